Context: an optimization exercise on an open-source flow, tuned for small area, a short achievable clock period and few clock cycles per item. The choices shown serve that exercise and are no tape-out recipe. Where RTL was checked, it was by simulation tests only, not by an equivalence proof against the original. The runs stand in the order in which they began. Some may have run side by side, so a run need not build on the results above it, and the first need not be the original design. Not every run is shown, and edits may drop behaviour that the tests do not exercise. Only the layout flow was run in runs 2 to 12, 23 and 25 to 27; the RTL was not checked for function there.

File: flow/design.v
package sha1_pkg;
  typedef enum logic [1:0] {
    ST_LOAD  = 2'd0,
    ST_ROUND = 2'd1,
    ST_FINAL = 2'd2
  } sha1_state_e;
  localparam logic [159:0] H_INIT = 160'h67452301_EFCDAB89_98BADCFE_10325476_C3D2E1F0;
  localparam logic [31:0] K_0_19  = 32'h5A827999;
  localparam logic [31:0] K_20_39 = 32'h6ED9EBA1;
  localparam logic [31:0] K_40_59 = 32'h8F1BBCDC;
  localparam logic [31:0] K_60_79 = 32'hCA62C1D6;
  function automatic logic [31:0] rotl1(input logic [31:0] x);
    rotl1 = {x[30:0], x[31]};
  endfunction
  function automatic logic [31:0] rotl5(input logic [31:0] x);
    rotl5 = {x[26:0], x[31:27]};
  endfunction
  function automatic logic [31:0] rotl30(input logic [31:0] x);
    rotl30 = {x[1:0], x[31:2]};
  endfunction
  function automatic logic [31:0] f_sel(input logic [6:0] t, input logic [31:0] b,
                                        input logic [31:0] c, input logic [31:0] d);
    logic [31:0] f;
    if (t < 7'd20) begin
      f = (b & c) | (~b & d);
    end else if (t < 7'd40) begin
      f = b ^ c ^ d;
    end else if (t < 7'd60) begin
      f = (b & c) | (b & d) | (c & d);
    end else begin
      f = b ^ c ^ d;
    end
    f_sel = f;
  endfunction
  function automatic logic [31:0] k_sel(input logic [6:0] t);
    logic [31:0] k;
    if (t < 7'd20) begin
      k = K_0_19;
    end else if (t < 7'd40) begin
      k = K_20_39;
    end else if (t < 7'd60) begin
      k = K_40_59;
    end else begin
      k = K_60_79;
    end
    k_sel = k;
  endfunction
endpackage
module sha1_round (
  input  logic [31:0] a_i,
  input  logic [31:0] b_i,
  input  logic [31:0] c_i,
  input  logic [31:0] d_i,
  input  logic [31:0] e_i,
  input  logic [31:0] w_i,
  input  logic [6:0]  t_i,
  output logic [31:0] a_o,
  output logic [31:0] b_o,
  output logic [31:0] c_o,
  output logic [31:0] d_o,
  output logic [31:0] e_o
);
  assign a_o = sha1_pkg::rotl5(a_i) + sha1_pkg::f_sel(t_i, b_i, c_i, d_i) + e_i + sha1_pkg::k_sel(t_i) + w_i;
  assign b_o = a_i;
  assign c_o = sha1_pkg::rotl30(b_i);
  assign d_o = c_i;
  assign e_o = d_i;
endmodule
module sha1_block_ctrl (
  input  logic         clk,
  input  logic         reset,
  input  logic         init,
  input  logic         word_valid,
  output logic         word_ready,
  input  logic [31:0]  word_data,
  output logic         busy,
  output logic         digest_valid,
  output logic [159:0] digest
);
  localparam logic [1:0] S_LOAD  = sha1_pkg::ST_LOAD;
  localparam logic [1:0] S_ROUND = sha1_pkg::ST_ROUND;
  localparam logic [1:0] S_FINAL = sha1_pkg::ST_FINAL;
  localparam logic [6:0] T_STEP = 7'd1;
  localparam logic [6:0] T_LAST = 7'd79;
  logic [1:0]   state_q, state_d;
  logic [3:0]   cnt_q, cnt_d;
  logic [6:0]   t_q, t_d;
  logic [159:0] h_q, h_d;
  logic [31:0]  a_q, b_q, c_q, d_q, e_q;
  logic [31:0]  a_d, b_d, c_d, d_d, e_d;
  logic         dv_q, dv_d;
  logic [31:0]  w_q [16];
  logic [31:0]  w_d [16];
  logic [3:0]   i0_s;
  logic [31:0]  w0_s;
  logic [31:0]  ra_s, rb_s, rc_s, rd_s, re_s;
  logic [31:0]  r0a_s, r0b_s, r0c_s, r0d_s, r0e_s;
  assign i0_s = t_q[3:0];
  always_comb begin
    logic [3:0] im3, im8, im14;
    im3  = i0_s - 4'd3;
    im8  = i0_s - 4'd8;
    im14 = i0_s - 4'd14;
    if (t_q < 7'd16) begin
      w0_s = w_q[i0_s];
    end else begin
      w0_s = sha1_pkg::rotl1(w_q[im3] ^ w_q[im8] ^ w_q[im14] ^ w_q[i0_s]);
    end
  end
  sha1_round u_round0 (
    .a_i(a_q), .b_i(b_q), .c_i(c_q), .d_i(d_q), .e_i(e_q),
    .w_i(w0_s), .t_i(t_q),
    .a_o(r0a_s), .b_o(r0b_s), .c_o(r0c_s), .d_o(r0d_s), .e_o(r0e_s)
  );
  assign ra_s = r0a_s;
  assign rb_s = r0b_s;
  assign rc_s = r0c_s;
  assign rd_s = r0d_s;
  assign re_s = r0e_s;
  assign word_ready   = (state_q == S_LOAD) && !init;
  assign busy         = (state_q != S_LOAD);
  assign digest_valid = dv_q;
  assign digest       = h_q;
  always_comb begin
    state_d = state_q;
    cnt_d   = cnt_q;
    t_d     = t_q;
    h_d     = h_q;
    dv_d    = dv_q;
    a_d = a_q; b_d = b_q; c_d = c_q; d_d = d_q; e_d = e_q;
    for (int i = 0; i < 16; i++) begin
      w_d[i] = w_q[i];
    end
    if (init) begin
      state_d = S_LOAD;
      cnt_d   = 4'd0;
      t_d     = 7'd0;
      h_d     = sha1_pkg::H_INIT;
      dv_d    = 1'b0;
    end else begin
      case (state_q)
        S_LOAD: begin
          if (word_valid) begin
            w_d[cnt_q] = word_data;
            cnt_d      = cnt_q + 4'd1;
            if (cnt_q == 4'd0) begin
              dv_d = 1'b0;
            end else begin
              dv_d = dv_q;
            end
            if (cnt_q == 4'd15) begin
              a_d = h_q[159:128]; b_d = h_q[127:96]; c_d = h_q[95:64];
              d_d = h_q[63:32];   e_d = h_q[31:0];
              dv_d    = 1'b0;
              t_d     = 7'd0;
              state_d = S_ROUND;
            end else begin
              state_d = S_LOAD;
            end
          end else begin
            state_d = S_LOAD;
          end
        end
        S_ROUND: begin
          a_d = ra_s; b_d = rb_s; c_d = rc_s; d_d = rd_s; e_d = re_s;
          w_d[i0_s] = w0_s;
          if (t_q == T_LAST) begin
            t_d     = 7'd0;
            state_d = S_FINAL;
          end else begin
            t_d     = t_q + T_STEP;
            state_d = S_ROUND;
          end
        end
        S_FINAL: begin
          h_d = {h_q[159:128] + a_q, h_q[127:96] + b_q, h_q[95:64] + c_q,
                 h_q[63:32] + d_q, h_q[31:0] + e_q};
          dv_d    = 1'b1;
          cnt_d   = 4'd0;
          state_d = S_LOAD;
        end
        default: begin
          state_d = S_LOAD;
          cnt_d   = 4'd0;
          t_d     = 7'd0;
        end
      endcase
    end
  end
  always_ff @(posedge clk or posedge reset) begin
    if (reset) begin
      state_q <= S_LOAD;
      cnt_q   <= 4'd0;
      t_q     <= 7'd0;
      h_q     <= sha1_pkg::H_INIT;
      dv_q    <= 1'b0;
      a_q <= 32'd0; b_q <= 32'd0; c_q <= 32'd0; d_q <= 32'd0; e_q <= 32'd0;
      for (int i = 0; i < 16; i++) begin
        w_q[i] <= 32'd0;
      end
    end else begin
      state_q <= state_d;
      cnt_q   <= cnt_d;
      t_q     <= t_d;
      h_q     <= h_d;
      dv_q    <= dv_d;
      a_q <= a_d; b_q <= b_d; c_q <= c_d; d_q <= d_d; e_q <= e_d;
      for (int i = 0; i < 16; i++) begin
        w_q[i] <= w_d[i];
      end
    end
  end
endmodule
File: flow/run.sh
#!/bin/bash
# synth_recipe.tcl (not shown) runs the flow's synth.tcl, then flattens the netlist and writes it again
# the make line also repeats each setting of config.mk as NAME=value (left out here)
make -C /OpenROAD-flow-scripts/flow DESIGN_CONFIG=/design/flow/config.mk WORK_HOME=/design/flow/orfs CLKGATE_MAP_FILE= SYNTH_SCRIPT=/design/flow/synth_recipe.tcl finish
File: flow/config.mk
export PLATFORM = sky130hd
export DESIGN_NAME = sha1_block_ctrl
export DESIGN_NICKNAME = sha1_block_ctrl
export VERILOG_FILES = /design/flow/design.v
export SDC_FILE = /design/flow/constraint.sdc
export NUM_CORES = 4
export LEC_CHECK = 0
export CAP_MARGIN = 20
export CORE_MARGIN = 2
export CORE_UTILIZATION = 30
export PLACE_DENSITY = 0.42
export SLEW_MARGIN = 20
File: flow/constraint.sdc
create_clock -name core_clock -period 10.0 [get_ports {clk}]
set_input_delay 2.0000 -clock core_clock [delete_from_list [all_inputs] [get_ports {clk}]]
set_output_delay 2.0000 -clock core_clock [all_outputs]
set_load 0.01 [all_outputs]
==> impl_metrics.py, run 1 <==
metrics = {
    "outcome": {
        "status": "complete, no violations",
    },
    "die": {
        "die_y_um": 462,
        "rows": 168,
        "io_pins": 199,
        "core_area_sq_mm": 0.209,
        "dieArea_sq_mm": 0.213,
        "start_util": 0.301,
        "die_x_um": 462,
    },
    "timing": {
        "min_period_ps": 9040,
        "setup_viol": 0,
        "skew_ps": 79.7,
        "rsz0062_at_grt": "false",
        "max_freq_ghz": 0.111,
        "maxSlewViolCount": 0,
        "hold_violations": 0,
        "slew-limit-headroom": 0.147,
        "worstMarginPinSlew_ps": 1280,
        "finalCritPeriodShare": 0.904,
        "layout_setup_ws_ps": 956,
        "hold_slack_ps": 499,
    },
    "place": {
        "pre_cts_ws_ps": 1180,
        "dpl.hpwl_um": 265000,
        "io_buffers": 198,
        "finalWeightedCongestion": 1.01,
        "dpl.cell_count": 9903,
    },
    "logic_synthesis": {
        "ys_async_sr_fraction": 1.00,
        "synth_flop_cell": "dfrtp_1",
        "ys_warn_count": 4,
        "synthMuxAreaShare": 0.0631,
        "synth_compound_area_frac": 0.274,
        "seq_area_frac_synth": 0.338,
        "synth_cells": 7203,
        "synth-edff-count": 0,
        "synth_top_area_cell": "dfrtp_1",
        "avgSynthCellArea_sq_um": 8.73,
        "syn-num-nets": 7569,
        "synth_comb_area_leader": "compound AO/OA/AOI/OAI gates",
        "ys_types": 100,
        "netlist_area_sq_mm": 0.0629,
        "synthAdderAreaFrac": 0.0809,
        "synth_xor_area_frac": 0.0346,
        "synth-seq-cells": 846,
        "synth_simple_gate_area_frac": 0.154,
        "synth_top_cell_area_share": 0.305,
        "synthTopCellsByArea": "dfrtp_1, nand2_1, ha_1",
    },
    "grt": {
        "grt.busiest_layer": "met2",
        "grt_pass1_vias": 62104,
        "grt_max_degree": 187,
        "gr-total-overflow": 0,
        "grtUsageTotal": 0.342,
        "use_met2": 0.539,
        "use_met1": 0.426,
        "grt_pass1_wl_um": 516000,
        "antenna_found_initial": 14,
        "grtUsageMet3": 0.0759,
    },
    "finish": {
        "final_nets": 7575,
        "utilization": 0.346,
        "synthToLayoutAreaGrowth_pct": 15.1,
        "finalNonFillerCells": 10118,
        "drive_above_1_share": 0.122,
    },
    "cts": {
        "htree_levels": 3,
        "post-cts-setup-buffers": 0,
        "cts_inserted_buffers": 108,
        "clk_path_buf_depth": 3,
        "clock_sinks": 846,
        "clkTransAtPathRegs_ps": 70,
        "clkLatencyLatePin_ps": 820,
        "holdBufCountCts": 0,
        "cts_tree": "built",
        "cts_resized": 0,
        "cts_root_buffer": "clkbuf_16",
    },
    "route": {
        "drt-total-wl_um": 374000,
        "dr.pass1.iters": 10,
        "remaining_drc_errors": 0,
        "drt-initial-drc-count": 9180,
        "via_per_inst": 6.40,
        "avgRoutedWirePerCell_um": 37.0,
        "vias": 64758,
        "ant_nets": 0,
    },
    "worst_setup_path": {
        "cp-end-kind": "register",
        "path_max_fanout": 34,
        "start_kind": "register",
        "critPathArrivalTime_ps": 9720,
        "setup.worst_path.class": "reg2reg",
        "worstPathRequired_ps": 10670,
    },
    "flow_run": {
        "maxCapViolations": 0,
    },
    "min_path": {
        "hold_class": "reg2reg",
    },
}
## logic make-up after synthesis
| logic type | after synthesis |
|---|---|
| XOR/XNOR | 242 |
| AND/OR/NAND/NOR | 2172 |
| buffers and inverters | 802 |
| multiplexers | 355 |
| flip-flops | 846 |
| AO/OA/AOI/OAI | 2454 |
| adder cells (fa/ha/maj) | 332 |
## cell usage after synthesis, drive strengths merged, types with 19 or more instances
master / n
ha: 205
nor2b: 31
a41oi: 38
a221o: 21
or3: 39
nand2b: 43
and2: 21
a211oi: 50
nand4: 70
xor2: 74
and4: 21
dfrtp: 766
nor4: 33
inv: 223
a221oi: 121
a2111oi: 24
buf: 229
and3: 91
dfstp: 80
o21bai: 26
o21ai: 478
xnor2: 165
fa: 125
a21oi: 393
nand3: 161
a22oi: 307
a31oi: 208
nor2: 408
nor3: 40
a22o: 112
o221ai: 173
o21a: 34
o22ai: 19
a222oi: 114
or2: 20
mux2: 206
a21o: 87
mux2i: 145
clkbuf: 347
o211ai: 71
nand2: 1131
## cell usage in the layout (no fill, tap or decap), types with 71 or more instances in the layout
cell                n
nand2_1          1124
dfrtp_1           764
o21ai_0           450
nor2_1            399
a21oi_1           389
a22oi_1           307
buf_4             253
inv_1             221
a31oi_1           207
mux2_2            205
ha_1              200
clkdlybuf4s50_1   197
xnor2_1           164
o221ai_1          162
nand3_1           159
mux2i_1           133
fa_1              125
a221oi_1          121
a222oi_1          114
a22o_1            112
clkbuf_16         108
and3_1             88
a21o_1             86
dfstp_2            80
xor2_1             73
o211ai_1           71
## critical path: stages, from the launching register on
cell and delay [ps]:
dfrtp_1 800, inv_1 250, ha_4 410, buf_4 350, a211o_1 350, or4_2 1130
buf_4 410, a21oi_1 500, xnor3_1 520, xor2_1 240, o21ai_1 600, fa_1 530
ha_1 330, o21ai_0 160, o2111ai_1 230, a31oi_1 440, a21oi_1 200, a31oi_1 350
o21ai_0 190, o21ai_0 390, o21ai_0 190, xnor2_1 170, o21ai_0 90
## per-layer routing
metal / routed length [um] / vias to the layer above / part of all wire
li1: - / 27000 / -
met1: 147000 / 32522 / 0.39
met2: 168000 / 4005 / 0.45
met3: 31800 / 1219 / 0.085
met4: 26800 / 12 / 0.072
met5: 72 / - / 0.00019
## area by class of cell
class | count | area (sq um)
tap | 2805 | 3510
clock buffer | 160 | 3120
sequential | 846 | 21300
multi-input combinational | 5555 | 38700
timing repair buffer | 472 | 4300
fill | 21610 | 137000
antenna | 12 | 30.0
inverter | 226 | 852
clock inverter | 42 | 541
## registers in the layout, indices dropped and copies added (netlist names), 2 cells and up
register,flops
c_q,32
state_q,2
t_q,7
a_q,32
cnt_q,4
b_q,32
h_q,160
w_q,512
d_q,32
e_q,32
## path summary, 6_finish.rpt
check,start,slack [ps],to,depth (start not counted)
max,t_q[0],960,a_q[28],22
min,h_q[126],500,h_q[126],2
max reg2reg,t_q[0],960,a_q[28],22
min reg2reg,h_q[126],500,h_q[126],2
max in group asynchronous,reset,6370,w_q[11][0],4
min in group asynchronous,reset,1570,w_q[6][24],2
## stage by stage
step | TNS [ps] | cell area (sq um)
2_1_floorplan | -2746940 | 62900
6_report | 0 | 72300
5_1_grt | 0 | 72300
4_1_cts | 0 | 72300
3_3_place_gp | 0 | 68600
3_5_place_dp | 0 | 68600
Testbench counts, summed over its fixed seeds: cycles 12,424, blocks 128.
Power of run 1 is not shown: the default activity estimate is doubtful for this run.
==> run 2, diff against run 1 <==
==> flow/design.v (replaced) <==
package sha1_pkg;
  localparam logic [159:0] H_INIT = 160'h67452301_EFCDAB89_98BADCFE_10325476_C3D2E1F0;
  localparam logic [31:0] K_0_19  = 32'h5A827999;
  localparam logic [31:0] K_20_39 = 32'h6ED9EBA1;
  localparam logic [31:0] K_40_59 = 32'h8F1BBCDC;
  localparam logic [31:0] K_60_79 = 32'hCA62C1D6;
  function automatic logic [31:0] rotl1(input logic [31:0] x);
    rotl1 = {x[30:0], x[31]};
  endfunction
  function automatic logic [31:0] rotl5(input logic [31:0] x);
    rotl5 = {x[26:0], x[31:27]};
  endfunction
  function automatic logic [31:0] rotl30(input logic [31:0] x);
    rotl30 = {x[1:0], x[31:2]};
  endfunction
  function automatic logic [31:0] f_sel(input logic [1:0] g, input logic [31:0] b,
                                        input logic [31:0] c, input logic [31:0] d);
    logic [31:0] f;
    if (g == 2'd0) begin
      f = (b & c) | (~b & d);
    end else if (g == 2'd2) begin
      f = (b & c) | (b & d) | (c & d);
    end else begin
      f = b ^ c ^ d;
    end
    f_sel = f;
  endfunction
  function automatic logic [31:0] k_sel(input logic [1:0] g);
    logic [31:0] k;
    case (g)
      2'd0:    k = K_0_19;
      2'd1:    k = K_20_39;
      2'd2:    k = K_40_59;
      default: k = K_60_79;
    endcase
    k_sel = k;
  endfunction
endpackage
module sha1_round (
  input  logic [31:0] a_i,
  input  logic [31:0] b_i,
  input  logic [31:0] c_i,
  input  logic [31:0] d_i,
  input  logic [31:0] e_i,
  input  logic [31:0] w0_i,
  input  logic [31:0] w1_i,
  input  logic [1:0]  g_i,
  output logic [31:0] a1_o,
  output logic [31:0] a2_o
);
  logic [31:0] k, f0, f1, z1;
  assign k  = sha1_pkg::k_sel(g_i);
  assign f0 = sha1_pkg::f_sel(g_i, b_i, c_i, d_i);
  assign f1 = sha1_pkg::f_sel(g_i, a_i, sha1_pkg::rotl30(b_i), c_i);
  assign z1 = f1 + d_i + k + w1_i;
  assign a1_o = sha1_pkg::rotl5(a_i) + f0 + e_i + k + w0_i;
  assign a2_o = sha1_pkg::rotl5(a1_o) + z1;
endmodule
module sha1_block_ctrl (
  input  logic         clk,
  input  logic         reset,
  input  logic         init,
  input  logic         word_valid,
  output logic         word_ready,
  input  logic [31:0]  word_data,
  output logic         busy,
  output logic         digest_valid,
  output logic [159:0] digest
);
  logic [3:0]   cnt_q;
  logic [5:0]   p_q;
  logic [1:0]   g_q;
  logic         busy_q, dv_q, first_q;
  logic [159:0] h_q;
  logic [31:0]  a_q, b_q, c_q, d_q, e_q;
  logic [31:0]  we_q [8];
  logic [31:0]  wo_q [8];
  logic         take, ld, step, last;
  logic [159:0] sum_s, h_next;
  logic [31:0]  a1_s, a2_s, wen_s, won_s;
  assign word_ready   = !busy_q && !init;
  assign busy         = busy_q;
  assign digest_valid = dv_q;
  assign take = word_valid && word_ready;
  assign ld   = take && (cnt_q == 4'd0);
  assign step = busy_q || (take && !cnt_q[0] && (cnt_q != 4'd0));
  assign last = busy_q && (p_q == 6'd39);
  assign sum_s  = {h_q[159:128] + a_q, h_q[127:96] + b_q, h_q[95:64] + c_q,
                   h_q[63:32] + d_q, h_q[31:0] + e_q};
  assign digest = sum_s;
  assign h_next = first_q ? sha1_pkg::H_INIT : sum_s;
  assign wen_s = sha1_pkg::rotl1(wo_q[6] ^ we_q[4] ^ we_q[1] ^ we_q[0]);
  assign won_s = sha1_pkg::rotl1(we_q[7] ^ wo_q[4] ^ wo_q[1] ^ wo_q[0]);
  sha1_round u_round (
    .a_i(a_q), .b_i(b_q), .c_i(c_q), .d_i(d_q), .e_i(e_q),
    .w0_i(we_q[7]), .w1_i(wo_q[7]), .g_i(g_q),
    .a1_o(a1_s), .a2_o(a2_s)
  );
  always_ff @(posedge clk or posedge reset) begin
    if (reset) begin
      cnt_q   <= 4'd0;
      p_q     <= 6'd0;
      g_q     <= 2'd0;
      busy_q  <= 1'b0;
      dv_q    <= 1'b0;
      first_q <= 1'b1;
    end else if (init) begin
      cnt_q   <= 4'd0;
      p_q     <= 6'd0;
      g_q     <= 2'd0;
      busy_q  <= 1'b0;
      dv_q    <= 1'b0;
      first_q <= 1'b1;
    end else begin
      if (take) begin
        cnt_q <= cnt_q + 4'd1;
        dv_q  <= 1'b0;
        if (cnt_q == 4'd15) busy_q <= 1'b1;
      end
      if (ld) begin
        first_q <= 1'b0;
        p_q     <= 6'd0;
        g_q     <= 2'd0;
      end else if (step) begin
        p_q <= p_q + 6'd1;
        if (p_q == 6'd9 || p_q == 6'd19 || p_q == 6'd29) g_q <= g_q + 2'd1;
      end
      if (last) begin
        busy_q <= 1'b0;
        dv_q   <= 1'b1;
      end
    end
  end
  always_ff @(posedge clk) begin
    if (ld) begin
      h_q <= h_next;
      {a_q, b_q, c_q, d_q, e_q} <= h_next;
    end else if (step) begin
      a_q <= a2_s;
      b_q <= a1_s;
      c_q <= sha1_pkg::rotl30(a_q);
      d_q <= sha1_pkg::rotl30(b_q);
      e_q <= c_q;
    end
  end
  always_ff @(posedge clk) begin
    if (busy_q || (take && !cnt_q[0])) begin
      for (int i = 0; i < 7; i++) we_q[i] <= we_q[i+1];
      we_q[7] <= busy_q ? wen_s : word_data;
    end
    if (busy_q || (take && cnt_q[0])) begin
      for (int i = 0; i < 7; i++) wo_q[i] <= wo_q[i+1];
      wo_q[7] <= busy_q ? won_s : word_data;
    end
  end
endmodule
==> impl_metrics.py, run 2 <==
metrics = {
    "die": {
        "dieArea_sq_mm": 0.168,
        "die_y_um": 410,
        "start_util": 0.301,
        "die_x_um": 410,
        "rows": 149,
        "core_area_sq_mm": 0.164,
        "io_pins": 199,
    },
    "grt": {
        "grt_pass1_vias": 32300,
        "grt_max_degree": 156,
        "antenna_found_initial": 6,
        "gr-total-overflow": 0,
        "grtUsageTotal": 0.189,
        "grt_pass1_wl_um": 230000,
    },
    "worst_setup_path": {
        "worst_path_max_delay_cell": "fa_1",
        "setup.worst_path.class": "reg2reg",
        "cp-end-kind": "register",
        "crit_top_cell": "fa_1",
        "critPathArrivalTime_ps": 10020,
        "path_max_fanout": 13,
        "worstPathRequired_ps": 10460,
        "r2r_slack_ps": 440,
        "start_kind": "register",
        "slowest_delay_ps": 560,
    },
    "timing": {
        "worstMarginPinSlew_ps": 1010,
        "min_period_ps": 9560,
        "max_freq_ghz": 0.105,
        "slew-limit-headroom": 0.328,
        "maxSlewViolCount": 0,
        "skew_ps": 55.5,
        "hold_violations": 0,
        "fin_tns_setup_ps": 0,
        "finalCritPeriodShare": 0.956,
        "rsz0062_at_grt": "false",
        "setup_viol": 0,
    },
    "logic_synthesis": {
        "synthMuxAreaShare": 0.0319,
        "synth_flop_cell": "edfxtp_1",
        "synthTopCellsByArea": "edfxtp_1, fa_1, ha_1",
        "ys_warn_count": 6,
        "ys_async_sr_fraction": 0.0177,
        "synth_top_cell_area_share": 0.504,
        "synth_simple_gate_area_frac": 0.0782,
        "synth_cells": 4042,
        "synth-seq-cells": 847,
        "ys_types": 87,
        "synth-edff-count": 832,
        "synth_xor_area_frac": 0.0714,
        "yosysMostFrequentCell": "edfxtp_1",
        "synth_compound_area_frac": 0.108,
        "synth_comb_area_leader": "adder cells",
        "synth_top_area_cell": "edfxtp_1",
        "avgSynthCellArea_sq_um": 12.3,
        "synth_commonest_cells": "edfxtp_1, inv_1, a21oi_1",
        "syn-num-nets": 4558,
        "seq_area_frac_synth": 0.512,
        "netlist_area_sq_mm": 0.0496,
        "synthAdderAreaFrac": 0.158,
    },
    "finish": {
        "synthToLayoutAreaGrowth_pct": 17.9,
        "final_common_cell": "edfxtp_1",
        "drive_above_1_share": 0.0980,
        "reg_top3": "we_q (256), wo_q (256), h_q (160)",
        "mostFrequentLayoutCells": "edfxtp_1, inv_1, a21oi_1",
        "final_nets": 4867,
    },
    "place": {
        "finalWeightedCongestion": 0.902,
        "dpl.hpwl_um": 122000,
        "io_buffers": 198,
    },
    "outcome": {
        "status": "complete, no violations",
    },
    "cts": {
        "cts_root_buffer": "clkbuf_16",
        "clk_path_buf_depth": 3,
        "clock_sinks": 847,
        "clkTransAtPathRegs_ps": 60,
        "htree_levels": 3,
        "cts_tree": "built",
        "cts_inserted_buffers": 103,
        "clkLatencyLatePin_ps": 760,
    },
    "route": {
        "avgRoutedWirePerCell_um": 24.2,
        "dr.pass1.iters": 5,
        "ant_nets": 0,
        "drt-initial-drc-count": 2338,
        "remaining_drc_errors": 0,
        "via_per_inst": 4.84,
        "vias": 32086,
        "drt-total-wl_um": 161000,
    },
    "flow_run": {
        "maxCapViolations": 0,
    },
    "min_path": {
        "hold_class": "reg2reg",
    },
}
## run 2: cell count changes after synthesis, moves of 129 or more
cell | previous run | this run
nand2_1 | 1131 | 173
clkbuf_1 | 344 | 92
o21ai_0 | 452 | 134
nand3_1 | 161 | 32
inv_1 | 223 | 426
nor2_1 | 408 | 213
mux2_2 | 205 | 72
edfxtp_1 | 0 | 832
a31oi_1 | 208 | 23
a22oi_1 | 307 | 3
o221ai_1 | 165 | 2
buf_2 | 156 | 2
dfrtp_1 | 766 | 14
## run 2: per-stage QoR
stage	area, sq um	setup slack (ps)	utilization	hold slack, ps	std cells
finish	58400	438	0.355	394	6628
global route	58400	24.8	0.355	402	6627
CTS	58400	266	0.355	390	6626
detailed placement	54800	332	0.333	405	6434
global placement	54800	352	0.333	400	6434
floorplan	49600	1060	-	400	4042
## run 2: repair_timing
action / in CTS / in global routing
setup buffers: 0 / 1
hold buffers: 0 / 0
setup endpoints to repair: 0 / 5
gates resized for setup: 0 / 8
## run 2: worst max-delay path: cells and delay by family (launching register included)
| family | cells | cell delay (ps) |
|---|---|---|
| flip-flops | 1 | 420 |
| multiplexers | 2 | 640 |
| adder cells (fa/ha/maj) | 9 | 3730 |
| AND/OR/NAND/NOR | 1 | 180 |
| XOR/XNOR | 2 | 390 |
| buffers and inverters | 6 | 560 |
| AO/OA/AOI/OAI | 15 | 3320 |
## run 2: logic make-up after synthesis
group                    after synthesis
AO/OA/AOI/OAI                        850
flip-flops                           847
XOR/XNOR                             404
multiplexers                         149
adder cells (fa/ha/maj)              480
buffers and inverters                530
AND/OR/NAND/NOR                      782
## run 2: worst paths after layout
kind | startpoint | to | cells past startpoint
max reg2reg | g_q[0] | a_q[30] | 35
min | wo_q[3][26] | wo_q[2][26] | 0
min reg2reg | wo_q[3][26] | wo_q[2][26] | 0
min in group asynchronous | reset | p_q[4] | 2
max in group asynchronous | reset | busy_q | 2
max | g_q[0] | a_q[30] | 35
## run 2: cell type report
cell class | instances | area, sq um
Clock inverter | 61 | 820
Timing Repair Buffer | 307 | 2860
Inverter | 427 | 1610
Antenna cell | 1 | 2.50
Clock buffer | 131 | 2710
Sequential cell | 847 | 25400
Fill cell | 16354 | 106000
Multi-Input combinational cell | 2665 | 22300
Tap cell | 2189 | 2740
## run 2: metal layers
metal | vias to the layer above | GRT usage | wire, um
li1 | 14949 | - | -
met1 | 16144 | 0.286 | 79400
met2 | 804 | 0.272 | 67200
met3 | 189 | 0.0298 | 8540
met4 | 0 | 0.0676 | 5480
met5 | - | 0 | 0
Power of run 2 is left out: the tool's default activity adds up to more than one toggle a clock period on the data nets, which glitch-free logic cannot reach.
==> run 3, diff against run 2 <==
--- a/flow/config.mk
+++ b/flow/config.mk
@@ -5,8 +5,10 @@
 export SDC_FILE = /design/flow/constraint.sdc
 export NUM_CORES = 4
 export LEC_CHECK = 0
+export ABC_CLOCK_PERIOD_IN_PS = 6000
 export CAP_MARGIN = 20
 export CORE_MARGIN = 2
-export CORE_UTILIZATION = 30
-export PLACE_DENSITY = 0.42
+export CORE_UTILIZATION = 40
+export PLACE_DENSITY = 0.55
+export SETUP_SLACK_MARGIN = 4.0
 export SLEW_MARGIN = 20
==> impl_metrics.py, run 3 <==
metrics = {
    "outcome": {
        "status": "complete, no violations",
    },
    "worst_setup_path": {
        "critPathArrivalTime_ps": 9080,
        "worst_path_max_delay_cell": "fa_1",
        "start_kind": "register",
        "path_max_fanout": 4,
        "r2r_slack_ps": 1320,
        "setup.worst_path.class": "reg2reg",
        "cp-end-kind": "register",
        "slowest_delay_ps": 570,
        "worstPathRequired_ps": 10410,
        "crit_top_cell": "fa_1",
    },
    "logic_synthesis": {
        "netlist_area_sq_mm": 0.0496,
        "ys_warn_count": 6,
        "syn-num-nets": 4558,
        "yosysMostFrequentCell": "edfxtp_1",
        "synth_top_area_cell": "edfxtp_1",
        "seq_area_frac_synth": 0.512,
        "synth_top_cell_area_share": 0.504,
        "synthTopCellsByArea": "edfxtp_1, fa_1, ha_1",
        "synth-edff-count": 832,
        "synth_cells": 4042,
        "synth-seq-cells": 847,
        "avgSynthCellArea_sq_um": 12.3,
        "synth_flop_cell": "edfxtp_1",
        "ys_async_sr_fraction": 0.0177,
        "ys_types": 87,
        "synth_commonest_cells": "edfxtp_1, inv_1, a21oi_1",
    },
    "die": {
        "die_y_um": 356,
        "start_util": 0.402,
        "dieArea_sq_mm": 0.127,
        "rows": 129,
        "io_pins": 199,
        "die_x_um": 356,
        "core_area_sq_mm": 0.123,
    },
    "cts": {
        "htree_levels": 3,
        "cts_root_buffer": "clkbuf_16",
        "clkLatencyLatePin_ps": 700,
        "clock_sinks": 847,
        "cts_inserted_buffers": 96,
        "holdBufCountCts": 0,
        "cts_tree": "built",
        "clkTransAtPathRegs_ps": 70,
        "clk_path_buf_depth": 3,
    },
    "place": {
        "finalWeightedCongestion": 0.937,
        "dpl.hpwl_um": 111000,
        "io_buffers": 198,
    },
    "route": {
        "drt-initial-drc-count": 3174,
        "ant_nets": 0,
        "drt-total-wl_um": 153000,
        "dr.pass1.iters": 6,
        "vias": 33885,
        "avgRoutedWirePerCell_um": 24.4,
        "remaining_drc_errors": 0,
        "via_per_inst": 5.40,
    },
    "finish": {
        "synthToLayoutAreaGrowth_pct": 24.2,
        "mostFrequentLayoutCells": "edfxtp_1, inv_1, buf_4",
        "drive_above_1_share": 0.214,
        "final_common_cell": "edfxtp_1",
        "fillers": 10955,
        "reg_top3": "we_q (256), wo_q (256), h_q (160)",
        "final_nets": 5076,
    },
    "timing": {
        "finalCritPeriodShare": 0.868,
        "slew-limit-headroom": 0.113,
        "worstMarginPinSlew_ps": 1330,
        "fin_tns_setup_ps": 0,
        "skew_ps": 60.4,
        "setup_viol": 0,
        "hold_violations": 0,
        "maxSlewViolCount": 0,
        "max_freq_ghz": 0.115,
        "rsz0062_at_grt": "true",
        "min_period_ps": 8680,
    },
    "grt": {
        "grt_pass1_wl_um": 223000,
        "antenna_found_initial": 4,
        "grtUsageTotal": 0.240,
        "gr-total-overflow": 0,
        "grt_max_degree": 180,
        "grt_pass1_vias": 33360,
    },
    "flow_run": {
        "maxCapViolations": 0,
    },
    "min_path": {
        "hold_class": "reg2reg",
    },
}
==> run 3: cell counts after synthesis <==
No cell type changed its count.
==> run 3: final cells by class <==
cell class,count,area [sq um],share of cell area
flip-flops and latches,847,25400,0.412
multi-input cells,2665,24800,0.402
repair buffers,523,4540,0.0737
clock buffers,118,2490,0.0405
well taps,1637,2050,0.0333
inverters,427,1620,0.0262
clock inverters,59,716,0.0116
diodes,1,2.50,0.0000407
==> run 3: path summary, 6_finish.rpt <==
kind,start,cells after the start,endpoint
max in group asynchronous,reset,2,busy_q
min in group asynchronous,reset,2,g_q[0]
min,we_q[6][30],0,we_q[5][30]
min reg2reg,we_q[6][30],0,we_q[5][30]
max reg2reg,b_q[5],34,a_q[31]
max,b_q[5],34,a_q[31]
==> run 3: repair_timing <==
item	in CTS	in global routing
pin swaps	174	143
hold endpoints to repair	0	0
gates resized for setup	477	209
setup buffers	175	75
cloned	1	0
setup endpoints to repair	129	109
==> run 3: cells by family (layout without fill, tap and decap cells) <==
| family | Yosys count | after routing | synth area share |
|---|---|---|---|
| AOI/OAI and AO/OA | 850 | 850 | 0.108 |
| xor gates and xnor gates | 404 | 404 | 0.0714 |
| adders and majority gates | 480 | 480 | 0.158 |
| buffers and inverters | 530 | 1127 | 0.0402 |
| DFF | 847 | 847 | 0.512 |
| muxes | 149 | 149 | 0.0319 |
| other | 0 | 1 | 0 |
| and+or+nand+nor | 782 | 782 | 0.0782 |
==> run 3: worst max-delay path, delay by kind of cell (launching register included) <==
kind | cells | cell delay (ps)
xor gates and xnor gates | 1 | 150
DFF | 1 | 470
muxes | 1 | 280
and+or+nand+nor | 4 | 560
AOI/OAI and AO/OA | 16 | 3170
buffers and inverters | 4 | 250
adders and majority gates | 8 | 3480
==> run 3: per-stage QoR <==
step / hold WS (ps) / cell area [sq um] / std cells / utilization / setup slack, ps
4_1_cts: 374 / 60300 / 6201 / 0.489 / 1360
5_1_grt: 399 / 61600 / 6277 / 0.499 / 1010
3_5_place_dp: 405 / 54100 / 5848 / 0.438 / 463
3_3_place_gp: 400 / 54100 / 5848 / 0.438 / 583
6_report: 381 / 61600 / 6277 / 0.499 / 1320
2_1_floorplan: 400 / 49800 / 4042 / - / 1830
==> run 3: per-layer routing <==
layer	share of wire	routed length [um]	vias up	global-route usage
met5	0	0	-	0
met4	0.036	5490	0	0.0813
met3	0.070	10700	221	0.0364
met2	0.43	65800	1175	0.350
met1	0.47	71300	17149	0.362
li1	-	-	15340	-
Power of run 3 is left out for the same reason.
==> run 4, diff against run 3 <==
--- a/flow/design.v
+++ b/flow/design.v
@@ -34,6 +34,46 @@
       default: k = K_60_79;
     endcase
     k_sel = k;
+  endfunction
+  function automatic logic [31:0] csa_s(input logic [31:0] x, input logic [31:0] y,
+                                        input logic [31:0] z);
+    csa_s = x ^ y ^ z;
+  endfunction
+  function automatic logic [31:0] csa_c(input logic [31:0] x, input logic [31:0] y,
+                                        input logic [31:0] z);
+    logic [31:0] m;
+    m = (x & y) | (x & z) | (y & z);
+    csa_c = {m[30:0], 1'b0};
+  endfunction
+  function automatic logic [31:0] add_ks(input logic [31:0] x, input logic [31:0] y);
+    logic [31:0] g, p;
+    g = x & y;
+    p = x ^ y;
+    for (int l = 0; l < 5; l++) begin
+      for (int i = 31; i >= (1 << l); i--) begin
+        g[i] = g[i] | (p[i] & g[i - (1 << l)]);
+        p[i] = p[i] & p[i - (1 << l)];
+      end
+    end
+    add_ks = (x ^ y) ^ {g[30:0], 1'b0};
+  endfunction
+  function automatic logic [31:0] add_bk(input logic [31:0] x, input logic [31:0] y);
+    logic [31:0] g, p;
+    g = x & y;
+    p = x ^ y;
+    for (int l = 0; l < 5; l++) begin
+      for (int i = (2 << l) - 1; i < 32; i += (2 << l)) begin
+        g[i] = g[i] | (p[i] & g[i - (1 << l)]);
+        p[i] = p[i] & p[i - (1 << l)];
+      end
+    end
+    for (int l = 3; l >= 0; l--) begin
+      for (int i = (3 << l) - 1; i < 32; i += (2 << l)) begin
+        g[i] = g[i] | (p[i] & g[i - (1 << l)]);
+        p[i] = p[i] & p[i - (1 << l)];
+      end
+    end
+    add_bk = (x ^ y) ^ {g[30:0], 1'b0};
   endfunction
 endpackage
 module sha1_round (
@@ -49,12 +89,23 @@
   output logic [31:0] a2_o
 );
   logic [31:0] k, f0, f1, z1;
+  logic [31:0] s1, c1, s2, c2, s3, c3, u1, v1, u2, v2;
   assign k  = sha1_pkg::k_sel(g_i);
   assign f0 = sha1_pkg::f_sel(g_i, b_i, c_i, d_i);
   assign f1 = sha1_pkg::f_sel(g_i, a_i, sha1_pkg::rotl30(b_i), c_i);
-  assign z1 = f1 + d_i + k + w1_i;
-  assign a1_o = sha1_pkg::rotl5(a_i) + f0 + e_i + k + w0_i;
-  assign a2_o = sha1_pkg::rotl5(a1_o) + z1;
+  assign s1 = sha1_pkg::csa_s(e_i, k, w0_i);
+  assign c1 = sha1_pkg::csa_c(e_i, k, w0_i);
+  assign s2 = sha1_pkg::csa_s(s1, c1, sha1_pkg::rotl5(a_i));
+  assign c2 = sha1_pkg::csa_c(s1, c1, sha1_pkg::rotl5(a_i));
+  assign s3 = sha1_pkg::csa_s(s2, c2, f0);
+  assign c3 = sha1_pkg::csa_c(s2, c2, f0);
+  assign a1_o = sha1_pkg::add_ks(s3, c3);
+  assign u1 = sha1_pkg::csa_s(d_i, k, w1_i);
+  assign v1 = sha1_pkg::csa_c(d_i, k, w1_i);
+  assign u2 = sha1_pkg::csa_s(u1, v1, f1);
+  assign v2 = sha1_pkg::csa_c(u1, v1, f1);
+  assign z1 = sha1_pkg::add_ks(u2, v2);
+  assign a2_o = sha1_pkg::add_ks(sha1_pkg::rotl5(a1_o), z1);
 endmodule
 module sha1_block_ctrl (
   input  logic         clk,
@@ -85,8 +136,9 @@
   assign ld   = take && (cnt_q == 4'd0);
   assign step = busy_q || (take && !cnt_q[0] && (cnt_q != 4'd0));
   assign last = busy_q && (p_q == 6'd39);
-  assign sum_s  = {h_q[159:128] + a_q, h_q[127:96] + b_q, h_q[95:64] + c_q,
-                   h_q[63:32] + d_q, h_q[31:0] + e_q};
+  assign sum_s  = {sha1_pkg::add_ks(h_q[159:128], a_q), sha1_pkg::add_ks(h_q[127:96], b_q),
+                   sha1_pkg::add_ks(h_q[95:64], c_q), sha1_pkg::add_ks(h_q[63:32], d_q),
+                   sha1_pkg::add_ks(h_q[31:0], e_q)};
   assign digest = sum_s;
   assign h_next = first_q ? sha1_pkg::H_INIT : sum_s;
   assign wen_s = sha1_pkg::rotl1(wo_q[6] ^ we_q[4] ^ we_q[1] ^ we_q[0]);
==> impl_metrics.py, run 4 <==
metrics = {
    "route": {
        "via_per_inst": 5.43,
        "remaining_drc_errors": 0,
        "ant_nets": 0,
        "drt-total-wl_um": 156000,
        "dr.pass1.iters": 6,
        "vias": 35128,
        "avgRoutedWirePerCell_um": 24.1,
        "drt-initial-drc-count": 3234,
    },
    "logic_synthesis": {
        "avgSynthCellArea_sq_um": 11.9,
        "synth_cells": 4291,
        "synth-seq-cells": 847,
        "synth_compound_area_frac": 0.120,
        "syn-num-nets": 4796,
        "synth_top_area_cell": "edfxtp_1",
        "ys_async_sr_fraction": 0.0177,
        "ys_warn_count": 6,
        "synth_xor_area_frac": 0.0767,
        "synth_flop_cell": "edfxtp_1",
        "netlist_area_sq_mm": 0.0510,
        "synth_comb_area_leader": "adder cells",
        "synth_top_cell_area_share": 0.490,
        "synth_commonest_cells": "edfxtp_1, inv_1, a21oi_1",
        "synth_simple_gate_area_frac": 0.0849,
        "synthMuxAreaShare": 0.0371,
        "seq_area_frac_synth": 0.498,
        "ys_types": 89,
        "yosysMostFrequentCell": "edfxtp_1",
        "synth-edff-count": 832,
        "synthAdderAreaFrac": 0.146,
        "synthTopCellsByArea": "edfxtp_1, fa_1, ha_1",
    },
    "cts": {
        "cts_inserted_buffers": 96,
        "cts_tree": "built",
        "htree_levels": 3,
        "clock_sinks": 847,
        "holdBufCountCts": 0,
        "cts_root_buffer": "clkbuf_16",
        "clk_path_buf_depth": 3,
        "clkTransAtPathRegs_ps": 60,
        "clkLatencyLatePin_ps": 690,
    },
    "die": {
        "core_area_sq_mm": 0.126,
        "die_y_um": 361,
        "start_util": 0.404,
        "io_pins": 199,
        "dieArea_sq_mm": 0.130,
        "rows": 130,
        "die_x_um": 361,
    },
    "worst_setup_path": {
        "worst_path_max_delay_cell": "dfrtp_4",
        "reg2reg_depth": 31,
        "r2r_slack_ps": 2860,
        "slowest_delay_ps": 560,
        "setup.worst_path.class": "reg2reg",
        "path_max_fanout": 6,
        "start_kind": "register",
        "worstPathRequired_ps": 10440,
        "critPathArrivalTime_ps": 7580,
        "cp-end-kind": "register",
    },
    "timing": {
        "slew-limit-headroom": 0.240,
        "maxSlewViolCount": 0,
        "hold_slack_ps": 407,
        "rsz0062_at_grt": "true",
        "max_freq_ghz": 0.140,
        "min_period_ps": 7140,
        "setup_viol": 0,
        "finalCritPeriodShare": 0.714,
        "worstMarginPinSlew_ps": 1140,
        "hold_violations": 0,
        "skew_ps": 26.9,
        "fin_tns_setup_ps": 0,
    },
    "place": {
        "placed_area_sq_mm": 0.0550,
        "io_buffers": 198,
        "dpl.hpwl_um": 114000,
        "finalWeightedCongestion": 0.958,
    },
    "grt": {
        "grt_max_degree": 173,
        "grt_pass1_vias": 34439,
        "grtUsageTotal": 0.234,
        "grt_pass1_wl_um": 227000,
        "gr-total-overflow": 0,
        "antenna_found_initial": 1,
    },
    "outcome": {
        "status": "complete, no violations",
    },
    "finish": {
        "utilization": 0.493,
        "finish.instance_area_sq_mm": 0.0621,
        "drive_above_1_share": 0.194,
        "final_nets": 5243,
        "final_common_cell": "edfxtp_1",
        "reg_top3": "we_q (256), wo_q (256), h_q (160)",
        "mostFrequentLayoutCells": "edfxtp_1, inv_1, a21oi_1",
        "synthToLayoutAreaGrowth_pct": 21.8,
    },
    "min_path": {
        "hold_class": "reg2reg",
        "hold-path-cell-count": 0,
    },
    "flow_run": {
        "maxCapViolations": 0,
    },
}
[run 4: kinds of logic (layout without fill, tap and decap cells)]
group / Yosys count / in the layout
compound gates: 952 / 952
simple gates: 883 / 883
mux: 176 / 176
other cells: 0 / 2
flops: 847 / 847
buf+inv: 514 / 1039
fa+ha+maj: 474 / 474
xor+xnor: 445 / 445
[run 4: layout make-up]
cell class              instances  area (sq um)
clock buffers                 120          2540
multi-input cells            2930         25800
flip-flops and latches        847         25400
inverters                     402          1530
diodes                          2          5.00
well taps                    1650          2060
fillers                     11253         64000
repair buffers                461          4070
clock inverters                56           716
[run 4: worst max-delay path, delay by kind of cell (launching register included)]
family	cells	cell delay [ps]
adders and majority gates	6	2260
AOI/OAI and AO/OA	11	2230
and+or+nand+nor	5	750
DFF	1	560
buffers and inverters	6	500
xor gates and xnor gates	2	320
muxes	1	260
[run 4: worst paths after layout]
path / start / endpoint
setup / recovery: g_q[0] / a_q[31]
hold / removal: wo_q[5][30] / wo_q[4][30]
setup reg to reg: g_q[0] / a_q[31]
hold reg to reg: wo_q[5][30] / wo_q[4][30]
max in group asynchronous: reset / busy_q
min in group asynchronous: reset / p_q[4]
[run 4: per-layer routing]
metal / part of all wire / track usage / wire length (um) / vias to the layer above
met5: 0 / 0 / 0 / -
met4: 0.033 / 0.0781 / 5190 / 0
met3: 0.050 / 0.0293 / 7770 / 194
met2: 0.45 / 0.360 / 69600 / 938
met1: 0.47 / 0.343 / 73200 / 17740
li1: - / - / - / 16256
[run 4: stage by stage]
step,setup WS [ps],instances
2_1_floorplan,3060,4291
3_3_place_gp,1810,6052
6_report,2860,6468
3_5_place_dp,1670,6052
4_1_cts,2930,6405
5_1_grt,2620,6466
[run 4: timing repair]
item                       in CTS  in global routing
pin swaps                     124                129
setup buffers                 177                 61
gates resized for setup       363                208
hold endpoints to repair        0                  0
setup endpoints to repair     146                104
Power of run 4 is left out for the same reason.
==> run 5, diff against run 4 <==
--- a/flow/design.v
+++ b/flow/design.v
@@ -74,6 +74,20 @@
       end
     end
     add_bk = (x ^ y) ^ {g[30:0], 1'b0};
+  endfunction
+  function automatic logic [26:0] add_ks27c(input logic [26:0] x, input logic [26:0] y,
+                                            input logic cin);
+    logic [26:0] g, p, cy;
+    g = x & y;
+    p = x ^ y;
+    for (int l = 0; l < 5; l++) begin
+      for (int i = 26; i >= (1 << l); i--) begin
+        g[i] = g[i] | (p[i] & g[i - (1 << l)]);
+        p[i] = p[i] & p[i - (1 << l)];
+      end
+    end
+    cy = {g[25:0], 1'b0} | ({p[25:0], 1'b1} & {27{cin}});
+    add_ks27c = (x ^ y) ^ cy;
   endfunction
 endpackage
 module sha1_round (
@@ -90,6 +104,8 @@
 );
   logic [31:0] k, f0, f1, z1;
   logic [31:0] s1, c1, s2, c2, s3, c3, u1, v1, u2, v2;
+  logic [26:0] xs, xc;
+  logic [5:0]  lo;
   assign k  = sha1_pkg::k_sel(g_i);
   assign f0 = sha1_pkg::f_sel(g_i, b_i, c_i, d_i);
   assign f1 = sha1_pkg::f_sel(g_i, a_i, sha1_pkg::rotl30(b_i), c_i);
@@ -105,7 +121,10 @@
   assign u2 = sha1_pkg::csa_s(u1, v1, f1);
   assign v2 = sha1_pkg::csa_c(u1, v1, f1);
   assign z1 = sha1_pkg::add_ks(u2, v2);
-  assign a2_o = sha1_pkg::add_ks(sha1_pkg::rotl5(a1_o), z1);
+  assign lo = {1'b0, z1[4:0]} + {1'b0, a1_o[31:27]};
+  assign xs = s3[26:0] ^ c3[26:0] ^ z1[31:5];
+  assign xc = {(s3[25:0] & c3[25:0]) | (s3[25:0] & z1[30:5]) | (c3[25:0] & z1[30:5]), 1'b0};
+  assign a2_o = {sha1_pkg::add_ks27c(xs, xc, lo[5]), lo[4:0]};
 endmodule
 module sha1_block_ctrl (
   input  logic         clk,
==> impl_metrics.py, run 5 <==
metrics = {
    "route": {
        "drt-total-wl_um": 154000,
        "dr.pass1.iters": 5,
        "via_per_inst": 5.40,
        "avgRoutedWirePerCell_um": 24.0,
        "drt-initial-drc-count": 3239,
        "remaining_drc_errors": 0,
        "ant_nets": 0,
        "vias": 34695,
    },
    "die": {
        "rows": 130,
        "die_x_um": 360,
        "core_area_sq_mm": 0.126,
        "start_util": 0.403,
        "io_pins": 199,
        "die_y_um": 360,
        "dieArea_sq_mm": 0.129,
    },
    "logic_synthesis": {
        "ys_warn_count": 6,
        "ys_types": 87,
        "synthTopCellsByArea": "edfxtp_1, fa_1, ha_1",
        "synth-seq-cells": 847,
        "synth-edff-count": 832,
        "yosysMostFrequentCell": "edfxtp_1",
        "avgSynthCellArea_sq_um": 12.1,
        "netlist_area_sq_mm": 0.0506,
        "synth_commonest_cells": "edfxtp_1, inv_1, a21oi_1",
        "synth_top_area_cell": "edfxtp_1",
        "synth_cells": 4193,
        "ys_async_sr_fraction": 0.0177,
        "seq_area_frac_synth": 0.502,
        "synth_top_cell_area_share": 0.494,
        "syn-num-nets": 4733,
        "synth_flop_cell": "edfxtp_1",
    },
    "worst_setup_path": {
        "slowest_delay_ps": 540,
        "path_max_fanout": 4,
        "cp_top_family": "compound AO/OA/AOI/OAI gates",
        "critPathArrivalTime_ps": 8150,
        "worstPathRequired_ps": 10470,
        "worst_path_max_delay_cell": "dfrtp_4",
        "start_kind": "register",
        "cp-end-kind": "register",
        "setup.worst_path.class": "reg2reg",
        "crit_buf_inv": 6,
    },
    "finish": {
        "diodes": 0,
        "utilization": 0.503,
        "reg_top3": "we_q (256), wo_q (256), h_q (160)",
        "synthToLayoutAreaGrowth_pct": 24.8,
        "final_common_cell": "edfxtp_1",
        "finish.instance_area_sq_mm": 0.0631,
        "final_nets": 5238,
        "drive_above_1_share": 0.214,
        "mostFrequentLayoutCells": "edfxtp_1, inv_1, a21oi_1",
    },
    "flow_run": {
        "maxCapViolations": 0,
    },
    "grt": {
        "grt_pass1_vias": 33827,
        "antenna_found_initial": 4,
        "grt_pass1_wl_um": 223000,
        "grt_max_degree": 154,
        "grtUsageTotal": 0.233,
        "gr-total-overflow": 0,
    },
    "cts": {
        "cts_root_buffer": "clkbuf_16",
        "htree_levels": 3,
        "clkTransAtPathRegs_ps": 60,
        "clk_path_buf_depth": 3,
        "clkLatencyLatePin_ps": 750,
        "clock_sinks": 847,
        "cts_inserted_buffers": 94,
        "cts_tree": "built",
        "holdBufCountCts": 0,
    },
    "timing": {
        "rsz0062_at_grt": "true",
        "max_freq_ghz": 0.130,
        "worstMarginPinSlew_ps": 1060,
        "slew-limit-headroom": 0.297,
        "hold_violations": 0,
        "skew_ps": 50.5,
        "min_period_ps": 7680,
        "maxSlewViolCount": 0,
        "setup_viol": 0,
        "finalCritPeriodShare": 0.768,
        "fin_tns_setup_ps": 0,
    },
    "place": {
        "io_buffers": 198,
        "placed_area_sq_mm": 0.0547,
        "dpl.hpwl_um": 110000,
        "finalWeightedCongestion": 0.937,
    },
    "min_path": {
        "hold_class": "reg2reg",
    },
    "outcome": {
        "status": "complete, no violations",
    },
}
-- run 5: cell count changes after synthesis, moves of 21 or more --
cell and delta:
a211oi_1 +21, fa_1 +33, inv_1 +24, mux2_2 -39, nor3_1 -32, xnor2_1 -26
xor2_1 +31
-- run 5: stage by stage --
step | setup slack [ps] | std cells | hold slack [ps]
final | 2320 | 6429 | 402
after CTS | 2440 | 6303 | 397
after global placement | 1390 | 5959 | 400
after floorplan | 2890 | 4193 | 400
after global routing | 2110 | 6429 | 407
after detailed placement | 1300 | 5959 | 405
-- run 5: cell type report --
class	instances	area, sq um
repair buffers	513	4590
well taps	1650	2060
clock inverters	58	795
multi-input cells	2818	26200
flip-flops and latches	847	25400
clock buffers	119	2500
fillers	11076	62500
inverters	424	1620
-- run 5: kinds of logic (layout without fill, tap and decap cells) --
group,Yosys count,in the layout,share of synthesized area
compound gates,931,931,0.117
xor+xnor,450,450,0.0781
fa+ha+maj,504,504,0.160
buf+inv,528,1114,0.0394
flops,847,847,0.502
mux,133,133,0.0281
simple gates,800,800,0.0762
-- run 5: timing repair --
item / 4_1_cts / 5_1_grt
setup buffers: 166 / 126
pin swaps: 161 / 179
endpoints found under the setup margin: 136 / 107
resized for setup: 464 / 277
cloned: 1 / 0
-- run 5: per-layer routing --
layer / vias up / global-route usage / wire (um)
met5: - / 0 / 13
met4: 2 / 0.0687 / 4930
met3: 187 / 0.0454 / 10300
met2: 1050 / 0.345 / 66600
met1: 17609 / 0.347 / 72500
li1: 15847 / - / -
-- run 5: path summary, 6_finish.rpt --
| path | cells past startpoint | endpoint | slack [ps] | from |
|---|---|---|---|---|
| setup / recovery | 32 | a_q[31] | 2320 | g_q[0] |
| hold / removal | 0 | wo_q[1][1] | 400 | wo_q[2][1] |
| setup reg to reg | 32 | a_q[31] | 2320 | g_q[0] |
| hold reg to reg | 0 | wo_q[1][1] | 400 | wo_q[2][1] |
| max in group asynchronous | 2 | busy_q | 7680 | reset |
| min in group asynchronous | 2 | g_q[0] | 1790 | reset |
Power of run 5 is left out for the same reason.
==> run 6, diff against run 5 <==
--- a/flow/design.v
+++ b/flow/design.v
@@ -95,36 +95,27 @@
   input  logic [31:0] b_i,
   input  logic [31:0] c_i,
   input  logic [31:0] d_i,
-  input  logic [31:0] e_i,
-  input  logic [31:0] w0_i,
-  input  logic [31:0] w1_i,
+  input  logic [31:0] p_i,
+  input  logic [31:0] q_i,
   input  logic [1:0]  g_i,
   output logic [31:0] a1_o,
   output logic [31:0] a2_o
 );
-  logic [31:0] k, f0, f1, z1;
-  logic [31:0] s1, c1, s2, c2, s3, c3, u1, v1, u2, v2;
-  logic [26:0] xs, xc;
-  logic [5:0]  lo;
-  assign k  = sha1_pkg::k_sel(g_i);
+  logic [31:0] f0, f1, s1, c1;
+  logic [26:0] x1, y1, x2, y2;
+  logic [5:0]  zl, lo;
   assign f0 = sha1_pkg::f_sel(g_i, b_i, c_i, d_i);
   assign f1 = sha1_pkg::f_sel(g_i, a_i, sha1_pkg::rotl30(b_i), c_i);
-  assign s1 = sha1_pkg::csa_s(e_i, k, w0_i);
-  assign c1 = sha1_pkg::csa_c(e_i, k, w0_i);
-  assign s2 = sha1_pkg::csa_s(s1, c1, sha1_pkg::rotl5(a_i));
-  assign c2 = sha1_pkg::csa_c(s1, c1, sha1_pkg::rotl5(a_i));
-  assign s3 = sha1_pkg::csa_s(s2, c2, f0);
-  assign c3 = sha1_pkg::csa_c(s2, c2, f0);
-  assign a1_o = sha1_pkg::add_ks(s3, c3);
-  assign u1 = sha1_pkg::csa_s(d_i, k, w1_i);
-  assign v1 = sha1_pkg::csa_c(d_i, k, w1_i);
-  assign u2 = sha1_pkg::csa_s(u1, v1, f1);
-  assign v2 = sha1_pkg::csa_c(u1, v1, f1);
-  assign z1 = sha1_pkg::add_ks(u2, v2);
-  assign lo = {1'b0, z1[4:0]} + {1'b0, a1_o[31:27]};
-  assign xs = s3[26:0] ^ c3[26:0] ^ z1[31:5];
-  assign xc = {(s3[25:0] & c3[25:0]) | (s3[25:0] & z1[30:5]) | (c3[25:0] & z1[30:5]), 1'b0};
-  assign a2_o = {sha1_pkg::add_ks27c(xs, xc, lo[5]), lo[4:0]};
+  assign s1 = sha1_pkg::csa_s(sha1_pkg::rotl5(a_i), f0, p_i);
+  assign c1 = sha1_pkg::csa_c(sha1_pkg::rotl5(a_i), f0, p_i);
+  assign a1_o = sha1_pkg::add_ks(s1, c1);
+  assign zl = {1'b0, f1[4:0]} + {1'b0, q_i[4:0]};
+  assign lo = {1'b0, a1_o[31:27]} + {1'b0, zl[4:0]};
+  assign x1 = s1[26:0] ^ c1[26:0] ^ f1[31:5];
+  assign y1 = {(s1[25:0] & c1[25:0]) | (s1[25:0] & f1[30:5]) | (c1[25:0] & f1[30:5]), 1'b0};
+  assign x2 = x1 ^ y1 ^ q_i[31:5];
+  assign y2 = {(x1[25:0] & y1[25:0]) | (x1[25:0] & q_i[30:5]) | (y1[25:0] & q_i[30:5]), zl[5]};
+  assign a2_o = {sha1_pkg::add_ks27c(x2, y2, lo[5]), lo[4:0]};
 endmodule
 module sha1_block_ctrl (
   input  logic         clk,
@@ -142,10 +133,13 @@
   logic [1:0]   g_q;
   logic         busy_q, dv_q, first_q;
   logic [159:0] h_q;
-  logic [31:0]  a_q, b_q, c_q, d_q, e_q;
+  logic [31:0]  a_q, b_q, c_q, d_q, pe_q, qd_q;
   logic [31:0]  we_q [8];
   logic [31:0]  wo_q [8];
-  logic         take, ld, step, last;
+  logic         take, ld, pq0, step, last;
+  logic [1:0]   gn_s;
+  logic [5:0]   pn_s;
+  logic [31:0]  k_s, pe_x, qd_x, pe_d, qd_d;
   logic [159:0] sum_s, h_next;
   logic [31:0]  a1_s, a2_s, wen_s, won_s;
   assign word_ready   = !busy_q && !init;
@@ -153,19 +147,28 @@
   assign digest_valid = dv_q;
   assign take = word_valid && word_ready;
   assign ld   = take && (cnt_q == 4'd0);
-  assign step = busy_q || (take && !cnt_q[0] && (cnt_q != 4'd0));
+  assign pq0  = take && (cnt_q == 4'd2);
+  assign step = busy_q || (take && !cnt_q[0] && (cnt_q[3:2] != 2'd0));
   assign last = busy_q && (p_q == 6'd39);
   assign sum_s  = {sha1_pkg::add_ks(h_q[159:128], a_q), sha1_pkg::add_ks(h_q[127:96], b_q),
                    sha1_pkg::add_ks(h_q[95:64], c_q), sha1_pkg::add_ks(h_q[63:32], d_q),
-                   sha1_pkg::add_ks(h_q[31:0], e_q)};
+                   h_q[31:0]};
   assign digest = sum_s;
   assign h_next = first_q ? sha1_pkg::H_INIT : sum_s;
+  assign pn_s = p_q + 6'd1;
+  assign gn_s = (pn_s < 6'd10) ? 2'd0 : (pn_s < 6'd20) ? 2'd1 : (pn_s < 6'd30) ? 2'd2 : 2'd3;
+  assign k_s  = sha1_pkg::k_sel(gn_s);
+  assign pe_x = pq0 ? h_q[31:0] : c_q;
+  assign qd_x = pq0 ? d_q : sha1_pkg::rotl30(b_q);
+  assign pe_d = sha1_pkg::add_ks(sha1_pkg::csa_s(pe_x, k_s, we_q[7]),
+                                 sha1_pkg::csa_c(pe_x, k_s, we_q[7]));
+  assign qd_d = sha1_pkg::add_ks(sha1_pkg::csa_s(qd_x, k_s, wo_q[7]),
+                                 sha1_pkg::csa_c(qd_x, k_s, wo_q[7]));
   assign wen_s = sha1_pkg::rotl1(wo_q[6] ^ we_q[4] ^ we_q[1] ^ we_q[0]);
   assign won_s = sha1_pkg::rotl1(we_q[7] ^ wo_q[4] ^ wo_q[1] ^ wo_q[0]);
   sha1_round u_round (
-    .a_i(a_q), .b_i(b_q), .c_i(c_q), .d_i(d_q), .e_i(e_q),
-    .w0_i(we_q[7]), .w1_i(wo_q[7]), .g_i(g_q),
-    .a1_o(a1_s), .a2_o(a2_s)
+    .a_i(a_q), .b_i(b_q), .c_i(c_q), .d_i(d_q), .p_i(pe_q), .q_i(qd_q),
+    .g_i(g_q), .a1_o(a1_s), .a2_o(a2_s)
   );
   always_ff @(posedge clk or posedge reset) begin
     if (reset) begin
@@ -193,8 +196,8 @@
         p_q     <= 6'd0;
         g_q     <= 2'd0;
       end else if (step) begin
-        p_q <= p_q + 6'd1;
-        if (p_q == 6'd9 || p_q == 6'd19 || p_q == 6'd29) g_q <= g_q + 2'd1;
+        p_q <= pn_s;
+        g_q <= gn_s;
       end
       if (last) begin
         busy_q <= 1'b0;
@@ -205,13 +208,20 @@
   always_ff @(posedge clk) begin
     if (ld) begin
       h_q <= h_next;
-      {a_q, b_q, c_q, d_q, e_q} <= h_next;
+    end else if (last) begin
+      h_q[31:0] <= sha1_pkg::add_ks(h_q[31:0], c_q);
+    end
+    if (ld) begin
+      {a_q, b_q, c_q, d_q} <= h_next[159:32];
     end else if (step) begin
       a_q <= a2_s;
       b_q <= a1_s;
       c_q <= sha1_pkg::rotl30(a_q);
       d_q <= sha1_pkg::rotl30(b_q);
-      e_q <= c_q;
+    end
+    if (pq0 || step) begin
+      pe_q <= pe_d;
+      qd_q <= qd_d;
     end
   end
   always_ff @(posedge clk) begin
--- a/flow/config.mk
+++ b/flow/config.mk
@@ -5,10 +5,10 @@
 export SDC_FILE = /design/flow/constraint.sdc
 export NUM_CORES = 4
 export LEC_CHECK = 0
-export ABC_CLOCK_PERIOD_IN_PS = 6000
+export ABC_CLOCK_PERIOD_IN_PS = 5000
 export CAP_MARGIN = 20
 export CORE_MARGIN = 2
 export CORE_UTILIZATION = 40
 export PLACE_DENSITY = 0.55
-export SETUP_SLACK_MARGIN = 4.0
+export SETUP_SLACK_MARGIN = 5.0
 export SLEW_MARGIN = 20
==> impl_metrics.py, run 6 <==
metrics = {
    "logic_synthesis": {
        "synthMuxAreaShare": 0.0313,
        "synth_top_cell_area_share": 0.494,
        "ys_warn_count": 4,
        "ys_types": 85,
        "synthAdderAreaFrac": 0.151,
        "synth_cells": 4442,
        "synth_flop_cell": "edfxtp_1",
        "ys_async_sr_fraction": 0.0171,
        "netlist_area_sq_mm": 0.0526,
        "synth-seq-cells": 879,
        "synth_compound_area_frac": 0.119,
        "synth_commonest_cells": "edfxtp_1, a21oi_1, nor2_1",
        "synth_xor_area_frac": 0.0751,
        "synth_comb_area_leader": "adder cells",
        "synth_simple_gate_area_frac": 0.0878,
        "synth-edff-count": 864,
        "syn-num-nets": 4988,
        "avgSynthCellArea_sq_um": 11.8,
        "synthTopCellsByArea": "edfxtp_1, fa_1, ha_1",
        "yosysMostFrequentCell": "edfxtp_1",
        "seq_area_frac_synth": 0.501,
        "synth_top_area_cell": "edfxtp_1",
    },
    "finish": {
        "final_nets": 5602,
        "reg_top3": "we_q (256), wo_q (256), h_q (160)",
        "diodes": 0,
        "register_area_sq_mm": 0.0263,
        "multi_input_area_sq_mm": 0.0283,
        "fillers": 11397,
        "mostFrequentLayoutCells": "edfxtp_1, a21oi_1, nor2_1, buf_4, inv_1",
        "synthToLayoutAreaGrowth_pct": 27.6,
        "final_common_cell": "edfxtp_1",
        "drive_above_1_share": 0.259,
    },
    "worst_setup_path": {
        "cp-end-kind": "register",
        "cp_top_family": "compound AO/OA/AOI/OAI gates",
        "path_max_fanout": 4,
        "slowest_delay_ps": 560,
        "setup.worst_path.class": "reg2reg",
        "worst_path_max_delay_cell": "fa_1",
        "critPathArrivalTime_ps": 7410,
        "worstPathRequired_ps": 10560,
        "crit_buf_inv": 3,
        "start_kind": "register",
    },
    "timing": {
        "rsz0062_at_grt": "true",
        "finalCritPeriodShare": 0.685,
        "hold_violations": 0,
        "min_period_ps": 6850,
        "worstMarginPinSlew_ps": 1030,
        "max_freq_ghz": 0.146,
        "fin_tns_setup_ps": 0,
        "slew-limit-headroom": 0.313,
        "skew_ps": 47.3,
        "maxSlewViolCount": 0,
        "setup_viol": 0,
    },
    "cts": {
        "cts_root_buffer": "clkbuf_16",
        "cts_tree": "built",
        "clkLatencyLatePin_ps": 740,
        "cts_inserted_buffers": 102,
        "clock_sinks": 879,
        "clk_path_buf_depth": 3,
        "htree_levels": 3,
        "clkTransAtPathRegs_ps": 60,
    },
    "die": {
        "die_y_um": 367,
        "io_pins": 199,
        "core_area_sq_mm": 0.131,
        "dieArea_sq_mm": 0.134,
        "rows": 133,
        "die_x_um": 367,
        "start_util": 0.401,
    },
    "place": {
        "dpl.hpwl_um": 117000,
        "io_buffers": 198,
        "finalWeightedCongestion": 0.912,
    },
    "route": {
        "wl_met2_um": 73200,
        "ant_nets": 0,
        "via_per_inst": 5.47,
        "dr.pass1.iters": 5,
        "avgRoutedWirePerCell_um": 24.3,
        "vias": 37719,
        "remaining_drc_errors": 0,
        "wl_met1_um": 77400,
        "highest_layer": "met4",
        "wl_met3_um": 10600,
        "drt-initial-drc-count": 3171,
        "drt-total-wl_um": 168000,
    },
    "outcome": {
        "status": "complete, no violations",
    },
    "grt": {
        "grt_max_degree": 177,
        "grtUsageTotal": 0.244,
        "gr-total-overflow": 0,
        "grt_pass1_wl_um": 244000,
        "antenna_found_initial": 2,
        "grt_pass1_vias": 36866,
    },
    "flow_run": {
        "maxCapViolations": 0,
    },
    "min_path": {
        "hold_class": "reg2reg",
    },
}
run 6: stage by stage:
step                utilization  instances  cell area [sq um]  hold slack (ps)  setup WS (ps)
floorplan                     -       4442              52900              400           3870
global placement          0.433       6278              56700              400           2130
detailed placement        0.433       6278              56700              405           2040
CTS                       0.496       6790              64900              403           3250
global route              0.512       6900              67100              399           2990
finish                    0.512       6900              67100              406           3150
run 6: repair_timing:
action                                  in CTS  in global routing
pin swaps                                  286                216
resized for setup                          931                262
endpoints found under the setup margin     226                179
gates cloned                                 2                  0
hold buffers                                 0                  0
setup buffers                              317                110
run 6: kinds of logic after synthesis:
kind of cell	after synthesis
buffers and inverters	453
DFF	879
and+or+nand+nor	987
AOI/OAI and AO/OA	1006
muxes	155
adders and majority gates	511
xor gates and xnor gates	451
run 6: layout make-up:
cell class                      count  share of cell area
Multi-Input combinational cell   3112               0.422
Sequential cell                   879               0.393
Timing Repair Buffer              655              0.0852
Clock buffer                      128              0.0402
Tap cell                         1755              0.0327
Inverter                          306              0.0177
Clock inverter                     65             0.00944
run 6: routing by layer:
metal  vias up  GRT usage
li1      17170          -
met1     19036      0.360
met2      1255      0.367
met3       258     0.0353
met4         0     0.0860
met5         -          0
run 6: path summary, 6_finish.rpt:
kind / from / depth (start not counted) / endpoint / slack [ps]
worst max-delay path: b_q[1] / 27 / a_q[31] / 3150
worst min register to register: we_q[5][8] / 0 / we_q[4][8] / 410
worst min-delay path: we_q[5][8] / 0 / we_q[4][8] / 410
worst max register to register: b_q[1] / 27 / a_q[31] / 3150
min in group asynchronous: reset / 2 / g_q[1] / 1900
max in group asynchronous: reset / 2 / g_q[0] / 7470
Power of run 6 is not shown: the default activity estimate is doubtful for this run.
==> run 7, diff against run 6 <==
--- a/flow/design.v
+++ b/flow/design.v
@@ -131,51 +131,52 @@
   logic [3:0]   cnt_q;
   logic [5:0]   p_q;
   logic [1:0]   g_q;
-  logic         busy_q, dv_q, first_q;
+  logic         busy_q, fin_q, dv_q, first_q;
   logic [159:0] h_q;
   logic [31:0]  a_q, b_q, c_q, d_q, pe_q, qd_q;
   logic [31:0]  we_q [8];
   logic [31:0]  wo_q [8];
-  logic         take, ld, pq0, step, last;
+  logic         take, ld, pq0, step, last, fold;
   logic [1:0]   gn_s;
   logic [5:0]   pn_s;
-  logic [31:0]  k_s, pe_x, qd_x, pe_d, qd_d;
-  logic [159:0] sum_s, h_next;
+  logic [31:0]  k_s, pe_x, pe_w, qd_x, qd_w, pe_d, qd_d;
+  logic [127:0] st_init;
   logic [31:0]  a1_s, a2_s, wen_s, won_s;
   assign word_ready   = !busy_q && !init;
   assign busy         = busy_q;
   assign digest_valid = dv_q;
+  assign digest       = h_q;
   assign take = word_valid && word_ready;
   assign ld   = take && (cnt_q == 4'd0);
   assign pq0  = take && (cnt_q == 4'd2);
-  assign step = busy_q || (take && !cnt_q[0] && (cnt_q[3:2] != 2'd0));
-  assign last = busy_q && (p_q == 6'd39);
-  assign sum_s  = {sha1_pkg::add_ks(h_q[159:128], a_q), sha1_pkg::add_ks(h_q[127:96], b_q),
-                   sha1_pkg::add_ks(h_q[95:64], c_q), sha1_pkg::add_ks(h_q[63:32], d_q),
-                   h_q[31:0]};
-  assign digest = sum_s;
-  assign h_next = first_q ? sha1_pkg::H_INIT : sum_s;
+  assign step = (busy_q && !fin_q) || (take && !cnt_q[0] && (cnt_q[3:2] != 2'd0));
+  assign last = busy_q && !fin_q && (p_q == 6'd39);
+  assign fold = last || fin_q;
   assign pn_s = p_q + 6'd1;
   assign gn_s = (pn_s < 6'd10) ? 2'd0 : (pn_s < 6'd20) ? 2'd1 : (pn_s < 6'd30) ? 2'd2 : 2'd3;
-  assign k_s  = sha1_pkg::k_sel(gn_s);
+  assign k_s  = fold ? 32'd0 : sha1_pkg::k_sel(gn_s);
   assign pe_x = pq0 ? h_q[31:0] : c_q;
-  assign qd_x = pq0 ? d_q : sha1_pkg::rotl30(b_q);
-  assign pe_d = sha1_pkg::add_ks(sha1_pkg::csa_s(pe_x, k_s, we_q[7]),
-                                 sha1_pkg::csa_c(pe_x, k_s, we_q[7]));
-  assign qd_d = sha1_pkg::add_ks(sha1_pkg::csa_s(qd_x, k_s, wo_q[7]),
-                                 sha1_pkg::csa_c(qd_x, k_s, wo_q[7]));
+  assign pe_w = last ? h_q[31:0] : fin_q ? h_q[95:64] : we_q[7];
+  assign qd_x = pq0 ? d_q : fin_q ? b_q : sha1_pkg::rotl30(b_q);
+  assign qd_w = last ? h_q[63:32] : fin_q ? h_q[127:96] : wo_q[7];
+  assign pe_d = sha1_pkg::add_ks(sha1_pkg::csa_s(pe_x, k_s, pe_w),
+                                 sha1_pkg::csa_c(pe_x, k_s, pe_w));
+  assign qd_d = sha1_pkg::add_ks(sha1_pkg::csa_s(qd_x, k_s, qd_w),
+                                 sha1_pkg::csa_c(qd_x, k_s, qd_w));
   assign wen_s = sha1_pkg::rotl1(wo_q[6] ^ we_q[4] ^ we_q[1] ^ we_q[0]);
   assign won_s = sha1_pkg::rotl1(we_q[7] ^ wo_q[4] ^ wo_q[1] ^ wo_q[0]);
   sha1_round u_round (
     .a_i(a_q), .b_i(b_q), .c_i(c_q), .d_i(d_q), .p_i(pe_q), .q_i(qd_q),
     .g_i(g_q), .a1_o(a1_s), .a2_o(a2_s)
   );
+  assign st_init = first_q ? sha1_pkg::H_INIT[159:32] : h_q[159:32];
   always_ff @(posedge clk or posedge reset) begin
     if (reset) begin
       cnt_q   <= 4'd0;
       p_q     <= 6'd0;
       g_q     <= 2'd0;
       busy_q  <= 1'b0;
+      fin_q   <= 1'b0;
       dv_q    <= 1'b0;
       first_q <= 1'b1;
     end else if (init) begin
@@ -183,6 +184,7 @@
       p_q     <= 6'd0;
       g_q     <= 2'd0;
       busy_q  <= 1'b0;
+      fin_q   <= 1'b0;
       dv_q    <= 1'b0;
       first_q <= 1'b1;
     end else begin
@@ -199,20 +201,27 @@
         p_q <= pn_s;
         g_q <= gn_s;
       end
-      if (last) begin
+      if (last) fin_q <= 1'b1;
+      if (fin_q) begin
+        fin_q  <= 1'b0;
         busy_q <= 1'b0;
         dv_q   <= 1'b1;
       end
     end
   end
   always_ff @(posedge clk) begin
+    if (ld && first_q) begin
+      h_q <= sha1_pkg::H_INIT;
+    end else if (last) begin
+      h_q[31:0]  <= pe_d;
+      h_q[63:32] <= qd_d;
+    end else if (fin_q) begin
+      h_q[95:64]   <= pe_d;
+      h_q[127:96]  <= qd_d;
+      h_q[159:128] <= sha1_pkg::add_bk(h_q[159:128], a_q);
+    end
     if (ld) begin
-      h_q <= h_next;
-    end else if (last) begin
-      h_q[31:0] <= sha1_pkg::add_ks(h_q[31:0], c_q);
-    end
-    if (ld) begin
-      {a_q, b_q, c_q, d_q} <= h_next[159:32];
+      {a_q, b_q, c_q, d_q} <= st_init;
     end else if (step) begin
       a_q <= a2_s;
       b_q <= a1_s;
==> impl_metrics.py, run 7 <==
metrics = {
    "worst_setup_path": {
        "start_kind": "register",
        "cp-end-kind": "register",
        "setup.worst_path.class": "reg2reg",
        "worst_path_max_delay_cell": "fa_1",
        "crit_top_cell": "a21oi_2",
        "slowest_delay_ps": 580,
        "worstPathRequired_ps": 10420,
        "path_max_fanout": 4,
        "critPathArrivalTime_ps": 7130,
    },
    "cts": {
        "clkTransAtPathRegs_ps": 60,
        "clkLatencyLatePin_ps": 710,
        "clock_sinks": 880,
        "cts_inserted_buffers": 99,
        "htree_levels": 3,
        "cts_tree": "built",
        "cts_root_buffer": "clkbuf_16",
        "clk_path_buf_depth": 3,
        "holdBufCountCts": 0,
    },
    "route": {
        "drt-initial-drc-count": 3379,
        "remaining_drc_errors": 0,
        "avgRoutedWirePerCell_um": 25.9,
        "dr.pass1.iters": 6,
        "ant_nets": 0,
        "drt-total-wl_um": 158000,
        "vias": 33910,
        "via_per_inst": 5.54,
    },
    "logic_synthesis": {
        "netlist_area_sq_mm": 0.0476,
        "synthTopCellsByArea": "edfxtp_1, fa_1, dfxtp_1",
        "yosysMostFrequentCell": "edfxtp_1",
        "synth_cells": 4118,
        "synth-seq-cells": 880,
        "synth-edff-count": 704,
        "syn-num-nets": 4549,
        "ys_types": 88,
        "ys_async_sr_fraction": 0.0182,
        "synth_commonest_cells": "edfxtp_1, a21oi_1, nand2_1",
        "synth_flop_cell": "edfxtp_1",
        "avgSynthCellArea_sq_um": 11.6,
        "synth_top_area_cell": "edfxtp_1",
        "seq_area_frac_synth": 0.520,
        "synth_top_cell_area_share": 0.444,
        "ys_warn_count": 4,
    },
    "timing": {
        "worstMarginPinSlew_ps": 1010,
        "max_freq_ghz": 0.149,
        "hold_slack_ps": 407,
        "hold_violations": 0,
        "min_period_ps": 6710,
        "slew-limit-headroom": 0.325,
        "setup_viol": 0,
        "maxSlewViolCount": 0,
        "finalCritPeriodShare": 0.671,
        "fin_tns_setup_ps": 0,
        "skew_ps": 38.5,
        "rsz0062_at_grt": "true",
    },
    "finish": {
        "synthToLayoutAreaGrowth_pct": 24.1,
        "mostFrequentLayoutCells": "edfxtp_1, nand2_1, nor2_1",
        "multi_input_area_sq_mm": 0.0232,
        "drive_above_1_share": 0.165,
        "utilization": 0.500,
        "register_area_sq_mm": 0.0248,
        "final_common_cell": "edfxtp_1",
        "diodes": 0,
        "fillers": 10445,
        "final_nets": 4933,
        "reg_top3": "we_q (256), wo_q (256), h_q (160)",
    },
    "place": {
        "io_buffers": 198,
        "dpl.hpwl_um": 108000,
        "finalWeightedCongestion": 0.939,
    },
    "grt": {
        "grt_pass1_vias": 32755,
        "gr-total-overflow": 0,
        "antenna_found_initial": 5,
        "grtUsageTotal": 0.255,
        "grt_pass1_wl_um": 227000,
        "grt_max_degree": 159,
    },
    "die": {
        "die_x_um": 349,
        "die_y_um": 349,
        "rows": 126,
        "dieArea_sq_mm": 0.122,
        "io_pins": 199,
        "core_area_sq_mm": 0.118,
        "start_util": 0.403,
    },
    "flow_run": {
        "maxCapViolations": 0,
    },
    "outcome": {
        "status": "complete, no violations",
    },
    "min_path": {
        "hold_class": "reg2reg",
    },
}
==> run 7: critical path, delay by kind of cell, from the launching register on <==
kind                       cells  cell delay (ps)
adders and majority gates      5             1980
buffers and inverters          4              400
and+or+nand+nor                3              340
xor gates and xnor gates       2              270
AOI/OAI and AO/OA             17             2960
DFF                            1              460
==> run 7: stage by stage <==
step | cell area, sq um | instances | setup WS, ps
floorplan | 48000 | 4118 | 3750
global placement | 51500 | 5707 | 2060
detailed placement | 51500 | 5707 | 1970
CTS | 57200 | 6023 | 3370
global route | 59100 | 6122 | 3040
finish | 59100 | 6122 | 3290
==> run 7: layer usage <==
layer	track usage	wire length, um	vias to the layer above
met5	0	0	-
met4	0.119	8690	0
met3	0.0428	10600	371
met2	0.396	71100	1302
met1	0.349	68000	16954
li1	-	-	15283
==> run 7: cells by family after synthesis <==
group,after synthesis,synth area share
AOI/OAI and AO/OA,907,0.115
xor gates and xnor gates,342,0.0632
adders and majority gates,396,0.140
buffers and inverters,484,0.0390
DFF,880,0.520
muxes,168,0.0357
and+or+nand+nor,941,0.0869
==> run 7: area by class of cell <==
cell class / instances / share of cell area
Clock buffer: 122 / 0.0452
Clock inverter: 63 / 0.0119
Inverter: 301 / 0.0199
Multi-Input combinational cell: 2757 / 0.392
Sequential cell: 880 / 0.419
Tap cell: 1536 / 0.0325
Timing Repair Buffer: 463 / 0.0787
==> run 7: timing repair <==
item | CTS | global route
setup buffers | 128 | 97
cloned | 3 | 2
endpoints found under the setup margin | 219 | 183
pin swaps | 157 | 135
resized for setup | 233 | 197
==> run 7: path summary, 6_finish.rpt <==
kind	startpoint	endpoint	slack (ps)	cells past startpoint
setup / recovery	b_q[1]	a_q[27]	3290	31
max in group asynchronous	reset	fin_q	7590	2
hold / removal	we_q[5][22]	we_q[4][22]	410	0
hold reg to reg	we_q[5][22]	we_q[4][22]	410	0
setup reg to reg	b_q[1]	a_q[27]	3290	31
min in group asynchronous	reset	cnt_q[0]	1840	2
Power of run 7 is not shown: the default activity estimate is doubtful for this run.
==> run 8, diff against run 7 <==
--- a/flow/design.v
+++ b/flow/design.v
@@ -88,6 +88,18 @@
     end
     cy = {g[25:0], 1'b0} | ({p[25:0], 1'b1} & {27{cin}});
     add_ks27c = (x ^ y) ^ cy;
+  endfunction
+  function automatic logic carry27(input logic [26:0] x, input logic [26:0] y);
+    logic [26:0] g, p;
+    g = x & y;
+    p = x ^ y;
+    for (int l = 0; l < 5; l++) begin
+      for (int i = 26; i >= (1 << l); i--) begin
+        g[i] = g[i] | (p[i] & g[i - (1 << l)]);
+        p[i] = p[i] & p[i - (1 << l)];
+      end
+    end
+    carry27 = g[26];
   endfunction
 endpackage
 module sha1_round (
@@ -101,21 +113,31 @@
   output logic [31:0] a1_o,
   output logic [31:0] a2_o
 );
-  logic [31:0] f0, f1, s1, c1;
-  logic [26:0] x1, y1, x2, y2;
-  logic [5:0]  zl, lo;
+  logic [31:0] ra, f0, f1, s0, c0;
+  logic [26:0] s1, c1, s2, c2, s3, c3;
+  logic [5:0]  zl, e0, e1;
+  logic [4:0]  h0, h1;
+  logic        k27, c5;
+  assign ra = sha1_pkg::rotl5(a_i);
   assign f0 = sha1_pkg::f_sel(g_i, b_i, c_i, d_i);
   assign f1 = sha1_pkg::f_sel(g_i, a_i, sha1_pkg::rotl30(b_i), c_i);
-  assign s1 = sha1_pkg::csa_s(sha1_pkg::rotl5(a_i), f0, p_i);
-  assign c1 = sha1_pkg::csa_c(sha1_pkg::rotl5(a_i), f0, p_i);
-  assign a1_o = sha1_pkg::add_ks(s1, c1);
-  assign zl = {1'b0, f1[4:0]} + {1'b0, q_i[4:0]};
-  assign lo = {1'b0, a1_o[31:27]} + {1'b0, zl[4:0]};
-  assign x1 = s1[26:0] ^ c1[26:0] ^ f1[31:5];
-  assign y1 = {(s1[25:0] & c1[25:0]) | (s1[25:0] & f1[30:5]) | (c1[25:0] & f1[30:5]), 1'b0};
-  assign x2 = x1 ^ y1 ^ q_i[31:5];
-  assign y2 = {(x1[25:0] & y1[25:0]) | (x1[25:0] & q_i[30:5]) | (y1[25:0] & q_i[30:5]), zl[5]};
-  assign a2_o = {sha1_pkg::add_ks27c(x2, y2, lo[5]), lo[4:0]};
+  assign s0 = sha1_pkg::csa_s(ra, f0, p_i);
+  assign c0 = sha1_pkg::csa_c(ra, f0, p_i);
+  assign a1_o = sha1_pkg::add_ks(s0, c0);
+  assign zl  = {1'b0, f1[4:0]} + {1'b0, q_i[4:0]};
+  assign h0  = s0[31:27] + c0[31:27];
+  assign h1  = s0[31:27] + c0[31:27] + 5'd1;
+  assign e0  = {1'b0, h0} + {1'b0, zl[4:0]};
+  assign e1  = {1'b0, h1} + {1'b0, zl[4:0]};
+  assign k27 = sha1_pkg::carry27(s0[26:0], c0[26:0]);
+  assign c5  = k27 ? e1[5] : e0[5];
+  assign s1 = ra[26:0] ^ p_i[26:0] ^ q_i[31:5];
+  assign c1 = {(ra[25:0] & p_i[25:0]) | (ra[25:0] & q_i[30:5]) | (p_i[25:0] & q_i[30:5]), 1'b0};
+  assign s2 = s1 ^ c1 ^ f0[26:0];
+  assign c2 = {(s1[25:0] & c1[25:0]) | (s1[25:0] & f0[25:0]) | (c1[25:0] & f0[25:0]), 1'b0};
+  assign s3 = s2 ^ c2 ^ f1[31:5];
+  assign c3 = {(s2[25:0] & c2[25:0]) | (s2[25:0] & f1[30:5]) | (c2[25:0] & f1[30:5]), zl[5]};
+  assign a2_o = {sha1_pkg::add_ks27c(s3, c3, c5), k27 ? e1[4:0] : e0[4:0]};
 endmodule
 module sha1_block_ctrl (
   input  logic         clk,
@@ -130,15 +152,15 @@
 );
   logic [3:0]   cnt_q;
   logic [5:0]   p_q;
-  logic [1:0]   g_q;
-  logic         busy_q, fin_q, dv_q, first_q;
+  logic [1:0]   g_q, gn_q;
+  logic         busy_q, fin_q, dv_q, first_q, l39_q;
   logic [159:0] h_q;
   logic [31:0]  a_q, b_q, c_q, d_q, pe_q, qd_q;
   logic [31:0]  we_q [8];
   logic [31:0]  wo_q [8];
-  logic         take, ld, pq0, step, last, fold;
-  logic [1:0]   gn_s;
-  logic [5:0]   pn_s;
+  logic         take, ld, pq0, sel0, step, last, fold;
+  logic [1:0]   gnn_s;
+  logic [5:0]   pnn_s;
   logic [31:0]  k_s, pe_x, pe_w, qd_x, qd_w, pe_d, qd_d;
   logic [127:0] st_init;
   logic [31:0]  a1_s, a2_s, wen_s, won_s;
@@ -149,15 +171,16 @@
   assign take = word_valid && word_ready;
   assign ld   = take && (cnt_q == 4'd0);
   assign pq0  = take && (cnt_q == 4'd2);
+  assign sel0 = !busy_q && (cnt_q == 4'd2);
   assign step = (busy_q && !fin_q) || (take && !cnt_q[0] && (cnt_q[3:2] != 2'd0));
-  assign last = busy_q && !fin_q && (p_q == 6'd39);
+  assign last = busy_q && !fin_q && l39_q;
   assign fold = last || fin_q;
-  assign pn_s = p_q + 6'd1;
-  assign gn_s = (pn_s < 6'd10) ? 2'd0 : (pn_s < 6'd20) ? 2'd1 : (pn_s < 6'd30) ? 2'd2 : 2'd3;
-  assign k_s  = fold ? 32'd0 : sha1_pkg::k_sel(gn_s);
-  assign pe_x = pq0 ? h_q[31:0] : c_q;
+  assign pnn_s = p_q + 6'd2;
+  assign gnn_s = (pnn_s < 6'd10) ? 2'd0 : (pnn_s < 6'd20) ? 2'd1 : (pnn_s < 6'd30) ? 2'd2 : 2'd3;
+  assign k_s   = fold ? 32'd0 : sha1_pkg::k_sel(gn_q);
+  assign pe_x = sel0 ? h_q[31:0] : c_q;
   assign pe_w = last ? h_q[31:0] : fin_q ? h_q[95:64] : we_q[7];
-  assign qd_x = pq0 ? d_q : fin_q ? b_q : sha1_pkg::rotl30(b_q);
+  assign qd_x = sel0 ? d_q : fin_q ? b_q : sha1_pkg::rotl30(b_q);
   assign qd_w = last ? h_q[63:32] : fin_q ? h_q[127:96] : wo_q[7];
   assign pe_d = sha1_pkg::add_ks(sha1_pkg::csa_s(pe_x, k_s, pe_w),
                                  sha1_pkg::csa_c(pe_x, k_s, pe_w));
@@ -175,6 +198,8 @@
       cnt_q   <= 4'd0;
       p_q     <= 6'd0;
       g_q     <= 2'd0;
+      gn_q    <= 2'd0;
+      l39_q   <= 1'b0;
       busy_q  <= 1'b0;
       fin_q   <= 1'b0;
       dv_q    <= 1'b0;
@@ -183,6 +208,8 @@
       cnt_q   <= 4'd0;
       p_q     <= 6'd0;
       g_q     <= 2'd0;
+      gn_q    <= 2'd0;
+      l39_q   <= 1'b0;
       busy_q  <= 1'b0;
       fin_q   <= 1'b0;
       dv_q    <= 1'b0;
@@ -197,9 +224,13 @@
         first_q <= 1'b0;
         p_q     <= 6'd0;
         g_q     <= 2'd0;
+        gn_q    <= 2'd0;
+        l39_q   <= 1'b0;
       end else if (step) begin
-        p_q <= pn_s;
-        g_q <= gn_s;
+        p_q   <= p_q + 6'd1;
+        g_q   <= gn_q;
+        gn_q  <= gnn_s;
+        l39_q <= (p_q == 6'd38);
       end
       if (last) fin_q <= 1'b1;
       if (fin_q) begin
--- a/flow/config.mk
+++ b/flow/config.mk
@@ -5,10 +5,9 @@
 export SDC_FILE = /design/flow/constraint.sdc
 export NUM_CORES = 4
 export LEC_CHECK = 0
-export ABC_CLOCK_PERIOD_IN_PS = 5000
 export CAP_MARGIN = 20
 export CORE_MARGIN = 2
 export CORE_UTILIZATION = 40
 export PLACE_DENSITY = 0.55
-export SETUP_SLACK_MARGIN = 5.0
+export SETUP_SLACK_MARGIN = 4.0
 export SLEW_MARGIN = 20
==> impl_metrics.py, run 8 <==
metrics = {
    "logic_synthesis": {
        "synth_cells": 4320,
        "synth_top_cell_area_share": 0.431,
        "synthTopCellsByArea": "edfxtp_1, fa_1, dfxtp_1",
        "synth_top_area_cell": "edfxtp_1",
        "synth-seq-cells": 883,
        "ys_async_sr_fraction": 0.0215,
        "ys_types": 73,
        "avgSynthCellArea_sq_um": 11.4,
        "synth-edff-count": 704,
        "seq_area_frac_synth": 0.506,
        "netlist_area_sq_mm": 0.0491,
        "yosysMostFrequentCell": "edfxtp_1",
        "synth_flop_cell": "edfxtp_1",
        "ys_warn_count": 4,
        "syn-num-nets": 4790,
        "synth_commonest_cells": "edfxtp_1, a21oi_1, inv_1",
    },
    "flow_run": {
        "maxCapViolations": 0,
    },
    "min_path": {
        "hold_class": "reg2reg",
        "min_to": "we_q[4][16]",
        "hold-path-cell-count": 0,
        "worstHoldStart": "we_q[5][16]",
    },
    "worst_setup_path": {
        "r2r_slack_ps": 4240,
        "r2r-end": "h_q[28]",
        "worstPathRequired_ps": 10290,
        "cp-end-kind": "register",
        "path_max_fanout": 68,
        "reg2reg_from": "fin_q",
        "start_kind": "input port",
        "setup.worst_path.class": "in2reg",
        "reg2reg_depth": 18,
        "critPathArrivalTime_ps": 6060,
    },
    "timing": {
        "worstMarginPinSlew_ps": 1150,
        "setup_viol": 0,
        "maxSlewViolCount": 0,
        "skew_ps": 38.1,
        "rsz0062_at_grt": "false",
        "min_period_ps": 5770,
        "layout_setup_ws_ps": 4230,
        "hold_slack_ps": 408,
        "slew-limit-headroom": 0.233,
        "max_freq_ghz": 0.173,
        "fin_tns_setup_ps": 0,
        "finalCritPeriodShare": 0.577,
        "hold_violations": 0,
    },
    "place": {
        "pre_cts_ws_ps": 3330,
        "dpl.hpwl_um": 113000,
        "io_buffers": 198,
        "dpl.cell_count": 5994,
        "finalWeightedCongestion": 0.929,
    },
    "route": {
        "via_per_inst": 5.47,
        "remaining_drc_errors": 0,
        "vias": 33881,
        "avgRoutedWirePerCell_um": 25.0,
        "drt-total-wl_um": 155000,
        "ant_nets": 0,
        "dr.pass1.iters": 5,
        "drt-initial-drc-count": 3550,
    },
    "finish": {
        "synthToLayoutAreaGrowth_pct": 14.8,
        "register_area_sq_mm": 0.0248,
        "final_common_cell": "edfxtp_1",
        "multi_input_area_sq_mm": 0.0222,
        "drive_above_1_share": 0.0535,
        "reg_top3": "we_q (256), wo_q (256), h_q (160)",
        "fillers": 11251,
        "mostFrequentLayoutCells": "edfxtp_1, a21oi_1, inv_1",
        "final_nets": 4950,
        "diodes": 0,
        "finalNonFillerCells": 6190,
    },
    "grt": {
        "grt_max_degree": 182,
        "grt_pass1_wl_um": 226000,
        "gr-total-overflow": 0,
        "grtUsageTotal": 0.244,
        "grt_pass1_vias": 32539,
        "antenna_found_initial": 10,
    },
    "outcome": {
        "status": "complete, no violations",
    },
    "cts": {
        "clkLatencyLatePin_ps": 700,
        "cts_tree": "built",
        "htree_levels": 3,
        "clkTransAtPathRegs_ps": 60,
        "clk_path_buf_depth": 3,
        "cts_inserted_buffers": 99,
        "cts_root_buffer": "clkbuf_16",
        "clock_sinks": 883,
    },
    "die": {
        "die_x_um": 354,
        "core_area_sq_mm": 0.122,
        "die_y_um": 354,
        "rows": 128,
        "io_pins": 199,
        "start_util": 0.403,
        "dieArea_sq_mm": 0.125,
    },
}
-- run 8: metal layers --
metal,share of wire,up-vias,wire length [um],GRT usage
met3,0.084,211,13000,0.0441
li1,-,15410,-,-
met1,0.46,16935,72000,0.371
met4,0.034,4,5190,0.0819
met2,0.42,1321,64700,0.350
met5,0.00021,-,33,0
-- run 8: logic make-up after synthesis --
family | count (synthesis) | synth area share
flops | 883 | 0.506
simple gates | 945 | 0.0858
buf+inv | 566 | 0.0433
xor+xnor | 346 | 0.0618
fa+ha+maj | 434 | 0.150
compound gates | 984 | 0.120
mux | 162 | 0.0331
-- run 8: worst max-delay path, stage by stage --
cell	delay [ps]
clkdlybuf4s50_1	600
inv_1	290
nand3_1	190
nor3_1	590
a21o_1	620
nand2b_4	950
buf_6	690
-- run 8: final cells by class --
cell class | instances | area share
Sequential cell | 883 | 0.441
Multi-Input combinational cell | 2872 | 0.395
Clock buffer | 139 | 0.0499
Timing Repair Buffer | 245 | 0.0437
Tap cell | 1625 | 0.0361
Inverter | 379 | 0.0253
Clock inverter | 47 | 0.00893
-- run 8: worst max-delay path by stage --
| stage | start | to | cells past startpoint |
|---|---|---|---|
| 3_5_place_dp | init | a_q[5] | 7 |
| 4_1_cts | g_q[0] | a_q[17] | 19 |
| 3_3_place_gp | init | a_q[5] | 7 |
| 6_report | init | c_q[1] | 7 |
| 2_1_floorplan | init | we_q[0][0] | 4 |
| 5_1_grt | c_q[27] | a_q[31] | 23 |
-- run 8: metrics by stage --
stage	instance area, sq um	utilization
after floorplan	49100	-
after global placement	52800	0.434
after CTS	56200	0.461
after global routing	56300	0.463
after detailed placement	52800	0.434
final	56300	0.463
-- run 8: what timing repair did --
action,in CTS,in global routing
cloned,1,0
endpoints found under the hold margin,0,0
endpoints found under the setup margin,86,121
gates resized for setup,10,24
pin swaps,1,1
hold buffers,0,0
setup buffers,3,5
Power of run 8 is not shown: the default activity estimate is doubtful for this run.
==> run 9, diff against run 8 <==
--- a/flow/design.v
+++ b/flow/design.v
@@ -106,7 +106,7 @@
   input  logic [31:0] a_i,
   input  logic [31:0] b_i,
   input  logic [31:0] c_i,
-  input  logic [31:0] d_i,
+  input  logic [31:0] f0_i,
   input  logic [31:0] p_i,
   input  logic [31:0] q_i,
   input  logic [1:0]  g_i,
@@ -119,7 +119,7 @@
   logic [4:0]  h0, h1;
   logic        k27, c5;
   assign ra = sha1_pkg::rotl5(a_i);
-  assign f0 = sha1_pkg::f_sel(g_i, b_i, c_i, d_i);
+  assign f0 = f0_i;
   assign f1 = sha1_pkg::f_sel(g_i, a_i, sha1_pkg::rotl30(b_i), c_i);
   assign s0 = sha1_pkg::csa_s(ra, f0, p_i);
   assign c0 = sha1_pkg::csa_c(ra, f0, p_i);
@@ -155,15 +155,15 @@
   logic [1:0]   g_q, gn_q;
   logic         busy_q, fin_q, dv_q, first_q, l39_q;
   logic [159:0] h_q;
-  logic [31:0]  a_q, b_q, c_q, d_q, pe_q, qd_q;
+  logic [31:0]  a_q, b_q, c_q, f0_q, pe_q, qd_q;
   logic [31:0]  we_q [8];
   logic [31:0]  wo_q [8];
-  logic         take, ld, pq0, sel0, step, last, fold;
+  logic         take, ld, ldsel, pq0, sel0, step, last, fold;
   logic [1:0]   gnn_s;
   logic [5:0]   pnn_s;
   logic [31:0]  k_s, pe_x, pe_w, qd_x, qd_w, pe_d, qd_d;
   logic [127:0] st_init;
-  logic [31:0]  a1_s, a2_s, wen_s, won_s;
+  logic [31:0]  a1_s, a2_s, wen_s, won_s, f0_d;
   assign word_ready   = !busy_q && !init;
   assign busy         = busy_q;
   assign digest_valid = dv_q;
@@ -172,6 +172,7 @@
   assign ld   = take && (cnt_q == 4'd0);
   assign pq0  = take && (cnt_q == 4'd2);
   assign sel0 = !busy_q && (cnt_q == 4'd2);
+  assign ldsel = !busy_q && (cnt_q == 4'd0);
   assign step = (busy_q && !fin_q) || (take && !cnt_q[0] && (cnt_q[3:2] != 2'd0));
   assign last = busy_q && !fin_q && l39_q;
   assign fold = last || fin_q;
@@ -180,7 +181,7 @@
   assign k_s   = fold ? 32'd0 : sha1_pkg::k_sel(gn_q);
   assign pe_x = sel0 ? h_q[31:0] : c_q;
   assign pe_w = last ? h_q[31:0] : fin_q ? h_q[95:64] : we_q[7];
-  assign qd_x = sel0 ? d_q : fin_q ? b_q : sha1_pkg::rotl30(b_q);
+  assign qd_x = sel0 ? h_q[63:32] : fin_q ? b_q : sha1_pkg::rotl30(b_q);
   assign qd_w = last ? h_q[63:32] : fin_q ? h_q[127:96] : wo_q[7];
   assign pe_d = sha1_pkg::add_ks(sha1_pkg::csa_s(pe_x, k_s, pe_w),
                                  sha1_pkg::csa_c(pe_x, k_s, pe_w));
@@ -189,10 +190,12 @@
   assign wen_s = sha1_pkg::rotl1(wo_q[6] ^ we_q[4] ^ we_q[1] ^ we_q[0]);
   assign won_s = sha1_pkg::rotl1(we_q[7] ^ wo_q[4] ^ wo_q[1] ^ wo_q[0]);
   sha1_round u_round (
-    .a_i(a_q), .b_i(b_q), .c_i(c_q), .d_i(d_q), .p_i(pe_q), .q_i(qd_q),
+    .a_i(a_q), .b_i(b_q), .c_i(c_q), .f0_i(f0_q), .p_i(pe_q), .q_i(qd_q),
     .g_i(g_q), .a1_o(a1_s), .a2_o(a2_s)
   );
   assign st_init = first_q ? sha1_pkg::H_INIT[159:32] : h_q[159:32];
+  assign f0_d = ldsel ? sha1_pkg::f_sel(2'd0, st_init[95:64], st_init[63:32], st_init[31:0])
+                      : sha1_pkg::f_sel(gn_q, a1_s, sha1_pkg::rotl30(a_q), sha1_pkg::rotl30(b_q));
   always_ff @(posedge clk or posedge reset) begin
     if (reset) begin
       cnt_q   <= 4'd0;
@@ -251,13 +254,11 @@
       h_q[127:96]  <= qd_d;
       h_q[159:128] <= sha1_pkg::add_bk(h_q[159:128], a_q);
     end
-    if (ld) begin
-      {a_q, b_q, c_q, d_q} <= st_init;
-    end else if (step) begin
-      a_q <= a2_s;
-      b_q <= a1_s;
-      c_q <= sha1_pkg::rotl30(a_q);
-      d_q <= sha1_pkg::rotl30(b_q);
+    if (ld || step) begin
+      a_q  <= ldsel ? st_init[127:96] : a2_s;
+      b_q  <= ldsel ? st_init[95:64]  : a1_s;
+      c_q  <= ldsel ? st_init[63:32]  : sha1_pkg::rotl30(a_q);
+      f0_q <= f0_d;
     end
     if (pq0 || step) begin
       pe_q <= pe_d;
==> impl_metrics.py, run 9 <==
metrics = {
    "finish": {
        "reg_top3": "we_q (256), wo_q (256), h_q (160)",
        "synthToLayoutAreaGrowth_pct": 15.0,
        "drive_above_1_share": 0.0623,
        "final_common_cell": "edfxtp_1",
        "final_nets": 4878,
        "mostFrequentLayoutCells": "edfxtp_1, a21oi_1, inv_1",
        "finalNonFillerCells": 6117,
        "diodes": 0,
    },
    "worst_setup_path": {
        "cp-end-kind": "register",
        "critPathArrivalTime_ps": 6400,
        "path_max_fanout": 11,
        "worstPathRequired_ps": 10650,
        "start_kind": "register",
        "setup.worst_path.class": "reg2reg",
    },
    "logic_synthesis": {
        "synth_top_area_cell": "edfxtp_1",
        "synth_top_cell_area_share": 0.431,
        "synth_simple_gate_area_frac": 0.0779,
        "netlist_area_sq_mm": 0.0490,
        "avgSynthCellArea_sq_um": 11.6,
        "synth_cells": 4221,
        "synth_commonest_cells": "edfxtp_1, a21oi_1, inv_1",
        "yosysMostFrequentCell": "edfxtp_1",
        "synth_comb_area_leader": "adder cells",
        "syn-num-nets": 4691,
        "synth_xor_area_frac": 0.0624,
        "seq_area_frac_synth": 0.506,
        "synth-edff-count": 704,
        "ys_types": 86,
        "synth_flop_cell": "edfxtp_1",
        "ys_async_sr_fraction": 0.0215,
        "synth-seq-cells": 883,
        "ys_warn_count": 4,
        "synth_compound_area_frac": 0.123,
        "synthAdderAreaFrac": 0.150,
        "synthMuxAreaShare": 0.0389,
        "synthTopCellsByArea": "edfxtp_1, fa_1, dfxtp_1",
    },
    "die": {
        "core_area_sq_mm": 0.122,
        "io_pins": 199,
        "start_util": 0.403,
        "die_x_um": 354,
        "die_y_um": 354,
        "dieArea_sq_mm": 0.125,
        "rows": 128,
    },
    "cts": {
        "cts_root_buffer": "clkbuf_16",
        "clock_sinks": 883,
        "holdBufCountCts": 0,
        "clkLatencyLatePin_ps": 740,
        "cts_tree": "built",
        "clk_path_buf_depth": 3,
        "htree_levels": 3,
        "clkTransAtPathRegs_ps": 60,
        "cts_inserted_buffers": 99,
    },
    "route": {
        "dr.pass1.iters": 5,
        "remaining_drc_errors": 0,
        "via_per_inst": 5.51,
        "wl_met2_um": 65100,
        "drt-total-wl_um": 153000,
        "vias": 33698,
        "drt-initial-drc-count": 3569,
        "ant_nets": 0,
        "wl_met3_um": 13600,
        "highest_layer": "met5",
        "wl_met1_um": 70900,
        "avgRoutedWirePerCell_um": 25.1,
    },
    "timing": {
        "rsz0062_at_grt": "true",
        "maxSlewViolCount": 0,
        "skew_ps": 56.6,
        "worstMarginPinSlew_ps": 1120,
        "hold_violations": 0,
        "setup_viol": 0,
        "min_period_ps": 5760,
        "slew-limit-headroom": 0.232,
        "fin_tns_setup_ps": 0,
        "finalCritPeriodShare": 0.576,
        "max_freq_ghz": 0.174,
    },
    "grt": {
        "grtUsageTotal": 0.243,
        "grt_max_degree": 151,
        "grt_pass1_vias": 32472,
        "antenna_found_initial": 5,
        "grt_pass1_wl_um": 224000,
        "gr-total-overflow": 0,
    },
    "place": {
        "dpl.hpwl_um": 111000,
        "dpl.cell_count": 5913,
        "io_buffers": 198,
        "finalWeightedCongestion": 0.912,
    },
    "outcome": {
        "status": "complete, no violations",
    },
    "min_path": {
        "hold_class": "reg2reg",
    },
    "flow_run": {
        "maxCapViolations": 0,
    },
}
run 9: changes by cell type in the layout (fill, tap and decap cells not counted), sizes merged, moves of 17 or more:
cell	before	now
o211ai	10	37
o21bai	11	30
nand2	365	289
nor2	316	289
a2111oi	1	21
mux2i	159	184
nor3	35	61
a21o	109	74
o21ai	223	192
nand3b	51	34
run 9: cell families after synthesis:
| kind of cell | count (synthesis) |
|---|---|
| AO/OA/AOI/OAI | 973 |
| buffers and inverters | 542 |
| XOR/XNOR | 349 |
| AND/OR/NAND/NOR | 850 |
| flip-flops | 883 |
| multiplexers | 190 |
| adder cells (fa/ha/maj) | 434 |
run 9: critical path, stage by stage, from the launching register on:
cell and delay [ps]:
dfrtp_4 580, inv_2 170, and3_4 280, or3_1 530, o21bai_1 460, fa_1 610
inv_1 50, ha_1 310, nor2b_1 140, o21ai_1 100, a21boi_2 190, o211ai_1 150
a2111oi_2 470, o311a_1 290, o21ai_1 170, a311oi_4 410, a41oi_1 210, xnor2_1 300
nand2_1 90, a21oi_1 140
run 9: layout make-up:
class | instances | area (sq um)
clock buffer | 138 | 2740
clock inverter | 47 | 487
fill | 11257 | 65400
inverter | 371 | 1390
multi-input combinational | 2799 | 22400
sequential | 883 | 24800
tap | 1625 | 2030
timing repair buffer | 254 | 2520
run 9: metal layers:
layer,vias up,track usage
met5,-,0
met4,2,0.0613
met3,178,0.0566
met2,1343,0.347
met1,16894,0.369
li1,15281,-
run 9: final timing paths:
| path | startpoint | to | slack [ps] | cells past startpoint |
|---|---|---|---|---|
| setup / recovery | fin_q | h_q[63] | 4250 | 19 |
| hold / removal | we_q[2][30] | we_q[1][30] | 400 | 0 |
| setup reg to reg | fin_q | h_q[63] | 4250 | 19 |
| hold reg to reg | we_q[2][30] | we_q[1][30] | 400 | 0 |
| max in group asynchronous | reset | fin_q | 7680 | 2 |
| min in group asynchronous | reset | busy_q | 1730 | 2 |
run 9: timing repair:
action	in CTS	in global routing
gates resized for setup	7	13
pin swaps	2	1
cloned	2	1
endpoints found under the setup margin	62	58
setup buffers	2	14
run 9: through the flow:
| stage | setup WS, ps | utilization | hold slack, ps | instance area [sq um] |
|---|---|---|---|---|
| floorplan | 3080 | - | 400 | 49100 |
| global placement | 3290 | 0.434 | 400 | 52900 |
| detailed placement | 3370 | 0.434 | 405 | 52900 |
| CTS | 4010 | 0.461 | 398 | 56200 |
| global route | 3970 | 0.463 | 399 | 56400 |
| finish | 4250 | 0.463 | 404 | 56400 |
Power of run 9 is not shown: the default activity estimate is doubtful for this run.
==> run 10, diff against run 9 <==
--- a/flow/config.mk
+++ b/flow/config.mk
@@ -9,5 +9,5 @@
 export CORE_MARGIN = 2
 export CORE_UTILIZATION = 40
 export PLACE_DENSITY = 0.55
-export SETUP_SLACK_MARGIN = 4.0
+export SETUP_SLACK_MARGIN = 4.6
 export SLEW_MARGIN = 20
==> impl_metrics.py, run 10 <==
metrics = {
    "finish": {
        "final_common_cell": "edfxtp_1",
        "synthToLayoutAreaGrowth_pct": 17.1,
        "final_nets": 4932,
        "reg_top3": "we_q (256), wo_q (256), h_q (160)",
        "finish.instance_area_sq_mm": 0.0574,
        "mostFrequentLayoutCells": "edfxtp_1, a21oi_1, inv_1",
        "drive_above_1_share": 0.0816,
    },
    "grt": {
        "grt_pass1_wl_um": 223000,
        "antenna_found_initial": 1,
        "grt_pass1_vias": 32066,
        "gr-total-overflow": 0,
        "grtUsageTotal": 0.241,
        "grt_max_degree": 192,
    },
    "place": {
        "placed_area_sq_mm": 0.0529,
        "io_buffers": 198,
        "finalWeightedCongestion": 0.917,
        "dpl.hpwl_um": 110000,
    },
    "route": {
        "via_per_inst": 5.51,
        "dr.pass1.iters": 6,
        "ant_nets": 0,
        "drt-initial-drc-count": 3707,
        "drt-total-wl_um": 155000,
        "vias": 34006,
        "remaining_drc_errors": 0,
        "avgRoutedWirePerCell_um": 25.0,
    },
    "die": {
        "core_area_sq_mm": 0.122,
        "rows": 128,
        "die_x_um": 354,
        "io_pins": 199,
        "start_util": 0.403,
        "die_y_um": 354,
        "dieArea_sq_mm": 0.125,
    },
    "logic_synthesis": {
        "ys_types": 86,
        "yosysMostFrequentCell": "edfxtp_1",
        "synth_top_cell_area_share": 0.431,
        "synth_commonest_cells": "edfxtp_1, a21oi_1, inv_1",
        "synth-edff-count": 704,
        "synth_top_area_cell": "edfxtp_1",
        "seq_area_frac_synth": 0.506,
        "synth_flop_cell": "edfxtp_1",
        "synthTopCellsByArea": "edfxtp_1, fa_1, dfxtp_1",
        "ys_warn_count": 4,
        "synth_cells": 4221,
        "synth-seq-cells": 883,
        "avgSynthCellArea_sq_um": 11.6,
        "syn-num-nets": 4691,
        "ys_async_sr_fraction": 0.0215,
        "netlist_area_sq_mm": 0.0490,
    },
    "worst_setup_path": {
        "cp-end-kind": "register",
        "critPathArrivalTime_ps": 5780,
        "worstPathRequired_ps": 10420,
        "crit_top_cell": "fa_1",
        "path_max_fanout": 5,
        "start_kind": "register",
        "path_cells": "buf_4 > fa_1 > fa_1 > inv_1 > fa_1 > inv_1 > ha_1 > and3_1 > nand2_1 > nor3_1 > nand2_1 > a2111oi_4 > nor2_2 > o31ai_4 > a2111oi_4 > nor3_2 > xnor2_1 > o21ai_1",
        "worst_path_max_delay_cell": "edfxtp_1",
        "setup.worst_path.class": "reg2reg",
        "slowest_delay_ps": 530,
    },
    "flow_run": {
        "maxCapViolations": 0,
    },
    "cts": {
        "holdBufCountCts": 0,
        "clock_sinks": 883,
        "clk_path_buf_depth": 3,
        "clkTransAtPathRegs_ps": 60,
        "cts_inserted_buffers": 99,
        "clkLatencyLatePin_ps": 700,
        "cts_tree": "built",
        "htree_levels": 3,
        "cts_root_buffer": "clkbuf_16",
    },
    "timing": {
        "max_freq_ghz": 0.187,
        "rsz0062_at_grt": "true",
        "hold_violations": 0,
        "slew-limit-headroom": 0.211,
        "skew_ps": 40.1,
        "finalCritPeriodShare": 0.536,
        "worstMarginPinSlew_ps": 1180,
        "fin_tns_setup_ps": 0,
        "maxSlewViolCount": 0,
        "setup_viol": 0,
        "min_period_ps": 5360,
    },
    "outcome": {
        "status": "complete, no violations",
    },
    "min_path": {
        "hold_class": "reg2reg",
    },
}
[run 10: cell count changes in the layout (fill, tap and decap cells not counted), sizes merged, moves of 2 or more]
cell      previous run  this run
inv                374       372
bufinv               3         7
diode                0         2
clkbuf             140       151
bufbuf               0         2
buf                 54       107
clkinvlp             3         6
clkinv              38        22
[run 10: final timing paths]
path	slack, ps	start	endpoint	depth (start not counted)
max	4640	a_q[0]	a_q[31]	18
min reg2reg	410	wo_q[2][14]	wo_q[1][14]	0
max reg2reg	4640	a_q[0]	a_q[31]	18
min in group asynchronous	1780	reset	p_q[4]	2
min	410	wo_q[2][14]	wo_q[1][14]	0
max in group asynchronous	7630	reset	busy_q	2
[run 10: through the flow]
step	hold WS, ps	util	setup WS (ps)	cells
after global routing	413	0.472	4560	6170
after detailed placement	405	0.434	2620	5912
after CTS	410	0.467	4580	6131
final	407	0.472	4640	6172
after floorplan	400	-	3080	4221
after global placement	400	0.434	2730	5912
[run 10: routing by layer]
metal  GRT usage  vias to the layer above  share of wire
li1            -                    15402              -
met1       0.375                    17131           0.47
met2       0.348                     1305           0.43
met3      0.0383                      168          0.078
met4      0.0620                        0          0.024
met5           0                        -              0
[run 10: cell families (layout without fill, tap and decap cells)]
logic type / count (synthesis) / in the layout / synth area share
buffers and inverters: 542 / 865 / 0.0416
and+or+nand+nor: 850 / 851 / 0.0779
AOI/OAI and AO/OA: 973 / 973 / 0.123
other: 0 / 2 / 0
DFF: 883 / 883 / 0.506
adders and majority gates: 434 / 434 / 0.150
muxes: 190 / 190 / 0.0389
xor gates and xnor gates: 349 / 349 / 0.0624
[run 10: area by class of cell]
class	instances	area (sq um)
diodes	2	5.00
clock buffers	148	2920
clock inverters	36	455
fillers	11094	64300
inverters	371	1420
multi-input cells	2797	22600
flip-flops and latches	883	24800
well taps	1625	2030
repair buffers	310	3170
[run 10: timing repair]
action	in CTS	in global routing
setup buffers	32	35
resized for setup	45	56
cloned	3	3
endpoints found under the setup margin	192	70
pin swaps	10	27
[run 10: critical path, delay by kind of cell (launching register included)]
kind / cells / cell delay (ps)
AO/OA/AOI/OAI: 4 / 880
XOR/XNOR: 1 / 160
adder cells (fa/ha/maj): 4 / 1820
buffers and inverters: 3 / 350
flip-flops: 1 / 530
AND/OR/NAND/NOR: 6 / 1360
Power of run 10 is not shown: the default activity estimate is doubtful for this run.
==> run 11, diff against run 10 <==
--- a/flow/design.v
+++ b/flow/design.v
@@ -123,7 +123,7 @@
   assign f1 = sha1_pkg::f_sel(g_i, a_i, sha1_pkg::rotl30(b_i), c_i);
   assign s0 = sha1_pkg::csa_s(ra, f0, p_i);
   assign c0 = sha1_pkg::csa_c(ra, f0, p_i);
-  assign a1_o = sha1_pkg::add_ks(s0, c0);
+  assign a1_o = sha1_pkg::add_bk(s0, c0);
   assign zl  = {1'b0, f1[4:0]} + {1'b0, q_i[4:0]};
   assign h0  = s0[31:27] + c0[31:27];
   assign h1  = s0[31:27] + c0[31:27] + 5'd1;
@@ -183,9 +183,9 @@
   assign pe_w = last ? h_q[31:0] : fin_q ? h_q[95:64] : we_q[7];
   assign qd_x = sel0 ? h_q[63:32] : fin_q ? b_q : sha1_pkg::rotl30(b_q);
   assign qd_w = last ? h_q[63:32] : fin_q ? h_q[127:96] : wo_q[7];
-  assign pe_d = sha1_pkg::add_ks(sha1_pkg::csa_s(pe_x, k_s, pe_w),
+  assign pe_d = sha1_pkg::add_bk(sha1_pkg::csa_s(pe_x, k_s, pe_w),
                                  sha1_pkg::csa_c(pe_x, k_s, pe_w));
-  assign qd_d = sha1_pkg::add_ks(sha1_pkg::csa_s(qd_x, k_s, qd_w),
+  assign qd_d = sha1_pkg::add_bk(sha1_pkg::csa_s(qd_x, k_s, qd_w),
                                  sha1_pkg::csa_c(qd_x, k_s, qd_w));
   assign wen_s = sha1_pkg::rotl1(wo_q[6] ^ we_q[4] ^ we_q[1] ^ we_q[0]);
   assign won_s = sha1_pkg::rotl1(we_q[7] ^ wo_q[4] ^ wo_q[1] ^ wo_q[0]);
==> impl_metrics.py, run 11 <==
metrics = {
    "die": {
        "die_y_um": 351,
        "die_x_um": 351,
        "dieArea_sq_mm": 0.123,
        "start_util": 0.403,
        "rows": 127,
        "core_area_sq_mm": 0.120,
        "io_pins": 199,
    },
    "place": {
        "placed_area_sq_mm": 0.0520,
        "dpl.hpwl_um": 107000,
        "finalWeightedCongestion": 0.913,
        "io_buffers": 198,
        "pre_cts_ws_ps": 2290,
    },
    "timing": {
        "rsz0062_at_grt": "true",
        "worstMarginPinSlew_ps": 1110,
        "maxSlewViolCount": 0,
        "layout_setup_ws_ps": 4440,
        "hold_violations": 0,
        "max_freq_ghz": 0.180,
        "skew_ps": 30.7,
        "fin_tns_setup_ps": 0,
        "slew-limit-headroom": 0.262,
        "min_period_ps": 5560,
        "setup_viol": 0,
        "finalCritPeriodShare": 0.556,
    },
    "route": {
        "drt-initial-drc-count": 3054,
        "highest_layer": "met5",
        "remaining_drc_errors": 0,
        "ant_nets": 0,
        "dr.pass1.iters": 5,
        "via_per_inst": 5.46,
        "drt-total-wl_um": 153000,
        "wl_met2_um": 69500,
        "avgRoutedWirePerCell_um": 25.7,
        "vias": 32637,
        "wl_met1_um": 65500,
        "wl_met3_um": 12400,
    },
    "cts": {
        "cts_root_buffer": "clkbuf_16",
        "cts_inserted_buffers": 96,
        "clkTransAtPathRegs_ps": 60,
        "clock_sinks": 883,
        "htree_levels": 3,
        "clk_path_buf_depth": 3,
        "cts_tree": "built",
        "clkLatencyLatePin_ps": 720,
    },
    "logic_synthesis": {
        "avgSynthCellArea_sq_um": 12.0,
        "ys_warn_count": 4,
        "synth_top_area_cell": "edfxtp_1",
        "synth_commonest_cells": "edfxtp_1, inv_1, a21oi_1",
        "syn-num-nets": 4523,
        "netlist_area_sq_mm": 0.0482,
        "seq_area_frac_synth": 0.515,
        "synthTopCellsByArea": "edfxtp_1, fa_1, dfxtp_1",
        "synth_cells": 4013,
        "ys_async_sr_fraction": 0.0215,
        "synth-edff-count": 704,
        "synth_top_cell_area_share": 0.439,
        "ys_types": 74,
        "synth_flop_cell": "edfxtp_1",
        "synth-seq-cells": 883,
        "yosysMostFrequentCell": "edfxtp_1",
    },
    "outcome": {
        "status": "complete, no violations",
    },
    "worst_setup_path": {
        "reg2reg_depth": 22,
        "crit_buf_inv": 2,
        "slowest_delay_ps": 490,
        "path_cells": "nor2b_4 > and2_4 > or3_4 > nor2_4 > buf_12 > fa_1 > ha_1 > a21oi_2 > o21ai_2 > and4_1 > a31o_4 > nor4b_4 > o31ai_2 > o41a_1 > a21boi_2 > o21ai_2 > fa_2 > xnor2_2 > xnor2_1 > xnor2_1 > buf_4 > o211ai_1",
        "worstPathRequired_ps": 10550,
        "worst_path_max_delay_cell": "dfrtp_4",
        "path_max_fanout": 8,
        "cp_top_family": "simple AND/OR/NAND/NOR gates",
        "start_kind": "register",
        "cp-end-kind": "register",
        "path_depth": 22,
        "critPathArrivalTime_ps": 6110,
        "setup.worst_path.class": "reg2reg",
    },
    "finish": {
        "drive_above_1_share": 0.103,
        "register_area_sq_mm": 0.0248,
        "fillers": 10681,
        "multi_input_area_sq_mm": 0.0221,
        "finish.instance_area_sq_mm": 0.0572,
        "synthToLayoutAreaGrowth_pct": 18.8,
        "final_nets": 4790,
        "mostFrequentLayoutCells": "edfxtp_1, inv_1, a21oi_1",
        "reg_top3": "we_q (256), wo_q (256), h_q (160)",
        "diodes": 0,
        "final_common_cell": "edfxtp_1",
    },
    "grt": {
        "grtUsageTotal": 0.249,
        "grt_pass1_vias": 32169,
        "antenna_found_initial": 4,
        "grt_pass1_wl_um": 222000,
        "gr-total-overflow": 0,
        "grt_max_degree": 151,
    },
    "min_path": {
        "hold_class": "reg2reg",
        "hold-path-cell-count": 0,
    },
    "flow_run": {
        "maxCapViolations": 0,
    },
}
[run 11: changes by cell type in the layout (fill, tap and decap cells not counted), sizes merged, moves of 24 or more]
| cell | delta |
|---|---|
| a22o | -33 |
| xnor2 | -24 |
| a21oi | -111 |
| nand3b | -32 |
| nor3 | -30 |
| a211oi | +30 |
| o21ai | +24 |
| fa | +42 |
[run 11: worst paths after layout]
kind / from / end / slack [ps]
min in group asynchronous: reset / p_q[3] / 1740
min reg2reg: wo_q[5][18] / wo_q[4][18] / 410
max: busy_q / h_q[31] / 4440
max reg2reg: busy_q / h_q[31] / 4440
min: wo_q[5][18] / wo_q[4][18] / 410
max in group asynchronous: reset / fin_q / 7670
[run 11: worst reg2reg max path, stage by stage, from the launching register on]
cell      delay [ps]
dfrtp_4          490
nor2b_4          160
and2_4           230
or3_4            450
nor2_4           130
buf_12           140
fa_1             390
ha_1             320
a21oi_2          200
o21ai_2          100
and4_1           170
a31o_4           240
nor4b_4          380
o31ai_2          100
o41a_1           410
a21boi_2         220
o21ai_2           90
fa_2             380
xnor2_2          160
xnor2_1          140
xnor2_1          260
buf_4            160
o211ai_1          70
[run 11: timing repair]
| action | CTS | global route |
|---|---|---|
| cloned | 12 | 5 |
| gates resized for setup | 120 | 76 |
| setup endpoints to repair | 177 | 38 |
| pin swaps | 44 | 56 |
| hold buffers | 0 | 0 |
| hold endpoints to repair | 0 | 0 |
| setup buffers | 45 | 36 |
[run 11: per-layer routing]
metal | global-route usage | vias up
met5 | 0 | -
met4 | 0.0918 | 2
met3 | 0.0552 | 257
met2 | 0.390 | 1210
met1 | 0.337 | 16475
li1 | - | 14693
[run 11: kinds of logic (layout without fill, tap and decap cells)]
| logic type | Yosys count | after routing | synth area share |
|---|---|---|---|
| DFF | 883 | 883 | 0.515 |
| AOI/OAI and AO/OA | 876 | 876 | 0.111 |
| and+or+nand+nor | 763 | 766 | 0.0683 |
| buffers and inverters | 523 | 869 | 0.0407 |
| adders and majority gates | 474 | 474 | 0.169 |
| xor gates and xnor gates | 311 | 311 | 0.0565 |
| muxes | 183 | 183 | 0.0385 |
[run 11: layout make-up]
class,count,share of cell area
timing repair buffer,335,0.0637
clock buffer,138,0.0480
tap,1612,0.0352
clock inverter,42,0.00933
sequential,883,0.434
inverter,354,0.0237
multi-input combinational,2610,0.386
[run 11: per-stage QoR]
step | hold slack, ps | utilization | instances
final | 406 | 0.478 | 5974
after global routing | 417 | 0.478 | 5974
after CTS | 412 | 0.472 | 5933
after detailed placement | 405 | 0.435 | 5696
after global placement | 401 | 0.435 | 5696
after floorplan | 400 | - | 4013
Power of run 11 is not shown: the default activity estimate is doubtful for this run.
==> run 12, diff against run 11 <==
--- a/flow/config.mk
+++ b/flow/config.mk
@@ -7,7 +7,8 @@
 export LEC_CHECK = 0
 export CAP_MARGIN = 20
 export CORE_MARGIN = 2
-export CORE_UTILIZATION = 40
-export PLACE_DENSITY = 0.55
+export CORE_UTILIZATION = 55
+export CTS_BUF_LIST = sky130_fd_sc_hd__clkbuf_4 sky130_fd_sc_hd__clkbuf_8
+export PLACE_DENSITY = 0.65
 export SETUP_SLACK_MARGIN = 4.6
 export SLEW_MARGIN = 20
==> impl_metrics.py, run 12 <==
metrics = {
    "route": {
        "via_per_inst": 5.93,
        "dr.pass1.iters": 7,
        "avgRoutedWirePerCell_um": 26.0,
        "ant_nets": 0,
        "remaining_drc_errors": 0,
        "vias": 33454,
        "drt-total-wl_um": 147000,
        "drt-initial-drc-count": 3504,
    },
    "logic_synthesis": {
        "synth_compound_area_frac": 0.111,
        "synth_flop_cell": "edfxtp_1",
        "synth-seq-cells": 883,
        "seq_area_frac_synth": 0.515,
        "ys_warn_count": 4,
        "synth_cells": 4013,
        "synth_top_cell_area_share": 0.439,
        "avgSynthCellArea_sq_um": 12.0,
        "synth_comb_area_leader": "adder cells",
        "netlist_area_sq_mm": 0.0482,
        "syn-num-nets": 4523,
        "ys_types": 74,
        "synth_xor_area_frac": 0.0565,
        "synth_top_area_cell": "edfxtp_1",
        "synthAdderAreaFrac": 0.169,
        "synth_simple_gate_area_frac": 0.0683,
        "synthTopCellsByArea": "edfxtp_1, fa_1, dfxtp_1",
        "synth-edff-count": 704,
        "ys_async_sr_fraction": 0.0215,
        "yosysMostFrequentCell": "edfxtp_1",
        "synthMuxAreaShare": 0.0385,
        "synth_commonest_cells": "edfxtp_1, inv_1, a21oi_1",
    },
    "timing": {
        "setup_viol": 0,
        "rsz0062_at_grt": "true",
        "hold_slack_ps": 389,
        "skew_ps": 50.0,
        "slew-limit-headroom": 0.241,
        "min_period_ps": 5480,
        "max_freq_ghz": 0.182,
        "worstMarginPinSlew_ps": 1140,
        "hold_violations": 0,
        "fin_tns_setup_ps": 0,
        "maxSlewViolCount": 0,
        "finalCritPeriodShare": 0.548,
    },
    "worst_setup_path": {
        "setup.worst_path.class": "reg2reg",
        "crit_start": "fin_q",
        "cp-end-kind": "register",
        "start_kind": "register",
        "reg2reg_from": "fin_q",
        "worstPathRequired_ps": 10630,
        "path_max_fanout": 6,
        "reg2reg_depth": 25,
        "critPathArrivalTime_ps": 6110,
    },
    "grt": {
        "antenna_found_initial": 4,
        "gr-total-overflow": 0,
        "grtUsageTotal": 0.327,
        "grt_max_degree": 173,
        "grt_pass1_wl_um": 214000,
        "grt_pass1_vias": 32739,
    },
    "finish": {
        "reg_top3": "we_q (256), wo_q (256), h_q (160)",
        "finalNonFillerCells": 5637,
        "synthToLayoutAreaGrowth_pct": 17.7,
        "drive_above_1_share": 0.128,
        "final_common_cell": "edfxtp_1",
        "fillers": 6802,
        "mostFrequentLayoutCells": "edfxtp_1, inv_1, a21oi_1",
        "finish.instance_area_sq_mm": 0.0567,
        "final_nets": 4864,
    },
    "cts": {
        "cts_root_buffer": "clkbuf_8",
        "clock_sinks": 883,
        "htree_levels": 4,
        "clkLatencyLatePin_ps": 860,
        "cts_tree": "built",
        "clkTransAtPathRegs_ps": 60,
        "cts_inserted_buffers": 150,
        "clk_path_buf_depth": 3,
    },
    "flow_run": {
        "maxCapViolations": 0,
    },
    "die": {
        "die_x_um": 300,
        "die_y_um": 300,
        "io_pins": 199,
        "dieArea_sq_mm": 0.0900,
        "rows": 108,
        "core_area_sq_mm": 0.0868,
        "start_util": 0.555,
    },
    "place": {
        "dpl.hpwl_um": 101000,
        "placed_area_sq_mm": 0.0514,
        "io_buffers": 198,
        "finalWeightedCongestion": 0.943,
        "dpl.cell_count": 5236,
    },
    "min_path": {
        "hold_class": "reg2reg",
        "worstHoldStart": "wo_q[3][12]",
        "hold-path-cell-count": 0,
    },
    "outcome": {
        "status": "complete, no violations",
    },
}
-- run 12: cell counts after synthesis --
Identical to the previous run, type by type.
-- run 12: cell type report --
type / instances / area [sq um] / area share
multi-input cells: 2612 / 22100 / 0.390
inverters: 354 / 1370 / 0.0242
clock inverters: 51 / 325 / 0.00574
flip-flops and latches: 883 / 24800 / 0.438
well taps: 1155 / 1450 / 0.0255
clock buffers: 226 / 2760 / 0.0487
repair buffers: 353 / 3830 / 0.0676
diodes: 3 / 7.51 / 0.000132
-- run 12: critical path, stage by stage, from the launching register on --
cell      delay (ps)
dfrtp_4          530
nor2b_4          220
nand2_8          120
nand2_8          120
clkinv_8          80
buf_16           140
nand2_8           80
clkinv_8          60
fa_1             590
ha_4             230
a21o_1           190
a21o_1           160
a221o_1          350
a22oi_2          270
o21ai_2          150
o22ai_2          250
o311a_1          230
a21oi_2           80
a21boi_2         180
o21ai_2          100
fa_2             410
xnor2_4          220
xnor2_2          160
xnor2_2          150
buf_4            150
inv_1             40
-- run 12: metal layers --
metal,part of all wire,up-vias,global-route usage
met3,0.091,312,0.0789
met4,0.044,6,0.146
li1,-,14875,-
met1,0.42,16732,0.456
met2,0.44,1529,0.489
met5,0.00017,-,0
-- run 12: timing repair --
item	4_1_cts	5_1_grt
setup buffers	61	39
resized for setup	133	58
setup endpoints to repair	167	35
gates cloned	16	4
endpoints found under the hold margin	0	0
hold buffers	0	0
pin swaps	52	40
-- run 12: worst paths after layout --
path | endpoint | slack [ps]
worst max-delay path | qd_q[31] | 4520
worst min-delay path | wo_q[2][12] | 390
worst max register to register | qd_q[31] | 4520
worst min register to register | wo_q[2][12] | 390
max in group asynchronous | fin_q | 7780
min in group asynchronous | dv_q | 1600
-- run 12: cell families after synthesis --
| kind of cell | after synthesis |
|---|---|
| adder cells (fa/ha/maj) | 474 |
| flip-flops | 883 |
| multiplexers | 183 |
| AO/OA/AOI/OAI | 876 |
| buffers and inverters | 523 |
| XOR/XNOR | 311 |
| AND/OR/NAND/NOR | 763 |
-- run 12: through the flow --
stage,utilization,setup WS (ps)
finish,0.654,4520
global route,0.654,4340
CTS,0.645,4540
detailed placement,0.593,2210
global placement,0.592,2260
floorplan,-,4010
Power of run 12 is not shown: the default activity estimate is doubtful for this run.
==> run 13, diff against run 12 <==
--- a/flow/design.v
+++ b/flow/design.v
@@ -123,7 +123,7 @@
   assign f1 = sha1_pkg::f_sel(g_i, a_i, sha1_pkg::rotl30(b_i), c_i);
   assign s0 = sha1_pkg::csa_s(ra, f0, p_i);
   assign c0 = sha1_pkg::csa_c(ra, f0, p_i);
-  assign a1_o = sha1_pkg::add_bk(s0, c0);
+  assign a1_o = sha1_pkg::add_ks(s0, c0);
   assign zl  = {1'b0, f1[4:0]} + {1'b0, q_i[4:0]};
   assign h0  = s0[31:27] + c0[31:27];
   assign h1  = s0[31:27] + c0[31:27] + 5'd1;
@@ -153,7 +153,7 @@
   logic [3:0]   cnt_q;
   logic [5:0]   p_q;
   logic [1:0]   g_q, gn_q;
-  logic         busy_q, fin_q, dv_q, first_q, l39_q;
+  logic         busy_q, fin_q, dv_q, first_q, l39_q, sel0_q, ldsel_q;
   logic [159:0] h_q;
   logic [31:0]  a_q, b_q, c_q, f0_q, pe_q, qd_q;
   logic [31:0]  we_q [8];
@@ -171,10 +171,10 @@
   assign take = word_valid && word_ready;
   assign ld   = take && (cnt_q == 4'd0);
   assign pq0  = take && (cnt_q == 4'd2);
-  assign sel0 = !busy_q && (cnt_q == 4'd2);
-  assign ldsel = !busy_q && (cnt_q == 4'd0);
+  assign sel0  = sel0_q;    
+  assign ldsel = ldsel_q;   
   assign step = (busy_q && !fin_q) || (take && !cnt_q[0] && (cnt_q[3:2] != 2'd0));
-  assign last = busy_q && !fin_q && l39_q;
+  assign last = l39_q;      
   assign fold = last || fin_q;
   assign pnn_s = p_q + 6'd2;
   assign gnn_s = (pnn_s < 6'd10) ? 2'd0 : (pnn_s < 6'd20) ? 2'd1 : (pnn_s < 6'd30) ? 2'd2 : 2'd3;
@@ -183,9 +183,9 @@
   assign pe_w = last ? h_q[31:0] : fin_q ? h_q[95:64] : we_q[7];
   assign qd_x = sel0 ? h_q[63:32] : fin_q ? b_q : sha1_pkg::rotl30(b_q);
   assign qd_w = last ? h_q[63:32] : fin_q ? h_q[127:96] : wo_q[7];
-  assign pe_d = sha1_pkg::add_bk(sha1_pkg::csa_s(pe_x, k_s, pe_w),
+  assign pe_d = sha1_pkg::add_ks(sha1_pkg::csa_s(pe_x, k_s, pe_w),
                                  sha1_pkg::csa_c(pe_x, k_s, pe_w));
-  assign qd_d = sha1_pkg::add_bk(sha1_pkg::csa_s(qd_x, k_s, qd_w),
+  assign qd_d = sha1_pkg::add_ks(sha1_pkg::csa_s(qd_x, k_s, qd_w),
                                  sha1_pkg::csa_c(qd_x, k_s, qd_w));
   assign wen_s = sha1_pkg::rotl1(wo_q[6] ^ we_q[4] ^ we_q[1] ^ we_q[0]);
   assign won_s = sha1_pkg::rotl1(we_q[7] ^ wo_q[4] ^ wo_q[1] ^ wo_q[0]);
@@ -203,6 +203,8 @@
       g_q     <= 2'd0;
       gn_q    <= 2'd0;
       l39_q   <= 1'b0;
+      sel0_q  <= 1'b0;
+      ldsel_q <= 1'b1;
       busy_q  <= 1'b0;
       fin_q   <= 1'b0;
       dv_q    <= 1'b0;
@@ -213,14 +215,18 @@
       g_q     <= 2'd0;
       gn_q    <= 2'd0;
       l39_q   <= 1'b0;
+      sel0_q  <= 1'b0;
+      ldsel_q <= 1'b1;
       busy_q  <= 1'b0;
       fin_q   <= 1'b0;
       dv_q    <= 1'b0;
       first_q <= 1'b1;
     end else begin
       if (take) begin
-        cnt_q <= cnt_q + 4'd1;
-        dv_q  <= 1'b0;
+        cnt_q   <= cnt_q + 4'd1;
+        dv_q    <= 1'b0;
+        sel0_q  <= (cnt_q == 4'd1);
+        ldsel_q <= 1'b0;
         if (cnt_q == 4'd15) busy_q <= 1'b1;
       end
       if (ld) begin
@@ -235,9 +241,13 @@
         gn_q  <= gnn_s;
         l39_q <= (p_q == 6'd38);
       end
-      if (last) fin_q <= 1'b1;
+      if (last) begin
+        fin_q <= 1'b1;
+        l39_q <= 1'b0;
+      end
       if (fin_q) begin
-        fin_q  <= 1'b0;
+        fin_q   <= 1'b0;
+        ldsel_q <= 1'b1;
         busy_q <= 1'b0;
         dv_q   <= 1'b1;
       end
--- a/flow/config.mk
+++ b/flow/config.mk
@@ -8,7 +8,8 @@
 export CAP_MARGIN = 20
 export CORE_MARGIN = 2
 export CORE_UTILIZATION = 55
-export CTS_BUF_LIST = sky130_fd_sc_hd__clkbuf_4 sky130_fd_sc_hd__clkbuf_8
+export CTS_CLUSTER_DIAMETER = 80
+export CTS_CLUSTER_SIZE = 30
 export PLACE_DENSITY = 0.65
 export SETUP_SLACK_MARGIN = 4.6
 export SLEW_MARGIN = 20
==> impl_metrics.py, run 13 <==
metrics = {
    "outcome": {
        "status": "complete, no violations",
    },
    "logic_synthesis": {
        "synth_cells": 4277,
        "synthAdderAreaFrac": 0.149,
        "synth_top_cell_area_share": 0.428,
        "synth_xor_area_frac": 0.0616,
        "synth_top_area_cell": "edfxtp_1",
        "synthMuxAreaShare": 0.0564,
        "ys_warn_count": 4,
        "synth-seq-cells": 885,
        "synth_comb_area_leader": "adder cells",
        "synthTopCellsByArea": "edfxtp_1, fa_1, dfxtp_1",
        "netlist_area_sq_mm": 0.0494,
        "synth_flop_cell": "edfxtp_1",
        "ys_async_sr_fraction": 0.0237,
        "synth_compound_area_frac": 0.108,
        "synth_simple_gate_area_frac": 0.0831,
        "avgSynthCellArea_sq_um": 11.5,
        "syn-num-nets": 4748,
        "seq_area_frac_synth": 0.504,
        "yosysMostFrequentCell": "edfxtp_1",
        "synth_commonest_cells": "edfxtp_1, nand2_1, a21oi_1",
        "ys_types": 80,
        "synth-edff-count": 704,
    },
    "cts": {
        "clock_sinks": 885,
        "cts_inserted_buffers": 48,
        "cts_tree": "built",
        "clkTransAtPathRegs_ps": 110,
        "cts_root_buffer": "clkbuf_16",
        "clk_path_buf_depth": 3,
        "htree_levels": 2,
        "clkLatencyLatePin_ps": 670,
    },
    "min_path": {
        "hold_class": "reg2reg",
    },
    "finish": {
        "reg_top3": "we_q (256), wo_q (256), h_q (160)",
        "finalNonFillerCells": 5640,
        "drive_above_1_share": 0.0559,
        "mostFrequentLayoutCells": "edfxtp_1, nand2_1, a21oi_1",
        "final_nets": 4905,
        "finish.instance_area_sq_mm": 0.0551,
        "synthToLayoutAreaGrowth_pct": 11.7,
        "fillers": 7193,
        "final_common_cell": "edfxtp_1",
    },
    "route": {
        "drt-total-wl_um": 153000,
        "ant_nets": 0,
        "drt-initial-drc-count": 3605,
        "vias": 34173,
        "avgRoutedWirePerCell_um": 27.2,
        "remaining_drc_errors": 0,
        "dr.pass1.iters": 8,
        "via_per_inst": 6.06,
    },
    "grt": {
        "grt_pass1_vias": 32992,
        "grt_max_degree": 152,
        "grt_pass1_wl_um": 223000,
        "grtUsageTotal": 0.333,
        "gr-total-overflow": 0,
        "antenna_found_initial": 1,
    },
    "timing": {
        "max_freq_ghz": 0.189,
        "min_period_ps": 5280,
        "slew-limit-headroom": 0.149,
        "hold_slack_ps": 406,
        "worstMarginPinSlew_ps": 1260,
        "setup_viol": 0,
        "finalCritPeriodShare": 0.528,
        "maxSlewViolCount": 0,
        "rsz0062_at_grt": "true",
        "skew_ps": 36.0,
        "hold_violations": 0,
        "fin_tns_setup_ps": 0,
    },
    "worst_setup_path": {
        "worstPathRequired_ps": 10370,
        "critPathArrivalTime_ps": 5660,
        "cp-end-kind": "register",
        "setup.worst_path.class": "reg2reg",
        "path_max_fanout": 5,
        "start_kind": "register",
    },
    "place": {
        "io_buffers": 198,
        "finalWeightedCongestion": 1.00,
        "dpl.hpwl_um": 111000,
        "dpl.cell_count": 5506,
        "placed_area_sq_mm": 0.0526,
    },
    "die": {
        "dieArea_sq_mm": 0.0921,
        "start_util": 0.557,
        "io_pins": 199,
        "die_x_um": 304,
        "die_y_um": 304,
        "core_area_sq_mm": 0.0886,
        "rows": 109,
    },
    "flow_run": {
        "maxCapViolations": 0,
    },
}
-- run 13: layout make-up --
class                           instances  area [sq um]  share of cell area
Sequential cell                       885         24900               0.452
Multi-Input combinational cell       2899         22900               0.415
Timing Repair Buffer                  279          2830              0.0513
Tap cell                             1165          1460              0.0264
Clock buffer                           61          1330              0.0242
Inverter                              321          1200              0.0219
Clock inverter                         29           512             0.00929
Antenna cell                            1          2.50           0.0000454
-- run 13: final timing paths --
kind / start / end / slack [ps] / depth (start not counted)
max reg2reg: a_q[0] / a_q[25] / 4720 / 17
min in group asynchronous: reset / p_q[2] / 1710 / 2
max in group asynchronous: reset / g_q[1] / 7820 / 2
max: a_q[0] / a_q[25] / 4720 / 17
min reg2reg: we_q[3][2] / we_q[2][2] / 410 / 0
min: we_q[3][2] / we_q[2][2] / 410 / 0
-- run 13: through the flow --
stage	utilization	setup WS [ps]
after floorplan	-	4930
after global placement	0.593	3670
after detailed placement	0.593	3570
after CTS	0.618	4610
after global routing	0.622	4520
final	0.622	4720
-- run 13: critical path: stages (launching register included) --
cell      delay, ps
edfxtp_1        450
buf_12          180
fa_1            420
a21oi_1         140
o21ai_0          90
ha_1            250
fa_1            480
a21o_1          220
a21oi_1         210
xnor2_1         390
ha_1            380
a21oi_1         440
nand3_1         310
nand2_1         300
o31a_1          270
o311ai_1        180
xnor2_1         200
a21oi_1          90
-- run 13: cell families after synthesis --
kind of cell,after synthesis
compound gates,894
flops,885
simple gates,947
fa+ha+maj,435
xor+xnor,347
mux,276
buf+inv,493
-- run 13: layer usage --
metal / wire length (um) / vias up / track usage
li1: - / 15323 / -
met1: 63700 / 16978 / 0.464
met2: 68000 / 1560 / 0.513
met3: 13000 / 312 / 0.0612
met4: 8460 / 0 / 0.148
met5: 0 / - / 0
-- run 13: repair_timing --
action,in CTS,in global routing
setup buffers,26,14
pin swaps,2,8
hold buffers,0,0
cloned,1,2
setup endpoints to repair,130,64
gates resized for setup,18,30
Testbench counts for the RTL of run 13, summed over its fixed seeds: cycles 6,536, blocks 128.
Power of run 13 is not shown: the default activity estimate is doubtful for this run.
==> run 14, diff against run 13 <==
--- a/flow/config.mk
+++ b/flow/config.mk
@@ -7,9 +7,7 @@
 export LEC_CHECK = 0
 export CAP_MARGIN = 20
 export CORE_MARGIN = 2
-export CORE_UTILIZATION = 55
-export CTS_CLUSTER_DIAMETER = 80
-export CTS_CLUSTER_SIZE = 30
-export PLACE_DENSITY = 0.65
+export CORE_UTILIZATION = 40
+export PLACE_DENSITY = 0.55
 export SETUP_SLACK_MARGIN = 4.6
 export SLEW_MARGIN = 20
==> impl_metrics.py, run 14 <==
metrics = {
    "outcome": {
        "status": "complete, no violations",
    },
    "timing": {
        "min_period_ps": 5260,
        "setup_viol": 0,
        "maxSlewViolCount": 0,
        "finalCritPeriodShare": 0.526,
        "worstMarginPinSlew_ps": 1280,
        "fin_tns_setup_ps": 0,
        "rsz0062_at_grt": "true",
        "max_freq_ghz": 0.190,
        "layout_setup_ws_ps": 4740,
        "hold_violations": 0,
        "skew_ps": 63.1,
        "slew-limit-headroom": 0.141,
    },
    "finish": {
        "drive_above_1_share": 0.0693,
        "fillers": 11168,
        "reg_top3": "we_q (256), wo_q (256), h_q (160)",
        "register_area_sq_mm": 0.0249,
        "mostFrequentLayoutCells": "edfxtp_1, a21oi_1, nand2_1",
        "multi_input_area_sq_mm": 0.0229,
        "synthToLayoutAreaGrowth_pct": 16.2,
        "final_nets": 4955,
        "final_common_cell": "edfxtp_1",
    },
    "route": {
        "dr.pass1.iters": 6,
        "vias": 34476,
        "drt-total-wl_um": 163000,
        "drt-initial-drc-count": 3643,
        "remaining_drc_errors": 0,
        "via_per_inst": 5.56,
        "highest_layer": "met4",
        "ant_nets": 0,
        "wl_met3_um": 11800,
        "wl_met2_um": 72800,
        "wl_met1_um": 70300,
        "avgRoutedWirePerCell_um": 26.3,
    },
    "die": {
        "dieArea_sq_mm": 0.126,
        "rows": 128,
        "io_pins": 199,
        "die_y_um": 355,
        "die_x_um": 355,
        "core_area_sq_mm": 0.122,
        "start_util": 0.404,
    },
    "worst_setup_path": {
        "crit_buf_inv": 3,
        "path_max_fanout": 4,
        "setup.worst_path.class": "reg2reg",
        "crit_top_cell": "fa_1",
        "worstPathRequired_ps": 10550,
        "r2r-end": "a_q[30]",
        "path_cells": "buf_12 > fa_1 > fa_1 > inv_1 > fa_1 > inv_1 > ha_1 > a21oi_1 > o21ai_1 > a221o_1 > a31oi_1 > o211ai_1 > a32oi_1 > o31ai_4 > o21ai_1 > mux2_1 > a211oi_1",
        "start_kind": "register",
        "cp-end-kind": "register",
        "cp_top_family": "compound AO/OA/AOI/OAI gates",
        "reg2reg_depth": 17,
        "slowest_delay_ps": 500,
        "worst_path_max_delay_cell": "fa_1",
        "r2r_slack_ps": 4740,
        "reg2reg_from": "a_q[30]",
        "critPathArrivalTime_ps": 5810,
    },
    "logic_synthesis": {
        "synth_commonest_cells": "edfxtp_1, nand2_1, a21oi_1",
        "avgSynthCellArea_sq_um": 11.5,
        "yosysMostFrequentCell": "edfxtp_1",
        "seq_area_frac_synth": 0.504,
        "synthTopCellsByArea": "edfxtp_1, fa_1, dfxtp_1",
        "synth_top_area_cell": "edfxtp_1",
        "synth_cells": 4277,
        "netlist_area_sq_mm": 0.0494,
        "ys_async_sr_fraction": 0.0237,
        "synth_top_cell_area_share": 0.428,
        "synth-seq-cells": 885,
        "synth_flop_cell": "edfxtp_1",
        "ys_warn_count": 4,
        "synth-edff-count": 704,
        "syn-num-nets": 4748,
        "ys_types": 80,
    },
    "cts": {
        "cts_tree": "built",
        "clkLatencyLatePin_ps": 730,
        "clock_sinks": 885,
        "holdBufCountCts": 0,
        "clk_path_buf_depth": 3,
        "cts_root_buffer": "clkbuf_16",
        "cts_inserted_buffers": 101,
        "htree_levels": 3,
        "clkTransAtPathRegs_ps": 60,
    },
    "min_path": {
        "hold_class": "reg2reg",
        "worstHoldStart": "we_q[6][13]",
        "min_to": "we_q[5][13]",
        "hold-path-cell-count": 0,
    },
    "place": {
        "pre_cts_ws_ps": 4050,
        "finalWeightedCongestion": 0.976,
        "dpl.hpwl_um": 119000,
        "io_buffers": 198,
    },
    "grt": {
        "grtUsageTotal": 0.256,
        "grt_pass1_vias": 33357,
        "grt_pass1_wl_um": 235000,
        "antenna_found_initial": 6,
        "gr-total-overflow": 0,
        "grt_max_degree": 145,
    },
    "flow_run": {
        "maxCapViolations": 0,
    },
}
==> run 14: cell counts after synthesis <==
No cell type changed its count.
==> run 14: stage by stage <==
stage	util	hold WS (ps)	cell area, sq um	std cells
finish	0.470	390	57400	6200
global route	0.470	414	57400	6197
CTS	0.468	402	57100	6181
detailed placement	0.436	405	53200	5973
global placement	0.436	401	53200	5973
floorplan	-	400	49400	4277
==> run 14: worst reg2reg max path, delay by kind of cell, from the launching register on <==
kind            cells  cell delay, ps
compound gates      9            2280
fa+ha+maj           4            1800
buf+inv             3             270
flops               1             420
mux                 1             330
==> run 14: cells by family after synthesis <==
family	Yosys count	synth area share
and+or+nand+nor	947	0.0831
AOI/OAI and AO/OA	894	0.108
DFF	885	0.504
buffers and inverters	493	0.0376
adders and majority gates	435	0.149
xor gates and xnor gates	347	0.0616
muxes	276	0.0564
==> run 14: cell type report <==
class                           count  share of cell area
Sequential cell                   885               0.434
Timing Repair Buffer              276              0.0491
Clock buffer                      130              0.0481
Multi-Input combinational cell   2899               0.399
Antenna cell                        3            0.000131
Clock inverter                     61              0.0136
Tap cell                         1625              0.0354
Inverter                          321              0.0210
==> run 14: repair_timing <==
action                     4_1_cts  5_1_grt
setup endpoints to repair       74       70
pin swaps                        1        6
hold endpoints to repair         0        0
gates cloned                     1        0
resized for setup               18       22
setup buffers                   16       16
==> run 14: how the worst max path moves through the flow <==
stage	cells after the start	to	from	slack, ps
final	17	a_q[30]	a_q[30]	4740
after global routing	19	a_q[30]	a_q[1]	4570
after CTS	15	f0_q[31]	a_q[7]	4600
after detailed placement	17	h_q[94]	fin_q	4050
after global placement	17	h_q[94]	fin_q	4070
after floorplan	5	a_q[0]	init	4930
==> run 14: routing by layer <==
layer  vias up  GRT usage
li1      15482          -
met1     17271      0.355
met2      1413      0.395
met3       310     0.0422
met4         0      0.113
met5         -          0
Power of run 14 is not shown: the default activity estimate is doubtful for this run.
==> run 15, diff against run 14 <==
--- a/flow/config.mk
+++ b/flow/config.mk
@@ -9,5 +9,5 @@
 export CORE_MARGIN = 2
 export CORE_UTILIZATION = 40
 export PLACE_DENSITY = 0.55
-export SETUP_SLACK_MARGIN = 4.6
+export SETUP_SLACK_MARGIN = 5.0
 export SLEW_MARGIN = 20
==> impl_metrics.py, run 15 <==
metrics = {
    "die": {
        "start_util": 0.404,
        "core_area_sq_mm": 0.122,
        "rows": 128,
        "io_pins": 199,
        "die_x_um": 355,
        "dieArea_sq_mm": 0.126,
        "die_y_um": 355,
    },
    "cts": {
        "clkTransAtPathRegs_ps": 60,
        "cts_root_buffer": "clkbuf_16",
        "holdBufCountCts": 0,
        "clock_sinks": 885,
        "cts_tree": "built",
        "clk_path_buf_depth": 3,
        "cts_inserted_buffers": 99,
        "htree_levels": 3,
        "clkLatencyLatePin_ps": 740,
    },
    "worst_setup_path": {
        "worstPathRequired_ps": 10560,
        "slowest_delay_ps": 590,
        "start_kind": "register",
        "worst_path_max_delay_cell": "fa_2",
        "critPathArrivalTime_ps": 5560,
        "path_max_fanout": 4,
        "setup.worst_path.class": "reg2reg",
        "cp-end-kind": "register",
        "path_cells": "buf_12 > buf_12 > fa_1 > fa_1 > inv_2 > fa_2 > inv_2 > ha_4 > and3_4 > nand3_4 > or4_4 > a211oi_4 > a21oi_2 > o31ai_4 > o21ai_1 > mux2_4 > a211oi_2",
    },
    "timing": {
        "min_period_ps": 5010,
        "hold_violations": 0,
        "max_freq_ghz": 0.200,
        "maxSlewViolCount": 0,
        "skew_ps": 36.9,
        "fin_tns_setup_ps": 0,
        "slew-limit-headroom": 0.172,
        "rsz0062_at_grt": "true",
        "setup_viol": 0,
        "worstMarginPinSlew_ps": 1240,
        "finalCritPeriodShare": 0.501,
    },
    "place": {
        "placed_area_sq_mm": 0.0532,
        "finalWeightedCongestion": 0.970,
        "dpl.hpwl_um": 119000,
        "io_buffers": 198,
    },
    "finish": {
        "reg_top3": "we_q (256), wo_q (256), h_q (160)",
        "fillers": 11110,
        "synthToLayoutAreaGrowth_pct": 17.7,
        "drive_above_1_share": 0.0919,
        "finish.instance_area_sq_mm": 0.0581,
        "final_common_cell": "edfxtp_1",
        "mostFrequentLayoutCells": "edfxtp_1, nand2_1, a21oi_1",
        "utilization": 0.476,
        "final_nets": 5007,
    },
    "logic_synthesis": {
        "ys_async_sr_fraction": 0.0237,
        "synth_flop_cell": "edfxtp_1",
        "synth_top_cell_area_share": 0.428,
        "synth_top_area_cell": "edfxtp_1",
        "yosysMostFrequentCell": "edfxtp_1",
        "synthTopCellsByArea": "edfxtp_1, fa_1, dfxtp_1",
        "synth-edff-count": 704,
        "ys_types": 80,
        "netlist_area_sq_mm": 0.0494,
        "synth_commonest_cells": "edfxtp_1, nand2_1, a21oi_1",
        "synth_cells": 4277,
        "synth-seq-cells": 885,
        "syn-num-nets": 4748,
        "seq_area_frac_synth": 0.504,
        "ys_warn_count": 4,
        "avgSynthCellArea_sq_um": 11.5,
    },
    "grt": {
        "gr-total-overflow": 0,
        "grtUsageTotal": 0.261,
        "antenna_found_initial": 3,
        "grt_pass1_vias": 33886,
        "grt_max_degree": 152,
        "grt_pass1_wl_um": 240000,
    },
    "route": {
        "dr.pass1.iters": 5,
        "drt-total-wl_um": 166000,
        "remaining_drc_errors": 0,
        "ant_nets": 0,
        "vias": 34845,
        "drt-initial-drc-count": 3550,
        "via_per_inst": 5.58,
        "avgRoutedWirePerCell_um": 26.6,
    },
    "min_path": {
        "hold_class": "reg2reg",
    },
    "outcome": {
        "status": "complete, no violations",
    },
    "flow_run": {
        "maxCapViolations": 0,
    },
}
[run 15: kinds of logic (layout without fill, tap and decap cells)]
group / count (synthesis) / in the layout / share of synthesized area
adder cells (fa/ha/maj): 435 / 435 / 0.149
multiplexers: 276 / 276 / 0.0564
other: 0 / 1 / 0
AND/OR/NAND/NOR: 947 / 948 / 0.0831
buffers and inverters: 493 / 838 / 0.0376
AO/OA/AOI/OAI: 894 / 894 / 0.108
XOR/XNOR: 347 / 347 / 0.0616
flip-flops: 885 / 885 / 0.504
[run 15: worst max-delay path, delay by kind of cell, from the launching register on]
kind / cells / cell delay, ps
compound gates: 5 / 1000
fa+ha+maj: 4 / 1860
buf+inv: 4 / 420
flops: 1 / 420
mux: 1 / 320
simple gates: 3 / 790
[run 15: metal layers]
layer	vias up	part of all wire	GRT usage
li1	15581	-	-
met1	17574	0.43	0.361
met2	1367	0.45	0.401
met3	319	0.074	0.0476
met4	4	0.048	0.112
met5	-	0.00016	0
[run 15: cell type report]
cell class | count | area, sq um | share of cell area
Multi-Input combinational cell | 2900 | 23300 | 0.402
Timing Repair Buffer | 329 | 3420 | 0.0589
Inverter | 321 | 1220 | 0.0210
Sequential cell | 885 | 24900 | 0.429
Antenna cell | 1 | 2.50 | 0.0000431
Tap cell | 1625 | 2030 | 0.0350
Clock buffer | 133 | 2680 | 0.0461
Clock inverter | 55 | 513 | 0.00883
[run 15: worst paths after layout]
check / startpoint / to / slack, ps / cells after the start
worst min-delay path: we_q[5][17] / we_q[4][17] / 410 / 0
worst max-delay path: a_q[0] / a_q[30] / 4990 / 17
worst min register to register: we_q[5][17] / we_q[4][17] / 410 / 0
worst max register to register: a_q[0] / a_q[30] / 4990 / 17
max in group asynchronous: reset / fin_q / 7480 / 2
min in group asynchronous: reset / p_q[4] / 1840 / 2
[run 15: stage by stage]
step,hold WS (ps),worst slack (ps),std cells
floorplan,400,5040,4277
global placement,401,4070,5974
detailed placement,405,4060,5974
CTS,403,4940,6222
global route,417,4870,6248
finish,413,4990,6249
[run 15: timing repair]
item | in CTS | in global routing
gates resized for setup | 76 | 85
setup endpoints to repair | 149 | 144
pin swaps | 12 | 45
cloned | 4 | 1
setup buffers | 56 | 25
Power of run 15 is not shown: the default activity estimate is doubtful for this run.
==> run 16, diff against run 15 <==
==> flow/flow/run.sh (new file) <==
#!/bin/bash
# The standard layout (standard.sh), with two repair settings changed:
# the port buffers are sky130_fd_sc_hd__buf_2 rather than the delay buffer
# buffer_ports picks by default, and timing repair aims for 5.4 ns of setup
# slack. Each tool's output is in standard.log and ORFS's logs under orfs/.
set -o pipefail
export BUFFER_PORTS_ARGS="-buffer_cell sky130_fd_sc_hd__buf_2"
bash standard.sh SETUP_SLACK_MARGIN=5.4 finish > standard.log 2>&1
==> flow/standard.sh (new file) <==
#!/bin/bash
# synth_recipe.tcl (not shown) runs the flow's synth.tcl, then flattens the netlist and writes it again
# the make line also repeats each setting of config.mk as NAME=value (left out here)
make -C /OpenROAD-flow-scripts/flow DESIGN_CONFIG=/design/flow/config.mk WORK_HOME=/design/flow/orfs CLKGATE_MAP_FILE= SYNTH_SCRIPT=/design/flow/synth_recipe.tcl "${@:-finish}"
--- a/flow/config.mk
+++ b/flow/config.mk
@@ -7,7 +7,9 @@
 export LEC_CHECK = 0
 export CAP_MARGIN = 20
 export CORE_MARGIN = 2
-export CORE_UTILIZATION = 40
-export PLACE_DENSITY = 0.55
+export CORE_UTILIZATION = 55
+export CTS_CLUSTER_DIAMETER = 60
+export CTS_CLUSTER_SIZE = 24
+export PLACE_DENSITY = 0.65
 export SETUP_SLACK_MARGIN = 5.0
 export SLEW_MARGIN = 20
removed: flow/run.sh
==> impl_metrics.py, run 16 <==
metrics = {
    "cts": {
        "clk_path_buf_depth": 3,
        "cts_inserted_buffers": 79,
        "cts_root_buffer": "clkbuf_16",
        "cts_tree": "built",
        "htree_levels": 3,
        "clock_sinks": 885,
        "clkLatencyLatePin_ps": 690,
        "clkTransAtPathRegs_ps": 80,
    },
    "finish": {
        "final_common_cell": "edfxtp_1",
        "drive_above_1_share": 0.181,
        "mostFrequentLayoutCells": "edfxtp_1, nand2_1, a21oi_1",
        "synthToLayoutAreaGrowth_pct": 17.4,
        "fillers": 6768,
        "final_nets": 5073,
        "reg_top3": "we_q (256), wo_q (256), h_q (160)",
        "finish.instance_area_sq_mm": 0.0579,
        "diodes": 0,
    },
    "grt": {
        "grt_pass1_wl_um": 227000,
        "gr-total-overflow": 0,
        "grt_pass1_vias": 33530,
        "antenna_found_initial": 3,
        "grt_max_degree": 169,
        "grtUsageTotal": 0.340,
    },
    "die": {
        "core_area_sq_mm": 0.0886,
        "start_util": 0.557,
        "rows": 109,
        "io_pins": 199,
        "die_x_um": 304,
        "dieArea_sq_mm": 0.0921,
        "die_y_um": 304,
    },
    "route": {
        "ant_nets": 0,
        "vias": 35597,
        "dr.pass1.iters": 5,
        "drt-total-wl_um": 159000,
        "remaining_drc_errors": 0,
        "drt-initial-drc-count": 4106,
        "avgRoutedWirePerCell_um": 27.3,
        "via_per_inst": 6.10,
    },
    "logic_synthesis": {
        "synthTopCellsByArea": "edfxtp_1, fa_1, dfxtp_1",
        "synth_top_area_cell": "edfxtp_1",
        "ys_async_sr_fraction": 0.0237,
        "synthAdderAreaFrac": 0.149,
        "synthMuxAreaShare": 0.0564,
        "synth_commonest_cells": "edfxtp_1, nand2_1, a21oi_1",
        "synth_comb_area_leader": "adder cells",
        "synth_compound_area_frac": 0.108,
        "synth_cells": 4277,
        "synth_top_cell_area_share": 0.428,
        "synth_xor_area_frac": 0.0616,
        "synth-seq-cells": 885,
        "synth_simple_gate_area_frac": 0.0831,
        "yosysMostFrequentCell": "edfxtp_1",
        "netlist_area_sq_mm": 0.0494,
        "synth-edff-count": 704,
        "synth_flop_cell": "edfxtp_1",
        "avgSynthCellArea_sq_um": 11.5,
        "ys_types": 80,
        "seq_area_frac_synth": 0.504,
        "ys_warn_count": 4,
        "syn-num-nets": 4748,
    },
    "timing": {
        "maxSlewViolCount": 0,
        "hold_violations": 0,
        "rsz0062_at_grt": "true",
        "layout_setup_ws_ps": 5100,
        "setup_viol": 0,
        "min_period_ps": 4900,
        "fin_tns_setup_ps": 0,
        "slew-limit-headroom": 0.164,
        "skew_ps": 47.4,
        "finalCritPeriodShare": 0.490,
        "max_freq_ghz": 0.204,
        "worstMarginPinSlew_ps": 1250,
    },
    "worst_setup_path": {
        "worstPathRequired_ps": 10510,
        "cp-end-kind": "register",
        "path_max_fanout": 3,
        "start_kind": "register",
        "critPathArrivalTime_ps": 5400,
        "setup.worst_path.class": "reg2reg",
    },
    "outcome": {
        "status": "complete, no violations",
    },
    "place": {
        "finalWeightedCongestion": 1.04,
        "pre_cts_ws_ps": 3860,
        "placed_area_sq_mm": 0.0516,
        "io_buffers": 198,
        "dpl.hpwl_um": 111000,
    },
    "min_path": {
        "hold_class": "reg2reg",
    },
    "flow_run": {
        "maxCapViolations": 0,
    },
}
[run 16: cell counts after synthesis]
No cell type changed its count.
[run 16: timing repair]
item | CTS | global route
resized for setup | 173 | 202
setup buffers | 94 | 74
pin swaps | 58 | 114
cloned | 4 | 5
endpoints found under the setup margin | 195 | 116
hold buffers | 0 | 0
[run 16: final timing paths]
check,start,to,slack [ps],depth (start not counted)
worst max-delay path,a_q[28],a_q[30],5100,18
worst min-delay path,we_q[5][19],we_q[4][19],390,0
worst max register to register,a_q[28],a_q[30],5100,18
worst min register to register,we_q[5][19],we_q[4][19],390,0
max in group asynchronous,reset,fin_q,7800,2
min in group asynchronous,reset,cnt_q[0],1540,2
[run 16: cells by family (layout without fill, tap and decap cells)]
kind of cell | Yosys count | in the layout
AND/OR/NAND/NOR | 947 | 947
buffers and inverters | 493 | 884
flip-flops | 885 | 885
XOR/XNOR | 347 | 347
adder cells (fa/ha/maj) | 435 | 435
AO/OA/AOI/OAI | 894 | 894
multiplexers | 276 | 276
[run 16: area by class of cell]
class | count | area (sq um) | area share
Clock inverter | 56 | 749 | 0.0129
Inverter | 321 | 1220 | 0.0211
Timing Repair Buffer | 416 | 3190 | 0.0551
Sequential cell | 885 | 24900 | 0.430
Tap cell | 1165 | 1460 | 0.0252
Multi-Input combinational cell | 2899 | 24300 | 0.419
Clock buffer | 91 | 2120 | 0.0365
[run 16: metrics by stage]
step           hold WS [ps]   util  cells
6_report                394  0.654   5833
5_1_grt                 399  0.654   5833
4_1_cts                 403  0.635   5754
3_5_place_dp            405  0.582   5509
2_1_floorplan           400      -   4277
3_3_place_gp            401  0.582   5509
[run 16: per-layer routing]
layer	part of all wire	wire (um)	vias to the layer above	track usage
met4	0.056	8930	2	0.171
li1	-	-	15717	-
met5	0.000082	13	-	0
met2	0.43	69000	1900	0.499
met3	0.11	17300	374	0.0872
met1	0.40	64000	17604	0.472
[run 16: worst max-delay path: stages, from the launching register on]
cell and delay [ps]:
edfxtp_1 430, buf_8 160, fa_2 520, inv_2 40, fa_2 480, fa_2 600
inv_2 60, ha_4 240, a21oi_4 160, o21ai_2 90, a221o_1 350, a31oi_2 190
o211ai_1 260, a32oi_2 300, o31ai_4 100, buf_6 150, o21ai_2 150, mux2_4 320
a211oi_2 130
Power of run 16 is not shown: the default activity estimate is doubtful for this run.
==> run 17, diff against run 16 <==
==> flow/run.sh (new file) <==
#!/bin/bash
# synth_recipe.tcl (not shown) runs the flow's synth.tcl, then flattens the netlist and writes it again
# the make line also repeats each setting of config.mk as NAME=value (left out here)
make -C /OpenROAD-flow-scripts/flow DESIGN_CONFIG=/design/flow/config.mk WORK_HOME=/design/flow/orfs CLKGATE_MAP_FILE= SYNTH_SCRIPT=/design/flow/synth_recipe.tcl finish
removed: flow/flow/run.sh
removed: flow/standard.sh
==> impl_metrics.py, run 17 <==
metrics = {
    "cts": {
        "clock_sinks": 885,
        "holdBufCountCts": 0,
        "cts_root_buffer": "clkbuf_16",
        "htree_levels": 3,
        "clkTransAtPathRegs_ps": 90,
        "clkLatencyLatePin_ps": 690,
        "clk_path_buf_depth": 3,
        "cts_tree": "built",
        "cts_inserted_buffers": 77,
    },
    "worst_setup_path": {
        "path_max_fanout": 4,
        "r2r-end": "a_q[8]",
        "start_kind": "register",
        "endpoint": "a_q[8]",
        "r2r_slack_ps": 5010,
        "reg2reg_depth": 17,
        "critPathArrivalTime_ps": 5380,
        "reg2reg_from": "a_q[22]",
        "worstPathRequired_ps": 10390,
        "cp-end-kind": "register",
        "crit_start": "a_q[22]",
        "setup.worst_path.class": "reg2reg",
    },
    "die": {
        "die_x_um": 304,
        "core_area_sq_mm": 0.0886,
        "start_util": 0.557,
        "io_pins": 199,
        "die_y_um": 304,
        "dieArea_sq_mm": 0.0921,
        "rows": 109,
    },
    "logic_synthesis": {
        "synth_flop_cell": "edfxtp_1",
        "syn-num-nets": 4748,
        "avgSynthCellArea_sq_um": 11.5,
        "synth_top_area_cell": "edfxtp_1",
        "synth-seq-cells": 885,
        "ys_types": 80,
        "seq_area_frac_synth": 0.504,
        "synth-edff-count": 704,
        "synth_commonest_cells": "edfxtp_1, nand2_1, a21oi_1",
        "ys_warn_count": 4,
        "synth_top_cell_area_share": 0.428,
        "netlist_area_sq_mm": 0.0494,
        "ys_async_sr_fraction": 0.0237,
        "synth_cells": 4277,
        "synthTopCellsByArea": "edfxtp_1, fa_1, dfxtp_1",
        "yosysMostFrequentCell": "edfxtp_1",
    },
    "timing": {
        "max_freq_ghz": 0.200,
        "worstMarginPinSlew_ps": 1200,
        "rsz0062_at_grt": "true",
        "fin_tns_setup_ps": 0,
        "skew_ps": 37.4,
        "hold_violations": 0,
        "maxSlewViolCount": 0,
        "setup_viol": 0,
        "finalCritPeriodShare": 0.499,
        "min_period_ps": 4990,
        "slew-limit-headroom": 0.202,
        "hold_slack_ps": 410,
        "layout_setup_ws_ps": 5010,
    },
    "route": {
        "dr.pass1.iters": 6,
        "drt-initial-drc-count": 3659,
        "wl_met2_um": 67400,
        "wl_met1_um": 62900,
        "ant_nets": 0,
        "vias": 35065,
        "remaining_drc_errors": 0,
        "drt-total-wl_um": 155000,
        "highest_layer": "met5",
        "wl_met3_um": 15200,
        "avgRoutedWirePerCell_um": 27.0,
        "via_per_inst": 6.11,
    },
    "min_path": {
        "hold-path-cell-count": 0,
        "hold_class": "reg2reg",
    },
    "finish": {
        "utilization": 0.644,
        "multi_input_area_sq_mm": 0.0234,
        "diodes": 0,
        "synthToLayoutAreaGrowth_pct": 15.6,
        "reg_top3": "we_q (256), wo_q (256), h_q (160)",
        "register_area_sq_mm": 0.0249,
        "mostFrequentLayoutCells": "edfxtp_1, nand2_1, a21oi_1",
        "final_common_cell": "edfxtp_1",
        "drive_above_1_share": 0.0942,
        "fillers": 6917,
        "final_nets": 4981,
    },
    "grt": {
        "grtUsageTotal": 0.337,
        "grt_pass1_wl_um": 225000,
        "antenna_found_initial": 2,
        "gr-total-overflow": 0,
        "grt_pass1_vias": 33649,
        "grt_max_degree": 149,
    },
    "outcome": {
        "status": "complete, no violations",
    },
    "place": {
        "pre_cts_ws_ps": 3840,
        "dpl.hpwl_um": 110000,
        "finalWeightedCongestion": 0.984,
        "io_buffers": 198,
    },
    "flow_run": {
        "maxCapViolations": 0,
    },
}
[run 17: worst max-delay path, stage by stage (launching register included)]
cell and delay [ps]:
edfxtp_1 520, fa_1 620, ha_4 160, inv_1 60, fa_1 580, inv_1 90
ha_1 320, ha_1 300, a21o_1 200, a21oi_2 180, o21bai_1 130, a21oi_2 310
a21bo_4 300, a31o_2 270, a21oi_4 180, o21bai_1 90, xnor2_1 280, o21ai_0 130
[run 17: what timing repair did]
action                                  in CTS  in global routing
resized for setup                           90                 80
cloned                                       2                  3
setup buffers                               54                 26
endpoints found under the setup margin     227                157
pin swaps                                   23                 45
[run 17: area by class of cell]
| class | instances | area share |
|---|---|---|
| clock inverters | 60 | 0.0129 |
| well taps | 1165 | 0.0255 |
| repair buffers | 325 | 0.0585 |
| multi-input cells | 2900 | 0.410 |
| inverters | 321 | 0.0214 |
| clock buffers | 83 | 0.0355 |
| flip-flops and latches | 885 | 0.436 |
[run 17: how the worst min path moves through the flow]
| stage | start | end |
|---|---|---|
| 3_3_place_gp | wo_q[2][22] | wo_q[1][22] |
| 4_1_cts | we_q[5][9] | we_q[4][9] |
| 6_report | wo_q[3][1] | wo_q[2][1] |
| 5_1_grt | we_q[2][1] | we_q[1][1] |
| 2_1_floorplan | we_q[2][0] | we_q[1][0] |
| 3_5_place_dp | we_q[3][13] | we_q[2][13] |
[run 17: cells by family (layout without fill, tap and decap cells)]
family,count (synthesis),in the layout,synth area share
and+or+nand+nor,947,948,0.0831
xor gates and xnor gates,347,347,0.0616
AOI/OAI and AO/OA,894,894,0.108
DFF,885,885,0.504
adders and majority gates,435,435,0.149
muxes,276,276,0.0564
buffers and inverters,493,789,0.0376
[run 17: metrics by stage]
stage	std cells	instance area, sq um
floorplan	4277	49400
global placement	5511	52600
detailed placement	5511	52600
CTS	5710	56400
global route	5739	57100
finish	5739	57100
[run 17: routing by layer]
layer | up-vias | track usage
met2 | 1805 | 0.507
met5 | - | 0
met1 | 17307 | 0.463
met3 | 415 | 0.0751
met4 | 2 | 0.167
li1 | 15536 | -
Power of run 17 is not shown: the default activity estimate is doubtful for this run.
==> run 18, diff against run 17 <==
--- a/flow/design.v
+++ b/flow/design.v
@@ -163,7 +163,7 @@
   logic [5:0]   pnn_s;
   logic [31:0]  k_s, pe_x, pe_w, qd_x, qd_w, pe_d, qd_d;
   logic [127:0] st_init;
-  logic [31:0]  a1_s, a2_s, wen_s, won_s, f0_d;
+  logic [31:0]  a1_s, a2_s, wen_s, won_s, f0_d, f0_h, f0_1, f0_0;
   assign word_ready   = !busy_q && !init;
   assign busy         = busy_q;
   assign digest_valid = dv_q;
@@ -180,9 +180,9 @@
   assign gnn_s = (pnn_s < 6'd10) ? 2'd0 : (pnn_s < 6'd20) ? 2'd1 : (pnn_s < 6'd30) ? 2'd2 : 2'd3;
   assign k_s   = fold ? 32'd0 : sha1_pkg::k_sel(gn_q);
   assign pe_x = sel0 ? h_q[31:0] : c_q;
-  assign pe_w = last ? h_q[31:0] : fin_q ? h_q[95:64] : we_q[7];
+  assign pe_w = fold ? h_q[31:0] : we_q[7];
   assign qd_x = sel0 ? h_q[63:32] : fin_q ? b_q : sha1_pkg::rotl30(b_q);
-  assign qd_w = last ? h_q[63:32] : fin_q ? h_q[127:96] : wo_q[7];
+  assign qd_w = fold ? h_q[63:32] : wo_q[7];
   assign pe_d = sha1_pkg::add_ks(sha1_pkg::csa_s(pe_x, k_s, pe_w),
                                  sha1_pkg::csa_c(pe_x, k_s, pe_w));
   assign qd_d = sha1_pkg::add_ks(sha1_pkg::csa_s(qd_x, k_s, qd_w),
@@ -194,8 +194,12 @@
     .g_i(g_q), .a1_o(a1_s), .a2_o(a2_s)
   );
   assign st_init = first_q ? sha1_pkg::H_INIT[159:32] : h_q[159:32];
-  assign f0_d = ldsel ? sha1_pkg::f_sel(2'd0, st_init[95:64], st_init[63:32], st_init[31:0])
-                      : sha1_pkg::f_sel(gn_q, a1_s, sha1_pkg::rotl30(a_q), sha1_pkg::rotl30(b_q));
+  assign f0_h = sha1_pkg::f_sel(2'd0, st_init[95:64], st_init[63:32], st_init[31:0]);
+  assign f0_1 = ldsel ? f0_h : sha1_pkg::f_sel(gn_q, 32'hFFFFFFFF, sha1_pkg::rotl30(a_q),
+                                               sha1_pkg::rotl30(b_q));
+  assign f0_0 = ldsel ? f0_h : sha1_pkg::f_sel(gn_q, 32'h00000000, sha1_pkg::rotl30(a_q),
+                                               sha1_pkg::rotl30(b_q));
+  assign f0_d = (a1_s & f0_1) | (~a1_s & f0_0);
   always_ff @(posedge clk or posedge reset) begin
     if (reset) begin
       cnt_q   <= 4'd0;
@@ -257,12 +261,9 @@
     if (ld && first_q) begin
       h_q <= sha1_pkg::H_INIT;
     end else if (last) begin
-      h_q[31:0]  <= pe_d;
-      h_q[63:32] <= qd_d;
+      h_q <= {pe_d, qd_d, h_q[159:64]};
     end else if (fin_q) begin
-      h_q[95:64]   <= pe_d;
-      h_q[127:96]  <= qd_d;
-      h_q[159:128] <= sha1_pkg::add_bk(h_q[159:128], a_q);
+      h_q <= {sha1_pkg::add_bk(h_q[95:64], a_q), qd_d, pe_d, h_q[127:96], h_q[159:128]};
     end
     if (ld || step) begin
       a_q  <= ldsel ? st_init[127:96] : a2_s;
==> impl_metrics.py, run 18 <==
metrics = {
    "logic_synthesis": {
        "synth_top_area_cell": "edfxtp_1",
        "synth-edff-count": 704,
        "ys_warn_count": 4,
        "synth_top_cell_area_share": 0.420,
        "seq_area_frac_synth": 0.494,
        "avgSynthCellArea_sq_um": 11.4,
        "synthTopCellsByArea": "edfxtp_1, fa_1, dfxtp_1",
        "syn-num-nets": 4927,
        "netlist_area_sq_mm": 0.0503,
        "synth-seq-cells": 885,
        "ys_async_sr_fraction": 0.0237,
        "yosysMostFrequentCell": "edfxtp_1",
        "ys_types": 102,
        "synth_cells": 4424,
        "synth_flop_cell": "edfxtp_1",
        "synth_commonest_cells": "edfxtp_1, nand2_1, a21oi_1",
    },
    "place": {
        "io_buffers": 198,
        "dpl.hpwl_um": 116000,
        "dpl.cell_count": 5665,
        "pre_cts_ws_ps": 3580,
        "finalWeightedCongestion": 0.975,
    },
    "timing": {
        "fin_tns_setup_ps": 0,
        "setup_viol": 0,
        "min_period_ps": 4910,
        "rsz0062_at_grt": "false",
        "max_freq_ghz": 0.204,
        "worstMarginPinSlew_ps": 1110,
        "skew_ps": 30.4,
        "layout_setup_ws_ps": 5090,
        "finalCritPeriodShare": 0.491,
        "maxSlewViolCount": 0,
        "slew-limit-headroom": 0.262,
        "hold_violations": 0,
    },
    "die": {
        "core_area_sq_mm": 0.0904,
        "io_pins": 199,
        "start_util": 0.557,
        "dieArea_sq_mm": 0.0940,
        "rows": 110,
        "die_x_um": 307,
        "die_y_um": 307,
    },
    "finish": {
        "final_common_cell": "edfxtp_1",
        "finalNonFillerCells": 5858,
        "reg_top3": "we_q (256), wo_q (256), h_q (160)",
        "final_nets": 5120,
        "mostFrequentLayoutCells": "edfxtp_1, nand2_1, a21oi_1",
        "drive_above_1_share": 0.0772,
        "register_area_sq_mm": 0.0249,
        "synthToLayoutAreaGrowth_pct": 13.4,
        "fillers": 7264,
        "multi_input_area_sq_mm": 0.0240,
    },
    "worst_setup_path": {
        "setup.worst_path.class": "reg2reg",
        "r2r-end": "a_q[15]",
        "reg2reg_from": "a_q[21]",
        "start_kind": "register",
        "cp-end-kind": "register",
        "path_max_fanout": 8,
        "reg2reg_depth": 17,
        "critPathArrivalTime_ps": 5310,
        "worstPathRequired_ps": 10410,
        "r2r_slack_ps": 5090,
    },
    "cts": {
        "cts_tree": "built",
        "htree_levels": 3,
        "clkTransAtPathRegs_ps": 90,
        "holdBufCountCts": 0,
        "cts_root_buffer": "clkbuf_16",
        "clock_sinks": 885,
        "cts_inserted_buffers": 77,
        "clkLatencyLatePin_ps": 670,
        "clk_path_buf_depth": 3,
    },
    "grt": {
        "grt_pass1_wl_um": 235000,
        "grt_pass1_vias": 33982,
        "antenna_found_initial": 10,
        "grtUsageTotal": 0.346,
        "gr-total-overflow": 0,
        "grt_max_degree": 180,
    },
    "min_path": {
        "hold-path-cell-count": 0,
        "hold_class": "reg2reg",
        "min_to": "wo_q[2][0]",
        "worstHoldStart": "wo_q[3][0]",
    },
    "route": {
        "remaining_drc_errors": 0,
        "dr.pass1.iters": 8,
        "drt-total-wl_um": 164000,
        "drt-initial-drc-count": 4336,
        "ant_nets": 0,
        "vias": 36244,
        "avgRoutedWirePerCell_um": 28.0,
        "via_per_inst": 6.19,
    },
    "outcome": {
        "status": "complete, no violations",
    },
    "flow_run": {
        "maxCapViolations": 0,
    },
}
run 18: changes by cell type after synthesis, sizes merged, moves of 21 or more:
| cell | previous run | this run |
|---|---|---|
| ha | 180 | 244 |
| fa | 255 | 223 |
| mux2i | 261 | 240 |
| a211oi | 27 | 60 |
| xor2 | 176 | 197 |
| nand2 | 378 | 434 |
run 18: timing repair:
| item | CTS | global route |
|---|---|---|
| hold endpoints to repair | 0 | 0 |
| pin swaps | 5 | 18 |
| gates cloned | 4 | 3 |
| endpoints found under the setup margin | 159 | 50 |
| gates resized for setup | 43 | 46 |
| setup buffers | 23 | 18 |
run 18: critical path: stages, from the launching register on:
cell,delay (ps)
edfxtp_1,610
fa_1,580
ha_4,220
inv_1,150
fa_2,510
inv_1,140
ha_1,280
ha_1,300
a21o_1,170
a21oi_2,170
o21bai_1,100
a21oi_2,190
o21ai_4,180
a41oi_2,250
o21ai_1,80
and2_1,180
or3_1,310
a32o_1,250
run 18: worst max path at each step:
stage / slack (ps) / depth (start not counted) / from / endpoint
6_report: 5090 / 17 / a_q[21] / a_q[15]
5_1_grt: 5000 / 19 / fin_q / h_q[121]
4_1_cts: 5010 / 20 / gn_q[0] / h_q[95]
3_5_place_dp: 3580 / 20 / fin_q / h_q[95]
3_3_place_gp: 3670 / 19 / fin_q / h_q[121]
2_1_floorplan: 5010 / 22 / l39_q / h_q[121]
run 18: logic make-up (layout without fill, tap and decap cells):
| family | after synthesis | count (layout) | share of synthesized area |
|---|---|---|---|
| fa+ha+maj | 467 | 467 | 0.149 |
| flops | 885 | 885 | 0.494 |
| compound gates | 944 | 944 | 0.117 |
| buf+inv | 488 | 741 | 0.0365 |
| xor+xnor | 361 | 361 | 0.0629 |
| mux | 260 | 260 | 0.0531 |
| other cells | 0 | 3 | 0 |
| simple gates | 1019 | 1021 | 0.0868 |
run 18: cell type report:
type,count,share of cell area
timing repair inverter,2,0.000351
antenna,3,0.000131
sequential,885,0.436
inverter,309,0.0208
tap,1176,0.0258
clock buffer,84,0.0351
timing repair buffer,289,0.0506
clock inverter,57,0.0112
multi-input combinational,3053,0.420
run 18: per-layer routing:
layer,share of wire,global-route usage,routed length (um),up-vias
met5,0.00036,0,59,-
met3,0.11,0.0884,18800,322
met1,0.43,0.517,70300,18042
met2,0.41,0.485,67900,1895
li1,-,-,-,15975
met4,0.041,0.126,6700,10
run 18: stage by stage:
stage / util / hold slack, ps / instance area, sq um
2_1_floorplan: - / 400 / 50400
3_3_place_gp: 0.593 / 401 / 53600
3_5_place_dp: 0.593 / 405 / 53600
4_1_cts: 0.627 / 401 / 56700
5_1_grt: 0.631 / 411 / 57100
6_report: 0.631 / 406 / 57100
Testbench counts for the RTL of run 18, summed over its fixed seeds: cycles 6,536, blocks 128.
Power of run 18 is not shown: the default activity estimate is doubtful for this run.
==> run 19, diff against run 18 <==
==> flow/design.v: back to that of run 13 <==
==> flow/flow/run.sh (new file) <==
#!/bin/bash
# The standard layout (standard.sh), with three repair settings changed:
# the port buffers are sky130_fd_sc_hd__buf_2 rather than the delay buffer
# buffer_ports picks by default, clock tree synthesis adds no dummy loads, and
# timing repair aims for 5.4 ns of setup slack. Each tool's output is in
# standard.log and ORFS's logs under orfs/.
set -o pipefail
export BUFFER_PORTS_ARGS="-buffer_cell sky130_fd_sc_hd__buf_2"
export CTS_ARGS="-sink_clustering_enable -repair_clock_nets -sink_clustering_size 24 -sink_clustering_max_diameter 60 -dont_use_dummy_load"
bash standard.sh SETUP_SLACK_MARGIN=5.4 finish > standard.log 2>&1
==> flow/standard.sh (new file) <==
#!/bin/bash
# synth_recipe.tcl (not shown) runs the flow's synth.tcl, then flattens the netlist and writes it again
# the make line also repeats each setting of config.mk as NAME=value (left out here)
make -C /OpenROAD-flow-scripts/flow DESIGN_CONFIG=/design/flow/config.mk WORK_HOME=/design/flow/orfs CLKGATE_MAP_FILE= SYNTH_SCRIPT=/design/flow/synth_recipe.tcl "${@:-finish}"
removed: flow/run.sh
==> impl_metrics.py, run 19 <==
metrics = {
    "finish": {
        "synthToLayoutAreaGrowth_pct": 15.4,
        "mostFrequentLayoutCells": "edfxtp_1, nand2_1, a21oi_1",
        "final_nets": 5059,
        "final_common_cell": "edfxtp_1",
        "finalNonFillerCells": 5753,
        "reg_top3": "we_q (256), wo_q (256), h_q (160)",
        "utilization": 0.642,
        "drive_above_1_share": 0.172,
    },
    "die": {
        "core_area_sq_mm": 0.0886,
        "dieArea_sq_mm": 0.0921,
        "die_y_um": 304,
        "die_x_um": 304,
        "rows": 109,
        "io_pins": 199,
        "start_util": 0.557,
    },
    "timing": {
        "hold_violations": 0,
        "skew_ps": 85.1,
        "rsz0062_at_grt": "true",
        "finalCritPeriodShare": 0.486,
        "max_freq_ghz": 0.206,
        "maxSlewViolCount": 0,
        "layout_setup_ws_ps": 5140,
        "setup_viol": 0,
        "slew-limit-headroom": 0.211,
        "min_period_ps": 4860,
        "fin_tns_setup_ps": 0,
        "worstMarginPinSlew_ps": 1180,
    },
    "logic_synthesis": {
        "seq_area_frac_synth": 0.504,
        "synth-edff-count": 704,
        "netlist_area_sq_mm": 0.0494,
        "ys_async_sr_fraction": 0.0237,
        "avgSynthCellArea_sq_um": 11.5,
        "syn-num-nets": 4748,
        "synth_cells": 4277,
        "synth_commonest_cells": "edfxtp_1, nand2_1, a21oi_1",
        "synth_top_area_cell": "edfxtp_1",
        "synth_flop_cell": "edfxtp_1",
        "synthTopCellsByArea": "edfxtp_1, fa_1, dfxtp_1",
        "yosysMostFrequentCell": "edfxtp_1",
        "ys_types": 80,
        "synth_top_cell_area_share": 0.428,
        "synth-seq-cells": 885,
        "ys_warn_count": 4,
    },
    "cts": {
        "cts_inserted_buffers": 79,
        "htree_levels": 3,
        "holdBufCountCts": 0,
        "cts_tree": "built",
        "clkLatencyLatePin_ps": 680,
        "clock_sinks": 885,
        "clk_path_buf_depth": 3,
        "cts_root_buffer": "clkbuf_16",
        "clkTransAtPathRegs_ps": 90,
    },
    "place": {
        "pre_cts_ws_ps": 3860,
        "dpl.hpwl_um": 111000,
        "io_buffers": 198,
        "finalWeightedCongestion": 1.04,
        "dpl.cell_count": 5509,
    },
    "route": {
        "drt-initial-drc-count": 4267,
        "avgRoutedWirePerCell_um": 27.4,
        "dr.pass1.iters": 6,
        "drt-total-wl_um": 157000,
        "remaining_drc_errors": 0,
        "ant_nets": 0,
        "vias": 35450,
        "via_per_inst": 6.16,
    },
    "grt": {
        "grt_pass1_vias": 33334,
        "gr-total-overflow": 0,
        "grtUsageTotal": 0.340,
        "antenna_found_initial": 4,
        "grt_max_degree": 169,
        "grt_pass1_wl_um": 226000,
    },
    "flow_run": {
        "maxCapViolations": 0,
    },
    "min_path": {
        "hold-path-cell-count": 0,
        "min_to": "we_q[1][22]",
        "worstHoldStart": "we_q[2][22]",
        "hold_class": "reg2reg",
    },
    "worst_setup_path": {
        "reg2reg_from": "a_q[29]",
        "cp-end-kind": "register",
        "reg2reg_depth": 18,
        "path_max_fanout": 3,
        "r2r-end": "a_q[30]",
        "r2r_slack_ps": 5140,
        "worstPathRequired_ps": 10470,
        "setup.worst_path.class": "reg2reg",
        "critPathArrivalTime_ps": 5330,
        "start_kind": "register",
    },
    "outcome": {
        "status": "complete, no violations",
    },
}
[run 19: cell types whose count changed after synthesis, moves of 14 or more]
cell | before | now
a31oi_1 | 9 | 23
nor2_1 | 346 | 331
o21a_1 | 26 | 12
nand2_1 | 434 | 378
xor2_1 | 197 | 176
o22a_1 | 18 | 2
fa_1 | 223 | 255
mux2i_1 | 240 | 261
ha_1 | 244 | 180
a211oi_1 | 60 | 26
[run 19: worst max-delay path by stage]
stage,endpoint,cells after the start,from,slack (ps)
after global placement,pe_q[28],16,gn_q[0],3920
after CTS,a_q[30],17,a_q[28],5240
after floorplan,pe_q[0],5,init,5320
final,a_q[30],18,a_q[29],5140
after global routing,a_q[30],18,a_q[29],5110
after detailed placement,pe_q[28],16,gn_q[0],3860
[run 19: timing repair]
item | 4_1_cts | 5_1_grt
gates resized for setup | 188 | 201
pin swaps | 74 | 110
setup buffers | 96 | 60
gates cloned | 5 | 2
endpoints found under the setup margin | 196 | 115
[run 19: area by class of cell]
class	instances	area, sq um
Antenna cell	2	5.00
Clock buffer	79	1980
Fill cell	6854	31700
Inverter	321	1220
Multi-Input combinational cell	2899	24300
Sequential cell	885	24900
Tap cell	1165	1460
Timing Repair Buffer	402	3060
[run 19: cells by family (layout without fill, tap and decap cells)]
family          count (synthesis)  in the layout  synth area share
fa+ha+maj                     435            435             0.149
mux                           276            276            0.0564
buf+inv                       493            802            0.0376
xor+xnor                      347            347            0.0616
compound gates                894            894             0.108
flops                         885            885             0.504
simple gates                  947            947            0.0831
other cells                     0              2                 0
[run 19: routing by layer]
metal  share of wire  vias up  GRT usage  wire [um]
li1                -    15601          -          -
met1            0.41    17598      0.477      64200
met2            0.43     1874      0.502      68300
met3            0.10      377     0.0775      16300
met4           0.054        0      0.162       8530
met5               0        -          0          0
[run 19: worst max-delay path: stages, from the launching register on]
cell      delay, ps
edfxtp_1        390
buf_8           170
fa_1            490
fa_1            520
inv_1            70
fa_2            610
inv_2            60
ha_4            290
nand2_4          80
nor2_4          130
nand3_4          90
or4_4           530
a211oi_2        230
a21oi_2          80
o31ai_4         240
buf_6           180
o21ai_2          70
mux2_4          310
a211oi_2        140
[run 19: stage by stage]
| stage | cell area (sq um) | hold WS (ps) |
|---|---|---|
| floorplan | 49400 | 400 |
| global placement | 51600 | 401 |
| detailed placement | 51600 | 405 |
| CTS | 55500 | 376 |
| global route | 56900 | 381 |
| finish | 56900 | 372 |
Testbench counts for the RTL of run 19, summed over its fixed seeds: cycles 6,536, blocks 128.
Power of run 19 is not shown: the default activity estimate is doubtful for this run.
==> run 20, diff against run 19 <==
==> flow/design.v: back to that of run 18 <==
==> flow/run.sh (new file) <==
#!/bin/bash
# synth_recipe.tcl (not shown) runs the flow's synth.tcl, then flattens the netlist and writes it again
# the make line also repeats each setting of config.mk as NAME=value (left out here)
make -C /OpenROAD-flow-scripts/flow DESIGN_CONFIG=/design/flow/config.mk WORK_HOME=/design/flow/orfs CLKGATE_MAP_FILE= SYNTH_SCRIPT=/design/flow/synth_recipe.tcl finish
--- a/flow/config.mk
+++ b/flow/config.mk
@@ -7,9 +7,9 @@
 export LEC_CHECK = 0
 export CAP_MARGIN = 20
 export CORE_MARGIN = 2
-export CORE_UTILIZATION = 55
+export CORE_UTILIZATION = 65
 export CTS_CLUSTER_DIAMETER = 60
 export CTS_CLUSTER_SIZE = 24
-export PLACE_DENSITY = 0.65
+export PLACE_DENSITY = 0.75
 export SETUP_SLACK_MARGIN = 5.0
 export SLEW_MARGIN = 20
removed: flow/flow/run.sh
removed: flow/standard.sh
==> impl_metrics.py, run 20 <==
metrics = {
    "outcome": {
        "status": "complete, no violations",
    },
    "logic_synthesis": {
        "synth_simple_gate_area_frac": 0.0868,
        "ys_types": 102,
        "synth-edff-count": 704,
        "yosysMostFrequentCell": "edfxtp_1",
        "synthAdderAreaFrac": 0.149,
        "synthMuxAreaShare": 0.0531,
        "synth_xor_area_frac": 0.0629,
        "synth_compound_area_frac": 0.117,
        "ys_async_sr_fraction": 0.0237,
        "synth_cells": 4424,
        "synth_comb_area_leader": "adder cells",
        "synth-seq-cells": 885,
        "synth_top_cell_area_share": 0.420,
        "netlist_area_sq_mm": 0.0503,
        "synthTopCellsByArea": "edfxtp_1, fa_1, dfxtp_1",
        "synth_commonest_cells": "edfxtp_1, nand2_1, a21oi_1",
        "synth_flop_cell": "edfxtp_1",
        "syn-num-nets": 4927,
        "seq_area_frac_synth": 0.494,
        "ys_warn_count": 4,
        "avgSynthCellArea_sq_um": 11.4,
        "synth_top_area_cell": "edfxtp_1",
    },
    "finish": {
        "fillers": 5358,
        "reg_top3": "we_q (256), wo_q (256), h_q (160)",
        "multi_input_area_sq_mm": 0.0240,
        "final_common_cell": "edfxtp_1",
        "synthToLayoutAreaGrowth_pct": 12.8,
        "drive_above_1_share": 0.0764,
        "register_area_sq_mm": 0.0249,
        "final_nets": 5126,
        "mostFrequentLayoutCells": "edfxtp_1, nand2_1, a21oi_1",
    },
    "grt": {
        "antenna_found_initial": 8,
        "gr-total-overflow": 0,
        "grtUsageTotal": 0.400,
        "grt_pass1_vias": 34760,
        "grt_max_degree": 191,
        "grt_pass1_wl_um": 229000,
    },
    "die": {
        "io_pins": 199,
        "start_util": 0.653,
        "core_area_sq_mm": 0.0771,
        "rows": 102,
        "die_y_um": 282,
        "dieArea_sq_mm": 0.0797,
        "die_x_um": 282,
    },
    "timing": {
        "finalCritPeriodShare": 0.490,
        "hold_violations": 0,
        "maxSlewViolCount": 0,
        "fin_tns_setup_ps": 0,
        "setup_viol": 0,
        "skew_ps": 34.5,
        "min_period_ps": 4900,
        "slew-limit-headroom": 0.175,
        "rsz0062_at_grt": "true",
        "worstMarginPinSlew_ps": 1240,
        "max_freq_ghz": 0.204,
    },
    "worst_setup_path": {
        "cp_top_family": "adder cells",
        "path_max_fanout": 7,
        "crit_buf_inv": 4,
        "path_cells": "fa_1 > ha_4 > inv_1 > fa_1 > inv_1 > ha_1 > xor2_1 > ha_1 > a21oi_2 > o21bai_1 > a21oi_2 > o21ai_4 > nand4_1 > a21boi_4 > o211ai_1 > buf_4 > buf_4 > a311oi_1",
        "worstPathRequired_ps": 10470,
        "worst_path_max_delay_cell": "fa_1",
        "cp-end-kind": "register",
        "setup.worst_path.class": "reg2reg",
        "slowest_delay_ps": 630,
        "critPathArrivalTime_ps": 5360,
        "start_kind": "register",
    },
    "cts": {
        "cts_tree": "built",
        "holdBufCountCts": 0,
        "clkTransAtPathRegs_ps": 90,
        "cts_root_buffer": "clkbuf_16",
        "clk_path_buf_depth": 3,
        "htree_levels": 3,
        "clkLatencyLatePin_ps": 670,
        "clock_sinks": 885,
        "cts_inserted_buffers": 68,
    },
    "route": {
        "drt-initial-drc-count": 4610,
        "ant_nets": 0,
        "vias": 36645,
        "drt-total-wl_um": 160000,
        "remaining_drc_errors": 0,
        "dr.pass1.iters": 6,
        "avgRoutedWirePerCell_um": 28.0,
        "via_per_inst": 6.42,
    },
    "place": {
        "io_buffers": 198,
        "dpl.hpwl_um": 113000,
        "finalWeightedCongestion": 0.998,
    },
    "flow_run": {
        "maxCapViolations": 0,
    },
    "min_path": {
        "hold_class": "reg2reg",
    },
}
run 20: per-stage QoR:
stage	util	hold WS, ps	worst slack (ps)	instances	cell area [sq um]
floorplan	-	400	5010	4424	50400
global placement	0.693	400	3570	5528	53400
detailed placement	0.693	405	3550	5528	53400
CTS	0.729	405	4960	5668	56200
global route	0.737	420	4960	5710	56800
finish	0.737	410	5100	5711	56800
run 20: kinds of logic (layout without fill, tap and decap cells):
family,Yosys count,in the layout
flops,885,885
mux,260,260
fa+ha+maj,467,467
compound gates,944,944
simple gates,1019,1021
buf+inv,488,732
other cells,0,1
xor+xnor,361,361
run 20: path summary, 6_finish.rpt:
check,from,cells past startpoint,to,slack [ps]
max in group asynchronous,reset,2,l39_q,7540
worst min-delay path,wo_q[3][6],0,wo_q[2][6],410
worst min register to register,wo_q[3][6],0,wo_q[2][6],410
worst max register to register,a_q[22],18,a_q[30],5100
worst max-delay path,a_q[22],18,a_q[30],5100
min in group asynchronous,reset,2,sel0_q,1820
run 20: metal layers:
metal  track usage  share of wire  wire (um)
met4         0.184          0.054       8570
met2         0.553           0.41      65500
met5             0        0.00035         56
met3         0.129           0.14      22600
met1         0.573           0.40      63100
run 20: final cells by class:
cell class / count / share of cell area
Antenna cell: 1 / 0.0000441
Clock buffer: 78 / 0.0321
Clock inverter: 39 / 0.00965
Inverter: 309 / 0.0209
Multi-Input combinational cell: 3053 / 0.422
Sequential cell: 885 / 0.438
Tap cell: 1040 / 0.0229
Timing Repair Buffer: 305 / 0.0535
Timing Repair inverter: 1 / 0.000154
run 20: repair_timing:
item                       in CTS  in global routing
gates resized for setup        46                 47
gates cloned                    4                  3
pin swaps                       8                 18
setup endpoints to repair     218                 63
setup buffers                  19                 38
Testbench counts for the RTL of run 20, summed over its fixed seeds: cycles 6,536, blocks 128.
Power of run 20 is not shown: the default activity estimate is doubtful for this run.
==> run 21, diff against run 20 <==
==> flow/flow/run.sh (new file) <==
#!/bin/bash
# The standard layout (standard.sh), with three repair settings changed:
# the port buffers are sky130_fd_sc_hd__buf_2 rather than the delay buffer
# buffer_ports picks by default, clock tree synthesis adds no dummy loads, and
# timing repair aims for 5.4 ns of setup slack. Each tool's output is in
# standard.log and ORFS's logs under orfs/.
set -o pipefail
export BUFFER_PORTS_ARGS="-buffer_cell sky130_fd_sc_hd__buf_2"
export CTS_ARGS="-sink_clustering_enable -repair_clock_nets -sink_clustering_size 24 -sink_clustering_max_diameter 60 -dont_use_dummy_load"
bash standard.sh SETUP_SLACK_MARGIN=5.4 finish > standard.log 2>&1
==> flow/standard.sh (new file) <==
#!/bin/bash
# synth_recipe.tcl (not shown) runs the flow's synth.tcl, then flattens the netlist and writes it again
# the make line also repeats each setting of config.mk as NAME=value (left out here)
make -C /OpenROAD-flow-scripts/flow DESIGN_CONFIG=/design/flow/config.mk WORK_HOME=/design/flow/orfs CLKGATE_MAP_FILE= SYNTH_SCRIPT=/design/flow/synth_recipe.tcl "${@:-finish}"
removed: flow/run.sh
==> impl_metrics.py, run 21 <==
metrics = {
    "finish": {
        "utilization": 0.739,
        "final_common_cell": "edfxtp_1",
        "reg_top3": "we_q (256), wo_q (256), h_q (160)",
        "register_area_sq_mm": 0.0249,
        "multi_input_area_sq_mm": 0.0249,
        "drive_above_1_share": 0.151,
        "mostFrequentLayoutCells": "edfxtp_1, nand2_1, a21oi_1",
        "fillers": 5293,
        "final_nets": 5197,
        "synthToLayoutAreaGrowth_pct": 13.2,
    },
    "min_path": {
        "min_to": "wo_q[1][10]",
        "hold-path-cell-count": 0,
        "hold_class": "reg2reg",
        "worstHoldStart": "wo_q[2][10]",
    },
    "grt": {
        "grt_pass1_wl_um": 232000,
        "gr-total-overflow": 0,
        "antenna_found_initial": 6,
        "grtUsageTotal": 0.407,
        "grt_pass1_vias": 34688,
        "grt_max_degree": 195,
    },
    "timing": {
        "min_period_ps": 4620,
        "setup_viol": 0,
        "hold_violations": 0,
        "fin_tns_setup_ps": 0,
        "finalCritPeriodShare": 0.462,
        "max_freq_ghz": 0.217,
        "maxSlewViolCount": 0,
        "slew-limit-headroom": 0.228,
        "rsz0062_at_grt": "true",
        "skew_ps": 74.5,
        "worstMarginPinSlew_ps": 1160,
    },
    "worst_setup_path": {
        "r2r-end": "a_q[15]",
        "reg2reg_from": "a_q[22]",
        "setup.worst_path.class": "reg2reg",
        "cp-end-kind": "register",
        "path_max_fanout": 5,
        "critPathArrivalTime_ps": 4970,
        "r2r_slack_ps": 5380,
        "worstPathRequired_ps": 10350,
        "start_kind": "register",
        "reg2reg_depth": 17,
    },
    "logic_synthesis": {
        "synth-seq-cells": 885,
        "yosysMostFrequentCell": "edfxtp_1",
        "netlist_area_sq_mm": 0.0503,
        "synthTopCellsByArea": "edfxtp_1, fa_1, dfxtp_1",
        "syn-num-nets": 4927,
        "synth_flop_cell": "edfxtp_1",
        "synth-edff-count": 704,
        "synth_cells": 4424,
        "synth_top_cell_area_share": 0.420,
        "seq_area_frac_synth": 0.494,
        "synth_commonest_cells": "edfxtp_1, nand2_1, a21oi_1",
        "ys_types": 102,
        "ys_async_sr_fraction": 0.0237,
        "avgSynthCellArea_sq_um": 11.4,
        "synth_top_area_cell": "edfxtp_1",
        "ys_warn_count": 4,
    },
    "cts": {
        "holdBufCountCts": 0,
        "clk_path_buf_depth": 3,
        "cts_tree": "built",
        "cts_root_buffer": "clkbuf_16",
        "clkLatencyLatePin_ps": 650,
        "clkTransAtPathRegs_ps": 90,
        "cts_inserted_buffers": 73,
        "htree_levels": 3,
        "clock_sinks": 885,
    },
    "die": {
        "io_pins": 199,
        "dieArea_sq_mm": 0.0797,
        "die_y_um": 282,
        "die_x_um": 282,
        "core_area_sq_mm": 0.0771,
        "start_util": 0.653,
        "rows": 102,
    },
    "route": {
        "dr.pass1.iters": 8,
        "via_per_inst": 6.52,
        "ant_nets": 0,
        "drt-total-wl_um": 164000,
        "avgRoutedWirePerCell_um": 28.6,
        "vias": 37435,
        "remaining_drc_errors": 0,
        "drt-initial-drc-count": 4999,
    },
    "place": {
        "dpl.hpwl_um": 110000,
        "io_buffers": 198,
        "finalWeightedCongestion": 1.02,
    },
    "outcome": {
        "status": "complete, no violations",
    },
    "flow_run": {
        "maxCapViolations": 0,
    },
}
## run 21: cell counts after synthesis
Identical to the previous run, type by type.
## run 21: metal layers
| layer | routed length (um) | up-vias | track usage | share of wire |
|---|---|---|---|---|
| met5 | 13 | - | 0 | 0.000079 |
| met4 | 9960 | 2 | 0.196 | 0.061 |
| met3 | 23900 | 534 | 0.134 | 0.15 |
| met2 | 67000 | 2525 | 0.565 | 0.41 |
| met1 | 63000 | 18318 | 0.576 | 0.38 |
| li1 | - | 16056 | - | - |
## run 21: cell type report
| type | instances | share of cell area |
|---|---|---|
| Timing Repair inverter | 2 | 0.000307 |
| Inverter | 309 | 0.0208 |
| Clock buffer | 73 | 0.0321 |
| Tap cell | 1040 | 0.0228 |
| Timing Repair Buffer | 370 | 0.0492 |
| Sequential cell | 885 | 0.437 |
| Multi-Input combinational cell | 3053 | 0.438 |
| Antenna cell | 6 | 0.000263 |
## run 21: cells by family (layout without fill, tap and decap cells)
logic type | after synthesis | in the layout | share of synthesized area
other | 0 | 6 | 0
AND/OR/NAND/NOR | 1019 | 1021 | 0.0868
adder cells (fa/ha/maj) | 467 | 467 | 0.149
flip-flops | 885 | 885 | 0.494
AO/OA/AOI/OAI | 944 | 944 | 0.117
multiplexers | 260 | 260 | 0.0531
buffers and inverters | 488 | 754 | 0.0365
XOR/XNOR | 361 | 361 | 0.0629
## run 21: metrics by stage
step	cells	hold WS (ps)	setup WS, ps	cell area (sq um)
5_1_grt	5732	376	5240	57000
3_3_place_gp	5526	400	3530	52400
6_report	5738	373	5380	57000
4_1_cts	5684	377	5360	55700
2_1_floorplan	4424	400	5400	50400
3_5_place_dp	5526	405	3500	52400
## run 21: repair_timing
item | CTS | global route
setup buffers | 73 | 48
endpoints found under the setup margin | 187 | 81
cloned | 12 | 0
pin swaps | 32 | 91
resized for setup | 112 | 169
## run 21: how the worst max path moves through the flow
| stage | slack (ps) | start | endpoint |
|---|---|---|---|
| global placement | 3530 | fin_q | pe_q[31] |
| finish | 5380 | a_q[22] | a_q[15] |
| floorplan | 5400 | l39_q | pe_q[28] |
| detailed placement | 3500 | fin_q | pe_q[31] |
| CTS | 5360 | a_q[0] | a_q[27] |
| global route | 5240 | b_q[2] | a_q[15] |
## run 21: worst max-delay path, cell delays in order (launching register included)
cell and delay, ps:
edfxtp_1 520, fa_1 630, ha_4 170, inv_4 50
fa_2 570, inv_2 70, ha_4 290, ha_4 190
a21o_1 200, a21oi_4 170, o21bai_2 90, a21oi_2 190
o21ai_4 160, a41oi_2 260, o21ai_1 90, and2_4 140
or3_1 300, a32o_1 260
Power of run 21 is not shown: the default activity estimate is doubtful for this run.
==> run 22, diff against run 21 <==
--- a/flow/config.mk
+++ b/flow/config.mk
@@ -7,9 +7,9 @@
 export LEC_CHECK = 0
 export CAP_MARGIN = 20
 export CORE_MARGIN = 2
-export CORE_UTILIZATION = 65
+export CORE_UTILIZATION = 55
 export CTS_CLUSTER_DIAMETER = 60
 export CTS_CLUSTER_SIZE = 24
-export PLACE_DENSITY = 0.75
+export PLACE_DENSITY = 0.65
 export SETUP_SLACK_MARGIN = 5.0
 export SLEW_MARGIN = 20
==> impl_metrics.py, run 22 <==
metrics = {
    "outcome": {
        "status": "complete, no violations",
    },
    "cts": {
        "cts_inserted_buffers": 78,
        "cts_root_buffer": "clkbuf_16",
        "clkTransAtPathRegs_ps": 90,
        "clock_sinks": 885,
        "htree_levels": 3,
        "clk_path_buf_depth": 3,
        "cts_tree": "built",
        "clkLatencyLatePin_ps": 690,
        "holdBufCountCts": 0,
    },
    "grt": {
        "grtUsageMet3": 0.0709,
        "grt_pass1_wl_um": 238000,
        "use_met1": 0.525,
        "gr-total-overflow": 0,
        "use_met2": 0.497,
        "antenna_found_initial": 5,
        "grtUsageTotal": 0.351,
        "grt_max_degree": 153,
        "grt_pass1_vias": 34512,
        "grt.busiest_layer": "met1",
    },
    "route": {
        "via_per_inst": 6.28,
        "avgRoutedWirePerCell_um": 28.5,
        "remaining_drc_errors": 0,
        "vias": 37010,
        "drt-initial-drc-count": 4852,
        "dr.pass1.iters": 6,
        "drt-total-wl_um": 168000,
        "ant_nets": 0,
    },
    "finish": {
        "final_nets": 5220,
        "reg_top3": "we_q (256), wo_q (256), h_q (160)",
        "diodes": 0,
        "fillers": 7217,
        "final_common_cell": "edfxtp_1",
        "drive_above_1_share": 0.158,
        "mostFrequentLayoutCells": "edfxtp_1, nand2_1, a21oi_1",
        "synthToLayoutAreaGrowth_pct": 14.2,
        "finish.instance_area_sq_mm": 0.0575,
    },
    "timing": {
        "finalCritPeriodShare": 0.461,
        "fin_tns_setup_ps": 0,
        "setup_viol": 0,
        "min_period_ps": 4610,
        "maxSlewViolCount": 0,
        "skew_ps": 74.3,
        "worstMarginPinSlew_ps": 1150,
        "hold_violations": 0,
        "max_freq_ghz": 0.217,
        "hold_slack_ps": 391,
        "slew-limit-headroom": 0.235,
        "rsz0062_at_grt": "true",
        "layout_setup_ws_ps": 5390,
    },
    "worst_setup_path": {
        "path_max_fanout": 5,
        "setup.worst_path.class": "reg2reg",
        "critPathArrivalTime_ps": 5010,
        "start_kind": "register",
        "cp-end-kind": "register",
        "worstPathRequired_ps": 10400,
        "reg2reg_from": "a_q[22]",
        "crit_start": "a_q[22]",
    },
    "logic_synthesis": {
        "synth_top_area_cell": "edfxtp_1",
        "syn-num-nets": 4927,
        "avgSynthCellArea_sq_um": 11.4,
        "synth-edff-count": 704,
        "seq_area_frac_synth": 0.494,
        "synth_flop_cell": "edfxtp_1",
        "netlist_area_sq_mm": 0.0503,
        "synth-seq-cells": 885,
        "synth_commonest_cells": "edfxtp_1, nand2_1, a21oi_1",
        "ys_types": 102,
        "yosysMostFrequentCell": "edfxtp_1",
        "synth_cells": 4424,
        "ys_async_sr_fraction": 0.0237,
        "ys_warn_count": 4,
        "synthTopCellsByArea": "edfxtp_1, fa_1, dfxtp_1",
        "synth_top_cell_area_share": 0.420,
    },
    "place": {
        "finalWeightedCongestion": 0.990,
        "pre_cts_ws_ps": 3770,
        "dpl.hpwl_um": 116000,
        "placed_area_sq_mm": 0.0526,
        "io_buffers": 198,
    },
    "die": {
        "dieArea_sq_mm": 0.0940,
        "io_pins": 199,
        "die_y_um": 307,
        "core_area_sq_mm": 0.0904,
        "rows": 110,
        "start_util": 0.557,
        "die_x_um": 307,
    },
    "min_path": {
        "hold_class": "reg2reg",
        "worstHoldStart": "we_q[6][12]",
    },
    "flow_run": {
        "maxCapViolations": 0,
    },
}
-- run 22: cell counts after synthesis --
No cell type changed its count.
-- run 22: repair_timing --
item,CTS,global route
pin swaps,33,94
resized for setup,104,199
setup buffers,67,72
gates cloned,4,5
setup endpoints to repair,253,84
-- run 22: path summary, 6_finish.rpt --
path | to | slack [ps] | cells past startpoint
max reg2reg | a_q[15] | 5390 | 17
min | we_q[5][12] | 390 | 0
max | a_q[15] | 5390 | 17
min reg2reg | we_q[5][12] | 390 | 0
min in group asynchronous | dv_q | 1550 | 2
max in group asynchronous | l39_q | 7690 | 2
-- run 22: per-stage QoR --
stage               utilization  cells
finish                    0.636   5891
global route              0.636   5891
CTS                       0.616   5814
detailed placement        0.582   5665
global placement          0.582   5665
floorplan                     -   4424
-- run 22: cell type report --
class                      instances  area (sq um)  area share
clock buffer                      78          1950      0.0339
inverter                         309          1190      0.0207
multi-input combinational       3051         25100       0.436
sequential                       885         24900       0.433
tap                             1176          1470      0.0256
timing repair buffer             390          2900      0.0505
timing repair inverter             2          17.5    0.000305
-- run 22: critical path: stages, from the launching register on --
cell and delay [ps]:
edfxtp_1 550, fa_1 630, ha_4 170, inv_4 50
fa_2 570, inv_2 60, ha_4 250, ha_4 230
a21o_1 160, a21oi_2 150, o21bai_1 90, a21oi_2 220
o21ai_4 190, a41oi_2 260, o21ai_1 70, and2_1 170
or3_1 300, a32o_1 250
-- run 22: cell families after synthesis --
family,count (synthesis),synth area share
AOI/OAI and AO/OA,944,0.117
xor gates and xnor gates,361,0.0629
adders and majority gates,467,0.149
buffers and inverters,488,0.0365
DFF,885,0.494
muxes,260,0.0531
and+or+nand+nor,1019,0.0868
-- run 22: metal layers --
layer / vias up / routed length, um
met1: 18421 / 70400
met5: - / 0
met3: 377 / 19100
met4: 0 / 8380
met2: 2137 / 70100
li1: 16075 / -
Power of run 22 is not shown: the default activity estimate is doubtful for this run.
==> run 23, diff against run 22 <==
--- a/flow/design.v
+++ b/flow/design.v
@@ -163,7 +163,7 @@
   logic [5:0]   pnn_s;
   logic [31:0]  k_s, pe_x, pe_w, qd_x, qd_w, pe_d, qd_d;
   logic [127:0] st_init;
-  logic [31:0]  a1_s, a2_s, wen_s, won_s, f0_d, f0_h, f0_1, f0_0;
+  logic [31:0]  a1_s, a2_s, wen_s, won_s, f0_d;
   assign word_ready   = !busy_q && !init;
   assign busy         = busy_q;
   assign digest_valid = dv_q;
@@ -194,12 +194,8 @@
     .g_i(g_q), .a1_o(a1_s), .a2_o(a2_s)
   );
   assign st_init = first_q ? sha1_pkg::H_INIT[159:32] : h_q[159:32];
-  assign f0_h = sha1_pkg::f_sel(2'd0, st_init[95:64], st_init[63:32], st_init[31:0]);
-  assign f0_1 = ldsel ? f0_h : sha1_pkg::f_sel(gn_q, 32'hFFFFFFFF, sha1_pkg::rotl30(a_q),
-                                               sha1_pkg::rotl30(b_q));
-  assign f0_0 = ldsel ? f0_h : sha1_pkg::f_sel(gn_q, 32'h00000000, sha1_pkg::rotl30(a_q),
-                                               sha1_pkg::rotl30(b_q));
-  assign f0_d = (a1_s & f0_1) | (~a1_s & f0_0);
+  assign f0_d = ldsel ? sha1_pkg::f_sel(2'd0, st_init[95:64], st_init[63:32], st_init[31:0])
+                      : sha1_pkg::f_sel(gn_q, a1_s, sha1_pkg::rotl30(a_q), sha1_pkg::rotl30(b_q));
   always_ff @(posedge clk or posedge reset) begin
     if (reset) begin
       cnt_q   <= 4'd0;
--- a/flow/config.mk
+++ b/flow/config.mk
@@ -7,9 +7,9 @@
 export LEC_CHECK = 0
 export CAP_MARGIN = 20
 export CORE_MARGIN = 2
-export CORE_UTILIZATION = 55
+export CORE_UTILIZATION = 65
 export CTS_CLUSTER_DIAMETER = 60
 export CTS_CLUSTER_SIZE = 24
-export PLACE_DENSITY = 0.65
+export PLACE_DENSITY = 0.75
 export SETUP_SLACK_MARGIN = 5.0
 export SLEW_MARGIN = 20
==> impl_metrics.py, run 23 <==
metrics = {
    "die": {
        "io_pins": 199,
        "start_util": 0.655,
        "die_y_um": 280,
        "dieArea_sq_mm": 0.0785,
        "rows": 101,
        "die_x_um": 280,
        "core_area_sq_mm": 0.0757,
    },
    "timing": {
        "setup_viol": 0,
        "skew_ps": 84.7,
        "max_freq_ghz": 0.210,
        "layout_setup_ws_ps": 5230,
        "hold_violations": 0,
        "worstMarginPinSlew_ps": 1170,
        "maxSlewViolCount": 0,
        "finalCritPeriodShare": 0.477,
        "min_period_ps": 4770,
        "slew-limit-headroom": 0.219,
        "fin_tns_setup_ps": 0,
        "rsz0062_at_grt": "true",
    },
    "finish": {
        "drive_above_1_share": 0.174,
        "mostFrequentLayoutCells": "edfxtp_1, nand2_1, a21oi_1",
        "utilization": 0.748,
        "final_common_cell": "edfxtp_1",
        "reg_top3": "we_q (256), wo_q (256), h_q (160)",
        "finish.instance_area_sq_mm": 0.0566,
        "final_nets": 5104,
        "synthToLayoutAreaGrowth_pct": 14.3,
        "fillers": 5065,
    },
    "route": {
        "drt-total-wl_um": 158000,
        "vias": 36219,
        "via_per_inst": 6.45,
        "ant_nets": 0,
        "drt-initial-drc-count": 4713,
        "remaining_drc_errors": 0,
        "avgRoutedWirePerCell_um": 28.2,
        "dr.pass1.iters": 12,
    },
    "grt": {
        "grt_pass1_vias": 33991,
        "grt_max_degree": 186,
        "gr-total-overflow": 0,
        "antenna_found_initial": 7,
        "grtUsageTotal": 0.397,
        "grt_pass1_wl_um": 225000,
    },
    "logic_synthesis": {
        "synth-seq-cells": 885,
        "netlist_area_sq_mm": 0.0496,
        "syn-num-nets": 4771,
        "ys_async_sr_fraction": 0.0237,
        "synth_top_cell_area_share": 0.427,
        "synth-edff-count": 704,
        "seq_area_frac_synth": 0.502,
        "synth_top_area_cell": "edfxtp_1",
        "synth_flop_cell": "edfxtp_1",
        "synthTopCellsByArea": "edfxtp_1, fa_1, dfxtp_1",
        "avgSynthCellArea_sq_um": 11.5,
        "synth_cells": 4300,
        "synth_commonest_cells": "edfxtp_1, nand2_1, a21oi_1",
        "yosysMostFrequentCell": "edfxtp_1",
        "ys_types": 89,
        "ys_warn_count": 4,
    },
    "cts": {
        "clkLatencyLatePin_ps": 660,
        "cts_tree": "built",
        "cts_root_buffer": "clkbuf_16",
        "clock_sinks": 885,
        "holdBufCountCts": 0,
        "clk_path_buf_depth": 3,
        "htree_levels": 3,
        "clkTransAtPathRegs_ps": 90,
        "cts_inserted_buffers": 71,
    },
    "flow_run": {
        "maxCapViolations": 0,
    },
    "worst_setup_path": {
        "cp_top_family": "adder cells",
        "crit_top_cell": "fa_1",
        "start_kind": "register",
        "path_max_fanout": 4,
        "slowest_delay_ps": 560,
        "crit_buf_inv": 2,
        "worst_path_max_delay_cell": "fa_1",
        "critPathArrivalTime_ps": 5120,
        "cp-end-kind": "register",
        "worstPathRequired_ps": 10340,
        "setup.worst_path.class": "reg2reg",
        "path_cells": "fa_1 > inv_1 > fa_1 > fa_1 > inv_2 > ha_4 > a21oi_2 > nand2_2 > a2111oi_4 > nor3_4 > o21ai_2 > o22ai_2 > a21oi_4 > o2111ai_4 > a31oi_2 > xor2_1 > o21ai_1",
    },
    "place": {
        "io_buffers": 198,
        "dpl.hpwl_um": 109000,
        "finalWeightedCongestion": 0.986,
        "pre_cts_ws_ps": 3310,
        "placed_area_sq_mm": 0.0515,
    },
    "outcome": {
        "status": "complete, no violations",
    },
    "min_path": {
        "hold_class": "reg2reg",
    },
}
## run 23: cell types whose count changed after synthesis, sizes merged, moves of 13 or more
| cell | delta |
|---|---|
| mux2 | +22 |
| ha | -64 |
| a211oi | -20 |
| a21oi | +15 |
| o21a | -14 |
| o22a | -18 |
| a221oi | -13 |
| o21ai | -45 |
| fa | +32 |
## run 23: final cells by class
class,instances,area (sq um),area share
Multi-Input combinational cell,2926,24200,0.428
Tap cell,978,1220,0.0216
Clock buffer,71,1780,0.0314
Antenna cell,2,5.00,0.0000883
Sequential cell,885,24900,0.439
Inverter,312,1240,0.0220
Timing Repair inverter,4,48.8,0.000861
Timing Repair Buffer,433,3240,0.0571
## run 23: layer usage
layer / track usage / vias up / part of all wire
li1: - / 15646 / -
met1: 0.576 / 17721 / 0.39
met2: 0.543 / 2399 / 0.41
met3: 0.128 / 443 / 0.15
met4: 0.180 / 10 / 0.055
met5: 0.0188 / - / 0.0016
## run 23: worst paths after layout
| kind | endpoint | startpoint | depth (start not counted) | slack (ps) |
|---|---|---|---|---|
| min | wo_q[4][15] | wo_q[5][15] | 0 | 360 |
| max in group asynchronous | l39_q | reset | 2 | 7750 |
| max | a_q[30] | qd_q[6] | 17 | 5230 |
| min reg2reg | wo_q[4][15] | wo_q[5][15] | 0 | 360 |
| min in group asynchronous | cnt_q[0] | reset | 2 | 1550 |
| max reg2reg | a_q[30] | qd_q[6] | 17 | 5230 |
## run 23: timing repair
| item | in CTS | in global routing |
|---|---|---|
| cloned | 9 | 1 |
| pin swaps | 84 | 127 |
| endpoints found under the setup margin | 258 | 159 |
| setup buffers | 97 | 92 |
| resized for setup | 156 | 169 |
## run 23: cell families after synthesis
group	Yosys count	share of synthesized area
xor+xnor	348	0.0616
compound gates	883	0.110
buf+inv	492	0.0376
flops	885	0.502
fa+ha+maj	435	0.148
mux	285	0.0586
simple gates	972	0.0818
## run 23: through the flow
step / hold slack (ps) / instances
finish: 361 / 5611
floorplan: 400 / 4300
detailed placement: 405 / 5338
global placement: 400 / 5338
CTS: 344 / 5515
global route: 354 / 5609
Power of run 23 is not shown: the default activity estimate is doubtful for this run.
==> run 24, diff against run 23 <==
--- a/flow/design.v
+++ b/flow/design.v
@@ -163,7 +163,7 @@
   logic [5:0]   pnn_s;
   logic [31:0]  k_s, pe_x, pe_w, qd_x, qd_w, pe_d, qd_d;
   logic [127:0] st_init;
-  logic [31:0]  a1_s, a2_s, wen_s, won_s, f0_d;
+  logic [31:0]  a1_s, a2_s, wen_s, won_s, f0_d, f0_h, f0_1, f0_0;
   assign word_ready   = !busy_q && !init;
   assign busy         = busy_q;
   assign digest_valid = dv_q;
@@ -194,8 +194,12 @@
     .g_i(g_q), .a1_o(a1_s), .a2_o(a2_s)
   );
   assign st_init = first_q ? sha1_pkg::H_INIT[159:32] : h_q[159:32];
-  assign f0_d = ldsel ? sha1_pkg::f_sel(2'd0, st_init[95:64], st_init[63:32], st_init[31:0])
-                      : sha1_pkg::f_sel(gn_q, a1_s, sha1_pkg::rotl30(a_q), sha1_pkg::rotl30(b_q));
+  assign f0_h = sha1_pkg::f_sel(2'd0, st_init[95:64], st_init[63:32], st_init[31:0]);
+  assign f0_1 = ldsel ? f0_h : sha1_pkg::f_sel(gn_q, 32'hFFFFFFFF, sha1_pkg::rotl30(a_q),
+                                               sha1_pkg::rotl30(b_q));
+  assign f0_0 = ldsel ? f0_h : sha1_pkg::f_sel(gn_q, 32'h00000000, sha1_pkg::rotl30(a_q),
+                                               sha1_pkg::rotl30(b_q));
+  assign f0_d = (a1_s & f0_1) | (~a1_s & f0_0);
   always_ff @(posedge clk or posedge reset) begin
     if (reset) begin
       cnt_q   <= 4'd0;
==> flow/flow/run.sh (replaced) <==
#!/bin/bash
# The standard layout (standard.sh), with three repair settings changed:
# the port buffers are sky130_fd_sc_hd__buf_2 rather than the delay buffer
# buffer_ports picks by default, clock tree synthesis adds no dummy loads, and
# timing repair aims for 5.55 ns of setup slack. Each tool's output is in
# standard.log and ORFS's logs under orfs/.
set -o pipefail
export BUFFER_PORTS_ARGS="-buffer_cell sky130_fd_sc_hd__buf_2"
export CTS_ARGS="-sink_clustering_enable -repair_clock_nets -sink_clustering_size 24 -sink_clustering_max_diameter 60 -dont_use_dummy_load"
bash standard.sh SETUP_SLACK_MARGIN=5.55 finish > standard.log 2>&1
==> impl_metrics.py, run 24 <==
metrics = {
    "route": {
        "drt-initial-drc-count": 4983,
        "avgRoutedWirePerCell_um": 29.0,
        "remaining_drc_errors": 0,
        "via_per_inst": 6.54,
        "dr.pass1.iters": 8,
        "ant_nets": 0,
        "vias": 37988,
        "drt-total-wl_um": 168000,
    },
    "min_path": {
        "hold-path-cell-count": 0,
        "hold_class": "reg2reg",
    },
    "timing": {
        "rsz0062_at_grt": "true",
        "setup_viol": 0,
        "maxSlewViolCount": 0,
        "fin_tns_setup_ps": 0,
        "min_period_ps": 4610,
        "hold_slack_ps": 377,
        "finalCritPeriodShare": 0.461,
        "max_freq_ghz": 0.217,
        "hold_violations": 0,
        "worstMarginPinSlew_ps": 1200,
        "slew-limit-headroom": 0.194,
        "skew_ps": 94.1,
    },
    "die": {
        "rows": 102,
        "io_pins": 199,
        "die_y_um": 282,
        "die_x_um": 282,
        "start_util": 0.653,
        "core_area_sq_mm": 0.0771,
        "dieArea_sq_mm": 0.0797,
    },
    "logic_synthesis": {
        "ys_types": 102,
        "ys_async_sr_fraction": 0.0237,
        "syn-num-nets": 4927,
        "synth_commonest_cells": "edfxtp_1, nand2_1, a21oi_1",
        "synth_top_area_cell": "edfxtp_1",
        "synth_cells": 4424,
        "seq_area_frac_synth": 0.494,
        "synth_flop_cell": "edfxtp_1",
        "yosysMostFrequentCell": "edfxtp_1",
        "netlist_area_sq_mm": 0.0503,
        "synth-seq-cells": 885,
        "avgSynthCellArea_sq_um": 11.4,
        "synth_top_cell_area_share": 0.420,
        "synth-edff-count": 704,
        "ys_warn_count": 4,
        "synthTopCellsByArea": "edfxtp_1, fa_1, dfxtp_1",
    },
    "cts": {
        "clk_path_buf_depth": 3,
        "clock_sinks": 885,
        "cts_root_buffer": "clkbuf_16",
        "cts_tree": "built",
        "clkLatencyLatePin_ps": 670,
        "htree_levels": 3,
        "cts_inserted_buffers": 74,
        "holdBufCountCts": 0,
        "clkTransAtPathRegs_ps": 70,
    },
    "worst_setup_path": {
        "setup.worst_path.class": "reg2reg",
        "critPathArrivalTime_ps": 4920,
        "worstPathRequired_ps": 10310,
        "cp-end-kind": "register",
        "reg2reg_depth": 20,
        "path_max_fanout": 5,
        "start_kind": "register",
    },
    "grt": {
        "grt_pass1_vias": 35235,
        "grt_max_degree": 181,
        "gr-total-overflow": 0,
        "grt_pass1_wl_um": 237000,
        "antenna_found_initial": 6,
        "grtUsageTotal": 0.415,
    },
    "outcome": {
        "status": "complete, no violations",
    },
    "finish": {
        "synthToLayoutAreaGrowth_pct": 15.5,
        "finalNonFillerCells": 5805,
        "final_common_cell": "edfxtp_1",
        "register_area_sq_mm": 0.0249,
        "drive_above_1_share": 0.175,
        "final_nets": 5266,
        "fillers": 5140,
        "utilization": 0.754,
        "reg_top3": "we_q (256), wo_q (256), h_q (160)",
        "multi_input_area_sq_mm": 0.0253,
        "mostFrequentLayoutCells": "edfxtp_1, nand2_1, a21oi_1",
    },
    "place": {
        "finalWeightedCongestion": 1.02,
        "dpl.cell_count": 5529,
        "dpl.hpwl_um": 113000,
        "io_buffers": 198,
    },
    "flow_run": {
        "maxCapViolations": 0,
    },
}
[run 24: cell count changes after synthesis, moves of 13 or more]
cell      change
o21a_1       +13
a211oi_1     +27
o21ai_0      +48
ha_1         +64
fa_1         -32
o22a_1       +18
mux2_2       -22
[run 24: cell families after synthesis]
| family | synth area share |
|---|---|
| simple gates | 0.0868 |
| compound gates | 0.117 |
| flops | 0.494 |
| buf+inv | 0.0365 |
| fa+ha+maj | 0.149 |
| xor+xnor | 0.0629 |
| mux | 0.0531 |
[run 24: per-layer routing]
| layer | vias to the layer above | wire length, um | GRT usage |
|---|---|---|---|
| li1 | 16209 | - | - |
| met1 | 18671 | 64300 | 0.583 |
| met2 | 2511 | 70300 | 0.590 |
| met3 | 593 | 22100 | 0.110 |
| met4 | 4 | 11800 | 0.228 |
| met5 | - | 37 | 0 |
[run 24: metrics by stage]
stage	area, sq um	setup slack (ps)
detailed placement	52500	4240
finish	58100	5390
global placement	52500	4250
global route	58100	5270
floorplan	50600	5550
CTS	56300	5410
[run 24: what timing repair did]
action                     CTS  global route
pin swaps                   74           140
cloned                      14             4
gates resized for setup    166           229
setup endpoints to repair  185            97
setup buffers              101            79
[run 24: worst max-delay path, cell delays in order, from the launching register on]
cell	delay, ps
edfxtp_1	390
buf_6	160
fa_2	600
ha_4	160
inv_4	40
fa_2	590
inv_2	80
ha_4	260
ha_4	230
a21o_1	160
a21oi_2	170
o21bai_1	100
a21oi_2	190
o21ai_4	160
buf_6	170
nand3_4	90
o31ai_4	70
buf_6	150
o31ai_2	210
xor2_1	210
o21ai_1	90
[run 24: final timing paths]
path,from,endpoint,slack [ps]
max,a_q[22],a_q[19],5390
min,we_q[5][1],we_q[4][1],380
max reg2reg,a_q[22],a_q[19],5390
min reg2reg,we_q[5][1],we_q[4][1],380
max in group asynchronous,reset,fin_q,7640
min in group asynchronous,reset,dv_q,1590
[run 24: final cells by class]
type,instances,share of cell area
sequential,885,0.428
antenna,4,0.000172
multi-input combinational,3053,0.436
timing repair buffer,434,0.0593
inverter,309,0.0206
tap,1040,0.0224
clock buffer,74,0.0319
timing repair inverter,6,0.00161
Testbench counts for the RTL of run 24, summed over its fixed seeds: cycles 6,536, blocks 128.
Power of run 24 is not shown: the default activity estimate is doubtful for this run.
==> run 25, diff against run 24 <==
--- a/flow/design.v
+++ b/flow/design.v
@@ -114,7 +114,7 @@
   output logic [31:0] a2_o
 );
   logic [31:0] ra, f0, f1, s0, c0;
-  logic [26:0] s1, c1, s2, c2, s3, c3;
+  logic [26:0] s2, c2, s3, c3;
   logic [5:0]  zl, e0, e1;
   logic [4:0]  h0, h1;
   logic        k27, c5;
@@ -131,10 +131,8 @@
   assign e1  = {1'b0, h1} + {1'b0, zl[4:0]};
   assign k27 = sha1_pkg::carry27(s0[26:0], c0[26:0]);
   assign c5  = k27 ? e1[5] : e0[5];
-  assign s1 = ra[26:0] ^ p_i[26:0] ^ q_i[31:5];
-  assign c1 = {(ra[25:0] & p_i[25:0]) | (ra[25:0] & q_i[30:5]) | (p_i[25:0] & q_i[30:5]), 1'b0};
-  assign s2 = s1 ^ c1 ^ f0[26:0];
-  assign c2 = {(s1[25:0] & c1[25:0]) | (s1[25:0] & f0[25:0]) | (c1[25:0] & f0[25:0]), 1'b0};
+  assign s2 = s0[26:0] ^ c0[26:0] ^ q_i[31:5];
+  assign c2 = {(s0[25:0] & c0[25:0]) | (s0[25:0] & q_i[30:5]) | (c0[25:0] & q_i[30:5]), 1'b0};
   assign s3 = s2 ^ c2 ^ f1[31:5];
   assign c3 = {(s2[25:0] & c2[25:0]) | (s2[25:0] & f1[30:5]) | (c2[25:0] & f1[30:5]), zl[5]};
   assign a2_o = {sha1_pkg::add_ks27c(s3, c3, c5), k27 ? e1[4:0] : e0[4:0]};
==> flow/flow/run.sh (replaced) <==
#!/bin/bash
# The standard layout (standard.sh), with three repair settings changed:
# the port buffers are sky130_fd_sc_hd__buf_2 rather than the delay buffer
# buffer_ports picks by default, clock tree synthesis adds no dummy loads and uses clkbuf_8, and
# timing repair aims for 5.4 ns of setup slack. Each tool's output is in
# standard.log and ORFS's logs under orfs/.
set -o pipefail
export BUFFER_PORTS_ARGS="-buffer_cell sky130_fd_sc_hd__buf_2"
export CTS_ARGS="-sink_clustering_enable -repair_clock_nets -sink_clustering_size 16 -sink_clustering_max_diameter 50 -dont_use_dummy_load -buf_list sky130_fd_sc_hd__clkbuf_8"
bash standard.sh SETUP_SLACK_MARGIN=5.4 finish > standard.log 2>&1
==> impl_metrics.py, run 25 <==
metrics = {
    "logic_synthesis": {
        "synthTopCellsByArea": "edfxtp_1, fa_1, dfxtp_1",
        "ys_types": 85,
        "synth_top_area_cell": "edfxtp_1",
        "synth-edff-count": 704,
        "avgSynthCellArea_sq_um": 11.4,
        "ys_warn_count": 4,
        "yosysMostFrequentCell": "edfxtp_1",
        "synth_cells": 4362,
        "netlist_area_sq_mm": 0.0495,
        "syn-num-nets": 4838,
        "synth_flop_cell": "edfxtp_1",
        "synth-seq-cells": 885,
        "synth_top_cell_area_share": 0.427,
        "ys_async_sr_fraction": 0.0237,
        "seq_area_frac_synth": 0.502,
        "synth_commonest_cells": "edfxtp_1, nand2_1, a21oi_1",
    },
    "die": {
        "io_pins": 199,
        "dieArea_sq_mm": 0.0784,
        "die_x_um": 280,
        "core_area_sq_mm": 0.0757,
        "die_y_um": 280,
        "start_util": 0.654,
        "rows": 101,
    },
    "finish": {
        "reg_top3": "we_q (256), wo_q (256), h_q (160)",
        "utilization": 0.741,
        "synthToLayoutAreaGrowth_pct": 13.3,
        "mostFrequentLayoutCells": "edfxtp_1, nand2_1, a21oi_1",
        "drive_above_1_share": 0.165,
        "final_common_cell": "edfxtp_1",
        "fillers": 5147,
        "final_nets": 5171,
    },
    "worst_setup_path": {
        "setup.worst_path.class": "reg2reg",
        "start_kind": "register",
        "slowest_delay_ps": 510,
        "crit_buf_inv": 3,
        "cp_top_family": "compound AO/OA/AOI/OAI gates",
        "r2r-end": "a_q[29]",
        "worst_path_max_delay_cell": "edfxtp_1",
        "r2r_slack_ps": 4730,
        "reg2reg_from": "a_q[0]",
        "path_max_fanout": 4,
        "reg2reg_depth": 24,
        "cp-end-kind": "register",
        "critPathArrivalTime_ps": 5680,
        "worstPathRequired_ps": 10410,
        "path_cells": "buf_6 > buf_6 > buf_6 > mux2i_1 > nor2_1 > a21oi_1 > o21ai_2 > ha_2 > a21o_1 > a21oi_2 > o21bai_1 > a21o_2 > ha_4 > a21o_1 > a21o_1 > a2111oi_4 > o31ai_4 > nand2_2 > a31oi_4 > or3_4 > o21ai_4 > o311a_1 > xor2_2 > a21oi_1",
    },
    "cts": {
        "clock_sinks": 885,
        "clkLatencyLatePin_ps": 770,
        "cts_inserted_buffers": 98,
        "clkTransAtPathRegs_ps": 90,
        "cts_root_buffer": "clkbuf_8",
        "htree_levels": 3,
        "clk_path_buf_depth": 3,
        "cts_tree": "built",
    },
    "timing": {
        "fin_tns_setup_ps": 0,
        "worstMarginPinSlew_ps": 1240,
        "finalCritPeriodShare": 0.527,
        "min_period_ps": 5270,
        "maxSlewViolCount": 0,
        "max_freq_ghz": 0.190,
        "skew_ps": 102,
        "slew-limit-headroom": 0.176,
        "hold_violations": 0,
        "rsz0062_at_grt": "true",
        "setup_viol": 0,
    },
    "route": {
        "via_per_inst": 6.51,
        "drt-initial-drc-count": 5458,
        "drt-total-wl_um": 161000,
        "remaining_drc_errors": 0,
        "vias": 36935,
        "dr.pass1.iters": 6,
        "ant_nets": 0,
        "avgRoutedWirePerCell_um": 28.4,
    },
    "grt": {
        "gr-total-overflow": 0,
        "grt_pass1_wl_um": 227000,
        "grt_max_degree": 178,
        "grt_pass1_vias": 34389,
        "grtUsageTotal": 0.401,
        "antenna_found_initial": 7,
    },
    "flow_run": {
        "maxCapViolations": 0,
    },
    "place": {
        "dpl.hpwl_um": 108000,
        "io_buffers": 198,
        "finalWeightedCongestion": 0.999,
    },
    "min_path": {
        "min_to": "we_q[5][18]",
        "worstHoldStart": "we_q[6][18]",
        "hold-path-cell-count": 0,
        "hold_class": "reg2reg",
    },
    "outcome": {
        "status": "complete, no violations",
    },
}
[run 25: changes by cell type after synthesis, moves of 10 or more]
cell	delta
nand2b_1	-12
xnor2_1	+15
a31oi_1	+10
fa_1	-26
nand3_1	-11
o21ai_0	+12
a21o_1	+17
nor2_1	-15
a21oi_1	-13
a211oi_1	+10
[run 25: logic make-up after synthesis]
kind of cell             share of synthesized area
AND/OR/NAND/NOR                             0.0827
AO/OA/AOI/OAI                                0.118
buffers and inverters                       0.0372
adder cells (fa/ha/maj)                      0.141
multiplexers                                0.0529
flip-flops                                   0.502
XOR/XNOR                                    0.0661
[run 25: area by class of cell]
cell class,count,area [sq um],area share
antenna,6,15.0,0.000268
clock buffer,98,1350,0.0240
inverter,313,1230,0.0219
multi-input combinational,2989,24200,0.431
sequential,885,24900,0.444
tap,978,1220,0.0218
timing repair buffer,405,3130,0.0557
timing repair inverter,3,56.3,0.00100
[run 25: metal layers]
layer	routed length, um	GRT usage
met1	61600	0.570
met2	67700	0.571
met3	22600	0.111
met4	9400	0.194
met5	36	0
[run 25: timing repair]
action,CTS,global route
gates cloned,8,3
hold endpoints to repair,0,0
hold buffers,0,0
setup buffers,86,74
endpoints found under the setup margin,250,94
pin swaps,63,102
resized for setup,183,166
[run 25: worst max path at each step]
stage | start | endpoint | slack (ps) | cells after the start
finish | a_q[0] | a_q[29] | 4730 | 24
global route | a_q[0] | a_q[29] | 4740 | 24
CTS | pe_q[1] | a_q[31] | 4830 | 17
detailed placement | fin_q | h_q[121] | 3240 | 21
global placement | fin_q | h_q[121] | 3360 | 21
floorplan | init | wo_q[0][0] | 5400 | 3
[run 25: metrics by stage]
step / cell area (sq um) / hold WS (ps) / instances / worst slack, ps
finish: 56100 / 364 / 5677 / 4730
global route: 56100 / 348 / 5672 / 4740
CTS: 54700 / 350 / 5593 / 4830
detailed placement: 51500 / 405 / 5401 / 3240
global placement: 51500 / 400 / 5401 / 3360
floorplan: 49700 / 400 / 4362 / 5400
Power of run 25 is not shown: the default activity estimate is doubtful for this run.
==> run 26, diff against run 25 <==
--- a/flow/design.v
+++ b/flow/design.v
@@ -100,6 +100,20 @@
       end
     end
     carry27 = g[26];
+  endfunction
+  function automatic logic [31:0] add_sk(input logic [31:0] x, input logic [31:0] y);
+    logic [31:0] g, p;
+    g = x & y;
+    p = x ^ y;
+    for (int l = 0; l < 5; l++) begin
+      for (int i = 0; i < 32; i++) begin
+        if (i[l]) begin
+          g[i] = g[i] | (p[i] & g[((i >> l) << l) - 1]);
+          p[i] = p[i] & p[((i >> l) << l) - 1];
+        end
+      end
+    end
+    add_sk = (x ^ y) ^ {g[30:0], 1'b0};
   endfunction
 endpackage
 module sha1_round (
@@ -181,9 +195,9 @@
   assign pe_w = fold ? h_q[31:0] : we_q[7];
   assign qd_x = sel0 ? h_q[63:32] : fin_q ? b_q : sha1_pkg::rotl30(b_q);
   assign qd_w = fold ? h_q[63:32] : wo_q[7];
-  assign pe_d = sha1_pkg::add_ks(sha1_pkg::csa_s(pe_x, k_s, pe_w),
+  assign pe_d = sha1_pkg::add_sk(sha1_pkg::csa_s(pe_x, k_s, pe_w),
                                  sha1_pkg::csa_c(pe_x, k_s, pe_w));
-  assign qd_d = sha1_pkg::add_ks(sha1_pkg::csa_s(qd_x, k_s, qd_w),
+  assign qd_d = sha1_pkg::add_sk(sha1_pkg::csa_s(qd_x, k_s, qd_w),
                                  sha1_pkg::csa_c(qd_x, k_s, qd_w));
   assign wen_s = sha1_pkg::rotl1(wo_q[6] ^ we_q[4] ^ we_q[1] ^ we_q[0]);
   assign won_s = sha1_pkg::rotl1(we_q[7] ^ wo_q[4] ^ wo_q[1] ^ wo_q[0]);
==> impl_metrics.py, run 26 <==
metrics = {
    "route": {
        "dr.pass1.iters": 8,
        "avgRoutedWirePerCell_um": 28.5,
        "wl_met2_um": 64700,
        "via_per_inst": 6.52,
        "drt-initial-drc-count": 5111,
        "vias": 36150,
        "wl_met3_um": 22600,
        "drt-total-wl_um": 158000,
        "wl_met1_um": 59700,
        "highest_layer": "met5",
        "ant_nets": 0,
        "remaining_drc_errors": 0,
    },
    "grt": {
        "grtUsageTotal": 0.400,
        "gr-total-overflow": 0,
        "antenna_found_initial": 8,
        "grt_pass1_vias": 34087,
        "grt_pass1_wl_um": 225000,
        "grt_max_degree": 185,
    },
    "worst_setup_path": {
        "setup.worst_path.class": "reg2reg",
        "worst_path_max_delay_cell": "fa_1",
        "cp-end-kind": "register",
        "worstPathRequired_ps": 10410,
        "critPathArrivalTime_ps": 5840,
        "slowest_delay_ps": 520,
        "path_max_fanout": 5,
        "start_kind": "register",
        "path_cells": "buf_6 > fa_2 > fa_1 > inv_1 > fa_1 > inv_2 > ha_4 > a2111oi_4 > o21ai_2 > a221o_1 > a221o_1 > nand3_2 > a21boi_4 > a221oi_4 > a21oi_2 > or4_1 > a21oi_2 > a21oi_1",
        "cp_top_family": "compound AO/OA/AOI/OAI gates",
        "crit_buf_inv": 3,
    },
    "logic_synthesis": {
        "netlist_area_sq_mm": 0.0491,
        "synth_cells": 4274,
        "ys_types": 89,
        "ys_async_sr_fraction": 0.0237,
        "avgSynthCellArea_sq_um": 11.5,
        "synthTopCellsByArea": "edfxtp_1, fa_1, dfxtp_1",
        "seq_area_frac_synth": 0.506,
        "syn-num-nets": 4756,
        "synth_flop_cell": "edfxtp_1",
        "yosysMostFrequentCell": "edfxtp_1",
        "synth_commonest_cells": "edfxtp_1, nand2_1, a21oi_1",
        "ys_warn_count": 4,
        "synth_top_cell_area_share": 0.431,
        "synth_top_area_cell": "edfxtp_1",
        "synth-edff-count": 704,
        "synth-seq-cells": 885,
    },
    "die": {
        "dieArea_sq_mm": 0.0778,
        "core_area_sq_mm": 0.0746,
        "die_y_um": 279,
        "rows": 100,
        "io_pins": 199,
        "die_x_um": 279,
        "start_util": 0.659,
    },
    "timing": {
        "finalCritPeriodShare": 0.543,
        "maxSlewViolCount": 0,
        "hold_violations": 0,
        "setup_viol": 0,
        "max_freq_ghz": 0.184,
        "worstMarginPinSlew_ps": 1240,
        "fin_tns_setup_ps": 0,
        "min_period_ps": 5430,
        "rsz0062_at_grt": "true",
        "layout_setup_ws_ps": 4570,
        "slew-limit-headroom": 0.175,
        "skew_ps": 104,
    },
    "finish": {
        "final_nets": 5050,
        "final_common_cell": "edfxtp_1",
        "fillers": 5039,
        "drive_above_1_share": 0.152,
        "synthToLayoutAreaGrowth_pct": 12.2,
        "mostFrequentLayoutCells": "edfxtp_1, nand2_1, a21oi_1",
        "finish.instance_area_sq_mm": 0.0551,
        "reg_top3": "we_q (256), wo_q (256), h_q (160)",
    },
    "cts": {
        "cts_tree": "built",
        "clk_path_buf_depth": 3,
        "htree_levels": 3,
        "clock_sinks": 885,
        "clkLatencyLatePin_ps": 770,
        "cts_inserted_buffers": 93,
        "holdBufCountCts": 0,
        "clkTransAtPathRegs_ps": 90,
        "cts_root_buffer": "clkbuf_8",
    },
    "place": {
        "pre_cts_ws_ps": 3640,
        "finalWeightedCongestion": 1.03,
        "placed_area_sq_mm": 0.0511,
        "dpl.hpwl_um": 105000,
        "io_buffers": 198,
    },
    "min_path": {
        "hold_class": "reg2reg",
    },
    "flow_run": {
        "maxCapViolations": 0,
    },
    "outcome": {
        "status": "complete, no violations",
    },
}
run 26: routing by layer:
layer,vias to the layer above,track usage
li1,15567,-
met1,17623,0.544
met2,2380,0.561
met3,574,0.150
met4,6,0.211
met5,-,0
run 26: repair_timing:
item / in CTS / in global routing
endpoints found under the setup margin: 223 / 142
setup buffers: 92 / 44
pin swaps: 46 / 68
cloned: 8 / 3
gates resized for setup: 141 / 126
run 26: area by class of cell:
type                       instances  area, sq um  area share
timing repair buffer             372         2800      0.0509
clock buffer                      93         1280      0.0232
timing repair inverter             4         68.8     0.00125
tap                              969         1210      0.0220
antenna                            6         15.0    0.000273
inverter                         307         1170      0.0213
multi-input combinational       2905        23600       0.429
sequential                       885        24900       0.452
run 26: path summary, 6_finish.rpt:
| path | from | to | slack, ps | cells after the start |
|---|---|---|---|---|
| min in group asynchronous | reset | cnt_q[0] | 1430 | 2 |
| max in group asynchronous | reset | l39_q | 7880 | 2 |
| worst min register to register | we_q[5][5] | we_q[4][5] | 350 | 0 |
| worst max-delay path | a_q[1] | a_q[30] | 4570 | 18 |
| worst min-delay path | we_q[5][5] | we_q[4][5] | 350 | 0 |
| worst max register to register | a_q[1] | a_q[30] | 4570 | 18 |
run 26: stage by stage:
| stage | instances | utilization | hold WS (ps) |
|---|---|---|---|
| 2_1_floorplan | 4274 | - | 400 |
| 3_5_place_dp | 5295 | 0.685 | 405 |
| 3_3_place_gp | 5295 | 0.685 | 400 |
| 6_report | 5541 | 0.739 | 349 |
| 4_1_cts | 5488 | 0.724 | 340 |
| 5_1_grt | 5536 | 0.739 | 352 |
run 26: cells by family after synthesis:
group / Yosys count / synth area share
AND/OR/NAND/NOR: 954 / 0.0822
flip-flops: 885 / 0.506
AO/OA/AOI/OAI: 872 / 0.108
buffers and inverters: 485 / 0.0371
adder cells (fa/ha/maj): 446 / 0.145
XOR/XNOR: 359 / 0.0643
multiplexers: 273 / 0.0568
Power of run 26 is not shown: the default activity estimate is doubtful for this run.
==> run 27, diff against run 26 <==
--- a/flow/design.v
+++ b/flow/design.v
@@ -128,7 +128,7 @@
   output logic [31:0] a2_o
 );
   logic [31:0] ra, f0, f1, s0, c0;
-  logic [26:0] s2, c2, s3, c3;
+  logic [26:0] s1, c1, s2, c2, s3, c3;
   logic [5:0]  zl, e0, e1;
   logic [4:0]  h0, h1;
   logic        k27, c5;
@@ -145,8 +145,10 @@
   assign e1  = {1'b0, h1} + {1'b0, zl[4:0]};
   assign k27 = sha1_pkg::carry27(s0[26:0], c0[26:0]);
   assign c5  = k27 ? e1[5] : e0[5];
-  assign s2 = s0[26:0] ^ c0[26:0] ^ q_i[31:5];
-  assign c2 = {(s0[25:0] & c0[25:0]) | (s0[25:0] & q_i[30:5]) | (c0[25:0] & q_i[30:5]), 1'b0};
+  assign s1 = ra[26:0] ^ p_i[26:0] ^ q_i[31:5];
+  assign c1 = {(ra[25:0] & p_i[25:0]) | (ra[25:0] & q_i[30:5]) | (p_i[25:0] & q_i[30:5]), 1'b0};
+  assign s2 = s1 ^ c1 ^ f0[26:0];
+  assign c2 = {(s1[25:0] & c1[25:0]) | (s1[25:0] & f0[25:0]) | (c1[25:0] & f0[25:0]), 1'b0};
   assign s3 = s2 ^ c2 ^ f1[31:5];
   assign c3 = {(s2[25:0] & c2[25:0]) | (s2[25:0] & f1[30:5]) | (c2[25:0] & f1[30:5]), zl[5]};
   assign a2_o = {sha1_pkg::add_ks27c(s3, c3, c5), k27 ? e1[4:0] : e0[4:0]};
==> impl_metrics.py, run 27 <==
metrics = {
    "outcome": {
        "status": "complete, no violations",
    },
    "timing": {
        "finalCritPeriodShare": 0.476,
        "worstMarginPinSlew_ps": 1170,
        "setup_viol": 0,
        "hold_slack_ps": 373,
        "rsz0062_at_grt": "true",
        "maxSlewViolCount": 0,
        "fin_tns_setup_ps": 0,
        "max_freq_ghz": 0.210,
        "skew_ps": 75.6,
        "min_period_ps": 4760,
        "slew-limit-headroom": 0.218,
        "hold_violations": 0,
    },
    "finish": {
        "mostFrequentLayoutCells": "edfxtp_1, nand2_1, a21oi_1",
        "synthToLayoutAreaGrowth_pct": 13.1,
        "final_nets": 5128,
        "drive_above_1_share": 0.177,
        "finish.instance_area_sq_mm": 0.0563,
        "reg_top3": "we_q (256), wo_q (256), h_q (160)",
        "final_common_cell": "edfxtp_1",
    },
    "worst_setup_path": {
        "worstPathRequired_ps": 10450,
        "slowest_delay_ps": 560,
        "worst_path_max_delay_cell": "fa_1",
        "path_max_fanout": 3,
        "cp-end-kind": "register",
        "start_kind": "register",
        "critPathArrivalTime_ps": 5200,
        "path_cells": "fa_1 > fa_1 > inv_1 > fa_1 > inv_2 > ha_4 > a21o_1 > a21o_1 > a21o_1 > a31o_2 > a221o_1 > a21oi_2 > o21ai_2 > a311oi_4 > xnor2_2 > o22ai_1",
        "setup.worst_path.class": "reg2reg",
    },
    "route": {
        "avgRoutedWirePerCell_um": 28.1,
        "drt-total-wl_um": 159000,
        "wl_met3_um": 21100,
        "wl_met2_um": 66300,
        "ant_nets": 0,
        "dr.pass1.iters": 5,
        "drt-initial-drc-count": 4597,
        "via_per_inst": 6.43,
        "highest_layer": "met5",
        "vias": 36294,
        "remaining_drc_errors": 0,
        "wl_met1_um": 61000,
    },
    "logic_synthesis": {
        "netlist_area_sq_mm": 0.0498,
        "synthTopCellsByArea": "edfxtp_1, fa_1, dfxtp_1",
        "ys_async_sr_fraction": 0.0237,
        "synth-seq-cells": 885,
        "seq_area_frac_synth": 0.499,
        "synth_commonest_cells": "edfxtp_1, nand2_1, a21oi_1",
        "synth_cells": 4280,
        "avgSynthCellArea_sq_um": 11.6,
        "synth_top_area_cell": "edfxtp_1",
        "ys_types": 87,
        "synth-edff-count": 704,
        "synth_top_cell_area_share": 0.424,
        "yosysMostFrequentCell": "edfxtp_1",
        "synth_flop_cell": "edfxtp_1",
        "syn-num-nets": 4789,
        "ys_warn_count": 4,
    },
    "die": {
        "start_util": 0.656,
        "io_pins": 199,
        "dieArea_sq_mm": 0.0789,
        "core_area_sq_mm": 0.0759,
        "die_y_um": 281,
        "rows": 101,
        "die_x_um": 281,
    },
    "place": {
        "finalWeightedCongestion": 0.988,
        "dpl.hpwl_um": 108000,
        "placed_area_sq_mm": 0.0519,
        "io_buffers": 198,
    },
    "grt": {
        "antenna_found_initial": 5,
        "grt_pass1_vias": 34378,
        "grt_pass1_wl_um": 225000,
        "grtUsageTotal": 0.398,
        "grt_max_degree": 195,
        "gr-total-overflow": 0,
    },
    "cts": {
        "cts_inserted_buffers": 102,
        "htree_levels": 3,
        "clkLatencyLatePin_ps": 770,
        "cts_root_buffer": "clkbuf_8",
        "clkTransAtPathRegs_ps": 80,
        "holdBufCountCts": 0,
        "clock_sinks": 885,
        "clk_path_buf_depth": 3,
        "cts_tree": "built",
    },
    "flow_run": {
        "maxCapViolations": 0,
    },
    "min_path": {
        "hold_class": "reg2reg",
    },
}
## run 27: cell count changes after synthesis, moves of 11 or more
cell	delta
a21o_1	-11
fa_1	+26
mux2_2	+29
nand2_1	-16
nand3_1	-16
o21ai_0	-35
xnor2_1	+12
## run 27: final timing paths
path | start | to | slack [ps] | cells after the start
min in group asynchronous | reset | fin_q | 1460 | 2
min | we_q[5][18] | we_q[4][18] | 370 | 0
max in group asynchronous | reset | g_q[0] | 7830 | 2
max | a_q[13] | a_q[31] | 5240 | 16
max reg2reg | a_q[13] | a_q[31] | 5240 | 16
min reg2reg | we_q[5][18] | we_q[4][18] | 370 | 0
## run 27: worst max-delay path, delay by kind of cell, from the launching register on
kind                       cells  cell delay [ps]
adders and majority gates      4             1840
buffers and inverters          2              110
DFF                            1              520
AOI/OAI and AO/OA              9             1800
xor gates and xnor gates       1              200
## run 27: final cells by class
cell class              instances  area (sq um)
multi-input cells            2908         24500
diodes                          1          2.50
inverters                     317          1220
well taps                    1030          1290
fillers                      5141         19600
repair buffers                401          2950
clock buffers                 102          1400
repair inverters                4          35.0
flip-flops and latches        885         24900
## run 27: stage by stage
stage          worst slack (ps)  instances   util
2_1_floorplan              5400       4280      -
3_3_place_gp               3520       5375  0.683
3_5_place_dp               3430       5375  0.683
4_1_cts                    5260       5583  0.722
5_1_grt                    5090       5648  0.742
6_report                   5240       5648  0.742
## run 27: kinds of logic (layout without fill, tap and decap cells)
logic type | after synthesis | count (layout) | synth area share
adders and majority gates | 473 | 473 | 0.153
muxes | 301 | 301 | 0.0626
DFF | 885 | 885 | 0.499
xor gates and xnor gates | 370 | 370 | 0.0658
other | 0 | 1 | 0
AOI/OAI and AO/OA | 848 | 848 | 0.105
buffers and inverters | 488 | 824 | 0.0369
and+or+nand+nor | 915 | 916 | 0.0769
## run 27: repair_timing
action                                  4_1_cts  5_1_grt
gates resized for setup                     134      182
pin swaps                                    59       78
endpoints found under the setup margin      176       82
gates cloned                                  6        2
setup buffers                               100       62
## run 27: routing by layer
metal | vias to the layer above | track usage
li1 | 15639 | -
met1 | 17812 | 0.553
met2 | 2320 | 0.567
met3 | 521 | 0.113
met4 | 2 | 0.216
met5 | - | 0
Power of run 27 is not shown: the default activity estimate is doubtful for this run.
==> run 28, diff against run 27 <==
--- a/flow/design.v
+++ b/flow/design.v
@@ -100,20 +100,6 @@
       end
     end
     carry27 = g[26];
-  endfunction
-  function automatic logic [31:0] add_sk(input logic [31:0] x, input logic [31:0] y);
-    logic [31:0] g, p;
-    g = x & y;
-    p = x ^ y;
-    for (int l = 0; l < 5; l++) begin
-      for (int i = 0; i < 32; i++) begin
-        if (i[l]) begin
-          g[i] = g[i] | (p[i] & g[((i >> l) << l) - 1]);
-          p[i] = p[i] & p[((i >> l) << l) - 1];
-        end
-      end
-    end
-    add_sk = (x ^ y) ^ {g[30:0], 1'b0};
   endfunction
 endpackage
 module sha1_round (
@@ -197,9 +183,9 @@
   assign pe_w = fold ? h_q[31:0] : we_q[7];
   assign qd_x = sel0 ? h_q[63:32] : fin_q ? b_q : sha1_pkg::rotl30(b_q);
   assign qd_w = fold ? h_q[63:32] : wo_q[7];
-  assign pe_d = sha1_pkg::add_sk(sha1_pkg::csa_s(pe_x, k_s, pe_w),
+  assign pe_d = sha1_pkg::add_ks(sha1_pkg::csa_s(pe_x, k_s, pe_w),
                                  sha1_pkg::csa_c(pe_x, k_s, pe_w));
-  assign qd_d = sha1_pkg::add_sk(sha1_pkg::csa_s(qd_x, k_s, qd_w),
+  assign qd_d = sha1_pkg::add_ks(sha1_pkg::csa_s(qd_x, k_s, qd_w),
                                  sha1_pkg::csa_c(qd_x, k_s, qd_w));
   assign wen_s = sha1_pkg::rotl1(wo_q[6] ^ we_q[4] ^ we_q[1] ^ we_q[0]);
   assign won_s = sha1_pkg::rotl1(we_q[7] ^ wo_q[4] ^ wo_q[1] ^ wo_q[0]);
==> impl_metrics.py, run 28 <==
metrics = {
    "worst_setup_path": {
        "cp-end-kind": "register",
        "crit_buf_inv": 4,
        "r2r_slack_ps": 5380,
        "path_cells": "buf_12 > fa_1 > inv_2 > fa_1 > fa_1 > inv_2 > ha_4 > a211oi_4 > o21ai_2 > nand3_2 > a21oi_4 > o31ai_4 > buf_6 > a2bb2oi_4 > nand3b_1 > a21oi_2 > xor2_1 > o21ai_0",
        "critPathArrivalTime_ps": 5060,
        "start_kind": "register",
        "cp_top_family": "adder cells",
        "r2r-end": "a_q[27]",
        "crit_top_cell": "fa_1",
        "slowest_delay_ps": 610,
        "reg2reg_from": "a_q[28]",
        "path_depth": 18,
        "setup.worst_path.class": "reg2reg",
        "reg2reg_depth": 18,
        "worst_path_max_delay_cell": "fa_1",
        "path_max_fanout": 5,
        "worstPathRequired_ps": 10440,
        "crit_start": "a_q[28]",
        "endpoint": "a_q[27]",
    },
    "timing": {
        "min_period_ps": 4620,
        "slew-limit-headroom": 0.170,
        "max_freq_ghz": 0.216,
        "fin_tns_setup_ps": 0,
        "worstMarginPinSlew_ps": 1240,
        "setup_viol": 0,
        "hold_violations": 0,
        "finalCritPeriodShare": 0.462,
        "skew_ps": 104,
        "layout_setup_ws_ps": 5380,
        "maxSlewViolCount": 0,
        "rsz0062_at_grt": "true",
    },
    "route": {
        "remaining_drc_errors": 0,
        "vias": 37397,
        "avgRoutedWirePerCell_um": 28.3,
        "ant_nets": 0,
        "drt-initial-drc-count": 4877,
        "via_per_inst": 6.48,
        "drt-total-wl_um": 163000,
        "dr.pass1.iters": 6,
    },
    "finish": {
        "final_nets": 5227,
        "drive_above_1_share": 0.154,
        "synthToLayoutAreaGrowth_pct": 12.2,
        "final_common_cell": "edfxtp_1",
        "reg_top3": "we_q (256), wo_q (256), h_q (160)",
        "finalNonFillerCells": 5767,
        "mostFrequentLayoutCells": "edfxtp_1, nand2_1, a21oi_1",
    },
    "logic_synthesis": {
        "synth_commonest_cells": "edfxtp_1, nand2_1, a21oi_1",
        "ys_types": 102,
        "synth-edff-count": 704,
        "synth_top_cell_area_share": 0.420,
        "synthTopCellsByArea": "edfxtp_1, fa_1, dfxtp_1",
        "synth_cells": 4424,
        "synth_flop_cell": "edfxtp_1",
        "netlist_area_sq_mm": 0.0503,
        "avgSynthCellArea_sq_um": 11.4,
        "syn-num-nets": 4927,
        "ys_async_sr_fraction": 0.0237,
        "ys_warn_count": 4,
        "seq_area_frac_synth": 0.494,
        "synth_top_area_cell": "edfxtp_1",
        "yosysMostFrequentCell": "edfxtp_1",
        "synth-seq-cells": 885,
    },
    "place": {
        "finalWeightedCongestion": 1.02,
        "pre_cts_ws_ps": 3500,
        "dpl.cell_count": 5526,
        "dpl.hpwl_um": 110000,
        "io_buffers": 198,
    },
    "cts": {
        "cts_tree": "built",
        "clkTransAtPathRegs_ps": 80,
        "clk_path_buf_depth": 3,
        "clkLatencyLatePin_ps": 770,
        "htree_levels": 3,
        "cts_inserted_buffers": 100,
        "holdBufCountCts": 0,
        "clock_sinks": 885,
        "cts_root_buffer": "clkbuf_8",
    },
    "die": {
        "start_util": 0.653,
        "die_y_um": 282,
        "io_pins": 199,
        "core_area_sq_mm": 0.0771,
        "dieArea_sq_mm": 0.0797,
        "rows": 102,
        "die_x_um": 282,
    },
    "grt": {
        "grt_max_degree": 195,
        "grtUsageTotal": 0.406,
        "gr-total-overflow": 0,
        "antenna_found_initial": 7,
        "grt_pass1_vias": 34852,
        "grt_pass1_wl_um": 231000,
    },
    "outcome": {
        "status": "complete, no violations",
    },
    "min_path": {
        "hold_class": "reg2reg",
    },
    "flow_run": {
        "maxCapViolations": 0,
    },
}
==> run 28: changes by cell type after synthesis, moves of 11 or more <==
cell	change
a21oi_1	+45
mux2_2	-31
mux2i_1	-11
nand2b_1	+18
nand3_1	+18
nor2_1	+40
o21a_1	+13
o21ai_0	+29
o22ai_1	-14
xnor2_1	-17
xor2_1	+11
==> run 28: how the worst min path moves through the flow <==
stage | from | to | cells past startpoint
floorplan | we_q[2][0] | we_q[1][0] | 0
global placement | we_q[6][2] | we_q[5][2] | 0
detailed placement | we_q[2][20] | we_q[1][20] | 0
CTS | we_q[6][11] | we_q[5][11] | 0
global route | we_q[5][12] | we_q[4][12] | 0
finish | we_q[6][11] | we_q[5][11] | 0
==> run 28: final cells by class <==
class	count	area [sq um]
repair buffers	373	2830
diodes	5	12.5
repair inverters	2	17.5
flip-flops and latches	885	24900
inverters	309	1180
well taps	1040	1300
fillers	5440	20600
clock buffers	100	1380
multi-input cells	3053	24900
==> run 28: what timing repair did <==
action,CTS,global route
pin swaps,40,83
endpoints found under the setup margin,189,76
resized for setup,121,145
setup buffers,76,48
cloned,12,0
==> run 28: stage by stage <==
| stage | cell area [sq um] | hold WS, ps | utilization |
|---|---|---|---|
| after floorplan | 50400 | 400 | - |
| after global placement | 52400 | 400 | 0.680 |
| after detailed placement | 52400 | 405 | 0.680 |
| after CTS | 55300 | 390 | 0.718 |
| after global routing | 56500 | 399 | 0.733 |
| final | 56500 | 389 | 0.733 |
==> run 28: metal layers <==
metal  wire [um]  GRT usage  share of wire
met2       65800      0.553           0.40
met4       10300      0.212          0.063
met3       24100      0.131           0.15
met1       63000      0.579           0.39
met5          27          0        0.00017
==> run 28: cell families after synthesis <==
logic type	Yosys count	synth area share
compound gates	944	0.117
flops	885	0.494
fa+ha+maj	467	0.149
xor+xnor	361	0.0629
buf+inv	488	0.0365
mux	260	0.0531
simple gates	1019	0.0868
==> run 28: worst register-to-register path, cell delays in order, from the launching register on <==
cell	delay [ps]
edfxtp_1	430
buf_12	180
fa_1	580
inv_2	50
fa_1	490
fa_1	610
inv_2	70
ha_4	240
a211oi_4	270
o21ai_2	90
nand3_2	120
a21oi_4	80
o31ai_4	200
buf_6	180
a2bb2oi_4	180
nand3b_1	120
a21oi_2	140
xor2_1	210
o21ai_0	100
Testbench counts for the RTL of run 28, summed over its fixed seeds: cycles 6,536, blocks 128.
Power of run 28 is not shown: the default activity estimate is doubtful for this run.
==> run 29, diff against run 28 <==
--- a/flow/config.mk
+++ b/flow/config.mk
@@ -7,9 +7,9 @@
 export LEC_CHECK = 0
 export CAP_MARGIN = 20
 export CORE_MARGIN = 2
-export CORE_UTILIZATION = 65
+export CORE_UTILIZATION = 72
 export CTS_CLUSTER_DIAMETER = 60
 export CTS_CLUSTER_SIZE = 24
-export PLACE_DENSITY = 0.75
+export PLACE_DENSITY = 0.8
 export SETUP_SLACK_MARGIN = 5.0
 export SLEW_MARGIN = 20
==> impl_metrics.py, run 29 <==
metrics = {
    "logic_synthesis": {
        "synthMuxAreaShare": 0.0531,
        "synth_cells": 4424,
        "avgSynthCellArea_sq_um": 11.4,
        "ys_types": 102,
        "synth_flop_cell": "edfxtp_1",
        "yosysMostFrequentCell": "edfxtp_1",
        "synth-edff-count": 704,
        "synth_simple_gate_area_frac": 0.0868,
        "synth_top_area_cell": "edfxtp_1",
        "synthAdderAreaFrac": 0.149,
        "synth_commonest_cells": "edfxtp_1, nand2_1, a21oi_1",
        "synthTopCellsByArea": "edfxtp_1, fa_1, dfxtp_1",
        "syn-num-nets": 4927,
        "synth_xor_area_frac": 0.0629,
        "ys_async_sr_fraction": 0.0237,
        "ys_warn_count": 4,
        "synth_compound_area_frac": 0.117,
        "synth-seq-cells": 885,
        "synth_top_cell_area_share": 0.420,
        "seq_area_frac_synth": 0.494,
        "netlist_area_sq_mm": 0.0503,
        "synth_comb_area_leader": "adder cells",
    },
    "flow_run": {
        "maxCapViolations": 0,
    },
    "die": {
        "start_util": 0.730,
        "die_y_um": 268,
        "rows": 96,
        "io_pins": 199,
        "core_area_sq_mm": 0.0689,
        "dieArea_sq_mm": 0.0721,
        "die_x_um": 268,
    },
    "cts": {
        "clkTransAtPathRegs_ps": 90,
        "htree_levels": 3,
        "cts_root_buffer": "clkbuf_8",
        "holdBufCountCts": 0,
        "cts_inserted_buffers": 92,
        "clock_sinks": 885,
        "clkLatencyLatePin_ps": 750,
        "clk_path_buf_depth": 3,
        "cts_tree": "built",
    },
    "outcome": {
        "status": "complete, no violations",
    },
    "worst_setup_path": {
        "worstPathRequired_ps": 10450,
        "critPathArrivalTime_ps": 5200,
        "path_max_fanout": 4,
        "endpoint": "a_q[15]",
        "crit_top_cell": "ha_4",
        "reg2reg_depth": 17,
        "worst_path_max_delay_cell": "fa_2",
        "r2r_slack_ps": 5250,
        "cp-end-kind": "register",
        "start_kind": "register",
        "r2r-end": "a_q[15]",
        "reg2reg_from": "a_q[22]",
        "setup.worst_path.class": "reg2reg",
        "slowest_delay_ps": 630,
        "path_cells": "fa_1 > ha_4 > inv_4 > fa_2 > inv_2 > ha_4 > xor2_1 > ha_1 > a21oi_2 > o21bai_2 > a21oi_4 > o21ai_4 > a41oi_2 > o21ai_1 > and2_1 > or3_1 > a32o_1",
        "crit_start": "a_q[22]",
    },
    "timing": {
        "fin_tns_setup_ps": 0,
        "maxSlewViolCount": 0,
        "slew-limit-headroom": 0.274,
        "rsz0062_at_grt": "true",
        "min_period_ps": 4750,
        "hold_violations": 0,
        "skew_ps": 99.8,
        "setup_viol": 0,
        "worstMarginPinSlew_ps": 1090,
        "max_freq_ghz": 0.211,
        "finalCritPeriodShare": 0.475,
    },
    "route": {
        "via_per_inst": 6.70,
        "dr.pass1.iters": 8,
        "remaining_drc_errors": 0,
        "ant_nets": 0,
        "avgRoutedWirePerCell_um": 29.1,
        "vias": 37975,
        "drt-initial-drc-count": 5505,
        "drt-total-wl_um": 165000,
    },
    "finish": {
        "reg_top3": "we_q (256), wo_q (256), h_q (160)",
        "finish.instance_area_sq_mm": 0.0563,
        "synthToLayoutAreaGrowth_pct": 11.7,
        "final_nets": 5239,
        "final_common_cell": "edfxtp_1",
        "drive_above_1_share": 0.155,
        "mostFrequentLayoutCells": "edfxtp_1, nand2_1, a21oi_1",
    },
    "grt": {
        "grt_max_degree": 181,
        "grt.busiest_layer": "met2",
        "grtUsageMet3": 0.170,
        "grt_pass1_wl_um": 233000,
        "grtUsageTotal": 0.452,
        "use_met2": 0.629,
        "antenna_found_initial": 4,
        "use_met1": 0.619,
        "gr-total-overflow": 0,
        "grt_pass1_vias": 35967,
    },
    "place": {
        "dpl.hpwl_um": 111000,
        "finalWeightedCongestion": 1.00,
        "io_buffers": 198,
        "placed_area_sq_mm": 0.0522,
    },
    "min_path": {
        "hold_class": "reg2reg",
    },
}
==> run 29: worst min path at each step <==
stage / startpoint / endpoint / slack, ps / cells past startpoint
after detailed placement: we_q[2][31] / we_q[1][31] / 400 / 0
after CTS: we_q[3][17] / we_q[2][17] / 320 / 0
after floorplan: we_q[2][0] / we_q[1][0] / 400 / 0
final: we_q[3][17] / we_q[2][17] / 330 / 0
after global routing: we_q[3][17] / we_q[2][17] / 330 / 0
after global placement: we_q[6][23] / we_q[5][23] / 400 / 0
==> run 29: per-layer routing <==
| metal | wire, um | up-vias |
|---|---|---|
| li1 | - | 16115 |
| met2 | 67100 | 3051 |
| met4 | 11200 | 2 |
| met1 | 59200 | 18162 |
| met3 | 27200 | 645 |
| met5 | 11 | - |
==> run 29: timing repair <==
action,in CTS,in global routing
gates cloned,11,2
setup endpoints to repair,174,96
endpoints found under the hold margin,0,0
resized for setup,123,154
pin swaps,35,75
setup buffers,73,72
==> run 29: logic make-up (layout without fill, tap and decap cells) <==
family / Yosys count / in the layout
XOR/XNOR: 361 / 361
buffers and inverters: 488 / 797
AND/OR/NAND/NOR: 1019 / 1020
AO/OA/AOI/OAI: 944 / 944
flip-flops: 885 / 885
other: 0 / 1
adder cells (fa/ha/maj): 467 / 467
multiplexers: 260 / 260
==> run 29: area by class of cell <==
class / instances / area (sq um)
antenna: 1 / 2.50
timing repair buffer: 391 / 2880
timing repair inverter: 5 / 66.3
inverter: 309 / 1190
clock buffer: 92 / 1270
sequential: 885 / 24900
fill: 3952 / 12700
tap: 931 / 1160
multi-input combinational: 3052 / 24800
==> run 29: metrics by stage <==
| stage | setup WS, ps | utilization | instances | hold WS (ps) |
|---|---|---|---|---|
| finish | 5250 | 0.816 | 5666 | 331 |
| global route | 5130 | 0.816 | 5666 | 326 |
| CTS | 5370 | 0.796 | 5591 | 323 |
| detailed placement | 3930 | 0.758 | 5415 | 405 |
| global placement | 4010 | 0.758 | 5415 | 400 |
| floorplan | 5400 | - | 4424 | 400 |
==> run 29: worst max-delay path: cells and delay by family (launching register included) <==
kind / cells / cell delay [ps]
adders and majority gates: 5 / 1920
DFF: 1 / 510
xor gates and xnor gates: 1 / 150
and+or+nand+nor: 2 / 480
buffers and inverters: 2 / 130
AOI/OAI and AO/OA: 7 / 1310
Power of run 29 is not shown: the default activity estimate is doubtful for this run.
==> run 30, diff against run 29 <==
==> flow/flow/run.sh (replaced) <==
#!/bin/bash
# The standard layout (standard.sh), with three repair settings changed:
# the port buffers are sky130_fd_sc_hd__buf_2 rather than the delay buffer
# buffer_ports picks by default, clock tree synthesis adds no dummy loads and uses clkbuf_8, and
# timing repair aims for 5.3 ns of setup slack. Each tool's output is in
# standard.log and ORFS's logs under orfs/.
set -o pipefail
export BUFFER_PORTS_ARGS="-buffer_cell sky130_fd_sc_hd__buf_2"
export CTS_ARGS="-sink_clustering_enable -repair_clock_nets -sink_clustering_size 16 -sink_clustering_max_diameter 50 -dont_use_dummy_load -buf_list sky130_fd_sc_hd__clkbuf_8"
bash standard.sh SETUP_SLACK_MARGIN=5.3 finish > standard.log 2>&1
--- a/flow/config.mk
+++ b/flow/config.mk
@@ -7,9 +7,9 @@
 export LEC_CHECK = 0
 export CAP_MARGIN = 20
 export CORE_MARGIN = 2
-export CORE_UTILIZATION = 72
+export CORE_UTILIZATION = 65
 export CTS_CLUSTER_DIAMETER = 60
 export CTS_CLUSTER_SIZE = 24
-export PLACE_DENSITY = 0.8
+export PLACE_DENSITY = 0.75
 export SETUP_SLACK_MARGIN = 5.0
 export SLEW_MARGIN = 20
==> impl_metrics.py, run 30 <==
metrics = {
    "die": {
        "io_pins": 199,
        "die_y_um": 282,
        "start_util": 0.653,
        "rows": 102,
        "core_area_sq_mm": 0.0771,
        "die_x_um": 282,
        "dieArea_sq_mm": 0.0797,
    },
    "timing": {
        "skew_ps": 98.8,
        "max_freq_ghz": 0.206,
        "hold_violations": 0,
        "slew-limit-headroom": 0.129,
        "min_period_ps": 4860,
        "finalCritPeriodShare": 0.486,
        "setup_viol": 0,
        "rsz0062_at_grt": "true",
        "worstMarginPinSlew_ps": 1310,
        "fin_tns_setup_ps": 0,
        "maxSlewViolCount": 0,
    },
    "logic_synthesis": {
        "avgSynthCellArea_sq_um": 11.4,
        "netlist_area_sq_mm": 0.0503,
        "syn-num-nets": 4927,
        "seq_area_frac_synth": 0.494,
        "ys_warn_count": 4,
        "synth-edff-count": 704,
        "yosysMostFrequentCell": "edfxtp_1",
        "ys_types": 102,
        "synth_top_cell_area_share": 0.420,
        "ys_async_sr_fraction": 0.0237,
        "synth_cells": 4424,
        "synth_commonest_cells": "edfxtp_1, nand2_1, a21oi_1",
        "synth-seq-cells": 885,
        "synthTopCellsByArea": "edfxtp_1, fa_1, dfxtp_1",
        "synth_top_area_cell": "edfxtp_1",
        "synth_flop_cell": "edfxtp_1",
    },
    "finish": {
        "mostFrequentLayoutCells": "edfxtp_1, nand2_1, a21oi_1",
        "drive_above_1_share": 0.141,
        "synthToLayoutAreaGrowth_pct": 10.8,
        "finalNonFillerCells": 5749,
        "final_common_cell": "edfxtp_1",
        "reg_top3": "we_q (256), wo_q (256), h_q (160)",
        "utilization": 0.724,
        "final_nets": 5208,
    },
    "worst_setup_path": {
        "critPathArrivalTime_ps": 5310,
        "path_max_fanout": 5,
        "cp-end-kind": "register",
        "worstPathRequired_ps": 10450,
        "setup.worst_path.class": "reg2reg",
        "start_kind": "register",
    },
    "place": {
        "dpl.hpwl_um": 111000,
        "io_buffers": 198,
        "dpl.cell_count": 5527,
        "finalWeightedCongestion": 0.989,
    },
    "cts": {
        "clk_path_buf_depth": 3,
        "holdBufCountCts": 0,
        "clock_sinks": 885,
        "clkLatencyLatePin_ps": 780,
        "cts_tree": "built",
        "cts_inserted_buffers": 96,
        "cts_root_buffer": "clkbuf_8",
        "clkTransAtPathRegs_ps": 90,
        "htree_levels": 3,
    },
    "grt": {
        "grt_max_degree": 185,
        "antenna_found_initial": 5,
        "grtUsageTotal": 0.398,
        "grt_pass1_vias": 34609,
        "gr-total-overflow": 0,
        "grt_pass1_wl_um": 227000,
    },
    "route": {
        "remaining_drc_errors": 0,
        "drt-initial-drc-count": 4585,
        "wl_met3_um": 23100,
        "wl_met1_um": 62000,
        "drt-total-wl_um": 160000,
        "via_per_inst": 6.45,
        "wl_met2_um": 65700,
        "dr.pass1.iters": 7,
        "vias": 37057,
        "ant_nets": 0,
        "highest_layer": "met5",
        "avgRoutedWirePerCell_um": 27.8,
    },
    "outcome": {
        "status": "complete, no violations",
    },
    "flow_run": {
        "maxCapViolations": 0,
    },
    "min_path": {
        "hold_class": "reg2reg",
    },
}
run 30: cell families (layout without fill, tap and decap cells):
family                   count (synthesis)  in the layout  share of synthesized area
AND/OR/NAND/NOR                       1019           1020                     0.0868
AO/OA/AOI/OAI                          944            944                      0.117
flip-flops                             885            885                      0.494
buffers and inverters                  488            766                     0.0365
adder cells (fa/ha/maj)                467            467                      0.149
XOR/XNOR                               361            361                     0.0629
multiplexers                           260            260                     0.0531
other                                    0              6                          0
run 30: repair_timing:
item | 4_1_cts | 5_1_grt
pin swaps | 21 | 65
resized for setup | 79 | 121
cloned | 8 | 3
setup buffers | 47 | 62
endpoints found under the setup margin | 162 | 96
run 30: final timing paths:
kind | start | end | slack [ps] | depth (start not counted)
max | a_q[2] | a_q[15] | 5140 | 16
min | we_q[6][12] | we_q[5][12] | 350 | 0
max reg2reg | a_q[2] | a_q[15] | 5140 | 16
min reg2reg | we_q[6][12] | we_q[5][12] | 350 | 0
max in group asynchronous | reset | l39_q | 8040 | 2
min in group asynchronous | reset | sel0_q | 1350 | 2
run 30: cell type report:
class | count | area, sq um
clock buffers | 96 | 1320
repair inverters | 2 | 20.0
well taps | 1040 | 1300
repair buffers | 359 | 2600
diodes | 6 | 15.0
flip-flops and latches | 885 | 24900
multi-input cells | 3052 | 24500
inverters | 309 | 1190
fillers | 5456 | 21300
run 30: through the flow:
step                      worst slack (ps)  hold slack (ps)  instance area, sq um
after floorplan                       5310              400                 50400
after global placement                3930              400                 52400
after detailed placement              3900              405                 52400
after CTS                             5300              322                 54700
after global routing                  5080              334                 55800
final                                 5140              350                 55800
run 30: critical path, stage by stage, from the launching register on:
cell and delay, ps:
edfxtp_1 450, buf_4 190, fa_1 490, nand2_1 90, o21ai_0 130, ha_1 480
a21oi_2 110, xnor2_1 570, ha_1 390, a21o_1 200, a21oi_4 180, nand3_4 210
a41oi_2 250, o21ai_1 110, and2_4 170, or3_1 300, a32o_1 250
run 30: metal layers:
layer | vias to the layer above | global-route usage
met2 | 2445 | 0.551
met3 | 497 | 0.129
met4 | 2 | 0.190
met1 | 18052 | 0.567
li1 | 16061 | -
met5 | - | 0
Power of run 30 is not shown: the default activity estimate is doubtful for this run.
==> run 31, diff against run 30 <==
==> flow/flow/run.sh (replaced) <==
#!/bin/bash
# The standard layout (standard.sh), with three repair settings changed:
# the port buffers are sky130_fd_sc_hd__buf_2 rather than the delay buffer
# buffer_ports picks by default, clock tree synthesis adds no dummy loads and uses clkbuf_8, and
# timing repair aims for 5.4 ns of setup slack. Each tool's output is in
# standard.log and ORFS's logs under orfs/.
set -o pipefail
export BUFFER_PORTS_ARGS="-buffer_cell sky130_fd_sc_hd__buf_2"
export CTS_ARGS="-sink_clustering_enable -repair_clock_nets -sink_clustering_size 16 -sink_clustering_max_diameter 50 -dont_use_dummy_load -buf_list sky130_fd_sc_hd__clkbuf_8"
bash standard.sh SETUP_SLACK_MARGIN=5.4 finish > standard.log 2>&1
--- a/flow/config.mk
+++ b/flow/config.mk
@@ -10,6 +10,6 @@
 export CORE_UTILIZATION = 65
 export CTS_CLUSTER_DIAMETER = 60
 export CTS_CLUSTER_SIZE = 24
-export PLACE_DENSITY = 0.75
+export PLACE_DENSITY = 0.7
 export SETUP_SLACK_MARGIN = 5.0
 export SLEW_MARGIN = 20
==> impl_metrics.py, run 31 <==
metrics = {
    "outcome": {
        "status": "complete, no violations",
    },
    "finish": {
        "final_nets": 5233,
        "reg_top3": "we_q (256), wo_q (256), h_q (160)",
        "drive_above_1_share": 0.146,
        "final_common_cell": "edfxtp_1",
        "utilization": 0.727,
        "synthToLayoutAreaGrowth_pct": 11.3,
        "mostFrequentLayoutCells": "edfxtp_1, nand2_1, a21oi_1",
    },
    "timing": {
        "hold_violations": 0,
        "skew_ps": 118,
        "fin_tns_setup_ps": 0,
        "layout_setup_ws_ps": 5330,
        "min_period_ps": 4670,
        "max_freq_ghz": 0.214,
        "worstMarginPinSlew_ps": 1190,
        "rsz0062_at_grt": "true",
        "finalCritPeriodShare": 0.467,
        "setup_viol": 0,
        "slew-limit-headroom": 0.201,
        "maxSlewViolCount": 0,
    },
    "route": {
        "dr.pass1.iters": 6,
        "ant_nets": 0,
        "drt-total-wl_um": 163000,
        "avgRoutedWirePerCell_um": 28.3,
        "drt-initial-drc-count": 4866,
        "remaining_drc_errors": 0,
        "via_per_inst": 6.43,
        "vias": 37090,
    },
    "worst_setup_path": {
        "path_max_fanout": 5,
        "worst_path_max_delay_cell": "fa_1",
        "cp_top_family": "adder cells",
        "slowest_delay_ps": 570,
        "reg2reg_from": "a_q[22]",
        "start_kind": "register",
        "r2r-end": "a_q[31]",
        "cp-end-kind": "register",
        "worstPathRequired_ps": 10490,
        "setup.worst_path.class": "reg2reg",
        "crit_buf_inv": 5,
        "path_cells": "buf_6 > fa_1 > ha_4 > inv_4 > fa_2 > inv_2 > ha_4 > ha_1 > a21o_1 > a21oi_2 > o21bai_1 > a21oi_2 > o21ai_4 > nand4_1 > a21boi_2 > o211ai_1 > buf_4 > buf_4 > nand4_1 > nand3_1",
        "r2r_slack_ps": 5330,
        "critPathArrivalTime_ps": 5160,
        "reg2reg_depth": 20,
    },
    "cts": {
        "clkTransAtPathRegs_ps": 90,
        "htree_levels": 3,
        "cts_root_buffer": "clkbuf_8",
        "cts_tree": "built",
        "clkLatencyLatePin_ps": 780,
        "cts_inserted_buffers": 94,
        "clock_sinks": 885,
        "clk_path_buf_depth": 3,
        "holdBufCountCts": 0,
    },
    "die": {
        "dieArea_sq_mm": 0.0797,
        "die_y_um": 282,
        "start_util": 0.653,
        "core_area_sq_mm": 0.0771,
        "io_pins": 199,
        "die_x_um": 282,
        "rows": 102,
    },
    "grt": {
        "antenna_found_initial": 12,
        "grtUsageTotal": 0.406,
        "grt_max_degree": 190,
        "grt_pass1_vias": 34580,
        "gr-total-overflow": 0,
        "grt_pass1_wl_um": 232000,
    },
    "place": {
        "finalWeightedCongestion": 0.992,
        "pre_cts_ws_ps": 4220,
        "io_buffers": 198,
        "dpl.hpwl_um": 112000,
    },
    "logic_synthesis": {
        "synth-edff-count": 704,
        "netlist_area_sq_mm": 0.0503,
        "ys_types": 102,
        "synth_flop_cell": "edfxtp_1",
        "yosysMostFrequentCell": "edfxtp_1",
        "synth_commonest_cells": "edfxtp_1, nand2_1, a21oi_1",
        "synthTopCellsByArea": "edfxtp_1, fa_1, dfxtp_1",
        "ys_async_sr_fraction": 0.0237,
        "ys_warn_count": 4,
        "avgSynthCellArea_sq_um": 11.4,
        "seq_area_frac_synth": 0.494,
        "synth_cells": 4424,
        "synth_top_area_cell": "edfxtp_1",
        "synth-seq-cells": 885,
        "synth_top_cell_area_share": 0.420,
        "syn-num-nets": 4927,
    },
    "min_path": {
        "hold-path-cell-count": 0,
        "hold_class": "reg2reg",
        "worstHoldStart": "we_q[5][11]",
        "min_to": "we_q[4][11]",
    },
    "flow_run": {
        "maxCapViolations": 0,
    },
}
[run 31: changes by cell type in the layout (fill, tap and decap cells not counted), moves of 4 or more]
cell and delta:
buf_4 +22, buf_6 +4, diode_2 -4, xnor2_1 -4
[run 31: worst max path at each step]
stage	from	end	slack [ps]	depth (start not counted)
after floorplan	l39_q	pe_q[28]	5400	19
after global placement	l39_q	pe_q[28]	4290	17
after detailed placement	l39_q	pe_q[31]	4220	18
after CTS	gn_q[0]	pe_q[29]	5370	20
after global routing	a_q[1]	a_q[25]	5260	20
final	a_q[22]	a_q[31]	5330	20
[run 31: cell families (layout without fill, tap and decap cells)]
group	Yosys count	in the layout	share of synthesized area
buf+inv	488	791	0.0365
other cells	0	2	0
xor+xnor	361	361	0.0629
mux	260	260	0.0531
fa+ha+maj	467	467	0.149
flops	885	885	0.494
compound gates	944	944	0.117
simple gates	1019	1020	0.0868
[run 31: area by class of cell]
cell class,instances,area [sq um]
sequential,885,24900
timing repair inverter,4,52.6
timing repair buffer,384,2810
clock buffer,94,1290
antenna,2,5.00
tap,1040,1300
fill,5519,21100
inverter,309,1180
multi-input combinational,3052,24500
[run 31: worst register-to-register path: stages (launching register included)]
cell,delay [ps]
edfxtp_1,370
buf_6,150
fa_1,580
ha_4,160
inv_4,50
fa_2,560
inv_2,70
ha_4,220
ha_1,290
a21o_1,160
a21oi_2,80
o21bai_1,190
a21oi_2,110
o21ai_4,170
nand4_1,350
a21boi_2,300
o211ai_1,120
buf_4,170
buf_4,140
nand4_1,100
nand3_1,80
[run 31: per-layer routing]
layer	share of wire	vias up	wire [um]	track usage
met4	0.054	14	8760	0.184
met1	0.39	18062	64100	0.585
met3	0.14	481	22300	0.122
li1	-	16120	-	-
met2	0.42	2413	67700	0.566
met5	0.00080	-	130	0.00549
[run 31: timing repair]
action,CTS,global route
resized for setup,100,103
setup endpoints to repair,165,78
pin swaps,32,44
setup buffers,65,62
cloned,13,1
endpoints found under the hold margin,0,0
[run 31: stage by stage]
stage               std cells  hold WS [ps]  instance area, sq um
floorplan                4424           400                 50400
global placement         5533           400                 52500
detailed placement       5533           405                 52500
CTS                      5705           337                 55000
global route             5769           347                 56000
finish                   5770           329                 56000
Power of run 31 is not shown: the default activity estimate is doubtful for this run.
==> run 32, diff against run 31 <==
--- a/flow/config.mk
+++ b/flow/config.mk
@@ -10,6 +10,6 @@
 export CORE_UTILIZATION = 65
 export CTS_CLUSTER_DIAMETER = 60
 export CTS_CLUSTER_SIZE = 24
-export PLACE_DENSITY = 0.7
+export PLACE_DENSITY = 0.82
 export SETUP_SLACK_MARGIN = 5.0
 export SLEW_MARGIN = 20
==> impl_metrics.py, run 32 <==
metrics = {
    "outcome": {
        "status": "complete, no violations",
    },
    "worst_setup_path": {
        "r2r_slack_ps": 5320,
        "cp-end-kind": "register",
        "endpoint": "a_q[15]",
        "cp_top_family": "compound AO/OA/AOI/OAI gates",
        "reg2reg_from": "a_q[0]",
        "setup.worst_path.class": "reg2reg",
        "slowest_delay_ps": 470,
        "r2r-end": "a_q[15]",
        "crit_start": "a_q[0]",
        "crit_buf_inv": 2,
        "path_cells": "buf_4 > buf_4 > mux2i_1 > nor2_1 > a21oi_1 > o21ai_0 > ha_1 > fa_2 > a21o_1 > a21oi_1 > xnor2_2 > ha_1 > a21oi_2 > nand3_4 > a41oi_2 > o21ai_1 > and2_4 > or3_4 > a32o_1",
        "worstPathRequired_ps": 10400,
        "start_kind": "register",
        "path_max_fanout": 5,
        "path_depth": 19,
        "worst_path_max_delay_cell": "edfxtp_1",
        "reg2reg_depth": 19,
        "critPathArrivalTime_ps": 5080,
    },
    "timing": {
        "maxSlewViolCount": 0,
        "worstMarginPinSlew_ps": 1180,
        "max_freq_ghz": 0.214,
        "setup_viol": 0,
        "skew_ps": 107,
        "hold_slack_ps": 388,
        "fin_tns_setup_ps": 0,
        "finalCritPeriodShare": 0.468,
        "slew-limit-headroom": 0.213,
        "layout_setup_ws_ps": 5320,
        "hold_violations": 0,
        "rsz0062_at_grt": "true",
        "min_period_ps": 4680,
    },
    "grt": {
        "grt_max_degree": 185,
        "use_met2": 0.561,
        "grtUsageMet3": 0.134,
        "antenna_found_initial": 5,
        "grt.busiest_layer": "met2",
        "grt_pass1_wl_um": 234000,
        "gr-total-overflow": 0,
        "use_met1": 0.557,
        "grt_pass1_vias": 35976,
        "grtUsageTotal": 0.405,
    },
    "logic_synthesis": {
        "synth_top_area_cell": "edfxtp_1",
        "synth-seq-cells": 885,
        "ys_async_sr_fraction": 0.0237,
        "ys_types": 102,
        "ys_warn_count": 4,
        "seq_area_frac_synth": 0.494,
        "synth-edff-count": 704,
        "synthTopCellsByArea": "edfxtp_1, fa_1, dfxtp_1",
        "synth_top_cell_area_share": 0.420,
        "avgSynthCellArea_sq_um": 11.4,
        "synth_cells": 4424,
        "yosysMostFrequentCell": "edfxtp_1",
        "netlist_area_sq_mm": 0.0503,
        "synth_commonest_cells": "edfxtp_1, nand2_1, a21oi_1",
        "synth_flop_cell": "edfxtp_1",
        "syn-num-nets": 4927,
    },
    "die": {
        "rows": 102,
        "start_util": 0.653,
        "dieArea_sq_mm": 0.0797,
        "io_pins": 199,
        "die_x_um": 282,
        "die_y_um": 282,
        "core_area_sq_mm": 0.0771,
    },
    "finish": {
        "final_nets": 5269,
        "mostFrequentLayoutCells": "edfxtp_1, nand2_1, a21oi_1",
        "drive_above_1_share": 0.164,
        "final_common_cell": "edfxtp_1",
        "synthToLayoutAreaGrowth_pct": 13.4,
        "finalNonFillerCells": 5807,
        "reg_top3": "we_q (256), wo_q (256), h_q (160)",
    },
    "cts": {
        "clkLatencyLatePin_ps": 750,
        "cts_root_buffer": "clkbuf_8",
        "cts_inserted_buffers": 96,
        "clk_path_buf_depth": 3,
        "htree_levels": 3,
        "clkTransAtPathRegs_ps": 90,
        "cts_tree": "built",
        "holdBufCountCts": 0,
        "clock_sinks": 885,
    },
    "route": {
        "vias": 38200,
        "remaining_drc_errors": 0,
        "dr.pass1.iters": 8,
        "ant_nets": 0,
        "drt-initial-drc-count": 5281,
        "avgRoutedWirePerCell_um": 28.3,
        "via_per_inst": 6.58,
        "drt-total-wl_um": 165000,
    },
    "place": {
        "io_buffers": 198,
        "dpl.hpwl_um": 111000,
        "dpl.cell_count": 5522,
        "pre_cts_ws_ps": 3580,
        "finalWeightedCongestion": 1.03,
    },
    "min_path": {
        "hold_class": "reg2reg",
    },
    "flow_run": {
        "maxCapViolations": 0,
    },
}
[run 32: worst min path at each step]
stage	from	endpoint	slack (ps)	depth (start not counted)
floorplan	we_q[2][0]	we_q[1][0]	400	0
global placement	wo_q[5][6]	wo_q[4][6]	400	0
detailed placement	we_q[2][19]	we_q[1][19]	400	0
CTS	we_q[3][9]	we_q[2][9]	390	0
global route	we_q[3][9]	we_q[2][9]	380	0
finish	we_q[3][9]	we_q[2][9]	390	0
[run 32: cell families after synthesis]
logic type,after synthesis,synth area share
AND/OR/NAND/NOR,1019,0.0868
buffers and inverters,488,0.0365
AO/OA/AOI/OAI,944,0.117
adder cells (fa/ha/maj),467,0.149
multiplexers,260,0.0531
XOR/XNOR,361,0.0629
flip-flops,885,0.494
[run 32: timing repair]
action                                  4_1_cts  5_1_grt
pin swaps                                    51      105
gates resized for setup                     137      173
setup buffers                                97       71
cloned                                       15        2
endpoints found under the setup margin      182       75
[run 32: final cells by class]
cell class	instances	area, sq um
repair buffers	419	3440
diodes	3	7.51
multi-input cells	3051	24900
inverters	309	1190
well taps	1040	1300
fillers	5097	20000
clock buffers	96	1320
repair inverters	4	45.0
flip-flops and latches	885	24900
[run 32: metrics by stage]
stage,utilization,cell area (sq um)
2_1_floorplan,-,50400
3_3_place_gp,0.680,52400
3_5_place_dp,0.680,52400
4_1_cts,0.722,55600
5_1_grt,0.741,57100
6_report,0.741,57100
[run 32: routing by layer]
| metal | share of wire | wire length (um) | vias to the layer above |
|---|---|---|---|
| met5 | 0.000067 | 11 | - |
| met1 | 0.37 | 60300 | 18454 |
| li1 | - | - | 16184 |
| met2 | 0.41 | 66800 | 2867 |
| met4 | 0.074 | 12100 | 2 |
| met3 | 0.15 | 25300 | 693 |
Power of run 32 is not shown: the default activity estimate is doubtful for this run.

separate check: timing with driven ports:
In the flow no input, the clock included, has a driving cell. The finished layouts below were timed again as built, in two steps.
Step 1, drivers: a clkbuf_16 drives clk and a buf_2 each remaining input, both assumed.
Step 2 also shifts input and output timing later by t, the mid clock arrival at the registers, as if the neighbouring blocks saw the same clock.
a / b / c = ideal ports / drivers / drivers and shift; a / b = the first two.
run | t (ns) | setup WS [ns] | clock arrival spread, ns | worst register clock-pin slew, ns
run 1 | 0.875 | 0.956 / 0.956 / 0.956 | 0.083 / 0.083 | 0.08 / 0.08
run 2 | 0.806 | 0.438 / 0.438 / 0.438 | 0.056 / 0.056 | 0.07 / 0.07
run 3 | 0.750 | 1.325 / 1.325 / 1.325 | 0.062 / 0.062 | 0.08 / 0.08
run 4 | 0.756 | 2.862 / 2.862 / 2.862 | 0.027 / 0.028 | 0.07 / 0.07
run 5 | 0.795 | 2.323 / 2.323 / 2.323 | 0.051 / 0.050 | 0.07 / 0.07
run 6 | 0.792 | 3.149 / 3.149 / 3.149 | 0.048 / 0.048 | 0.07 / 0.07
run 7 | 0.767 | 3.290 / 3.290 / 2.995 | 0.040 / 0.040 | 0.07 / 0.07
run 8 | 0.759 | 4.234 / 4.242 / 3.526 | 0.039 / 0.038 | 0.07 / 0.07
run 9 | 0.785 | 4.245 / 4.245 / 4.245 | 0.057 / 0.057 | 0.07 / 0.07
run 10 | 0.754 | 4.642 / 4.642 / 4.517 | 0.041 / 0.040 | 0.07 / 0.07
run 11 | 0.784 | 4.441 / 4.441 / 4.151 | 0.035 / 0.035 | 0.07 / 0.07
run 12 | 0.909 | 4.516 / 4.516 / 4.516 | 0.050 / 0.050 | 0.07 / 0.07
run 13 | 0.723 | 4.718 / 4.718 / 4.338 | 0.036 / 0.036 | 0.12 / 0.12
run 14 | 0.776 | 4.741 / 4.741 / 4.272 | 0.065 / 0.065 | 0.07 / 0.07
run 15 | 0.798 | 4.995 / 4.995 / 4.445 | 0.039 / 0.039 | 0.07 / 0.07
run 16 | 0.740 | 5.104 / 5.104 / 4.923 | 0.051 / 0.051 | 0.09 / 0.09
run 17 | 0.738 | 5.010 / 5.010 / 4.476 | 0.038 / 0.037 | 0.09 / 0.09
run 18 | 0.736 | 5.095 / 5.095 / 4.652 | 0.034 / 0.033 | 0.09 / 0.09
run 19 | 0.711 | 5.138 / 5.138 / 4.961 | 0.086 / 0.086 | 0.09 / 0.09
run 20 | 0.720 | 5.102 / 5.102 / 4.784 | 0.036 / 0.035 | 0.10 / 0.10
run 21 | 0.689 | 5.382 / 5.382 / 5.110 | 0.075 / 0.074 | 0.09 / 0.09
run 22 | 0.726 | 5.389 / 5.389 / 4.925 | 0.076 / 0.076 | 0.09 / 0.09
run 23 | 0.690 | 5.229 / 5.229 / 4.839 | 0.086 / 0.086 | 0.09 / 0.09
run 24 | 0.697 | 5.394 / 5.394 / 5.239 | 0.095 / 0.095 | 0.09 / 0.09
run 25 | 0.789 | 4.730 / 4.730 / 4.730 | 0.102 / 0.102 | 0.10 / 0.10
run 26 | 0.784 | 4.571 / 4.571 / 4.571 | 0.104 / 0.104 | 0.11 / 0.11
run 27 | 0.794 | 5.245 / 5.245 / 5.024 | 0.078 / 0.078 | 0.10 / 0.10
run 28 | 0.787 | 5.378 / 5.378 / 5.121 | 0.105 / 0.105 | 0.09 / 0.09
run 29 | 0.774 | 5.255 / 5.255 / 4.937 | 0.110 / 0.109 | 0.11 / 0.11
run 30 | 0.806 | 5.137 / 5.137 / 4.704 | 0.099 / 0.099 | 0.10 / 0.10
run 31 | 0.791 | 5.330 / 5.330 / 4.819 | 0.122 / 0.122 | 0.10 / 0.10
run 32 | 0.765 | 5.317 / 5.317 / 5.294 | 0.114 / 0.114 | 0.10 / 0.10
After both steps every run listed still meets setup and hold. The setup slack of run 8, which loses most, moves by +0.008 ns with the drivers and by -0.708 ns with both steps.
